From an optimization exercise on the open Yosys and OpenROAD flow, aimed at small area, a short achievable clock period and few clock cycles; shortcuts taken in it are not production practice. Where RTL was checked, it was by simulation tests only, not by an equivalence proof against the original. Runs are listed by start time; runs that overlapped did not see each other's results, and the first one shown may already differ from the original design. Not every run is shown, and edits may drop behaviour that the tests do not exercise. Function not checked in runs 2 to 5, 10, 14, 16, 19, 22, 23, 30 and 31: the RTL went through the layout flow alone. Power figures rest on the tool's default switching activity, not on a simulated workload.

==> flow/design.v <==
module mcu_test_sequencer #(
  parameter int unsigned DEPTH     = 64,
  parameter int unsigned ADDR_W    = $clog2(DEPTH),
  parameter int unsigned DATA_W    = 16,
  parameter bit          SIGN_EXT  = 1'b1,
  parameter int unsigned ROM_LAT   = 1,
  parameter logic [31:0] FINISH_PC = 32'h64,
  parameter int unsigned TIMEOUT   = 20'hFFFFF,
  parameter int unsigned CNT_W     = 20
) (
  input  logic              clk_sys,
  input  logic              rst_sync,
  input  logic              start,
  output logic [ADDR_W-1:0] rom_addr,
  input  logic [DATA_W-1:0] rom_rdata,
  output logic [ADDR_W-1:0] ram_addr,
  output logic              ram_we,
  output logic [DATA_W-1:0] ram_wdata,
  output logic              cpu_rst,
  input  logic [31:0]       cpu_pc,
  input  logic [31:0]       cpu_mem_addr,
  input  logic              cpu_mem_we,
  input  logic [31:0]       cpu_mem_wdata,
  output logic [31:0]       cpu_mem_rdata,
  output logic              busy,
  output logic              done,
  output logic              timeout_err,
  output logic [CNT_W-1:0]  cycle_cnt
);
  typedef enum logic [2:0] {
    S_IDLE, S_LD_ADDR, S_LD_WAIT, S_LD_CAPT, S_RUN, S_WB, S_DONE, S_ERR
  } state_e;
  localparam logic [ADDR_W-1:0] IDX_LAST  = ADDR_W'(DEPTH - 1);
  localparam logic [2:0]        WAIT_LAST = 3'(ROM_LAT - 1);
  localparam logic [CNT_W-1:0]  RUN_LAST  = CNT_W'(TIMEOUT - 1);
  localparam logic [31:0]       EXT_MASK  =
    (DATA_W >= 32) ? 32'h0 : ~((32'h1 << DATA_W) - 32'h1);
  state_e            state_q, state_d;
  logic [ADDR_W-1:0] idx_q, idx_d;
  logic [2:0]        wait_q, wait_d;
  logic [CNT_W-1:0]  run_cnt_q, run_cnt_d;
  logic [CNT_W-1:0]  cycle_cnt_q, cycle_cnt_d;
  logic              cpu_rst_q, cpu_rst_d;
  logic              ram_we_q, ram_we_d;
  logic              busy_q, busy_d;
  logic              done_q, done_d;
  logic              timeout_err_q, timeout_err_d;
  logic [31:0]       mem_q [DEPTH];
  logic              mem_we;
  logic [ADDR_W-1:0] mem_waddr;
  logic [31:0]       mem_wdata;
  logic [31:0]       ext_rdata;
  logic [ADDR_W-1:0] cpu_idx;
  logic              cpu_in_range;
  logic              cnt_en;
  logic              unused_byte_lane;
  assign ext_rdata = (SIGN_EXT && rom_rdata[DATA_W-1]) ? (32'(rom_rdata) | EXT_MASK)
                                                       : 32'(rom_rdata);
  assign cpu_idx          = cpu_mem_addr[ADDR_W+1:2];
  assign cpu_in_range     = (cpu_mem_addr[31:ADDR_W+2] == '0);
  assign unused_byte_lane = ^cpu_mem_addr[1:0];
  assign cpu_mem_rdata = (state_q == S_RUN && cpu_in_range) ? mem_q[cpu_idx] : 32'h0;
  always_comb begin
    state_d     = state_q;
    idx_d       = idx_q;
    wait_d      = wait_q;
    run_cnt_d   = run_cnt_q;
    cycle_cnt_d = cycle_cnt_q;
    mem_we      = 1'b0;
    mem_waddr   = idx_q;
    mem_wdata   = ext_rdata;
    cnt_en = (state_q == S_RUN);
    if (cnt_en && cycle_cnt_q != '1) cycle_cnt_d = cycle_cnt_q + 1'b1;
    case (state_q)
      S_IDLE: begin
        state_d     = S_LD_ADDR;
        idx_d       = '0;
        run_cnt_d   = '0;
        cycle_cnt_d = '0;
      end
      S_LD_ADDR: begin
        state_d = S_LD_WAIT;
        wait_d  = '0;
      end
      S_LD_WAIT: begin
        if (wait_q == WAIT_LAST) state_d = S_LD_CAPT;
        else                     wait_d  = wait_q + 3'd1;
      end
      S_LD_CAPT: begin
        mem_we = 1'b1;
        if (idx_q == IDX_LAST) begin
          state_d   = S_RUN;
          idx_d     = '0;
          run_cnt_d = '0;
        end else begin
          state_d = S_LD_ADDR;
          idx_d   = idx_q + 1'b1;
        end
      end
      S_RUN: begin
        run_cnt_d = run_cnt_q + 1'b1;
        if (cpu_pc == FINISH_PC) begin
          state_d = S_WB;
          idx_d   = '0;
        end else if (run_cnt_q == RUN_LAST) begin
          state_d = S_ERR;
        end
        if (cpu_mem_we && cpu_in_range) begin
          mem_we    = 1'b1;
          mem_waddr = cpu_idx;
          mem_wdata = cpu_mem_wdata;
        end
      end
      S_WB: begin
        if (idx_q == IDX_LAST) state_d = S_DONE;
        else                   idx_d   = idx_q + 1'b1;
      end
      S_DONE, S_ERR: begin
        if (start) begin
          state_d     = S_LD_ADDR;
          idx_d       = '0;
          run_cnt_d   = '0;
          cycle_cnt_d = '0;
        end
      end
      default: state_d = S_IDLE;
    endcase
    cpu_rst_d     = (state_d != S_RUN);
    ram_we_d      = (state_d == S_WB);
    busy_d        = (state_d == S_LD_ADDR) || (state_d == S_LD_WAIT) || (state_d == S_LD_CAPT) ||
                    (state_d == S_RUN) || (state_d == S_WB);
    done_d        = (state_d == S_DONE);
    timeout_err_d = (state_d == S_ERR);
  end
  always_ff @(posedge clk_sys or posedge rst_sync) begin
    if (rst_sync) begin
      state_q       <= S_IDLE;
      idx_q         <= '0;
      wait_q        <= '0;
      run_cnt_q     <= '0;
      cycle_cnt_q   <= '0;
      cpu_rst_q     <= 1'b1;
      ram_we_q      <= 1'b0;
      busy_q        <= 1'b0;
      done_q        <= 1'b0;
      timeout_err_q <= 1'b0;
    end else begin
      state_q       <= state_d;
      idx_q         <= idx_d;
      wait_q        <= wait_d;
      run_cnt_q     <= run_cnt_d;
      cycle_cnt_q   <= cycle_cnt_d;
      cpu_rst_q     <= cpu_rst_d;
      ram_we_q      <= ram_we_d;
      busy_q        <= busy_d;
      done_q        <= done_d;
      timeout_err_q <= timeout_err_d;
    end
  end
  always_ff @(posedge clk_sys) begin
    if (mem_we) mem_q[mem_waddr] <= mem_wdata;
  end
  assign rom_addr    = idx_q;
  assign ram_addr    = idx_q;
  assign ram_wdata   = mem_q[idx_q][DATA_W-1:0];
  assign ram_we      = ram_we_q;
  assign cpu_rst     = cpu_rst_q;
  assign busy        = busy_q;
  assign done        = done_q;
  assign timeout_err = timeout_err_q;
  assign cycle_cnt   = cycle_cnt_q;
endmodule
==> flow/run.sh <==
#!/bin/bash
# synth_recipe.tcl (not shown) runs the flow's synth.tcl, then flattens the netlist and writes it again
# the make line also repeats each setting of config.mk as NAME=value (left out here)
make -C /OpenROAD-flow-scripts/flow DESIGN_CONFIG=/design/flow/config.mk WORK_HOME=/design/flow/orfs CLKGATE_MAP_FILE= SYNTH_SCRIPT=/design/flow/synth_recipe.tcl finish
==> flow/config.mk <==
export PLATFORM = sky130hd
export DESIGN_NAME = mcu_test_sequencer
export DESIGN_NICKNAME = mcu_test_sequencer
export VERILOG_FILES = /design/flow/design.v
export SDC_FILE = /design/flow/constraint.sdc
export NUM_CORES = 4
export LEC_CHECK = 0
export CAP_MARGIN = 20
export CORE_MARGIN = 2
export CORE_UTILIZATION = 40
export SLEW_MARGIN = 20
==> flow/constraint.sdc <==
create_clock -name core_clock -period 6.5 [get_ports {clk_sys}]
set_input_delay 1.3000 -clock core_clock [delete_from_list [all_inputs] [get_ports {clk_sys}]]
set_output_delay 1.3000 -clock core_clock [all_outputs]
set_load 0.01 [all_outputs]
==> results.sh, run 1 <==
export IMPL_status="finished clean"
export IMPL_die_w_um=479
export IMPL_antenna_found_initial=11
export IMPL_io_pins=201
export IMPL_die_area_mm2=0.229
export IMPL_vias=49400
export IMPL_ys_seq_elements=2105
export IMPL_synthesis_area_mm2=0.0903
export IMPL_finalSetupViolations=0
export IMPL_yosys_warnings=1
export IMPL_cts_root_buf="clkbuf_16"
export IMPL_ys_seq_area_frac=0.697
export IMPL_grt_pass1_vias=49500
export IMPL_rr_worst_depth=9
export IMPL_timing_final_crit_share=0.941
export IMPL_p_per_area_mw_per_mm2=266
export IMPL_skew_ns=0.0573
export IMPL_async_flop_share=0.0271
export IMPL_io_buffers=198
export IMPL_place_area_mm2=0.0983
export IMPL_htreeDepth=4
export IMPL_fin_nets=4933
export IMPL_synth_area_leaders="edfxtp_1, mux4_2, mux2i_1, dfrtp_1, nand2_1"
export IMPL_cts_tree="done"
export IMPL_synth_net_count=4540
export IMPL_instances_no_fill=7980
export IMPL_ant_nets=0
export IMPL_grt_overflow=0
export IMPL_dp_hpwl_mm=155
export IMPL_drtPass1Iterations=5
export IMPL_worstPathRequired_ns=5.20
export IMPL_drt_vias_per_instance=6.19
export IMPL_synth_top_area_share=0.681
export IMPL_slew_headroom=0.249
export IMPL_holdPathStages=1
export IMPL_placedCellCount=7592
export IMPL_worstSetupPathType="flop to primary output"
export IMPL_cts_buffers=209
export IMPL_fmax_mhz=163
export IMPL_period_needed_ns=6.12
export IMPL_path_max_fanout=55
export IMPL_drt_iter0_markers=6320
export IMPL_rsz0062_at_grt="no"
export IMPL_cts_clk_slew_worst_paths_ns=0.06
export IMPL_syn2layout_area_growth_pct=16.3
export IMPL_ir_drop_uv=272
export IMPL_drt_wl_total_mm=272
export IMPL_cts_buffer_depth=3
export IMPL_synth_common_cells="edfxtp_1, mux4_2, nand2_1, nor2_1, mux2i_1"
export IMPL_synth_edff_count=2048
export IMPL_grt_pass1_wl_mm=379
export IMPL_cts_setup_buffers=0
export IMPL_initial_utilization=0.402
export IMPL_maxCapViolations=0
export IMPL_die_h_um=479
export IMPL_tightest_slew_ns=1.12
export IMPL_synthCells=4418
export IMPL_post_route_cells_drive_above_1_share=0.306
export IMPL_clkLatencyLatePin_ns=0.88
export IMPL_grt_usage=0.235
export IMPL_dpl_worst_slack_ns=0.328
export IMPL_synth_largest_area_cell="edfxtp_1"
export IMPL_hp_class="flop to flop"
export IMPL_grt_max_degree=68
export IMPL_synth_ff_type="edfxtp_1"
export IMPL_cts_sinks=2105
export IMPL_worstPathArrival_ns=4.82
export IMPL_slew_viol_final=0
export IMPL_synthMostInstantiatedCell="edfxtp_1"
export IMPL_leakage_nw=32.4
export IMPL_startpoint_type="flop"
export IMPL_setup_slack_ns=0.383
export IMPL_place_gp_congestion=0.786
export IMPL_endpoint_kind="primary output"
export IMPL_hold_buffers=0
export IMPL_hold_viol_final=0
export IMPL_report_power_total_w=0.0279
export IMPL_rows=174
export IMPL_fin_area_mm2=0.105
export IMPL_drc_errors=0
export IMPL_cts_resized=0
export IMPL_core_area_mm2=0.225
export IMPL_wl_per_cell_um=34.0
export IMPL_yosysUniqueCellTypes=66
export IMPL_finish_utilization=0.467
export IMPL_syn_avg_cell_area_um2=20.4
[sequential cells by signal, summed over array words and instances (netlist names), 3 cells and up]
register	flops
mem_q	2048
cycle_cnt_q	20
run_cnt_q	20
idx_q	6
state_q	3
wait_q	3
[per-layer routing]
metal	vias to the layer above	part of all wire	track usage
met3	421	0.090	0.0416
met5	-	0	0
met2	2497	0.48	0.376
met1	26900	0.40	0.326
met4	0	0.034	0.0789
li1	19600	-	-
[logic make-up (layout without fill, tap and decap cells)]
kind of cell | count (synthesis) | after routing | share of synthesized area
xor gates and xnor gates | 23 | 23 | 0.00223
buffers and inverters | 314 | 881 | 0.0176
and+or+nand+nor | 625 | 625 | 0.0315
adders and majority gates | 6 | 6 | 0.000832
AOI/OAI and AO/OA | 355 | 355 | 0.0281
muxes | 990 | 990 | 0.223
other | 0 | 3 | 0
DFF | 2105 | 2105 | 0.697
[critical path, cell delays in order (launching register included)]
cell	delay (ns)
dfrtp_4	1.12
buf_4	0.60
mux4_2	0.40
mux4_2	0.46
a22oi_1	0.61
nor2_1	0.20
clkdlybuf4s50_1	0.53
[final cells by class]
cell class              instances  area [um2]
clock inverters               132        1130
flip-flops and latches       2105       62900
multi-input cells            1999       26500
clock buffers                 253        5420
well taps                    2992        3740
inverters                      15        63.8
fillers                     18700      120000
repair buffers                481        5170
diodes                          3        7.51
[per-stage QoR]
stage | TNS [ns] | hold slack, ns
final | 0 | 0.495
after global routing | 0 | 0.542
after CTS | 0 | 0.490
after detailed placement | 0 | 0.479
after global placement | -0.497 | 0.477
after floorplan | 0 | 0.451
[report_power, final]
part           total [W]  switching [W]  leakage [nW]  internal [W]
registers         0.0149     0.00000359          19.2        0.0149
logic            0.00132       0.000788          10.0      0.000529
clock network     0.0117        0.00525          3.20       0.00642
[layout by cell type, fill, tap and decap left out, types with 17 or more instances in the layout]
cell type,Yosys,final
a21oi_1,31,31
a31oi_1,37,37
edfxtp_1,2048,2048
a22oi_1,50,50
nand3_1,29,28
o21ai_0,54,54
nor2_1,180,118
a211oi_1,61,61
clkinv_1,1,62
clkinv_2,0,42
dfrtp_1,56,51
buf_4,59,201
and2_1,44,44
nor2b_1,31,29
nand2_1,240,207
o22ai_1,17,17
buf_12,0,83
clkbuf_16,0,210
mux4_2,813,813
clkbuf_1,130,43
mux2i_1,162,162
nand2_4,0,25
nand4_1,18,18
nor2_4,0,62
clkdlybuf4s50_1,0,193
[worst paths after layout]
path / slack [ns] / endpoint / start
worst max-delay path: 0.38 / ram_wdata[8] / idx_q[1]$_DFFE_PP0P_
worst min-delay path: 0.49 / run_cnt_q[8]$_DFFE_PP0P_ / run_cnt_q[8]$_DFFE_PP0P_
worst max register to register: 2.13 / mem_q[63][14]$_DFFE_PP_ / state_q[2]$_DFF_PP0_
worst min register to register: 0.49 / run_cnt_q[8]$_DFFE_PP0P_ / run_cnt_q[8]$_DFFE_PP0P_
max in group asynchronous: 4.96 / idx_q[3]$_DFFE_PP0P_ / rst_sync
min in group asynchronous: 0.96 / wait_q[0]$_DFFE_PP0P_ / rst_sync
Testbench counts, summed over its fixed seeds: cycles 23,001.
==> inputs of run 2 (changes only) <==
==> flow/design.v (replaced) <==
module mcu_test_sequencer #(
  parameter int unsigned DEPTH     = 64,
  parameter int unsigned ADDR_W    = $clog2(DEPTH),
  parameter int unsigned DATA_W    = 16,
  parameter bit          SIGN_EXT  = 1'b1,
  parameter int unsigned ROM_LAT   = 1,
  parameter logic [31:0] FINISH_PC = 32'h64,
  parameter int unsigned TIMEOUT   = 20'hFFFFF,
  parameter int unsigned CNT_W     = 20
) (
  input  logic              clk_sys,
  input  logic              rst_sync,
  input  logic              start,
  output logic [ADDR_W-1:0] rom_addr,
  input  logic [DATA_W-1:0] rom_rdata,
  output logic [ADDR_W-1:0] ram_addr,
  output logic              ram_we,
  output logic [DATA_W-1:0] ram_wdata,
  output logic              cpu_rst,
  input  logic [31:0]       cpu_pc,
  input  logic [31:0]       cpu_mem_addr,
  input  logic              cpu_mem_we,
  input  logic [31:0]       cpu_mem_wdata,
  output logic [31:0]       cpu_mem_rdata,
  output logic              busy,
  output logic              done,
  output logic              timeout_err,
  output logic [CNT_W-1:0]  cycle_cnt
);
  localparam logic [ADDR_W-1:0] IDX_LAST = ADDR_W'(DEPTH - 1);
  localparam logic [CNT_W-1:0]  RUN_LAST = CNT_W'(TIMEOUT - 1);
  localparam logic [31:0]       EXT_MASK =
    (DATA_W >= 32) ? 32'h0 : ~((32'h1 << DATA_W) - 32'h1);
  logic st_start_q, st_load_q, st_run_q, st_wb_q, st_done_q, st_err_q;
  logic st_start_d, st_load_d, st_run_d, st_wb_d, st_done_d, st_err_d;
  logic [ADDR_W-1:0] idx_q, idx_d;
  logic [CNT_W-1:0]  cnt_q, cnt_d;
  logic [31:0]       mem_q [DEPTH];
  logic [31:0]       ext_rdata;
  logic [31:0]       wdata;
  logic [ADDR_W-1:0] cpu_idx;
  logic              cpu_in_range;
  logic              unused_byte_lane;
  logic              finish, tmo, go, idx_last;
  assign ext_rdata = (SIGN_EXT && rom_rdata[DATA_W-1]) ? (32'(rom_rdata) | EXT_MASK)
                                                       : 32'(rom_rdata);
  assign cpu_idx          = cpu_mem_addr[ADDR_W+1:2];
  assign cpu_in_range     = (cpu_mem_addr[31:ADDR_W+2] == '0);
  assign unused_byte_lane = ^cpu_mem_addr[1:0];
  assign finish   = (cpu_pc == FINISH_PC);
  assign tmo      = (cnt_q == RUN_LAST);
  assign go       = (st_done_q | st_err_q) & start;
  assign idx_last = (idx_q == IDX_LAST);
  always_comb begin
    st_start_d = 1'b0;
    st_load_d  = go | st_start_q | (st_load_q & ~idx_last);
    st_run_d   = (st_load_q & idx_last) | (st_run_q & ~finish & ~tmo);
    st_wb_d    = (st_run_q & finish) | (st_wb_q & ~idx_last);
    st_done_d  = (st_wb_q & idx_last) | (st_done_q & ~start);
    st_err_d   = (st_run_q & ~finish & tmo) | (st_err_q & ~start);
  end
  always_comb begin
    idx_d = idx_q;
    if (st_start_q | go | ((st_load_q | st_wb_q) & ~idx_last) | (st_run_q & finish))
      idx_d = st_start_q ? '0 : idx_q + 1'b1;
  end
  always_comb begin
    cnt_d = cnt_q;
    if (st_load_q)     cnt_d = '0;
    else if (st_run_q) cnt_d = cnt_q + 1'b1;
  end
  logic [7:0]        cpu_lo, cpu_hi, idx_lo, idx_hi, sel_lo, sel_hi;
  logic [DEPTH-1:0]  wsel;
  logic [31:0]       grp [8];
  logic [31:0]       rdata;
  always_comb begin
    for (int j = 0; j < 8; j++) begin
      cpu_lo[j] = (cpu_idx[2:0] == 3'(j));
      cpu_hi[j] = (cpu_idx[5:3] == 3'(j)) && cpu_in_range;
      idx_lo[j] = (idx_q[2:0] == 3'(j));
      idx_hi[j] = (idx_q[5:3] == 3'(j));
    end
  end
  assign sel_lo = ({8{st_run_q}} & cpu_lo) | ({8{~st_run_q}} & idx_lo);
  assign sel_hi = ({8{st_run_q}} & cpu_hi) | ({8{st_wb_q}} & idx_hi);
  always_comb begin
    for (int i = 0; i < DEPTH; i++)
      wsel[i] = sel_lo[i % 8] &
                ((st_run_q & cpu_mem_we & cpu_hi[i / 8]) | (st_load_q & idx_hi[i / 8]));
  end
  assign wdata = st_load_q ? ext_rdata : cpu_mem_wdata;
  always_comb begin
    rdata = '0;
    for (int g = 0; g < 8; g++) begin
      grp[g] = '0;
      for (int j = 0; j < 8; j++) grp[g] = grp[g] | ({32{sel_lo[j]}} & mem_q[8*g+j]);
      rdata = rdata | ({32{sel_hi[g]}} & grp[g]);
    end
  end
  always_ff @(posedge clk_sys or posedge rst_sync) begin
    if (rst_sync) begin
      st_start_q <= 1'b1;
      st_load_q  <= 1'b0;
      st_run_q   <= 1'b0;
      st_wb_q    <= 1'b0;
      st_done_q  <= 1'b0;
      st_err_q   <= 1'b0;
      idx_q      <= IDX_LAST;
    end else begin
      st_start_q <= st_start_d;
      st_load_q  <= st_load_d;
      st_run_q   <= st_run_d;
      st_wb_q    <= st_wb_d;
      st_done_q  <= st_done_d;
      st_err_q   <= st_err_d;
      idx_q      <= idx_d;
    end
  end
  always_ff @(posedge clk_sys) begin
    cnt_q <= cnt_d;
  end
  always_ff @(posedge clk_sys) begin
    for (int i = 0; i < DEPTH; i++)
      if (wsel[i]) mem_q[i] <= wdata;
  end
  assign rom_addr      = idx_q + 1'b1;
  assign ram_addr      = idx_q;
  assign ram_wdata     = rdata[DATA_W-1:0];
  assign cpu_mem_rdata = rdata;
  assign ram_we        = st_wb_q;
  assign cpu_rst       = ~st_run_q;
  assign busy          = st_load_q | st_run_q | st_wb_q;
  assign done          = st_done_q;
  assign timeout_err   = st_err_q;
  assign cycle_cnt     = cnt_q;
endmodule
==> results.sh, run 2 <==
export IMPL_status="finished clean"
export IMPL_async_flop_share=0.00577
export IMPL_yosys_warnings=3
export IMPL_regArea_mm2=0.0622
export IMPL_cts_sinks=2080
export IMPL_maxCapViolations=0
export IMPL_leakage_nw=27.4
export IMPL_place_gp_congestion=0.819
export IMPL_p_per_area_mw_per_mm2=300
export IMPL_grt_usage=0.229
export IMPL_holdPathEnd="idx_q[4]$_DFFE_PP1P_"
export IMPL_rows=160
export IMPL_rsz0062_at_grt="no"
export IMPL_drt_vias_per_instance=6.05
export IMPL_synthesis_area_mm2=0.0761
export IMPL_dpl_worst_slack_ns=0.385
export IMPL_die_area_mm2=0.194
export IMPL_crit_start="idx_q[0]$_DFFE_PP1P_"
export IMPL_whs_ns=0.530
export IMPL_clkLatencyLatePin_ns=0.86
export IMPL_drt_iter0_markers=5418
export IMPL_post_route_cells_drive_above_1_share=0.147
export IMPL_worstSetupPathType="flop to primary output"
export IMPL_multi_input_area_mm2=0.0133
export IMPL_ys_seq_area_frac=0.817
export IMPL_largest_reg_flops=2048
export IMPL_grt_pass1_wl_mm=318
export IMPL_largestRegisters="mem_q x2048, cnt_q x20, idx_q x6"
export IMPL_grt_max_degree=75
export IMPL_initial_utilization=0.401
export IMPL_timing_rr_start="st_run_q$_DFF_PP0_"
export IMPL_worstPathArrival_ns=4.89
export IMPL_slew_headroom=0.296
export IMPL_cts_buffer_depth=3
export IMPL_top_register="mem_q"
export IMPL_cts_clk_slew_worst_paths_ns=0.05
export IMPL_holdPathStages=2
export IMPL_path_max_fanout=31
export IMPL_die_w_um=440
export IMPL_wl_per_cell_um=31.0
export IMPL_io_pins=201
export IMPL_grt_pass1_vias=43500
export IMPL_rr_worst_depth=8
export IMPL_startpoint_type="flop"
export IMPL_antenna_found_initial=4
export IMPL_timing_final_crit_share=0.952
export IMPL_drc_errors=0
export IMPL_cts_root_buf="clkbuf_16"
export IMPL_synth_net_count=4308
export IMPL_hp_class="flop to flop"
export IMPL_final_cell_mix="edfxtp_1, a22oi_1, nand4_1"
export IMPL_fmax_mhz=162
export IMPL_synth_common_cells="edfxtp_1, a22oi_1, nand4_1, clkbuf_1, buf_2"
export IMPL_worstPathRequired_ns=5.20
export IMPL_fillers=15600
export IMPL_io_buffers=198
export IMPL_synth_ff_type="edfxtp_1"
export IMPL_placedCellCount=6907
export IMPL_drtPass1Iterations=7
export IMPL_finalSetupViolations=0
export IMPL_synthCells=4184
export IMPL_tightest_slew_ns=1.05
export IMPL_cts_setup_buffers=0
export IMPL_htreeDepth=4
export IMPL_dp_hpwl_mm=129
export IMPL_setup_tns_ns=0
export IMPL_skew_ns=0.0316
export IMPL_slew_viol_final=0
export IMPL_cts_buffers=196
export IMPL_fin_nets=4718
export IMPL_syn2layout_area_growth_pct=18.2
export IMPL_endpoint_kind="primary output"
export IMPL_grt_overflow=0
export IMPL_period_needed_ns=6.19
export IMPL_synth_area_leaders="edfxtp_1, a22oi_1, nand4_1, buf_2, clkbuf_1"
export IMPL_synth_edff_count=2048
export IMPL_r2r_end="mem_q[1][28]$_DFFE_PP_"
export IMPL_synth_top_area_share=0.808
export IMPL_cts_tree="done"
export IMPL_final_common_cell="edfxtp_1"
export IMPL_setup_slack_ns=0.315
export IMPL_synthMostInstantiatedCell="edfxtp_1"
export IMPL_instances_no_fill=7260
export IMPL_vias=44000
export IMPL_ys_seq_elements=2080
export IMPL_synth_largest_area_cell="edfxtp_1"
export IMPL_ir_drop_uv=276
export IMPL_core_area_mm2=0.190
export IMPL_drt_wl_total_mm=225
export IMPL_syn_avg_cell_area_um2=18.2
export IMPL_cts_resized=0
export IMPL_hold_buffers=0
export IMPL_ant_nets=0
export IMPL_hp_start="idx_q[4]$_DFFE_PP1P_"
export IMPL_reg2reg_slack_ns=2.40
export IMPL_yosysUniqueCellTypes=58
export IMPL_die_h_um=440
export IMPL_hold_viol_final=0
[run 2: cell count changes after synthesis, moves of 29 or more]
cell      previous run  this run
a211oi_1            61         1
a21oi_1             31         2
a22oi_1             50      1107
a31oi_1             37         2
and2_1              44         0
buf_2               62       120
buf_4               59        20
dfrtp_1             56         5
mux2i_1            162         0
mux4_2             813         0
nand2_1            240        43
nand4_1             18       285
nor2_1             180       102
[run 2: final cells by class]
class / count / share of cell area
Inverter: 35 / 0.00146
Tap cell: 2511 / 0.0349
Antenna cell: 1 / 0.0000278
Clock buffer: 235 / 0.0569
Sequential cell: 2080 / 0.692
Timing Repair Buffer: 495 / 0.0551
Multi-Input combinational cell: 1786 / 0.148
Clock inverter: 117 / 0.0122
[run 2: worst max path at each step]
stage	endpoint	slack (ns)	cells after the start
2_1_floorplan	ram_wdata[0]	1.86	10
3_3_place_gp	ram_wdata[14]	0.44	11
3_5_place_dp	cpu_mem_rdata[25]	0.38	12
4_1_cts	ram_wdata[7]	0.32	10
5_1_grt	ram_wdata[7]	0.18	10
6_report	cpu_mem_rdata[14]	0.31	12
[run 2: cells by family after synthesis]
group                    synth area share
adder cells (fa/ha/maj)           0.00132
XOR/XNOR                          0.00230
other                           0.0000493
multiplexers                      0.00222
AND/OR/NAND/NOR                    0.0389
buffers and inverters              0.0193
flip-flops                          0.817
AO/OA/AOI/OAI                       0.119
[run 2: layer usage]
| metal | vias to the layer above | wire, um | global-route usage |
|---|---|---|---|
| met1 | 22800 | 87800 | 0.306 |
| met2 | 2330 | 110000 | 0.378 |
| met4 | 2 | 5800 | 0.0638 |
| met5 | - | 8 | 0 |
| li1 | 18500 | - | - |
| met3 | 361 | 21500 | 0.0486 |
[run 2: power breakdown]
group | leakage (nW) | switching, W | internal, W
combinational | 5.66 | 0.000730 | 0.000333
clock | 3.04 | 0.00488 | 0.00624
sequential | 18.7 | 0.0000163 | 0.0148
total | 27.4 | 0.00563 | 0.0214
[run 2: per-stage QoR]
| step | instance area (um2) | power [W] | utilization |
|---|---|---|---|
| 2_1_floorplan | 76100 | 0.0156 | - |
| 3_3_place_gp | 83700 | 0.0161 | 0.441 |
| 3_5_place_dp | 83700 | 0.0162 | 0.441 |
| 4_1_cts | 89900 | 0.0271 | 0.474 |
| 5_1_grt | 89900 | 0.0277 | 0.474 |
| 6_report | 89900 | 0.0270 | 0.474 |
[run 2: worst max-delay path, stage by stage, from the launching register on]
cell and delay [ns]:
dfstp_2 0.62, inv_1 0.11, ha_1 0.22, and3b_1 0.38, or2_4 0.49, buf_12 0.23
buf_12 0.19, a22oi_1 0.19, nand4_1 0.16, a22oi_1 0.44, nand4_1 0.26, buf_4 0.22
clkdlybuf4s50_1 0.47
==> inputs of run 3 (changes only) <==
--- a/flow/config.mk
+++ b/flow/config.mk
@@ -7,5 +7,6 @@
 export LEC_CHECK = 0
 export CAP_MARGIN = 20
 export CORE_MARGIN = 2
-export CORE_UTILIZATION = 40
+export CORE_UTILIZATION = 50
+export SETUP_SLACK_MARGIN = 2.0
 export SLEW_MARGIN = 20
==> results.sh, run 3 <==
export IMPL_synth_net_count=4308
export IMPL_largest_reg_flops=2048
export IMPL_timing_rr_start="st_run_q$_DFF_PP0_"
export IMPL_ant_nets=0
export IMPL_ir_drop_uv=263
export IMPL_cts_tree="done"
export IMPL_syn_avg_cell_area_um2=18.2
export IMPL_skew_ns=0.0217
export IMPL_drt_iter0_markers=6586
export IMPL_rr_worst_depth=9
export IMPL_die_h_um=394
export IMPL_synth_common_cells="edfxtp_1, a22oi_1, nand4_1, clkbuf_1, buf_2"
export IMPL_worstPathRequired_ns=5.20
export IMPL_async_flop_share=0.00577
export IMPL_yosys_warnings=3
export IMPL_startpoint_type="flop"
export IMPL_grt_overflow=0
export IMPL_place_gp_congestion=0.803
export IMPL_timing_final_crit_share=0.821
export IMPL_cts_buffer_depth=3
export IMPL_synthMostInstantiatedCell="edfxtp_1"
export IMPL_synth_ff_type="edfxtp_1"
export IMPL_status="finished clean"
export IMPL_crit_start="idx_q[0]$_DFFE_PP1P_"
export IMPL_setup_tns_ns=0
export IMPL_ys_seq_elements=2080
export IMPL_synthCells=4184
export IMPL_ys_seq_area_frac=0.817
export IMPL_path_max_fanout=6
export IMPL_top_register="mem_q"
export IMPL_endpoint_kind="primary output"
export IMPL_drtPass1Iterations=6
export IMPL_io_buffers=198
export IMPL_finalSetupViolations=0
export IMPL_grt_pass1_wl_mm=322
export IMPL_drc_errors=0
export IMPL_largestRegisters="mem_q x2048, cnt_q x20, idx_q x6"
export IMPL_syn2layout_area_growth_pct=22.6
export IMPL_hp_start="cnt_q[7]$_SDFFE_PP0P_"
export IMPL_die_w_um=394
export IMPL_cts_buffers=202
export IMPL_rsz0062_at_grt="yes"
export IMPL_crit_end="cpu_mem_rdata[21]"
export IMPL_reg2reg_slack_ns=2.77
export IMPL_leakage_nw=29.1
export IMPL_synth_area_leaders="edfxtp_1, a22oi_1, nand4_1, buf_2, clkbuf_1"
export IMPL_final_cell_mix="edfxtp_1, a22oi_1, buf_4"
export IMPL_r2r_end="mem_q[56][21]$_DFFE_PP_"
export IMPL_slew_headroom=0.231
export IMPL_period_needed_ns=5.34
export IMPL_initial_utilization=0.502
export IMPL_grt_pass1_vias=44000
export IMPL_post_route_cells_drive_above_1_share=0.236
export IMPL_antenna_found_initial=4
export IMPL_crit_slowest_cell="dfstp_2"
export IMPL_synth_largest_area_cell="edfxtp_1"
export IMPL_synth_edff_count=2048
export IMPL_fillers=10800
export IMPL_maxCapViolations=0
export IMPL_whs_ns=0.536
export IMPL_hp_class="flop to flop"
export IMPL_hold_buffers=0
export IMPL_clkLatencyLatePin_ns=0.84
export IMPL_synthesis_area_mm2=0.0761
export IMPL_drt_vias_per_instance=6.52
export IMPL_final_common_cell="edfxtp_1"
export IMPL_io_pins=201
export IMPL_die_area_mm2=0.155
export IMPL_synth_top_area_share=0.808
export IMPL_worstSetupPathType="flop to primary output"
export IMPL_fmax_mhz=187
export IMPL_fin_nets=4902
export IMPL_dp_hpwl_mm=122
export IMPL_htreeDepth=4
export IMPL_cts_clk_slew_worst_paths_ns=0.06
export IMPL_core_area_mm2=0.152
export IMPL_slew_viol_final=0
export IMPL_drt_wl_total_mm=230
export IMPL_rows=143
export IMPL_worstPathArrival_ns=4.04
export IMPL_wl_per_cell_um=32.9
export IMPL_grt_max_degree=65
export IMPL_vias=45500
export IMPL_cts_root_buf="clkbuf_16"
export IMPL_cts_sinks=2080
export IMPL_hold_viol_final=0
export IMPL_tightest_slew_ns=1.15
export IMPL_path_cells="inv_4, ha_4, nor3b_1, buf_4, or2_4, buf_12, buf_12, clkbuf_16, a22oi_2, nand4_1, a22oi_2, nand4_1, buf_2"
export IMPL_yosysUniqueCellTypes=58
export IMPL_slowest_delay_ns=0.60
export IMPL_p_per_area_mw_per_mm2=293
export IMPL_grt_usage=0.289
[run 3: changes by cell type in the layout (fill, tap and decap cells not counted), moves of 13 or more]
cell,before,now
buf_2,0,27
a22oi_2,2,230
clkbuf_16,198,216
buf_16,0,29
a22oi_1,1106,878
clkinv_2,35,22
clkbuf_1,35,59
clkdlybuf4s50_1,198,147
buf_6,1,48
buf_4,237,301
buf_12,59,86
[run 3: final cells by class]
cell class | instances | area, um2 | share of cell area
sequential | 2080 | 62200 | 0.667
multi-input combinational | 1793 | 14700 | 0.157
timing repair buffer | 666 | 7480 | 0.0802
clock buffer | 269 | 5440 | 0.0583
tap | 2030 | 2540 | 0.0272
clock inverter | 102 | 821 | 0.00880
inverter | 35 | 134 | 0.00144
antenna | 1 | 2.50 | 0.0000268
[run 3: worst max-delay path, delay by kind of cell (launching register included)]
kind	cells	cell delay, ns
buf+inv	6	0.92
simple gates	4	0.89
compound gates	2	0.61
flops	1	0.60
fa+ha+maj	1	0.15
[run 3: worst min path at each step]
stage / endpoint / slack (ns) / cells past startpoint
after floorplan: idx_q[1]$_DFFE_PP1P_ / 0.51 / 2
after global placement: idx_q[1]$_DFFE_PP1P_ / 0.51 / 2
after detailed placement: cnt_q[7]$_SDFFE_PP0P_ / 0.52 / 2
after CTS: cnt_q[7]$_SDFFE_PP0P_ / 0.53 / 2
after global routing: cnt_q[1]$_SDFFE_PP0P_ / 0.57 / 2
final: cnt_q[7]$_SDFFE_PP0P_ / 0.54 / 2
[run 3: kinds of logic after synthesis]
logic type | share of synthesized area
and+or+nand+nor | 0.0389
buffers and inverters | 0.0193
adders and majority gates | 0.00132
other | 0.0000493
muxes | 0.00222
AOI/OAI and AO/OA | 0.119
DFF | 0.817
xor gates and xnor gates | 0.00230
[run 3: routing by layer]
metal | GRT usage | part of all wire | vias to the layer above
met3 | 0.0505 | 0.099 | 378
met2 | 0.447 | 0.46 | 2644
li1 | - | - | 18900
met1 | 0.414 | 0.40 | 23600
met4 | 0.109 | 0.038 | 2
met5 | 0 | 0.000057 | -
[run 3: timing repair]
| action | CTS | global route |
|---|---|---|
| endpoints found under the setup margin | 48 | 48 |
| resized for setup | 422 | 151 |
| setup buffers | 110 | 27 |
| cloned | 32 | 11 |
| pin swaps | 165 | 168 |
[run 3: power breakdown]
| part | leakage (nW) | switching (W) | internal (W) |
|---|---|---|---|
| sequential | 18.7 | 0.0000148 | 0.0148 |
| combinational | 7.26 | 0.000795 | 0.000464 |
| clock | 3.05 | 0.00487 | 0.00637 |
| total | 29.1 | 0.00568 | 0.0216 |
[run 3: stage by stage]
step / setup WS [ns] / area, um2 / power (W) / instances / util
after floorplan: 1.96 / 76300 / 0.0156 / 4184 / -
after global placement: 0.227 / 83100 / 0.0161 / 6422 / 0.549
after detailed placement: 0.229 / 83200 / 0.0161 / 6424 / 0.549
after CTS: 1.15 / 92200 / 0.0273 / 6937 / 0.608
after global routing: 1.13 / 93300 / 0.0280 / 6975 / 0.616
final: 1.16 / 93300 / 0.0273 / 6976 / 0.616
==> inputs of run 4 (changes only) <==
--- a/flow/design.v
+++ b/flow/design.v
@@ -34,6 +34,7 @@
   logic st_start_q, st_load_q, st_run_q, st_wb_q, st_done_q, st_err_q;
   logic st_start_d, st_load_d, st_run_d, st_wb_d, st_done_d, st_err_d;
   logic [ADDR_W-1:0] idx_q, idx_d;
+  logic [7:0]        idx_lo_q, idx_hi_q;
   logic [CNT_W-1:0]  cnt_q, cnt_d;
   logic [31:0]       mem_q [DEPTH];
   logic [31:0]       ext_rdata;
@@ -69,7 +70,7 @@
     if (st_load_q)     cnt_d = '0;
     else if (st_run_q) cnt_d = cnt_q + 1'b1;
   end
-  logic [7:0]        cpu_lo, cpu_hi, idx_lo, idx_hi, sel_lo, sel_hi;
+  logic [7:0]        cpu_lo, cpu_hi, sel_lo, sel_hi;
   logic [DEPTH-1:0]  wsel;
   logic [31:0]       grp [8];
   logic [31:0]       rdata;
@@ -77,16 +78,14 @@
     for (int j = 0; j < 8; j++) begin
       cpu_lo[j] = (cpu_idx[2:0] == 3'(j));
       cpu_hi[j] = (cpu_idx[5:3] == 3'(j)) && cpu_in_range;
-      idx_lo[j] = (idx_q[2:0] == 3'(j));
-      idx_hi[j] = (idx_q[5:3] == 3'(j));
     end
   end
-  assign sel_lo = ({8{st_run_q}} & cpu_lo) | ({8{~st_run_q}} & idx_lo);
-  assign sel_hi = ({8{st_run_q}} & cpu_hi) | ({8{st_wb_q}} & idx_hi);
+  assign sel_lo = ({8{st_run_q}} & cpu_lo) | ({8{~st_run_q}} & idx_lo_q);
+  assign sel_hi = ({8{st_run_q}} & cpu_hi) | ({8{st_wb_q}} & idx_hi_q);
   always_comb begin
     for (int i = 0; i < DEPTH; i++)
       wsel[i] = sel_lo[i % 8] &
-                ((st_run_q & cpu_mem_we & cpu_hi[i / 8]) | (st_load_q & idx_hi[i / 8]));
+                ((st_run_q & cpu_mem_we & cpu_hi[i / 8]) | (st_load_q & idx_hi_q[i / 8]));
   end
   assign wdata = st_load_q ? ext_rdata : cpu_mem_wdata;
   always_comb begin
@@ -105,7 +104,6 @@
       st_wb_q    <= 1'b0;
       st_done_q  <= 1'b0;
       st_err_q   <= 1'b0;
-      idx_q      <= IDX_LAST;
     end else begin
       st_start_q <= st_start_d;
       st_load_q  <= st_load_d;
@@ -113,17 +111,21 @@
       st_wb_q    <= st_wb_d;
       st_done_q  <= st_done_d;
       st_err_q   <= st_err_d;
-      idx_q      <= idx_d;
     end
   end
   always_ff @(posedge clk_sys) begin
+    idx_q <= idx_d;
+    for (int j = 0; j < 8; j++) begin
+      idx_lo_q[j] <= (idx_d[2:0] == 3'(j));
+      idx_hi_q[j] <= (idx_d[5:3] == 3'(j));
+    end
     cnt_q <= cnt_d;
   end
   always_ff @(posedge clk_sys) begin
     for (int i = 0; i < DEPTH; i++)
       if (wsel[i]) mem_q[i] <= wdata;
   end
-  assign rom_addr      = idx_q + 1'b1;
+  assign rom_addr      = st_start_q ? '0 : idx_q + 1'b1;
   assign ram_addr      = idx_q;
   assign ram_wdata     = rdata[DATA_W-1:0];
   assign cpu_mem_rdata = rdata;
==> results.sh, run 4 <==
export IMPL_ir_drop_uv=311
export IMPL_vias=50200
export IMPL_cts_buffer_depth=3
export IMPL_synth_net_count=4680
export IMPL_period_needed_ns=5.12
export IMPL_wl_per_cell_um=37.0
export IMPL_rr_worst_depth=10
export IMPL_final_cell_mix="edfxtp_1, o21ai_0, a22oi_1"
export IMPL_initial_utilization=0.502
export IMPL_report_power_total_w=0.0277
export IMPL_clkLatencyLatePin_ns=0.86
export IMPL_cts_root_buf="clkbuf_16"
export IMPL_yosysUniqueCellTypes=54
export IMPL_finalSetupViolations=0
export IMPL_critical_path_top_delay_family="buffers and inverters"
export IMPL_largest_reg_flops=2048
export IMPL_die_w_um=399
export IMPL_syn_avg_cell_area_um2=17.1
export IMPL_maxCapViolations=0
export IMPL_post_route_cells_drive_above_1_share=0.298
export IMPL_drt_vias_per_instance=6.82
export IMPL_grt_usage=0.322
export IMPL_finish_utilization=0.639
export IMPL_grt_overflow=0
export IMPL_r2r_end="mem_q[60][31]$_DFFE_PP_"
export IMPL_endpoint_kind="primary output"
export IMPL_synth_top_area_share=0.787
export IMPL_whs_ns=0.525
export IMPL_fin_nets=5258
export IMPL_final_common_cell="edfxtp_1"
export IMPL_drtPass1Iterations=6
export IMPL_top_register="mem_q"
export IMPL_fillers=10600
export IMPL_synth_area_leaders="edfxtp_1, a22oi_1, o21ai_0, and4_1, a41oi_1"
export IMPL_die_area_mm2=0.160
export IMPL_io_pins=201
export IMPL_core_area_mm2=0.156
export IMPL_cts_sinks=2096
export IMPL_drt_iter0_markers=7510
export IMPL_cp_depth=13
export IMPL_cp_buffers_inverters=7
export IMPL_synthMostInstantiatedCell="edfxtp_1"
export IMPL_slew_headroom=0.194
export IMPL_tightest_slew_ns=1.21
export IMPL_syn2layout_area_growth_pct=27.2
export IMPL_yosys_warnings=3
export IMPL_rsz0062_at_grt="yes"
export IMPL_io_buffers=198
export IMPL_synthCells=4561
export IMPL_path_cells="buf_12, buf_12, nor2b_4, or2_4, buf_6, clkbuf_16, buf_6, a22oi_1, a31oi_1, a2111oi_4, buf_6, nand2_4, buf_6"
export IMPL_synthesis_area_mm2=0.0782
export IMPL_hp_start="cnt_q[7]$_SDFFE_PP0P_"
export IMPL_hold_viol_final=0
export IMPL_synth_ff_type="edfxtp_1"
export IMPL_drt_wl_total_mm=272
export IMPL_timing_rr_start="st_run_q$_DFF_PP0_"
export IMPL_crit_slowest_cell="a31oi_1"
export IMPL_holdPathStages=2
export IMPL_reg2reg_slack_ns=2.62
export IMPL_startpoint_type="flop"
export IMPL_ys_seq_elements=2096
export IMPL_synth_common_cells="edfxtp_1, a22oi_1, o21ai_0, clkbuf_1, and4_1"
export IMPL_worstPathRequired_ns=5.20
export IMPL_path_max_fanout=8
export IMPL_grt_max_degree=76
export IMPL_rows=145
export IMPL_timing_final_crit_share=0.788
export IMPL_slowest_delay_ns=0.47
export IMPL_cpMostUsedCell="buf_6"
export IMPL_async_flop_share=0.00286
export IMPL_slew_viol_final=0
export IMPL_skew_ns=0.0230
export IMPL_grt_pass1_vias=47100
export IMPL_worstSetupPathType="flop to primary output"
export IMPL_holdPathEnd="cnt_q[7]$_SDFFE_PP0P_"
export IMPL_cts_clk_slew_worst_paths_ns=0.06
export IMPL_synth_edff_count=2048
export IMPL_status="finished clean"
export IMPL_hp_class="flop to flop"
export IMPL_p_per_area_mw_per_mm2=278
export IMPL_fmax_mhz=195
export IMPL_setup_tns_ns=0
export IMPL_antenna_found_initial=8
export IMPL_cts_buffers=206
export IMPL_ys_seq_area_frac=0.799
export IMPL_largestRegisters="mem_q x2048, cnt_q x20"
export IMPL_die_h_um=399
export IMPL_leakage_nw=29.9
export IMPL_dp_hpwl_mm=141
export IMPL_place_gp_congestion=0.831
export IMPL_synth_largest_area_cell="edfxtp_1"
export IMPL_worstPathArrival_ns=3.82
export IMPL_cts_tree="done"
export IMPL_grt_pass1_wl_mm=360
export IMPL_htreeDepth=4
export IMPL_drc_errors=0
export IMPL_ant_nets=0
[run 4: cell types whose count changed in the layout (fill, tap and decap cells not counted), moves of 56 or more]
cell / delta
o21ai_0: +467
and4_1: +127
a41oi_2: +69
a22oi_2: +66
a22oi_1: -403
buf_6: +56
nand4_1: -276
[run 4: cell families (layout without fill, tap and decap cells)]
logic type      count (synthesis)  count (layout)  synth area share
flops                        2096            2096             0.799
compound gates               1582            1586             0.138
simple gates                  461             465            0.0345
buf+inv                       368            1097            0.0211
mux                            29              29           0.00405
xor+xnor                       21              21           0.00235
fa+ha+maj                       3               3          0.000480
other cells                     1               3         0.0000480
[run 4: report_power, final]
group	total, W	leakage [nW]	switching (W)	internal [W]
clock	0.0114	3.10	0.00502	0.00642
sequential	0.0149	18.9	0.0000169	0.0149
combinational	0.00133	7.97	0.000893	0.000434
[run 4: how the worst max path moves through the flow]
stage	endpoint	startpoint	slack (ns)
2_1_floorplan	ram_wdata[11]	cpu_mem_addr[2]	1.95
3_3_place_gp	cpu_mem_rdata[23]	cpu_mem_addr[2]	-0.02
3_5_place_dp	cpu_mem_rdata[23]	cpu_mem_addr[2]	-0.09
4_1_cts	cpu_mem_rdata[28]	st_run_q$_DFF_PP0_	1.38
5_1_grt	ram_wdata[3]	st_run_q$_DFF_PP0_	1.31
6_report	ram_wdata[15]	st_run_q$_DFF_PP0_	1.38
[run 4: cell type report]
| cell class | count | area, um2 | area share |
|---|---|---|---|
| Inverter | 24 | 90.1 | 0.000906 |
| Multi-Input combinational cell | 2105 | 19700 | 0.198 |
| Sequential cell | 2096 | 62500 | 0.629 |
| Clock buffer | 267 | 5470 | 0.0550 |
| Timing Repair Buffer | 706 | 8210 | 0.0826 |
| Clock inverter | 100 | 878 | 0.00884 |
| Tap cell | 2058 | 2570 | 0.0259 |
| Antenna cell | 2 | 5.00 | 0.0000503 |
[run 4: worst reg2reg max path: stages, from the launching register on]
cell      delay (ns)
dfrtp_2         0.44
buf_6           0.13
nor4b_4         0.17
nand4_1         0.13
buf_4           0.17
buf_8           0.13
nor2_4          0.12
nand3_1         0.18
o2bb2a_1        0.73
nor2_4          0.95
buf_4           0.42
[run 4: per-stage QoR]
| stage | area, um2 | cells | worst slack, ns |
|---|---|---|---|
| 4_1_cts | 95100 | 7251 | 1.38 |
| 3_5_place_dp | 85600 | 6800 | -0.0946 |
| 5_1_grt | 99400 | 7358 | 1.31 |
| 6_report | 99400 | 7358 | 1.38 |
| 3_3_place_gp | 85600 | 6800 | -0.0196 |
| 2_1_floorplan | 78800 | 4561 | 1.95 |
[run 4: what timing repair did]
item / CTS / global route
pin swaps: 76 / 195
cloned: 16 / 38
resized for setup: 587 / 569
hold endpoints to repair: 0 / 0
endpoints found under the setup margin: 48 / 48
setup buffers: 68 / 67
hold buffers: 0 / 0
[run 4: routing by layer]
layer | track usage | vias to the layer above | wire length [um]
met1 | 0.439 | 25800 | 100000
met3 | 0.0789 | 572 | 32700
met4 | 0.115 | 0 | 11600
met2 | 0.505 | 3625 | 128000
met5 | 0 | - | 0
li1 | - | 20200 | -
==> inputs of run 5 (changes only) <==
==> flow/design.v: back to that of run 2 <==
--- a/flow/config.mk
+++ b/flow/config.mk
@@ -8,5 +8,6 @@
 export CAP_MARGIN = 20
 export CORE_MARGIN = 2
 export CORE_UTILIZATION = 50
+export CTS_BUF_LIST = sky130_fd_sc_hd__clkbuf_4 sky130_fd_sc_hd__clkbuf_8
 export SETUP_SLACK_MARGIN = 2.0
 export SLEW_MARGIN = 20
==> results.sh, run 5 <==
export IMPL_status="finished clean"
export IMPL_post_route_cells_drive_above_1_share=0.268
export IMPL_timing_final_crit_share=0.855
export IMPL_fmax_mhz=180
export IMPL_maxCapViolations=0
export IMPL_final_common_cell="edfxtp_1"
export IMPL_drtPass1Iterations=6
export IMPL_finalSetupViolations=0
export IMPL_p_per_area_mw_per_mm2=285
export IMPL_htreeDepth=5
export IMPL_ys_seq_area_frac=0.817
export IMPL_fin_nets=5015
export IMPL_ant_nets=0
export IMPL_fin_area_mm2=0.0930
export IMPL_largest_reg_flops=2048
export IMPL_tightest_slew_ns=1.14
export IMPL_io_buffers=198
export IMPL_async_flop_share=0.00577
export IMPL_cts_buffer_depth=4
export IMPL_worstSetupPathType="input pin to primary output"
export IMPL_synthCells=4184
export IMPL_skew_ns=0.0403
export IMPL_drt_wl_total_mm=229
export IMPL_wl_per_cell_um=32.0
export IMPL_synth_top_area_share=0.808
export IMPL_syn_avg_cell_area_um2=18.2
export IMPL_slew_headroom=0.241
export IMPL_worstPathRequired_ns=5.20
export IMPL_rsz0062_at_grt="yes"
export IMPL_place_gp_congestion=0.803
export IMPL_leakage_nw=29.1
export IMPL_cts_sinks=2080
export IMPL_worstPathArrival_ns=4.26
export IMPL_drc_errors=0
export IMPL_instances_no_fill=7148
export IMPL_drt_vias_per_instance=6.40
export IMPL_die_h_um=394
export IMPL_drt_iter0_markers=5931
export IMPL_slew_viol_final=0
export IMPL_dp_hpwl_mm=122
export IMPL_hold_viol_final=0
export IMPL_grt_pass1_vias=45000
export IMPL_synth_common_cells="edfxtp_1, a22oi_1, nand4_1, clkbuf_1, buf_2"
export IMPL_place_area_mm2=0.0832
export IMPL_synth_largest_area_cell="edfxtp_1"
export IMPL_synth_edff_count=2048
export IMPL_cts_tree="done"
export IMPL_initial_utilization=0.502
export IMPL_rows=143
export IMPL_report_power_total_w=0.0265
export IMPL_synth_net_count=4308
export IMPL_largestRegisters="mem_q x2048, cnt_q x20, idx_q x6"
export IMPL_path_max_fanout=8
export IMPL_endpoint_kind="primary output"
export IMPL_ir_drop_uv=213
export IMPL_cts_buffers=335
export IMPL_period_needed_ns=5.56
export IMPL_final_cell_mix="edfxtp_1, a22oi_1, clkbuf_8"
export IMPL_grt_overflow=0
export IMPL_core_area_mm2=0.152
export IMPL_yosysUniqueCellTypes=58
export IMPL_placedCellCount=6424
export IMPL_setup_tns_ns=0
export IMPL_die_w_um=394
export IMPL_top_register="mem_q"
export IMPL_startpoint_type="input pin"
export IMPL_synth_ff_type="edfxtp_1"
export IMPL_cts_clk_slew_worst_paths_ns=0.05
export IMPL_synthesis_area_mm2=0.0761
export IMPL_antenna_found_initial=5
export IMPL_synthMostInstantiatedCell="edfxtp_1"
export IMPL_grt_pass1_wl_mm=322
export IMPL_clkLatencyLatePin_ns=1.01
export IMPL_die_area_mm2=0.155
export IMPL_synth_area_leaders="edfxtp_1, a22oi_1, nand4_1, buf_2, clkbuf_1"
export IMPL_vias=45800
export IMPL_cts_root_buf="clkbuf_8"
export IMPL_hp_class="flop to flop"
export IMPL_ys_seq_elements=2080
export IMPL_syn2layout_area_growth_pct=22.2
export IMPL_yosys_warnings=3
export IMPL_grt_usage=0.289
export IMPL_grt_max_degree=65
export IMPL_io_pins=201
==> run 5: cell count changes after synthesis, sizes merged, moves of 62 or more <==
cell,delta
a2111oi,-62
a22oi,+337
a31oi,-63
a41oi,-127
and4,-128
clkbuf,-99
nand4,+276
o21ai,-465
==> run 5: path summary, 6_finish.rpt <==
check,from,to,slack [ns],depth (start not counted)
setup / recovery,cpu_mem_addr[3],cpu_mem_rdata[23],0.94,12
min in group asynchronous,rst_sync,st_done_q$_DFF_PP0_,0.62,2
max in group asynchronous,rst_sync,st_load_q$_DFF_PP0_,5.50,2
setup reg to reg,st_run_q$_DFF_PP0_,mem_q[14][26]$_DFFE_PP_,2.56,9
hold reg to reg,cnt_q[7]$_SDFFE_PP0P_,cnt_q[7]$_SDFFE_PP0P_,0.54,2
hold / removal,cnt_q[7]$_SDFFE_PP0P_,cnt_q[7]$_SDFFE_PP0P_,0.54,2
==> run 5: cells by family (layout without fill, tap and decap cells) <==
logic type / after synthesis / after routing / share of synthesized area
buf+inv: 318 / 1236 / 0.0193
simple gates: 522 / 532 / 0.0389
flops: 2080 / 2080 / 0.817
mux: 15 / 15 / 0.00222
xor+xnor: 20 / 20 / 0.00230
other cells: 1 / 7 / 0.0000493
compound gates: 1220 / 1220 / 0.119
fa+ha+maj: 8 / 8 / 0.00132
==> run 5: final cells by class <==
| class | instances | area (um2) |
|---|---|---|
| Clock inverter | 119 | 596 |
| Clock buffer | 439 | 5410 |
| Multi-Input combinational cell | 1796 | 14600 |
| Fill cell | 10900 | 58600 |
| Timing Repair Buffer | 643 | 7450 |
| Tap cell | 2030 | 2540 |
| Antenna cell | 6 | 15.0 |
| Sequential cell | 2080 | 62200 |
| Inverter | 35 | 134 |
==> run 5: per-stage QoR <==
stage                     setup slack (ns)  hold slack (ns)   util
after CTS                            0.930            0.534  0.607
after global placement               0.227            0.508  0.549
final                                0.943            0.538  0.614
after detailed placement             0.229            0.518  0.549
after floorplan                       1.96            0.510      -
after global routing                 0.916            0.568  0.614
==> run 5: per-layer routing <==
| layer | GRT usage | wire [um] | vias to the layer above |
|---|---|---|---|
| met5 | 0 | 18 | - |
| met4 | 0.113 | 9390 | 2 |
| met3 | 0.0543 | 22000 | 382 |
| met2 | 0.445 | 106000 | 2688 |
| met1 | 0.411 | 91300 | 23600 |
| li1 | - | - | 19100 |
==> run 5: repair_timing <==
item,CTS,global route
hold buffers,0,0
setup buffers,83,31
endpoints found under the setup margin,48,48
resized for setup,460,114
pin swaps,189,123
cloned,35,11
==> run 5: power by group <==
part	switching, W	internal, W
Combinational	0.000797	0.000474
Sequential	0.0000151	0.0148
Clock	0.00491	0.00550
==> run 5: worst max-delay path: stages <==
cell and delay (ns):
clkdlybuf4s15_1 0.36, and4_1 0.39, or2_4 0.32, buf_6 0.14, buf_12 0.14, buf_12 0.13, buf_16 0.14, a22oi_1 0.19
nand4_1 0.14, a22oi_2 0.40, nand4_1 0.35, buf_2 0.25
==> inputs of run 6 (changes only) <==
--- a/flow/design.v
+++ b/flow/design.v
@@ -34,6 +34,7 @@
   logic st_start_q, st_load_q, st_run_q, st_wb_q, st_done_q, st_err_q;
   logic st_start_d, st_load_d, st_run_d, st_wb_d, st_done_d, st_err_d;
   logic [ADDR_W-1:0] idx_q, idx_d;
+  logic [7:0]        idx_lo_q, idx_hi_q;
   logic [CNT_W-1:0]  cnt_q, cnt_d;
   logic [31:0]       mem_q [DEPTH];
   logic [31:0]       ext_rdata;
@@ -69,33 +70,33 @@
     if (st_load_q)     cnt_d = '0;
     else if (st_run_q) cnt_d = cnt_q + 1'b1;
   end
-  logic [7:0]        cpu_lo, cpu_hi, idx_lo, idx_hi, sel_lo, sel_hi;
+  logic [7:0]        cpu_lo, cpu_hi, sel_lo, sel_hi;
   logic [DEPTH-1:0]  wsel;
-  logic [31:0]       grp [8];
   logic [31:0]       rdata;
   always_comb begin
     for (int j = 0; j < 8; j++) begin
       cpu_lo[j] = (cpu_idx[2:0] == 3'(j));
       cpu_hi[j] = (cpu_idx[5:3] == 3'(j)) && cpu_in_range;
-      idx_lo[j] = (idx_q[2:0] == 3'(j));
-      idx_hi[j] = (idx_q[5:3] == 3'(j));
     end
   end
-  assign sel_lo = ({8{st_run_q}} & cpu_lo) | ({8{~st_run_q}} & idx_lo);
-  assign sel_hi = ({8{st_run_q}} & cpu_hi) | ({8{st_wb_q}} & idx_hi);
+  assign sel_lo = ({8{st_run_q}} & cpu_lo) | ({8{~st_run_q}} & idx_lo_q);
+  assign sel_hi = ({8{st_run_q}} & cpu_hi) | ({8{st_wb_q}} & idx_hi_q);
   always_comb begin
     for (int i = 0; i < DEPTH; i++)
       wsel[i] = sel_lo[i % 8] &
-                ((st_run_q & cpu_mem_we & cpu_hi[i / 8]) | (st_load_q & idx_hi[i / 8]));
+                ((st_run_q & cpu_mem_we & cpu_hi[i / 8]) | (st_load_q & idx_hi_q[i / 8]));
   end
   assign wdata = st_load_q ? ext_rdata : cpu_mem_wdata;
-  always_comb begin
-    rdata = '0;
-    for (int g = 0; g < 8; g++) begin
-      grp[g] = '0;
-      for (int j = 0; j < 8; j++) grp[g] = grp[g] | ({32{sel_lo[j]}} & mem_q[8*g+j]);
-      rdata = rdata | ({32{sel_hi[g]}} & grp[g]);
+  for (genvar b = 0; b < 32; b++) begin : g_rd
+    logic [7:0] grp_bit;
+    for (genvar g = 0; g < 8; g++) begin : g_grp
+      logic [7:0] word_bit;
+      for (genvar j = 0; j < 8; j++) begin : g_w
+        assign word_bit[j] = mem_q[8*g+j][b];
+      end
+      mcu_test_sequencer_ao8 u_lo (.sel(sel_lo), .d(word_bit), .y(grp_bit[g]));
     end
+    mcu_test_sequencer_ao8 u_hi (.sel(sel_hi), .d(grp_bit), .y(rdata[b]));
   end
   always_ff @(posedge clk_sys or posedge rst_sync) begin
     if (rst_sync) begin
@@ -105,7 +106,6 @@
       st_wb_q    <= 1'b0;
       st_done_q  <= 1'b0;
       st_err_q   <= 1'b0;
-      idx_q      <= IDX_LAST;
     end else begin
       st_start_q <= st_start_d;
       st_load_q  <= st_load_d;
@@ -113,17 +113,21 @@
       st_wb_q    <= st_wb_d;
       st_done_q  <= st_done_d;
       st_err_q   <= st_err_d;
-      idx_q      <= idx_d;
     end
   end
   always_ff @(posedge clk_sys) begin
+    idx_q <= idx_d;
+    for (int j = 0; j < 8; j++) begin
+      idx_lo_q[j] <= (idx_d[2:0] == 3'(j));
+      idx_hi_q[j] <= (idx_d[5:3] == 3'(j));
+    end
     cnt_q <= cnt_d;
   end
   always_ff @(posedge clk_sys) begin
     for (int i = 0; i < DEPTH; i++)
       if (wsel[i]) mem_q[i] <= wdata;
   end
-  assign rom_addr      = idx_q + 1'b1;
+  assign rom_addr      = st_start_q ? '0 : idx_q + 1'b1;
   assign ram_addr      = idx_q;
   assign ram_wdata     = rdata[DATA_W-1:0];
   assign cpu_mem_rdata = rdata;
@@ -134,3 +138,10 @@
   assign timeout_err   = st_err_q;
   assign cycle_cnt     = cnt_q;
 endmodule
+module mcu_test_sequencer_ao8 (
+  input  logic [7:0] sel,
+  input  logic [7:0] d,
+  output logic       y
+);
+  assign y = |(sel & d);
+endmodule
--- a/flow/config.mk
+++ b/flow/config.mk
@@ -8,6 +8,6 @@
 export CAP_MARGIN = 20
 export CORE_MARGIN = 2
 export CORE_UTILIZATION = 50
-export CTS_BUF_LIST = sky130_fd_sc_hd__clkbuf_4 sky130_fd_sc_hd__clkbuf_8
 export SETUP_SLACK_MARGIN = 2.0
 export SLEW_MARGIN = 20
+export SYNTH_HIERARCHICAL = 1
==> results.sh, run 6 <==
export IMPL_place_gp_congestion=0.806
export IMPL_path_cells="buf_12, nor3b_2, a21oi_2, clkinvlp_4, buf_12, buf_4, buf_4, a22oi_1, nand4_1, a22oi_2, nand4_1, buf_2"
export IMPL_ant_nets=0
export IMPL_synth_net_count=4064
export IMPL_setup_tns_ns=0
export IMPL_io_buffers=198
export IMPL_dpl_worst_slack_ns=0.106
export IMPL_path_max_fanout=6
export IMPL_p_switching_w=0.00591
export IMPL_synth_area_leaders="edfxtp_1, a22oi_1, nand4_1, dfxtp_1, nor2_1"
export IMPL_antenna_found_initial=7
export IMPL_critical_path_top_delay_family="buffers and inverters"
export IMPL_ys_seq_elements=2096
export IMPL_top_register="mem_q"
export IMPL_placedCellCount=6335
export IMPL_htreeDepth=4
export IMPL_place_area_mm2=0.0828
export IMPL_maxCapViolations=0
export IMPL_tightest_slew_ns=1.25
export IMPL_dp_hpwl_mm=124
export IMPL_die_w_um=392
export IMPL_final_cell_mix="edfxtp_1, a22oi_1, a22oi_2"
export IMPL_post_route_cells_drive_above_1_share=0.250
export IMPL_cts_tree="done"
export IMPL_busiest_layer="met2"
export IMPL_combPwrFrac=0.050
export IMPL_status="finished clean"
export IMPL_drt_wl_total_mm=260
export IMPL_timing_rr_start="st_load_q$_DFF_PP0_"
export IMPL_hold_viol_final=0
export IMPL_yosysUniqueCellTypes=51
export IMPL_report_power_total_w=0.0274
export IMPL_crit_end="cpu_mem_rdata[26]"
export IMPL_period_needed_ns=5.07
export IMPL_die_h_um=392
export IMPL_clkLatencyLatePin_ns=0.85
export IMPL_vias=47500
export IMPL_synth_edff_count=2048
export IMPL_synthesis_area_mm2=0.0753
export IMPL_grt_use_met2=0.503
export IMPL_fin_area_mm2=0.0953
export IMPL_yosys_warnings=8
export IMPL_core_area_mm2=0.150
export IMPL_swShare=0.215
export IMPL_worstSetupPathType="input pin to primary output"
export IMPL_synth_largest_area_cell="edfxtp_1"
export IMPL_cts_clk_slew_worst_paths_ns=0.06
export IMPL_die_area_mm2=0.154
export IMPL_worstPathArrival_ns=3.77
export IMPL_instances_no_fill=6944
export IMPL_hp_start="st_err_q$_DFF_PP0_"
export IMPL_rsz0062_at_grt="yes"
export IMPL_met1_usage=0.460
export IMPL_cts_buffers=201
export IMPL_internal_power_w=0.0215
export IMPL_slowest_delay_ns=0.42
export IMPL_drt_vias_per_instance=6.84
export IMPL_grt_pass1_wl_mm=353
export IMPL_p_per_area_mw_per_mm2=288
export IMPL_met3_usage=0.102
export IMPL_crit_slowest_cell="nand4_1"
export IMPL_syn2layout_area_growth_pct=26.6
export IMPL_setup_slack_ns=1.43
export IMPL_cts_buffer_depth=3
export IMPL_final_common_cell="edfxtp_1"
export IMPL_skew_ns=0.0255
export IMPL_finalSetupViolations=0
export IMPL_ys_seq_area_frac=0.830
export IMPL_leakage_nw=29.5
export IMPL_synth_common_cells="edfxtp_1, a22oi_1, nand4_1, nor2_1, dfxtp_1"
export IMPL_largestRegisters="mem_q x2048, cnt_q x20"
export IMPL_grt_max_degree=65
export IMPL_synthCells=3945
export IMPL_fin_nets=4875
export IMPL_wl_per_cell_um=37.5
export IMPL_synthMostInstantiatedCell="edfxtp_1"
export IMPL_timing_final_crit_share=0.779
export IMPL_cts_root_buf="clkbuf_16"
export IMPL_clockPowerShare=0.406
export IMPL_cp_buffers_inverters=6
export IMPL_grt_overflow=0
export IMPL_io_pins=201
export IMPL_drtPass1Iterations=6
export IMPL_grt_pass1_vias=45100
export IMPL_largest_reg_flops=2048
export IMPL_seqPwrFrac=0.544
export IMPL_rr_worst_depth=5
export IMPL_startpoint_type="input pin"
export IMPL_grt_usage=0.335
export IMPL_reg2reg_slack_ns=2.83
export IMPL_async_flop_share=0.00286
export IMPL_cts_sinks=2096
export IMPL_slew_headroom=0.165
export IMPL_drc_errors=0
export IMPL_synth_top_area_share=0.817
export IMPL_worstPathRequired_ns=5.20
export IMPL_slew_viol_final=0
export IMPL_rows=142
export IMPL_drt_iter0_markers=7511
export IMPL_endpoint_kind="primary output"
export IMPL_r2r_end="mem_q[26][15]$_DFFE_PP_"
export IMPL_fmax_mhz=197
export IMPL_cp_depth=12
export IMPL_ir_drop_uv=297
export IMPL_synth_ff_type="edfxtp_1"
export IMPL_crit_start="cpu_mem_addr[3]"
export IMPL_hp_class="flop to flop"
export IMPL_syn_avg_cell_area_um2=19.1
export IMPL_initial_utilization=0.503
## run 6: cell count changes in the layout (fill, tap and decap cells not counted), sizes merged, moves of 13 or more
cell	before	now
or2	17	1
clkdlybuf4s50	147	123
clkbuf	449	262
clkdlybuf4s15	1	18
nand4	285	298
a22o	19	6
a22oi	1108	1157
o21ai	69	26
dfxtp	20	42
## run 6: how the worst min path moves through the flow
stage,slack (ns),endpoint,cells after the start
after detailed placement,0.53,st_err_q$_DFF_PP0_,1
final,0.54,st_err_q$_DFF_PP0_,1
after floorplan,0.54,cnt_q[7]$_SDFFE_PP0P_,2
after global routing,0.56,st_err_q$_DFF_PP0_,1
after CTS,0.54,cnt_q[9]$_SDFFE_PP0P_,2
after global placement,0.52,cnt_q[14]$_SDFFE_PP0P_,2
## run 6: kinds of logic (layout without fill, tap and decap cells)
kind of cell               Yosys count  after routing  synth area share
buffers and inverters               80           1061           0.00494
adders and majority gates            3              3          0.000499
other                                1              3         0.0000498
xor gates and xnor gates            20             20           0.00233
and+or+nand+nor                    501            501            0.0376
AOI/OAI and AO/OA                 1229           1229             0.122
DFF                               2096           2096             0.830
muxes                               15             15           0.00224
## run 6: power by group through the flow
| stage | Sequential, W | Clock [W] | Combinational [W] |
|---|---|---|---|
| final | 0.0149 | 0.0111 | 0.00137 |
| after global routing | 0.0149 | 0.0117 | 0.00141 |
| after CTS | 0.0149 | 0.0112 | 0.00129 |
| after detailed placement | 0.0152 | 0 | 0.000992 |
| after global placement | 0.0152 | 0 | 0.000975 |
| after floorplan | 0.0152 | 0 | 0.000515 |
## run 6: area by class of cell
class	instances	area (um2)
flip-flops and latches	2096	62500
fillers	10300	54300
multi-input cells	1769	14900
repair buffers	648	8970
clock buffers	253	5290
well taps	2016	2520
clock inverters	120	922
inverters	39	181
repair inverters	1	5.00
diodes	2	5.00
## run 6: timing repair
action | 4_1_cts | 5_1_grt
setup buffers | 126 | 19
cloned | 80 | 9
endpoints found under the setup margin | 48 | 50
gates resized for setup | 683 | 138
hold buffers | 0 | 0
pin swaps | 214 | 161
## run 6: per-stage QoR
| stage | util | hold WS, ns |
|---|---|---|
| finish | 0.637 | 0.538 |
| global route | 0.637 | 0.562 |
| CTS | 0.630 | 0.541 |
| detailed placement | 0.554 | 0.528 |
| global placement | 0.553 | 0.523 |
| floorplan | - | 0.538 |
## run 6: Yosys stat by module (local to each module, per instance)
module                  cells  flops+latches  area, um2
mcu_test_sequencer_ao8      5              0       36.3
mcu_test_sequencer       2505           2096      64800
## run 6: layer usage
metal | routed length, um | vias to the layer above | part of all wire
met3 | 35000 | 567 | 0.13
li1 | - | 19000 | -
met4 | 10700 | 10 | 0.041
met2 | 118000 | 3496 | 0.45
met1 | 96300 | 24500 | 0.37
met5 | 69 | - | 0.00026
Testbench counts for the RTL of run 6, summed over its fixed seeds: cycles 14,809.
==> inputs of run 7 (changes only) <==
--- a/flow/config.mk
+++ b/flow/config.mk
@@ -8,6 +8,8 @@
 export CAP_MARGIN = 20
 export CORE_MARGIN = 2
 export CORE_UTILIZATION = 50
+export CTS_CLUSTER_DIAMETER = 100
+export CTS_CLUSTER_SIZE = 30
 export SETUP_SLACK_MARGIN = 2.0
 export SLEW_MARGIN = 20
 export SYNTH_HIERARCHICAL = 1
==> results.sh, run 7 <==
export IMPL_status="finished clean"
export IMPL_slowest_delay_ns=0.28
export IMPL_hold_buffers=0
export IMPL_wl_per_cell_um=38.5
export IMPL_final_cell_mix="edfxtp_1, a22oi_1, a22oi_2"
export IMPL_hold_viol_final=0
export IMPL_path_max_fanout=8
export IMPL_worstPathRequired_ns=5.20
export IMPL_ant_nets=0
export IMPL_ys_seq_area_frac=0.830
export IMPL_die_h_um=392
export IMPL_finalSetupViolations=0
export IMPL_post_route_cells_drive_above_1_share=0.231
export IMPL_grt_overflow=0
export IMPL_critical_path_top_delay_family="buffers and inverters"
export IMPL_cts_buffers=80
export IMPL_timing_rr_start="st_load_q$_DFF_PP0_"
export IMPL_rows=142
export IMPL_dp_hpwl_mm=124
export IMPL_core_area_mm2=0.150
export IMPL_io_buffers=198
export IMPL_report_power_total_w=0.0226
export IMPL_ir_drop_uv=242
export IMPL_leakage_nw=27.8
export IMPL_drt_iter0_markers=7475
export IMPL_synth_largest_area_cell="edfxtp_1"
export IMPL_slew_headroom=0.177
export IMPL_whs_ns=0.549
export IMPL_skew_ns=0.0284
export IMPL_io_pins=201
export IMPL_cts_tree="done"
export IMPL_antenna_found_initial=8
export IMPL_top_layer_used="met5"
export IMPL_yosysUniqueCellTypes=51
export IMPL_synth_edff_count=2048
export IMPL_die_w_um=392
export IMPL_grt_pass1_vias=43900
export IMPL_slew_viol_final=0
export IMPL_tightest_slew_ns=1.23
export IMPL_vias=46800
export IMPL_grt_usage=0.331
export IMPL_path_cells="buf_12, nor2b_4, a22oi_2, clkinvlp_4, buf_6, buf_16, buf_16, buf_6, a22oi_1, nand4_1, a22oi_1, nand4_1, buf_2"
export IMPL_fin_nets=4777
export IMPL_dpl_worst_slack_ns=0.106
export IMPL_rsz0062_at_grt="yes"
export IMPL_cts_buffer_depth=3
export IMPL_final_common_cell="edfxtp_1"
export IMPL_endpoint_kind="primary output"
export IMPL_maxCapViolations=0
export IMPL_largest_reg_flops=2048
export IMPL_grt_max_degree=65
export IMPL_crit_slowest_cell="a22oi_1"
export IMPL_top_register="mem_q"
export IMPL_setup_slack_ns=1.45
export IMPL_synth_ff_type="edfxtp_1"
export IMPL_wl_met3_mm=34.1
export IMPL_synth_net_count=4064
export IMPL_drt_wl_total_mm=258
export IMPL_wl_met2_mm=118
export IMPL_place_gp_congestion=0.806
export IMPL_clkLatencyLatePin_ns=0.76
export IMPL_period_needed_ns=5.05
export IMPL_wl_met1_mm=96.9
export IMPL_largestRegisters="mem_q x2048, cnt_q x20"
export IMPL_yosys_warnings=8
export IMPL_async_flop_share=0.00286
export IMPL_drt_vias_per_instance=6.98
export IMPL_drc_errors=0
export IMPL_synth_area_leaders="edfxtp_1, a22oi_1, nand4_1, dfxtp_1, nor2_1"
export IMPL_syn2layout_area_growth_pct=21.8
export IMPL_worstPathArrival_ns=3.75
export IMPL_fmax_mhz=198
export IMPL_synthCells=3945
export IMPL_cts_root_buf="clkbuf_16"
export IMPL_cts_sinks=2096
export IMPL_cts_clk_slew_worst_paths_ns=0.11
export IMPL_ys_seq_elements=2096
export IMPL_timing_final_crit_share=0.776
export IMPL_setup_tns_ns=0
export IMPL_p_per_area_mw_per_mm2=247
export IMPL_die_area_mm2=0.154
export IMPL_finish_utilization=0.613
export IMPL_cp_buffers_inverters=7
export IMPL_initial_utilization=0.503
export IMPL_drtPass1Iterations=7
export IMPL_synth_common_cells="edfxtp_1, a22oi_1, nand4_1, nor2_1, dfxtp_1"
export IMPL_synth_top_area_share=0.817
export IMPL_hp_class="flop to flop"
export IMPL_grt_pass1_wl_mm=350
export IMPL_htreeDepth=3
export IMPL_startpoint_type="input pin"
export IMPL_crit_start="cpu_mem_addr[4]"
export IMPL_hp_start="cnt_q[14]$_SDFFE_PP0P_"
export IMPL_synthMostInstantiatedCell="edfxtp_1"
export IMPL_syn_avg_cell_area_um2=19.1
export IMPL_synthesis_area_mm2=0.0753
export IMPL_worstSetupPathType="input pin to primary output"
-- run 7: layout make-up --
cell class | count | area, um2
timing repair buffer | 671 | 9320
clock inverter | 6 | 90.1
inverter | 39 | 181
clock buffer | 99 | 2180
antenna | 3 | 7.51
sequential | 2096 | 62500
multi-input combinational | 1769 | 14900
tap | 2016 | 2520
timing repair inverter | 1 | 5.00
fill | 10700 | 57900
-- run 7: kinds of logic (layout without fill, tap and decap cells) --
| group | count (synthesis) | count (layout) | share of synthesized area |
|---|---|---|---|
| flip-flops | 2096 | 2096 | 0.830 |
| other | 1 | 4 | 0.0000498 |
| AO/OA/AOI/OAI | 1229 | 1229 | 0.122 |
| XOR/XNOR | 20 | 20 | 0.00233 |
| adder cells (fa/ha/maj) | 3 | 3 | 0.000499 |
| buffers and inverters | 80 | 816 | 0.00494 |
| multiplexers | 15 | 15 | 0.00224 |
| AND/OR/NAND/NOR | 501 | 501 | 0.0376 |
-- run 7: worst paths after layout --
check                      depth (start not counted)                      end  slack [ns]
hold / removal                                     2   cnt_q[14]$_SDFFE_PP0P_        0.55
hold reg to reg                                    2   cnt_q[14]$_SDFFE_PP0P_        0.55
setup reg to reg                                   5  mem_q[26][16]$_DFFE_PP_        2.82
max in group asynchronous                          2     st_start_q$_DFF_PP1_        5.48
min in group asynchronous                          2      st_done_q$_DFF_PP0_        0.76
setup / recovery                                  13        cpu_mem_rdata[27]        1.45
-- run 7: what timing repair did --
item                                    CTS  global route
cloned                                   84            10
pin swaps                               222           174
resized for setup                       759           116
endpoints found under the setup margin   48            48
setup buffers                           144            19
-- run 7: worst register-to-register path: cells and delay by family (launching register included) --
family | cells | cell delay (ns)
AOI/OAI and AO/OA | 1 | 0.19
DFF | 1 | 0.74
buffers and inverters | 3 | 1.51
and+or+nand+nor | 1 | 0.92
-- run 7: where the power goes --
part / switching [W] / leakage (nW) / total, W / internal [W]
registers: 0.0000217 / 18.9 / 0.0149 / 0.0149
clock network: 0.00393 / 1.10 / 0.00638 / 0.00245
logic: 0.000865 / 7.79 / 0.00137 / 0.000509
total: 0.00482 / 27.8 / 0.0226 / 0.0178
-- run 7: through the flow --
step | instances | instance area (um2)
after floorplan | 3945 | 75400
after global placement | 6331 | 82700
after detailed placement | 6335 | 82800
after CTS | 6668 | 90700
after global routing | 6697 | 91700
final | 6700 | 91700
-- run 7: routing by layer --
layer,GRT usage,vias up
met5,0,-
met4,0.111,6
met3,0.0820,451
met2,0.505,3313
met1,0.469,24400
li1,-,18600
-- run 7: Yosys stat by module (local to each module, per instance) --
module                  flops+latches  cells  copies in the design
mcu_test_sequencer               2096   2505                     1
mcu_test_sequencer_ao8              0      5                   288
==> inputs of run 8 (changes only) <==
--- a/flow/config.mk
+++ b/flow/config.mk
@@ -10,6 +10,6 @@
 export CORE_UTILIZATION = 50
 export CTS_CLUSTER_DIAMETER = 100
 export CTS_CLUSTER_SIZE = 30
-export SETUP_SLACK_MARGIN = 2.0
+export SETUP_SLACK_MARGIN = 3.0
 export SLEW_MARGIN = 20
 export SYNTH_HIERARCHICAL = 1
==> results.sh, run 8 <==
export IMPL_status="finished clean"
export IMPL_startpoint_type="input pin"
export IMPL_finalSetupViolations=0
export IMPL_slew_viol_final=0
export IMPL_place_area_mm2=0.0828
export IMPL_fin_area_mm2=0.0927
export IMPL_hold_viol_final=0
export IMPL_hp_start="idx_q[1]$_DFF_P_"
export IMPL_drt_wl_total_mm=260
export IMPL_cts_root_buf="clkbuf_16"
export IMPL_leakage_nw=28.3
export IMPL_largestRegisters="mem_q x2048, cnt_q x20"
export IMPL_period_needed_ns=5.07
export IMPL_cts_buffer_depth=3
export IMPL_die_h_um=392
export IMPL_cts_buffers=80
export IMPL_grt_pass1_wl_mm=352
export IMPL_final_common_cell="edfxtp_1"
export IMPL_drt_iter0_markers=7577
export IMPL_maxCapViolations=0
export IMPL_ys_seq_area_frac=0.830
export IMPL_vias=47100
export IMPL_slowest_delay_ns=0.40
export IMPL_path_cells="buf_8, nand3_1, nor2_1, a21oi_2, clkinvlp_4, buf_12, buf_6, a22oi_1, nand4_1, a22oi_2, nand4_1, buf_2"
export IMPL_endpoint_kind="primary output"
export IMPL_grt_pass1_vias=44000
export IMPL_skew_ns=0.0185
export IMPL_yosys_warnings=8
export IMPL_synth_edff_count=2048
export IMPL_drtPass1Iterations=6
export IMPL_place_gp_congestion=0.806
export IMPL_cts_tree="done"
export IMPL_path_max_fanout=14
export IMPL_cts_clk_slew_worst_paths_ns=0.12
export IMPL_synth_largest_area_cell="edfxtp_1"
export IMPL_synthesis_area_mm2=0.0753
export IMPL_io_buffers=198
export IMPL_ir_drop_uv=179
export IMPL_worstSetupPathType="input pin to primary output"
export IMPL_clkLatencyLatePin_ns=0.74
export IMPL_grt_max_degree=65
export IMPL_synth_ff_type="edfxtp_1"
export IMPL_cts_sinks=2096
export IMPL_drc_errors=0
export IMPL_grt_usage=0.333
export IMPL_holdPathStages=2
export IMPL_whs_ns=0.535
export IMPL_worstPathArrival_ns=3.77
export IMPL_io_pins=201
export IMPL_rsz0062_at_grt="yes"
export IMPL_setup_tns_ns=0
export IMPL_post_route_cells_drive_above_1_share=0.251
export IMPL_ant_nets=0
export IMPL_reg2reg_slack_ns=3.16
export IMPL_largest_reg_flops=2048
export IMPL_final_cell_mix="edfxtp_1, a22oi_1, a22oi_2"
export IMPL_r2r_end="mem_q[19][3]$_DFFE_PP_"
export IMPL_cpMostUsedCell="nand4_1"
export IMPL_timing_final_crit_share=0.780
export IMPL_initial_utilization=0.503
export IMPL_tightest_slew_ns=1.17
export IMPL_hp_class="flop to flop"
export IMPL_fin_nets=4859
export IMPL_crit_slowest_cell="nand4_1"
export IMPL_syn2layout_area_growth_pct=23.2
export IMPL_p_per_area_mw_per_mm2=244
export IMPL_yosysUniqueCellTypes=51
export IMPL_slew_headroom=0.219
export IMPL_dp_hpwl_mm=124
export IMPL_rr_worst_depth=5
export IMPL_antenna_found_initial=7
export IMPL_rows=142
export IMPL_syn_avg_cell_area_um2=19.1
export IMPL_report_power_total_w=0.0227
export IMPL_holdPathEnd="idx_q[1]$_DFF_P_"
export IMPL_ys_seq_elements=2096
export IMPL_drt_vias_per_instance=6.94
export IMPL_timing_rr_start="st_load_q$_DFF_PP0_"
export IMPL_wl_per_cell_um=38.4
export IMPL_synthMostInstantiatedCell="edfxtp_1"
export IMPL_synth_area_leaders="edfxtp_1, a22oi_1, nand4_1, dfxtp_1, nor2_1"
export IMPL_core_area_mm2=0.150
export IMPL_die_w_um=392
export IMPL_synth_top_area_share=0.817
export IMPL_fmax_mhz=197
export IMPL_synth_common_cells="edfxtp_1, a22oi_1, nand4_1, nor2_1, dfxtp_1"
export IMPL_top_register="mem_q"
export IMPL_grt_overflow=0
export IMPL_worstPathRequired_ns=5.20
export IMPL_async_flop_share=0.00286
export IMPL_die_area_mm2=0.154
export IMPL_synthCells=3945
export IMPL_htreeDepth=3
export IMPL_synth_net_count=4064
-- run 8: kinds of logic (layout without fill, tap and decap cells) --
family / after synthesis / count (layout) / synth area share
adder cells (fa/ha/maj): 3 / 3 / 0.000499
AO/OA/AOI/OAI: 1229 / 1229 / 0.122
flip-flops: 2096 / 2096 / 0.830
AND/OR/NAND/NOR: 501 / 501 / 0.0376
other: 1 / 2 / 0.0000498
buffers and inverters: 80 / 898 / 0.00494
XOR/XNOR: 20 / 20 / 0.00233
multiplexers: 15 / 15 / 0.00224
-- run 8: timing repair --
action / 4_1_cts / 5_1_grt
gates cloned: 84 / 9
setup buffers: 182 / 64
hold buffers: 0 / 0
resized for setup: 787 / 138
pin swaps: 233 / 190
endpoints found under the setup margin: 1926 / 494
-- run 8: stage by stage --
stage               std cells  utilization  setup WS, ns
finish                   6780        0.620          1.43
global route             6779        0.620          1.42
CTS                      6706        0.609          1.57
detailed placement       6335        0.554         0.106
global placement         6331        0.553         0.147
floorplan                3945            -        -0.269
-- run 8: worst max path at each step --
stage / from / to / slack (ns) / cells past startpoint
floorplan: cpu_mem_addr[4] / ram_wdata[0] / -0.27 / 9
global placement: cpu_mem_addr[4] / cpu_mem_rdata[29] / 0.15 / 11
detailed placement: cpu_mem_addr[4] / cpu_mem_rdata[29] / 0.11 / 11
CTS: cpu_mem_addr[4] / cpu_mem_rdata[27] / 1.57 / 13
global route: cpu_mem_addr[2] / cpu_mem_rdata[26] / 1.42 / 11
finish: cpu_mem_addr[2] / cpu_mem_rdata[26] / 1.43 / 12
-- run 8: cell type report --
type / count / area (um2)
sequential: 2096 / 62500
clock buffer: 99 / 2180
inverter: 39 / 181
tap: 2016 / 2520
antenna: 1 / 2.50
timing repair buffer: 753 / 10300
timing repair inverter: 1 / 6.26
clock inverter: 6 / 90.1
multi-input combinational: 1769 / 15000
fill: 10600 / 56900
-- run 8: per-layer routing --
metal  GRT usage  vias up  wire, um
met3      0.0826      463     35200
met1       0.470    24500     96400
met4       0.110        4      9250
met5           0        -        27
li1            -    18700         -
met2       0.509     3413    119000
-- run 8: worst max-delay path, delay by kind of cell --
kind,cells,cell delay [ns]
and+or+nand+nor,4,0.69
AOI/OAI and AO/OA,3,0.72
buffers and inverters,5,1.05
-- run 8: power by group --
| group | switching [W] | internal [W] | total [W] |
|---|---|---|---|
| clock | 0.00393 | 0.00245 | 0.00638 |
| sequential | 0.0000198 | 0.0149 | 0.0149 |
| combinational | 0.000876 | 0.000516 | 0.00139 |
-- run 8: modules after synthesis, one instance, submodules excluded --
| module | cells | flip-flops and latches |
|---|---|---|
| mcu_test_sequencer | 2505 | 2096 |
| mcu_test_sequencer_ao8 | 5 | 0 |
==> inputs of run 9 (changes only) <==
==> flow/flow/run.sh (new file) <==
#!/bin/bash
# Standard layout, with the ports buffered by plain buffers (buf_4) instead of
# the default delay buffers.
set -euo pipefail
bash standard.sh "BUFFER_PORTS_ARGS=-buffer_cell sky130_fd_sc_hd__buf_4" finish > standard_flow.log 2>&1
==> flow/standard.sh (new file) <==
#!/bin/bash
# synth_recipe.tcl (not shown) runs the flow's synth.tcl, then flattens the netlist and writes it again
# the make line also repeats each setting of config.mk as NAME=value (left out here)
make -C /OpenROAD-flow-scripts/flow DESIGN_CONFIG=/design/flow/config.mk WORK_HOME=/design/flow/orfs CLKGATE_MAP_FILE= SYNTH_SCRIPT=/design/flow/synth_recipe.tcl "${@:-finish}"
--- a/flow/config.mk
+++ b/flow/config.mk
@@ -10,6 +10,6 @@
 export CORE_UTILIZATION = 50
 export CTS_CLUSTER_DIAMETER = 100
 export CTS_CLUSTER_SIZE = 30
-export SETUP_SLACK_MARGIN = 3.0
+export SETUP_SLACK_MARGIN = 2.0
 export SLEW_MARGIN = 20
 export SYNTH_HIERARCHICAL = 1
removed: flow/run.sh
==> results.sh, run 9 <==
export IMPL_clockPowerShare=0.283
export IMPL_synthCells=3945
export IMPL_grt_usage=0.300
export IMPL_timing_rr_start="st_load_q$_DFF_PP0_"
export IMPL_status="finished clean"
export IMPL_ant_nets=0
export IMPL_syn2layout_area_growth_pct=15.1
export IMPL_startpoint_type="input pin"
export IMPL_htreeDepth=3
export IMPL_slew_headroom=0.198
export IMPL_place_gp_congestion=0.799
export IMPL_final_cell_mix="edfxtp_1, a22oi_1, buf_4"
export IMPL_drt_vias_per_instance=6.82
export IMPL_skew_ns=0.0359
export IMPL_period_needed_ns=5.19
export IMPL_synth_common_cells="edfxtp_1, a22oi_1, nand4_1, nor2_1, dfxtp_1"
export IMPL_die_w_um=392
export IMPL_ir_drop_uv=183
export IMPL_io_buffers=198
export IMPL_p_per_area_mw_per_mm2=257
export IMPL_die_h_um=392
export IMPL_yosysUniqueCellTypes=51
export IMPL_synth_net_count=4064
export IMPL_clkLatencyLatePin_ns=0.74
export IMPL_yosys_warnings=8
export IMPL_synthesis_area_mm2=0.0753
export IMPL_synth_edff_count=2048
export IMPL_vias=44600
export IMPL_drt_iter0_markers=6741
export IMPL_initial_utilization=0.503
export IMPL_path_max_fanout=8
export IMPL_slew_viol_final=0
export IMPL_combPwrFrac=0.048
export IMPL_post_route_cells_drive_above_1_share=0.180
export IMPL_cts_sinks=2096
export IMPL_cts_buffer_depth=3
export IMPL_hold_buffers=0
export IMPL_crit_slowest_cell="nand4_1"
export IMPL_endpoint_kind="primary output"
export IMPL_hp_class="input pin to async pin"
export IMPL_drc_errors=0
export IMPL_finish_utilization=0.579
export IMPL_cts_buffers=80
export IMPL_core_area_mm2=0.150
export IMPL_antenna_found_initial=6
export IMPL_largestRegisters="mem_q x2048, cnt_q x20"
export IMPL_io_pins=201
export IMPL_async_flop_share=0.00286
export IMPL_wl_per_cell_um=36.0
export IMPL_final_common_cell="edfxtp_1"
export IMPL_rsz0062_at_grt="yes"
export IMPL_synth_top_area_share=0.817
export IMPL_ys_seq_area_frac=0.830
export IMPL_synth_ff_type="edfxtp_1"
export IMPL_synthMostInstantiatedCell="edfxtp_1"
export IMPL_ys_seq_elements=2096
export IMPL_tightest_slew_ns=1.20
export IMPL_slowest_delay_ns=0.46
export IMPL_timing_final_crit_share=0.799
export IMPL_cts_clk_slew_worst_paths_ns=0.12
export IMPL_syn_avg_cell_area_um2=19.1
export IMPL_leakage_nw=26.2
export IMPL_p_switching_w=0.00465
export IMPL_reg2reg_slack_ns=2.89
export IMPL_fin_nets=4617
export IMPL_grt_overflow=0
export IMPL_r2r_end="mem_q[57][19]$_DFFE_PP_"
export IMPL_dp_hpwl_mm=126
export IMPL_grt_pass1_vias=42300
export IMPL_grt_max_degree=116
export IMPL_swShare=0.209
export IMPL_synth_area_leaders="edfxtp_1, a22oi_1, nand4_1, dfxtp_1, nor2_1"
export IMPL_fmax_mhz=193
export IMPL_maxCapViolations=0
export IMPL_place_area_mm2=0.0821
export IMPL_internal_power_w=0.0176
export IMPL_cts_root_buf="clkbuf_16"
export IMPL_grt_pass1_wl_mm=323
export IMPL_fin_area_mm2=0.0866
export IMPL_finalSetupViolations=0
export IMPL_largest_reg_flops=2048
export IMPL_rr_worst_depth=5
export IMPL_seqPwrFrac=0.668
export IMPL_top_register="mem_q"
export IMPL_worstSetupPathType="input pin to primary output"
export IMPL_drt_wl_total_mm=235
export IMPL_cts_tree="done"
export IMPL_worstPathRequired_ns=5.20
export IMPL_synth_largest_area_cell="edfxtp_1"
export IMPL_worstPathArrival_ns=3.89
export IMPL_die_area_mm2=0.154
export IMPL_path_cells="buf_6, nor4_4, nand4_1, buf_6, nor2_4, a32o_2, buf_12, buf_16, a22oi_2, buf_4, nand4_1, buf_4"
export IMPL_rows=142
export IMPL_drtPass1Iterations=6
export IMPL_hold_viol_final=0
run 9: worst max path at each step:
| stage | end | from | slack [ns] |
|---|---|---|---|
| global placement | ram_wdata[13] | cpu_mem_addr[9] | 0.69 |
| global route | ram_wdata[0] | cpu_mem_addr[30] | 1.31 |
| CTS | ram_wdata[3] | cpu_mem_addr[25] | 1.43 |
| finish | cpu_mem_rdata[4] | cpu_mem_addr[30] | 1.31 |
| floorplan | ram_wdata[0] | cpu_mem_addr[4] | -0.27 |
| detailed placement | cpu_mem_rdata[13] | cpu_mem_addr[20] | 0.62 |
run 9: power groups by stage:
stage / combinational (W) / sequential, W / clock (W)
2_1_floorplan: 0.000515 / 0.0152 / 0
3_3_place_gp: 0.000944 / 0.0152 / 0
3_5_place_dp: 0.000963 / 0.0152 / 0
4_1_cts: 0.00103 / 0.0149 / 0.00637
5_1_grt: 0.00114 / 0.0149 / 0.00678
6_report: 0.00108 / 0.0149 / 0.00631
run 9: cell families after synthesis:
group	share of synthesized area
AOI/OAI and AO/OA	0.122
xor gates and xnor gates	0.00233
adders and majority gates	0.000499
buffers and inverters	0.00494
DFF	0.830
muxes	0.00224
other	0.0000498
and+or+nand+nor	0.0376
run 9: timing repair:
item / in CTS / in global routing
gates cloned: 17 / 8
endpoints found under the hold margin: 0 / 0
setup buffers: 48 / 18
setup endpoints to repair: 48 / 48
pin swaps: 55 / 46
gates resized for setup: 133 / 66
run 9: stage by stage:
stage	std cells	power (W)	setup TNS (ns)	worst slack, ns	hold WS [ns]
finish	6538	0.0223	0	1.31	0.458
detailed placement	6341	0.0162	0	0.625	0.528
CTS	6511	0.0223	0	1.43	0.427
global route	6537	0.0228	0	1.31	0.465
global placement	6334	0.0161	0	0.693	0.515
floorplan	3945	0.0157	-6.15	-0.269	0.538
run 9: final cells by class:
type	count	area, um2
fillers	11100	63000
multi-input cells	1769	13700
clock inverters	5	53.8
diodes	1	2.50
inverters	39	181
repair buffers	512	5500
clock buffers	100	2180
flip-flops and latches	2096	62500
well taps	2016	2520
run 9: modules after synthesis, one instance, submodules excluded:
| module | area [um2] | flops+latches | times used | cells |
|---|---|---|---|---|
| mcu_test_sequencer_ao8 | 36.3 | 0 | 288 | 5 |
| mcu_test_sequencer | 64800 | 2096 | 1 | 2505 |
run 9: worst max-delay path: cells and delay by family:
family | cells | cell delay [ns]
AO/OA/AOI/OAI | 2 | 0.36
buffers and inverters | 6 | 1.15
AND/OR/NAND/NOR | 4 | 1.04
run 9: routing by layer:
layer  GRT usage  wire, um  up-vias  part of all wire
met5           0        46        -           0.00020
met4      0.0778      5750        6             0.024
met3      0.0591     28100      302              0.12
met2       0.470    109000     2766              0.47
met1       0.434     91800    23300              0.39
li1            -         -    18200                 -
==> inputs of run 10 (changes only) <==
--- a/flow/design.v
+++ b/flow/design.v
@@ -34,24 +34,29 @@
   logic st_start_q, st_load_q, st_run_q, st_wb_q, st_done_q, st_err_q;
   logic st_start_d, st_load_d, st_run_d, st_wb_d, st_done_d, st_err_d;
   logic [ADDR_W-1:0] idx_q, idx_d;
-  logic [7:0]        idx_lo_q, idx_hi_q;
   logic [CNT_W-1:0]  cnt_q, cnt_d;
+  logic [7:0]        ilo_q, rhi_q, lhi_q;
   logic [31:0]       mem_q [DEPTH];
   logic [31:0]       ext_rdata;
   logic [31:0]       wdata;
-  logic [ADDR_W-1:0] cpu_idx;
   logic              cpu_in_range;
   logic              unused_byte_lane;
-  logic              finish, tmo, go, idx_last;
+  logic              finish, tmo, go, idx_last, run_we;
+  logic [7:2]        a, a_n;
+  logic [7:0]        sel_lo, sel_hi, wr_lo, wr_hi;
+  logic [DEPTH-1:0]  wsel;
+  logic [31:0]       rdata;
   assign ext_rdata = (SIGN_EXT && rom_rdata[DATA_W-1]) ? (32'(rom_rdata) | EXT_MASK)
                                                        : 32'(rom_rdata);
-  assign cpu_idx          = cpu_mem_addr[ADDR_W+1:2];
-  assign cpu_in_range     = (cpu_mem_addr[31:ADDR_W+2] == '0);
+  assign a                = cpu_mem_addr[7:2];
+  assign a_n              = ~cpu_mem_addr[7:2];
   assign unused_byte_lane = ^cpu_mem_addr[1:0];
+  mcu_test_sequencer_zero24 u_range (.x(cpu_mem_addr[31:8]), .zero(cpu_in_range));
   assign finish   = (cpu_pc == FINISH_PC);
   assign tmo      = (cnt_q == RUN_LAST);
   assign go       = (st_done_q | st_err_q) & start;
   assign idx_last = (idx_q == IDX_LAST);
+  assign run_we   = st_run_q & cpu_mem_we;
   always_comb begin
     st_start_d = 1'b0;
     st_load_d  = go | st_start_q | (st_load_q & ~idx_last);
@@ -70,21 +75,25 @@
     if (st_load_q)     cnt_d = '0;
     else if (st_run_q) cnt_d = cnt_q + 1'b1;
   end
-  logic [7:0]        cpu_lo, cpu_hi, sel_lo, sel_hi;
-  logic [DEPTH-1:0]  wsel;
-  logic [31:0]       rdata;
+  for (genvar j = 0; j < 8; j++) begin : g_sel
+    logic x0, x1, x2, y0, y1, y2;
+    assign x0 = j[0] ? a[2] : a_n[2];
+    assign x1 = j[1] ? a[3] : a_n[3];
+    assign x2 = j[2] ? a[4] : a_n[4];
+    assign y0 = j[0] ? a[5] : a_n[5];
+    assign y1 = j[1] ? a[6] : a_n[6];
+    assign y2 = j[2] ? a[7] : a_n[7];
+    mcu_test_sequencer_sel3 u_rlo (.en(st_run_q), .x0(x0), .x1(x1), .x2(x2),
+                                   .alt(ilo_q[j]), .sel(sel_lo[j]));
+    mcu_test_sequencer_sel4 u_rhi (.en(st_run_q), .ok(cpu_in_range), .x0(y0), .x1(y1), .x2(y2),
+                                   .alt(rhi_q[j]), .sel(sel_hi[j]));
+    mcu_test_sequencer_sel3 u_wlo (.en(st_run_q), .x0(x0), .x1(x1), .x2(x2),
+                                   .alt(ilo_q[j]), .sel(wr_lo[j]));
+    mcu_test_sequencer_sel4 u_whi (.en(run_we), .ok(cpu_in_range), .x0(y0), .x1(y1), .x2(y2),
+                                   .alt(lhi_q[j]), .sel(wr_hi[j]));
+  end
   always_comb begin
-    for (int j = 0; j < 8; j++) begin
-      cpu_lo[j] = (cpu_idx[2:0] == 3'(j));
-      cpu_hi[j] = (cpu_idx[5:3] == 3'(j)) && cpu_in_range;
-    end
-  end
-  assign sel_lo = ({8{st_run_q}} & cpu_lo) | ({8{~st_run_q}} & idx_lo_q);
-  assign sel_hi = ({8{st_run_q}} & cpu_hi) | ({8{st_wb_q}} & idx_hi_q);
-  always_comb begin
-    for (int i = 0; i < DEPTH; i++)
-      wsel[i] = sel_lo[i % 8] &
-                ((st_run_q & cpu_mem_we & cpu_hi[i / 8]) | (st_load_q & idx_hi_q[i / 8]));
+    for (int i = 0; i < DEPTH; i++) wsel[i] = wr_lo[i % 8] & wr_hi[i / 8];
   end
   assign wdata = st_load_q ? ext_rdata : cpu_mem_wdata;
   for (genvar b = 0; b < 32; b++) begin : g_rd
@@ -106,6 +115,9 @@
       st_wb_q    <= 1'b0;
       st_done_q  <= 1'b0;
       st_err_q   <= 1'b0;
+      ilo_q      <= '0;
+      rhi_q      <= '0;
+      lhi_q      <= '0;
     end else begin
       st_start_q <= st_start_d;
       st_load_q  <= st_load_d;
@@ -113,14 +125,15 @@
       st_wb_q    <= st_wb_d;
       st_done_q  <= st_done_d;
       st_err_q   <= st_err_d;
+      for (int j = 0; j < 8; j++) begin
+        ilo_q[j] <= ~st_run_d & (idx_d[2:0] == 3'(j));
+        rhi_q[j] <= st_wb_d   & (idx_d[5:3] == 3'(j));
+        lhi_q[j] <= st_load_d & (idx_d[5:3] == 3'(j));
+      end
     end
   end
   always_ff @(posedge clk_sys) begin
     idx_q <= idx_d;
-    for (int j = 0; j < 8; j++) begin
-      idx_lo_q[j] <= (idx_d[2:0] == 3'(j));
-      idx_hi_q[j] <= (idx_d[5:3] == 3'(j));
-    end
     cnt_q <= cnt_d;
   end
   always_ff @(posedge clk_sys) begin
@@ -145,3 +158,30 @@
 );
   assign y = |(sel & d);
 endmodule
+module mcu_test_sequencer_sel3 (
+  input  logic en,
+  input  logic x0,
+  input  logic x1,
+  input  logic x2,
+  input  logic alt,
+  output logic sel
+);
+  assign sel = (en & x0 & x1 & x2) | alt;
+endmodule
+module mcu_test_sequencer_sel4 (
+  input  logic en,
+  input  logic ok,
+  input  logic x0,
+  input  logic x1,
+  input  logic x2,
+  input  logic alt,
+  output logic sel
+);
+  assign sel = (en & ok & x0 & x1 & x2) | alt;
+endmodule
+module mcu_test_sequencer_zero24 (
+  input  logic [23:0] x,
+  output logic        zero
+);
+  assign zero = ~|x;
+endmodule
==> results.sh, run 10 <==
export IMPL_grt_pass1_vias=44200
export IMPL_place_area_mm2=0.0822
export IMPL_met1_usage=0.465
export IMPL_fin_nets=4794
export IMPL_yosys_area_share_adder=0.000494
export IMPL_largest_reg_flops=2048
export IMPL_fmax_mhz=196
export IMPL_skew_ns=0.0432
export IMPL_p_per_area_mw_per_mm2=258
export IMPL_drtPass1Iterations=6
export IMPL_top_register="mem_q"
export IMPL_ys_seq_area_frac=0.826
export IMPL_worstPathArrival_ns=3.80
export IMPL_setup_slack_ns=1.40
export IMPL_leakage_nw=28.1
export IMPL_cts_buffer_depth=3
export IMPL_synthCells=3955
export IMPL_place_gp_congestion=0.833
export IMPL_crit_slowest_cell="nand4_1"
export IMPL_syn2layout_area_growth_pct=19.4
export IMPL_die_area_mm2=0.155
export IMPL_synth_xor_area_frac=0.00231
export IMPL_report_power_total_w=0.0235
export IMPL_core_area_mm2=0.151
export IMPL_async_flop_share=0.0143
export IMPL_die_w_um=394
export IMPL_synth_common_cells="edfxtp_1, a22oi_1, nand4_1, and2_1"
export IMPL_synth_area_leaders="edfxtp_1, a22oi_1, nand4_1, dfrtp_1, dfxtp_1"
export IMPL_path_max_fanout=20
export IMPL_period_needed_ns=5.10
export IMPL_initial_utilization=0.502
export IMPL_synthesis_area_mm2=0.0760
export IMPL_final_cell_mix="edfxtp_1, a22oi_1, buf_4"
export IMPL_drt_iter0_markers=8242
export IMPL_dp_hpwl_mm=132
export IMPL_vias=47700
export IMPL_slew_viol_final=0
export IMPL_ant_nets=0
export IMPL_hp_class="flop to flop"
export IMPL_grt_max_degree=65
export IMPL_ir_drop_uv=241
export IMPL_synthMostInstantiatedCell="edfxtp_1"
export IMPL_post_route_cells_drive_above_1_share=0.255
export IMPL_yosys_warnings=8
export IMPL_tightest_slew_ns=1.26
export IMPL_cts_sinks=2104
export IMPL_htreeDepth=3
export IMPL_synth_mux_area_frac=0.00394
export IMPL_largestRegisters="mem_q x2048, cnt_q x20"
export IMPL_cts_clk_slew_worst_paths_ns=0.11
export IMPL_ys_seq_elements=2104
export IMPL_cts_buffers=81
export IMPL_reg2reg_slack_ns=3.06
export IMPL_die_h_um=394
export IMPL_busiest_layer="met2"
export IMPL_slowest_delay_ns=0.42
export IMPL_grt_usage=0.336
export IMPL_drt_wl_total_mm=270
export IMPL_timing_final_crit_share=0.785
export IMPL_finalSetupViolations=0
export IMPL_grt_overflow=0
export IMPL_synth_comb_area_leader="compound AO/OA/AOI/OAI gates"
export IMPL_setup_tns_ns=0
export IMPL_status="finished clean"
export IMPL_grt_pass1_wl_mm=361
export IMPL_synth_top_area_share=0.809
export IMPL_worstSetupPathType="input pin to primary output"
export IMPL_antenna_found_initial=14
export IMPL_path_cells="buf_16, buf_4, buf_6, a41o_4, buf_6, a22oi_2, nand4_1, a22oi_2, nand4_1, buf_4"
export IMPL_met3_usage=0.0780
export IMPL_finish_utilization=0.599
export IMPL_drt_vias_per_instance=7.08
export IMPL_syn_avg_cell_area_um2=19.2
export IMPL_wl_per_cell_um=40.1
export IMPL_dpl_worst_slack_ns=0.919
export IMPL_synth_edff_count=2048
export IMPL_rsz0062_at_grt="yes"
export IMPL_synth_simple_area_share=0.0411
export IMPL_maxCapViolations=0
export IMPL_drc_errors=0
export IMPL_worstPathRequired_ns=5.20
export IMPL_fin_area_mm2=0.0907
export IMPL_startpoint_type="input pin"
export IMPL_rows=143
export IMPL_synth_largest_area_cell="edfxtp_1"
export IMPL_synth_net_count=4074
export IMPL_final_common_cell="edfxtp_1"
export IMPL_io_buffers=198
export IMPL_cts_tree="done"
export IMPL_clkLatencyLatePin_ns=0.77
export IMPL_hold_buffers=0
export IMPL_yosysUniqueCellTypes=62
export IMPL_hold_viol_final=0
export IMPL_slew_headroom=0.160
export IMPL_synth_ff_type="edfxtp_1"
export IMPL_synth_compound_area_frac=0.122
export IMPL_cts_root_buf="clkbuf_16"
export IMPL_endpoint_kind="primary output"
export IMPL_grt_use_met2=0.514
export IMPL_io_pins=201
-- run 10: changes by cell type after synthesis, sizes merged, moves of 15 or more --
cell,before,now
a31o,0,17
a41o,1,16
and2,1,68
and3,6,21
dfrtp,5,29
dfxtp,42,26
nand2,32,17
nor2,100,33
-- run 10: stage by stage --
stage	hold slack [ns]	std cells
2_1_floorplan	0.511	3955
3_3_place_gp	0.491	6357
3_5_place_dp	0.493	6357
4_1_cts	0.512	6660
5_1_grt	0.558	6732
6_report	0.510	6735
-- run 10: layer usage --
metal,vias to the layer above,wire (um)
met5,-,164
met4,12,14500
met3,648,34800
met2,3607,123000
met1,24700,97000
li1,18700,-
-- run 10: worst max-delay path, delay by kind of cell --
kind / cells / cell delay (ns)
AND/OR/NAND/NOR: 2 / 0.58
buffers and inverters: 5 / 0.98
AO/OA/AOI/OAI: 3 / 0.92
-- run 10: area by class of cell --
type	count	area, um2
Clock buffer	97	2110
Timing Repair inverter	1	5.00
Fill cell	10900	60600
Sequential cell	2104	62800
Multi-Input combinational cell	1808	15300
Antenna cell	4	10.0
Tap cell	2030	2540
Timing Repair Buffer	643	7680
Clock inverter	12	141
Inverter	36	149
-- run 10: repair_timing --
item	CTS	global route
cloned	64	19
setup buffers	130	52
setup endpoints to repair	48	48
pin swaps	156	197
endpoints found under the hold margin	0	0
gates resized for setup	334	202
-- run 10: cell families after synthesis --
group | Yosys count
flip-flops | 2104
AO/OA/AOI/OAI | 1227
AND/OR/NAND/NOR | 504
buffers and inverters | 69
multiplexers | 27
XOR/XNOR | 20
adder cells (fa/ha/maj) | 3
other | 1
-- run 10: worst paths after layout --
kind	from	end	cells after the start
worst min register to register	cnt_q[12]$_SDFFE_PP0P_	cnt_q[12]$_SDFFE_PP0P_	2
min in group asynchronous	rst_sync	st_err_q$_DFF_PP0_	2
max in group asynchronous	rst_sync	st_run_q$_DFF_PP0_	2
worst max register to register	st_run_q$_DFF_PP0_	mem_q[31][9]$_DFFE_PP_	6
worst max-delay path	cpu_mem_addr[4]	cpu_mem_rdata[20]	10
worst min-delay path	cnt_q[12]$_SDFFE_PP0P_	cnt_q[12]$_SDFFE_PP0P_	2
-- run 10: modules after synthesis, one instance, submodules excluded --
module	cells inside	cell area [um2]
mcu_test_sequencer	2458	65100
mcu_test_sequencer_zero24	9	57.6
mcu_test_sequencer_ao8	5	36.3
mcu_test_sequencer_sel4	2	15.0
mcu_test_sequencer_sel3	1	10.0
-- run 10: power by group --
group / internal, W / total, W / leakage, nW / switching (W)
sequential: 0.0149 / 0.0150 / 19.1 / 0.0000436
clock: 0.00237 / 0.00637 / 1.09 / 0.00400
combinational: 0.000802 / 0.00210 / 7.99 / 0.00130
total: 0.0181 / 0.0235 / 28.1 / 0.00534
==> inputs of run 11 (changes only) <==
==> flow/design.v: back to that of run 6 <==
--- a/flow/config.mk
+++ b/flow/config.mk
@@ -7,9 +7,10 @@
 export LEC_CHECK = 0
 export CAP_MARGIN = 20
 export CORE_MARGIN = 2
-export CORE_UTILIZATION = 50
+export CORE_UTILIZATION = 58
 export CTS_CLUSTER_DIAMETER = 100
-export CTS_CLUSTER_SIZE = 30
+export CTS_CLUSTER_SIZE = 24
+export PLACE_DENSITY = 0.66
 export SETUP_SLACK_MARGIN = 2.0
 export SLEW_MARGIN = 20
 export SYNTH_HIERARCHICAL = 1
==> results.sh, run 11 <==
export IMPL_status="finished clean"
export IMPL_worstPathArrival_ns=3.81
export IMPL_antenna_found_initial=3
export IMPL_htreeDepth=3
export IMPL_synth_area_leaders="edfxtp_1, a22oi_1, nand4_1, dfxtp_1, nor2_1"
export IMPL_synth_edff_count=2048
export IMPL_wl_per_cell_um=39.2
export IMPL_endpoint_kind="primary output"
export IMPL_drtPass1Iterations=6
export IMPL_syn_avg_cell_area_um2=19.1
export IMPL_drt_wl_total_mm=249
export IMPL_synth_top_area_share=0.817
export IMPL_fin_nets=4713
export IMPL_ant_nets=0
export IMPL_yosys_warnings=8
export IMPL_finalSetupViolations=0
export IMPL_crit_slowest_cell="a32oi_4"
export IMPL_synth_largest_area_cell="edfxtp_1"
export IMPL_vias=46800
export IMPL_dp_hpwl_mm=119
export IMPL_synthMostInstantiatedCell="edfxtp_1"
export IMPL_clkLatencyLatePin_ns=0.76
export IMPL_post_route_cells_drive_above_1_share=0.241
export IMPL_synthCells=3945
export IMPL_largest_reg_flops=2048
export IMPL_path_cells="buf_12, a32oi_4, clkinvlp_4, buf_6, buf_16, buf_16, a22oi_1, nand4_1, a22oi_2, nand4_1, buf_4"
export IMPL_fmax_mhz=196
export IMPL_grt_usage=0.368
export IMPL_worstPathRequired_ns=5.20
export IMPL_io_buffers=198
export IMPL_leakage_nw=27.3
export IMPL_drt_iter0_markers=8331
export IMPL_skew_ns=0.0391
export IMPL_ys_seq_area_frac=0.830
export IMPL_p_per_area_mw_per_mm2=256
export IMPL_hold_viol_final=0
export IMPL_slowest_delay_ns=0.34
export IMPL_slew_viol_final=0
export IMPL_cts_clk_slew_worst_paths_ns=0.10
export IMPL_cts_root_buf="clkbuf_16"
export IMPL_maxCapViolations=0
export IMPL_grt_max_degree=87
export IMPL_worstSetupPathType="input pin to primary output"
export IMPL_final_cell_mix="edfxtp_1, a22oi_1, buf_4"
export IMPL_startpoint_type="input pin"
export IMPL_async_flop_share=0.00286
export IMPL_cts_buffer_depth=3
export IMPL_drt_vias_per_instance=7.35
export IMPL_die_area_mm2=0.133
export IMPL_placedCellCount=6040
export IMPL_synth_net_count=4064
export IMPL_grt_pass1_wl_mm=336
export IMPL_ir_drop_uv=198
export IMPL_rows=132
export IMPL_core_area_mm2=0.129
export IMPL_initial_utilization=0.583
export IMPL_hp_class="input pin to async pin"
export IMPL_top_register="mem_q"
export IMPL_cts_sinks=2096
export IMPL_crit_start="cpu_mem_addr[4]"
export IMPL_largestRegisters="mem_q x2048, cnt_q x20"
export IMPL_cts_buffers=97
export IMPL_timing_rr_start="st_run_q$_DFF_PP0_"
export IMPL_slew_headroom=0.155
export IMPL_place_gp_congestion=0.850
export IMPL_rsz0062_at_grt="yes"
export IMPL_grt_pass1_vias=43400
export IMPL_die_h_um=364
export IMPL_cts_tree="done"
export IMPL_die_w_um=364
export IMPL_synth_ff_type="edfxtp_1"
export IMPL_synth_common_cells="edfxtp_1, a22oi_1, nand4_1, nor2_1, dfxtp_1"
export IMPL_syn2layout_area_growth_pct=19.1
export IMPL_period_needed_ns=5.11
export IMPL_instances_no_fill=6359
export IMPL_final_common_cell="edfxtp_1"
export IMPL_tightest_slew_ns=1.26
export IMPL_yosysUniqueCellTypes=51
export IMPL_finish_utilization=0.694
export IMPL_timing_final_crit_share=0.786
export IMPL_insertedDiodeCount=0
export IMPL_ys_seq_elements=2096
export IMPL_synthesis_area_mm2=0.0753
export IMPL_io_pins=201
export IMPL_grt_overflow=0
export IMPL_path_max_fanout=8
export IMPL_drc_errors=0
run 11: changes by cell type after synthesis, sizes merged, moves of 8 or more:
cell   change
dfxtp     +16
and3      -15
nor2      +67
nand2     +15
o31ai      +9
and2      -67
a41o      -15
dfrtp     -24
nor4       -8
a31o      -17
run 11: final cells by class:
class / instances / area (um2)
timing repair buffer: 591 / 7480
inverter: 39 / 181
clock inverter: 5 / 43.8
multi-input combinational: 1769 / 14700
sequential: 2096 / 62500
clock buffer: 117 / 2540
tap: 1742 / 2180
fill: 8008 / 39500
run 11: report_power, final:
part | switching, W | internal, W
Clock | 0.00394 | 0.00277
Combinational | 0.000869 | 0.000477
Sequential | 0.0000215 | 0.0149
run 11: final timing paths:
kind	cells after the start	to	slack [ns]
max	11	cpu_mem_rdata[18]	1.39
min	2	st_err_q$_DFF_PP0_	0.44
max reg2reg	9	mem_q[6][1]$_DFFE_PP_	2.79
min reg2reg	2	cnt_q[7]$_SDFFE_PP0P_	0.56
max in group asynchronous	2	st_start_q$_DFF_PP1_	5.81
min in group core_clock	2	cnt_q[7]$_SDFFE_PP0P_	0.56
run 11: per-module statistics from Yosys (local to each module, per instance):
| module | cells inside | flip-flops and latches | cell area [um2] | times used |
|---|---|---|---|---|
| mcu_test_sequencer | 2505 | 2096 | 64800 | 1 |
| mcu_test_sequencer_ao8 | 5 | 0 | 36.3 | 288 |
run 11: what timing repair did:
| item | 4_1_cts | 5_1_grt |
|---|---|---|
| endpoints found under the setup margin | 48 | 48 |
| setup buffers | 76 | 33 |
| pin swaps | 163 | 161 |
| cloned | 70 | 17 |
| hold buffers | 0 | 0 |
| gates resized for setup | 352 | 150 |
run 11: stage by stage:
step           setup WS [ns]  setup TNS (ns)  hold slack, ns  area (um2)  power [W]
6_report                1.39               0           0.438       89600     0.0229
5_1_grt                 1.42               0           0.455       89600     0.0234
4_1_cts                 1.47               0           0.430       88100     0.0228
3_5_place_dp           0.583               0           0.536       81300     0.0162
3_3_place_gp           0.459               0           0.526       81200     0.0161
2_1_floorplan         -0.269           -6.15           0.538       75400     0.0157
run 11: worst max-delay path, delay by kind of cell:
family,cells,cell delay (ns)
buffers and inverters,6,1.07
AOI/OAI and AO/OA,3,0.89
and+or+nand+nor,2,0.52
run 11: cells by family after synthesis:
group           Yosys count  share of synthesized area
other cells               1                  0.0000498
compound gates         1229                      0.122
simple gates            501                     0.0376
xor+xnor                 20                    0.00233
buf+inv                  80                    0.00494
flops                  2096                      0.830
mux                      15                    0.00224
fa+ha+maj                 3                   0.000499
run 11: per-layer routing:
metal	up-vias	share of wire	global-route usage	wire length, um
li1	18400	-	-	-
met1	23800	0.35	0.525	87400
met2	3963	0.45	0.555	112000
met5	-	0	0	0
met3	552	0.16	0.0925	38700
met4	0	0.044	0.142	11000
Testbench counts for the RTL of run 11, summed over its fixed seeds: cycles 14,809.
==> inputs of run 12 (changes only) <==
--- a/flow/config.mk
+++ b/flow/config.mk
@@ -7,10 +7,10 @@
 export LEC_CHECK = 0
 export CAP_MARGIN = 20
 export CORE_MARGIN = 2
-export CORE_UTILIZATION = 58
+export CORE_UTILIZATION = 65
 export CTS_CLUSTER_DIAMETER = 100
 export CTS_CLUSTER_SIZE = 24
-export PLACE_DENSITY = 0.66
+export PLACE_DENSITY = 0.75
 export SETUP_SLACK_MARGIN = 2.0
 export SLEW_MARGIN = 20
 export SYNTH_HIERARCHICAL = 1
==> results.sh, run 12 <==
export IMPL_initial_utilization=0.656
export IMPL_synthesis_area_mm2=0.0753
export IMPL_place_area_mm2=0.0807
export IMPL_setup_tns_ns=0
export IMPL_placedCellCount=5774
export IMPL_ir_drop_uv=235
export IMPL_skew_ns=0.0491
export IMPL_yosys_warnings=8
export IMPL_tightest_slew_ns=1.27
export IMPL_cts_clk_slew_worst_paths_ns=0.09
export IMPL_slowest_delay_ns=0.29
export IMPL_instances_no_fill=6089
export IMPL_cts_buffers=97
export IMPL_path_max_fanout=12
export IMPL_fin_area_mm2=0.0884
export IMPL_die_h_um=344
export IMPL_final_common_cell="edfxtp_1"
export IMPL_drt_wl_total_mm=252
export IMPL_leakage_nw=27.0
export IMPL_htreeDepth=3
export IMPL_ys_seq_elements=2096
export IMPL_hold_viol_final=0
export IMPL_cts_buffer_depth=3
export IMPL_path_cells="buf_12, a32oi_4, clkinvlp_4, buf_12, buf_4, clkbuf_16, a22oi_1, nand4_1, a22oi_2, nand4_1, buf_4"
export IMPL_final_cell_mix="edfxtp_1, a22oi_1, buf_4"
export IMPL_rows=124
export IMPL_cts_sinks=2096
export IMPL_synth_edff_count=2048
export IMPL_drtPass1Iterations=6
export IMPL_maxCapViolations=0
export IMPL_synth_net_count=4064
export IMPL_syn2layout_area_growth_pct=17.4
export IMPL_finalSetupViolations=0
export IMPL_syn_avg_cell_area_um2=19.1
export IMPL_drc_errors=0
export IMPL_synthMostInstantiatedCell="edfxtp_1"
export IMPL_synth_top_area_share=0.817
export IMPL_p_per_area_mw_per_mm2=260
export IMPL_timing_final_crit_share=0.786
export IMPL_ant_nets=0
export IMPL_wl_per_cell_um=41.5
export IMPL_vias=48000
export IMPL_grt_max_degree=81
export IMPL_grt_pass1_wl_mm=335
export IMPL_yosysUniqueCellTypes=51
export IMPL_grt_pass1_vias=45400
export IMPL_p_switching_w=0.00485
export IMPL_fin_nets=4666
export IMPL_endpoint_kind="primary output"
export IMPL_synth_ff_type="edfxtp_1"
export IMPL_cts_root_buf="clkbuf_16"
export IMPL_clkLatencyLatePin_ns=0.74
export IMPL_swShare=0.211
export IMPL_grt_overflow=0
export IMPL_die_w_um=344
export IMPL_seqPwrFrac=0.648
export IMPL_synth_common_cells="edfxtp_1, a22oi_1, nand4_1, nor2_1, dfxtp_1"
export IMPL_async_flop_share=0.00286
export IMPL_hp_class="input pin to async pin"
export IMPL_synth_area_leaders="edfxtp_1, a22oi_1, nand4_1, dfxtp_1, nor2_1"
export IMPL_rsz0062_at_grt="yes"
export IMPL_dp_hpwl_mm=109
export IMPL_place_gp_congestion=0.825
export IMPL_startpoint_type="input pin"
export IMPL_crit_slowest_cell="a32oi_4"
export IMPL_synthCells=3945
export IMPL_clockPowerShare=0.293
export IMPL_worstPathRequired_ns=5.20
export IMPL_slew_viol_final=0
export IMPL_period_needed_ns=5.11
export IMPL_slew_headroom=0.152
export IMPL_synth_largest_area_cell="edfxtp_1"
export IMPL_worstPathArrival_ns=3.81
export IMPL_worstSetupPathType="input pin to primary output"
export IMPL_io_pins=201
export IMPL_largestRegisters="mem_q x2048, cnt_q x20"
export IMPL_largest_reg_flops=2048
export IMPL_drt_vias_per_instance=7.88
export IMPL_top_register="mem_q"
export IMPL_grt_usage=0.412
export IMPL_hold_buffers=0
export IMPL_ys_seq_area_frac=0.830
export IMPL_core_area_mm2=0.115
export IMPL_post_route_cells_drive_above_1_share=0.218
export IMPL_io_buffers=198
export IMPL_status="finished clean"
export IMPL_die_area_mm2=0.119
export IMPL_combPwrFrac=0.058
export IMPL_cts_tree="done"
export IMPL_internal_power_w=0.0181
export IMPL_drt_iter0_markers=9457
export IMPL_antenna_found_initial=8
export IMPL_fmax_mhz=196
export IMPL_fillers=5750
[run 12: cell count changes in the layout (fill, tap and decap cells not counted), moves of 4 or more]
cell / delta
mux2_2: +4
inv_6: -4
buf_4: -13
a22oi_1: +71
buf_6: -15
buf_12: -5
a22oi_2: -71
mux2_4: -4
diode_2: +7
buf_8: -8
buf_16: -7
[run 12: repair_timing]
item,in CTS,in global routing
gates cloned,64,17
setup buffers,58,47
pin swaps,103,82
setup endpoints to repair,48,48
resized for setup,262,121
[run 12: final cells by class]
| cell class | count | area [um2] | area share |
|---|---|---|---|
| flip-flops and latches | 2096 | 62500 | 0.707 |
| multi-input cells | 1769 | 14400 | 0.162 |
| repair buffers | 544 | 6830 | 0.0773 |
| clock buffers | 119 | 2570 | 0.0291 |
| well taps | 1512 | 1890 | 0.0214 |
| inverters | 39 | 181 | 0.00205 |
| clock inverters | 3 | 41.3 | 0.000467 |
| diodes | 7 | 17.5 | 0.000198 |
[run 12: worst max-delay path: cells and delay by family]
family / cells / cell delay, ns
AO/OA/AOI/OAI: 3 / 0.75
buffers and inverters: 6 / 1.23
AND/OR/NAND/NOR: 2 / 0.47
[run 12: cell families after synthesis]
kind of cell,synth area share
AOI/OAI and AO/OA,0.122
buffers and inverters,0.00494
xor gates and xnor gates,0.00233
and+or+nand+nor,0.0376
other,0.0000498
muxes,0.00224
adders and majority gates,0.000499
DFF,0.830
[run 12: final timing paths]
path | start | to | slack [ns] | cells after the start
hold reg to reg | cnt_q[9]$_SDFFE_PP0P_ | cnt_q[9]$_SDFFE_PP0P_ | 0.55 | 2
setup reg to reg | st_run_q$_DFF_PP0_ | mem_q[23][3]$_DFFE_PP_ | 2.62 | 8
min in group core_clock | cnt_q[9]$_SDFFE_PP0P_ | cnt_q[9]$_SDFFE_PP0P_ | 0.55 | 2
setup / recovery | cpu_mem_addr[4] | cpu_mem_rdata[24] | 1.39 | 11
max in group asynchronous | rst_sync | st_start_q$_DFF_PP1_ | 5.73 | 2
hold / removal | rst_sync | st_run_q$_DFF_PP0_ | 0.50 | 2
[run 12: routing by layer]
metal	global-route usage	up-vias	wire (um)
met4	0.195	16	15300
met1	0.559	23500	77700
li1	-	18300	-
met3	0.140	986	48000
met5	0.00561	-	324
met2	0.609	5182	111000
[run 12: modules after synthesis, one instance, submodules excluded]
| module | copies in the design | cells inside | flip-flops and latches |
|---|---|---|---|
| mcu_test_sequencer_ao8 | 288 | 5 | 0 |
| mcu_test_sequencer | 1 | 2505 | 2096 |
[run 12: metrics by stage]
step | utilization | hold slack (ns) | total power [W] | worst slack (ns)
final | 0.771 | 0.497 | 0.0230 | 1.39
after CTS | 0.757 | 0.489 | 0.0227 | 1.64
after global routing | 0.771 | 0.511 | 0.0233 | 1.40
after floorplan | - | 0.538 | 0.0157 | -0.269
after global placement | 0.704 | 0.519 | 0.0161 | 0.547
after detailed placement | 0.704 | 0.534 | 0.0161 | 0.480
[run 12: power groups by stage]
stage                     sequential [W]  clock [W]  combinational, W
after floorplan                   0.0152          0          0.000515
after global placement            0.0152          0          0.000901
after detailed placement          0.0152          0          0.000923
after CTS                         0.0149    0.00662           0.00118
after global routing              0.0149    0.00706           0.00136
final                             0.0149    0.00673           0.00134
==> inputs of run 13 (changes only) <==
--- a/flow/config.mk
+++ b/flow/config.mk
@@ -7,10 +7,9 @@
 export LEC_CHECK = 0
 export CAP_MARGIN = 20
 export CORE_MARGIN = 2
-export CORE_UTILIZATION = 65
+export CORE_UTILIZATION = 50
 export CTS_CLUSTER_DIAMETER = 100
 export CTS_CLUSTER_SIZE = 24
-export PLACE_DENSITY = 0.75
 export SETUP_SLACK_MARGIN = 2.0
 export SLEW_MARGIN = 20
 export SYNTH_HIERARCHICAL = 1
==> results.sh, run 13 <==
export IMPL_initial_utilization=0.503
export IMPL_ys_seq_elements=2096
export IMPL_slew_viol_final=0
export IMPL_multi_input_area_mm2=0.0137
export IMPL_io_pins=201
export IMPL_synth_ff_type="edfxtp_1"
export IMPL_finalSetupViolations=0
export IMPL_post_route_cells_drive_above_1_share=0.183
export IMPL_fillers=11100
export IMPL_seqPwrFrac=0.656
export IMPL_rr_worst_depth=5
export IMPL_worstPathArrival_ns=3.84
export IMPL_synth_simple_area_share=0.0376
export IMPL_final_common_cell="edfxtp_1"
export IMPL_largestRegisters="mem_q x2048, cnt_q x20"
export IMPL_syn2layout_area_growth_pct=15.6
export IMPL_hp_class="input pin to async pin"
export IMPL_synth_net_count=4064
export IMPL_reg2reg_slack_ns=2.95
export IMPL_synth_comb_area_leader="compound AO/OA/AOI/OAI gates"
export IMPL_die_area_mm2=0.154
export IMPL_worstPathRequired_ns=5.20
export IMPL_startpoint_type="input pin"
export IMPL_combPwrFrac=0.047
export IMPL_internal_power_w=0.0180
export IMPL_synth_edff_count=2048
export IMPL_syn_avg_cell_area_um2=19.1
export IMPL_finish_utilization=0.581
export IMPL_grt_usage=0.302
export IMPL_skew_ns=0.0403
export IMPL_drt_wl_total_mm=235
export IMPL_rows=142
export IMPL_cts_sinks=2096
export IMPL_cpMostUsedCell="buf_6"
export IMPL_fmax_mhz=195
export IMPL_cts_root_buf="clkbuf_16"
export IMPL_grt_pass1_vias=42500
export IMPL_slew_headroom=0.223
export IMPL_drc_errors=0
export IMPL_grt_overflow=0
export IMPL_vias=44600
export IMPL_placedCellCount=6341
export IMPL_drt_iter0_markers=6670
export IMPL_htreeDepth=3
export IMPL_clockPowerShare=0.297
export IMPL_path_cells="buf_6, nor4_4, nand4_1, buf_6, nor2_4, a32o_2, buf_12, buf_16, a22oi_2, buf_6, nand4_1, buf_4"
export IMPL_ant_nets=0
export IMPL_place_gp_congestion=0.799
export IMPL_period_needed_ns=5.14
export IMPL_insertedDiodeCount=0
export IMPL_worstSetupPathType="input pin to primary output"
export IMPL_clkLatencyLatePin_ns=0.75
export IMPL_tightest_slew_ns=1.16
export IMPL_endpoint_kind="primary output"
export IMPL_core_area_mm2=0.150
export IMPL_timing_rr_start="st_load_q$_DFF_PP0_"
export IMPL_die_w_um=392
export IMPL_grt_max_degree=116
export IMPL_cts_clk_slew_worst_paths_ns=0.10
export IMPL_rsz0062_at_grt="yes"
export IMPL_io_buffers=198
export IMPL_yosys_area_share_adder=0.000499
export IMPL_die_h_um=392
export IMPL_drtPass1Iterations=6
export IMPL_top_register="mem_q"
export IMPL_cts_buffer_depth=3
export IMPL_synth_top_area_share=0.817
export IMPL_synth_xor_area_frac=0.00233
export IMPL_wl_per_cell_um=35.9
export IMPL_antenna_found_initial=7
export IMPL_synth_area_leaders="edfxtp_1, a22oi_1, nand4_1, dfxtp_1, nor2_1"
export IMPL_synth_common_cells="edfxtp_1, a22oi_1, nand4_1, nor2_1, dfxtp_1"
export IMPL_largest_reg_flops=2048
export IMPL_synth_mux_area_frac=0.00224
export IMPL_r2r_end="mem_q[57][29]$_DFFE_PP_"
export IMPL_regArea_mm2=0.0625
export IMPL_status="finished clean"
export IMPL_p_per_area_mw_per_mm2=261
export IMPL_crit_slowest_cell="nand4_1"
export IMPL_timing_final_crit_share=0.790
export IMPL_grt_pass1_wl_mm=323
export IMPL_synthesis_area_mm2=0.0753
export IMPL_fin_nets=4628
export IMPL_crit_end="ram_wdata[3]"
export IMPL_leakage_nw=26.3
export IMPL_hold_viol_final=0
export IMPL_synth_largest_area_cell="edfxtp_1"
export IMPL_drt_vias_per_instance=6.81
export IMPL_async_flop_share=0.00286
export IMPL_yosysUniqueCellTypes=51
export IMPL_instances_no_fill=6547
export IMPL_ys_seq_area_frac=0.830
export IMPL_path_max_fanout=8
export IMPL_ir_drop_uv=204
export IMPL_swShare=0.208
export IMPL_yosys_warnings=8
export IMPL_dp_hpwl_mm=126
export IMPL_p_switching_w=0.00473
export IMPL_final_cell_mix="edfxtp_1, a22oi_1, buf_4"
export IMPL_slowest_delay_ns=0.42
export IMPL_crit_start="cpu_mem_addr[30]"
export IMPL_synth_compound_area_frac=0.122
export IMPL_cts_buffers=97
export IMPL_cts_tree="done"
export IMPL_synthCells=3945
export IMPL_synthMostInstantiatedCell="edfxtp_1"
export IMPL_maxCapViolations=0
[run 13: cell count changes in the layout (fill, tap and decap cells not counted), sizes merged]
cell and delta:
buf -23, clkbuf -14, diode -7, bufbuf -3, inv +2, clkinv -1
[run 13: through the flow]
step	power, W	area [um2]	hold slack (ns)	setup TNS [ns]	worst slack, ns
final	0.0227	87000	0.463	0	1.36
after global routing	0.0233	87000	0.471	0	1.31
after floorplan	0.0157	75400	0.538	-6.15	-0.269
after detailed placement	0.0162	82100	0.528	0	0.625
after global placement	0.0161	81900	0.515	0	0.693
after CTS	0.0227	86400	0.434	0	1.41
[run 13: final cells by class]
type                            count  share of cell area
Sequential cell                  2096               0.719
Multi-Input combinational cell   1769               0.158
Timing Repair Buffer              506              0.0628
Clock buffer                      117              0.0293
Tap cell                         2016              0.0290
Inverter                           39             0.00209
Clock inverter                      4            0.000489
[run 13: worst max-delay path, delay by kind of cell]
kind / cells / cell delay [ns]
simple gates: 4 / 1.08
buf+inv: 6 / 1.06
compound gates: 2 / 0.34
[run 13: how the worst min path moves through the flow]
stage	start	to	slack [ns]	cells after the start
2_1_floorplan	cnt_q[7]$_SDFFE_PP0P_	cnt_q[7]$_SDFFE_PP0P_	0.54	2
3_3_place_gp	cnt_q[14]$_SDFFE_PP0P_	cnt_q[14]$_SDFFE_PP0P_	0.51	2
3_5_place_dp	cnt_q[7]$_SDFFE_PP0P_	cnt_q[7]$_SDFFE_PP0P_	0.53	2
4_1_cts	rst_sync	st_run_q$_DFF_PP0_	0.43	2
5_1_grt	rst_sync	st_run_q$_DFF_PP0_	0.47	2
6_report	rst_sync	st_run_q$_DFF_PP0_	0.46	2
[run 13: per-module statistics from Yosys (local to each module, per instance)]
module	flip-flops and latches	area (um2)	times used
mcu_test_sequencer	2096	64800	1
mcu_test_sequencer_ao8	0	36.3	288
[run 13: routing by layer]
layer | vias up | part of all wire | track usage
li1 | 18200 | - | -
met1 | 23300 | 0.39 | 0.432
met4 | 8 | 0.030 | 0.0891
met3 | 346 | 0.12 | 0.0640
met2 | 2755 | 0.46 | 0.469
met5 | - | 0.0013 | 0
[run 13: power by group through the flow]
| stage | sequential (W) | combinational, W | clock (W) |
|---|---|---|---|
| final | 0.0149 | 0.00107 | 0.00674 |
| after detailed placement | 0.0152 | 0.000963 | 0 |
| after global placement | 0.0152 | 0.000944 | 0 |
| after CTS | 0.0149 | 0.00103 | 0.00680 |
| after floorplan | 0.0152 | 0.000515 | 0 |
| after global routing | 0.0149 | 0.00113 | 0.00723 |
[run 13: cells by family (layout without fill, tap and decap cells)]
logic type,after synthesis,count (layout)
mux,15,15
flops,2096,2096
xor+xnor,20,20
fa+ha+maj,3,3
simple gates,501,501
compound gates,1229,1229
buf+inv,80,666
other cells,1,1
[run 13: repair_timing]
action                                  4_1_cts  5_1_grt
setup buffers                                51       11
pin swaps                                    61       45
hold buffers                                  0        0
endpoints found under the setup margin       48       48
gates resized for setup                     146       63
gates cloned                                 18        5
endpoints found under the hold margin         0        0
==> inputs of run 14 (changes only) <==
--- a/flow/design.v
+++ b/flow/design.v
@@ -34,24 +34,33 @@
   logic st_start_q, st_load_q, st_run_q, st_wb_q, st_done_q, st_err_q;
   logic st_start_d, st_load_d, st_run_d, st_wb_d, st_done_d, st_err_d;
   logic [ADDR_W-1:0] idx_q, idx_d;
-  logic [7:0]        idx_lo_q, idx_hi_q;
   logic [CNT_W-1:0]  cnt_q, cnt_d;
+  logic [7:0]        ilo_q, rhi_q, lhi_q;
   logic [31:0]       mem_q [DEPTH];
   logic [31:0]       ext_rdata;
   logic [31:0]       wdata;
-  logic [ADDR_W-1:0] cpu_idx;
   logic              cpu_in_range;
   logic              unused_byte_lane;
-  logic              finish, tmo, go, idx_last;
+  logic              finish, tmo, go, idx_last, run_we;
+  logic [7:2]        a, a_n;
+  localparam int unsigned RD_SLICES = 4;
+  localparam int unsigned RD_BITS   = 32 / RD_SLICES;
+  logic [7:0]        sel_lo [RD_SLICES];
+  logic [7:0]        sel_hi [RD_SLICES];
+  logic [7:0]        wr_lo, wr_hi;
+  logic [DEPTH-1:0]  wsel;
+  logic [31:0]       rdata;
   assign ext_rdata = (SIGN_EXT && rom_rdata[DATA_W-1]) ? (32'(rom_rdata) | EXT_MASK)
                                                        : 32'(rom_rdata);
-  assign cpu_idx          = cpu_mem_addr[ADDR_W+1:2];
-  assign cpu_in_range     = (cpu_mem_addr[31:ADDR_W+2] == '0);
+  assign a                = cpu_mem_addr[7:2];
+  assign a_n              = ~cpu_mem_addr[7:2];
   assign unused_byte_lane = ^cpu_mem_addr[1:0];
+  mcu_test_sequencer_zero24 u_range (.x(cpu_mem_addr[31:8]), .zero(cpu_in_range));
   assign finish   = (cpu_pc == FINISH_PC);
   assign tmo      = (cnt_q == RUN_LAST);
   assign go       = (st_done_q | st_err_q) & start;
   assign idx_last = (idx_q == IDX_LAST);
+  assign run_we   = st_run_q & cpu_mem_we;
   always_comb begin
     st_start_d = 1'b0;
     st_load_d  = go | st_start_q | (st_load_q & ~idx_last);
@@ -70,21 +79,27 @@
     if (st_load_q)     cnt_d = '0;
     else if (st_run_q) cnt_d = cnt_q + 1'b1;
   end
-  logic [7:0]        cpu_lo, cpu_hi, sel_lo, sel_hi;
-  logic [DEPTH-1:0]  wsel;
-  logic [31:0]       rdata;
+  for (genvar j = 0; j < 8; j++) begin : g_sel
+    logic x0, x1, x2, y0, y1, y2;
+    assign x0 = j[0] ? a[2] : a_n[2];
+    assign x1 = j[1] ? a[3] : a_n[3];
+    assign x2 = j[2] ? a[4] : a_n[4];
+    assign y0 = j[0] ? a[5] : a_n[5];
+    assign y1 = j[1] ? a[6] : a_n[6];
+    assign y2 = j[2] ? a[7] : a_n[7];
+    for (genvar s = 0; s < RD_SLICES; s++) begin : g_slice
+      mcu_test_sequencer_sel3 u_rlo (.en(st_run_q), .x0(x0), .x1(x1), .x2(x2),
+                                     .alt(ilo_q[j]), .sel(sel_lo[s][j]));
+      mcu_test_sequencer_sel4 u_rhi (.en(st_run_q), .ok(cpu_in_range), .x0(y0), .x1(y1), .x2(y2),
+                                     .alt(rhi_q[j]), .sel(sel_hi[s][j]));
+    end
+    mcu_test_sequencer_sel3 u_wlo (.en(st_run_q), .x0(x0), .x1(x1), .x2(x2),
+                                   .alt(ilo_q[j]), .sel(wr_lo[j]));
+    mcu_test_sequencer_sel4 u_whi (.en(run_we), .ok(cpu_in_range), .x0(y0), .x1(y1), .x2(y2),
+                                   .alt(lhi_q[j]), .sel(wr_hi[j]));
+  end
   always_comb begin
-    for (int j = 0; j < 8; j++) begin
-      cpu_lo[j] = (cpu_idx[2:0] == 3'(j));
-      cpu_hi[j] = (cpu_idx[5:3] == 3'(j)) && cpu_in_range;
-    end
-  end
-  assign sel_lo = ({8{st_run_q}} & cpu_lo) | ({8{~st_run_q}} & idx_lo_q);
-  assign sel_hi = ({8{st_run_q}} & cpu_hi) | ({8{st_wb_q}} & idx_hi_q);
-  always_comb begin
-    for (int i = 0; i < DEPTH; i++)
-      wsel[i] = sel_lo[i % 8] &
-                ((st_run_q & cpu_mem_we & cpu_hi[i / 8]) | (st_load_q & idx_hi_q[i / 8]));
+    for (int i = 0; i < DEPTH; i++) wsel[i] = wr_lo[i % 8] & wr_hi[i / 8];
   end
   assign wdata = st_load_q ? ext_rdata : cpu_mem_wdata;
   for (genvar b = 0; b < 32; b++) begin : g_rd
@@ -94,9 +109,9 @@
       for (genvar j = 0; j < 8; j++) begin : g_w
         assign word_bit[j] = mem_q[8*g+j][b];
       end
-      mcu_test_sequencer_ao8 u_lo (.sel(sel_lo), .d(word_bit), .y(grp_bit[g]));
+      mcu_test_sequencer_ao8 u_lo (.sel(sel_lo[b / RD_BITS]), .d(word_bit), .y(grp_bit[g]));
     end
-    mcu_test_sequencer_ao8 u_hi (.sel(sel_hi), .d(grp_bit), .y(rdata[b]));
+    mcu_test_sequencer_ao8 u_hi (.sel(sel_hi[b / RD_BITS]), .d(grp_bit), .y(rdata[b]));
   end
   always_ff @(posedge clk_sys or posedge rst_sync) begin
     if (rst_sync) begin
@@ -106,6 +121,9 @@
       st_wb_q    <= 1'b0;
       st_done_q  <= 1'b0;
       st_err_q   <= 1'b0;
+      ilo_q      <= '0;
+      rhi_q      <= '0;
+      lhi_q      <= '0;
     end else begin
       st_start_q <= st_start_d;
       st_load_q  <= st_load_d;
@@ -113,14 +131,15 @@
       st_wb_q    <= st_wb_d;
       st_done_q  <= st_done_d;
       st_err_q   <= st_err_d;
+      for (int j = 0; j < 8; j++) begin
+        ilo_q[j] <= ~st_run_d & (idx_d[2:0] == 3'(j));
+        rhi_q[j] <= st_wb_d   & (idx_d[5:3] == 3'(j));
+        lhi_q[j] <= st_load_d & (idx_d[5:3] == 3'(j));
+      end
     end
   end
   always_ff @(posedge clk_sys) begin
     idx_q <= idx_d;
-    for (int j = 0; j < 8; j++) begin
-      idx_lo_q[j] <= (idx_d[2:0] == 3'(j));
-      idx_hi_q[j] <= (idx_d[5:3] == 3'(j));
-    end
     cnt_q <= cnt_d;
   end
   always_ff @(posedge clk_sys) begin
@@ -145,3 +164,30 @@
 );
   assign y = |(sel & d);
 endmodule
+module mcu_test_sequencer_sel3 (
+  input  logic en,
+  input  logic x0,
+  input  logic x1,
+  input  logic x2,
+  input  logic alt,
+  output logic sel
+);
+  assign sel = (en & x0 & x1 & x2) | alt;
+endmodule
+module mcu_test_sequencer_sel4 (
+  input  logic en,
+  input  logic ok,
+  input  logic x0,
+  input  logic x1,
+  input  logic x2,
+  input  logic alt,
+  output logic sel
+);
+  assign sel = (en & ok & x0 & x1 & x2) | alt;
+endmodule
+module mcu_test_sequencer_zero24 (
+  input  logic [23:0] x,
+  output logic        zero
+);
+  assign zero = ~|x;
+endmodule
==> results.sh, run 14 <==
export IMPL_status="finished clean"
export IMPL_die_area_mm2=0.156
export IMPL_grt_pass1_vias=44700
export IMPL_final_common_cell="edfxtp_1"
export IMPL_worstPathArrival_ns=3.61
export IMPL_cpMostUsedCell="buf_4"
export IMPL_cts_tree="done"
export IMPL_yosysUniqueCellTypes=60
export IMPL_path_cells="buf_4, clkinvlp_4, and3_1, a31o_4, a22oi_2, nand4_1, buf_4"
export IMPL_synth_largest_area_cell="edfxtp_1"
export IMPL_drc_errors=0
export IMPL_setup_slack_ns=1.59
export IMPL_leakage_nw=27.9
export IMPL_synthCells=4025
export IMPL_synth_ff_type="edfxtp_1"
export IMPL_whs_ns=0.550
export IMPL_maxCapViolations=0
export IMPL_ir_drop_uv=207
export IMPL_antenna_found_initial=16
export IMPL_die_h_um=395
export IMPL_finalSetupViolations=0
export IMPL_grt_pass1_wl_mm=347
export IMPL_hp_class="flop to flop"
export IMPL_cts_root_buf="clkbuf_16"
export IMPL_worstPathRequired_ns=5.20
export IMPL_slew_viol_final=0
export IMPL_yosys_warnings=11
export IMPL_path_max_fanout=22
export IMPL_fin_nets=4808
export IMPL_io_buffers=198
export IMPL_tightest_slew_ns=1.28
export IMPL_async_flop_share=0.0143
export IMPL_place_gp_congestion=0.827
export IMPL_initial_utilization=0.504
export IMPL_timing_rr_start="st_run_q$_DFF_PP0_"
export IMPL_largestRegisters="mem_q x2048, cnt_q x20"
export IMPL_core_area_mm2=0.152
export IMPL_synthesis_area_mm2=0.0765
export IMPL_wl_per_cell_um=37.6
export IMPL_cts_buffers=97
export IMPL_drt_iter0_markers=7977
export IMPL_ant_nets=0
export IMPL_dp_hpwl_mm=129
export IMPL_syn2layout_area_growth_pct=17.1
export IMPL_fillers=11100
export IMPL_dpl_worst_slack_ns=0.844
export IMPL_drt_wl_total_mm=255
export IMPL_grt_max_degree=65
export IMPL_worstSetupPathType="input pin to primary output"
export IMPL_hold_buffers=0
export IMPL_rsz0062_at_grt="yes"
export IMPL_cts_buffer_depth=3
export IMPL_hp_start="cnt_q[6]$_SDFFE_PP0P_"
export IMPL_crit_slowest_cell="clkinvlp_4"
export IMPL_cp_buffers_inverters=3
export IMPL_p_per_area_mw_per_mm2=267
export IMPL_synth_edff_count=2048
export IMPL_top_register="mem_q"
export IMPL_synth_top_area_share=0.804
export IMPL_post_route_cells_drive_above_1_share=0.225
export IMPL_drt_vias_per_instance=7.05
export IMPL_io_pins=201
export IMPL_multi_input_area_mm2=0.0158
export IMPL_slew_headroom=0.145
export IMPL_synth_common_cells="edfxtp_1, a22oi_1, nand4_1, and2_1, and3_1"
export IMPL_drtPass1Iterations=12
export IMPL_grt_usage=0.316
export IMPL_skew_ns=0.0440
export IMPL_regArea_mm2=0.0628
export IMPL_slowest_delay_ns=0.45
export IMPL_cts_sinks=2104
export IMPL_final_cell_mix="edfxtp_1, a22oi_1, buf_4"
export IMPL_vias=47700
export IMPL_critical_path_top_delay_family="buffers and inverters"
export IMPL_htreeDepth=3
export IMPL_ys_seq_elements=2104
export IMPL_largest_reg_flops=2048
export IMPL_grt_overflow=0
export IMPL_die_w_um=395
export IMPL_period_needed_ns=4.91
export IMPL_reg2reg_slack_ns=2.74
export IMPL_startpoint_type="input pin"
export IMPL_synth_net_count=4144
export IMPL_setup_tns_ns=0
export IMPL_synth_area_leaders="edfxtp_1, a22oi_1, nand4_1, dfrtp_1, dfxtp_1"
export IMPL_clkLatencyLatePin_ns=0.77
export IMPL_cts_clk_slew_worst_paths_ns=0.09
export IMPL_syn_avg_cell_area_um2=19.0
export IMPL_crit_start="cpu_mem_addr[6]"
export IMPL_rows=143
export IMPL_ys_seq_area_frac=0.821
export IMPL_timing_final_crit_share=0.755
export IMPL_endpoint_kind="primary output"
export IMPL_synthMostInstantiatedCell="edfxtp_1"
export IMPL_hold_viol_final=0
export IMPL_fmax_mhz=204
[run 14: cell types whose count changed in the layout (fill, tap and decap cells not counted), moves of 28 or more]
cell,delta
a41o_2,+28
nor2_4,-64
a22oi_2,+82
a22oi_1,-87
buf_4,+71
and3_1,+36
and2_2,+44
a41o_4,+47
[run 14: power breakdown]
part	switching (W)	internal, W
sequential	0.0000602	0.0149
clock	0.00405	0.00296
combinational	0.00125	0.000677
[run 14: worst paths after layout]
kind / endpoint / cells after the start
min in group asynchronous: ilo_q[0]$_DFF_PP0_ / 3
max reg2reg: mem_q[38][18]$_DFFE_PP_ / 7
max: cpu_mem_rdata[31] / 7
min reg2reg: cnt_q[6]$_SDFFE_PP0P_ / 2
max in group asynchronous: st_run_q$_DFF_PP0_ / 3
min: cnt_q[6]$_SDFFE_PP0P_ / 2
[run 14: per-layer routing]
layer	part of all wire	routed length (um)	vias to the layer above	GRT usage
met5	0.00028	71	-	0.00246
met4	0.051	13000	12	0.131
met3	0.14	34400	692	0.0848
met2	0.44	113000	3498	0.474
met1	0.37	94300	24500	0.439
li1	-	-	19000	-
[run 14: metrics by stage]
step	utilization	cell area, um2	cells	power (W)
finish	0.590	89600	6770	0.0239
global route	0.590	89600	6767	0.0245
CTS	0.581	88300	6719	0.0238
detailed placement	0.539	81900	6377	0.0167
global placement	0.539	81900	6376	0.0167
floorplan	-	76500	4025	0.0160
[run 14: cells by family after synthesis]
logic type	count (synthesis)	share of synthesized area
xor gates and xnor gates	23	0.00263
other	1	0.0000490
DFF	2104	0.821
buffers and inverters	67	0.00429
muxes	29	0.00414
and+or+nand+nor	527	0.0414
adders and majority gates	3	0.000491
AOI/OAI and AO/OA	1271	0.126
[run 14: final cells by class]
cell class	instances	share of cell area
clock inverter	3	0.000489
tap	2030	0.0284
inverter	35	0.00172
multi-input combinational	1897	0.177
antenna	4	0.000112
clock buffer	143	0.0304
timing repair buffer	547	0.0609
timing repair inverter	7	0.000587
sequential	2104	0.701
[run 14: worst min-delay path: stages (launching register included)]
cell and delay, ns:
dfxtp_1 0.36, o21ai_0 0.09, a21oi_1 0.06
[run 14: timing repair]
action,CTS,global route
setup buffers,143,28
endpoints found under the setup margin,48,48
gates resized for setup,309,115
gates cloned,53,17
pin swaps,87,111
[run 14: modules after synthesis, one instance, submodules excluded]
module,cell area (um2),copies in the design,cells inside,flip-flops and latches
mcu_test_sequencer_ao8,36.3,288,5,0
mcu_test_sequencer,65000,1,2456,2104
mcu_test_sequencer_zero24,57.6,1,9,0
mcu_test_sequencer_sel4,15.0,40,2,0
mcu_test_sequencer_sel3,10.0,40,1,0
==> inputs of run 15 (changes only) <==
==> flow/design.v: back to that of run 6 <==
--- a/flow/config.mk
+++ b/flow/config.mk
@@ -10,6 +10,6 @@
 export CORE_UTILIZATION = 50
 export CTS_CLUSTER_DIAMETER = 100
 export CTS_CLUSTER_SIZE = 24
-export SETUP_SLACK_MARGIN = 2.0
+export SETUP_SLACK_MARGIN = 1.5
 export SLEW_MARGIN = 20
 export SYNTH_HIERARCHICAL = 1
==> results.sh, run 15 <==
export IMPL_worstSetupPathType="input pin to primary output"
export IMPL_setup_tns_ns=0
export IMPL_yosys_warnings=8
export IMPL_largest_reg_flops=2048
export IMPL_finalSetupViolations=0
export IMPL_cts_tree="done"
export IMPL_place_gp_congestion=0.812
export IMPL_tightest_slew_ns=1.26
export IMPL_die_h_um=392
export IMPL_swShare=0.211
export IMPL_synthMostInstantiatedCell="edfxtp_1"
export IMPL_synth_net_count=4064
export IMPL_grt_pass1_wl_mm=330
export IMPL_final_common_cell="edfxtp_1"
export IMPL_internal_power_w=0.0181
export IMPL_endpoint_kind="primary output"
export IMPL_p_per_area_mw_per_mm2=259
export IMPL_timing_rr_start="st_run_q$_DFF_PP0_"
export IMPL_antenna_found_initial=2
export IMPL_grt_max_degree=65
export IMPL_hp_class="input pin to async pin"
export IMPL_largestRegisters="mem_q x2048, cnt_q x20"
export IMPL_clockPowerShare=0.296
export IMPL_p_switching_w=0.00483
export IMPL_core_area_mm2=0.150
export IMPL_fin_nets=4688
export IMPL_grt_usage=0.309
export IMPL_drt_iter0_markers=7046
export IMPL_hold_viol_final=0
export IMPL_vias=45600
export IMPL_status="finished clean"
export IMPL_synthCells=3945
export IMPL_io_buffers=198
export IMPL_synth_largest_area_cell="edfxtp_1"
export IMPL_synth_ff_type="edfxtp_1"
export IMPL_cts_clk_slew_worst_paths_ns=0.10
export IMPL_whs_ns=0.471
export IMPL_seqPwrFrac=0.650
export IMPL_ant_nets=0
export IMPL_grt_overflow=0
export IMPL_path_max_fanout=9
export IMPL_synth_top_area_share=0.817
export IMPL_htreeDepth=3
export IMPL_cts_buffer_depth=3
export IMPL_cts_root_buf="clkbuf_16"
export IMPL_drc_errors=0
export IMPL_cts_buffers=97
export IMPL_post_route_cells_drive_above_1_share=0.215
export IMPL_initial_utilization=0.503
export IMPL_async_flop_share=0.00286
export IMPL_cts_sinks=2096
export IMPL_ys_seq_area_frac=0.830
export IMPL_grt_pass1_vias=42200
export IMPL_clkLatencyLatePin_ns=0.75
export IMPL_io_pins=201
export IMPL_timing_final_crit_share=0.789
export IMPL_maxCapViolations=0
export IMPL_leakage_nw=26.9
export IMPL_synth_edff_count=2048
export IMPL_syn_avg_cell_area_um2=19.1
export IMPL_wl_per_cell_um=37.0
export IMPL_startpoint_type="input pin"
export IMPL_insertedDiodeCount=0
export IMPL_dp_hpwl_mm=126
export IMPL_hold_buffers=0
export IMPL_skew_ns=0.0280
export IMPL_worstPathRequired_ns=5.20
export IMPL_rr_worst_depth=8
export IMPL_syn2layout_area_growth_pct=17.4
export IMPL_drt_vias_per_instance=6.90
export IMPL_rows=142
export IMPL_r2r_end="mem_q[37][13]$_DFFE_PP_"
export IMPL_synthesis_area_mm2=0.0753
export IMPL_synth_area_leaders="edfxtp_1, a22oi_1, nand4_1, dfxtp_1, nor2_1"
export IMPL_ys_seq_elements=2096
export IMPL_die_area_mm2=0.154
export IMPL_die_w_um=392
export IMPL_synth_common_cells="edfxtp_1, a22oi_1, nand4_1, nor2_1, dfxtp_1"
export IMPL_slew_viol_final=0
export IMPL_yosysUniqueCellTypes=51
export IMPL_drt_wl_total_mm=245
export IMPL_final_cell_mix="edfxtp_1, a22oi_1, buf_4"
export IMPL_period_needed_ns=5.13
export IMPL_slew_headroom=0.155
export IMPL_rsz0062_at_grt="yes"
export IMPL_fmax_mhz=195
export IMPL_reg2reg_slack_ns=2.92
export IMPL_combPwrFrac=0.054
export IMPL_drtPass1Iterations=6
export IMPL_ir_drop_uv=234
export IMPL_worstPathArrival_ns=3.83
export IMPL_top_register="mem_q"
[run 15: final cells by class]
type	instances	area, um2
Clock buffer	116	2560
Clock inverter	4	46.3
Fill cell	11000	61200
Inverter	39	181
Multi-Input combinational cell	1769	14200
Sequential cell	2096	62500
Tap cell	2016	2520
Timing Repair Buffer	565	6380
Timing Repair inverter	1	8.76
[run 15: layer usage]
metal | up-vias | track usage | wire (um)
met5 | - | 0 | 13
met4 | 2 | 0.0982 | 8330
met3 | 401 | 0.0555 | 28900
met2 | 3065 | 0.477 | 113000
met1 | 23700 | 0.449 | 95000
li1 | 18400 | - | -
[run 15: kinds of logic after synthesis]
family | after synthesis | synth area share
compound gates | 1229 | 0.122
other cells | 1 | 0.0000498
mux | 15 | 0.00224
fa+ha+maj | 3 | 0.000499
xor+xnor | 20 | 0.00233
simple gates | 501 | 0.0376
buf+inv | 80 | 0.00494
flops | 2096 | 0.830
[run 15: power groups by stage]
stage / clock network [W] / registers, W / logic, W
finish: 0.00678 / 0.0149 / 0.00124
global route: 0.00725 / 0.0149 / 0.00129
CTS: 0.00683 / 0.0149 / 0.00115
detailed placement: 0 / 0.0152 / 0.00100
global placement: 0 / 0.0152 / 0.000983
floorplan: 0 / 0.0152 / 0.000514
[run 15: what timing repair did]
action                     in CTS  in global routing
setup buffers                  50                 34
pin swaps                      68                106
gates resized for setup       182                141
setup endpoints to repair      48                 48
gates cloned                   32                 16
[run 15: worst max-delay path by stage]
| stage | startpoint | endpoint | slack, ns | depth (start not counted) |
|---|---|---|---|---|
| global route | cpu_mem_addr[4] | cpu_mem_rdata[6] | 1.35 | 12 |
| finish | cpu_mem_addr[4] | cpu_mem_rdata[22] | 1.37 | 12 |
| global placement | cpu_mem_addr[3] | cpu_mem_rdata[3] | 0.73 | 12 |
| detailed placement | cpu_mem_addr[3] | ram_wdata[3] | 0.67 | 12 |
| CTS | cpu_mem_addr[4] | ram_wdata[9] | 1.44 | 12 |
| floorplan | cpu_mem_addr[4] | ram_wdata[0] | -0.27 | 9 |
[run 15: per-module statistics from Yosys (local to each module, per instance)]
module / cells / cell area, um2 / flip-flops and latches / times used
mcu_test_sequencer_ao8: 5 / 36.3 / 0 / 288
mcu_test_sequencer: 2505 / 64800 / 2096 / 1
[run 15: metrics by stage]
stage | instances | power, W | area [um2] | utilization | worst slack, ns
final | 6606 | 0.0229 | 88400 | 0.591 | 1.37
after global routing | 6606 | 0.0234 | 88400 | 0.591 | 1.35
after CTS | 6555 | 0.0229 | 87000 | 0.582 | 1.44
after detailed placement | 6353 | 0.0162 | 82200 | 0.549 | 0.665
after global placement | 6351 | 0.0162 | 82100 | 0.549 | 0.727
after floorplan | 3945 | 0.0157 | 75400 | - | -0.269
[run 15: critical path: stages]
cell and delay, ns:
buf_12 0.12, nor2b_4 0.13, a22oi_2 0.32, clkinvlp_4 0.18, buf_12 0.19, buf_16 0.17
a22oi_2 0.13, nand4_1 0.34, a22oi_2 0.30, buf_4 0.17, nand4_1 0.22, buf_4 0.23
Testbench counts for the RTL of run 15, summed over its fixed seeds: cycles 14,809.
==> inputs of run 16 (changes only) <==
==> flow/design.v: back to that of run 14 <==
==> flow/flow/run.sh (replaced) <==
#!/bin/bash
# Standard layout, with the ports buffered by plain buffers (buf_4) instead of
# the default delay buffers, and timing repair free to change a cell's footprint.
set -euo pipefail
bash standard.sh "BUFFER_PORTS_ARGS=-buffer_cell sky130_fd_sc_hd__buf_4" MATCH_CELL_FOOTPRINT=0 finish > standard_flow.log 2>&1
--- a/flow/config.mk
+++ b/flow/config.mk
@@ -10,6 +10,6 @@
 export CORE_UTILIZATION = 50
 export CTS_CLUSTER_DIAMETER = 100
 export CTS_CLUSTER_SIZE = 24
-export SETUP_SLACK_MARGIN = 1.5
+export SETUP_SLACK_MARGIN = 2.0
 export SLEW_MARGIN = 20
 export SYNTH_HIERARCHICAL = 1
==> results.sh, run 16 <==
export IMPL_status="finished clean"
export IMPL_synth_net_count=4144
export IMPL_grt_usage=0.317
export IMPL_rows=143
export IMPL_drtPass1Iterations=8
export IMPL_hold_buffers=0
export IMPL_grt_pass1_wl_mm=349
export IMPL_cts_tree="done"
export IMPL_finalSetupViolations=0
export IMPL_grt_overflow=0
export IMPL_htreeDepth=3
export IMPL_synthesis_area_mm2=0.0765
export IMPL_largest_reg_flops=2048
export IMPL_yosys_warnings=11
export IMPL_synth_largest_area_cell="edfxtp_1"
export IMPL_grt_pass1_vias=45000
export IMPL_synth_simple_area_share=0.0414
export IMPL_ys_seq_area_frac=0.821
export IMPL_synth_ff_type="edfxtp_1"
export IMPL_drt_vias_per_instance=7.01
export IMPL_yosysUniqueCellTypes=60
export IMPL_rsz0062_at_grt="yes"
export IMPL_whs_ns=0.549
export IMPL_skew_ns=0.0454
export IMPL_clkLatencyLatePin_ns=0.76
export IMPL_drt_wl_total_mm=256
export IMPL_grt_max_degree=65
export IMPL_core_area_mm2=0.152
export IMPL_synth_compound_area_frac=0.126
export IMPL_die_area_mm2=0.156
export IMPL_synth_mux_area_frac=0.00414
export IMPL_antenna_found_initial=9
export IMPL_cts_buffers=97
export IMPL_post_route_cells_drive_above_1_share=0.232
export IMPL_timing_rr_start="st_run_q$_DFF_PP0_"
export IMPL_fin_nets=4831
export IMPL_io_buffers=198
export IMPL_vias=47600
export IMPL_slew_headroom=0.148
export IMPL_drc_errors=0
export IMPL_path_max_fanout=9
export IMPL_final_common_cell="edfxtp_1"
export IMPL_yosys_area_share_adder=0.000491
export IMPL_worstSetupPathType="input pin to primary output"
export IMPL_ir_drop_uv=198
export IMPL_hp_start="cnt_q[6]$_SDFFE_PP0P_"
export IMPL_dp_hpwl_mm=129
export IMPL_endpoint_kind="primary output"
export IMPL_leakage_nw=28.1
export IMPL_die_h_um=395
export IMPL_slew_viol_final=0
export IMPL_hp_class="flop to flop"
export IMPL_timing_final_crit_share=0.755
export IMPL_largestRegisters="mem_q x2048, cnt_q x20"
export IMPL_fmax_mhz=204
export IMPL_io_pins=201
export IMPL_synth_comb_area_leader="compound AO/OA/AOI/OAI gates"
export IMPL_synth_xor_area_frac=0.00263
export IMPL_synth_common_cells="edfxtp_1, a22oi_1, nand4_1, and2_1, and3_1"
export IMPL_p_per_area_mw_per_mm2=267
export IMPL_synthCells=4025
export IMPL_cts_root_buf="clkbuf_16"
export IMPL_maxCapViolations=0
export IMPL_holdPathStages=2
export IMPL_rr_worst_depth=7
export IMPL_ant_nets=0
export IMPL_synth_area_leaders="edfxtp_1, a22oi_1, nand4_1, dfrtp_1, dfxtp_1"
export IMPL_final_cell_mix="edfxtp_1, a22oi_1, buf_4"
export IMPL_drt_iter0_markers=7904
export IMPL_initial_utilization=0.504
export IMPL_place_gp_congestion=0.827
export IMPL_syn_avg_cell_area_um2=19.0
export IMPL_ys_seq_elements=2104
export IMPL_cts_buffer_depth=3
export IMPL_syn2layout_area_growth_pct=17.6
export IMPL_synth_edff_count=2048
export IMPL_crit_start="cpu_mem_addr[4]"
export IMPL_wl_per_cell_um=37.6
export IMPL_worstPathRequired_ns=5.20
export IMPL_cts_clk_slew_worst_paths_ns=0.09
export IMPL_synth_top_area_share=0.804
export IMPL_hold_viol_final=0
export IMPL_top_register="mem_q"
export IMPL_cts_sinks=2104
export IMPL_period_needed_ns=4.91
export IMPL_die_w_um=395
export IMPL_async_flop_share=0.0143
export IMPL_startpoint_type="input pin"
export IMPL_tightest_slew_ns=1.28
export IMPL_worstPathArrival_ns=3.61
export IMPL_setup_tns_ns=0
export IMPL_synthMostInstantiatedCell="edfxtp_1"
==> run 16: cell count changes after synthesis, sizes merged, moves of 10 or more <==
cell   before  now
and2        1   68
and3        6   47
a31o        0   40
a41o        1   40
nand2      32   13
dfxtp      42   26
nor2      100   42
dfrtp       5   29
nor3       11   21
==> run 16: final cells by class <==
type	instances	area (um2)
Antenna cell	4	10.0
Clock buffer	143	2730
Clock inverter	3	43.8
Fill cell	11000	61900
Inverter	35	154
Multi-Input combinational cell	1895	15900
Sequential cell	2104	62800
Tap cell	2030	2540
Timing Repair Buffer	572	5780
Timing Repair inverter	7	52.6
==> run 16: per-layer routing <==
metal  share of wire  track usage  wire length [um]  vias up
met2            0.45        0.481            114000     3363
met1            0.37        0.439             95200    24500
met3            0.13       0.0900             34300      667
met5         0.00061     0.000616               155        -
li1                -            -                 -    19100
met4           0.046        0.118             11800       12
==> run 16: stage by stage <==
stage / power, W / instance area [um2] / util / cells / setup WS [ns]
floorplan: 0.0160 / 76500 / - / 4025 / 2.01
global placement: 0.0167 / 81900 / 0.539 / 6376 / 0.853
detailed placement: 0.0167 / 81900 / 0.539 / 6377 / 0.844
CTS: 0.0238 / 88600 / 0.583 / 6729 / 1.71
global route: 0.0246 / 90000 / 0.592 / 6790 / 1.61
finish: 0.0240 / 90000 / 0.592 / 6793 / 1.59
==> run 16: modules after synthesis, one instance, submodules excluded <==
module,flip-flops and latches,copies in the design
mcu_test_sequencer_ao8,0,288
mcu_test_sequencer_sel4,0,40
mcu_test_sequencer,2104,1
mcu_test_sequencer_zero24,0,1
mcu_test_sequencer_sel3,0,40
==> run 16: kinds of logic (layout without fill, tap and decap cells) <==
kind of cell,Yosys count,count (layout)
flops,2104,2104
compound gates,1271,1312
mux,29,29
buf+inv,67,760
other cells,1,5
simple gates,527,527
fa+ha+maj,3,3
xor+xnor,23,23
==> run 16: worst max-delay path, stage by stage <==
cell,delay (ns)
buf_16,0.11
clkinvlp_4,0.19
buf_6,0.19
a41o_4,0.38
buf_6,0.17
a22oi_2,0.20
nand4_1,0.25
a22oi_2,0.36
nand4_1,0.23
buf_4,0.20
==> run 16: worst paths after layout <==
check                                               end  slack (ns)
worst max-delay path                  cpu_mem_rdata[17]        1.59
worst max register to register  mem_q[59][22]$_DFFE_PP_        2.61
min in group asynchronous            ilo_q[0]$_DFF_PP0_        0.69
max in group asynchronous           st_load_q$_DFF_PP0_        5.45
worst min register to register    cnt_q[6]$_SDFFE_PP0P_        0.55
worst min-delay path              cnt_q[6]$_SDFFE_PP0P_        0.55
==> run 16: power by group <==
group | switching (W) | internal (W) | total (W) | leakage, nW
sequential | 0.0000612 | 0.0149 | 0.0150 | 19.0
combinational | 0.00127 | 0.000700 | 0.00197 | 7.69
clock | 0.00405 | 0.00296 | 0.00701 | 1.34
==> run 16: repair_timing <==
item,CTS,global route
cloned,59,12
resized for setup,329,140
setup buffers,147,45
setup endpoints to repair,48,48
pin swaps,95,128
==> inputs of run 17 (changes only) <==
--- a/flow/design.v
+++ b/flow/design.v
@@ -42,8 +42,8 @@
   logic              cpu_in_range;
   logic              unused_byte_lane;
   logic              finish, tmo, go, idx_last, run_we;
-  logic [7:2]        a, a_n;
-  localparam int unsigned RD_SLICES = 4;
+  logic [5:0]        a;
+  localparam int unsigned RD_SLICES = 8;
   localparam int unsigned RD_BITS   = 32 / RD_SLICES;
   logic [7:0]        sel_lo [RD_SLICES];
   logic [7:0]        sel_hi [RD_SLICES];
@@ -53,7 +53,6 @@
   assign ext_rdata = (SIGN_EXT && rom_rdata[DATA_W-1]) ? (32'(rom_rdata) | EXT_MASK)
                                                        : 32'(rom_rdata);
   assign a                = cpu_mem_addr[7:2];
-  assign a_n              = ~cpu_mem_addr[7:2];
   assign unused_byte_lane = ^cpu_mem_addr[1:0];
   mcu_test_sequencer_zero24 u_range (.x(cpu_mem_addr[31:8]), .zero(cpu_in_range));
   assign finish   = (cpu_pc == FINISH_PC);
@@ -79,25 +78,14 @@
     if (st_load_q)     cnt_d = '0;
     else if (st_run_q) cnt_d = cnt_q + 1'b1;
   end
-  for (genvar j = 0; j < 8; j++) begin : g_sel
-    logic x0, x1, x2, y0, y1, y2;
-    assign x0 = j[0] ? a[2] : a_n[2];
-    assign x1 = j[1] ? a[3] : a_n[3];
-    assign x2 = j[2] ? a[4] : a_n[4];
-    assign y0 = j[0] ? a[5] : a_n[5];
-    assign y1 = j[1] ? a[6] : a_n[6];
-    assign y2 = j[2] ? a[7] : a_n[7];
-    for (genvar s = 0; s < RD_SLICES; s++) begin : g_slice
-      mcu_test_sequencer_sel3 u_rlo (.en(st_run_q), .x0(x0), .x1(x1), .x2(x2),
-                                     .alt(ilo_q[j]), .sel(sel_lo[s][j]));
-      mcu_test_sequencer_sel4 u_rhi (.en(st_run_q), .ok(cpu_in_range), .x0(y0), .x1(y1), .x2(y2),
-                                     .alt(rhi_q[j]), .sel(sel_hi[s][j]));
-    end
-    mcu_test_sequencer_sel3 u_wlo (.en(st_run_q), .x0(x0), .x1(x1), .x2(x2),
-                                   .alt(ilo_q[j]), .sel(wr_lo[j]));
-    mcu_test_sequencer_sel4 u_whi (.en(run_we), .ok(cpu_in_range), .x0(y0), .x1(y1), .x2(y2),
-                                   .alt(lhi_q[j]), .sel(wr_hi[j]));
+  for (genvar s = 0; s < RD_SLICES; s++) begin : g_slice
+    mcu_test_sequencer_dec u_rd (.a(a), .en_lo(st_run_q), .en_hi(st_run_q), .ok(cpu_in_range),
+                                 .alt_lo(ilo_q), .alt_hi(rhi_q),
+                                 .sel_lo(sel_lo[s]), .sel_hi(sel_hi[s]));
   end
+  mcu_test_sequencer_dec u_wr (.a(a), .en_lo(st_run_q), .en_hi(run_we), .ok(cpu_in_range),
+                               .alt_lo(ilo_q), .alt_hi(lhi_q),
+                               .sel_lo(wr_lo), .sel_hi(wr_hi));
   always_comb begin
     for (int i = 0; i < DEPTH; i++) wsel[i] = wr_lo[i % 8] & wr_hi[i / 8];
   end
@@ -164,26 +152,22 @@
 );
   assign y = |(sel & d);
 endmodule
-module mcu_test_sequencer_sel3 (
-  input  logic en,
-  input  logic x0,
-  input  logic x1,
-  input  logic x2,
-  input  logic alt,
-  output logic sel
+module mcu_test_sequencer_dec (
+  input  logic [5:0] a,
+  input  logic       en_lo,
+  input  logic       en_hi,
+  input  logic       ok,
+  input  logic [7:0] alt_lo,
+  input  logic [7:0] alt_hi,
+  output logic [7:0] sel_lo,
+  output logic [7:0] sel_hi
 );
-  assign sel = (en & x0 & x1 & x2) | alt;
-endmodule
-module mcu_test_sequencer_sel4 (
-  input  logic en,
-  input  logic ok,
-  input  logic x0,
-  input  logic x1,
-  input  logic x2,
-  input  logic alt,
-  output logic sel
-);
-  assign sel = (en & ok & x0 & x1 & x2) | alt;
+  always_comb begin
+    for (int j = 0; j < 8; j++) begin
+      sel_lo[j] = (en_lo & (a[2:0] == 3'(j))) | alt_lo[j];
+      sel_hi[j] = (en_hi & ok & (a[5:3] == 3'(j))) | alt_hi[j];
+    end
+  end
 endmodule
 module mcu_test_sequencer_zero24 (
   input  logic [23:0] x,
==> flow/flow/run.sh (replaced) <==
#!/bin/bash
# Standard layout, with the ports buffered by plain buffers (buf_4) instead of
# the default delay buffers.
set -euo pipefail
bash standard.sh "BUFFER_PORTS_ARGS=-buffer_cell sky130_fd_sc_hd__buf_4" finish > standard_flow.log 2>&1
==> results.sh, run 17 <==
export IMPL_status="finished clean"
export IMPL_path_max_fanout=4
export IMPL_maxCapViolations=0
export IMPL_largestRegisters="mem_q x2048, cnt_q x20"
export IMPL_top_layer_used="met5"
export IMPL_die_h_um=398
export IMPL_grt_pass1_wl_mm=332
export IMPL_worstPathArrival_ns=3.51
export IMPL_rows=144
export IMPL_grt_usage=0.298
export IMPL_drt_wl_total_mm=239
export IMPL_synth_top_area_share=0.792
export IMPL_die_area_mm2=0.158
export IMPL_fin_area_mm2=0.0877
export IMPL_p_switching_w=0.00519
export IMPL_async_flop_share=0.0143
export IMPL_place_area_mm2=0.0829
export IMPL_synth_area_leaders="edfxtp_1, a22oi_1, nand4_1, dfrtp_1, dfxtp_1"
export IMPL_dp_hpwl_mm=132
export IMPL_grt_max_degree=65
export IMPL_yosys_warnings=12
export IMPL_wl_met1_mm=93.7
export IMPL_ir_drop_uv=225
export IMPL_synth_net_count=4267
export IMPL_largest_reg_flops=2048
export IMPL_report_power_total_w=0.0235
export IMPL_internal_power_w=0.0183
export IMPL_rsz0062_at_grt="yes"
export IMPL_p_per_area_mw_per_mm2=268
export IMPL_hold_buffers=0
export IMPL_place_gp_congestion=0.826
export IMPL_antenna_found_initial=7
export IMPL_endpoint_kind="primary output"
export IMPL_core_area_mm2=0.154
export IMPL_synth_largest_area_cell="edfxtp_1"
export IMPL_post_route_cells_drive_above_1_share=0.177
export IMPL_slew_viol_final=0
export IMPL_period_needed_ns=4.81
export IMPL_combPwrFrac=0.067
export IMPL_ys_seq_elements=2104
export IMPL_cts_sinks=2104
export IMPL_seqPwrFrac=0.638
export IMPL_io_pins=201
export IMPL_ys_seq_area_frac=0.809
export IMPL_drc_errors=0
export IMPL_tightest_slew_ns=1.28
export IMPL_grt_overflow=0
export IMPL_vias=46100
export IMPL_wl_met2_mm=108
export IMPL_cts_buffers=98
export IMPL_synth_ff_type="edfxtp_1"
export IMPL_finalSetupViolations=0
export IMPL_final_common_cell="edfxtp_1"
export IMPL_worstPathRequired_ns=5.20
export IMPL_top_register="mem_q"
export IMPL_leakage_nw=27.1
export IMPL_cts_tree="done"
export IMPL_cts_buffer_depth=3
export IMPL_fin_nets=4721
export IMPL_wl_met3_mm=28.6
export IMPL_final_cell_mix="edfxtp_1, a22oi_1, buf_4"
export IMPL_hp_class="flop to flop"
export IMPL_skew_ns=0.0425
export IMPL_ant_nets=0
export IMPL_drt_iter0_markers=6388
export IMPL_slew_headroom=0.145
export IMPL_io_buffers=198
export IMPL_clkLatencyLatePin_ns=0.78
export IMPL_yosysUniqueCellTypes=70
export IMPL_syn_avg_cell_area_um2=18.7
export IMPL_initial_utilization=0.504
export IMPL_timing_final_crit_share=0.740
export IMPL_drt_vias_per_instance=6.88
export IMPL_swShare=0.221
export IMPL_die_w_um=398
export IMPL_htreeDepth=3
export IMPL_synth_edff_count=2048
export IMPL_synthesis_area_mm2=0.0776
export IMPL_synthCells=4148
export IMPL_worstSetupPathType="input pin to primary output"
export IMPL_syn2layout_area_growth_pct=13.0
export IMPL_synthMostInstantiatedCell="edfxtp_1"
export IMPL_drtPass1Iterations=8
export IMPL_cts_root_buf="clkbuf_16"
export IMPL_hold_viol_final=0
export IMPL_grt_pass1_vias=43600
export IMPL_setup_tns_ns=0
export IMPL_fmax_mhz=208
export IMPL_startpoint_type="input pin"
export IMPL_clockPowerShare=0.295
export IMPL_wl_per_cell_um=35.7
export IMPL_synth_common_cells="edfxtp_1, a22oi_1, nand4_1, and2_1, inv_1"
export IMPL_cts_clk_slew_worst_paths_ns=0.10
## run 17: changes by cell type in the layout (fill, tap and decap cells not counted), moves of 21 or more
cell,previous run,this run
a22oi_2,175,56
o21bai_2,0,28
buf_4,427,317
inv_1,28,62
clkbuf_16,123,102
buf_12,56,12
a41o_4,49,24
a22oi_1,977,1096
and3_1,38,3
## run 17: power groups by stage
stage	registers (W)	logic, W	clock network (W)
finish	0.0150	0.00158	0.00693
global route	0.0150	0.00167	0.00744
CTS	0.0150	0.00154	0.00699
detailed placement	0.0153	0.00145	0
global placement	0.0153	0.00143	0
floorplan	0.0153	0.000781	0
## run 17: area by class of cell
| class | count | area (um2) |
|---|---|---|
| diodes | 15 | 37.5 |
| clock buffers | 130 | 2660 |
| clock inverters | 5 | 56.3 |
| fillers | 11700 | 66300 |
| inverters | 65 | 248 |
| multi-input cells | 1951 | 15900 |
| flip-flops and latches | 2104 | 62800 |
| well taps | 2044 | 2560 |
| repair buffers | 382 | 3410 |
## run 17: cell families (layout without fill, tap and decap cells)
family / after synthesis / count (layout) / share of synthesized area
compound gates: 1340 / 1345 / 0.132
mux: 27 / 27 / 0.00380
flops: 2104 / 2104 / 0.809
xor+xnor: 20 / 20 / 0.00226
fa+ha+maj: 3 / 3 / 0.000484
other cells: 1 / 16 / 0.0000483
simple gates: 555 / 555 / 0.0466
buf+inv: 98 / 582 / 0.00588
## run 17: per-layer routing
layer  up-vias  GRT usage
met4         6      0.111
met5         -    0.00272
met1     23900      0.432
met2      2873      0.443
met3       403     0.0675
li1      18800          -
## run 17: final timing paths
kind                            slack, ns  cells after the start                 endpoint          startpoint
worst max-delay path                 1.69                     12             ram_wdata[5]    cpu_mem_addr[31]
worst min-delay path                 0.55                      1       st_err_q$_DFF_PP0_  st_err_q$_DFF_PP0_
min in group asynchronous            0.65                      3        st_wb_q$_DFF_PP0_            rst_sync
worst max register to register       2.55                      7  mem_q[50][10]$_DFFE_PP_  st_run_q$_DFF_PP0_
worst min register to register       0.55                      1       st_err_q$_DFF_PP0_  st_err_q$_DFF_PP0_
max in group asynchronous            5.51                      3      st_load_q$_DFF_PP0_            rst_sync
## run 17: through the flow
step | hold slack (ns) | util | std cells | setup slack (ns)
6_report | 0.555 | 0.569 | 6696 | 1.69
5_1_grt | 0.590 | 0.569 | 6684 | 1.65
4_1_cts | 0.556 | 0.567 | 6671 | 1.75
3_5_place_dp | 0.523 | 0.538 | 6500 | 0.963
3_3_place_gp | 0.527 | 0.538 | 6500 | 0.994
2_1_floorplan | 0.535 | - | 4148 | 1.95
## run 17: timing repair
| item | 4_1_cts | 5_1_grt |
|---|---|---|
| setup buffers | 28 | 9 |
| gates cloned | 8 | 1 |
| endpoints found under the setup margin | 48 | 48 |
| resized for setup | 232 | 35 |
| pin swaps | 52 | 33 |
## run 17: worst max-delay path, stage by stage
cell,delay (ns)
buf_6,0.09
nor4_4,0.27
nand4_1,0.18
nor2_4,0.22
buf_12,0.18
buf_4,0.12
nand3b_4,0.15
o21bai_2,0.40
a22oi_2,0.16
nand4_1,0.17
buf_6,0.16
buf_6,0.11
## run 17: Yosys stat by module, one instance, submodules excluded
module / area, um2 / cells / flip-flops and latches
mcu_test_sequencer_zero24: 57.6 / 9 / 0
mcu_test_sequencer_dec: 226 / 27 / 0
mcu_test_sequencer: 65100 / 2456 / 2104
mcu_test_sequencer_ao8: 36.3 / 5 / 0
Testbench counts for the RTL of run 17, summed over its fixed seeds: cycles 14,809.
==> inputs of run 18 (changes only) <==
--- a/flow/design.v
+++ b/flow/design.v
@@ -43,7 +43,7 @@
   logic              unused_byte_lane;
   logic              finish, tmo, go, idx_last, run_we;
   logic [5:0]        a;
-  localparam int unsigned RD_SLICES = 8;
+  localparam int unsigned RD_SLICES = 4;
   localparam int unsigned RD_BITS   = 32 / RD_SLICES;
   logic [7:0]        sel_lo [RD_SLICES];
   logic [7:0]        sel_hi [RD_SLICES];
==> results.sh, run 18 <==
export IMPL_drt_vias_per_instance=7.05
export IMPL_path_cells="buf_16, clkinvlp_4, buf_4, a31o_2, a22oi_1, nand4_1, a22oi_2, nand4_1, buf_4"
export IMPL_yosysUniqueCellTypes=57
export IMPL_clockPowerShare=0.298
export IMPL_p_per_area_mw_per_mm2=257
export IMPL_clkLatencyLatePin_ns=0.77
export IMPL_final_cell_mix="edfxtp_1, a22oi_1, buf_4"
export IMPL_fin_nets=4869
export IMPL_cts_buffer_depth=3
export IMPL_fillers=11100
export IMPL_whs_ns=0.525
export IMPL_rows=143
export IMPL_busiest_layer="met2"
export IMPL_core_area_mm2=0.152
export IMPL_startpoint_type="input pin"
export IMPL_die_area_mm2=0.156
export IMPL_vias=48100
export IMPL_combPwrFrac=0.059
export IMPL_syn2layout_area_growth_pct=18.0
export IMPL_initial_utilization=0.504
export IMPL_endpoint_kind="primary output"
export IMPL_ir_drop_uv=205
export IMPL_drtPass1Iterations=6
export IMPL_io_buffers=198
export IMPL_cts_sinks=2104
export IMPL_crit_slowest_cell="a31o_2"
export IMPL_worstPathArrival_ns=3.51
export IMPL_skew_ns=0.0224
export IMPL_dp_hpwl_mm=126
export IMPL_fmax_mhz=208
export IMPL_wl_per_cell_um=38.6
export IMPL_synthMostInstantiatedCell="edfxtp_1"
export IMPL_status="finished clean"
export IMPL_path_max_fanout=12
export IMPL_cts_buffers=97
export IMPL_hold_buffers=0
export IMPL_leakage_nw=28.3
export IMPL_met3_usage=0.0805
export IMPL_swShare=0.215
export IMPL_drc_errors=0
export IMPL_yosys_warnings=12
export IMPL_grt_overflow=0
export IMPL_synth_largest_area_cell="edfxtp_1"
export IMPL_setup_tns_ns=0
export IMPL_ant_nets=0
export IMPL_worstSetupPathType="input pin to primary output"
export IMPL_cp_buffers_inverters=4
export IMPL_largest_reg_flops=2048
export IMPL_synthCells=4029
export IMPL_post_route_cells_drive_above_1_share=0.238
export IMPL_timing_final_crit_share=0.740
export IMPL_ys_seq_area_frac=0.820
export IMPL_die_h_um=395
export IMPL_grt_max_degree=65
export IMPL_top_register="mem_q"
export IMPL_rsz0062_at_grt="yes"
export IMPL_slowest_delay_ns=0.40
export IMPL_synth_top_area_share=0.803
export IMPL_grt_usage=0.327
export IMPL_met1_usage=0.449
export IMPL_grt_pass1_vias=45200
export IMPL_htreeDepth=3
export IMPL_synth_area_leaders="edfxtp_1, a22oi_1, nand4_1, dfrtp_1, dfxtp_1"
export IMPL_die_w_um=395
export IMPL_place_gp_congestion=0.793
export IMPL_hp_class="flop to flop"
export IMPL_critical_path_top_delay_family="compound AO/OA/AOI/OAI gates"
export IMPL_grt_pass1_wl_mm=356
export IMPL_largestRegisters="mem_q x2048, cnt_q x20"
export IMPL_cts_clk_slew_worst_paths_ns=0.09
export IMPL_maxCapViolations=0
export IMPL_ys_seq_elements=2104
export IMPL_drt_wl_total_mm=263
export IMPL_syn_avg_cell_area_um2=19.0
export IMPL_final_common_cell="edfxtp_1"
export IMPL_synth_edff_count=2048
export IMPL_synthesis_area_mm2=0.0766
export IMPL_p_switching_w=0.00498
export IMPL_internal_power_w=0.0182
export IMPL_cts_root_buf="clkbuf_16"
export IMPL_slew_viol_final=0
export IMPL_finalSetupViolations=0
export IMPL_cts_tree="done"
export IMPL_antenna_found_initial=8
export IMPL_tightest_slew_ns=1.30
export IMPL_instances_no_fill=6811
export IMPL_grt_use_met2=0.497
export IMPL_synth_common_cells="edfxtp_1, a22oi_1, nand4_1, and2_1, inv_1"
export IMPL_drt_iter0_markers=7920
export IMPL_slew_headroom=0.134
export IMPL_hold_viol_final=0
export IMPL_async_flop_share=0.0143
export IMPL_seqPwrFrac=0.643
export IMPL_synth_ff_type="edfxtp_1"
export IMPL_placedCellCount=6403
export IMPL_period_needed_ns=4.81
export IMPL_io_pins=201
export IMPL_synth_net_count=4148
export IMPL_worstPathRequired_ns=5.20
run 18: kinds of logic after synthesis:
| group | Yosys count | synth area share |
|---|---|---|
| AO/OA/AOI/OAI | 1276 | 0.126 |
| XOR/XNOR | 21 | 0.00240 |
| adder cells (fa/ha/maj) | 3 | 0.000490 |
| buffers and inverters | 79 | 0.00488 |
| flip-flops | 2104 | 0.820 |
| multiplexers | 30 | 0.00428 |
| other | 1 | 0.0000490 |
| AND/OR/NAND/NOR | 515 | 0.0421 |
run 18: power by group through the flow:
stage / logic (W) / clock network [W] / registers (W)
4_1_cts: 0.00129 / 0.00694 / 0.0149
3_3_place_gp: 0.000970 / 0 / 0.0152
2_1_floorplan: 0.000504 / 0 / 0.0152
5_1_grt: 0.00142 / 0.00737 / 0.0149
6_report: 0.00137 / 0.00691 / 0.0149
3_5_place_dp: 0.000988 / 0 / 0.0152
run 18: Yosys stat by module, one instance, submodules excluded:
module | area [um2] | times used | flops+latches | cells
mcu_test_sequencer_zero24 | 57.6 | 1 | 0 | 9
mcu_test_sequencer_ao8 | 36.3 | 288 | 0 | 5
mcu_test_sequencer | 65000 | 1 | 2104 | 2445
mcu_test_sequencer_dec | 226 | 5 | 0 | 27
run 18: routing by layer:
layer  wire (um)  vias up
met5         127        -
met4       13800       16
met3       34600      708
met2      119000     3535
met1       95300    24700
li1            -    19100
run 18: worst paths after layout:
check | depth (start not counted) | end | slack [ns] | start
worst max register to register | 8 | mem_q[61][10]$_DFFE_PP_ | 2.49 | st_run_q$_DFF_PP0_
worst max-delay path | 9 | cpu_mem_rdata[14] | 1.69 | cpu_mem_addr[2]
worst min-delay path | 2 | cnt_q[11]$_SDFFE_PP0P_ | 0.52 | cnt_q[11]$_SDFFE_PP0P_
min in group asynchronous | 3 | st_err_q$_DFF_PP0_ | 0.68 | rst_sync
max in group asynchronous | 3 | ilo_q[1]$_DFF_PP0_ | 5.38 | rst_sync
worst min register to register | 2 | cnt_q[11]$_SDFFE_PP0P_ | 0.52 | cnt_q[11]$_SDFFE_PP0P_
run 18: per-stage QoR:
| step | total power [W] | util | cell area [um2] | worst slack, ns |
|---|---|---|---|---|
| 6_report | 0.0232 | 0.594 | 90400 | 1.69 |
| 3_3_place_gp | 0.0162 | 0.541 | 82200 | 0.821 |
| 3_5_place_dp | 0.0162 | 0.541 | 82300 | 0.847 |
| 2_1_floorplan | 0.0158 | - | 76600 | 2.01 |
| 5_1_grt | 0.0237 | 0.594 | 90400 | 1.71 |
| 4_1_cts | 0.0232 | 0.589 | 89600 | 1.77 |
run 18: cell type report:
type	count	area (um2)	share of cell area
multi-input combinational	1919	16300	0.180
clock buffer	122	2650	0.0293
tap	2030	2540	0.0281
inverter	49	214	0.00237
sequential	2104	62800	0.695
clock inverter	3	21.3	0.000235
timing repair buffer	579	5910	0.0654
antenna	5	12.5	0.000138
run 18: worst min-delay path: cells and delay by family, from the launching register on:
family,cells,cell delay (ns)
DFF,1,0.34
AOI/OAI and AO/OA,2,0.14
run 18: repair_timing:
action,4_1_cts,5_1_grt
setup endpoints to repair,48,48
gates cloned,88,10
pin swaps,155,106
gates resized for setup,352,80
setup buffers,157,22
Testbench counts for the RTL of run 18, summed over its fixed seeds: cycles 14,809.
==> inputs of run 19 (changes only) <==
--- a/flow/design.v
+++ b/flow/design.v
@@ -39,11 +39,10 @@
   logic [31:0]       mem_q [DEPTH];
   logic [31:0]       ext_rdata;
   logic [31:0]       wdata;
-  logic              cpu_in_range;
   logic              unused_byte_lane;
   logic              finish, tmo, go, idx_last, run_we;
   logic [5:0]        a;
-  localparam int unsigned RD_SLICES = 4;
+  localparam int unsigned RD_SLICES = 8;
   localparam int unsigned RD_BITS   = 32 / RD_SLICES;
   logic [7:0]        sel_lo [RD_SLICES];
   logic [7:0]        sel_hi [RD_SLICES];
@@ -54,7 +53,6 @@
                                                        : 32'(rom_rdata);
   assign a                = cpu_mem_addr[7:2];
   assign unused_byte_lane = ^cpu_mem_addr[1:0];
-  mcu_test_sequencer_zero24 u_range (.x(cpu_mem_addr[31:8]), .zero(cpu_in_range));
   assign finish   = (cpu_pc == FINISH_PC);
   assign tmo      = (cnt_q == RUN_LAST);
   assign go       = (st_done_q | st_err_q) & start;
@@ -79,11 +77,11 @@
     else if (st_run_q) cnt_d = cnt_q + 1'b1;
   end
   for (genvar s = 0; s < RD_SLICES; s++) begin : g_slice
-    mcu_test_sequencer_dec u_rd (.a(a), .en_lo(st_run_q), .en_hi(st_run_q), .ok(cpu_in_range),
+    mcu_test_sequencer_dec u_rd (.a(a), .en_lo(st_run_q), .en_hi(st_run_q), .x(cpu_mem_addr[31:8]),
                                  .alt_lo(ilo_q), .alt_hi(rhi_q),
                                  .sel_lo(sel_lo[s]), .sel_hi(sel_hi[s]));
   end
-  mcu_test_sequencer_dec u_wr (.a(a), .en_lo(st_run_q), .en_hi(run_we), .ok(cpu_in_range),
+  mcu_test_sequencer_dec u_wr (.a(a), .en_lo(st_run_q), .en_hi(run_we), .x(cpu_mem_addr[31:8]),
                                .alt_lo(ilo_q), .alt_hi(lhi_q),
                                .sel_lo(wr_lo), .sel_hi(wr_hi));
   always_comb begin
@@ -153,25 +151,22 @@
   assign y = |(sel & d);
 endmodule
 module mcu_test_sequencer_dec (
-  input  logic [5:0] a,
-  input  logic       en_lo,
-  input  logic       en_hi,
-  input  logic       ok,
-  input  logic [7:0] alt_lo,
-  input  logic [7:0] alt_hi,
-  output logic [7:0] sel_lo,
-  output logic [7:0] sel_hi
+  input  logic [5:0]  a,
+  input  logic        en_lo,
+  input  logic        en_hi,
+  input  logic [23:0] x,
+  input  logic [7:0]  alt_lo,
+  input  logic [7:0]  alt_hi,
+  output logic [7:0]  sel_lo,
+  output logic [7:0]  sel_hi
 );
+  logic ok_lo, ok_hi;
+  assign ok_lo = ~|x[11:0];
+  assign ok_hi = ~|x[23:12];
   always_comb begin
     for (int j = 0; j < 8; j++) begin
-      sel_lo[j] = (en_lo & (a[2:0] == 3'(j))) | alt_lo[j];
-      sel_hi[j] = (en_hi & ok & (a[5:3] == 3'(j))) | alt_hi[j];
+      sel_lo[j] = (en_lo & ok_lo & (a[2:0] == 3'(j))) | alt_lo[j];
+      sel_hi[j] = (en_hi & ok_hi & (a[5:3] == 3'(j))) | alt_hi[j];
     end
   end
 endmodule
-module mcu_test_sequencer_zero24 (
-  input  logic [23:0] x,
-  output logic        zero
-);
-  assign zero = ~|x;
-endmodule
==> flow/flow/run.sh (replaced) <==
#!/bin/bash
# Standard layout, with the ports buffered by plain buffers (buf_1) instead of
# the default delay buffers.
set -euo pipefail
bash standard.sh "BUFFER_PORTS_ARGS=-buffer_cell sky130_fd_sc_hd__buf_1" finish > standard_flow.log 2>&1
==> results.sh, run 19 <==
export IMPL_report_power_total_w=0.0237
export IMPL_synth_simple_area_share=0.0593
export IMPL_multi_input_area_mm2=0.0174
export IMPL_met1_usage=0.437
export IMPL_slew_viol_final=0
export IMPL_holdPathEnd="cnt_q[18]$_SDFFE_PP0P_"
export IMPL_placedCellCount=6658
export IMPL_drc_errors=0
export IMPL_ys_seq_elements=2104
export IMPL_dp_hpwl_mm=141
export IMPL_reg2reg_slack_ns=2.27
export IMPL_rows=145
export IMPL_final_cell_mix="edfxtp_1, a22oi_1, nand4_1"
export IMPL_synthCells=4242
export IMPL_maxCapViolations=0
export IMPL_worstPathArrival_ns=3.56
export IMPL_die_h_um=400
export IMPL_grt_overflow=0
export IMPL_yosys_area_share_adder=0.000479
export IMPL_instances_no_fill=7001
export IMPL_ir_drop_uv=274
export IMPL_htreeDepth=3
export IMPL_vias=48300
export IMPL_wl_per_cell_um=36.2
export IMPL_yosys_warnings=12
export IMPL_period_needed_ns=4.86
export IMPL_timing_final_crit_share=0.748
export IMPL_clkLatencyLatePin_ns=0.76
export IMPL_r2r_end="mem_q[28][13]$_DFFE_PP_"
export IMPL_synth_compound_area_frac=0.128
export IMPL_startpoint_type="input pin"
export IMPL_synth_area_leaders="edfxtp_1, a22oi_1, nand4_1, o21bai_1, dfrtp_1"
export IMPL_fmax_mhz=206
export IMPL_hp_start="cnt_q[18]$_SDFFE_PP0P_"
export IMPL_rsz0062_at_grt="yes"
export IMPL_synthesis_area_mm2=0.0783
export IMPL_setup_tns_ns=0
export IMPL_synth_ff_type="edfxtp_1"
export IMPL_ys_seq_area_frac=0.801
export IMPL_cts_root_buf="clkbuf_16"
export IMPL_synth_mux_area_frac=0.00364
export IMPL_yosysUniqueCellTypes=61
export IMPL_worstPathRequired_ns=5.20
export IMPL_post_route_cells_drive_above_1_share=0.210
export IMPL_io_pins=201
export IMPL_grt_usage=0.306
export IMPL_final_common_cell="edfxtp_1"
export IMPL_die_area_mm2=0.160
export IMPL_cts_buffer_depth=3
export IMPL_drt_iter0_markers=7249
export IMPL_path_max_fanout=8
export IMPL_endpoint_kind="primary output"
export IMPL_slew_headroom=0.133
export IMPL_cts_sinks=2104
export IMPL_p_switching_w=0.00529
export IMPL_synth_edff_count=2048
export IMPL_swShare=0.223
export IMPL_hold_buffers=0
export IMPL_cts_tree="done"
export IMPL_syn2layout_area_growth_pct=17.1
export IMPL_cts_buffers=97
export IMPL_skew_ns=0.0256
export IMPL_core_area_mm2=0.156
export IMPL_grt_use_met2=0.470
export IMPL_grt_max_degree=65
export IMPL_initial_utilization=0.503
export IMPL_antenna_found_initial=17
export IMPL_crit_start="cpu_mem_addr[17]"
export IMPL_timing_rr_start="st_run_q$_DFF_PP0_"
export IMPL_finalSetupViolations=0
export IMPL_status="finished clean"
export IMPL_holdPathStages=2
export IMPL_drt_wl_total_mm=254
export IMPL_fillers=11300
export IMPL_die_w_um=400
export IMPL_synth_largest_area_cell="edfxtp_1"
export IMPL_drtPass1Iterations=6
export IMPL_syn_avg_cell_area_um2=18.5
export IMPL_cts_clk_slew_worst_paths_ns=0.10
export IMPL_async_flop_share=0.0143
export IMPL_busiest_layer="met2"
export IMPL_top_register="mem_q"
export IMPL_io_buffers=198
export IMPL_hp_class="flop to flop"
export IMPL_grt_pass1_wl_mm=343
export IMPL_largest_reg_flops=2048
export IMPL_synth_common_cells="edfxtp_1, a22oi_1, nand4_1, o21bai_1, and2_1"
export IMPL_clockPowerShare=0.287
export IMPL_internal_power_w=0.0184
export IMPL_place_gp_congestion=0.847
export IMPL_drt_vias_per_instance=6.90
export IMPL_hold_viol_final=0
export IMPL_rr_worst_depth=9
export IMPL_synthMostInstantiatedCell="edfxtp_1"
export IMPL_worstSetupPathType="input pin to primary output"
export IMPL_synth_top_area_share=0.785
export IMPL_fin_nets=5005
export IMPL_seqPwrFrac=0.632
export IMPL_synth_comb_area_leader="compound AO/OA/AOI/OAI gates"
export IMPL_synth_net_count=4361
export IMPL_tightest_slew_ns=1.30
export IMPL_largestRegisters="mem_q x2048, cnt_q x20"
export IMPL_ant_nets=0
export IMPL_synth_xor_area_frac=0.00224
export IMPL_combPwrFrac=0.081
export IMPL_leakage_nw=28.0
export IMPL_regArea_mm2=0.0628
export IMPL_p_per_area_mw_per_mm2=259
export IMPL_grt_pass1_vias=45200
export IMPL_met3_usage=0.0667
-- run 19: cells by family after synthesis --
group | count (synthesis)
XOR/XNOR | 20
AO/OA/AOI/OAI | 1343
flip-flops | 2104
multiplexers | 26
other | 1
adder cells (fa/ha/maj) | 3
AND/OR/NAND/NOR | 679
buffers and inverters | 66
-- run 19: worst max path at each step --
stage	to	slack, ns
floorplan	ram_wdata[0]	2.00
global placement	ram_wdata[13]	0.66
detailed placement	ram_wdata[13]	0.65
finish	cpu_mem_rdata[13]	1.64
global route	cpu_mem_rdata[12]	1.58
CTS	ram_wdata[14]	1.73
-- run 19: modules after synthesis, one instance, submodules excluded --
module | cell area [um2] | copies in the design | cells | flops+latches
mcu_test_sequencer | 65200 | 1 | 2460 | 2104
mcu_test_sequencer_dec | 302 | 9 | 38 | 0
mcu_test_sequencer_ao8 | 36.3 | 288 | 5 | 0
-- run 19: cell type report --
type | instances | share of cell area
Multi-Input combinational cell | 2073 | 0.190
Antenna cell | 33 | 0.000900
Clock inverter | 6 | 0.000832
Sequential cell | 2104 | 0.684
Timing Repair Buffer | 578 | 0.0668
Clock buffer | 117 | 0.0277
Inverter | 32 | 0.00134
Tap cell | 2058 | 0.0281
-- run 19: critical path: stages --
cell and delay, ns:
buf_12 0.12, nor4_4 0.36, nand4_1 0.33, buf_6 0.25, o21bai_4 0.21, buf_12 0.16, clkbuf_16 0.18, a22oi_1 0.11
nand4_1 0.11, a22oi_2 0.10, nand4_1 0.12, buf_6 0.12, buf_6 0.10
-- run 19: power groups by stage --
stage	sequential (W)	clock, W	combinational [W]
after CTS	0.0150	0.00687	0.00177
after global routing	0.0150	0.00731	0.00202
after global placement	0.0153	0	0.00150
after detailed placement	0.0153	0	0.00152
after floorplan	0.0153	0	0.000823
final	0.0150	0.00682	0.00193
-- run 19: repair_timing --
action / CTS / global route
resized for setup: 463 / 128
endpoints found under the setup margin: 48 / 48
pin swaps: 132 / 138
setup buffers: 116 / 20
gates cloned: 22 / 29
-- run 19: metrics by stage --
stage | hold slack [ns] | util | area [um2] | worst slack [ns]
after floorplan | 0.515 | - | 78900 | 2.00
after global placement | 0.493 | 0.539 | 84000 | 0.661
after CTS | 0.528 | 0.578 | 90100 | 1.73
after global routing | 0.558 | 0.588 | 91700 | 1.58
after detailed placement | 0.507 | 0.539 | 84000 | 0.645
final | 0.530 | 0.589 | 91800 | 1.64
-- run 19: per-layer routing --
layer	up-vias	routed length (um)
met4	2	8170
li1	19700	-
met3	455	29600
met5	-	14
met2	3021	117000
met1	25200	98400
==> inputs of run 20 (changes only) <==
==> flow/design.v: back to that of run 17 <==
==> results.sh, run 20 <==
export IMPL_hp_class="flop to flop"
export IMPL_synthesis_area_mm2=0.0776
export IMPL_worstPathArrival_ns=3.42
export IMPL_dpl_worst_slack_ns=0.838
export IMPL_tightest_slew_ns=1.29
export IMPL_syn_avg_cell_area_um2=18.7
export IMPL_post_route_cells_drive_above_1_share=0.175
export IMPL_drtPass1Iterations=5
export IMPL_drc_errors=0
export IMPL_syn2layout_area_growth_pct=13.9
export IMPL_leakage_nw=27.1
export IMPL_final_cell_mix="edfxtp_1, a22oi_1, nand4_1"
export IMPL_setup_tns_ns=0
export IMPL_synth_top_area_share=0.792
export IMPL_grt_pass1_wl_mm=330
export IMPL_cts_clk_slew_worst_paths_ns=0.10
export IMPL_setup_slack_ns=1.78
export IMPL_ys_seq_elements=2104
export IMPL_grt_max_degree=65
export IMPL_instances_no_fill=6765
export IMPL_slowest_delay_ns=0.41
export IMPL_drt_wl_total_mm=243
export IMPL_dp_hpwl_mm=133
export IMPL_skew_ns=0.0371
export IMPL_synth_largest_area_cell="edfxtp_1"
export IMPL_synth_common_cells="edfxtp_1, a22oi_1, nand4_1, and2_1, inv_1"
export IMPL_synth_area_leaders="edfxtp_1, a22oi_1, nand4_1, dfrtp_1, dfxtp_1"
export IMPL_hold_viol_final=0
export IMPL_synth_ff_type="edfxtp_1"
export IMPL_p_per_area_mw_per_mm2=266
export IMPL_htreeDepth=3
export IMPL_finish_utilization=0.574
export IMPL_clkLatencyLatePin_ns=0.76
export IMPL_drt_iter0_markers=6410
export IMPL_placedCellCount=6532
export IMPL_hold_buffers=0
export IMPL_worstPathRequired_ns=5.20
export IMPL_synth_edff_count=2048
export IMPL_cts_root_buf="clkbuf_16"
export IMPL_critical_path_top_delay_family="compound AO/OA/AOI/OAI gates"
export IMPL_largest_reg_flops=2048
export IMPL_cts_buffers=97
export IMPL_final_common_cell="edfxtp_1"
export IMPL_finalSetupViolations=0
export IMPL_slew_headroom=0.141
export IMPL_drt_vias_per_instance=6.90
export IMPL_grt_pass1_vias=43300
export IMPL_largestRegisters="mem_q x2048, cnt_q x20"
export IMPL_initial_utilization=0.504
export IMPL_yosysUniqueCellTypes=70
export IMPL_cts_sinks=2104
export IMPL_fmax_mhz=212
export IMPL_period_needed_ns=4.72
export IMPL_cts_buffer_depth=3
export IMPL_top_register="mem_q"
export IMPL_ir_drop_uv=204
export IMPL_grt_overflow=0
export IMPL_antenna_found_initial=10
export IMPL_rsz0062_at_grt="yes"
export IMPL_die_w_um=398
export IMPL_ys_seq_area_frac=0.809
export IMPL_place_gp_congestion=0.832
export IMPL_cp_buffers_inverters=4
export IMPL_path_max_fanout=16
export IMPL_wl_per_cell_um=35.9
export IMPL_synth_net_count=4267
export IMPL_status="finished clean"
export IMPL_slew_viol_final=0
export IMPL_async_flop_share=0.0143
export IMPL_ant_nets=0
export IMPL_maxCapViolations=0
export IMPL_die_area_mm2=0.158
export IMPL_vias=46700
export IMPL_worstSetupPathType="input pin to primary output"
export IMPL_synthMostInstantiatedCell="edfxtp_1"
export IMPL_crit_slowest_cell="a41o_4"
export IMPL_path_cells="clkbuf_16, buf_12, buf_12, a41o_4, a22oi_1, nand4_1, a22oi_2, nand4_1, buf_2"
export IMPL_core_area_mm2=0.154
export IMPL_yosys_warnings=12
export IMPL_timing_final_crit_share=0.727
export IMPL_io_pins=201
export IMPL_grt_usage=0.296
export IMPL_rows=144
export IMPL_startpoint_type="input pin"
export IMPL_synthCells=4148
export IMPL_cts_tree="done"
export IMPL_reg2reg_slack_ns=2.59
export IMPL_endpoint_kind="primary output"
export IMPL_io_buffers=198
export IMPL_fin_nets=4798
export IMPL_die_h_um=398
==> run 20: cell types whose count changed after synthesis, moves of 13 or more <==
cell / previous run / this run
o21bai_1: 144 / 55
nand4_1: 328 / 298
nor4_2: 20 / 1
nor4_4: 14 / 1
or2_2: 18 / 1
nand2b_1: 37 / 20
a41o_2: 0 / 27
o31ai_2: 0 / 18
nor4b_1: 18 / 1
a31o_1: 0 / 36
inv_1: 30 / 63
==> run 20: path summary, 6_finish.rpt <==
kind                                         from                      to  cells after the start
min reg2reg                cnt_q[11]$_SDFFE_PP0P_  cnt_q[11]$_SDFFE_PP0P_                      2
max                               cpu_mem_addr[4]       cpu_mem_rdata[16]                      9
max reg2reg                    st_run_q$_DFF_PP0_  mem_q[22][0]$_DFFE_PP_                      7
min                        cnt_q[11]$_SDFFE_PP0P_  cnt_q[11]$_SDFFE_PP0P_                      2
min in group asynchronous                rst_sync     st_done_q$_DFF_PP0_                      3
max in group asynchronous                rst_sync      ilo_q[5]$_DFF_PP0_                      3
==> run 20: routing by layer <==
layer / GRT usage / routed length [um] / vias up
li1: - / - / 19000
met1: 0.426 / 95700 / 24200
met2: 0.449 / 110000 / 2983
met3: 0.0678 / 28100 / 453
met4: 0.0989 / 9020 / 6
met5: 0 / 74 / -
==> run 20: power breakdown <==
group | leakage (nW) | total [W] | internal (W) | switching, W
logic | 6.74 | 0.00162 | 0.000499 | 0.00112
registers | 19.0 | 0.0150 | 0.0149 | 0.0000557
clock network | 1.30 | 0.00686 | 0.00287 | 0.00399
==> run 20: cells by family (layout without fill, tap and decap cells) <==
family,after synthesis,in the layout,synth area share
other,1,26,0.0000483
AOI/OAI and AO/OA,1340,1353,0.132
muxes,27,27,0.00380
buffers and inverters,98,633,0.00588
and+or+nand+nor,555,555,0.0466
xor gates and xnor gates,20,20,0.00226
adders and majority gates,3,3,0.000484
DFF,2104,2104,0.809
==> run 20: final cells by class <==
cell class                 instances  area, um2
timing repair buffer             452       3620
sequential                      2104      62800
fill                           11500      65700
antenna                           25       62.6
tap                             2044       2560
clock inverter                     2       13.8
inverter                          65        251
clock buffer                     114       2640
multi-input combinational       1959      16500
==> run 20: tightest hold or removal path, delay by kind of cell (launching register included) <==
kind / cells / cell delay [ns]
XOR/XNOR: 1 / 0.08
flip-flops: 1 / 0.37
AND/OR/NAND/NOR: 1 / 0.07
==> run 20: repair_timing <==
item | 4_1_cts | 5_1_grt
resized for setup | 286 | 174
setup endpoints to repair | 48 | 48
cloned | 10 | 15
pin swaps | 66 | 73
setup buffers | 35 | 32
==> run 20: modules after synthesis (local to each module, per instance) <==
module,copies in the design,area (um2),cells inside,flip-flops and latches
mcu_test_sequencer,1,65100,2456,2104
mcu_test_sequencer_ao8,288,36.3,5,0
mcu_test_sequencer_dec,9,226,27,0
mcu_test_sequencer_zero24,1,57.6,9,0
==> run 20: per-stage QoR <==
stage	hold slack [ns]	cell area [um2]	power, W
after CTS	0.545	87000	0.0235
after floorplan	0.535	77700	0.0161
final	0.552	88400	0.0235
after global routing	0.593	88400	0.0241
after global placement	0.520	82500	0.0167
after detailed placement	0.523	82500	0.0167
Testbench counts for the RTL of run 20, summed over its fixed seeds: cycles 14,809.
==> inputs of run 21 (changes only) <==
--- a/flow/config.mk
+++ b/flow/config.mk
@@ -10,6 +10,6 @@
 export CORE_UTILIZATION = 50
 export CTS_CLUSTER_DIAMETER = 100
 export CTS_CLUSTER_SIZE = 24
-export SETUP_SLACK_MARGIN = 2.0
+export SETUP_SLACK_MARGIN = 2.5
 export SLEW_MARGIN = 20
 export SYNTH_HIERARCHICAL = 1
==> results.sh, run 21 <==
export IMPL_period_needed_ns=4.82
export IMPL_worstPathArrival_ns=3.52
export IMPL_syn2layout_area_growth_pct=13.7
export IMPL_vias=46100
export IMPL_async_flop_share=0.0143
export IMPL_drtPass1Iterations=6
export IMPL_cts_root_buf="clkbuf_16"
export IMPL_hp_start="st_err_q$_DFF_PP0_"
export IMPL_post_route_cells_drive_above_1_share=0.172
export IMPL_setup_slack_ns=1.68
export IMPL_antenna_found_initial=9
export IMPL_worstPathRequired_ns=5.20
export IMPL_synthesis_area_mm2=0.0776
export IMPL_syn_avg_cell_area_um2=18.7
export IMPL_r2r_end="mem_q[29][0]$_DFFE_PP_"
export IMPL_drt_vias_per_instance=6.85
export IMPL_finalSetupViolations=0
export IMPL_cp_depth=6
export IMPL_cts_buffers=97
export IMPL_top_register="mem_q"
export IMPL_die_area_mm2=0.158
export IMPL_synth_largest_area_cell="edfxtp_1"
export IMPL_yosysUniqueCellTypes=70
export IMPL_endpoint_kind="primary output"
export IMPL_rsz0062_at_grt="yes"
export IMPL_tightest_slew_ns=1.21
export IMPL_synthCells=4148
export IMPL_synth_net_count=4267
export IMPL_slew_headroom=0.193
export IMPL_grt_pass1_vias=44000
export IMPL_htreeDepth=3
export IMPL_io_buffers=198
export IMPL_largestRegisters="mem_q x2048, cnt_q x20"
export IMPL_cts_tree="done"
export IMPL_initial_utilization=0.504
export IMPL_worstSetupPathType="flop to primary output"
export IMPL_clkLatencyLatePin_ns=0.77
export IMPL_leakage_nw=27.0
export IMPL_grt_max_degree=65
export IMPL_timing_rr_start="st_run_q$_DFF_PP0_"
export IMPL_cts_buffer_depth=3
export IMPL_core_area_mm2=0.154
export IMPL_wl_per_cell_um=35.6
export IMPL_synth_top_area_share=0.792
export IMPL_slew_viol_final=0
export IMPL_drt_wl_total_mm=239
export IMPL_hold_viol_final=0
export IMPL_synth_common_cells="edfxtp_1, a22oi_1, nand4_1, and2_1, inv_1"
export IMPL_synth_edff_count=2048
export IMPL_ys_seq_elements=2104
export IMPL_hold_buffers=0
export IMPL_grt_usage=0.295
export IMPL_yosys_warnings=12
export IMPL_fmax_mhz=208
export IMPL_final_common_cell="edfxtp_1"
export IMPL_path_cells="a41o_4, a22oi_1, nand4_1, a22oi_2, nand4_1, buf_2"
export IMPL_p_per_area_mw_per_mm2=266
export IMPL_crit_slowest_cell="dfrtp_1"
export IMPL_cts_clk_slew_worst_paths_ns=0.10
export IMPL_setup_tns_ns=0
export IMPL_synth_area_leaders="edfxtp_1, a22oi_1, nand4_1, dfrtp_1, dfxtp_1"
export IMPL_holdPathStages=1
export IMPL_whs_ns=0.547
export IMPL_reg2reg_slack_ns=2.72
export IMPL_startpoint_type="flop"
export IMPL_status="finished clean"
export IMPL_hp_class="flop to flop"
export IMPL_rr_worst_depth=7
export IMPL_holdPathEnd="st_err_q$_DFF_PP0_"
export IMPL_cp_buffers_inverters=1
export IMPL_skew_ns=0.0375
export IMPL_ys_seq_area_frac=0.809
export IMPL_cpMostUsedCell="nand4_1"
export IMPL_slowest_delay_ns=0.74
export IMPL_grt_pass1_wl_mm=331
export IMPL_cts_sinks=2104
export IMPL_fin_nets=4784
export IMPL_path_max_fanout=32
export IMPL_ant_nets=0
export IMPL_final_cell_mix="edfxtp_1, a22oi_1, nand4_1"
export IMPL_critical_path_top_delay_family="compound AO/OA/AOI/OAI gates"
export IMPL_dpl_worst_slack_ns=0.839
export IMPL_io_pins=201
export IMPL_grt_overflow=0
export IMPL_largest_reg_flops=2048
export IMPL_dp_hpwl_mm=133
export IMPL_synthMostInstantiatedCell="edfxtp_1"
export IMPL_ir_drop_uv=249
export IMPL_rows=144
export IMPL_die_w_um=398
export IMPL_place_gp_congestion=0.826
export IMPL_maxCapViolations=0
export IMPL_synth_ff_type="edfxtp_1"
export IMPL_timing_final_crit_share=0.741
export IMPL_drc_errors=0
export IMPL_die_h_um=398
export IMPL_drt_iter0_markers=6076
run 21: cell counts after synthesis:
Identical to the previous run, type by type.
run 21: cell families after synthesis:
| kind of cell | Yosys count | share of synthesized area |
|---|---|---|
| other | 1 | 0.0000483 |
| muxes | 27 | 0.00380 |
| xor gates and xnor gates | 20 | 0.00226 |
| DFF | 2104 | 0.809 |
| AOI/OAI and AO/OA | 1340 | 0.132 |
| adders and majority gates | 3 | 0.000484 |
| buffers and inverters | 98 | 0.00588 |
| and+or+nand+nor | 555 | 0.0466 |
run 21: what timing repair did:
item | 4_1_cts | 5_1_grt
setup buffers | 33 | 31
endpoints found under the setup margin | 736 | 387
cloned | 14 | 7
pin swaps | 64 | 76
resized for setup | 302 | 161
run 21: per-layer routing:
layer / share of wire / up-vias / global-route usage / wire [um]
li1: - / 19000 / - / -
met1: 0.40 / 24200 / 0.427 / 95400
met2: 0.46 / 2666 / 0.452 / 111000
met3: 0.11 / 322 / 0.0589 / 25500
met4: 0.031 / 10 / 0.0970 / 7500
met5: 0.00028 / - / 0.00545 / 67
run 21: final cells by class:
type,count,area (um2)
tap,2044,2560
clock buffer,111,2570
multi-input combinational,1952,16400
sequential,2104,62800
clock inverter,4,52.6
timing repair buffer,445,3620
fill,11600,65800
antenna,8,20.0
inverter,65,255
run 21: stage by stage:
step / std cells / total power (W) / util / area, um2
after CTS: 6686 / 0.0234 / 0.566 / 87200
after global placement: 6524 / 0.0167 / 0.536 / 82500
final: 6733 / 0.0234 / 0.573 / 88200
after floorplan: 4148 / 0.0161 / - / 77800
after global routing: 6730 / 0.0240 / 0.573 / 88200
after detailed placement: 6524 / 0.0167 / 0.536 / 82500
run 21: how the worst max path moves through the flow:
stage	start	to	slack, ns
final	ilo_q[7]$_DFF_PP0_	cpu_mem_rdata[4]	1.68
after detailed placement	cpu_mem_addr[2]	ram_wdata[10]	0.84
after global routing	cpu_mem_addr[25]	cpu_mem_rdata[7]	1.69
after CTS	cpu_mem_addr[10]	cpu_mem_rdata[26]	1.73
after floorplan	cpu_mem_addr[29]	ram_wdata[0]	1.95
after global placement	cpu_mem_addr[4]	ram_wdata[10]	0.85
run 21: report_power, final:
group / internal, W / leakage (nW) / switching [W]
Clock: 0.00284 / 1.29 / 0.00398
Sequential: 0.0149 / 19.0 / 0.0000525
Combinational: 0.000502 / 6.71 / 0.00110
Total: 0.0183 / 27.0 / 0.00514
run 21: Yosys stat by module (local to each module, per instance):
module	cell area [um2]	flops+latches
mcu_test_sequencer_dec	226	0
mcu_test_sequencer	65100	2104
mcu_test_sequencer_zero24	57.6	0
mcu_test_sequencer_ao8	36.3	0
==> inputs of run 22 (changes only) <==
--- a/flow/design.v
+++ b/flow/design.v
@@ -50,6 +50,7 @@
   logic [7:0]        wr_lo, wr_hi;
   logic [DEPTH-1:0]  wsel;
   logic [31:0]       rdata;
+  logic [DATA_W-1:0] wb_rdata;
   assign ext_rdata = (SIGN_EXT && rom_rdata[DATA_W-1]) ? (32'(rom_rdata) | EXT_MASK)
                                                        : 32'(rom_rdata);
   assign a                = cpu_mem_addr[7:2];
@@ -100,6 +101,9 @@
       mcu_test_sequencer_ao8 u_lo (.sel(sel_lo[b / RD_BITS]), .d(word_bit), .y(grp_bit[g]));
     end
     mcu_test_sequencer_ao8 u_hi (.sel(sel_hi[b / RD_BITS]), .d(grp_bit), .y(rdata[b]));
+    if (b < DATA_W) begin : g_wb
+      mcu_test_sequencer_ao8 u_wb (.sel(rhi_q), .d(grp_bit), .y(wb_rdata[b]));
+    end
   end
   always_ff @(posedge clk_sys or posedge rst_sync) begin
     if (rst_sync) begin
@@ -109,9 +113,6 @@
       st_wb_q    <= 1'b0;
       st_done_q  <= 1'b0;
       st_err_q   <= 1'b0;
-      ilo_q      <= '0;
-      rhi_q      <= '0;
-      lhi_q      <= '0;
     end else begin
       st_start_q <= st_start_d;
       st_load_q  <= st_load_d;
@@ -119,16 +120,16 @@
       st_wb_q    <= st_wb_d;
       st_done_q  <= st_done_d;
       st_err_q   <= st_err_d;
-      for (int j = 0; j < 8; j++) begin
-        ilo_q[j] <= ~st_run_d & (idx_d[2:0] == 3'(j));
-        rhi_q[j] <= st_wb_d   & (idx_d[5:3] == 3'(j));
-        lhi_q[j] <= st_load_d & (idx_d[5:3] == 3'(j));
-      end
     end
   end
   always_ff @(posedge clk_sys) begin
     idx_q <= idx_d;
     cnt_q <= cnt_d;
+    for (int j = 0; j < 8; j++) begin
+      ilo_q[j] <= ~st_run_d & (idx_d[2:0] == 3'(j));
+      rhi_q[j] <= st_wb_d   & (idx_d[5:3] == 3'(j));
+      lhi_q[j] <= st_load_d & (idx_d[5:3] == 3'(j));
+    end
   end
   always_ff @(posedge clk_sys) begin
     for (int i = 0; i < DEPTH; i++)
@@ -136,7 +137,7 @@
   end
   assign rom_addr      = st_start_q ? '0 : idx_q + 1'b1;
   assign ram_addr      = idx_q;
-  assign ram_wdata     = rdata[DATA_W-1:0];
+  assign ram_wdata     = wb_rdata;
   assign cpu_mem_rdata = rdata;
   assign ram_we        = st_wb_q;
   assign cpu_rst       = ~st_run_q;
--- a/flow/config.mk
+++ b/flow/config.mk
@@ -10,6 +10,6 @@
 export CORE_UTILIZATION = 50
 export CTS_CLUSTER_DIAMETER = 100
 export CTS_CLUSTER_SIZE = 24
-export SETUP_SLACK_MARGIN = 2.5
+export SETUP_SLACK_MARGIN = 2.0
 export SLEW_MARGIN = 20
 export SYNTH_HIERARCHICAL = 1
==> results.sh, run 22 <==
export IMPL_grt_max_degree=65
export IMPL_antenna_found_initial=8
export IMPL_finalSetupViolations=0
export IMPL_htreeDepth=3
export IMPL_ys_seq_elements=2104
export IMPL_drc_errors=0
export IMPL_dp_hpwl_mm=136
export IMPL_drt_iter0_markers=7986
export IMPL_wl_per_cell_um=38.6
export IMPL_die_w_um=399
export IMPL_drt_wl_total_mm=268
export IMPL_hold_buffers=0
export IMPL_slew_viol_final=0
export IMPL_cp_buffers_inverters=4
export IMPL_initial_utilization=0.505
export IMPL_largest_reg_flops=2048
export IMPL_path_cells="clkbuf_8, buf_4, a31o_4, buf_4, a22oi_1, nand4_1, a22oi_2, nand4_1, buf_2"
export IMPL_grt_overflow=0
export IMPL_p_per_area_mw_per_mm2=260
export IMPL_period_needed_ns=4.80
export IMPL_synth_net_count=4317
export IMPL_yosys_warnings=12
export IMPL_fmax_mhz=208
export IMPL_yosysUniqueCellTypes=60
export IMPL_ir_drop_uv=204
export IMPL_grt_pass1_vias=46000
export IMPL_slowest_delay_ns=0.38
export IMPL_finish_utilization=0.594
export IMPL_synth_common_cells="edfxtp_1, a22oi_1, nand4_1, and2_1, inv_1"
export IMPL_rsz0062_at_grt="yes"
export IMPL_grt_usage=0.320
export IMPL_top_register="mem_q"
export IMPL_endpoint_kind="primary output"
export IMPL_hold_viol_final=0
export IMPL_drtPass1Iterations=6
export IMPL_regArea_mm2=0.0627
export IMPL_cts_buffer_depth=3
export IMPL_timing_final_crit_share=0.739
export IMPL_grt_pass1_wl_mm=355
export IMPL_synth_ff_type="edfxtp_1"
export IMPL_drt_vias_per_instance=7.19
export IMPL_ant_nets=0
export IMPL_leakage_nw=28.0
export IMPL_swShare=0.230
export IMPL_fillers=11300
export IMPL_combPwrFrac=0.084
export IMPL_hp_class="input pin to async pin"
export IMPL_status="finished clean"
export IMPL_syn2layout_area_growth_pct=17.8
export IMPL_die_area_mm2=0.159
export IMPL_final_cell_mix="edfxtp_1, a22oi_1, nand4_1"
export IMPL_crit_start="cpu_mem_addr[3]"
export IMPL_io_buffers=198
export IMPL_p_switching_w=0.00548
export IMPL_timing_rr_start="st_run_q$_DFF_PP0_"
export IMPL_core_area_mm2=0.154
export IMPL_clkLatencyLatePin_ns=0.78
export IMPL_place_gp_congestion=0.834
export IMPL_cts_tree="done"
export IMPL_setup_tns_ns=0
export IMPL_cts_sinks=2104
export IMPL_cts_clk_slew_worst_paths_ns=0.10
export IMPL_startpoint_type="input pin"
export IMPL_maxCapViolations=0
export IMPL_synth_edff_count=2048
export IMPL_syn_avg_cell_area_um2=18.5
export IMPL_slew_headroom=0.142
export IMPL_worstPathRequired_ns=5.20
export IMPL_largestRegisters="mem_q x2048, cnt_q x20"
export IMPL_path_max_fanout=9
export IMPL_seqPwrFrac=0.628
export IMPL_synth_largest_area_cell="edfxtp_1"
export IMPL_synth_top_area_share=0.790
export IMPL_cts_buffers=97
export IMPL_die_h_um=399
export IMPL_fin_nets=4997
export IMPL_synthMostInstantiatedCell="edfxtp_1"
export IMPL_clockPowerShare=0.288
export IMPL_cts_root_buf="clkbuf_16"
export IMPL_skew_ns=0.0511
export IMPL_ys_seq_area_frac=0.805
export IMPL_synth_area_leaders="edfxtp_1, a22oi_1, nand4_1, dfxtp_1, and2_1"
export IMPL_critical_path_top_delay_family="buffers and inverters"
export IMPL_rows=144
export IMPL_final_common_cell="edfxtp_1"
export IMPL_tightest_slew_ns=1.29
export IMPL_synthCells=4198
export IMPL_io_pins=201
export IMPL_async_flop_share=0.00285
export IMPL_synthesis_area_mm2=0.0778
export IMPL_worstSetupPathType="input pin to primary output"
export IMPL_internal_power_w=0.0184
export IMPL_crit_slowest_cell="nand4_1"
export IMPL_vias=50000
export IMPL_worstPathArrival_ns=3.50
export IMPL_post_route_cells_drive_above_1_share=0.226
export IMPL_multi_input_area_mm2=0.0182
-- run 22: worst paths after layout --
| path | cells after the start | slack (ns) | to |
|---|---|---|---|
| worst min-delay path | 2 | 0.39 | st_done_q$_DFF_PP0_ |
| worst max-delay path | 9 | 1.70 | ram_wdata[12] |
| max in group asynchronous | 2 | 5.84 | st_start_q$_DFF_PP1_ |
| worst max register to register | 9 | 2.64 | mem_q[20][7]$_DFFE_PP_ |
| min in group core_clock | 2 | 0.52 | cnt_q[11]$_SDFFE_PP0P_ |
| worst min register to register | 2 | 0.52 | cnt_q[11]$_SDFFE_PP0P_ |
-- run 22: logic make-up (layout without fill, tap and decap cells) --
kind of cell / count (synthesis) / count (layout) / synth area share
AOI/OAI and AO/OA: 1401 / 1446 / 0.138
xor gates and xnor gates: 22 / 22 / 0.00248
DFF: 2104 / 2104 / 0.805
and+or+nand+nor: 556 / 556 / 0.0456
muxes: 29 / 29 / 0.00413
buffers and inverters: 82 / 745 / 0.00416
other: 1 / 7 / 0.0000482
adders and majority gates: 3 / 3 / 0.000482
-- run 22: stage by stage --
step / setup WS [ns] / hold WS (ns) / std cells / power (W) / cell area, um2
3_3_place_gp: 0.873 / 0.486 / 6599 / 0.0168 / 82900
2_1_floorplan: 2.10 / 0.510 / 4198 / 0.0161 / 77800
6_report: 1.70 / 0.395 / 6956 / 0.0239 / 91600
3_5_place_dp: 0.819 / 0.496 / 6599 / 0.0168 / 82900
4_1_cts: 1.75 / 0.367 / 6865 / 0.0236 / 89100
5_1_grt: 1.61 / 0.435 / 6950 / 0.0244 / 91600
-- run 22: modules after synthesis, one instance, submodules excluded --
module                     copies in the design  cells inside  area (um2)  flops+latches
mcu_test_sequencer_zero24                     1             9        57.6              0
mcu_test_sequencer_ao8                      304             5        36.3              0
mcu_test_sequencer_dec                        9            27         226              0
mcu_test_sequencer                            1          2426       64700           2104
-- run 22: layer usage --
metal | share of wire | GRT usage | vias up
li1 | - | - | 19800
met5 | 0.00048 | 0.00454 | -
met1 | 0.37 | 0.455 | 25900
met3 | 0.13 | 0.0642 | 685
met2 | 0.46 | 0.489 | 3723
met4 | 0.043 | 0.127 | 6
-- run 22: cell type report --
| class | instances | area share |
|---|---|---|
| antenna | 6 | 0.000164 |
| clock buffer | 120 | 0.0279 |
| clock inverter | 7 | 0.000901 |
| inverter | 66 | 0.00315 |
| multi-input combinational | 2057 | 0.199 |
| sequential | 2104 | 0.684 |
| tap | 2044 | 0.0279 |
| timing repair buffer | 552 | 0.0574 |
-- run 22: repair_timing --
item | CTS | global route
pin swaps | 137 | 245
setup endpoints to repair | 89 | 48
cloned | 48 | 32
endpoints found under the hold margin | 0 | 0
setup buffers | 91 | 53
resized for setup | 376 | 353
-- run 22: power by group through the flow --
stage,registers [W],logic (W),clock network [W]
finish,0.0150,0.00199,0.00687
global placement,0.0153,0.00149,0
detailed placement,0.0153,0.00151,0
floorplan,0.0153,0.000802,0
CTS,0.0150,0.00175,0.00691
global route,0.0150,0.00206,0.00734
==> inputs of run 23 (changes only) <==
--- a/flow/design.v
+++ b/flow/design.v
@@ -50,7 +50,6 @@
   logic [7:0]        wr_lo, wr_hi;
   logic [DEPTH-1:0]  wsel;
   logic [31:0]       rdata;
-  logic [DATA_W-1:0] wb_rdata;
   assign ext_rdata = (SIGN_EXT && rom_rdata[DATA_W-1]) ? (32'(rom_rdata) | EXT_MASK)
                                                        : 32'(rom_rdata);
   assign a                = cpu_mem_addr[7:2];
@@ -101,9 +100,6 @@
       mcu_test_sequencer_ao8 u_lo (.sel(sel_lo[b / RD_BITS]), .d(word_bit), .y(grp_bit[g]));
     end
     mcu_test_sequencer_ao8 u_hi (.sel(sel_hi[b / RD_BITS]), .d(grp_bit), .y(rdata[b]));
-    if (b < DATA_W) begin : g_wb
-      mcu_test_sequencer_ao8 u_wb (.sel(rhi_q), .d(grp_bit), .y(wb_rdata[b]));
-    end
   end
   always_ff @(posedge clk_sys or posedge rst_sync) begin
     if (rst_sync) begin
@@ -137,7 +133,7 @@
   end
   assign rom_addr      = st_start_q ? '0 : idx_q + 1'b1;
   assign ram_addr      = idx_q;
-  assign ram_wdata     = wb_rdata;
+  assign ram_wdata     = rdata[DATA_W-1:0];
   assign cpu_mem_rdata = rdata;
   assign ram_we        = st_wb_q;
   assign cpu_rst       = ~st_run_q;
==> results.sh, run 23 <==
export IMPL_hp_class="input pin to async pin"
export IMPL_syn2layout_area_growth_pct=14.5
export IMPL_cts_buffers=98
export IMPL_dp_hpwl_mm=135
export IMPL_drt_vias_per_instance=6.94
export IMPL_drtPass1Iterations=5
export IMPL_startpoint_type="input pin"
export IMPL_worstSetupPathType="input pin to primary output"
export IMPL_multi_input_area_mm2=0.0164
export IMPL_io_pins=201
export IMPL_fin_nets=4794
export IMPL_rsz0062_at_grt="yes"
export IMPL_die_area_mm2=0.158
export IMPL_ys_seq_area_frac=0.810
export IMPL_synth_common_cells="edfxtp_1, a22oi_1, nand4_1, and2_1, inv_1"
export IMPL_place_gp_congestion=0.856
export IMPL_syn_avg_cell_area_um2=18.7
export IMPL_die_h_um=397
export IMPL_io_buffers=198
export IMPL_report_power_total_w=0.0236
export IMPL_cts_sinks=2104
export IMPL_cts_tree="done"
export IMPL_synthCells=4134
export IMPL_clkLatencyLatePin_ns=0.75
export IMPL_period_needed_ns=4.86
export IMPL_cts_root_buf="clkbuf_16"
export IMPL_regArea_mm2=0.0627
export IMPL_grt_usage=0.307
export IMPL_grt_pass1_wl_mm=339
export IMPL_p_per_area_mw_per_mm2=266
export IMPL_grt_pass1_vias=43500
export IMPL_htreeDepth=3
export IMPL_timing_final_crit_share=0.748
export IMPL_synthMostInstantiatedCell="edfxtp_1"
export IMPL_hold_buffers=0
export IMPL_yosysUniqueCellTypes=60
export IMPL_initial_utilization=0.503
export IMPL_hold_viol_final=0
export IMPL_synth_largest_area_cell="edfxtp_1"
export IMPL_cts_buffer_depth=3
export IMPL_ys_seq_elements=2104
export IMPL_drt_iter0_markers=7168
export IMPL_slew_headroom=0.185
export IMPL_synth_edff_count=2048
export IMPL_leakage_nw=27.0
export IMPL_synthesis_area_mm2=0.0774
export IMPL_post_route_cells_drive_above_1_share=0.180
export IMPL_synth_ff_type="edfxtp_1"
export IMPL_rows=144
export IMPL_skew_ns=0.0318
export IMPL_final_cell_mix="edfxtp_1, a22oi_1, nand4_1"
export IMPL_wl_per_cell_um=36.9
export IMPL_ant_nets=0
export IMPL_setup_tns_ns=0
export IMPL_antenna_found_initial=11
export IMPL_drc_errors=0
export IMPL_yosys_warnings=12
export IMPL_async_flop_share=0.00285
export IMPL_synth_net_count=4253
export IMPL_grt_max_degree=65
export IMPL_drt_wl_total_mm=249
export IMPL_synth_top_area_share=0.795
export IMPL_maxCapViolations=0
export IMPL_top_register="mem_q"
export IMPL_path_max_fanout=32
export IMPL_endpoint_kind="primary output"
export IMPL_cts_clk_slew_worst_paths_ns=0.10
export IMPL_fmax_mhz=206
export IMPL_finalSetupViolations=0
export IMPL_slew_viol_final=0
export IMPL_largestRegisters="mem_q x2048, cnt_q x20"
export IMPL_ir_drop_uv=207
export IMPL_die_w_um=397
export IMPL_worstPathArrival_ns=3.56
export IMPL_final_common_cell="edfxtp_1"
export IMPL_core_area_mm2=0.154
export IMPL_worstPathRequired_ns=5.20
export IMPL_grt_overflow=0
export IMPL_vias=46900
export IMPL_synth_area_leaders="edfxtp_1, a22oi_1, nand4_1, dfxtp_1, and2_1"
export IMPL_fillers=11600
export IMPL_largest_reg_flops=2048
export IMPL_tightest_slew_ns=1.22
export IMPL_status="finished clean"
-- run 23: cell types whose count changed after synthesis, sizes merged --
cell,change
a22oi,-64
nand4,-16
buf,+16
-- run 23: repair_timing --
item,4_1_cts,5_1_grt
resized for setup,343,121
endpoints found under the hold margin,0,0
endpoints found under the setup margin,48,48
setup buffers,42,11
gates cloned,27,8
pin swaps,111,81
-- run 23: path summary, 6_finish.rpt --
| kind | cells after the start | slack (ns) | from | endpoint |
|---|---|---|---|---|
| max | 10 | 1.64 | cpu_mem_addr[4] | cpu_mem_rdata[13] |
| min | 2 | 0.42 | rst_sync | st_load_q$_DFF_PP0_ |
| max reg2reg | 6 | 2.53 | st_run_q$_DFF_PP0_ | mem_q[22][9]$_DFFE_PP_ |
| min reg2reg | 2 | 0.50 | cnt_q[11]$_SDFFE_PP0P_ | cnt_q[11]$_SDFFE_PP0P_ |
| max in group asynchronous | 2 | 5.82 | rst_sync | st_start_q$_DFF_PP1_ |
| min in group core_clock | 2 | 0.50 | cnt_q[11]$_SDFFE_PP0P_ | cnt_q[11]$_SDFFE_PP0P_ |
-- run 23: per-module statistics from Yosys (local to each module, per instance) --
module                     cells inside  copies in the design  area, um2  flip-flops and latches
mcu_test_sequencer_dec               27                     9        226                       0
mcu_test_sequencer_ao8                5                   288       36.3                       0
mcu_test_sequencer                 2442                     1      64800                    2104
mcu_test_sequencer_zero24             9                     1       57.6                       0
-- run 23: where the power goes --
group / leakage [nW] / switching (W) / internal, W
logic: 6.81 / 0.00117 / 0.000544
registers: 18.9 / 0.0000591 / 0.0149
clock network: 1.29 / 0.00408 / 0.00280
total: 27.0 / 0.00530 / 0.0183
-- run 23: cells by family after synthesis --
logic type,synth area share
xor+xnor,0.00249
simple gates,0.0446
compound gates,0.133
other cells,0.0000485
mux,0.00416
fa+ha+maj,0.000485
flops,0.810
buf+inv,0.00574
-- run 23: area by class of cell --
class                   instances  share of cell area
diodes                         12            0.000339
well taps                    2044              0.0289
multi-input cells            1945               0.185
inverters                      66             0.00297
clock buffers                 118              0.0288
clock inverters                 9             0.00114
repair buffers                460              0.0460
flip-flops and latches       2104               0.707
-- run 23: layer usage --
| metal | routed length, um | track usage | vias up |
|---|---|---|---|
| met5 | 50 | 0 | - |
| met4 | 8910 | 0.111 | 6 |
| met3 | 29400 | 0.0675 | 411 |
| met2 | 113000 | 0.459 | 3030 |
| met1 | 98400 | 0.445 | 24500 |
| li1 | - | - | 19000 |
-- run 23: stage by stage --
step | instance area [um2] | hold WS (ns) | util | cells | setup WS [ns]
2_1_floorplan | 77400 | 0.510 | - | 4134 | 1.96
3_3_place_gp | 82400 | 0.480 | 0.536 | 6529 | 0.903
3_5_place_dp | 82500 | 0.491 | 0.536 | 6531 | 0.865
4_1_cts | 87700 | 0.379 | 0.570 | 6727 | 1.72
5_1_grt | 88600 | 0.438 | 0.576 | 6747 | 1.65
6_report | 88600 | 0.418 | 0.576 | 6758 | 1.64
-- run 23: critical path, stage by stage --
cell	delay, ns
clkbuf_16	0.21
buf_16	0.20
nor2b_4	0.07
a31o_1	0.25
buf_12	0.19
a22oi_1	0.22
nand4_1	0.27
a22oi_2	0.31
nand4_1	0.26
buf_2	0.22
==> inputs of run 24 (changes only) <==
--- a/flow/design.v
+++ b/flow/design.v
@@ -109,6 +109,9 @@
       st_wb_q    <= 1'b0;
       st_done_q  <= 1'b0;
       st_err_q   <= 1'b0;
+      ilo_q      <= '0;
+      rhi_q      <= '0;
+      lhi_q      <= '0;
     end else begin
       st_start_q <= st_start_d;
       st_load_q  <= st_load_d;
@@ -116,16 +119,16 @@
       st_wb_q    <= st_wb_d;
       st_done_q  <= st_done_d;
       st_err_q   <= st_err_d;
+      for (int j = 0; j < 8; j++) begin
+        ilo_q[j] <= ~st_run_d & (idx_d[2:0] == 3'(j));
+        rhi_q[j] <= st_wb_d   & (idx_d[5:3] == 3'(j));
+        lhi_q[j] <= st_load_d & (idx_d[5:3] == 3'(j));
+      end
     end
   end
   always_ff @(posedge clk_sys) begin
     idx_q <= idx_d;
     cnt_q <= cnt_d;
-    for (int j = 0; j < 8; j++) begin
-      ilo_q[j] <= ~st_run_d & (idx_d[2:0] == 3'(j));
-      rhi_q[j] <= st_wb_d   & (idx_d[5:3] == 3'(j));
-      lhi_q[j] <= st_load_d & (idx_d[5:3] == 3'(j));
-    end
   end
   always_ff @(posedge clk_sys) begin
     for (int i = 0; i < DEPTH; i++)
--- a/flow/config.mk
+++ b/flow/config.mk
@@ -7,9 +7,10 @@
 export LEC_CHECK = 0
 export CAP_MARGIN = 20
 export CORE_MARGIN = 2
-export CORE_UTILIZATION = 50
+export CORE_UTILIZATION = 45
 export CTS_CLUSTER_DIAMETER = 100
 export CTS_CLUSTER_SIZE = 24
+export PLACE_DENSITY = 0.6
 export SETUP_SLACK_MARGIN = 2.0
 export SLEW_MARGIN = 20
 export SYNTH_HIERARCHICAL = 1
==> results.sh, run 24 <==
export IMPL_status="finished clean"
export IMPL_syn_avg_cell_area_um2=18.7
export IMPL_io_buffers=198
export IMPL_initial_utilization=0.453
export IMPL_p_per_area_mw_per_mm2=267
export IMPL_synth_net_count=4267
export IMPL_grt_max_degree=65
export IMPL_worstSetupPathType="input pin to primary output"
export IMPL_ir_drop_uv=241
export IMPL_yosys_warnings=12
export IMPL_wl_per_cell_um=35.4
export IMPL_synth_top_area_share=0.792
export IMPL_drtPass1Iterations=7
export IMPL_ys_seq_elements=2104
export IMPL_grt_pass1_wl_mm=340
export IMPL_yosysUniqueCellTypes=70
export IMPL_synth_edff_count=2048
export IMPL_synth_area_leaders="edfxtp_1, a22oi_1, nand4_1, dfrtp_1, dfxtp_1"
export IMPL_syn2layout_area_growth_pct=14.6
export IMPL_startpoint_type="input pin"
export IMPL_ant_nets=0
export IMPL_worstPathArrival_ns=3.51
export IMPL_rr_worst_depth=6
export IMPL_cts_clk_slew_worst_paths_ns=0.07
export IMPL_path_max_fanout=8
export IMPL_setup_tns_ns=0
export IMPL_dp_hpwl_mm=137
export IMPL_slew_headroom=0.188
export IMPL_synthCells=4148
export IMPL_vias=46900
export IMPL_cts_sinks=2104
export IMPL_place_gp_congestion=0.879
export IMPL_slew_viol_final=0
export IMPL_instances_no_fill=7069
export IMPL_post_route_cells_drive_above_1_share=0.170
export IMPL_grt_pass1_vias=43700
export IMPL_report_power_total_w=0.0238
export IMPL_die_w_um=419
export IMPL_synth_common_cells="edfxtp_1, a22oi_1, nand4_1, and2_1, inv_1"
export IMPL_finalSetupViolations=0
export IMPL_finish_utilization=0.518
export IMPL_timing_final_crit_share=0.739
export IMPL_fin_nets=4808
export IMPL_holdPathStages=2
export IMPL_path_cells="buf_1, nor4_2, nand4_1, nor2_4, buf_12, buf_16, nand3b_4, buf_12, o21bai_4, a22oi_2, nand4_1, buf_2"
export IMPL_cts_tree="done"
export IMPL_synthMostInstantiatedCell="edfxtp_1"
export IMPL_hp_class="flop to flop"
export IMPL_hold_viol_final=0
export IMPL_fillers=13700
export IMPL_cts_root_buf="clkbuf_16"
export IMPL_rsz0062_at_grt="yes"
export IMPL_crit_slowest_cell="nor4_2"
export IMPL_tightest_slew_ns=1.22
export IMPL_die_h_um=419
export IMPL_drt_vias_per_instance=6.64
export IMPL_antenna_found_initial=8
export IMPL_slowest_delay_ns=0.28
export IMPL_ys_seq_area_frac=0.809
export IMPL_final_cell_mix="edfxtp_1, a22oi_1, nand4_1"
export IMPL_drt_wl_total_mm=250
export IMPL_largest_reg_flops=2048
export IMPL_async_flop_share=0.0143
export IMPL_final_common_cell="edfxtp_1"
export IMPL_grt_usage=0.276
export IMPL_fmax_mhz=208
export IMPL_endpoint_kind="primary output"
export IMPL_period_needed_ns=4.81
export IMPL_largestRegisters="mem_q x2048, cnt_q x20"
export IMPL_rows=152
export IMPL_synth_ff_type="edfxtp_1"
export IMPL_cts_buffer_depth=3
export IMPL_core_area_mm2=0.172
export IMPL_top_register="mem_q"
export IMPL_grt_overflow=0
export IMPL_synth_largest_area_cell="edfxtp_1"
export IMPL_drc_errors=0
export IMPL_maxCapViolations=0
export IMPL_die_area_mm2=0.176
export IMPL_synthesis_area_mm2=0.0776
export IMPL_leakage_nw=27.2
export IMPL_htreeDepth=3
export IMPL_skew_ns=0.0548
export IMPL_cts_buffers=99
export IMPL_placedCellCount=6791
export IMPL_clkLatencyLatePin_ns=0.79
export IMPL_worstPathRequired_ns=5.20
export IMPL_io_pins=201
export IMPL_drt_iter0_markers=6661
[run 24: cell count changes in the layout (fill, tap and decap cells not counted), moves of 8 or more]
cell	change
a22oi_2	-43
buf_4	+12
dfrtp_1	+19
nor3_1	-10
clkbuf_1	+32
buf_12	-19
o21bai_4	+13
dfxtp_1	-19
buf_16	-8
a22oi_1	+43
[run 24: area by class of cell]
class / count / area [um2] / share of cell area
clock buffers: 151 / 2690 / 0.0303
flip-flops and latches: 2104 / 62800 / 0.706
well taps: 2310 / 2890 / 0.0325
diodes: 10 / 25.0 / 0.000281
inverters: 65 / 255 / 0.00287
repair buffers: 454 / 3680 / 0.0414
clock inverters: 10 / 159 / 0.00179
multi-input cells: 1965 / 16400 / 0.185
[run 24: Yosys stat by module (local to each module, per instance)]
module                     area, um2  flip-flops and latches
mcu_test_sequencer_dec           226                       0
mcu_test_sequencer             65100                    2104
mcu_test_sequencer_ao8          36.3                       0
mcu_test_sequencer_zero24       57.6                       0
[run 24: per-layer routing]
metal	GRT usage	vias up	part of all wire
li1	-	19100	-
met1	0.379	24500	0.38
met2	0.436	2832	0.47
met3	0.0512	468	0.10
met4	0.113	14	0.048
met5	0	-	0.00044
[run 24: worst max-delay path: cells and delay by family]
family / cells / cell delay [ns]
buffers and inverters: 5 / 0.81
AO/OA/AOI/OAI: 2 / 0.38
AND/OR/NAND/NOR: 5 / 0.96
[run 24: stage by stage]
| step | hold WS [ns] | setup WS, ns | instance area [um2] |
|---|---|---|---|
| after floorplan | 0.535 | 1.95 | 77700 |
| after global placement | 0.515 | 0.747 | 82800 |
| after detailed placement | 0.539 | 0.883 | 82800 |
| after CTS | 0.547 | 1.71 | 88000 |
| after global routing | 0.588 | 1.65 | 88900 |
| final | 0.551 | 1.69 | 88900 |
[run 24: power by group]
| part | internal [W] | total, W | switching (W) |
|---|---|---|---|
| clock network | 0.00295 | 0.00710 | 0.00415 |
| registers | 0.0149 | 0.0150 | 0.0000522 |
| logic | 0.000507 | 0.00167 | 0.00116 |
| total | 0.0184 | 0.0238 | 0.00536 |
[run 24: timing repair]
item,CTS,global route
endpoints found under the hold margin,0,0
pin swaps,76,66
setup buffers,56,21
gates resized for setup,270,126
cloned,21,8
endpoints found under the setup margin,48,48
hold buffers,0,0
[run 24: path summary, 6_finish.rpt]
kind / start / end / slack (ns)
worst min register to register: cnt_q[11]$_SDFFE_PP0P_ / cnt_q[11]$_SDFFE_PP0P_ / 0.55
max in group asynchronous: rst_sync / st_load_q$_DFF_PP0_ / 5.55
worst max register to register: st_run_q$_DFF_PP0_ / mem_q[23][1]$_DFFE_PP_ / 2.95
min in group asynchronous: rst_sync / ilo_q[2]$_DFF_PP0_ / 0.58
worst min-delay path: cnt_q[11]$_SDFFE_PP0P_ / cnt_q[11]$_SDFFE_PP0P_ / 0.55
worst max-delay path: cpu_mem_addr[22] / cpu_mem_rdata[2] / 1.69
[run 24: logic make-up after synthesis]
logic type,Yosys count,share of synthesized area
AO/OA/AOI/OAI,1340,0.132
XOR/XNOR,20,0.00226
adder cells (fa/ha/maj),3,0.000484
buffers and inverters,98,0.00588
flip-flops,2104,0.809
multiplexers,27,0.00380
other,1,0.0000483
AND/OR/NAND/NOR,555,0.0466
Testbench counts for the RTL of run 24, summed over its fixed seeds: cycles 14,809.
==> inputs of run 25 (changes only) <==
--- a/flow/config.mk
+++ b/flow/config.mk
@@ -7,10 +7,10 @@
 export LEC_CHECK = 0
 export CAP_MARGIN = 20
 export CORE_MARGIN = 2
-export CORE_UTILIZATION = 45
+export CORE_UTILIZATION = 50
 export CTS_CLUSTER_DIAMETER = 100
 export CTS_CLUSTER_SIZE = 24
-export PLACE_DENSITY = 0.6
+export PLACE_DENSITY = 0.65
 export SETUP_SLACK_MARGIN = 2.0
 export SLEW_MARGIN = 20
 export SYNTH_HIERARCHICAL = 1
==> results.sh, run 25 <==
export IMPL_status="finished clean"
export IMPL_hold_viol_final=0
export IMPL_cts_root_buf="clkbuf_16"
export IMPL_die_w_um=398
export IMPL_leakage_nw=27.3
export IMPL_tightest_slew_ns=1.38
export IMPL_fmax_mhz=204
export IMPL_grt_max_degree=65
export IMPL_synthMostInstantiatedCell="edfxtp_1"
export IMPL_grt_overflow=0
export IMPL_fillers=11300
export IMPL_timing_rr_start="st_run_q$_DFF_PP0_"
export IMPL_drt_iter0_markers=7359
export IMPL_htreeDepth=3
export IMPL_ys_seq_area_frac=0.809
export IMPL_final_common_cell="edfxtp_1"
export IMPL_fin_nets=4821
export IMPL_path_max_fanout=21
export IMPL_finalSetupViolations=0
export IMPL_cts_tree="done"
export IMPL_vias=47900
export IMPL_synth_net_count=4267
export IMPL_clkLatencyLatePin_ns=0.78
export IMPL_grt_usage=0.297
export IMPL_cts_buffers=98
export IMPL_period_needed_ns=4.91
export IMPL_syn_avg_cell_area_um2=18.7
export IMPL_worstPathRequired_ns=5.20
export IMPL_io_buffers=198
export IMPL_hp_class="flop to flop"
export IMPL_reg2reg_slack_ns=2.67
export IMPL_rr_worst_depth=7
export IMPL_grt_use_met2=0.447
export IMPL_io_pins=201
export IMPL_ant_nets=0
export IMPL_synth_common_cells="edfxtp_1, a22oi_1, nand4_1, and2_1, inv_1"
export IMPL_synth_area_leaders="edfxtp_1, a22oi_1, nand4_1, dfrtp_1, dfxtp_1"
export IMPL_dp_hpwl_mm=131
export IMPL_ys_seq_elements=2104
export IMPL_busiest_layer="met2"
export IMPL_ir_drop_uv=222
export IMPL_met1_usage=0.424
export IMPL_worstPathArrival_ns=3.61
export IMPL_r2r_end="mem_q[58][28]$_DFFE_PP_"
export IMPL_hold_buffers=0
export IMPL_timing_final_crit_share=0.756
export IMPL_core_area_mm2=0.154
export IMPL_async_flop_share=0.0143
export IMPL_place_gp_congestion=0.841
export IMPL_cts_sinks=2104
export IMPL_crit_end="cpu_mem_rdata[1]"
export IMPL_startpoint_type="flop"
export IMPL_synth_ff_type="edfxtp_1"
export IMPL_initial_utilization=0.504
export IMPL_place_area_mm2=0.0827
export IMPL_maxCapViolations=0
export IMPL_endpoint_kind="primary output"
export IMPL_top_register="mem_q"
export IMPL_slew_headroom=0.0780
export IMPL_largestRegisters="mem_q x2048, cnt_q x20"
export IMPL_syn2layout_area_growth_pct=14.8
export IMPL_met3_usage=0.0775
export IMPL_drc_errors=0
export IMPL_post_route_cells_drive_above_1_share=0.182
export IMPL_yosysUniqueCellTypes=70
export IMPL_wl_per_cell_um=36.3
export IMPL_yosys_warnings=12
export IMPL_synthesis_area_mm2=0.0776
export IMPL_p_per_area_mw_per_mm2=265
export IMPL_synth_top_area_share=0.792
export IMPL_die_h_um=398
export IMPL_grt_pass1_wl_mm=332
export IMPL_antenna_found_initial=7
export IMPL_die_area_mm2=0.158
export IMPL_cts_buffer_depth=3
export IMPL_synth_largest_area_cell="edfxtp_1"
export IMPL_drt_wl_total_mm=246
export IMPL_rows=144
export IMPL_drtPass1Iterations=6
export IMPL_synth_edff_count=2048
export IMPL_cts_clk_slew_worst_paths_ns=0.11
export IMPL_placedCellCount=6524
export IMPL_synthCells=4148
export IMPL_crit_start="ilo_q[2]$_DFF_PP0_"
export IMPL_rsz0062_at_grt="yes"
export IMPL_skew_ns=0.0512
export IMPL_worstSetupPathType="flop to primary output"
export IMPL_instances_no_fill=6796
export IMPL_slew_viol_final=0
export IMPL_grt_pass1_vias=43800
export IMPL_drt_vias_per_instance=7.05
export IMPL_setup_tns_ns=0
export IMPL_final_cell_mix="edfxtp_1, a22oi_1, nand4_1"
export IMPL_report_power_total_w=0.0236
export IMPL_holdPathStages=2
export IMPL_fin_area_mm2=0.0891
export IMPL_largest_reg_flops=2048
[run 25: cell counts after synthesis]
No cell type changed its count.
[run 25: power by group]
group | switching [W] | internal, W | total, W
clock network | 0.00407 | 0.00280 | 0.00687
registers | 0.0000507 | 0.0149 | 0.0150
logic | 0.00119 | 0.000535 | 0.00173
total | 0.00531 | 0.0183 | 0.0236
[run 25: through the flow]
stage / util / hold WS, ns / worst slack (ns)
finish: 0.578 / 0.550 / 1.59
global route: 0.578 / 0.580 / 1.61
CTS: 0.568 / 0.547 / 1.75
detailed placement: 0.537 / 0.529 / 0.839
global placement: 0.537 / 0.519 / 0.882
floorplan: - / 0.535 / 1.95
[run 25: what timing repair did]
| action | 4_1_cts | 5_1_grt |
|---|---|---|
| setup buffers | 47 | 39 |
| setup endpoints to repair | 48 | 48 |
| pin swaps | 74 | 109 |
| cloned | 14 | 22 |
| gates resized for setup | 309 | 161 |
[run 25: layer usage]
layer  up-vias  wire [um]
met5         -          7
met4         2       9870
met3       545      33600
met2      3595     111000
met1     24700      92100
li1      19100          -
[run 25: modules after synthesis (local to each module, per instance)]
module / area, um2 / flip-flops and latches
mcu_test_sequencer_ao8: 36.3 / 0
mcu_test_sequencer_zero24: 57.6 / 0
mcu_test_sequencer_dec: 226 / 0
mcu_test_sequencer: 65100 / 2104
[run 25: cell families (layout without fill, tap and decap cells)]
logic type | count (synthesis) | in the layout | share of synthesized area
DFF | 2104 | 2104 | 0.809
AOI/OAI and AO/OA | 1340 | 1364 | 0.132
other | 1 | 24 | 0.0000483
xor gates and xnor gates | 20 | 20 | 0.00226
and+or+nand+nor | 555 | 555 | 0.0466
muxes | 27 | 27 | 0.00380
buffers and inverters | 98 | 655 | 0.00588
adders and majority gates | 3 | 3 | 0.000484
[run 25: layout make-up]
cell class                 count  area [um2]  area share
multi-input combinational   1970       16700       0.188
clock inverter                 7         106     0.00119
antenna                       23        57.6    0.000646
inverter                      65         267     0.00299
clock buffer                 120        2560      0.0287
timing repair buffer         463        4020      0.0451
tap                         2044        2560      0.0287
sequential                  2104       62800       0.705
[run 25: critical path, stage by stage, from the launching register on]
cell and delay, ns:
dfrtp_1 0.84, a31o_4 0.57, buf_4 0.27, a22oi_1 0.20
nand4_1 0.11, a22oi_1 0.26, nand4_1 0.31, buf_2 0.24
[run 25: worst min-delay path by stage]
stage,startpoint,to,slack (ns)
2_1_floorplan,cnt_q[14]$_SDFFE_PP0P_,cnt_q[14]$_SDFFE_PP0P_,0.54
3_3_place_gp,cnt_q[11]$_SDFFE_PP0P_,cnt_q[11]$_SDFFE_PP0P_,0.52
3_5_place_dp,cnt_q[16]$_SDFFE_PP0P_,cnt_q[16]$_SDFFE_PP0P_,0.53
4_1_cts,cnt_q[14]$_SDFFE_PP0P_,cnt_q[14]$_SDFFE_PP0P_,0.55
5_1_grt,st_err_q$_DFF_PP0_,st_err_q$_DFF_PP0_,0.58
6_report,cnt_q[14]$_SDFFE_PP0P_,cnt_q[14]$_SDFFE_PP0P_,0.55
==> inputs of run 26 (changes only) <==
--- a/flow/config.mk
+++ b/flow/config.mk
@@ -9,8 +9,7 @@
 export CORE_MARGIN = 2
 export CORE_UTILIZATION = 50
 export CTS_CLUSTER_DIAMETER = 100
-export CTS_CLUSTER_SIZE = 24
-export PLACE_DENSITY = 0.65
+export CTS_CLUSTER_SIZE = 28
 export SETUP_SLACK_MARGIN = 2.0
 export SLEW_MARGIN = 20
 export SYNTH_HIERARCHICAL = 1
==> results.sh, run 26 <==
export IMPL_status="finished clean"
export IMPL_post_route_cells_drive_above_1_share=0.176
export IMPL_period_needed_ns=4.79
export IMPL_timing_rr_start="st_run_q$_DFF_PP0_"
export IMPL_fillers=11500
export IMPL_synth_common_cells="edfxtp_1, a22oi_1, nand4_1, and2_1, inv_1"
export IMPL_drtPass1Iterations=6
export IMPL_dp_hpwl_mm=133
export IMPL_synthCells=4148
export IMPL_hold_viol_final=0
export IMPL_r2r_end="mem_q[22][12]$_DFFE_PP_"
export IMPL_largestRegisters="mem_q x2048, cnt_q x20"
export IMPL_hp_start="cnt_q[11]$_SDFFE_PP0P_"
export IMPL_slowest_delay_ns=0.60
export IMPL_p_per_area_mw_per_mm2=261
export IMPL_hold_buffers=0
export IMPL_ys_seq_area_frac=0.809
export IMPL_ant_nets=0
export IMPL_cts_tree="done"
export IMPL_worstPathArrival_ns=3.49
export IMPL_grt_overflow=0
export IMPL_leakage_nw=27.0
export IMPL_hp_class="flop to flop"
export IMPL_final_cell_mix="edfxtp_1, a22oi_1, nand4_1"
export IMPL_crit_slowest_cell="dfrtp_4"
export IMPL_critical_path_top_delay_family="compound AO/OA/AOI/OAI gates"
export IMPL_vias=47100
export IMPL_endpoint_kind="primary output"
export IMPL_drc_errors=0
export IMPL_ir_drop_uv=196
export IMPL_synth_ff_type="edfxtp_1"
export IMPL_fmax_mhz=209
export IMPL_worstPathRequired_ns=5.20
export IMPL_cts_buffers=85
export IMPL_grt_max_degree=65
export IMPL_synth_edff_count=2048
export IMPL_synthMostInstantiatedCell="edfxtp_1"
export IMPL_setup_tns_ns=0
export IMPL_io_buffers=198
export IMPL_cpMostUsedCell="buf_6"
export IMPL_async_flop_share=0.0143
export IMPL_maxCapViolations=0
export IMPL_path_max_fanout=32
export IMPL_path_cells="buf_6, nor2b_4, a31o_1, buf_12, a22oi_2, nand4_1, a22oi_2, nand4_1, buf_6, buf_6"
export IMPL_syn_avg_cell_area_um2=18.7
export IMPL_drt_iter0_markers=6704
export IMPL_synth_area_leaders="edfxtp_1, a22oi_1, nand4_1, dfrtp_1, dfxtp_1"
export IMPL_grt_pass1_wl_mm=331
export IMPL_cts_buffer_depth=3
export IMPL_skew_ns=0.0394
export IMPL_slew_viol_final=0
export IMPL_synth_net_count=4267
export IMPL_startpoint_type="flop"
export IMPL_finalSetupViolations=0
export IMPL_antenna_found_initial=11
export IMPL_grt_pass1_vias=43400
export IMPL_die_h_um=398
export IMPL_drt_wl_total_mm=247
export IMPL_tightest_slew_ns=1.36
export IMPL_rr_worst_depth=6
export IMPL_core_area_mm2=0.154
export IMPL_die_area_mm2=0.158
export IMPL_cts_clk_slew_worst_paths_ns=0.11
export IMPL_reg2reg_slack_ns=2.60
export IMPL_final_common_cell="edfxtp_1"
export IMPL_die_w_um=398
export IMPL_synth_top_area_share=0.792
export IMPL_yosysUniqueCellTypes=70
export IMPL_io_pins=201
export IMPL_cts_root_buf="clkbuf_16"
export IMPL_crit_end="cpu_mem_rdata[7]"
export IMPL_report_power_total_w=0.0231
export IMPL_crit_start="st_run_q$_DFF_PP0_"
export IMPL_yosys_warnings=12
export IMPL_fin_nets=4795
export IMPL_wl_per_cell_um=36.5
export IMPL_timing_final_crit_share=0.738
export IMPL_cp_buffers_inverters=4
export IMPL_clkLatencyLatePin_ns=0.75
export IMPL_place_gp_congestion=0.832
export IMPL_rsz0062_at_grt="yes"
export IMPL_top_register="mem_q"
export IMPL_grt_usage=0.297
export IMPL_rows=144
export IMPL_syn2layout_area_growth_pct=13.6
export IMPL_synthesis_area_mm2=0.0776
export IMPL_drt_vias_per_instance=6.96
export IMPL_initial_utilization=0.504
export IMPL_cts_sinks=2104
export IMPL_slew_headroom=0.0950
export IMPL_ys_seq_elements=2104
export IMPL_cp_depth=10
export IMPL_htreeDepth=3
export IMPL_largest_reg_flops=2048
export IMPL_synth_largest_area_cell="edfxtp_1"
export IMPL_worstSetupPathType="flop to primary output"
## run 26: cell counts after synthesis
No cell type changed its count.
## run 26: worst min-delay path, stage by stage, from the launching register on
cell and delay [ns]:
dfxtp_1 0.38, xnor2_1 0.08, nor2_1 0.07
## run 26: stage by stage
stage / hold slack, ns / cells / cell area (um2) / setup WS (ns) / util
after floorplan: 0.535 / 4148 / 77700 / 1.95 / -
after CTS: 0.551 / 6687 / 86700 / 1.74 / 0.563
final: 0.553 / 6768 / 88200 / 1.71 / 0.573
after detailed placement: 0.523 / 6532 / 82500 / 0.838 / 0.535
after global placement: 0.520 / 6532 / 82500 / 0.913 / 0.535
after global routing: 0.594 / 6749 / 88200 / 1.71 / 0.572
## run 26: final cells by class
class                           count  area (um2)  share of cell area
Clock buffer                      103        2240              0.0254
Antenna cell                       30        75.1            0.000851
Timing Repair Buffer              455        3710              0.0421
Inverter                           65         255             0.00289
Sequential cell                  2104       62800               0.712
Multi-Input combinational cell   1965       16500               0.188
Tap cell                         2044        2560              0.0290
Clock inverter                      2        38.8            0.000440
## run 26: what timing repair did
item / in CTS / in global routing
endpoints found under the setup margin: 48 / 48
resized for setup: 288 / 180
setup buffers: 37 / 28
gates cloned: 13 / 23
pin swaps: 70 / 89
## run 26: logic make-up (layout without fill, tap and decap cells)
| logic type | Yosys count | count (layout) | share of synthesized area |
|---|---|---|---|
| buffers and inverters | 98 | 625 | 0.00588 |
| flip-flops | 2104 | 2104 | 0.809 |
| AND/OR/NAND/NOR | 555 | 555 | 0.0466 |
| XOR/XNOR | 20 | 20 | 0.00226 |
| multiplexers | 27 | 27 | 0.00380 |
| AO/OA/AOI/OAI | 1340 | 1359 | 0.132 |
| other | 1 | 31 | 0.0000483 |
| adder cells (fa/ha/maj) | 3 | 3 | 0.000484 |
## run 26: Yosys stat by module (local to each module, per instance)
module	copies in the design	flops+latches	cells
mcu_test_sequencer_zero24	1	0	9
mcu_test_sequencer	1	2104	2456
mcu_test_sequencer_dec	9	0	27
mcu_test_sequencer_ao8	288	0	5
## run 26: power by group
| part | switching, W | internal, W | leakage [nW] |
|---|---|---|---|
| Sequential | 0.0000559 | 0.0149 | 19.0 |
| Combinational | 0.00115 | 0.000515 | 6.83 |
| Clock | 0.00392 | 0.00246 | 1.11 |
## run 26: worst min-delay path by stage
| stage | to | slack (ns) | depth (start not counted) |
|---|---|---|---|
| after floorplan | cnt_q[14]$_SDFFE_PP0P_ | 0.54 | 2 |
| after global placement | cnt_q[6]$_SDFFE_PP0P_ | 0.52 | 2 |
| after detailed placement | cnt_q[11]$_SDFFE_PP0P_ | 0.52 | 2 |
| after CTS | cnt_q[6]$_SDFFE_PP0P_ | 0.55 | 2 |
| after global routing | cnt_q[6]$_SDFFE_PP0P_ | 0.59 | 2 |
| final | cnt_q[11]$_SDFFE_PP0P_ | 0.55 | 2 |
## run 26: layer usage
| metal | wire, um | share of wire | GRT usage |
|---|---|---|---|
| met1 | 95900 | 0.39 | 0.426 |
| met2 | 111000 | 0.45 | 0.446 |
| met3 | 30000 | 0.12 | 0.0707 |
| met4 | 10100 | 0.041 | 0.106 |
| met5 | 40 | 0.00016 | 0 |
==> inputs of run 27 (changes only) <==
--- a/flow/config.mk
+++ b/flow/config.mk
@@ -9,7 +9,7 @@
 export CORE_MARGIN = 2
 export CORE_UTILIZATION = 50
 export CTS_CLUSTER_DIAMETER = 100
-export CTS_CLUSTER_SIZE = 28
-export SETUP_SLACK_MARGIN = 2.0
+export CTS_CLUSTER_SIZE = 24
+export SETUP_SLACK_MARGIN = 1.8
 export SLEW_MARGIN = 20
 export SYNTH_HIERARCHICAL = 1
==> results.sh, run 27 <==
export IMPL_synthMostInstantiatedCell="edfxtp_1"
export IMPL_hold_buffers=0
export IMPL_core_area_mm2=0.154
export IMPL_slew_headroom=0.200
export IMPL_worstPathArrival_ns=3.50
export IMPL_async_flop_share=0.0143
export IMPL_cts_buffer_depth=3
export IMPL_place_gp_congestion=0.858
export IMPL_startpoint_type="input pin"
export IMPL_synth_net_count=4267
export IMPL_synth_largest_area_cell="edfxtp_1"
export IMPL_fin_nets=4798
export IMPL_path_cells="clkbuf_16, buf_4, buf_12, clkinvlp_4, a31o_4, buf_12, a22oi_2, nand4_1, a22oi_2, nand4_1, buf_2"
export IMPL_synthesis_area_mm2=0.0776
export IMPL_yosysUniqueCellTypes=70
export IMPL_top_register="mem_q"
export IMPL_io_buffers=198
export IMPL_grt_max_degree=65
export IMPL_timing_final_crit_share=0.738
export IMPL_path_max_fanout=16
export IMPL_grt_overflow=0
export IMPL_skew_ns=0.0292
export IMPL_cp_buffers_inverters=6
export IMPL_synth_common_cells="edfxtp_1, a22oi_1, nand4_1, and2_1, inv_1"
export IMPL_cts_root_buf="clkbuf_16"
export IMPL_tightest_slew_ns=1.20
export IMPL_synth_ff_type="edfxtp_1"
export IMPL_crit_slowest_cell="a31o_4"
export IMPL_drt_wl_total_mm=250
export IMPL_synthCells=4148
export IMPL_htreeDepth=3
export IMPL_synth_top_area_share=0.792
export IMPL_rsz0062_at_grt="yes"
export IMPL_dp_hpwl_mm=138
export IMPL_grt_pass1_wl_mm=335
export IMPL_clkLatencyLatePin_ns=0.75
export IMPL_die_area_mm2=0.158
export IMPL_cts_buffers=98
export IMPL_wl_per_cell_um=36.9
export IMPL_grt_pass1_vias=43200
export IMPL_final_cell_mix="edfxtp_1, a22oi_1, nand4_1"
export IMPL_cts_clk_slew_worst_paths_ns=0.10
export IMPL_worstSetupPathType="input pin to primary output"
export IMPL_endpoint_kind="primary output"
export IMPL_maxCapViolations=0
export IMPL_initial_utilization=0.504
export IMPL_finalSetupViolations=0
export IMPL_rows=144
export IMPL_hp_class="flop to flop"
export IMPL_status="finished clean"
export IMPL_post_route_cells_drive_above_1_share=0.166
export IMPL_io_pins=201
export IMPL_grt_usage=0.302
export IMPL_synth_edff_count=2048
export IMPL_antenna_found_initial=8
export IMPL_drt_vias_per_instance=6.90
export IMPL_die_h_um=398
export IMPL_die_w_um=398
export IMPL_largestRegisters="mem_q x2048, cnt_q x20"
export IMPL_ys_seq_elements=2104
export IMPL_period_needed_ns=4.80
export IMPL_ir_drop_uv=206
export IMPL_hold_viol_final=0
export IMPL_yosys_warnings=12
export IMPL_final_common_cell="edfxtp_1"
export IMPL_drt_iter0_markers=6615
export IMPL_fmax_mhz=208
export IMPL_p_per_area_mw_per_mm2=268
export IMPL_synth_area_leaders="edfxtp_1, a22oi_1, nand4_1, dfrtp_1, dfxtp_1"
export IMPL_slowest_delay_ns=0.30
export IMPL_ys_seq_area_frac=0.809
export IMPL_setup_tns_ns=0
export IMPL_drtPass1Iterations=6
export IMPL_whs_ns=0.543
export IMPL_leakage_nw=27.1
export IMPL_drc_errors=0
export IMPL_vias=46800
export IMPL_largest_reg_flops=2048
export IMPL_ant_nets=0
export IMPL_cts_sinks=2104
export IMPL_critical_path_top_delay_family="buffers and inverters"
export IMPL_syn_avg_cell_area_um2=18.7
export IMPL_worstPathRequired_ns=5.20
export IMPL_cts_tree="done"
export IMPL_slew_viol_final=0
export IMPL_syn2layout_area_growth_pct=14.0
run 27: cell types whose count changed in the layout (fill, tap and decap cells not counted), moves of 14 or more:
cell	change
a22oi_1	+27
a22oi_2	-27
buf_1	+18
buf_2	-20
buf_4	-16
clkbuf_1	+32
clkbuf_16	+14
diode_2	-21
run 27: repair_timing:
item	4_1_cts	5_1_grt
gates cloned	9	19
pin swaps	27	77
setup buffers	19	51
gates resized for setup	190	215
setup endpoints to repair	48	48
hold endpoints to repair	0	0
run 27: report_power, final:
part | switching (W) | leakage (nW) | internal [W]
clock network | 0.00408 | 1.34 | 0.00293
registers | 0.0000537 | 19.0 | 0.0149
logic | 0.00115 | 6.71 | 0.000516
total | 0.00529 | 27.1 | 0.0184
run 27: cells by family (layout without fill, tap and decap cells):
kind of cell	Yosys count	count (layout)	share of synthesized area
buffers and inverters	98	670	0.00588
multiplexers	27	27	0.00380
AND/OR/NAND/NOR	555	555	0.0466
flip-flops	2104	2104	0.809
adder cells (fa/ha/maj)	3	3	0.000484
AO/OA/AOI/OAI	1340	1353	0.132
XOR/XNOR	20	20	0.00226
other	1	10	0.0000483
run 27: metrics by stage:
| step | area [um2] | cells | util | power (W) | worst slack (ns) |
|---|---|---|---|---|---|
| after floorplan | 77600 | 4148 | - | 0.0161 | 1.93 |
| after global placement | 82600 | 6522 | 0.536 | 0.0167 | 0.978 |
| after detailed placement | 82600 | 6524 | 0.536 | 0.0168 | 0.927 |
| after CTS | 86800 | 6706 | 0.564 | 0.0236 | 1.76 |
| after global routing | 88500 | 6779 | 0.574 | 0.0243 | 1.66 |
| final | 88500 | 6786 | 0.574 | 0.0237 | 1.70 |
run 27: modules after synthesis, one instance, submodules excluded:
module | area, um2 | flip-flops and latches
mcu_test_sequencer | 65100 | 2104
mcu_test_sequencer_ao8 | 36.3 | 0
mcu_test_sequencer_dec | 226 | 0
mcu_test_sequencer_zero24 | 57.6 | 0
run 27: cell type report:
type / count / area (um2)
clock inverter: 4 / 56.3
clock buffer: 150 / 2730
inverter: 65 / 259
antenna: 9 / 22.5
tap: 2044 / 2560
fill: 11600 / 65600
multi-input combinational: 1959 / 16300
sequential: 2104 / 62800
timing repair buffer: 451 / 3810
run 27: final timing paths:
check                                    start             endpoint  slack (ns)  depth (start not counted)
setup / recovery               cpu_mem_addr[2]     cpu_mem_rdata[4]        1.70                         11
setup reg to reg              idx_q[0]$_DFF_P_   lhi_q[1]$_DFF_PP0_        2.82                          7
hold / removal             st_done_q$_DFF_PP0_  st_done_q$_DFF_PP0_        0.54                          1
min in group asynchronous             rst_sync    st_wb_q$_DFF_PP0_        0.63                          3
hold reg to reg            st_done_q$_DFF_PP0_  st_done_q$_DFF_PP0_        0.54                          1
max in group asynchronous             rst_sync   st_run_q$_DFF_PP0_        5.50                          3
run 27: per-layer routing:
| metal | part of all wire | global-route usage | up-vias |
|---|---|---|---|
| met5 | 0.00010 | 0 | - |
| li1 | - | - | 19100 |
| met4 | 0.037 | 0.0971 | 4 |
| met2 | 0.45 | 0.459 | 3015 |
| met3 | 0.12 | 0.0737 | 452 |
| met1 | 0.39 | 0.433 | 24300 |
==> inputs of run 28 (changes only) <==
--- a/flow/config.mk
+++ b/flow/config.mk
@@ -10,6 +10,7 @@
 export CORE_UTILIZATION = 50
 export CTS_CLUSTER_DIAMETER = 100
 export CTS_CLUSTER_SIZE = 24
-export SETUP_SLACK_MARGIN = 1.8
+export GPL_ROUTABILITY_DRIVEN = 0
+export SETUP_SLACK_MARGIN = 2.0
 export SLEW_MARGIN = 20
 export SYNTH_HIERARCHICAL = 1
==> results.sh, run 28 <==
export IMPL_wl_per_cell_um=35.9
export IMPL_die_h_um=398
export IMPL_synth_edff_count=2048
export IMPL_rr_worst_depth=7
export IMPL_cts_buffer_depth=3
export IMPL_grt_pass1_wl_mm=330
export IMPL_startpoint_type="input pin"
export IMPL_skew_ns=0.0371
export IMPL_dp_hpwl_mm=133
export IMPL_drt_vias_per_instance=6.90
export IMPL_cts_root_buf="clkbuf_16"
export IMPL_synthMostInstantiatedCell="edfxtp_1"
export IMPL_holdPathStages=2
export IMPL_core_area_mm2=0.154
export IMPL_fin_nets=4798
export IMPL_hold_buffers=0
export IMPL_fmax_mhz=212
export IMPL_place_area_mm2=0.0825
export IMPL_clockPowerShare=0.292
export IMPL_ant_nets=0
export IMPL_synth_net_count=4267
export IMPL_final_common_cell="edfxtp_1"
export IMPL_antenna_found_initial=10
export IMPL_grt_pass1_vias=43300
export IMPL_slew_viol_final=0
export IMPL_synthCells=4148
export IMPL_drt_iter0_markers=6410
export IMPL_seqPwrFrac=0.639
export IMPL_worstPathArrival_ns=3.42
export IMPL_synth_common_cells="edfxtp_1, a22oi_1, nand4_1, and2_1, inv_1"
export IMPL_drc_errors=0
export IMPL_period_needed_ns=4.72
export IMPL_die_area_mm2=0.158
export IMPL_timing_final_crit_share=0.727
export IMPL_report_power_total_w=0.0235
export IMPL_internal_power_w=0.0183
export IMPL_ir_drop_uv=204
export IMPL_drt_wl_total_mm=243
export IMPL_drtPass1Iterations=5
export IMPL_async_flop_share=0.0143
export IMPL_cts_clk_slew_worst_paths_ns=0.10
export IMPL_io_buffers=198
export IMPL_htreeDepth=3
export IMPL_worstSetupPathType="input pin to primary output"
export IMPL_yosys_warnings=12
export IMPL_maxCapViolations=0
export IMPL_p_per_area_mw_per_mm2=266
export IMPL_yosysUniqueCellTypes=70
export IMPL_synth_largest_area_cell="edfxtp_1"
export IMPL_swShare=0.220
export IMPL_ys_seq_elements=2104
export IMPL_io_pins=201
export IMPL_path_max_fanout=16
export IMPL_largestRegisters="mem_q x2048, cnt_q x20"
export IMPL_clkLatencyLatePin_ns=0.76
export IMPL_fin_area_mm2=0.0884
export IMPL_combPwrFrac=0.069
export IMPL_syn2layout_area_growth_pct=13.9
export IMPL_grt_overflow=0
export IMPL_hold_viol_final=0
export IMPL_cts_sinks=2104
export IMPL_leakage_nw=27.1
export IMPL_synth_ff_type="edfxtp_1"
export IMPL_initial_utilization=0.504
export IMPL_die_w_um=398
export IMPL_hp_class="flop to flop"
export IMPL_ys_seq_area_frac=0.809
export IMPL_grt_usage=0.296
export IMPL_finalSetupViolations=0
export IMPL_synthesis_area_mm2=0.0776
export IMPL_syn_avg_cell_area_um2=18.7
export IMPL_fillers=11500
export IMPL_p_switching_w=0.00517
export IMPL_tightest_slew_ns=1.29
export IMPL_grt_max_degree=65
export IMPL_post_route_cells_drive_above_1_share=0.175
export IMPL_final_cell_mix="edfxtp_1, a22oi_1, nand4_1"
export IMPL_largest_reg_flops=2048
export IMPL_endpoint_kind="primary output"
export IMPL_rows=144
export IMPL_rsz0062_at_grt="yes"
export IMPL_vias=46700
export IMPL_cts_tree="done"
export IMPL_worstPathRequired_ns=5.20
export IMPL_synth_top_area_share=0.792
export IMPL_cts_buffers=97
export IMPL_slew_headroom=0.141
export IMPL_top_register="mem_q"
export IMPL_synth_area_leaders="edfxtp_1, a22oi_1, nand4_1, dfrtp_1, dfxtp_1"
export IMPL_setup_tns_ns=0
export IMPL_status="finished clean"
## run 28: cell counts after synthesis
No cell type changed its count.
## run 28: power by group through the flow
stage	Sequential, W	Clock (W)	Combinational, W
after floorplan	0.0153	0	0.000781
after global placement	0.0153	0	0.00139
after detailed placement	0.0153	0	0.00142
after CTS	0.0150	0.00693	0.00152
after global routing	0.0150	0.00738	0.00171
final	0.0150	0.00686	0.00162
## run 28: cells by family (layout without fill, tap and decap cells)
family,after synthesis,count (layout),share of synthesized area
muxes,27,27,0.00380
and+or+nand+nor,555,555,0.0466
AOI/OAI and AO/OA,1340,1353,0.132
DFF,2104,2104,0.809
xor gates and xnor gates,20,20,0.00226
adders and majority gates,3,3,0.000484
buffers and inverters,98,633,0.00588
other,1,26,0.0000483
## run 28: routing by layer
metal | wire length, um | GRT usage | up-vias | share of wire
li1 | - | - | 19000 | -
met1 | 95700 | 0.426 | 24200 | 0.39
met2 | 110000 | 0.449 | 2983 | 0.45
met3 | 28100 | 0.0678 | 453 | 0.12
met4 | 9020 | 0.0989 | 6 | 0.037
met5 | 74 | 0 | - | 0.00030
## run 28: path summary, 6_finish.rpt
path | slack (ns) | startpoint | end
min in group asynchronous | 0.58 | rst_sync | st_done_q$_DFF_PP0_
worst min register to register | 0.55 | cnt_q[11]$_SDFFE_PP0P_ | cnt_q[11]$_SDFFE_PP0P_
worst max register to register | 2.59 | st_run_q$_DFF_PP0_ | mem_q[22][0]$_DFFE_PP_
worst max-delay path | 1.78 | cpu_mem_addr[4] | cpu_mem_rdata[16]
worst min-delay path | 0.55 | cnt_q[11]$_SDFFE_PP0P_ | cnt_q[11]$_SDFFE_PP0P_
max in group asynchronous | 5.58 | rst_sync | ilo_q[5]$_DFF_PP0_
## run 28: final cells by class
class | instances | area (um2) | share of cell area
Sequential cell | 2104 | 62800 | 0.710
Multi-Input combinational cell | 1959 | 16500 | 0.186
Timing Repair Buffer | 452 | 3620 | 0.0410
Inverter | 65 | 251 | 0.00285
Antenna cell | 25 | 62.6 | 0.000708
Clock inverter | 2 | 13.8 | 0.000156
Tap cell | 2044 | 2560 | 0.0289
Clock buffer | 114 | 2640 | 0.0299
## run 28: Yosys stat by module, one instance, submodules excluded
module                     copies in the design  flip-flops and latches  cell area [um2]
mcu_test_sequencer_ao8                      288                       0             36.3
mcu_test_sequencer                            1                    2104            65100
mcu_test_sequencer_dec                        9                       0              226
mcu_test_sequencer_zero24                     1                       0             57.6
## run 28: metrics by stage
stage          instances  hold WS (ns)  worst slack, ns   util
2_1_floorplan       4148         0.535             1.95      -
3_5_place_dp        6532         0.523            0.838  0.535
3_3_place_gp        6532         0.520            0.913  0.535
5_1_grt             6750         0.593             1.72  0.574
6_report            6765         0.552             1.78  0.574
4_1_cts             6693         0.545             1.75  0.565
## run 28: critical path: stages
cell	delay, ns
clkbuf_16	0.16
buf_12	0.16
buf_12	0.15
a41o_4	0.41
a22oi_1	0.20
nand4_1	0.28
a22oi_2	0.27
nand4_1	0.24
buf_2	0.23
## run 28: repair_timing
action                     CTS  global route
setup buffers               35            32
cloned                      10            15
gates resized for setup    286           174
setup endpoints to repair   48            48
pin swaps                   66            73
==> inputs of run 29 (changes only) <==
--- a/flow/config.mk
+++ b/flow/config.mk
@@ -6,11 +6,11 @@
 export NUM_CORES = 4
 export LEC_CHECK = 0
 export CAP_MARGIN = 20
+export CORE_ASPECT_RATIO = 0.7
 export CORE_MARGIN = 2
 export CORE_UTILIZATION = 50
 export CTS_CLUSTER_DIAMETER = 100
 export CTS_CLUSTER_SIZE = 24
-export GPL_ROUTABILITY_DRIVEN = 0
 export SETUP_SLACK_MARGIN = 2.0
 export SLEW_MARGIN = 20
 export SYNTH_HIERARCHICAL = 1
==> results.sh, run 29 <==
export IMPL_cts_sinks=2104
export IMPL_initial_utilization=0.505
export IMPL_htreeDepth=3
export IMPL_drt_wl_total_mm=260
export IMPL_fin_nets=4875
export IMPL_timing_final_crit_share=0.733
export IMPL_path_max_fanout=9
export IMPL_seqPwrFrac=0.632
export IMPL_clkLatencyLatePin_ns=0.79
export IMPL_io_buffers=198
export IMPL_hold_viol_final=0
export IMPL_cts_root_buf="clkbuf_16"
export IMPL_cts_clk_slew_worst_paths_ns=0.10
export IMPL_combPwrFrac=0.078
export IMPL_synthMostInstantiatedCell="edfxtp_1"
export IMPL_wl_met1_mm=102
export IMPL_drt_iter0_markers=8091
export IMPL_slew_viol_final=0
export IMPL_rsz0062_at_grt="yes"
export IMPL_dp_hpwl_mm=139
export IMPL_top_register="mem_q"
export IMPL_worstSetupPathType="input pin to primary output"
export IMPL_synth_edff_count=2048
export IMPL_setup_tns_ns=0
export IMPL_ir_drop_uv=230
export IMPL_cts_tree="done"
export IMPL_hp_class="flop to flop"
export IMPL_fin_area_mm2=0.0900
export IMPL_timing_rr_start="st_run_q$_DFF_PP0_"
export IMPL_ant_nets=0
export IMPL_vias=48500
export IMPL_endpoint_kind="primary output"
export IMPL_die_w_um=475
export IMPL_place_gp_congestion=0.847
export IMPL_final_common_cell="edfxtp_1"
export IMPL_p_switching_w=0.00536
export IMPL_largestRegisters="mem_q x2048, cnt_q x20"
export IMPL_top_layer_used="met5"
export IMPL_internal_power_w=0.0184
export IMPL_antenna_found_initial=9
export IMPL_syn2layout_area_growth_pct=15.9
export IMPL_wl_met3_mm=33.7
export IMPL_final_cell_mix="edfxtp_1, a22oi_1, nand4_1"
export IMPL_die_h_um=334
export IMPL_wl_per_cell_um=37.9
export IMPL_synthCells=4148
export IMPL_worstPathRequired_ns=5.20
export IMPL_finalSetupViolations=0
export IMPL_post_route_cells_drive_above_1_share=0.202
export IMPL_rows=120
export IMPL_synth_net_count=4267
export IMPL_startpoint_type="input pin"
export IMPL_tightest_slew_ns=1.19
export IMPL_cts_buffers=97
export IMPL_grt_max_degree=65
export IMPL_drc_errors=0
export IMPL_ys_seq_elements=2104
export IMPL_largest_reg_flops=2048
export IMPL_hold_buffers=0
export IMPL_synth_common_cells="edfxtp_1, a22oi_1, nand4_1, and2_1, inv_1"
export IMPL_crit_end="cpu_mem_rdata[6]"
export IMPL_grt_pass1_wl_mm=347
export IMPL_grt_usage=0.313
export IMPL_async_flop_share=0.0143
export IMPL_synth_area_leaders="edfxtp_1, a22oi_1, nand4_1, dfrtp_1, dfxtp_1"
export IMPL_synth_largest_area_cell="edfxtp_1"
export IMPL_rr_worst_depth=6
export IMPL_synth_ff_type="edfxtp_1"
export IMPL_status="finished clean"
export IMPL_drt_vias_per_instance=7.05
export IMPL_clockPowerShare=0.290
export IMPL_grt_overflow=0
export IMPL_reg2reg_slack_ns=2.96
export IMPL_synth_top_area_share=0.792
export IMPL_swShare=0.226
export IMPL_die_area_mm2=0.158
export IMPL_fillers=11400
export IMPL_grt_pass1_vias=44300
export IMPL_place_area_mm2=0.0827
export IMPL_fmax_mhz=210
export IMPL_synthesis_area_mm2=0.0776
export IMPL_hp_start="cnt_q[14]$_SDFFE_PP0P_"
export IMPL_crit_start="cpu_mem_addr[2]"
export IMPL_drtPass1Iterations=5
export IMPL_cts_buffer_depth=3
export IMPL_p_per_area_mw_per_mm2=264
export IMPL_slew_headroom=0.206
export IMPL_ys_seq_area_frac=0.809
export IMPL_worstPathArrival_ns=3.46
export IMPL_yosysUniqueCellTypes=70
export IMPL_yosys_warnings=12
export IMPL_maxCapViolations=0
export IMPL_io_pins=201
export IMPL_period_needed_ns=4.76
export IMPL_finish_utilization=0.586
export IMPL_leakage_nw=27.7
export IMPL_r2r_end="mem_q[54][21]$_DFFE_PP_"
export IMPL_wl_met2_mm=114
export IMPL_syn_avg_cell_area_um2=18.7
export IMPL_core_area_mm2=0.154
export IMPL_skew_ns=0.0447
## run 29: per-stage QoR
step	std cells	hold WS, ns	worst slack, ns	total power, W
CTS	6811	0.545	1.76	0.0236
detailed placement	6578	0.521	0.941	0.0168
global placement	6578	0.514	1.02	0.0167
finish	6870	0.544	1.74	0.0238
global route	6866	0.579	1.68	0.0243
floorplan	4148	0.535	1.95	0.0161
## run 29: what timing repair did
item                                    CTS  global route
setup buffers                            69            30
gates resized for setup                 397           167
gates cloned                             31            22
pin swaps                               129           147
endpoints found under the setup margin   48            48
## run 29: final cells by class
type	count	area [um2]	share of cell area
clock buffers	130	2640	0.0293
inverters	65	270	0.00300
flip-flops and latches	2104	62800	0.698
clock inverters	3	26.3	0.000292
repair buffers	514	4590	0.0510
multi-input cells	1974	17000	0.189
diodes	6	15.0	0.000167
well taps	2074	2590	0.0288
## run 29: power groups by stage
stage          logic [W]  registers (W)  clock network, W
3_3_place_gp     0.00145         0.0153                 0
3_5_place_dp     0.00146         0.0153                 0
4_1_cts          0.00169         0.0150           0.00694
6_report         0.00186         0.0150           0.00689
5_1_grt          0.00194         0.0150           0.00736
2_1_floorplan   0.000781         0.0153                 0
## run 29: worst min-delay path by stage
stage	cells after the start	end
final	2	cnt_q[14]$_SDFFE_PP0P_
after detailed placement	1	st_err_q$_DFF_PP0_
after CTS	1	st_err_q$_DFF_PP0_
after global routing	2	cnt_q[14]$_SDFFE_PP0P_
after floorplan	2	cnt_q[14]$_SDFFE_PP0P_
after global placement	2	cnt_q[14]$_SDFFE_PP0P_
## run 29: per-layer routing
layer  up-vias  track usage
met3       538       0.0686
met1     25200        0.466
met4         2        0.116
met2      3498        0.452
met5         -      0.00548
li1      19200            -
## run 29: worst max-delay path, stage by stage
cell	delay [ns]
clkbuf_8	0.18
buf_4	0.22
a31o_4	0.27
buf_12	0.15
buf_4	0.18
a22oi_1	0.19
nand4_1	0.14
a22oi_2	0.30
nand4_1	0.28
buf_2	0.23
## run 29: logic make-up (layout without fill, tap and decap cells)
kind of cell    Yosys count  in the layout  share of synthesized area
xor+xnor                 20             20                    0.00226
fa+ha+maj                 3              3                   0.000484
other cells               1              7                  0.0000483
mux                      27             27                    0.00380
flops                  2104           2104                      0.809
buf+inv                  98            712                    0.00588
simple gates            555            555                     0.0466
compound gates         1340           1368                      0.132
## run 29: Yosys stat by module, one instance, submodules excluded
module,cells inside,cell area [um2],flip-flops and latches,copies in the design
mcu_test_sequencer_ao8,5,36.3,0,288
mcu_test_sequencer_dec,27,226,0,9
mcu_test_sequencer,2456,65100,2104,1
mcu_test_sequencer_zero24,9,57.6,0,1
==> inputs of run 30 (changes only) <==
--- a/flow/design.v
+++ b/flow/design.v
@@ -35,7 +35,7 @@
   logic st_start_d, st_load_d, st_run_d, st_wb_d, st_done_d, st_err_d;
   logic [ADDR_W-1:0] idx_q, idx_d;
   logic [CNT_W-1:0]  cnt_q, cnt_d;
-  logic [7:0]        ilo_q, rhi_q, lhi_q;
+  logic [7:0]        ilo_n_q, rhi_n_q, lhi_n_q;
   logic [31:0]       mem_q [DEPTH];
   logic [31:0]       ext_rdata;
   logic [31:0]       wdata;
@@ -80,11 +80,11 @@
   end
   for (genvar s = 0; s < RD_SLICES; s++) begin : g_slice
     mcu_test_sequencer_dec u_rd (.a(a), .en_lo(st_run_q), .en_hi(st_run_q), .ok(cpu_in_range),
-                                 .alt_lo(ilo_q), .alt_hi(rhi_q),
+                                 .alt_lo_n(ilo_n_q), .alt_hi_n(rhi_n_q),
                                  .sel_lo(sel_lo[s]), .sel_hi(sel_hi[s]));
   end
   mcu_test_sequencer_dec u_wr (.a(a), .en_lo(st_run_q), .en_hi(run_we), .ok(cpu_in_range),
-                               .alt_lo(ilo_q), .alt_hi(lhi_q),
+                               .alt_lo_n(ilo_n_q), .alt_hi_n(lhi_n_q),
                                .sel_lo(wr_lo), .sel_hi(wr_hi));
   always_comb begin
     for (int i = 0; i < DEPTH; i++) wsel[i] = wr_lo[i % 8] & wr_hi[i / 8];
@@ -109,9 +109,6 @@
       st_wb_q    <= 1'b0;
       st_done_q  <= 1'b0;
       st_err_q   <= 1'b0;
-      ilo_q      <= '0;
-      rhi_q      <= '0;
-      lhi_q      <= '0;
     end else begin
       st_start_q <= st_start_d;
       st_load_q  <= st_load_d;
@@ -119,16 +116,16 @@
       st_wb_q    <= st_wb_d;
       st_done_q  <= st_done_d;
       st_err_q   <= st_err_d;
-      for (int j = 0; j < 8; j++) begin
-        ilo_q[j] <= ~st_run_d & (idx_d[2:0] == 3'(j));
-        rhi_q[j] <= st_wb_d   & (idx_d[5:3] == 3'(j));
-        lhi_q[j] <= st_load_d & (idx_d[5:3] == 3'(j));
-      end
     end
   end
   always_ff @(posedge clk_sys) begin
     idx_q <= idx_d;
     cnt_q <= cnt_d;
+    for (int j = 0; j < 8; j++) begin
+      ilo_n_q[j] <= ~(~st_run_d & (idx_d[2:0] == 3'(j)));
+      rhi_n_q[j] <= ~(st_wb_d   & (idx_d[5:3] == 3'(j)));
+      lhi_n_q[j] <= ~(st_load_d & (idx_d[5:3] == 3'(j)));
+    end
   end
   always_ff @(posedge clk_sys) begin
     for (int i = 0; i < DEPTH; i++)
@@ -157,17 +154,42 @@
   input  logic       en_lo,
   input  logic       en_hi,
   input  logic       ok,
-  input  logic [7:0] alt_lo,
-  input  logic [7:0] alt_hi,
+  input  logic [7:0] alt_lo_n,
+  input  logic [7:0] alt_hi_n,
   output logic [7:0] sel_lo,
   output logic [7:0] sel_hi
 );
-  always_comb begin
-    for (int j = 0; j < 8; j++) begin
-      sel_lo[j] = (en_lo & (a[2:0] == 3'(j))) | alt_lo[j];
-      sel_hi[j] = (en_hi & ok & (a[5:3] == 3'(j))) | alt_hi[j];
-    end
+  logic [5:0] a_n;
+  logic       en_hi_ok;
+  logic [7:0] dec_lo_n, dec_hi_n;
+  assign a_n      = ~a;
+  assign en_hi_ok = en_hi & ok;
+  for (genvar j = 0; j < 8; j++) begin : g_line
+    mcu_test_sequencer_nand4 u_dl (.a(en_lo), .b(j[0] ? a[0] : a_n[0]),
+                                   .c(j[1] ? a[1] : a_n[1]), .d(j[2] ? a[2] : a_n[2]),
+                                   .y(dec_lo_n[j]));
+    mcu_test_sequencer_nand4 u_dh (.a(en_hi_ok), .b(j[0] ? a[3] : a_n[3]),
+                                   .c(j[1] ? a[4] : a_n[4]), .d(j[2] ? a[5] : a_n[5]),
+                                   .y(dec_hi_n[j]));
+    mcu_test_sequencer_nand2 u_sl (.a(dec_lo_n[j]), .b(alt_lo_n[j]), .y(sel_lo[j]));
+    mcu_test_sequencer_nand2 u_sh (.a(dec_hi_n[j]), .b(alt_hi_n[j]), .y(sel_hi[j]));
   end
+endmodule
+module mcu_test_sequencer_nand4 (
+  input  logic a,
+  input  logic b,
+  input  logic c,
+  input  logic d,
+  output logic y
+);
+  assign y = ~(a & b & c & d);
+endmodule
+module mcu_test_sequencer_nand2 (
+  input  logic a,
+  input  logic b,
+  output logic y
+);
+  assign y = ~(a & b);
 endmodule
 module mcu_test_sequencer_zero24 (
   input  logic [23:0] x,
--- a/flow/config.mk
+++ b/flow/config.mk
@@ -6,7 +6,6 @@
 export NUM_CORES = 4
 export LEC_CHECK = 0
 export CAP_MARGIN = 20
-export CORE_ASPECT_RATIO = 0.7
 export CORE_MARGIN = 2
 export CORE_UTILIZATION = 50
 export CTS_CLUSTER_DIAMETER = 100
==> results.sh, run 30 <==
export IMPL_cts_buffers=98
export IMPL_fin_area_mm2=0.0902
export IMPL_status="finished clean"
export IMPL_setup_tns_ns=0
export IMPL_async_flop_share=0.00285
export IMPL_drt_vias_per_instance=6.88
export IMPL_slew_viol_final=0
export IMPL_p_switching_w=0.00541
export IMPL_syn2layout_area_growth_pct=17.0
export IMPL_swShare=0.225
export IMPL_synth_net_count=4358
export IMPL_maxCapViolations=0
export IMPL_wl_per_cell_um=35.9
export IMPL_largestRegisters="mem_q x2048, cnt_q x20"
export IMPL_cts_tree="done"
export IMPL_clockPowerShare=0.292
export IMPL_regArea_mm2=0.0627
export IMPL_instances_no_fill=6953
export IMPL_timing_final_crit_share=0.725
export IMPL_dp_hpwl_mm=135
export IMPL_synth_common_cells="edfxtp_1, a22oi_1, nand4_1, nand2_1, inv_1"
export IMPL_drc_errors=0
export IMPL_rows=144
export IMPL_cts_sinks=2104
export IMPL_cts_clk_slew_worst_paths_ns=0.09
export IMPL_seqPwrFrac=0.623
export IMPL_synth_largest_area_cell="edfxtp_1"
export IMPL_largest_reg_flops=2048
export IMPL_multi_input_area_mm2=0.0159
export IMPL_synthCells=4239
export IMPL_clkLatencyLatePin_ns=0.77
export IMPL_synth_top_area_share=0.798
export IMPL_cts_buffer_depth=3
export IMPL_internal_power_w=0.0186
export IMPL_yosysUniqueCellTypes=54
export IMPL_drt_iter0_markers=7049
export IMPL_top_register="mem_q"
export IMPL_grt_pass1_vias=44200
export IMPL_skew_ns=0.0377
export IMPL_grt_pass1_wl_mm=334
export IMPL_synth_edff_count=2048
export IMPL_hp_class="flop to flop"
export IMPL_grt_overflow=0
export IMPL_synth_ff_type="edfxtp_1"
export IMPL_syn_avg_cell_area_um2=18.2
export IMPL_period_needed_ns=4.71
export IMPL_fillers=11300
export IMPL_yosys_warnings=11
export IMPL_startpoint_type="input pin"
export IMPL_slew_headroom=0.155
export IMPL_final_common_cell="edfxtp_1"
export IMPL_ir_drop_uv=223
export IMPL_grt_usage=0.302
export IMPL_endpoint_kind="primary output"
export IMPL_place_area_mm2=0.0819
export IMPL_drt_wl_total_mm=250
export IMPL_grt_max_degree=65
export IMPL_worstPathArrival_ns=3.41
export IMPL_worstPathRequired_ns=5.20
export IMPL_finalSetupViolations=0
export IMPL_fin_nets=4996
export IMPL_worstSetupPathType="input pin to primary output"
export IMPL_vias=47900
export IMPL_path_max_fanout=8
export IMPL_combPwrFrac=0.085
export IMPL_ant_nets=0
export IMPL_drtPass1Iterations=6
export IMPL_ys_seq_elements=2104
export IMPL_synthesis_area_mm2=0.0770
export IMPL_core_area_mm2=0.154
export IMPL_hold_viol_final=0
export IMPL_leakage_nw=27.8
export IMPL_tightest_slew_ns=1.27
export IMPL_placedCellCount=6632
export IMPL_initial_utilization=0.502
export IMPL_synth_area_leaders="edfxtp_1, a22oi_1, nand4_1, dfxtp_1, nand2_1"
export IMPL_io_pins=201
export IMPL_post_route_cells_drive_above_1_share=0.204
export IMPL_p_per_area_mw_per_mm2=267
export IMPL_place_gp_congestion=0.874
export IMPL_htreeDepth=3
export IMPL_die_h_um=396
export IMPL_die_area_mm2=0.157
export IMPL_die_w_um=396
export IMPL_io_buffers=198
export IMPL_synthMostInstantiatedCell="edfxtp_1"
export IMPL_cts_root_buf="clkbuf_16"
export IMPL_final_cell_mix="edfxtp_1, a22oi_1, nand4_1"
export IMPL_fmax_mhz=212
export IMPL_rsz0062_at_grt="yes"
export IMPL_ys_seq_area_frac=0.813
export IMPL_antenna_found_initial=5
-- run 30: worst max-delay path, stage by stage --
cell       delay (ns)
clkbuf_16        0.13
buf_12           0.14
buf_12           0.12
inv_6            0.04
nand4_1          0.12
nand2_4          0.13
buf_12           0.24
a22oi_2          0.18
nand4_1          0.30
a22oi_2          0.29
nand4_1          0.21
buf_2            0.21
-- run 30: final cells by class --
cell class,instances,share of cell area
Clock buffer,123,0.0299
Antenna cell,5,0.000139
Sequential cell,2104,0.695
Timing Repair Buffer,564,0.0654
Multi-Input combinational cell,2024,0.177
Clock inverter,4,0.000736
Inverter,85,0.00368
Tap cell,2044,0.0284
-- run 30: path summary, 6_finish.rpt --
check	start	to	slack (ns)	cells after the start
worst max register to register	st_run_q$_DFF_PP0_	mem_q[61][20]$_DFFE_PP_	2.51	11
max in group asynchronous	rst_sync	st_start_q$_DFF_PP1_	5.45	2
worst min register to register	cnt_q[11]$_SDFFE_PP0P_	cnt_q[11]$_SDFFE_PP0P_	0.52	2
worst max-delay path	cpu_mem_addr[4]	cpu_mem_rdata[5]	1.79	12
worst min-delay path	cnt_q[11]$_SDFFE_PP0P_	cnt_q[11]$_SDFFE_PP0P_	0.52	2
min in group asynchronous	rst_sync	st_err_q$_DFF_PP0_	0.73	2
-- run 30: what timing repair did --
action / in CTS / in global routing
pin swaps: 90 / 210
setup buffers: 81 / 43
gates cloned: 36 / 29
hold buffers: 0 / 0
resized for setup: 443 / 284
endpoints found under the setup margin: 48 / 48
-- run 30: cell families after synthesis --
logic type	after synthesis	synth area share
AND/OR/NAND/NOR	772	0.0569
adder cells (fa/ha/maj)	3	0.000487
flip-flops	2104	0.813
XOR/XNOR	22	0.00250
other	1	0.0000487
buffers and inverters	116	0.00660
AO/OA/AOI/OAI	1192	0.116
multiplexers	29	0.00417
-- run 30: Yosys stat by module (local to each module, per instance) --
module | times used | flops+latches | cells inside | cell area, um2
mcu_test_sequencer | 1 | 2104 | 2439 | 64800
mcu_test_sequencer_zero24 | 1 | 0 | 9 | 57.6
mcu_test_sequencer_ao8 | 288 | 0 | 5 | 36.3
mcu_test_sequencer_dec | 9 | 0 | 7 | 28.8
mcu_test_sequencer_nand4 | 144 | 0 | 1 | 6.26
mcu_test_sequencer_nand2 | 144 | 0 | 1 | 3.75
-- run 30: metrics by stage --
stage | total power (W) | hold slack (ns) | setup WS [ns] | utilization
floorplan | 0.0161 | 0.510 | 2.28 | -
global placement | 0.0168 | 0.481 | 0.794 | 0.533
detailed placement | 0.0168 | 0.514 | 0.756 | 0.533
CTS | 0.0238 | 0.529 | 1.89 | 0.573
global route | 0.0246 | 0.573 | 1.78 | 0.587
finish | 0.0240 | 0.522 | 1.79 | 0.587
-- run 30: metal layers --
layer	GRT usage	up-vias	share of wire
li1	-	19500	-
met1	0.431	24700	0.38
met2	0.452	3170	0.45
met3	0.0782	506	0.13
met4	0.109	8	0.040
met5	0	-	0.00020
-- run 30: power by group through the flow --
stage | logic (W) | registers, W | clock network (W)
6_report | 0.00203 | 0.0150 | 0.00701
3_3_place_gp | 0.00153 | 0.0153 | 0
2_1_floorplan | 0.000843 | 0.0153 | 0
5_1_grt | 0.00212 | 0.0150 | 0.00751
4_1_cts | 0.00181 | 0.0150 | 0.00705
3_5_place_dp | 0.00156 | 0.0153 | 0
==> inputs of run 31 (changes only) <==
--- a/flow/design.v
+++ b/flow/design.v
@@ -43,7 +43,7 @@
   logic              unused_byte_lane;
   logic              finish, tmo, go, idx_last, run_we;
   logic [5:0]        a;
-  localparam int unsigned RD_SLICES = 8;
+  localparam int unsigned RD_SLICES = 4;
   localparam int unsigned RD_BITS   = 32 / RD_SLICES;
   logic [7:0]        sel_lo [RD_SLICES];
   logic [7:0]        sel_hi [RD_SLICES];
==> results.sh, run 31 <==
export IMPL_status="finished clean"
export IMPL_maxCapViolations=0
export IMPL_worstSetupPathType="input pin to primary output"
export IMPL_async_flop_share=0.00285
export IMPL_p_per_area_mw_per_mm2=267
export IMPL_initial_utilization=0.503
export IMPL_worstPathArrival_ns=3.56
export IMPL_grt_usage=0.308
export IMPL_final_common_cell="edfxtp_1"
export IMPL_io_buffers=198
export IMPL_synth_common_cells="edfxtp_1, a22oi_1, nand4_1, nand2_1, and2_1"
export IMPL_fin_area_mm2=0.0897
export IMPL_synth_net_count=4202
export IMPL_cts_buffers=98
export IMPL_largestRegisters="mem_q x2048, cnt_q x20"
export IMPL_setup_tns_ns=0
export IMPL_slew_headroom=0.152
export IMPL_ys_seq_area_frac=0.821
export IMPL_synthCells=4083
export IMPL_hold_viol_final=0
export IMPL_placedCellCount=6456
export IMPL_grt_pass1_wl_mm=339
export IMPL_finalSetupViolations=0
export IMPL_whs_ns=0.430
export IMPL_drt_iter0_markers=7389
export IMPL_drt_wl_total_mm=247
export IMPL_slew_viol_final=0
export IMPL_synthMostInstantiatedCell="edfxtp_1"
export IMPL_synthesis_area_mm2=0.0763
export IMPL_synth_ff_type="edfxtp_1"
export IMPL_tightest_slew_ns=1.27
export IMPL_cts_tree="done"
export IMPL_vias=46800
export IMPL_ant_nets=0
export IMPL_rr_worst_depth=7
export IMPL_ir_drop_uv=242
export IMPL_cts_root_buf="clkbuf_16"
export IMPL_antenna_found_initial=10
export IMPL_synth_area_leaders="edfxtp_1, a22oi_1, nand4_1, dfxtp_1, and2_1"
export IMPL_r2r_end="mem_q[55][5]$_DFFE_PP_"
export IMPL_die_area_mm2=0.156
export IMPL_period_needed_ns=4.86
export IMPL_startpoint_type="input pin"
export IMPL_drtPass1Iterations=7
export IMPL_synth_top_area_share=0.806
export IMPL_ys_seq_elements=2104
export IMPL_fin_nets=4910
export IMPL_endpoint_kind="primary output"
export IMPL_core_area_mm2=0.152
export IMPL_crit_slowest_cell="a22oi_2"
export IMPL_yosysUniqueCellTypes=54
export IMPL_htreeDepth=3
export IMPL_crit_end="cpu_mem_rdata[27]"
export IMPL_yosys_warnings=11
export IMPL_cts_sinks=2104
export IMPL_slowest_delay_ns=0.36
export IMPL_drt_vias_per_instance=6.83
export IMPL_largest_reg_flops=2048
export IMPL_die_h_um=395
export IMPL_reg2reg_slack_ns=3.12
export IMPL_cts_buffer_depth=3
export IMPL_cts_clk_slew_worst_paths_ns=0.10
export IMPL_leakage_nw=27.5
export IMPL_timing_rr_start="st_run_q$_DFF_PP0_"
export IMPL_syn2layout_area_growth_pct=17.6
export IMPL_drc_errors=0
export IMPL_dp_hpwl_mm=130
export IMPL_grt_pass1_vias=44200
export IMPL_dpl_worst_slack_ns=0.691
export IMPL_die_w_um=395
export IMPL_top_register="mem_q"
export IMPL_post_route_cells_drive_above_1_share=0.212
export IMPL_hp_class="input pin to async pin"
export IMPL_wl_per_cell_um=36.1
export IMPL_skew_ns=0.0421
export IMPL_fmax_mhz=206
export IMPL_synth_largest_area_cell="edfxtp_1"
export IMPL_rows=143
export IMPL_grt_overflow=0
export IMPL_io_pins=201
export IMPL_timing_final_crit_share=0.748
export IMPL_worstPathRequired_ns=5.20
export IMPL_place_gp_congestion=0.837
export IMPL_place_area_mm2=0.0812
export IMPL_synth_edff_count=2048
export IMPL_clkLatencyLatePin_ns=0.76
export IMPL_final_cell_mix="edfxtp_1, a22oi_1, nand4_1"
export IMPL_path_cells="buf_12, buf_8, buf_6, nand4_1, nand2_8, buf_12, buf_12, a22oi_2, nand4_1, a22oi_2, nand4_1, buf_2"
export IMPL_hold_buffers=0
export IMPL_crit_start="cpu_mem_addr[3]"
export IMPL_path_max_fanout=7
export IMPL_setup_slack_ns=1.64
export IMPL_rsz0062_at_grt="yes"
export IMPL_instances_no_fill=6851
export IMPL_syn_avg_cell_area_um2=18.7
export IMPL_grt_max_degree=65
==> run 31: report_power, final <==
| group | switching [W] | leakage, nW | internal [W] | total [W] |
|---|---|---|---|---|
| clock | 0.00404 | 1.30 | 0.00284 | 0.00688 |
| sequential | 0.0000693 | 18.9 | 0.0149 | 0.0150 |
| combinational | 0.00131 | 7.28 | 0.000748 | 0.00205 |
==> run 31: worst min path at each step <==
stage                           startpoint                     end  cells after the start  slack [ns]
global route                      rst_sync      st_run_q$_DFF_PP0_                      2        0.45
finish                            rst_sync     st_done_q$_DFF_PP0_                      2        0.43
CTS                               rst_sync     st_done_q$_DFF_PP0_                      2        0.40
floorplan           cnt_q[11]$_SDFFE_PP0P_  cnt_q[11]$_SDFFE_PP0P_                      2        0.51
global placement    cnt_q[11]$_SDFFE_PP0P_  cnt_q[11]$_SDFFE_PP0P_                      2        0.49
detailed placement  cnt_q[11]$_SDFFE_PP0P_  cnt_q[11]$_SDFFE_PP0P_                      2        0.50
==> run 31: metal layers <==
layer  GRT usage  vias up  part of all wire
met2       0.480     2959              0.46
met5           0        -           0.00030
met3      0.0664      522              0.12
met4       0.112        6             0.041
li1            -    19100                 -
met1       0.430    24200              0.38
==> run 31: worst max-delay path: cells and delay by family <==
kind            cells  cell delay, ns
buf+inv             6            0.93
simple gates        4            0.80
compound gates      2            0.50
==> run 31: per-module statistics from Yosys, one instance, submodules excluded <==
| module | flip-flops and latches | copies in the design | cells | area, um2 |
|---|---|---|---|---|
| mcu_test_sequencer_ao8 | 0 | 288 | 5 | 36.3 |
| mcu_test_sequencer_dec | 0 | 5 | 7 | 28.8 |
| mcu_test_sequencer_nand4 | 0 | 80 | 1 | 6.26 |
| mcu_test_sequencer_nand2 | 0 | 80 | 1 | 3.75 |
| mcu_test_sequencer_zero24 | 0 | 1 | 9 | 57.6 |
| mcu_test_sequencer | 2104 | 1 | 2439 | 64800 |
==> run 31: stage by stage <==
stage                     total power, W  utilization
after floorplan                   0.0161            -
after global placement            0.0168        0.535
after detailed placement          0.0168        0.536
after CTS                         0.0238        0.581
after global routing              0.0245        0.591
final                             0.0239        0.591
==> run 31: kinds of logic after synthesis <==
group	count (synthesis)	synth area share
and+or+nand+nor	640	0.0487
AOI/OAI and AO/OA	1192	0.117
other	1	0.0000492
muxes	29	0.00422
DFF	2104	0.821
xor gates and xnor gates	22	0.00253
buffers and inverters	92	0.00548
adders and majority gates	3	0.000492
==> run 31: repair_timing <==
item,in CTS,in global routing
gates resized for setup,424,217
cloned,51,10
hold endpoints to repair,0,0
endpoints found under the setup margin,48,48
pin swaps,117,185
setup buffers,144,60
==> run 31: area by class of cell <==
| cell class | count | area [um2] |
|---|---|---|
| clock inverter | 5 | 53.8 |
| multi-input combinational | 1918 | 15800 |
| tap | 2030 | 2540 |
| antenna | 3 | 7.51 |
| inverter | 61 | 231 |
| fill | 11300 | 62000 |
| timing repair buffer | 608 | 5780 |
| sequential | 2104 | 62700 |
| clock buffer | 122 | 2610 |

[static timing again, ports no longer ideal]
How much do the figures lean on ideal ports? The routed layouts below were timed once more, with nothing changed but the port constraints. Step 1 sets driving cells, clkbuf_16 on the clock port and buf_2 on the other inputs (assumed; they add their load-dependent delay and slew). Step 2 adds t to the input delays and takes it off the output delays; t is the mean of the earliest and latest rising clock arrival at the registers after step 1. Input paths then give back, and output paths get back, about the clock's delay inside the block. a / b / c = ideal ports / drivers / drivers and shift; a / b = the first two.
run	shift t [ns]	setup WS [ns]	slew at the worst register clock pin (ns)	worst slew at a driven data input, ns
run 1	0.931	0.383 / 0.303 / 0.434	0.07 / 0.07	0.11
run 2	0.923	0.315 / 0.228 / 0.270	0.07 / 0.07	0.10
run 3	0.907	1.164 / 1.081 / 1.225	0.07 / 0.07	0.10
run 4	0.927	1.379 / 1.295 / 1.305	0.07 / 0.07	0.07
run 5	1.079	0.943 / 0.893 / 0.909	0.07 / 0.07	0.10
run 6	0.926	1.434 / 1.349 / 1.349	0.07 / 0.07	0.12
run 7	0.836	1.455 / 1.373 / 1.373	0.12 / 0.12	0.12
run 8	0.820	1.428 / 1.349 / 1.349	0.12 / 0.12	0.13
run 9	0.810	1.308 / 1.265 / 1.265	0.12 / 0.12	0.14
run 10	0.836	1.396 / 1.221 / 1.221	0.12 / 0.12	0.19
run 11	0.828	1.391 / 1.302 / 1.302	0.10 / 0.10	0.12
run 12	0.801	1.393 / 1.259 / 1.259	0.11 / 0.11	0.20
run 13	0.819	1.363 / 1.296 / 1.296	0.10 / 0.10	0.14
run 14	0.827	1.595 / 1.323 / 1.323	0.11 / 0.11	0.33
run 15	0.834	1.371 / 1.240 / 1.240	0.10 / 0.10	0.21
run 16	0.825	1.594 / 1.235 / 1.235	0.11 / 0.11	0.42
run 17	0.839	1.691 / 1.459 / 1.391	0.10 / 0.10	0.34
run 18	0.831	1.693 / 1.332 / 1.332	0.10 / 0.10	0.44
run 19	0.835	1.641 / 1.438 / 1.438	0.10 / 0.10	0.32
run 20	0.827	1.778 / 1.417 / 1.417	0.10 / 0.10	0.36
run 21	0.835	1.685 / 1.451 / 1.451	0.10 / 0.10	0.35
run 22	0.838	1.697 / 1.315 / 1.315	0.11 / 0.11	0.44
run 23	0.834	1.639 / 1.349 / 1.349	0.10 / 0.10	0.33
run 24	0.843	1.694 / 1.442 / 1.442	0.10 / 0.10	0.29
run 25	0.847	1.588 / 1.316 / 1.316	0.11 / 0.11	0.31
run 26	0.821	1.705 / 1.345 / 1.345	0.11 / 0.11	0.42
run 27	0.822	1.700 / 1.457 / 1.457	0.10 / 0.10	0.32
run 28	0.827	1.778 / 1.417 / 1.417	0.10 / 0.10	0.36
run 29	0.851	1.738 / 1.492 / 1.492	0.10 / 0.10	0.26
run 30	0.844	1.790 / 1.445 / 1.445	0.10 / 0.10	0.34
run 31	0.822	1.639 / 1.468 / 1.468	0.11 / 0.11	0.22
After both steps setup and hold are still met in every run listed. The setup slack of run 22, which loses most, moves by -0.382 ns with the drivers and by -0.382 ns with both steps.
